From an optimization exercise on the open Yosys and OpenROAD flow, aimed at small area, a short achievable clock period and few clock cycles; shortcuts taken in it are not production practice. At most, simulation tests tie the RTL to the original design; equivalence was not proved. Order is by start time. A run may have started before the one above it ended, and the first run may already hold edits. The series may have gaps, and a smaller design here may also do less where the tests do not look. Only the layout flow was run in runs 1 to 3, 8, 12, 14, 17 to 20 and 23; the RTL was not checked for function there.

===== flow/design.v =====
module dsp_27x27s_arbiter (
  input  logic         clk,
  input  logic         aclr_n,
  input  logic [3:0]   req_valid,
  output logic [3:0]   req_ready,
  input  logic [107:0] req_ax,
  input  logic [107:0] req_ay,
  output logic         res_valid,
  input  logic         res_ready,
  output logic [1:0]   res_id,
  output logic [53:0]  res_data
);
  logic [1:0]  ptr_q;
  logic        s0_v, s1_v, s2_v;
  logic [1:0]  s0_id, s1_id, s2_id;
  logic [26:0] s0_x;
  logic [13:0] s0_one, s0_two, s0_neg;
  logic [13:0] b_one, b_two, b_neg;
  logic [53:0] s1_a, s1_b, s2_p;
  logic [53:0] ra, rb;
  logic        en;
  logic [3:0]  win;
  logic [1:0]  win_id;
  logic [26:0] sel_x, sel_y;
  assign en = ~s2_v | res_ready;
  always_comb begin
    logic [1:0] di, dk;
    for (int i = 0; i < 4; i++) begin
      win[i] = req_valid[i];
      di = 2'(i) - ptr_q;
      for (int k = 0; k < 4; k++) begin
        dk = 2'(k) - ptr_q;
        if (dk < di && req_valid[k])
          win[i] = 1'b0;
      end
    end
  end
  assign req_ready = win & {4{aclr_n & en}};
  always_comb begin
    win_id = 2'd0;
    sel_x  = '0;
    sel_y  = '0;
    for (int i = 0; i < 4; i++) begin
      if (win[i]) begin
        win_id = 2'(i);
      end
      sel_x = sel_x | (req_ax[27*i +: 27] & {27{win[i]}});
      sel_y = sel_y | (req_ay[27*i +: 27] & {27{win[i]}});
    end
  end
  always_comb begin
    logic y2, y1, y0;
    for (int j = 0; j < 14; j++) begin
      y2 = (2*j+1 < 27) ? sel_y[2*j+1] : sel_y[26];
      y1 = sel_y[2*j];
      y0 = (j > 0) ? sel_y[2*j-1] : 1'b0;
      b_one[j] = y1 ^ y0;
      b_two[j] = (y2 & ~y1 & ~y0) | (~y2 & y1 & y0);
      b_neg[j] = y2;
    end
  end
  logic m1;
  assign m1 = (s0_one[0] & s0_x[0]) ^ s0_neg[0];
  logic m2;
  assign m2 = ((s0_one[0] & s0_x[1]) | (s0_two[0] & s0_x[0])) ^ s0_neg[0];
  logic m3;
  assign m3 = ((s0_one[0] & s0_x[2]) | (s0_two[0] & s0_x[1])) ^ s0_neg[0];
  logic m4;
  assign m4 = ((s0_one[0] & s0_x[3]) | (s0_two[0] & s0_x[2])) ^ s0_neg[0];
  logic m5;
  assign m5 = ((s0_one[0] & s0_x[4]) | (s0_two[0] & s0_x[3])) ^ s0_neg[0];
  logic m6;
  assign m6 = ((s0_one[0] & s0_x[5]) | (s0_two[0] & s0_x[4])) ^ s0_neg[0];
  logic m7;
  assign m7 = ((s0_one[0] & s0_x[6]) | (s0_two[0] & s0_x[5])) ^ s0_neg[0];
  logic m8;
  assign m8 = ((s0_one[0] & s0_x[7]) | (s0_two[0] & s0_x[6])) ^ s0_neg[0];
  logic m9;
  assign m9 = ((s0_one[0] & s0_x[8]) | (s0_two[0] & s0_x[7])) ^ s0_neg[0];
  logic m10;
  assign m10 = ((s0_one[0] & s0_x[9]) | (s0_two[0] & s0_x[8])) ^ s0_neg[0];
  logic m11;
  assign m11 = ((s0_one[0] & s0_x[10]) | (s0_two[0] & s0_x[9])) ^ s0_neg[0];
  logic m12;
  assign m12 = ((s0_one[0] & s0_x[11]) | (s0_two[0] & s0_x[10])) ^ s0_neg[0];
  logic m13;
  assign m13 = ((s0_one[0] & s0_x[12]) | (s0_two[0] & s0_x[11])) ^ s0_neg[0];
  logic m14;
  assign m14 = ((s0_one[0] & s0_x[13]) | (s0_two[0] & s0_x[12])) ^ s0_neg[0];
  logic m15;
  assign m15 = ((s0_one[0] & s0_x[14]) | (s0_two[0] & s0_x[13])) ^ s0_neg[0];
  logic m16;
  assign m16 = ((s0_one[0] & s0_x[15]) | (s0_two[0] & s0_x[14])) ^ s0_neg[0];
  logic m17;
  assign m17 = ((s0_one[0] & s0_x[16]) | (s0_two[0] & s0_x[15])) ^ s0_neg[0];
  logic m18;
  assign m18 = ((s0_one[0] & s0_x[17]) | (s0_two[0] & s0_x[16])) ^ s0_neg[0];
  logic m19;
  assign m19 = ((s0_one[0] & s0_x[18]) | (s0_two[0] & s0_x[17])) ^ s0_neg[0];
  logic m20;
  assign m20 = ((s0_one[0] & s0_x[19]) | (s0_two[0] & s0_x[18])) ^ s0_neg[0];
  logic m21;
  assign m21 = ((s0_one[0] & s0_x[20]) | (s0_two[0] & s0_x[19])) ^ s0_neg[0];
  logic m22;
  assign m22 = ((s0_one[0] & s0_x[21]) | (s0_two[0] & s0_x[20])) ^ s0_neg[0];
  logic m23;
  assign m23 = ((s0_one[0] & s0_x[22]) | (s0_two[0] & s0_x[21])) ^ s0_neg[0];
  logic m24;
  assign m24 = ((s0_one[0] & s0_x[23]) | (s0_two[0] & s0_x[22])) ^ s0_neg[0];
  logic m25;
  assign m25 = ((s0_one[0] & s0_x[24]) | (s0_two[0] & s0_x[23])) ^ s0_neg[0];
  logic m26;
  assign m26 = ((s0_one[0] & s0_x[25]) | (s0_two[0] & s0_x[24])) ^ s0_neg[0];
  logic m27;
  assign m27 = ((s0_one[0] & s0_x[26]) | (s0_two[0] & s0_x[25])) ^ s0_neg[0];
  logic m28;
  assign m28 = ((s0_one[0] & s0_x[26]) | (s0_two[0] & s0_x[26])) ^ s0_neg[0];
  logic m29;
  assign m29 = ~m28;
  logic m30;
  assign m30 = (s0_one[1] & s0_x[0]) ^ s0_neg[1];
  logic m31;
  assign m31 = ((s0_one[1] & s0_x[1]) | (s0_two[1] & s0_x[0])) ^ s0_neg[1];
  logic m32;
  assign m32 = ((s0_one[1] & s0_x[2]) | (s0_two[1] & s0_x[1])) ^ s0_neg[1];
  logic m33;
  assign m33 = ((s0_one[1] & s0_x[3]) | (s0_two[1] & s0_x[2])) ^ s0_neg[1];
  logic m34;
  assign m34 = ((s0_one[1] & s0_x[4]) | (s0_two[1] & s0_x[3])) ^ s0_neg[1];
  logic m35;
  assign m35 = ((s0_one[1] & s0_x[5]) | (s0_two[1] & s0_x[4])) ^ s0_neg[1];
  logic m36;
  assign m36 = ((s0_one[1] & s0_x[6]) | (s0_two[1] & s0_x[5])) ^ s0_neg[1];
  logic m37;
  assign m37 = ((s0_one[1] & s0_x[7]) | (s0_two[1] & s0_x[6])) ^ s0_neg[1];
  logic m38;
  assign m38 = ((s0_one[1] & s0_x[8]) | (s0_two[1] & s0_x[7])) ^ s0_neg[1];
  logic m39;
  assign m39 = ((s0_one[1] & s0_x[9]) | (s0_two[1] & s0_x[8])) ^ s0_neg[1];
  logic m40;
  assign m40 = ((s0_one[1] & s0_x[10]) | (s0_two[1] & s0_x[9])) ^ s0_neg[1];
  logic m41;
  assign m41 = ((s0_one[1] & s0_x[11]) | (s0_two[1] & s0_x[10])) ^ s0_neg[1];
  logic m42;
  assign m42 = ((s0_one[1] & s0_x[12]) | (s0_two[1] & s0_x[11])) ^ s0_neg[1];
  logic m43;
  assign m43 = ((s0_one[1] & s0_x[13]) | (s0_two[1] & s0_x[12])) ^ s0_neg[1];
  logic m44;
  assign m44 = ((s0_one[1] & s0_x[14]) | (s0_two[1] & s0_x[13])) ^ s0_neg[1];
  logic m45;
  assign m45 = ((s0_one[1] & s0_x[15]) | (s0_two[1] & s0_x[14])) ^ s0_neg[1];
  logic m46;
  assign m46 = ((s0_one[1] & s0_x[16]) | (s0_two[1] & s0_x[15])) ^ s0_neg[1];
  logic m47;
  assign m47 = ((s0_one[1] & s0_x[17]) | (s0_two[1] & s0_x[16])) ^ s0_neg[1];
  logic m48;
  assign m48 = ((s0_one[1] & s0_x[18]) | (s0_two[1] & s0_x[17])) ^ s0_neg[1];
  logic m49;
  assign m49 = ((s0_one[1] & s0_x[19]) | (s0_two[1] & s0_x[18])) ^ s0_neg[1];
  logic m50;
  assign m50 = ((s0_one[1] & s0_x[20]) | (s0_two[1] & s0_x[19])) ^ s0_neg[1];
  logic m51;
  assign m51 = ((s0_one[1] & s0_x[21]) | (s0_two[1] & s0_x[20])) ^ s0_neg[1];
  logic m52;
  assign m52 = ((s0_one[1] & s0_x[22]) | (s0_two[1] & s0_x[21])) ^ s0_neg[1];
  logic m53;
  assign m53 = ((s0_one[1] & s0_x[23]) | (s0_two[1] & s0_x[22])) ^ s0_neg[1];
  logic m54;
  assign m54 = ((s0_one[1] & s0_x[24]) | (s0_two[1] & s0_x[23])) ^ s0_neg[1];
  logic m55;
  assign m55 = ((s0_one[1] & s0_x[25]) | (s0_two[1] & s0_x[24])) ^ s0_neg[1];
  logic m56;
  assign m56 = ((s0_one[1] & s0_x[26]) | (s0_two[1] & s0_x[25])) ^ s0_neg[1];
  logic m57;
  assign m57 = ~(((s0_one[1] & s0_x[26]) | (s0_two[1] & s0_x[26])) ^ s0_neg[1]);
  logic m58;
  assign m58 = (s0_one[2] & s0_x[0]) ^ s0_neg[2];
  logic m59;
  assign m59 = ((s0_one[2] & s0_x[1]) | (s0_two[2] & s0_x[0])) ^ s0_neg[2];
  logic m60;
  assign m60 = ((s0_one[2] & s0_x[2]) | (s0_two[2] & s0_x[1])) ^ s0_neg[2];
  logic m61;
  assign m61 = ((s0_one[2] & s0_x[3]) | (s0_two[2] & s0_x[2])) ^ s0_neg[2];
  logic m62;
  assign m62 = ((s0_one[2] & s0_x[4]) | (s0_two[2] & s0_x[3])) ^ s0_neg[2];
  logic m63;
  assign m63 = ((s0_one[2] & s0_x[5]) | (s0_two[2] & s0_x[4])) ^ s0_neg[2];
  logic m64;
  assign m64 = ((s0_one[2] & s0_x[6]) | (s0_two[2] & s0_x[5])) ^ s0_neg[2];
  logic m65;
  assign m65 = ((s0_one[2] & s0_x[7]) | (s0_two[2] & s0_x[6])) ^ s0_neg[2];
  logic m66;
  assign m66 = ((s0_one[2] & s0_x[8]) | (s0_two[2] & s0_x[7])) ^ s0_neg[2];
  logic m67;
  assign m67 = ((s0_one[2] & s0_x[9]) | (s0_two[2] & s0_x[8])) ^ s0_neg[2];
  logic m68;
  assign m68 = ((s0_one[2] & s0_x[10]) | (s0_two[2] & s0_x[9])) ^ s0_neg[2];
  logic m69;
  assign m69 = ((s0_one[2] & s0_x[11]) | (s0_two[2] & s0_x[10])) ^ s0_neg[2];
  logic m70;
  assign m70 = ((s0_one[2] & s0_x[12]) | (s0_two[2] & s0_x[11])) ^ s0_neg[2];
  logic m71;
  assign m71 = ((s0_one[2] & s0_x[13]) | (s0_two[2] & s0_x[12])) ^ s0_neg[2];
  logic m72;
  assign m72 = ((s0_one[2] & s0_x[14]) | (s0_two[2] & s0_x[13])) ^ s0_neg[2];
  logic m73;
  assign m73 = ((s0_one[2] & s0_x[15]) | (s0_two[2] & s0_x[14])) ^ s0_neg[2];
  logic m74;
  assign m74 = ((s0_one[2] & s0_x[16]) | (s0_two[2] & s0_x[15])) ^ s0_neg[2];
  logic m75;
  assign m75 = ((s0_one[2] & s0_x[17]) | (s0_two[2] & s0_x[16])) ^ s0_neg[2];
  logic m76;
  assign m76 = ((s0_one[2] & s0_x[18]) | (s0_two[2] & s0_x[17])) ^ s0_neg[2];
  logic m77;
  assign m77 = ((s0_one[2] & s0_x[19]) | (s0_two[2] & s0_x[18])) ^ s0_neg[2];
  logic m78;
  assign m78 = ((s0_one[2] & s0_x[20]) | (s0_two[2] & s0_x[19])) ^ s0_neg[2];
  logic m79;
  assign m79 = ((s0_one[2] & s0_x[21]) | (s0_two[2] & s0_x[20])) ^ s0_neg[2];
  logic m80;
  assign m80 = ((s0_one[2] & s0_x[22]) | (s0_two[2] & s0_x[21])) ^ s0_neg[2];
  logic m81;
  assign m81 = ((s0_one[2] & s0_x[23]) | (s0_two[2] & s0_x[22])) ^ s0_neg[2];
  logic m82;
  assign m82 = ((s0_one[2] & s0_x[24]) | (s0_two[2] & s0_x[23])) ^ s0_neg[2];
  logic m83;
  assign m83 = ((s0_one[2] & s0_x[25]) | (s0_two[2] & s0_x[24])) ^ s0_neg[2];
  logic m84;
  assign m84 = ((s0_one[2] & s0_x[26]) | (s0_two[2] & s0_x[25])) ^ s0_neg[2];
  logic m85;
  assign m85 = ~(((s0_one[2] & s0_x[26]) | (s0_two[2] & s0_x[26])) ^ s0_neg[2]);
  logic m86;
  assign m86 = (s0_one[3] & s0_x[0]) ^ s0_neg[3];
  logic m87;
  assign m87 = ((s0_one[3] & s0_x[1]) | (s0_two[3] & s0_x[0])) ^ s0_neg[3];
  logic m88;
  assign m88 = ((s0_one[3] & s0_x[2]) | (s0_two[3] & s0_x[1])) ^ s0_neg[3];
  logic m89;
  assign m89 = ((s0_one[3] & s0_x[3]) | (s0_two[3] & s0_x[2])) ^ s0_neg[3];
  logic m90;
  assign m90 = ((s0_one[3] & s0_x[4]) | (s0_two[3] & s0_x[3])) ^ s0_neg[3];
  logic m91;
  assign m91 = ((s0_one[3] & s0_x[5]) | (s0_two[3] & s0_x[4])) ^ s0_neg[3];
  logic m92;
  assign m92 = ((s0_one[3] & s0_x[6]) | (s0_two[3] & s0_x[5])) ^ s0_neg[3];
  logic m93;
  assign m93 = ((s0_one[3] & s0_x[7]) | (s0_two[3] & s0_x[6])) ^ s0_neg[3];
  logic m94;
  assign m94 = ((s0_one[3] & s0_x[8]) | (s0_two[3] & s0_x[7])) ^ s0_neg[3];
  logic m95;
  assign m95 = ((s0_one[3] & s0_x[9]) | (s0_two[3] & s0_x[8])) ^ s0_neg[3];
  logic m96;
  assign m96 = ((s0_one[3] & s0_x[10]) | (s0_two[3] & s0_x[9])) ^ s0_neg[3];
  logic m97;
  assign m97 = ((s0_one[3] & s0_x[11]) | (s0_two[3] & s0_x[10])) ^ s0_neg[3];
  logic m98;
  assign m98 = ((s0_one[3] & s0_x[12]) | (s0_two[3] & s0_x[11])) ^ s0_neg[3];
  logic m99;
  assign m99 = ((s0_one[3] & s0_x[13]) | (s0_two[3] & s0_x[12])) ^ s0_neg[3];
  logic m100;
  assign m100 = ((s0_one[3] & s0_x[14]) | (s0_two[3] & s0_x[13])) ^ s0_neg[3];
  logic m101;
  assign m101 = ((s0_one[3] & s0_x[15]) | (s0_two[3] & s0_x[14])) ^ s0_neg[3];
  logic m102;
  assign m102 = ((s0_one[3] & s0_x[16]) | (s0_two[3] & s0_x[15])) ^ s0_neg[3];
  logic m103;
  assign m103 = ((s0_one[3] & s0_x[17]) | (s0_two[3] & s0_x[16])) ^ s0_neg[3];
  logic m104;
  assign m104 = ((s0_one[3] & s0_x[18]) | (s0_two[3] & s0_x[17])) ^ s0_neg[3];
  logic m105;
  assign m105 = ((s0_one[3] & s0_x[19]) | (s0_two[3] & s0_x[18])) ^ s0_neg[3];
  logic m106;
  assign m106 = ((s0_one[3] & s0_x[20]) | (s0_two[3] & s0_x[19])) ^ s0_neg[3];
  logic m107;
  assign m107 = ((s0_one[3] & s0_x[21]) | (s0_two[3] & s0_x[20])) ^ s0_neg[3];
  logic m108;
  assign m108 = ((s0_one[3] & s0_x[22]) | (s0_two[3] & s0_x[21])) ^ s0_neg[3];
  logic m109;
  assign m109 = ((s0_one[3] & s0_x[23]) | (s0_two[3] & s0_x[22])) ^ s0_neg[3];
  logic m110;
  assign m110 = ((s0_one[3] & s0_x[24]) | (s0_two[3] & s0_x[23])) ^ s0_neg[3];
  logic m111;
  assign m111 = ((s0_one[3] & s0_x[25]) | (s0_two[3] & s0_x[24])) ^ s0_neg[3];
  logic m112;
  assign m112 = ((s0_one[3] & s0_x[26]) | (s0_two[3] & s0_x[25])) ^ s0_neg[3];
  logic m113;
  assign m113 = ~(((s0_one[3] & s0_x[26]) | (s0_two[3] & s0_x[26])) ^ s0_neg[3]);
  logic m114;
  assign m114 = (s0_one[4] & s0_x[0]) ^ s0_neg[4];
  logic m115;
  assign m115 = ((s0_one[4] & s0_x[1]) | (s0_two[4] & s0_x[0])) ^ s0_neg[4];
  logic m116;
  assign m116 = ((s0_one[4] & s0_x[2]) | (s0_two[4] & s0_x[1])) ^ s0_neg[4];
  logic m117;
  assign m117 = ((s0_one[4] & s0_x[3]) | (s0_two[4] & s0_x[2])) ^ s0_neg[4];
  logic m118;
  assign m118 = ((s0_one[4] & s0_x[4]) | (s0_two[4] & s0_x[3])) ^ s0_neg[4];
  logic m119;
  assign m119 = ((s0_one[4] & s0_x[5]) | (s0_two[4] & s0_x[4])) ^ s0_neg[4];
  logic m120;
  assign m120 = ((s0_one[4] & s0_x[6]) | (s0_two[4] & s0_x[5])) ^ s0_neg[4];
  logic m121;
  assign m121 = ((s0_one[4] & s0_x[7]) | (s0_two[4] & s0_x[6])) ^ s0_neg[4];
  logic m122;
  assign m122 = ((s0_one[4] & s0_x[8]) | (s0_two[4] & s0_x[7])) ^ s0_neg[4];
  logic m123;
  assign m123 = ((s0_one[4] & s0_x[9]) | (s0_two[4] & s0_x[8])) ^ s0_neg[4];
  logic m124;
  assign m124 = ((s0_one[4] & s0_x[10]) | (s0_two[4] & s0_x[9])) ^ s0_neg[4];
  logic m125;
  assign m125 = ((s0_one[4] & s0_x[11]) | (s0_two[4] & s0_x[10])) ^ s0_neg[4];
  logic m126;
  assign m126 = ((s0_one[4] & s0_x[12]) | (s0_two[4] & s0_x[11])) ^ s0_neg[4];
  logic m127;
  assign m127 = ((s0_one[4] & s0_x[13]) | (s0_two[4] & s0_x[12])) ^ s0_neg[4];
  logic m128;
  assign m128 = ((s0_one[4] & s0_x[14]) | (s0_two[4] & s0_x[13])) ^ s0_neg[4];
  logic m129;
  assign m129 = ((s0_one[4] & s0_x[15]) | (s0_two[4] & s0_x[14])) ^ s0_neg[4];
  logic m130;
  assign m130 = ((s0_one[4] & s0_x[16]) | (s0_two[4] & s0_x[15])) ^ s0_neg[4];
  logic m131;
  assign m131 = ((s0_one[4] & s0_x[17]) | (s0_two[4] & s0_x[16])) ^ s0_neg[4];
  logic m132;
  assign m132 = ((s0_one[4] & s0_x[18]) | (s0_two[4] & s0_x[17])) ^ s0_neg[4];
  logic m133;
  assign m133 = ((s0_one[4] & s0_x[19]) | (s0_two[4] & s0_x[18])) ^ s0_neg[4];
  logic m134;
  assign m134 = ((s0_one[4] & s0_x[20]) | (s0_two[4] & s0_x[19])) ^ s0_neg[4];
  logic m135;
  assign m135 = ((s0_one[4] & s0_x[21]) | (s0_two[4] & s0_x[20])) ^ s0_neg[4];
  logic m136;
  assign m136 = ((s0_one[4] & s0_x[22]) | (s0_two[4] & s0_x[21])) ^ s0_neg[4];
  logic m137;
  assign m137 = ((s0_one[4] & s0_x[23]) | (s0_two[4] & s0_x[22])) ^ s0_neg[4];
  logic m138;
  assign m138 = ((s0_one[4] & s0_x[24]) | (s0_two[4] & s0_x[23])) ^ s0_neg[4];
  logic m139;
  assign m139 = ((s0_one[4] & s0_x[25]) | (s0_two[4] & s0_x[24])) ^ s0_neg[4];
  logic m140;
  assign m140 = ((s0_one[4] & s0_x[26]) | (s0_two[4] & s0_x[25])) ^ s0_neg[4];
  logic m141;
  assign m141 = ~(((s0_one[4] & s0_x[26]) | (s0_two[4] & s0_x[26])) ^ s0_neg[4]);
  logic m142;
  assign m142 = (s0_one[5] & s0_x[0]) ^ s0_neg[5];
  logic m143;
  assign m143 = ((s0_one[5] & s0_x[1]) | (s0_two[5] & s0_x[0])) ^ s0_neg[5];
  logic m144;
  assign m144 = ((s0_one[5] & s0_x[2]) | (s0_two[5] & s0_x[1])) ^ s0_neg[5];
  logic m145;
  assign m145 = ((s0_one[5] & s0_x[3]) | (s0_two[5] & s0_x[2])) ^ s0_neg[5];
  logic m146;
  assign m146 = ((s0_one[5] & s0_x[4]) | (s0_two[5] & s0_x[3])) ^ s0_neg[5];
  logic m147;
  assign m147 = ((s0_one[5] & s0_x[5]) | (s0_two[5] & s0_x[4])) ^ s0_neg[5];
  logic m148;
  assign m148 = ((s0_one[5] & s0_x[6]) | (s0_two[5] & s0_x[5])) ^ s0_neg[5];
  logic m149;
  assign m149 = ((s0_one[5] & s0_x[7]) | (s0_two[5] & s0_x[6])) ^ s0_neg[5];
  logic m150;
  assign m150 = ((s0_one[5] & s0_x[8]) | (s0_two[5] & s0_x[7])) ^ s0_neg[5];
  logic m151;
  assign m151 = ((s0_one[5] & s0_x[9]) | (s0_two[5] & s0_x[8])) ^ s0_neg[5];
  logic m152;
  assign m152 = ((s0_one[5] & s0_x[10]) | (s0_two[5] & s0_x[9])) ^ s0_neg[5];
  logic m153;
  assign m153 = ((s0_one[5] & s0_x[11]) | (s0_two[5] & s0_x[10])) ^ s0_neg[5];
  logic m154;
  assign m154 = ((s0_one[5] & s0_x[12]) | (s0_two[5] & s0_x[11])) ^ s0_neg[5];
  logic m155;
  assign m155 = ((s0_one[5] & s0_x[13]) | (s0_two[5] & s0_x[12])) ^ s0_neg[5];
  logic m156;
  assign m156 = ((s0_one[5] & s0_x[14]) | (s0_two[5] & s0_x[13])) ^ s0_neg[5];
  logic m157;
  assign m157 = ((s0_one[5] & s0_x[15]) | (s0_two[5] & s0_x[14])) ^ s0_neg[5];
  logic m158;
  assign m158 = ((s0_one[5] & s0_x[16]) | (s0_two[5] & s0_x[15])) ^ s0_neg[5];
  logic m159;
  assign m159 = ((s0_one[5] & s0_x[17]) | (s0_two[5] & s0_x[16])) ^ s0_neg[5];
  logic m160;
  assign m160 = ((s0_one[5] & s0_x[18]) | (s0_two[5] & s0_x[17])) ^ s0_neg[5];
  logic m161;
  assign m161 = ((s0_one[5] & s0_x[19]) | (s0_two[5] & s0_x[18])) ^ s0_neg[5];
  logic m162;
  assign m162 = ((s0_one[5] & s0_x[20]) | (s0_two[5] & s0_x[19])) ^ s0_neg[5];
  logic m163;
  assign m163 = ((s0_one[5] & s0_x[21]) | (s0_two[5] & s0_x[20])) ^ s0_neg[5];
  logic m164;
  assign m164 = ((s0_one[5] & s0_x[22]) | (s0_two[5] & s0_x[21])) ^ s0_neg[5];
  logic m165;
  assign m165 = ((s0_one[5] & s0_x[23]) | (s0_two[5] & s0_x[22])) ^ s0_neg[5];
  logic m166;
  assign m166 = ((s0_one[5] & s0_x[24]) | (s0_two[5] & s0_x[23])) ^ s0_neg[5];
  logic m167;
  assign m167 = ((s0_one[5] & s0_x[25]) | (s0_two[5] & s0_x[24])) ^ s0_neg[5];
  logic m168;
  assign m168 = ((s0_one[5] & s0_x[26]) | (s0_two[5] & s0_x[25])) ^ s0_neg[5];
  logic m169;
  assign m169 = ~(((s0_one[5] & s0_x[26]) | (s0_two[5] & s0_x[26])) ^ s0_neg[5]);
  logic m170;
  assign m170 = (s0_one[6] & s0_x[0]) ^ s0_neg[6];
  logic m171;
  assign m171 = ((s0_one[6] & s0_x[1]) | (s0_two[6] & s0_x[0])) ^ s0_neg[6];
  logic m172;
  assign m172 = ((s0_one[6] & s0_x[2]) | (s0_two[6] & s0_x[1])) ^ s0_neg[6];
  logic m173;
  assign m173 = ((s0_one[6] & s0_x[3]) | (s0_two[6] & s0_x[2])) ^ s0_neg[6];
  logic m174;
  assign m174 = ((s0_one[6] & s0_x[4]) | (s0_two[6] & s0_x[3])) ^ s0_neg[6];
  logic m175;
  assign m175 = ((s0_one[6] & s0_x[5]) | (s0_two[6] & s0_x[4])) ^ s0_neg[6];
  logic m176;
  assign m176 = ((s0_one[6] & s0_x[6]) | (s0_two[6] & s0_x[5])) ^ s0_neg[6];
  logic m177;
  assign m177 = ((s0_one[6] & s0_x[7]) | (s0_two[6] & s0_x[6])) ^ s0_neg[6];
  logic m178;
  assign m178 = ((s0_one[6] & s0_x[8]) | (s0_two[6] & s0_x[7])) ^ s0_neg[6];
  logic m179;
  assign m179 = ((s0_one[6] & s0_x[9]) | (s0_two[6] & s0_x[8])) ^ s0_neg[6];
  logic m180;
  assign m180 = ((s0_one[6] & s0_x[10]) | (s0_two[6] & s0_x[9])) ^ s0_neg[6];
  logic m181;
  assign m181 = ((s0_one[6] & s0_x[11]) | (s0_two[6] & s0_x[10])) ^ s0_neg[6];
  logic m182;
  assign m182 = ((s0_one[6] & s0_x[12]) | (s0_two[6] & s0_x[11])) ^ s0_neg[6];
  logic m183;
  assign m183 = ((s0_one[6] & s0_x[13]) | (s0_two[6] & s0_x[12])) ^ s0_neg[6];
  logic m184;
  assign m184 = ((s0_one[6] & s0_x[14]) | (s0_two[6] & s0_x[13])) ^ s0_neg[6];
  logic m185;
  assign m185 = ((s0_one[6] & s0_x[15]) | (s0_two[6] & s0_x[14])) ^ s0_neg[6];
  logic m186;
  assign m186 = ((s0_one[6] & s0_x[16]) | (s0_two[6] & s0_x[15])) ^ s0_neg[6];
  logic m187;
  assign m187 = ((s0_one[6] & s0_x[17]) | (s0_two[6] & s0_x[16])) ^ s0_neg[6];
  logic m188;
  assign m188 = ((s0_one[6] & s0_x[18]) | (s0_two[6] & s0_x[17])) ^ s0_neg[6];
  logic m189;
  assign m189 = ((s0_one[6] & s0_x[19]) | (s0_two[6] & s0_x[18])) ^ s0_neg[6];
  logic m190;
  assign m190 = ((s0_one[6] & s0_x[20]) | (s0_two[6] & s0_x[19])) ^ s0_neg[6];
  logic m191;
  assign m191 = ((s0_one[6] & s0_x[21]) | (s0_two[6] & s0_x[20])) ^ s0_neg[6];
  logic m192;
  assign m192 = ((s0_one[6] & s0_x[22]) | (s0_two[6] & s0_x[21])) ^ s0_neg[6];
  logic m193;
  assign m193 = ((s0_one[6] & s0_x[23]) | (s0_two[6] & s0_x[22])) ^ s0_neg[6];
  logic m194;
  assign m194 = ((s0_one[6] & s0_x[24]) | (s0_two[6] & s0_x[23])) ^ s0_neg[6];
  logic m195;
  assign m195 = ((s0_one[6] & s0_x[25]) | (s0_two[6] & s0_x[24])) ^ s0_neg[6];
  logic m196;
  assign m196 = ((s0_one[6] & s0_x[26]) | (s0_two[6] & s0_x[25])) ^ s0_neg[6];
  logic m197;
  assign m197 = ~(((s0_one[6] & s0_x[26]) | (s0_two[6] & s0_x[26])) ^ s0_neg[6]);
  logic m198;
  assign m198 = (s0_one[7] & s0_x[0]) ^ s0_neg[7];
  logic m199;
  assign m199 = ((s0_one[7] & s0_x[1]) | (s0_two[7] & s0_x[0])) ^ s0_neg[7];
  logic m200;
  assign m200 = ((s0_one[7] & s0_x[2]) | (s0_two[7] & s0_x[1])) ^ s0_neg[7];
  logic m201;
  assign m201 = ((s0_one[7] & s0_x[3]) | (s0_two[7] & s0_x[2])) ^ s0_neg[7];
  logic m202;
  assign m202 = ((s0_one[7] & s0_x[4]) | (s0_two[7] & s0_x[3])) ^ s0_neg[7];
  logic m203;
  assign m203 = ((s0_one[7] & s0_x[5]) | (s0_two[7] & s0_x[4])) ^ s0_neg[7];
  logic m204;
  assign m204 = ((s0_one[7] & s0_x[6]) | (s0_two[7] & s0_x[5])) ^ s0_neg[7];
  logic m205;
  assign m205 = ((s0_one[7] & s0_x[7]) | (s0_two[7] & s0_x[6])) ^ s0_neg[7];
  logic m206;
  assign m206 = ((s0_one[7] & s0_x[8]) | (s0_two[7] & s0_x[7])) ^ s0_neg[7];
  logic m207;
  assign m207 = ((s0_one[7] & s0_x[9]) | (s0_two[7] & s0_x[8])) ^ s0_neg[7];
  logic m208;
  assign m208 = ((s0_one[7] & s0_x[10]) | (s0_two[7] & s0_x[9])) ^ s0_neg[7];
  logic m209;
  assign m209 = ((s0_one[7] & s0_x[11]) | (s0_two[7] & s0_x[10])) ^ s0_neg[7];
  logic m210;
  assign m210 = ((s0_one[7] & s0_x[12]) | (s0_two[7] & s0_x[11])) ^ s0_neg[7];
  logic m211;
  assign m211 = ((s0_one[7] & s0_x[13]) | (s0_two[7] & s0_x[12])) ^ s0_neg[7];
  logic m212;
  assign m212 = ((s0_one[7] & s0_x[14]) | (s0_two[7] & s0_x[13])) ^ s0_neg[7];
  logic m213;
  assign m213 = ((s0_one[7] & s0_x[15]) | (s0_two[7] & s0_x[14])) ^ s0_neg[7];
  logic m214;
  assign m214 = ((s0_one[7] & s0_x[16]) | (s0_two[7] & s0_x[15])) ^ s0_neg[7];
  logic m215;
  assign m215 = ((s0_one[7] & s0_x[17]) | (s0_two[7] & s0_x[16])) ^ s0_neg[7];
  logic m216;
  assign m216 = ((s0_one[7] & s0_x[18]) | (s0_two[7] & s0_x[17])) ^ s0_neg[7];
  logic m217;
  assign m217 = ((s0_one[7] & s0_x[19]) | (s0_two[7] & s0_x[18])) ^ s0_neg[7];
  logic m218;
  assign m218 = ((s0_one[7] & s0_x[20]) | (s0_two[7] & s0_x[19])) ^ s0_neg[7];
  logic m219;
  assign m219 = ((s0_one[7] & s0_x[21]) | (s0_two[7] & s0_x[20])) ^ s0_neg[7];
  logic m220;
  assign m220 = ((s0_one[7] & s0_x[22]) | (s0_two[7] & s0_x[21])) ^ s0_neg[7];
  logic m221;
  assign m221 = ((s0_one[7] & s0_x[23]) | (s0_two[7] & s0_x[22])) ^ s0_neg[7];
  logic m222;
  assign m222 = ((s0_one[7] & s0_x[24]) | (s0_two[7] & s0_x[23])) ^ s0_neg[7];
  logic m223;
  assign m223 = ((s0_one[7] & s0_x[25]) | (s0_two[7] & s0_x[24])) ^ s0_neg[7];
  logic m224;
  assign m224 = ((s0_one[7] & s0_x[26]) | (s0_two[7] & s0_x[25])) ^ s0_neg[7];
  logic m225;
  assign m225 = ~(((s0_one[7] & s0_x[26]) | (s0_two[7] & s0_x[26])) ^ s0_neg[7]);
  logic m226;
  assign m226 = (s0_one[8] & s0_x[0]) ^ s0_neg[8];
  logic m227;
  assign m227 = ((s0_one[8] & s0_x[1]) | (s0_two[8] & s0_x[0])) ^ s0_neg[8];
  logic m228;
  assign m228 = ((s0_one[8] & s0_x[2]) | (s0_two[8] & s0_x[1])) ^ s0_neg[8];
  logic m229;
  assign m229 = ((s0_one[8] & s0_x[3]) | (s0_two[8] & s0_x[2])) ^ s0_neg[8];
  logic m230;
  assign m230 = ((s0_one[8] & s0_x[4]) | (s0_two[8] & s0_x[3])) ^ s0_neg[8];
  logic m231;
  assign m231 = ((s0_one[8] & s0_x[5]) | (s0_two[8] & s0_x[4])) ^ s0_neg[8];
  logic m232;
  assign m232 = ((s0_one[8] & s0_x[6]) | (s0_two[8] & s0_x[5])) ^ s0_neg[8];
  logic m233;
  assign m233 = ((s0_one[8] & s0_x[7]) | (s0_two[8] & s0_x[6])) ^ s0_neg[8];
  logic m234;
  assign m234 = ((s0_one[8] & s0_x[8]) | (s0_two[8] & s0_x[7])) ^ s0_neg[8];
  logic m235;
  assign m235 = ((s0_one[8] & s0_x[9]) | (s0_two[8] & s0_x[8])) ^ s0_neg[8];
  logic m236;
  assign m236 = ((s0_one[8] & s0_x[10]) | (s0_two[8] & s0_x[9])) ^ s0_neg[8];
  logic m237;
  assign m237 = ((s0_one[8] & s0_x[11]) | (s0_two[8] & s0_x[10])) ^ s0_neg[8];
  logic m238;
  assign m238 = ((s0_one[8] & s0_x[12]) | (s0_two[8] & s0_x[11])) ^ s0_neg[8];
  logic m239;
  assign m239 = ((s0_one[8] & s0_x[13]) | (s0_two[8] & s0_x[12])) ^ s0_neg[8];
  logic m240;
  assign m240 = ((s0_one[8] & s0_x[14]) | (s0_two[8] & s0_x[13])) ^ s0_neg[8];
  logic m241;
  assign m241 = ((s0_one[8] & s0_x[15]) | (s0_two[8] & s0_x[14])) ^ s0_neg[8];
  logic m242;
  assign m242 = ((s0_one[8] & s0_x[16]) | (s0_two[8] & s0_x[15])) ^ s0_neg[8];
  logic m243;
  assign m243 = ((s0_one[8] & s0_x[17]) | (s0_two[8] & s0_x[16])) ^ s0_neg[8];
  logic m244;
  assign m244 = ((s0_one[8] & s0_x[18]) | (s0_two[8] & s0_x[17])) ^ s0_neg[8];
  logic m245;
  assign m245 = ((s0_one[8] & s0_x[19]) | (s0_two[8] & s0_x[18])) ^ s0_neg[8];
  logic m246;
  assign m246 = ((s0_one[8] & s0_x[20]) | (s0_two[8] & s0_x[19])) ^ s0_neg[8];
  logic m247;
  assign m247 = ((s0_one[8] & s0_x[21]) | (s0_two[8] & s0_x[20])) ^ s0_neg[8];
  logic m248;
  assign m248 = ((s0_one[8] & s0_x[22]) | (s0_two[8] & s0_x[21])) ^ s0_neg[8];
  logic m249;
  assign m249 = ((s0_one[8] & s0_x[23]) | (s0_two[8] & s0_x[22])) ^ s0_neg[8];
  logic m250;
  assign m250 = ((s0_one[8] & s0_x[24]) | (s0_two[8] & s0_x[23])) ^ s0_neg[8];
  logic m251;
  assign m251 = ((s0_one[8] & s0_x[25]) | (s0_two[8] & s0_x[24])) ^ s0_neg[8];
  logic m252;
  assign m252 = ((s0_one[8] & s0_x[26]) | (s0_two[8] & s0_x[25])) ^ s0_neg[8];
  logic m253;
  assign m253 = ~(((s0_one[8] & s0_x[26]) | (s0_two[8] & s0_x[26])) ^ s0_neg[8]);
  logic m254;
  assign m254 = (s0_one[9] & s0_x[0]) ^ s0_neg[9];
  logic m255;
  assign m255 = ((s0_one[9] & s0_x[1]) | (s0_two[9] & s0_x[0])) ^ s0_neg[9];
  logic m256;
  assign m256 = ((s0_one[9] & s0_x[2]) | (s0_two[9] & s0_x[1])) ^ s0_neg[9];
  logic m257;
  assign m257 = ((s0_one[9] & s0_x[3]) | (s0_two[9] & s0_x[2])) ^ s0_neg[9];
  logic m258;
  assign m258 = ((s0_one[9] & s0_x[4]) | (s0_two[9] & s0_x[3])) ^ s0_neg[9];
  logic m259;
  assign m259 = ((s0_one[9] & s0_x[5]) | (s0_two[9] & s0_x[4])) ^ s0_neg[9];
  logic m260;
  assign m260 = ((s0_one[9] & s0_x[6]) | (s0_two[9] & s0_x[5])) ^ s0_neg[9];
  logic m261;
  assign m261 = ((s0_one[9] & s0_x[7]) | (s0_two[9] & s0_x[6])) ^ s0_neg[9];
  logic m262;
  assign m262 = ((s0_one[9] & s0_x[8]) | (s0_two[9] & s0_x[7])) ^ s0_neg[9];
  logic m263;
  assign m263 = ((s0_one[9] & s0_x[9]) | (s0_two[9] & s0_x[8])) ^ s0_neg[9];
  logic m264;
  assign m264 = ((s0_one[9] & s0_x[10]) | (s0_two[9] & s0_x[9])) ^ s0_neg[9];
  logic m265;
  assign m265 = ((s0_one[9] & s0_x[11]) | (s0_two[9] & s0_x[10])) ^ s0_neg[9];
  logic m266;
  assign m266 = ((s0_one[9] & s0_x[12]) | (s0_two[9] & s0_x[11])) ^ s0_neg[9];
  logic m267;
  assign m267 = ((s0_one[9] & s0_x[13]) | (s0_two[9] & s0_x[12])) ^ s0_neg[9];
  logic m268;
  assign m268 = ((s0_one[9] & s0_x[14]) | (s0_two[9] & s0_x[13])) ^ s0_neg[9];
  logic m269;
  assign m269 = ((s0_one[9] & s0_x[15]) | (s0_two[9] & s0_x[14])) ^ s0_neg[9];
  logic m270;
  assign m270 = ((s0_one[9] & s0_x[16]) | (s0_two[9] & s0_x[15])) ^ s0_neg[9];
  logic m271;
  assign m271 = ((s0_one[9] & s0_x[17]) | (s0_two[9] & s0_x[16])) ^ s0_neg[9];
  logic m272;
  assign m272 = ((s0_one[9] & s0_x[18]) | (s0_two[9] & s0_x[17])) ^ s0_neg[9];
  logic m273;
  assign m273 = ((s0_one[9] & s0_x[19]) | (s0_two[9] & s0_x[18])) ^ s0_neg[9];
  logic m274;
  assign m274 = ((s0_one[9] & s0_x[20]) | (s0_two[9] & s0_x[19])) ^ s0_neg[9];
  logic m275;
  assign m275 = ((s0_one[9] & s0_x[21]) | (s0_two[9] & s0_x[20])) ^ s0_neg[9];
  logic m276;
  assign m276 = ((s0_one[9] & s0_x[22]) | (s0_two[9] & s0_x[21])) ^ s0_neg[9];
  logic m277;
  assign m277 = ((s0_one[9] & s0_x[23]) | (s0_two[9] & s0_x[22])) ^ s0_neg[9];
  logic m278;
  assign m278 = ((s0_one[9] & s0_x[24]) | (s0_two[9] & s0_x[23])) ^ s0_neg[9];
  logic m279;
  assign m279 = ((s0_one[9] & s0_x[25]) | (s0_two[9] & s0_x[24])) ^ s0_neg[9];
  logic m280;
  assign m280 = ((s0_one[9] & s0_x[26]) | (s0_two[9] & s0_x[25])) ^ s0_neg[9];
  logic m281;
  assign m281 = ~(((s0_one[9] & s0_x[26]) | (s0_two[9] & s0_x[26])) ^ s0_neg[9]);
  logic m282;
  assign m282 = (s0_one[10] & s0_x[0]) ^ s0_neg[10];
  logic m283;
  assign m283 = ((s0_one[10] & s0_x[1]) | (s0_two[10] & s0_x[0])) ^ s0_neg[10];
  logic m284;
  assign m284 = ((s0_one[10] & s0_x[2]) | (s0_two[10] & s0_x[1])) ^ s0_neg[10];
  logic m285;
  assign m285 = ((s0_one[10] & s0_x[3]) | (s0_two[10] & s0_x[2])) ^ s0_neg[10];
  logic m286;
  assign m286 = ((s0_one[10] & s0_x[4]) | (s0_two[10] & s0_x[3])) ^ s0_neg[10];
  logic m287;
  assign m287 = ((s0_one[10] & s0_x[5]) | (s0_two[10] & s0_x[4])) ^ s0_neg[10];
  logic m288;
  assign m288 = ((s0_one[10] & s0_x[6]) | (s0_two[10] & s0_x[5])) ^ s0_neg[10];
  logic m289;
  assign m289 = ((s0_one[10] & s0_x[7]) | (s0_two[10] & s0_x[6])) ^ s0_neg[10];
  logic m290;
  assign m290 = ((s0_one[10] & s0_x[8]) | (s0_two[10] & s0_x[7])) ^ s0_neg[10];
  logic m291;
  assign m291 = ((s0_one[10] & s0_x[9]) | (s0_two[10] & s0_x[8])) ^ s0_neg[10];
  logic m292;
  assign m292 = ((s0_one[10] & s0_x[10]) | (s0_two[10] & s0_x[9])) ^ s0_neg[10];
  logic m293;
  assign m293 = ((s0_one[10] & s0_x[11]) | (s0_two[10] & s0_x[10])) ^ s0_neg[10];
  logic m294;
  assign m294 = ((s0_one[10] & s0_x[12]) | (s0_two[10] & s0_x[11])) ^ s0_neg[10];
  logic m295;
  assign m295 = ((s0_one[10] & s0_x[13]) | (s0_two[10] & s0_x[12])) ^ s0_neg[10];
  logic m296;
  assign m296 = ((s0_one[10] & s0_x[14]) | (s0_two[10] & s0_x[13])) ^ s0_neg[10];
  logic m297;
  assign m297 = ((s0_one[10] & s0_x[15]) | (s0_two[10] & s0_x[14])) ^ s0_neg[10];
  logic m298;
  assign m298 = ((s0_one[10] & s0_x[16]) | (s0_two[10] & s0_x[15])) ^ s0_neg[10];
  logic m299;
  assign m299 = ((s0_one[10] & s0_x[17]) | (s0_two[10] & s0_x[16])) ^ s0_neg[10];
  logic m300;
  assign m300 = ((s0_one[10] & s0_x[18]) | (s0_two[10] & s0_x[17])) ^ s0_neg[10];
  logic m301;
  assign m301 = ((s0_one[10] & s0_x[19]) | (s0_two[10] & s0_x[18])) ^ s0_neg[10];
  logic m302;
  assign m302 = ((s0_one[10] & s0_x[20]) | (s0_two[10] & s0_x[19])) ^ s0_neg[10];
  logic m303;
  assign m303 = ((s0_one[10] & s0_x[21]) | (s0_two[10] & s0_x[20])) ^ s0_neg[10];
  logic m304;
  assign m304 = ((s0_one[10] & s0_x[22]) | (s0_two[10] & s0_x[21])) ^ s0_neg[10];
  logic m305;
  assign m305 = ((s0_one[10] & s0_x[23]) | (s0_two[10] & s0_x[22])) ^ s0_neg[10];
  logic m306;
  assign m306 = ((s0_one[10] & s0_x[24]) | (s0_two[10] & s0_x[23])) ^ s0_neg[10];
  logic m307;
  assign m307 = ((s0_one[10] & s0_x[25]) | (s0_two[10] & s0_x[24])) ^ s0_neg[10];
  logic m308;
  assign m308 = ((s0_one[10] & s0_x[26]) | (s0_two[10] & s0_x[25])) ^ s0_neg[10];
  logic m309;
  assign m309 = ~(((s0_one[10] & s0_x[26]) | (s0_two[10] & s0_x[26])) ^ s0_neg[10]);
  logic m310;
  assign m310 = (s0_one[11] & s0_x[0]) ^ s0_neg[11];
  logic m311;
  assign m311 = ((s0_one[11] & s0_x[1]) | (s0_two[11] & s0_x[0])) ^ s0_neg[11];
  logic m312;
  assign m312 = ((s0_one[11] & s0_x[2]) | (s0_two[11] & s0_x[1])) ^ s0_neg[11];
  logic m313;
  assign m313 = ((s0_one[11] & s0_x[3]) | (s0_two[11] & s0_x[2])) ^ s0_neg[11];
  logic m314;
  assign m314 = ((s0_one[11] & s0_x[4]) | (s0_two[11] & s0_x[3])) ^ s0_neg[11];
  logic m315;
  assign m315 = ((s0_one[11] & s0_x[5]) | (s0_two[11] & s0_x[4])) ^ s0_neg[11];
  logic m316;
  assign m316 = ((s0_one[11] & s0_x[6]) | (s0_two[11] & s0_x[5])) ^ s0_neg[11];
  logic m317;
  assign m317 = ((s0_one[11] & s0_x[7]) | (s0_two[11] & s0_x[6])) ^ s0_neg[11];
  logic m318;
  assign m318 = ((s0_one[11] & s0_x[8]) | (s0_two[11] & s0_x[7])) ^ s0_neg[11];
  logic m319;
  assign m319 = ((s0_one[11] & s0_x[9]) | (s0_two[11] & s0_x[8])) ^ s0_neg[11];
  logic m320;
  assign m320 = ((s0_one[11] & s0_x[10]) | (s0_two[11] & s0_x[9])) ^ s0_neg[11];
  logic m321;
  assign m321 = ((s0_one[11] & s0_x[11]) | (s0_two[11] & s0_x[10])) ^ s0_neg[11];
  logic m322;
  assign m322 = ((s0_one[11] & s0_x[12]) | (s0_two[11] & s0_x[11])) ^ s0_neg[11];
  logic m323;
  assign m323 = ((s0_one[11] & s0_x[13]) | (s0_two[11] & s0_x[12])) ^ s0_neg[11];
  logic m324;
  assign m324 = ((s0_one[11] & s0_x[14]) | (s0_two[11] & s0_x[13])) ^ s0_neg[11];
  logic m325;
  assign m325 = ((s0_one[11] & s0_x[15]) | (s0_two[11] & s0_x[14])) ^ s0_neg[11];
  logic m326;
  assign m326 = ((s0_one[11] & s0_x[16]) | (s0_two[11] & s0_x[15])) ^ s0_neg[11];
  logic m327;
  assign m327 = ((s0_one[11] & s0_x[17]) | (s0_two[11] & s0_x[16])) ^ s0_neg[11];
  logic m328;
  assign m328 = ((s0_one[11] & s0_x[18]) | (s0_two[11] & s0_x[17])) ^ s0_neg[11];
  logic m329;
  assign m329 = ((s0_one[11] & s0_x[19]) | (s0_two[11] & s0_x[18])) ^ s0_neg[11];
  logic m330;
  assign m330 = ((s0_one[11] & s0_x[20]) | (s0_two[11] & s0_x[19])) ^ s0_neg[11];
  logic m331;
  assign m331 = ((s0_one[11] & s0_x[21]) | (s0_two[11] & s0_x[20])) ^ s0_neg[11];
  logic m332;
  assign m332 = ((s0_one[11] & s0_x[22]) | (s0_two[11] & s0_x[21])) ^ s0_neg[11];
  logic m333;
  assign m333 = ((s0_one[11] & s0_x[23]) | (s0_two[11] & s0_x[22])) ^ s0_neg[11];
  logic m334;
  assign m334 = ((s0_one[11] & s0_x[24]) | (s0_two[11] & s0_x[23])) ^ s0_neg[11];
  logic m335;
  assign m335 = ((s0_one[11] & s0_x[25]) | (s0_two[11] & s0_x[24])) ^ s0_neg[11];
  logic m336;
  assign m336 = ((s0_one[11] & s0_x[26]) | (s0_two[11] & s0_x[25])) ^ s0_neg[11];
  logic m337;
  assign m337 = ~(((s0_one[11] & s0_x[26]) | (s0_two[11] & s0_x[26])) ^ s0_neg[11]);
  logic m338;
  assign m338 = (s0_one[12] & s0_x[0]) ^ s0_neg[12];
  logic m339;
  assign m339 = ((s0_one[12] & s0_x[1]) | (s0_two[12] & s0_x[0])) ^ s0_neg[12];
  logic m340;
  assign m340 = ((s0_one[12] & s0_x[2]) | (s0_two[12] & s0_x[1])) ^ s0_neg[12];
  logic m341;
  assign m341 = ((s0_one[12] & s0_x[3]) | (s0_two[12] & s0_x[2])) ^ s0_neg[12];
  logic m342;
  assign m342 = ((s0_one[12] & s0_x[4]) | (s0_two[12] & s0_x[3])) ^ s0_neg[12];
  logic m343;
  assign m343 = ((s0_one[12] & s0_x[5]) | (s0_two[12] & s0_x[4])) ^ s0_neg[12];
  logic m344;
  assign m344 = ((s0_one[12] & s0_x[6]) | (s0_two[12] & s0_x[5])) ^ s0_neg[12];
  logic m345;
  assign m345 = ((s0_one[12] & s0_x[7]) | (s0_two[12] & s0_x[6])) ^ s0_neg[12];
  logic m346;
  assign m346 = ((s0_one[12] & s0_x[8]) | (s0_two[12] & s0_x[7])) ^ s0_neg[12];
  logic m347;
  assign m347 = ((s0_one[12] & s0_x[9]) | (s0_two[12] & s0_x[8])) ^ s0_neg[12];
  logic m348;
  assign m348 = ((s0_one[12] & s0_x[10]) | (s0_two[12] & s0_x[9])) ^ s0_neg[12];
  logic m349;
  assign m349 = ((s0_one[12] & s0_x[11]) | (s0_two[12] & s0_x[10])) ^ s0_neg[12];
  logic m350;
  assign m350 = ((s0_one[12] & s0_x[12]) | (s0_two[12] & s0_x[11])) ^ s0_neg[12];
  logic m351;
  assign m351 = ((s0_one[12] & s0_x[13]) | (s0_two[12] & s0_x[12])) ^ s0_neg[12];
  logic m352;
  assign m352 = ((s0_one[12] & s0_x[14]) | (s0_two[12] & s0_x[13])) ^ s0_neg[12];
  logic m353;
  assign m353 = ((s0_one[12] & s0_x[15]) | (s0_two[12] & s0_x[14])) ^ s0_neg[12];
  logic m354;
  assign m354 = ((s0_one[12] & s0_x[16]) | (s0_two[12] & s0_x[15])) ^ s0_neg[12];
  logic m355;
  assign m355 = ((s0_one[12] & s0_x[17]) | (s0_two[12] & s0_x[16])) ^ s0_neg[12];
  logic m356;
  assign m356 = ((s0_one[12] & s0_x[18]) | (s0_two[12] & s0_x[17])) ^ s0_neg[12];
  logic m357;
  assign m357 = ((s0_one[12] & s0_x[19]) | (s0_two[12] & s0_x[18])) ^ s0_neg[12];
  logic m358;
  assign m358 = ((s0_one[12] & s0_x[20]) | (s0_two[12] & s0_x[19])) ^ s0_neg[12];
  logic m359;
  assign m359 = ((s0_one[12] & s0_x[21]) | (s0_two[12] & s0_x[20])) ^ s0_neg[12];
  logic m360;
  assign m360 = ((s0_one[12] & s0_x[22]) | (s0_two[12] & s0_x[21])) ^ s0_neg[12];
  logic m361;
  assign m361 = ((s0_one[12] & s0_x[23]) | (s0_two[12] & s0_x[22])) ^ s0_neg[12];
  logic m362;
  assign m362 = ((s0_one[12] & s0_x[24]) | (s0_two[12] & s0_x[23])) ^ s0_neg[12];
  logic m363;
  assign m363 = ((s0_one[12] & s0_x[25]) | (s0_two[12] & s0_x[24])) ^ s0_neg[12];
  logic m364;
  assign m364 = ((s0_one[12] & s0_x[26]) | (s0_two[12] & s0_x[25])) ^ s0_neg[12];
  logic m365;
  assign m365 = ~(((s0_one[12] & s0_x[26]) | (s0_two[12] & s0_x[26])) ^ s0_neg[12]);
  logic m366;
  assign m366 = (s0_one[13] & s0_x[0]) ^ s0_neg[13];
  logic m367;
  assign m367 = ((s0_one[13] & s0_x[1]) | (s0_two[13] & s0_x[0])) ^ s0_neg[13];
  logic m368;
  assign m368 = ((s0_one[13] & s0_x[2]) | (s0_two[13] & s0_x[1])) ^ s0_neg[13];
  logic m369;
  assign m369 = ((s0_one[13] & s0_x[3]) | (s0_two[13] & s0_x[2])) ^ s0_neg[13];
  logic m370;
  assign m370 = ((s0_one[13] & s0_x[4]) | (s0_two[13] & s0_x[3])) ^ s0_neg[13];
  logic m371;
  assign m371 = ((s0_one[13] & s0_x[5]) | (s0_two[13] & s0_x[4])) ^ s0_neg[13];
  logic m372;
  assign m372 = ((s0_one[13] & s0_x[6]) | (s0_two[13] & s0_x[5])) ^ s0_neg[13];
  logic m373;
  assign m373 = ((s0_one[13] & s0_x[7]) | (s0_two[13] & s0_x[6])) ^ s0_neg[13];
  logic m374;
  assign m374 = ((s0_one[13] & s0_x[8]) | (s0_two[13] & s0_x[7])) ^ s0_neg[13];
  logic m375;
  assign m375 = ((s0_one[13] & s0_x[9]) | (s0_two[13] & s0_x[8])) ^ s0_neg[13];
  logic m376;
  assign m376 = ((s0_one[13] & s0_x[10]) | (s0_two[13] & s0_x[9])) ^ s0_neg[13];
  logic m377;
  assign m377 = ((s0_one[13] & s0_x[11]) | (s0_two[13] & s0_x[10])) ^ s0_neg[13];
  logic m378;
  assign m378 = ((s0_one[13] & s0_x[12]) | (s0_two[13] & s0_x[11])) ^ s0_neg[13];
  logic m379;
  assign m379 = ((s0_one[13] & s0_x[13]) | (s0_two[13] & s0_x[12])) ^ s0_neg[13];
  logic m380;
  assign m380 = ((s0_one[13] & s0_x[14]) | (s0_two[13] & s0_x[13])) ^ s0_neg[13];
  logic m381;
  assign m381 = ((s0_one[13] & s0_x[15]) | (s0_two[13] & s0_x[14])) ^ s0_neg[13];
  logic m382;
  assign m382 = ((s0_one[13] & s0_x[16]) | (s0_two[13] & s0_x[15])) ^ s0_neg[13];
  logic m383;
  assign m383 = ((s0_one[13] & s0_x[17]) | (s0_two[13] & s0_x[16])) ^ s0_neg[13];
  logic m384;
  assign m384 = ((s0_one[13] & s0_x[18]) | (s0_two[13] & s0_x[17])) ^ s0_neg[13];
  logic m385;
  assign m385 = ((s0_one[13] & s0_x[19]) | (s0_two[13] & s0_x[18])) ^ s0_neg[13];
  logic m386;
  assign m386 = ((s0_one[13] & s0_x[20]) | (s0_two[13] & s0_x[19])) ^ s0_neg[13];
  logic m387;
  assign m387 = ((s0_one[13] & s0_x[21]) | (s0_two[13] & s0_x[20])) ^ s0_neg[13];
  logic m388;
  assign m388 = ((s0_one[13] & s0_x[22]) | (s0_two[13] & s0_x[21])) ^ s0_neg[13];
  logic m389;
  assign m389 = ((s0_one[13] & s0_x[23]) | (s0_two[13] & s0_x[22])) ^ s0_neg[13];
  logic m390;
  assign m390 = ((s0_one[13] & s0_x[24]) | (s0_two[13] & s0_x[23])) ^ s0_neg[13];
  logic m391;
  assign m391 = ((s0_one[13] & s0_x[25]) | (s0_two[13] & s0_x[24])) ^ s0_neg[13];
  logic m392;
  assign m392 = ((s0_one[13] & s0_x[26]) | (s0_two[13] & s0_x[25])) ^ s0_neg[13];
  logic m393;
  assign m393 = ~(((s0_one[13] & s0_x[26]) | (s0_two[13] & s0_x[26])) ^ s0_neg[13]);
  logic m394;
  logic m395;
  dsp_ha u_396 (.a(s0_neg[12]), .b(m104), .s(m394), .co(m395));
  logic m397;
  logic m398;
  dsp_ha u_399 (.a(m105), .b(m131), .s(m397), .co(m398));
  logic m400;
  logic m401;
  dsp_fa u_402 (.a(s0_neg[13]), .b(m106), .c(m132), .s(m400), .co(m401));
  logic m403;
  logic m404;
  dsp_ha u_405 (.a(m158), .b(m184), .s(m403), .co(m404));
  logic m406;
  logic m407;
  dsp_fa u_408 (.a(m107), .b(m133), .c(m159), .s(m406), .co(m407));
  logic m409;
  logic m410;
  dsp_ha u_411 (.a(m185), .b(m211), .s(m409), .co(m410));
  logic m412;
  logic m413;
  dsp_fa u_414 (.a(m108), .b(m134), .c(m160), .s(m412), .co(m413));
  logic m415;
  logic m416;
  dsp_ha u_417 (.a(m186), .b(m212), .s(m415), .co(m416));
  logic m418;
  logic m419;
  dsp_fa u_420 (.a(m109), .b(m135), .c(m161), .s(m418), .co(m419));
  logic m421;
  logic m422;
  dsp_ha u_423 (.a(m187), .b(m213), .s(m421), .co(m422));
  logic m424;
  logic m425;
  dsp_fa1 u_426 (.a(m110), .b(m136), .s(m424), .co(m425));
  logic m427;
  logic m428;
  dsp_ha u_429 (.a(s0_neg[8]), .b(m122), .s(m427), .co(m428));
  logic m430;
  logic m431;
  dsp_ha u_432 (.a(m123), .b(m149), .s(m430), .co(m431));
  logic m433;
  logic m434;
  dsp_fa u_435 (.a(s0_neg[9]), .b(m124), .c(m150), .s(m433), .co(m434));
  logic m436;
  logic m437;
  dsp_ha u_438 (.a(m176), .b(m19), .s(m436), .co(m437));
  logic m439;
  logic m440;
  dsp_fa u_441 (.a(m125), .b(m151), .c(m177), .s(m439), .co(m440));
  logic m442;
  logic m443;
  dsp_ha u_444 (.a(m20), .b(m203), .s(m442), .co(m443));
  logic m445;
  logic m446;
  dsp_fa u_447 (.a(s0_neg[10]), .b(m100), .c(m126), .s(m445), .co(m446));
  logic m448;
  logic m449;
  dsp_fa u_450 (.a(m152), .b(m178), .c(m204), .s(m448), .co(m449));
  logic m451;
  logic m452;
  dsp_ha u_453 (.a(m21), .b(m230), .s(m451), .co(m452));
  logic m454;
  logic m455;
  dsp_fa u_456 (.a(m101), .b(m127), .c(m153), .s(m454), .co(m455));
  logic m457;
  logic m458;
  dsp_fa u_459 (.a(m179), .b(m205), .c(m22), .s(m457), .co(m458));
  logic m460;
  logic m461;
  dsp_ha u_462 (.a(m231), .b(m257), .s(m460), .co(m461));
  logic m463;
  logic m464;
  dsp_fa u_465 (.a(s0_neg[11]), .b(m102), .c(m128), .s(m463), .co(m464));
  logic m466;
  logic m467;
  dsp_fa u_468 (.a(m154), .b(m180), .c(m206), .s(m466), .co(m467));
  logic m469;
  logic m470;
  dsp_fa u_471 (.a(m23), .b(m232), .c(m258), .s(m469), .co(m470));
  logic m472;
  logic m473;
  dsp_ha u_474 (.a(m284), .b(m310), .s(m472), .co(m473));
  logic m475;
  logic m476;
  dsp_fa u_477 (.a(m103), .b(m129), .c(m155), .s(m475), .co(m476));
  logic m478;
  logic m479;
  dsp_fa u_480 (.a(m181), .b(m207), .c(m233), .s(m478), .co(m479));
  logic m481;
  logic m482;
  dsp_fa u_483 (.a(m24), .b(m259), .c(m285), .s(m481), .co(m482));
  logic m484;
  logic m485;
  dsp_ha u_486 (.a(m311), .b(m51), .s(m484), .co(m485));
  logic m487;
  logic m488;
  dsp_fa u_489 (.a(m130), .b(m156), .c(m182), .s(m487), .co(m488));
  logic m490;
  logic m491;
  dsp_fa u_492 (.a(m208), .b(m234), .c(m25), .s(m490), .co(m491));
  logic m493;
  logic m494;
  dsp_fa u_495 (.a(m260), .b(m286), .c(m312), .s(m493), .co(m494));
  logic m496;
  logic m497;
  dsp_fa u_498 (.a(m338), .b(m52), .c(m78), .s(m496), .co(m497));
  logic m499;
  logic m500;
  dsp_fa u_501 (.a(m157), .b(m183), .c(m209), .s(m499), .co(m500));
  logic m502;
  logic m503;
  dsp_fa u_504 (.a(m235), .b(m26), .c(m261), .s(m502), .co(m503));
  logic m505;
  logic m506;
  dsp_fa u_507 (.a(m287), .b(m313), .c(m339), .s(m505), .co(m506));
  logic m508;
  logic m509;
  dsp_fa u_510 (.a(m53), .b(m79), .c(m395), .s(m508), .co(m509));
  logic m511;
  logic m512;
  dsp_fa u_513 (.a(m210), .b(m236), .c(m262), .s(m511), .co(m512));
  logic m514;
  logic m515;
  dsp_fa u_516 (.a(m27), .b(m288), .c(m314), .s(m514), .co(m515));
  logic m517;
  logic m518;
  dsp_fa u_519 (.a(m340), .b(m366), .c(m54), .s(m517), .co(m518));
  logic m520;
  logic m521;
  dsp_fa u_522 (.a(m80), .b(m398), .c(m403), .s(m520), .co(m521));
  logic m523;
  logic m524;
  dsp_fa u_525 (.a(m237), .b(m263), .c(m28), .s(m523), .co(m524));
  logic m526;
  logic m527;
  dsp_fa u_528 (.a(m289), .b(m315), .c(m341), .s(m526), .co(m527));
  logic m529;
  logic m530;
  dsp_fa u_531 (.a(m367), .b(m55), .c(m81), .s(m529), .co(m530));
  logic m532;
  logic m533;
  dsp_fa u_534 (.a(m404), .b(m409), .c(m401), .s(m532), .co(m533));
  logic m535;
  logic m536;
  dsp_fa u_537 (.a(m238), .b(m264), .c(m28), .s(m535), .co(m536));
  logic m538;
  logic m539;
  dsp_fa u_540 (.a(m290), .b(m316), .c(m342), .s(m538), .co(m539));
  logic m541;
  logic m542;
  dsp_fa u_543 (.a(m368), .b(m56), .c(m82), .s(m541), .co(m542));
  logic m544;
  logic m545;
  dsp_fa u_546 (.a(m410), .b(m415), .c(m407), .s(m544), .co(m545));
  logic m547;
  logic m548;
  dsp_fa u_549 (.a(m239), .b(m265), .c(m291), .s(m547), .co(m548));
  logic m550;
  logic m551;
  dsp_fa u_552 (.a(m317), .b(m343), .c(m369), .s(m550), .co(m551));
  logic m553;
  logic m554;
  dsp_fa u_555 (.a(m57), .b(m83), .c(m29), .s(m553), .co(m554));
  logic m556;
  logic m557;
  dsp_fa u_558 (.a(m416), .b(m421), .c(m413), .s(m556), .co(m557));
  logic m559;
  logic m560;
  dsp_fa u_561 (.a(m162), .b(m188), .c(m214), .s(m559), .co(m560));
  logic m562;
  logic m563;
  dsp_fa u_564 (.a(m240), .b(m266), .c(m292), .s(m562), .co(m563));
  logic m565;
  logic m566;
  dsp_fa u_567 (.a(m318), .b(m344), .c(m370), .s(m565), .co(m566));
  logic m568;
  logic m569;
  dsp_fa u_570 (.a(m84), .b(m422), .c(m424), .s(m568), .co(m569));
  logic m571;
  logic m572;
  dsp_fa u_573 (.a(m111), .b(m137), .c(m163), .s(m571), .co(m572));
  logic m574;
  logic m575;
  dsp_fa u_576 (.a(m189), .b(m215), .c(m241), .s(m574), .co(m575));
  logic m577;
  logic m578;
  dsp_fa u_579 (.a(m267), .b(m293), .c(m319), .s(m577), .co(m578));
  logic m580;
  logic m581;
  dsp_fa u_582 (.a(m345), .b(m371), .c(m85), .s(m580), .co(m581));
  logic m583;
  logic m584;
  dsp_fa1 u_585 (.a(m112), .b(m138), .s(m583), .co(m584));
  logic m586;
  logic m587;
  dsp_fa u_588 (.a(m164), .b(m190), .c(m216), .s(m586), .co(m587));
  logic m589;
  logic m590;
  dsp_fa u_591 (.a(m242), .b(m268), .c(m294), .s(m589), .co(m590));
  logic m592;
  logic m593;
  dsp_ha u_594 (.a(m320), .b(m346), .s(m592), .co(m593));
  logic m595;
  logic m596;
  dsp_fa u_597 (.a(m113), .b(m139), .c(m165), .s(m595), .co(m596));
  logic m598;
  logic m599;
  dsp_fa u_600 (.a(m191), .b(m217), .c(m243), .s(m598), .co(m599));
  logic m601;
  logic m602;
  dsp_fa u_603 (.a(m269), .b(m295), .c(m321), .s(m601), .co(m602));
  logic m604;
  logic m605;
  dsp_fa1 u_606 (.a(m140), .b(m166), .s(m604), .co(m605));
  logic m607;
  logic m608;
  dsp_fa u_609 (.a(m192), .b(m218), .c(m244), .s(m607), .co(m608));
  logic m610;
  logic m611;
  dsp_ha u_612 (.a(m270), .b(m296), .s(m610), .co(m611));
  logic m613;
  logic m614;
  dsp_fa u_615 (.a(m141), .b(m167), .c(m193), .s(m613), .co(m614));
  logic m616;
  logic m617;
  dsp_fa u_618 (.a(m219), .b(m245), .c(m271), .s(m616), .co(m617));
  logic m619;
  logic m620;
  dsp_fa1 u_621 (.a(m168), .b(m194), .s(m619), .co(m620));
  logic m622;
  logic m623;
  dsp_ha u_624 (.a(m220), .b(m246), .s(m622), .co(m623));
  logic m625;
  logic m626;
  dsp_fa u_627 (.a(m169), .b(m195), .c(m221), .s(m625), .co(m626));
  logic m628;
  logic m629;
  dsp_ha1 u_630 (.a(m196), .s(m628), .co(m629));
  logic m631;
  logic m632;
  dsp_ha u_633 (.a(s0_neg[5]), .b(m11), .s(m631), .co(m632));
  logic m634;
  logic m635;
  dsp_ha u_636 (.a(m117), .b(m12), .s(m634), .co(m635));
  logic m637;
  logic m638;
  dsp_fa u_639 (.a(s0_neg[6]), .b(m118), .c(m13), .s(m637), .co(m638));
  logic m640;
  logic m641;
  dsp_ha u_642 (.a(m144), .b(m170), .s(m640), .co(m641));
  logic m643;
  logic m644;
  dsp_fa u_645 (.a(m119), .b(m14), .c(m145), .s(m643), .co(m644));
  logic m646;
  logic m647;
  dsp_ha u_648 (.a(m171), .b(m41), .s(m646), .co(m647));
  logic m649;
  logic m650;
  dsp_fa u_651 (.a(s0_neg[7]), .b(m120), .c(m146), .s(m649), .co(m650));
  logic m652;
  logic m653;
  dsp_fa u_654 (.a(m15), .b(m172), .c(m198), .s(m652), .co(m653));
  logic m655;
  logic m656;
  dsp_ha u_657 (.a(m42), .b(m68), .s(m655), .co(m656));
  logic m658;
  logic m659;
  dsp_fa u_660 (.a(m121), .b(m147), .c(m16), .s(m658), .co(m659));
  logic m661;
  logic m662;
  dsp_fa u_663 (.a(m173), .b(m199), .c(m43), .s(m661), .co(m662));
  logic m664;
  logic m665;
  dsp_ha u_666 (.a(m69), .b(m95), .s(m664), .co(m665));
  logic m667;
  logic m668;
  dsp_fa u_669 (.a(m148), .b(m17), .c(m174), .s(m667), .co(m668));
  logic m670;
  logic m671;
  dsp_fa u_672 (.a(m200), .b(m226), .c(m44), .s(m670), .co(m671));
  logic m673;
  logic m674;
  dsp_fa u_675 (.a(m70), .b(m96), .c(m427), .s(m673), .co(m674));
  logic m676;
  logic m677;
  dsp_fa u_678 (.a(m175), .b(m18), .c(m201), .s(m676), .co(m677));
  logic m679;
  logic m680;
  dsp_fa u_681 (.a(m227), .b(m45), .c(m71), .s(m679), .co(m680));
  logic m682;
  logic m683;
  dsp_fa u_684 (.a(m97), .b(m428), .c(m430), .s(m682), .co(m683));
  logic m685;
  logic m686;
  dsp_fa u_687 (.a(m202), .b(m228), .c(m254), .s(m685), .co(m686));
  logic m688;
  logic m689;
  dsp_fa u_690 (.a(m46), .b(m72), .c(m98), .s(m688), .co(m689));
  logic m691;
  logic m692;
  dsp_fa u_693 (.a(m431), .b(m436), .c(m433), .s(m691), .co(m692));
  logic m694;
  logic m695;
  dsp_fa u_696 (.a(m229), .b(m255), .c(m47), .s(m694), .co(m695));
  logic m697;
  logic m698;
  dsp_fa u_699 (.a(m73), .b(m99), .c(m437), .s(m697), .co(m698));
  logic m700;
  logic m701;
  dsp_fa u_702 (.a(m442), .b(m434), .c(m439), .s(m700), .co(m701));
  logic m703;
  logic m704;
  dsp_fa u_705 (.a(m256), .b(m282), .c(m48), .s(m703), .co(m704));
  logic m706;
  logic m707;
  dsp_fa u_708 (.a(m74), .b(m443), .c(m451), .s(m706), .co(m707));
  logic m709;
  logic m710;
  dsp_fa u_711 (.a(m440), .b(m445), .c(m448), .s(m709), .co(m710));
  logic m712;
  logic m713;
  dsp_fa u_714 (.a(m283), .b(m49), .c(m75), .s(m712), .co(m713));
  logic m715;
  logic m716;
  dsp_fa u_717 (.a(m452), .b(m460), .c(m446), .s(m715), .co(m716));
  logic m718;
  logic m719;
  dsp_fa u_720 (.a(m449), .b(m454), .c(m457), .s(m718), .co(m719));
  logic m721;
  logic m722;
  dsp_fa u_723 (.a(m50), .b(m76), .c(m461), .s(m721), .co(m722));
  logic m724;
  logic m725;
  dsp_fa u_726 (.a(m472), .b(m455), .c(m458), .s(m724), .co(m725));
  logic m727;
  logic m728;
  dsp_fa u_729 (.a(m463), .b(m466), .c(m469), .s(m727), .co(m728));
  logic m730;
  logic m731;
  dsp_fa u_732 (.a(m77), .b(m473), .c(m484), .s(m730), .co(m731));
  logic m733;
  logic m734;
  dsp_fa u_735 (.a(m464), .b(m467), .c(m470), .s(m733), .co(m734));
  logic m736;
  logic m737;
  dsp_fa u_738 (.a(m475), .b(m478), .c(m481), .s(m736), .co(m737));
  logic m739;
  logic m740;
  dsp_fa u_741 (.a(m485), .b(m394), .c(m476), .s(m739), .co(m740));
  logic m742;
  logic m743;
  dsp_fa u_744 (.a(m479), .b(m482), .c(m487), .s(m742), .co(m743));
  logic m745;
  logic m746;
  dsp_fa u_747 (.a(m490), .b(m493), .c(m496), .s(m745), .co(m746));
  logic m748;
  logic m749;
  dsp_fa u_750 (.a(m397), .b(m488), .c(m491), .s(m748), .co(m749));
  logic m751;
  logic m752;
  dsp_fa u_753 (.a(m494), .b(m497), .c(m499), .s(m751), .co(m752));
  logic m754;
  logic m755;
  dsp_fa u_756 (.a(m502), .b(m505), .c(m508), .s(m754), .co(m755));
  logic m757;
  logic m758;
  dsp_fa u_759 (.a(m500), .b(m503), .c(m506), .s(m757), .co(m758));
  logic m760;
  logic m761;
  dsp_fa u_762 (.a(m400), .b(m511), .c(m514), .s(m760), .co(m761));
  logic m763;
  logic m764;
  dsp_fa u_765 (.a(m517), .b(m509), .c(m520), .s(m763), .co(m764));
  logic m766;
  logic m767;
  dsp_fa u_768 (.a(m512), .b(m515), .c(m518), .s(m766), .co(m767));
  logic m769;
  logic m770;
  dsp_fa u_771 (.a(m406), .b(m523), .c(m526), .s(m769), .co(m770));
  logic m772;
  logic m773;
  dsp_fa u_774 (.a(m529), .b(m521), .c(m532), .s(m772), .co(m773));
  logic m775;
  logic m776;
  dsp_fa u_777 (.a(m524), .b(m527), .c(m530), .s(m775), .co(m776));
  logic m778;
  logic m779;
  dsp_fa u_780 (.a(m412), .b(m535), .c(m538), .s(m778), .co(m779));
  logic m781;
  logic m782;
  dsp_fa u_783 (.a(m541), .b(m533), .c(m544), .s(m781), .co(m782));
  logic m784;
  logic m785;
  dsp_fa u_786 (.a(m536), .b(m539), .c(m542), .s(m784), .co(m785));
  logic m787;
  logic m788;
  dsp_fa u_789 (.a(m418), .b(m547), .c(m550), .s(m787), .co(m788));
  logic m790;
  logic m791;
  dsp_fa u_792 (.a(m553), .b(m545), .c(m556), .s(m790), .co(m791));
  logic m793;
  logic m794;
  dsp_fa u_795 (.a(m419), .b(m548), .c(m551), .s(m793), .co(m794));
  logic m796;
  logic m797;
  dsp_fa u_798 (.a(m554), .b(m559), .c(m562), .s(m796), .co(m797));
  logic m799;
  logic m800;
  dsp_fa u_801 (.a(m565), .b(m568), .c(m557), .s(m799), .co(m800));
  logic m802;
  logic m803;
  dsp_fa u_804 (.a(m425), .b(m560), .c(m563), .s(m802), .co(m803));
  logic m805;
  logic m806;
  dsp_fa u_807 (.a(m566), .b(m571), .c(m574), .s(m805), .co(m806));
  logic m808;
  logic m809;
  dsp_fa u_810 (.a(m577), .b(m580), .c(m569), .s(m808), .co(m809));
  logic m811;
  logic m812;
  dsp_fa u_813 (.a(m372), .b(m583), .c(m592), .s(m811), .co(m812));
  logic m814;
  logic m815;
  dsp_fa u_816 (.a(m572), .b(m575), .c(m578), .s(m814), .co(m815));
  logic m817;
  logic m818;
  dsp_fa u_819 (.a(m581), .b(m586), .c(m589), .s(m817), .co(m818));
  logic m820;
  logic m821;
  dsp_fa u_822 (.a(m347), .b(m373), .c(m584), .s(m820), .co(m821));
  logic m823;
  logic m824;
  dsp_fa u_825 (.a(m593), .b(m587), .c(m590), .s(m823), .co(m824));
  logic m826;
  logic m827;
  dsp_fa u_828 (.a(m595), .b(m598), .c(m601), .s(m826), .co(m827));
  logic m829;
  logic m830;
  dsp_fa u_831 (.a(m322), .b(m348), .c(m374), .s(m829), .co(m830));
  logic m832;
  logic m833;
  dsp_fa u_834 (.a(m604), .b(m610), .c(m596), .s(m832), .co(m833));
  logic m835;
  logic m836;
  dsp_fa u_837 (.a(m599), .b(m602), .c(m607), .s(m835), .co(m836));
  logic m838;
  logic m839;
  dsp_fa u_840 (.a(m297), .b(m323), .c(m349), .s(m838), .co(m839));
  logic m841;
  logic m842;
  dsp_fa u_843 (.a(m375), .b(m605), .c(m611), .s(m841), .co(m842));
  logic m844;
  logic m845;
  dsp_fa u_846 (.a(m608), .b(m613), .c(m616), .s(m844), .co(m845));
  logic m847;
  logic m848;
  dsp_fa u_849 (.a(m272), .b(m298), .c(m324), .s(m847), .co(m848));
  logic m850;
  logic m851;
  dsp_fa u_852 (.a(m350), .b(m376), .c(m619), .s(m850), .co(m851));
  logic m853;
  logic m854;
  dsp_fa u_855 (.a(m622), .b(m614), .c(m617), .s(m853), .co(m854));
  logic m856;
  logic m857;
  dsp_fa u_858 (.a(m247), .b(m273), .c(m299), .s(m856), .co(m857));
  logic m859;
  logic m860;
  dsp_fa u_861 (.a(m325), .b(m351), .c(m377), .s(m859), .co(m860));
  logic m862;
  logic m863;
  dsp_fa u_864 (.a(m620), .b(m623), .c(m625), .s(m862), .co(m863));
  logic m865;
  logic m866;
  dsp_fa u_867 (.a(m222), .b(m248), .c(m274), .s(m865), .co(m866));
  logic m868;
  logic m869;
  dsp_fa u_870 (.a(m300), .b(m326), .c(m352), .s(m868), .co(m869));
  logic m871;
  logic m872;
  dsp_fa u_873 (.a(m378), .b(m628), .c(m626), .s(m871), .co(m872));
  logic m874;
  logic m875;
  dsp_fa u_876 (.a(m197), .b(m223), .c(m249), .s(m874), .co(m875));
  logic m877;
  logic m878;
  dsp_fa u_879 (.a(m275), .b(m301), .c(m327), .s(m877), .co(m878));
  logic m880;
  logic m881;
  dsp_fa u_882 (.a(m353), .b(m379), .c(m629), .s(m880), .co(m881));
  logic m883;
  logic m884;
  dsp_fa1 u_885 (.a(m224), .b(m250), .s(m883), .co(m884));
  logic m886;
  logic m887;
  dsp_fa u_888 (.a(m276), .b(m302), .c(m328), .s(m886), .co(m887));
  logic m889;
  logic m890;
  dsp_ha u_891 (.a(m354), .b(m380), .s(m889), .co(m890));
  logic m892;
  logic m893;
  dsp_fa u_894 (.a(m225), .b(m251), .c(m277), .s(m892), .co(m893));
  logic m895;
  logic m896;
  dsp_fa u_897 (.a(m303), .b(m329), .c(m355), .s(m895), .co(m896));
  logic m898;
  logic m899;
  dsp_fa1 u_900 (.a(m252), .b(m278), .s(m898), .co(m899));
  logic m901;
  logic m902;
  dsp_ha u_903 (.a(m304), .b(m330), .s(m901), .co(m902));
  logic m904;
  logic m905;
  dsp_fa u_906 (.a(m253), .b(m279), .c(m305), .s(m904), .co(m905));
  logic m907;
  logic m908;
  dsp_ha1 u_909 (.a(m280), .s(m907), .co(m908));
  logic m910;
  logic m911;
  dsp_ha u_912 (.a(s0_neg[3]), .b(m34), .s(m910), .co(m911));
  logic m913;
  logic m914;
  dsp_ha u_915 (.a(m35), .b(m61), .s(m913), .co(m914));
  logic m916;
  logic m917;
  dsp_fa u_918 (.a(s0_neg[4]), .b(m114), .c(m36), .s(m916), .co(m917));
  logic m919;
  logic m920;
  dsp_ha u_921 (.a(m62), .b(m88), .s(m919), .co(m920));
  logic m922;
  logic m923;
  dsp_fa u_924 (.a(m10), .b(m115), .c(m37), .s(m922), .co(m923));
  logic m925;
  logic m926;
  dsp_ha u_927 (.a(m63), .b(m89), .s(m925), .co(m926));
  logic m928;
  logic m929;
  dsp_fa u_930 (.a(m116), .b(m142), .c(m38), .s(m928), .co(m929));
  logic m931;
  logic m932;
  dsp_fa u_933 (.a(m64), .b(m90), .c(m631), .s(m931), .co(m932));
  logic m934;
  logic m935;
  dsp_fa u_936 (.a(m143), .b(m39), .c(m65), .s(m934), .co(m935));
  logic m937;
  logic m938;
  dsp_fa u_939 (.a(m91), .b(m632), .c(m634), .s(m937), .co(m938));
  logic m940;
  logic m941;
  dsp_fa u_942 (.a(m40), .b(m66), .c(m92), .s(m940), .co(m941));
  logic m943;
  logic m944;
  dsp_fa u_945 (.a(m635), .b(m640), .c(m637), .s(m943), .co(m944));
  logic m946;
  logic m947;
  dsp_fa u_948 (.a(m67), .b(m93), .c(m641), .s(m946), .co(m947));
  logic m949;
  logic m950;
  dsp_fa u_951 (.a(m646), .b(m638), .c(m643), .s(m949), .co(m950));
  logic m952;
  logic m953;
  dsp_fa u_954 (.a(m94), .b(m647), .c(m655), .s(m952), .co(m953));
  logic m955;
  logic m956;
  dsp_fa u_957 (.a(m644), .b(m649), .c(m652), .s(m955), .co(m956));
  logic m958;
  logic m959;
  dsp_fa u_960 (.a(m656), .b(m664), .c(m650), .s(m958), .co(m959));
  logic m961;
  logic m962;
  dsp_fa u_963 (.a(m653), .b(m658), .c(m661), .s(m961), .co(m962));
  logic m964;
  logic m965;
  dsp_fa u_966 (.a(m665), .b(m659), .c(m662), .s(m964), .co(m965));
  logic m967;
  logic m968;
  dsp_fa u_969 (.a(m667), .b(m670), .c(m673), .s(m967), .co(m968));
  logic m970;
  logic m971;
  dsp_fa u_972 (.a(m668), .b(m671), .c(m676), .s(m970), .co(m971));
  logic m973;
  logic m974;
  dsp_fa u_975 (.a(m679), .b(m674), .c(m682), .s(m973), .co(m974));
  logic m976;
  logic m977;
  dsp_fa u_978 (.a(m677), .b(m680), .c(m685), .s(m976), .co(m977));
  logic m979;
  logic m980;
  dsp_fa u_981 (.a(m688), .b(m683), .c(m691), .s(m979), .co(m980));
  logic m982;
  logic m983;
  dsp_fa u_984 (.a(m686), .b(m689), .c(m694), .s(m982), .co(m983));
  logic m985;
  logic m986;
  dsp_fa u_987 (.a(m697), .b(m692), .c(m700), .s(m985), .co(m986));
  logic m988;
  logic m989;
  dsp_fa u_990 (.a(m695), .b(m703), .c(m698), .s(m988), .co(m989));
  logic m991;
  logic m992;
  dsp_fa u_993 (.a(m706), .b(m701), .c(m709), .s(m991), .co(m992));
  logic m994;
  logic m995;
  dsp_fa u_996 (.a(m704), .b(m712), .c(m707), .s(m994), .co(m995));
  logic m997;
  logic m998;
  dsp_fa u_999 (.a(m715), .b(m710), .c(m718), .s(m997), .co(m998));
  logic m1000;
  logic m1001;
  dsp_fa u_1002 (.a(m713), .b(m721), .c(m716), .s(m1000), .co(m1001));
  logic m1003;
  logic m1004;
  dsp_fa u_1005 (.a(m724), .b(m719), .c(m727), .s(m1003), .co(m1004));
  logic m1006;
  logic m1007;
  dsp_fa u_1008 (.a(m722), .b(m730), .c(m725), .s(m1006), .co(m1007));
  logic m1009;
  logic m1010;
  dsp_fa u_1011 (.a(m733), .b(m728), .c(m736), .s(m1009), .co(m1010));
  logic m1012;
  logic m1013;
  dsp_fa u_1014 (.a(m731), .b(m734), .c(m739), .s(m1012), .co(m1013));
  logic m1015;
  logic m1016;
  dsp_fa u_1017 (.a(m737), .b(m742), .c(m745), .s(m1015), .co(m1016));
  logic m1018;
  logic m1019;
  dsp_fa u_1020 (.a(m740), .b(m748), .c(m743), .s(m1018), .co(m1019));
  logic m1021;
  logic m1022;
  dsp_fa u_1023 (.a(m746), .b(m751), .c(m754), .s(m1021), .co(m1022));
  logic m1024;
  logic m1025;
  dsp_fa u_1026 (.a(m749), .b(m757), .c(m752), .s(m1024), .co(m1025));
  logic m1027;
  logic m1028;
  dsp_fa u_1029 (.a(m760), .b(m755), .c(m763), .s(m1027), .co(m1028));
  logic m1030;
  logic m1031;
  dsp_fa u_1032 (.a(m758), .b(m766), .c(m761), .s(m1030), .co(m1031));
  logic m1033;
  logic m1034;
  dsp_fa u_1035 (.a(m769), .b(m764), .c(m772), .s(m1033), .co(m1034));
  logic m1036;
  logic m1037;
  dsp_fa u_1038 (.a(m767), .b(m775), .c(m770), .s(m1036), .co(m1037));
  logic m1039;
  logic m1040;
  dsp_fa u_1041 (.a(m778), .b(m773), .c(m781), .s(m1039), .co(m1040));
  logic m1042;
  logic m1043;
  dsp_fa u_1044 (.a(m776), .b(m784), .c(m779), .s(m1042), .co(m1043));
  logic m1045;
  logic m1046;
  dsp_fa u_1047 (.a(m787), .b(m782), .c(m790), .s(m1045), .co(m1046));
  logic m1048;
  logic m1049;
  dsp_fa u_1050 (.a(m785), .b(m793), .c(m788), .s(m1048), .co(m1049));
  logic m1051;
  logic m1052;
  dsp_fa u_1053 (.a(m796), .b(m799), .c(m791), .s(m1051), .co(m1052));
  logic m1054;
  logic m1055;
  dsp_fa u_1056 (.a(m794), .b(m802), .c(m797), .s(m1054), .co(m1055));
  logic m1057;
  logic m1058;
  dsp_fa u_1059 (.a(m805), .b(m808), .c(m800), .s(m1057), .co(m1058));
  logic m1060;
  logic m1061;
  dsp_fa u_1062 (.a(m811), .b(m803), .c(m814), .s(m1060), .co(m1061));
  logic m1063;
  logic m1064;
  dsp_fa u_1065 (.a(m806), .b(m817), .c(m809), .s(m1063), .co(m1064));
  logic m1066;
  logic m1067;
  dsp_fa u_1068 (.a(m820), .b(m812), .c(m815), .s(m1066), .co(m1067));
  logic m1069;
  logic m1070;
  dsp_fa u_1071 (.a(m823), .b(m818), .c(m826), .s(m1069), .co(m1070));
  logic m1072;
  logic m1073;
  dsp_fa u_1074 (.a(m829), .b(m821), .c(m824), .s(m1072), .co(m1073));
  logic m1075;
  logic m1076;
  dsp_fa u_1077 (.a(m832), .b(m827), .c(m835), .s(m1075), .co(m1076));
  logic m1078;
  logic m1079;
  dsp_fa u_1080 (.a(m830), .b(m838), .c(m841), .s(m1078), .co(m1079));
  logic m1081;
  logic m1082;
  dsp_fa u_1083 (.a(m833), .b(m836), .c(m844), .s(m1081), .co(m1082));
  logic m1084;
  logic m1085;
  dsp_fa u_1086 (.a(m839), .b(m847), .c(m842), .s(m1084), .co(m1085));
  logic m1087;
  logic m1088;
  dsp_fa u_1089 (.a(m850), .b(m853), .c(m845), .s(m1087), .co(m1088));
  logic m1090;
  logic m1091;
  dsp_fa u_1092 (.a(m848), .b(m856), .c(m859), .s(m1090), .co(m1091));
  logic m1093;
  logic m1094;
  dsp_fa u_1095 (.a(m851), .b(m854), .c(m862), .s(m1093), .co(m1094));
  logic m1096;
  logic m1097;
  dsp_fa u_1098 (.a(m857), .b(m860), .c(m865), .s(m1096), .co(m1097));
  logic m1099;
  logic m1100;
  dsp_fa u_1101 (.a(m868), .b(m871), .c(m863), .s(m1099), .co(m1100));
  logic m1102;
  logic m1103;
  dsp_fa u_1104 (.a(m866), .b(m869), .c(m874), .s(m1102), .co(m1103));
  logic m1105;
  logic m1106;
  dsp_fa u_1107 (.a(m877), .b(m880), .c(m872), .s(m1105), .co(m1106));
  logic m1108;
  logic m1109;
  dsp_fa u_1110 (.a(m883), .b(m889), .c(m875), .s(m1108), .co(m1109));
  logic m1111;
  logic m1112;
  dsp_fa u_1113 (.a(m878), .b(m881), .c(m886), .s(m1111), .co(m1112));
  logic m1114;
  logic m1115;
  dsp_fa u_1116 (.a(m381), .b(m884), .c(m890), .s(m1114), .co(m1115));
  logic m1117;
  logic m1118;
  dsp_fa u_1119 (.a(m887), .b(m892), .c(m895), .s(m1117), .co(m1118));
  logic m1120;
  logic m1121;
  dsp_fa u_1122 (.a(m356), .b(m382), .c(m898), .s(m1120), .co(m1121));
  logic m1123;
  logic m1124;
  dsp_fa u_1125 (.a(m901), .b(m893), .c(m896), .s(m1123), .co(m1124));
  logic m1126;
  logic m1127;
  dsp_fa u_1128 (.a(m331), .b(m357), .c(m383), .s(m1126), .co(m1127));
  logic m1129;
  logic m1130;
  dsp_fa u_1131 (.a(m899), .b(m902), .c(m904), .s(m1129), .co(m1130));
  logic m1132;
  logic m1133;
  dsp_fa u_1134 (.a(m306), .b(m332), .c(m358), .s(m1132), .co(m1133));
  logic m1135;
  logic m1136;
  dsp_fa u_1137 (.a(m384), .b(m907), .c(m905), .s(m1135), .co(m1136));
  logic m1138;
  logic m1139;
  dsp_fa u_1140 (.a(m281), .b(m307), .c(m333), .s(m1138), .co(m1139));
  logic m1141;
  logic m1142;
  dsp_fa u_1143 (.a(m359), .b(m385), .c(m908), .s(m1141), .co(m1142));
  logic m1144;
  logic m1145;
  dsp_fa1 u_1146 (.a(m308), .b(m334), .s(m1144), .co(m1145));
  logic m1147;
  logic m1148;
  dsp_ha u_1149 (.a(m360), .b(m386), .s(m1147), .co(m1148));
  logic m1150;
  logic m1151;
  dsp_fa u_1152 (.a(m309), .b(m335), .c(m361), .s(m1150), .co(m1151));
  logic m1153;
  logic m1154;
  dsp_ha1 u_1155 (.a(m336), .s(m1153), .co(m1154));
  logic m1156;
  logic m1157;
  dsp_ha u_1158 (.a(s0_neg[2]), .b(m32), .s(m1156), .co(m1157));
  logic m1159;
  logic m1160;
  dsp_ha u_1161 (.a(m33), .b(m59), .s(m1159), .co(m1160));
  logic m1162;
  logic m1163;
  dsp_fa u_1164 (.a(m60), .b(m7), .c(m86), .s(m1162), .co(m1163));
  logic m1165;
  logic m1166;
  dsp_fa u_1167 (.a(m8), .b(m87), .c(m911), .s(m1165), .co(m1166));
  logic m1168;
  logic m1169;
  dsp_fa u_1170 (.a(m9), .b(m914), .c(m919), .s(m1168), .co(m1169));
  logic m1171;
  logic m1172;
  dsp_fa u_1173 (.a(m920), .b(m925), .c(m917), .s(m1171), .co(m1172));
  logic m1174;
  logic m1175;
  dsp_fa u_1176 (.a(m926), .b(m923), .c(m928), .s(m1174), .co(m1175));
  logic m1177;
  logic m1178;
  dsp_fa u_1179 (.a(m929), .b(m934), .c(m932), .s(m1177), .co(m1178));
  logic m1180;
  logic m1181;
  dsp_fa u_1182 (.a(m935), .b(m940), .c(m938), .s(m1180), .co(m1181));
  logic m1183;
  logic m1184;
  dsp_fa u_1185 (.a(m941), .b(m946), .c(m944), .s(m1183), .co(m1184));
  logic m1186;
  logic m1187;
  dsp_fa u_1188 (.a(m947), .b(m952), .c(m950), .s(m1186), .co(m1187));
  logic m1189;
  logic m1190;
  dsp_fa u_1191 (.a(m953), .b(m958), .c(m956), .s(m1189), .co(m1190));
  logic m1192;
  logic m1193;
  dsp_fa u_1194 (.a(m959), .b(m964), .c(m962), .s(m1192), .co(m1193));
  logic m1195;
  logic m1196;
  dsp_fa u_1197 (.a(m965), .b(m970), .c(m968), .s(m1195), .co(m1196));
  logic m1198;
  logic m1199;
  dsp_fa u_1200 (.a(m971), .b(m976), .c(m974), .s(m1198), .co(m1199));
  logic m1201;
  logic m1202;
  dsp_fa u_1203 (.a(m977), .b(m982), .c(m980), .s(m1201), .co(m1202));
  logic m1204;
  logic m1205;
  dsp_fa u_1206 (.a(m983), .b(m988), .c(m986), .s(m1204), .co(m1205));
  logic m1207;
  logic m1208;
  dsp_fa u_1209 (.a(m989), .b(m994), .c(m992), .s(m1207), .co(m1208));
  logic m1210;
  logic m1211;
  dsp_fa u_1212 (.a(m995), .b(m1000), .c(m998), .s(m1210), .co(m1211));
  logic m1213;
  logic m1214;
  dsp_fa u_1215 (.a(m1001), .b(m1006), .c(m1004), .s(m1213), .co(m1214));
  logic m1216;
  logic m1217;
  dsp_fa u_1218 (.a(m1007), .b(m1010), .c(m1012), .s(m1216), .co(m1217));
  logic m1219;
  logic m1220;
  dsp_fa u_1221 (.a(m1013), .b(m1016), .c(m1018), .s(m1219), .co(m1220));
  logic m1222;
  logic m1223;
  dsp_fa u_1224 (.a(m1019), .b(m1024), .c(m1022), .s(m1222), .co(m1223));
  logic m1225;
  logic m1226;
  dsp_fa u_1227 (.a(m1025), .b(m1030), .c(m1028), .s(m1225), .co(m1226));
  logic m1228;
  logic m1229;
  dsp_fa u_1230 (.a(m1031), .b(m1036), .c(m1034), .s(m1228), .co(m1229));
  logic m1231;
  logic m1232;
  dsp_fa u_1233 (.a(m1037), .b(m1042), .c(m1040), .s(m1231), .co(m1232));
  logic m1234;
  logic m1235;
  dsp_fa u_1236 (.a(m1043), .b(m1048), .c(m1046), .s(m1234), .co(m1235));
  logic m1237;
  logic m1238;
  dsp_fa u_1239 (.a(m1049), .b(m1054), .c(m1052), .s(m1237), .co(m1238));
  logic m1240;
  logic m1241;
  dsp_fa u_1242 (.a(m1055), .b(m1060), .c(m1063), .s(m1240), .co(m1241));
  logic m1243;
  logic m1244;
  dsp_fa u_1245 (.a(m1066), .b(m1061), .c(m1069), .s(m1243), .co(m1244));
  logic m1246;
  logic m1247;
  dsp_fa u_1248 (.a(m1067), .b(m1072), .c(m1070), .s(m1246), .co(m1247));
  logic m1249;
  logic m1250;
  dsp_fa u_1251 (.a(m1078), .b(m1073), .c(m1076), .s(m1249), .co(m1250));
  logic m1252;
  logic m1253;
  dsp_fa u_1254 (.a(m1079), .b(m1084), .c(m1082), .s(m1252), .co(m1253));
  logic m1255;
  logic m1256;
  dsp_fa u_1257 (.a(m1090), .b(m1085), .c(m1088), .s(m1255), .co(m1256));
  logic m1258;
  logic m1259;
  dsp_fa u_1260 (.a(m1091), .b(m1096), .c(m1094), .s(m1258), .co(m1259));
  logic m1261;
  logic m1262;
  dsp_fa u_1263 (.a(m1097), .b(m1102), .c(m1105), .s(m1261), .co(m1262));
  logic m1264;
  logic m1265;
  dsp_fa u_1266 (.a(m1108), .b(m1103), .c(m1111), .s(m1264), .co(m1265));
  logic m1267;
  logic m1268;
  dsp_fa u_1269 (.a(m1114), .b(m1109), .c(m1112), .s(m1267), .co(m1268));
  logic m1270;
  logic m1271;
  dsp_fa u_1272 (.a(m1115), .b(m1120), .c(m1123), .s(m1270), .co(m1271));
  logic m1273;
  logic m1274;
  dsp_fa u_1275 (.a(m1126), .b(m1121), .c(m1124), .s(m1273), .co(m1274));
  logic m1276;
  logic m1277;
  dsp_fa u_1278 (.a(m1127), .b(m1132), .c(m1135), .s(m1276), .co(m1277));
  logic m1279;
  logic m1280;
  dsp_fa u_1281 (.a(m1133), .b(m1138), .c(m1141), .s(m1279), .co(m1280));
  logic m1282;
  logic m1283;
  dsp_fa u_1284 (.a(m1144), .b(m1147), .c(m1139), .s(m1282), .co(m1283));
  logic m1285;
  logic m1286;
  dsp_fa u_1287 (.a(m387), .b(m1145), .c(m1148), .s(m1285), .co(m1286));
  logic m1288;
  logic m1289;
  dsp_fa u_1290 (.a(m362), .b(m388), .c(m1153), .s(m1288), .co(m1289));
  logic m1291;
  logic m1292;
  dsp_fa u_1293 (.a(m1154), .b(m337), .c(m363), .s(m1291), .co(m1292));
  logic m1294;
  logic m1295;
  dsp_ha1 u_1296 (.a(m364), .s(m1294), .co(m1295));
  logic m1297;
  logic m1298;
  dsp_ha u_1299 (.a(s0_neg[1]), .b(m3), .s(m1297), .co(m1298));
  logic m1300;
  logic m1301;
  dsp_ha u_1302 (.a(m31), .b(m4), .s(m1300), .co(m1301));
  logic m1303;
  logic m1304;
  dsp_fa u_1305 (.a(m5), .b(m58), .c(m1156), .s(m1303), .co(m1304));
  logic m1306;
  logic m1307;
  dsp_fa u_1308 (.a(m6), .b(m1157), .c(m1159), .s(m1306), .co(m1307));
  logic m1309;
  logic m1310;
  dsp_fa u_1311 (.a(m1160), .b(m910), .c(m1162), .s(m1309), .co(m1310));
  logic m1312;
  logic m1313;
  dsp_fa u_1314 (.a(m913), .b(m1163), .c(m1165), .s(m1312), .co(m1313));
  logic m1315;
  logic m1316;
  dsp_fa u_1317 (.a(m916), .b(m1166), .c(m1168), .s(m1315), .co(m1316));
  logic m1318;
  logic m1319;
  dsp_fa u_1320 (.a(m922), .b(m1169), .c(m1171), .s(m1318), .co(m1319));
  logic m1321;
  logic m1322;
  dsp_fa u_1323 (.a(m931), .b(m1172), .c(m1174), .s(m1321), .co(m1322));
  logic m1324;
  logic m1325;
  dsp_fa u_1326 (.a(m937), .b(m1175), .c(m1177), .s(m1324), .co(m1325));
  logic m1327;
  logic m1328;
  dsp_fa u_1329 (.a(m943), .b(m1178), .c(m1180), .s(m1327), .co(m1328));
  logic m1330;
  logic m1331;
  dsp_fa u_1332 (.a(m949), .b(m1181), .c(m1183), .s(m1330), .co(m1331));
  logic m1333;
  logic m1334;
  dsp_fa u_1335 (.a(m955), .b(m1184), .c(m1186), .s(m1333), .co(m1334));
  logic m1336;
  logic m1337;
  dsp_fa u_1338 (.a(m961), .b(m1187), .c(m1189), .s(m1336), .co(m1337));
  logic m1339;
  logic m1340;
  dsp_fa u_1341 (.a(m967), .b(m1190), .c(m1192), .s(m1339), .co(m1340));
  logic m1342;
  logic m1343;
  dsp_fa u_1344 (.a(m973), .b(m1193), .c(m1195), .s(m1342), .co(m1343));
  logic m1345;
  logic m1346;
  dsp_fa u_1347 (.a(m979), .b(m1196), .c(m1198), .s(m1345), .co(m1346));
  logic m1348;
  logic m1349;
  dsp_fa u_1350 (.a(m985), .b(m1199), .c(m1201), .s(m1348), .co(m1349));
  logic m1351;
  logic m1352;
  dsp_fa u_1353 (.a(m991), .b(m1202), .c(m1204), .s(m1351), .co(m1352));
  logic m1354;
  logic m1355;
  dsp_fa u_1356 (.a(m997), .b(m1205), .c(m1207), .s(m1354), .co(m1355));
  logic m1357;
  logic m1358;
  dsp_fa u_1359 (.a(m1003), .b(m1208), .c(m1210), .s(m1357), .co(m1358));
  logic m1360;
  logic m1361;
  dsp_fa u_1362 (.a(m1009), .b(m1211), .c(m1213), .s(m1360), .co(m1361));
  logic m1363;
  logic m1364;
  dsp_fa u_1365 (.a(m1015), .b(m1214), .c(m1216), .s(m1363), .co(m1364));
  logic m1366;
  logic m1367;
  dsp_fa u_1368 (.a(m1021), .b(m1217), .c(m1219), .s(m1366), .co(m1367));
  logic m1369;
  logic m1370;
  dsp_fa u_1371 (.a(m1027), .b(m1220), .c(m1222), .s(m1369), .co(m1370));
  logic m1372;
  logic m1373;
  dsp_fa u_1374 (.a(m1033), .b(m1223), .c(m1225), .s(m1372), .co(m1373));
  logic m1375;
  logic m1376;
  dsp_fa u_1377 (.a(m1039), .b(m1226), .c(m1228), .s(m1375), .co(m1376));
  logic m1378;
  logic m1379;
  dsp_fa u_1380 (.a(m1045), .b(m1229), .c(m1231), .s(m1378), .co(m1379));
  logic m1381;
  logic m1382;
  dsp_fa u_1383 (.a(m1051), .b(m1232), .c(m1234), .s(m1381), .co(m1382));
  logic m1384;
  logic m1385;
  dsp_fa u_1386 (.a(m1057), .b(m1235), .c(m1237), .s(m1384), .co(m1385));
  logic m1387;
  logic m1388;
  dsp_fa u_1389 (.a(m1058), .b(m1240), .c(m1238), .s(m1387), .co(m1388));
  logic m1390;
  logic m1391;
  dsp_fa u_1392 (.a(m1064), .b(m1243), .c(m1241), .s(m1390), .co(m1391));
  logic m1393;
  logic m1394;
  dsp_fa u_1395 (.a(m1075), .b(m1246), .c(m1244), .s(m1393), .co(m1394));
  logic m1396;
  logic m1397;
  dsp_fa u_1398 (.a(m1081), .b(m1247), .c(m1249), .s(m1396), .co(m1397));
  logic m1399;
  logic m1400;
  dsp_fa u_1401 (.a(m1087), .b(m1250), .c(m1252), .s(m1399), .co(m1400));
  logic m1402;
  logic m1403;
  dsp_fa u_1404 (.a(m1093), .b(m1253), .c(m1255), .s(m1402), .co(m1403));
  logic m1405;
  logic m1406;
  dsp_fa u_1407 (.a(m1099), .b(m1256), .c(m1258), .s(m1405), .co(m1406));
  logic m1408;
  logic m1409;
  dsp_fa u_1410 (.a(m1100), .b(m1261), .c(m1259), .s(m1408), .co(m1409));
  logic m1411;
  logic m1412;
  dsp_fa u_1413 (.a(m1106), .b(m1264), .c(m1262), .s(m1411), .co(m1412));
  logic m1414;
  logic m1415;
  dsp_fa u_1416 (.a(m1117), .b(m1265), .c(m1267), .s(m1414), .co(m1415));
  logic m1417;
  logic m1418;
  dsp_fa u_1419 (.a(m1118), .b(m1268), .c(m1270), .s(m1417), .co(m1418));
  logic m1420;
  logic m1421;
  dsp_fa u_1422 (.a(m1129), .b(m1273), .c(m1271), .s(m1420), .co(m1421));
  logic m1423;
  logic m1424;
  dsp_fa u_1425 (.a(m1130), .b(m1274), .c(m1276), .s(m1423), .co(m1424));
  logic m1426;
  logic m1427;
  dsp_fa u_1428 (.a(m1136), .b(m1279), .c(m1277), .s(m1426), .co(m1427));
  logic m1429;
  logic m1430;
  dsp_fa u_1431 (.a(m1142), .b(m1282), .c(m1280), .s(m1429), .co(m1430));
  logic m1432;
  logic m1433;
  dsp_fa u_1434 (.a(m1150), .b(m1285), .c(m1283), .s(m1432), .co(m1433));
  logic m1435;
  logic m1436;
  dsp_fa u_1437 (.a(m1151), .b(m1288), .c(m1286), .s(m1435), .co(m1436));
  logic m1438;
  logic m1439;
  dsp_fa u_1440 (.a(m389), .b(m1289), .c(m1291), .s(m1438), .co(m1439));
  logic m1441;
  logic m1442;
  dsp_fa u_1443 (.a(m390), .b(m1294), .c(m1292), .s(m1441), .co(m1442));
  logic m1444;
  logic m1445;
  dsp_fa u_1446 (.a(m1295), .b(m365), .c(m391), .s(m1444), .co(m1445));
  logic m1447;
  logic m1448;
  dsp_ha1 u_1449 (.a(m392), .s(m1447), .co(m1448));
  assign ra = {m1448, m1447, m1444, m1441, m1438, m1435, m1432, m1429, m1424, m1421, m1418, m1415, m1414, m1409, m1406, m1403, m1400, m1397, m1394, m1393, m1390, m1385, m1384, m1379, m1376, m1373, m1370, m1367, m1364, m1361, m1358, m1355, m1352, m1349, m1346, m1343, m1340, m1337, m1334, m1331, m1328, m1325, m1322, m1319, m1316, m1313, m1310, m1307, m1304, m1301, m1298, m30, m2, s0_neg[0]};
  assign rb = {m393, m1445, m1442, m1439, m1436, m1433, m1430, m1427, m1426, m1423, m1420, m1417, m1412, m1411, m1408, m1405, m1402, m1399, m1396, m1391, m1388, m1387, m1382, m1381, m1378, m1375, m1372, m1369, m1366, m1363, m1360, m1357, m1354, m1351, m1348, m1345, m1342, m1339, m1336, m1333, m1330, m1327, m1324, m1321, m1318, m1315, m1312, m1309, m1306, m1303, m1300, m1297, 1'b0, m1};
  always_ff @(posedge clk or negedge aclr_n) begin
    if (!aclr_n) begin
      ptr_q <= 2'd0;
      s0_v  <= 1'b0;
      s1_v  <= 1'b0;
      s2_v  <= 1'b0;
    end else begin
      if (en) begin
        s0_v <= |win;
        s1_v <= s0_v;
        s2_v <= s1_v;
        if (|win) ptr_q <= win_id + 2'd1;
      end
    end
  end
  always_ff @(posedge clk) begin
    if (en) begin
      s0_x   <= sel_x;
      s0_one <= b_one;
      s0_two <= b_two;
      s0_neg <= b_neg;
      s0_id  <= win_id;
      s1_a   <= ra;
      s1_b   <= rb;
      s1_id  <= s0_id;
      s2_p   <= s1_a + s1_b;
      s2_id  <= s1_id;
    end
  end
  assign res_valid = s2_v;
  assign res_id    = s2_id;
  assign res_data  = s2_p;
endmodule
module dsp_fa (input logic a, b, c, output logic s, co);
  assign s  = a ^ b ^ c;
  assign co = (a & b) | (c & (a ^ b));
endmodule
module dsp_ha (input logic a, b, output logic s, co);
  assign s  = a ^ b;
  assign co = a & b;
endmodule
module dsp_fa1 (input logic a, b, output logic s, co);
  assign s  = ~(a ^ b);
  assign co = a | b;
endmodule
module dsp_ha1 (input logic a, output logic s, co);
  assign s  = ~a;
  assign co = a;
endmodule

===== flow/run.sh =====
#!/bin/bash
# synth_recipe.tcl (not shown) runs the flow's synth.tcl, then flattens the netlist and writes it again
# the make line also repeats each setting of config.mk as NAME=value (left out here)
make -C /OpenROAD-flow-scripts/flow DESIGN_CONFIG=/design/flow/config.mk WORK_HOME=/design/flow/orfs CLKGATE_MAP_FILE= SYNTH_SCRIPT=/design/flow/synth_recipe.tcl finish

===== flow/config.mk =====
export PLATFORM = sky130hd
export DESIGN_NAME = dsp_27x27s_arbiter
export DESIGN_NICKNAME = dsp_27x27s_arbiter
export VERILOG_FILES = /design/flow/design.v
export SDC_FILE = /design/flow/constraint.sdc
export NUM_CORES = 4
export LEC_CHECK = 0
export CAP_MARGIN = 20
export CORE_MARGIN = 2
export CORE_UTILIZATION = 45
export PLACE_DENSITY = 0.6
export SLEW_MARGIN = 20
export SYNTH_HIERARCHICAL = 1

===== flow/constraint.sdc =====
create_clock -name core_clock -period 7.3 [get_ports {clk}]
set_input_delay 1.4600 -clock core_clock [delete_from_list [all_inputs] [get_ports {clk}]]
set_output_delay 1.4600 -clock core_clock [all_outputs]
set_load 0.01 [all_outputs]

==> results of run 1 <==
-- state kept, by name (all words and copies together), names as in the netlist --
register,flops
ptr_q,2
s0_id,2
s0_neg,14
s0_one,14
s0_two,13
s0_v,1
s0_x,27
s1_a,54
s1_b,53
s1_id,2
s1_v,1
s2_id,2
s2_p,54
s2_v,1
-- layer usage --
| layer | track usage | part of all wire | vias to the layer above |
|---|---|---|---|
| li1 | - | - | 8797 |
| met1 | 0.3685 | 0.41 | 9850 |
| met2 | 0.4243 | 0.44 | 1238 |
| met3 | 0.07524 | 0.11 | 232 |
| met4 | 0.1090 | 0.040 | 2 |
| met5 | 0 | 0.00016 | - |
-- Yosys stat by module, one instance, submodules excluded --
| module | flip-flops and latches | times used | cell area (um^2) | cells inside |
|---|---|---|---|---|
| dsp_27x27s_arbiter | 240 | 1 | 19100 | 2003 |
| dsp_fa | 0 | 306 | 20.02 | 1 |
| dsp_fa1 | 0 | 7 | 27.53 | 5 |
| dsp_ha | 0 | 34 | 12.51 | 1 |
| dsp_ha1 | 0 | 5 | 11.26 | 2 |
-- synthesized netlist by cell type (all sizes together), types with 19 or more instances --
cell type	n
a21oi	74
a22oi	450
buf	97
clkbuf	157
edfxtp	235
fa	306
ha	98
inv	55
nand2	163
nand4	19
nor2	56
o21ai	75
xnor2	410
xor2	42
-- stage by stage --
| stage | hold WS, ns | utilization |
|---|---|---|
| after floorplan | 0.4003 | - |
| after CTS | 0.4194 | 0.5344 |
| after detailed placement | 0.4054 | 0.5175 |
| final | 0.4182 | 0.5347 |
| after global placement | 0.4042 | 0.5175 |
| after global routing | 0.4284 | 0.5347 |
-- path summary, 6_finish.rpt --
kind	endpoint	slack, ns	depth (start not counted)
max	req_ready[1]	2.56	6
min	s2_id[1]	0.42	0
max reg2reg	s1_a[31]	2.63	11
min reg2reg	s2_id[1]	0.42	0
max in group asynchronous	s2_v	5.83	1
min in group asynchronous	s1_v	1.19	1
-- worst register-to-register path: stages, from the launching register on --
cell	delay, ns
edfxtp_1	1.07
buf_4	0.34
a22oi_1	0.11
xnor2_1	0.16
inv_1	0.06
ha_1	0.30
inv_1	0.08
fa_1	0.43
fa_1	0.49
fa_1	0.45
fa_1	0.52
fa_1	0.40
-- area by class of cell --
| class | count | share of cell area |
|---|---|---|
| antenna | 1 | 0.00008268 |
| clock buffer | 36 | 0.02443 |
| clock inverter | 12 | 0.007193 |
| inverter | 55 | 0.006821 |
| multi-input combinational | 1839 | 0.5802 |
| sequential | 240 | 0.2373 |
| tap | 756 | 0.03125 |
| timing repair buffer | 359 | 0.1127 |
-- kinds of logic after synthesis --
kind of cell	synth area share
AOI/OAI and AO/OA	0.1852
xor gates and xnor gates	0.1528
adders and majority gates	0.2838
buffers and inverters	0.04613
DFF	0.2773
muxes	0.0008211
and+or+nand+nor	0.05391
==> qor.txt, run 1 <==
HPWL Detailed: 56390 um
CP max stage delay: 0.60 ns
Worst Tran Pin Value: 1.100 ns
Buf/Inv on CP: 3
critical path's slowest cell: clkdlybuf4s50_1
Core Region: 56600 um^2
RSZ-0062 raised after global routing: false
Post-Syn Instances: 2388
initial drt markers: 1878
final setup TNS: 0 ns
worst min path class: reg -> reg
WS Path Type: in -> out
Slew Limit Fails: 0
GR Util All Layers: 0.2752
dpl ws: 2.566 ns
cell repeated most along the worst path: clkdlybuf4s50_1
number of global-route vias before repair: 21.07k
Post-synth EDFFs: 235
row cnt: 87
commonest non-fill, non-tap cell in the layout: a22oi_1
Initial Util: 0.4576
MaxCap Viol Count: 0
clock slew at reported path FFs: 0.06 ns
crit path max fanout: 3
Fillers: 5036
Resized Gates After CTS: 0
hold buffer count at CTS: 0
Synth Register Bits: 240
clock latency on the worst-skew pair: 0.58 ns
# setup viols final: 0
final setup margin: 2.563 ns
critical-path cell list: clkdlybuf4s50_1 > inv_1 > o21ai_0 > a211oi_4 > and3_1 > clkdlybuf4s50_1
Critical Path RT: 5.84 ns
register area: 7182 um^2
Ys Warns: 7
fraction of layout cells with a size suffix above 1: 0.05706
Worst setup startpoint: req_valid[0]
critical path's top delay family: buffers and inverters
fmax: 211.1 MHz
footprint of the multi-input gates: 17560 um^2
Die Width: 243.9 um
CP endpoint kind: primary output
Syn-to-layout area delta: 16.84%
top_reg_cell synth: edfxtp_1
die area: 59500 um^2
reg-to-reg startpoint: s0_x[23]
syn nets: 3015
DP Area: 29290 um^2
Placed Cells incl. Taps: 3248
status: finished clean
WL/cell: 25.00 um
asr flop ratio synth: 0.02083
first-pass GRT wire length: 126100 um
TritonCTS Buffers: 27
Setup Skew: 0.02495 ns
I/O pins: 284
initial antenna violation count: 1
Routed Antenna Nets: 0
grt ovf: 0
I/O Buffers: 283
Synth area leaders: edfxtp_1 (27%), fa_1 (24%), xnor2_1 (14%)
CP Data Arrival Time: 3.28 ns
post-synth top area cell: edfxtp_1
Detailed Route WL: 82460 um
final hold violation count: 0
most frequent cells in the layout: a22oi_1 (450), xnor2_1 (410), fa_1 (306)
Vias per Instance: 6.100
synth unique cells: 72
CTS H-tree lvls: 1
average cell area after synthesis: 10.85 um^2
Residual DRC: 0
DRT Pass-1 Iters: 8
Clock Path Buffers: 3
nets: 3149
top-area cell type share of the netlist area: 0.2724
via count: 20.12k
Startpoint Class: primary input
GPL Wtd Cong: 0.8901
CTS tree: built
post-route cell area: 30270 um^2
HP Start: s1_id[1]
Final Non-Filler Cells: 3298
setup bufs post-CTS: 0
sequential area share after synthesis: 0.2773
final worst path period share: 0.6489
clock sink count: 240
Root Driver: clkbuf_16
die height: 243.9 um
shortest period the worst path allows: 4.737 ns
Netlist Area Pre-Place: 25900 um^2
largest net degree at the start of global routing: 81
slew margin rel.: 0.2669
Power of run 1 is not shown: default switching activity piles up to over one toggle a cycle in this logic, so the estimate is an artifact.
==> run 2, diff against run 1 <==
--- a/flow/config.mk
+++ b/flow/config.mk
@@ -9,5 +9,6 @@
 export CORE_MARGIN = 2
 export CORE_UTILIZATION = 45
 export PLACE_DENSITY = 0.6
+export SETUP_SLACK_MARGIN = 3.6
 export SLEW_MARGIN = 20
 export SYNTH_HIERARCHICAL = 1
==> run 2 against run 1 <==
- die area unchanged
- still clean
- via count up 4.4%
- worst hold slack better by 0.015 ns
- sequential cell count unchanged
- synthesized area unchanged
- first-iteration DRC count up 18%
- final area up 6.1%
- critical path depth up 3
- register-to-register slack better by 0.65 ns
- setup slack better by 0.72 ns
- clock-buffer cell count down 5
- non-clock buffer count up 77
==> qor.txt, run 2 <==
status: finished clean (unchanged)
GR Util All Layers: 0.2915 (was 0.2752)
Simple-Gate Fraction of Synth Area: 0.05391 (unchanged)
cell repeated most along the worst path: fa_2 (was clkdlybuf4s50_1)
post-route cell area: 32100 um^2 (was 30270 um^2)
synth unique cells: 72 (unchanged)
Worst Tran Pin Value: 0.9470 ns (was 1.100 ns)
WL/cell: 26.11 um (was 25.00 um)
CP Data Arrival Time: 4.34 ns (was 3.28 ns)
shortest period the worst path allows: 4.019 ns (was 4.737 ns)
syn nets: 3015 (unchanged)
Detailed Route WL: 88230 um (was 82460 um)
Slew Limit Fails: 0 (unchanged)
Reg-to-Reg End: s1_b[28] (was s1_a[31])
Fillers: 4874 (was 5036)
I/O Buffers: 283 (unchanged)
slew margin rel.: 0.3687 (was 0.2669)
Syn-to-layout area delta: 23.92% (was 16.84%)
post-synthesis xor/xnor area fraction: 0.1528 (unchanged)
hold path cells: 0 (unchanged)
critical path's slowest cell: fa_2 (was clkdlybuf4s50_1)
routing usage on met1: 0.3897 (was 0.3685)
TritonCTS Buffers: 28 (was 27)
post-synth top area cell: edfxtp_1 (unchanged)
Synth Register Bits: 240 (unchanged)
global routing usage on met3: 0.07964 (was 0.07524)
row cnt: 87 (unchanged)
Root Driver: clkbuf_16 (unchanged)
M2 GR Usage: 0.4535 (was 0.4243)
first-pass GRT wire length: 132700 um (was 126100 um)
Setup Skew: 0.01096 ns (was 0.02495 ns)
Adder-Cell Fraction of Synth Area: 0.2838 (unchanged)
CP endpoint kind: flip-flop (was primary output)
Vias per Instance: 6.217 (was 6.100)
reg-to-reg startpoint: s0_x[17] (was s0_x[23])
die height: 243.9 um (unchanged)
largest net degree at the start of global routing: 80 (was 81)
commonest non-fill, non-tap cell in the layout: a22oi_1 (unchanged)
clock latency on the worst-skew pair: 0.58 ns (about the same)
nets: 3228 (was 3149)
HPWL Detailed: 58170 um (was 56390 um)
Critical Path RT: 7.62 ns (was 5.84 ns)
Clock Path Buffers: 3 (unchanged)
Core Region: 56600 um^2 (unchanged)
final worst path period share: 0.5506 (was 0.6489)
Netlist Area Pre-Place: 25900 um^2 (unchanged)
initial antenna violation count: 4 (was 1)
Startpoint Class: flip-flop (was primary input)
MaxCap Viol Count: 0 (unchanged)
Final Non-Filler Cells: 3379 (was 3298)
CTS tree: built (unchanged)
fraction of layout cells with a size suffix above 1: 0.1533 (was 0.05706)
top-count cell post-synth: a22oi_1 (unchanged)
Die Width: 243.9 um (unchanged)
asr flop ratio synth: 0.02083 (unchanged)
largest family of logic cells by synthesized area: adder cells (unchanged)
Synth area leaders: edfxtp_1 (27%), fa_1 (24%), xnor2_1 (14%) (unchanged)
CP max stage delay: 0.54 ns (was 0.60 ns)
GPL Wtd Cong: 0.8938 (was 0.8901)
via count: 21.01k (was 20.12k)
worst min path class: reg -> reg (unchanged)
fmax: 248.8 MHz (was 211.1 MHz)
final setup TNS: 0 ns (unchanged)
initial drt markers: 2223 (was 1878)
sequential area share after synthesis: 0.2773 (unchanged)
most frequent cells in the layout: a22oi_1 (395), xnor2_1 (393), clkdlybuf4s50_1 (273) (was a22oi_1 (450), xnor2_1 (410), fa_1 (306))
Placed Cells incl. Taps: 3248 (unchanged)
crit path max fanout: 5 (was 3)
FF-to-FF setup slack: 3.28 ns (was 2.63 ns)
grt ovf: 0 (unchanged)
final hold violation count: 0 (unchanged)
CTS H-tree lvls: 1 (unchanged)
R2R depth: 9 (was 11)
top-area cell type share of the netlist area: 0.2724 (unchanged)
Post-Syn Instances: 2388 (unchanged)
average cell area after synthesis: 10.85 um^2 (unchanged)
Post-synth top cells: a22oi_1 (450), xnor2_1 (410), fa_1 (306) (unchanged)
compound-gate portion of the synthesized area: 0.1852 (unchanged)
# setup viols final: 0 (unchanged)
top_reg_cell synth: edfxtp_1 (unchanged)
DRT Pass-1 Iters: 6 (was 8)
mux cell area share after synthesis: 0.0008211 (unchanged)
RSZ-0062 raised after global routing: true (was false)
critical-path cell list: buf_6 > a22oi_2 > xnor2_2 > fa_2 > fa_1 > fa_1 > fa_2 > fa_2 > fa_2 (was clkdlybuf4s50_1 > inv_1 > o21ai_0 > a211oi_4 > and3_1 > clkdlybuf4s50_1)
die area: 59500 um^2 (unchanged)
WS Path Type: reg -> reg (was in -> out)
Initial Util: 0.4576 (unchanged)
Post-synth EDFFs: 235 (unchanged)
n_diodes: 0 (was 1)
worst hold path endpoint: s2_id[1] (unchanged)
clock sink count: 240 (unchanged)
DP Area: 29380 um^2 (was 29290 um^2)
clock slew at reported path FFs: 0.06 ns (about the same)
Ys Warns: 7 (unchanged)
biggest regs: s1_a: 54 flops, s2_p: 54 flops, s1_b: 53 flops (unchanged)
GRT busiest layer: met2 (unchanged)
I/O pins: 284 (unchanged)
HP Start: s1_id[1] (unchanged)
number of global-route vias before repair: 21.63k (was 21.07k)
Routed Antenna Nets: 0 (unchanged)
Residual DRC: 0 (unchanged)
run 2: kinds of logic (layout without fill, tap and decap cells):
logic type	after synthesis	count (layout)
AND/OR/NAND/NOR	309	310
AO/OA/AOI/OAI	672	672
buffers and inverters	309	543
multiplexers	2	2
XOR/XNOR	452	452
flip-flops	240	240
adder cells (fa/ha/maj)	404	404
run 2: how the worst max path moves through the flow:
stage	from	to	slack (ns)
2_1_floorplan	res_ready	req_ready[0]	3.23
3_3_place_gp	req_valid[2]	req_ready[1]	2.55
3_5_place_dp	req_valid[2]	req_ready[1]	2.58
4_1_cts	s0_x[21]	s1_b[30]	3.36
5_1_grt	s0_x[21]	s1_b[29]	3.27
6_report	s0_x[17]	s1_b[28]	3.28
run 2: critical path, delay by kind of cell, from the launching register on:
kind	cells	cell delay (ns)
buffers and inverters	1	0.20
adder cells (fa/ha/maj)	6	2.70
flip-flops	1	0.52
AO/OA/AOI/OAI	1	0.21
XOR/XNOR	1	0.12
run 2: per-layer routing:
metal	vias up	routed length [um]
met5	-	47
li1	8962	-
met4	6	3144
met3	231	10130
met1	10400	34820
met2	1410	40090
run 2: area by class of cell:
class                      count  area [um^2]  area share
inverter                      55        211.5    0.006587
multi-input combinational   1840        18220      0.5675
timing repair buffer         436         4559      0.1420
tap                          756        945.9     0.02947
sequential                   240         7183      0.2238
clock inverter                21        250.2    0.007795
clock buffer                  31        733.2     0.02284
run 2: metrics by stage:
stage / util / worst slack, ns / hold slack [ns]
5_1_grt: 0.5671 / 3.272 / 0.4313
2_1_floorplan: - / 3.231 / 0.4003
6_report: 0.5671 / 3.281 / 0.4331
3_3_place_gp: 0.5190 / 2.550 / 0.4032
3_5_place_dp: 0.5190 / 2.577 / 0.4063
4_1_cts: 0.5559 / 3.357 / 0.4380
run 2: per-module statistics from Yosys (local to each module, per instance):
module              flip-flops and latches  copies in the design  cell area, um^2  cells
dsp_27x27s_arbiter                     240                     1            19100   2003
dsp_ha1                                  0                     5            11.26      2
dsp_fa                                   0                   306            20.02      1
dsp_fa1                                  0                     7            27.53      5
dsp_ha                                   0                    34            12.51      1
run 2: repair_timing:
action,in CTS,in global routing
setup endpoints to repair,141,45
resized for setup,185,114
gates cloned,7,3
hold buffers,0,0
pin swaps,48,69
setup buffers,51,18
Power of run 2 is left out for the same reason.
==> run 3, diff against run 2 <==
==> flow/flow/run.sh (new file) <==
#!/bin/bash
# Standard layout, with buf_1 cells as the port buffers.
set -euo pipefail
export BUFFER_PORTS_ARGS="-buffer_cell sky130_fd_sc_hd__buf_1"
bash standard.sh finish > standard_flow.log 2>&1
==> flow/standard.sh (new file) <==
#!/bin/bash
# synth_recipe.tcl (not shown) runs the flow's synth.tcl, then flattens the netlist and writes it again
# the make line also repeats each setting of config.mk as NAME=value (left out here)
make -C /OpenROAD-flow-scripts/flow DESIGN_CONFIG=/design/flow/config.mk WORK_HOME=/design/flow/orfs CLKGATE_MAP_FILE= SYNTH_SCRIPT=/design/flow/synth_recipe.tcl "${@:-finish}"
removed: flow/run.sh
==> run 3 against run 2 <==
- register-to-register slack improved by 0.05 ns
- sequential share of layout area rose by 0.86 points
- synthesized area did not move
- non-clock buffer count rose by 23
- die area did not move
- critical endpoint is now s1_b[30]
- cell count rose by 0.95%
- global-route usage rose by 0.73 points
- sequential cell count did not move
- clock skew rose by 0.010 ns
- clock-buffer cell count rose by 7
- first-iteration DRC count rose by 5.8%
- setup slack improved by 0.053 ns
- highest routed layer unchanged
==> qor.txt, run 3 <==
I/O Buffers: 283 (unchanged)
Slew Limit Fails: 0 (unchanged)
syn nets: 3015 (unchanged)
mux cell area share after synthesis: 0.0008211 (unchanged)
row cnt: 87 (unchanged)
HPWL Detailed: 56580 um (was 58170 um)
largest net degree at the start of global routing: 142 (was 80)
most frequent cells in the layout: xnor2_1 (398), a22oi_1 (389), buf_1 (273) (was a22oi_1 (395), xnor2_1 (393), clkdlybuf4s50_1 (273))
Routed Antenna Nets: 0 (unchanged)
via count: 21.26k (was 21.01k)
Initial Util: 0.4576 (unchanged)
Vias per Instance: 6.234 (was 6.217)
register area: 7183 um^2 (unchanged)
asr flop ratio synth: 0.02083 (unchanged)
clock latency on the worst-skew pair: 0.60 ns (was 0.58 ns)
Root Driver: clkbuf_16 (unchanged)
Syn-to-layout area delta: 19.33% (was 23.92%)
Fillers: 4891 (was 4874)
average cell area after synthesis: 10.85 um^2 (unchanged)
WL/cell: 26.63 um (was 26.11 um)
Detailed Route WL: 90850 um (was 88230 um)
Post-Syn Instances: 2388 (unchanged)
post-synthesis xor/xnor area fraction: 0.1528 (unchanged)
Startpoint Class: flip-flop (unchanged)
Simple-Gate Fraction of Synth Area: 0.05391 (unchanged)
Adder-Cell Fraction of Synth Area: 0.2838 (unchanged)
crit path max fanout: 7 (was 5)
CTS tree: built (unchanged)
slew margin rel.: 0.4730 (was 0.3687)
Post-synth top cells: a22oi_1 (450), xnor2_1 (410), fa_1 (306) (unchanged)
initial antenna violation count: 6 (was 4)
Netlist Area Pre-Place: 25900 um^2 (unchanged)
synth unique cells: 72 (unchanged)
status: finished clean (unchanged)
post-synth top area cell: edfxtp_1 (unchanged)
number of global-route vias before repair: 21.87k (was 21.63k)
initial drt markers: 2351 (was 2223)
GPL Wtd Cong: 0.9217 (was 0.8938)
TritonCTS Buffers: 30 (was 28)
sequential area share after synthesis: 0.2773 (unchanged)
Clock Path Buffers: 3 (unchanged)
final hold violation count: 0 (unchanged)
clock sink count: 240 (unchanged)
Residual DRC: 0 (unchanged)
final worst path period share: 0.5433 (was 0.5506)
shortest period the worst path allows: 3.966 ns (was 4.019 ns)
MaxCap Viol Count: 0 (unchanged)
Setup Skew: 0.02128 ns (was 0.01096 ns)
CP endpoint kind: flip-flop (unchanged)
top_reg_cell synth: edfxtp_1 (unchanged)
largest family of logic cells by synthesized area: adder cells (unchanged)
clock slew at reported path FFs: 0.06 ns (about the same)
GR Util All Layers: 0.2987 (was 0.2915)
die area: 59500 um^2 (unchanged)
footprint of the multi-input gates: 18290 um^2 (was 18220 um^2)
Worst Tran Pin Value: 0.7904 ns (was 0.9470 ns)
DRT Pass-1 Iters: 6 (unchanged)
Ys Warns: 7 (unchanged)
biggest regs: s1_a: 54 flops, s2_p: 54 flops, s1_b: 53 flops (unchanged)
Synth area leaders: edfxtp_1 (27%), fa_1 (24%), xnor2_1 (14%) (unchanged)
Finished Core Util: 0.5461 (was 0.5671)
worst min path class: reg -> reg (unchanged)
Post-synth EDFFs: 235 (unchanged)
top-area cell type share of the netlist area: 0.2724 (unchanged)
I/O pins: 284 (unchanged)
first-pass GRT wire length: 135000 um (was 132700 um)
Die Width: 243.9 um (unchanged)
# setup viols final: 0 (unchanged)
CP Data Arrival Time: 4.29 ns (was 4.34 ns)
nets: 3256 (was 3228)
Synth Register Bits: 240 (unchanged)
compound-gate portion of the synthesized area: 0.1852 (unchanged)
top-count cell post-synth: a22oi_1 (unchanged)
Core Region: 56600 um^2 (unchanged)
final setup TNS: 0 ns (unchanged)
fraction of layout cells with a size suffix above 1: 0.1658 (was 0.1533)
RSZ-0062 raised after global routing: true (unchanged)
CTS H-tree lvls: 1 (unchanged)
grt ovf: 0 (unchanged)
WS Path Type: reg -> reg (unchanged)
Critical Path RT: 7.62 ns (about the same)
fmax: 252.1 MHz (was 248.8 MHz)
commonest non-fill, non-tap cell in the layout: xnor2_1 (was a22oi_1)
die height: 243.9 um (unchanged)
## run 3: kinds of logic after synthesis
group / Yosys count
AO/OA/AOI/OAI: 672
buffers and inverters: 309
multiplexers: 2
flip-flops: 240
XOR/XNOR: 452
AND/OR/NAND/NOR: 309
adder cells (fa/ha/maj): 404
## run 3: metal layers
metal | GRT usage | routed length, um | vias to the layer above
li1 | - | - | 9024
met1 | 0.3851 | 35040 | 10500
met2 | 0.4574 | 40610 | 1446
met3 | 0.08460 | 10380 | 282
met4 | 0.1569 | 4770 | 8
met5 | 0 | 47 | -
## run 3: cell type report
class / count / share of cell area
tap: 756 / 0.03060
multi-input combinational: 1843 / 0.5916
clock inverter: 18 / 0.005222
antenna: 2 / 0.0001619
sequential: 240 / 0.2324
clock buffer: 38 / 0.02659
timing repair buffer: 459 / 0.1066
inverter: 55 / 0.006841
## run 3: stage by stage
stage          hold slack, ns  worst slack (ns)  cell area [um^2]  instances
6_report               0.4208             3.334             30910       3411
5_1_grt                0.4312             3.305             30910       3410
4_1_cts                0.4192             3.404             30260       3381
3_5_place_dp           0.4056             2.691             27600       3244
3_3_place_gp           0.4007             2.716             27580       3243
2_1_floorplan          0.4003             3.231             26250       2388
## run 3: path summary, 6_finish.rpt
path / startpoint / end / slack [ns] / depth (start not counted)
worst max register to register: s0_x[16] / s1_b[30] / 3.33 / 9
max in group asynchronous: aclr_n / ptr_q[1] / 6.24 / 1
worst min-delay path: s1_id[1] / s2_id[1] / 0.42 / 0
worst min register to register: s1_id[1] / s2_id[1] / 0.42 / 0
min in group asynchronous: aclr_n / s0_v / 0.78 / 1
worst max-delay path: s0_x[16] / s1_b[30] / 3.33 / 9
## run 3: worst max-delay path: stages (launching register included)
cell      delay (ns)
edfxtp_1        0.51
buf_12          0.20
a22oi_2         0.20
xnor2_1         0.10
fa_2            0.36
fa_2            0.49
fa_1            0.47
fa_2            0.38
fa_2            0.55
fa_2            0.43
## run 3: timing repair
item	CTS	global route
setup buffers	66	25
endpoints found under the setup margin	65	46
gates resized for setup	201	101
hold buffers	0	0
pin swaps	81	86
gates cloned	15	3
## run 3: per-module statistics from Yosys (local to each module, per instance)
module	area, um^2	cells	flops+latches
dsp_27x27s_arbiter	19100	2003	240
dsp_ha	12.51	1	0
dsp_fa1	27.53	5	0
dsp_fa	20.02	1	0
dsp_ha1	11.26	2	0
Power of run 3 is left out for the same reason.
==> run 4, diff against run 3 <==
--- a/flow/design.v
+++ b/flow/design.v
@@ -10,42 +10,71 @@
   output logic [1:0]   res_id,
   output logic [53:0]  res_data
 );
-  logic [1:0]  ptr_q;
-  logic        s0_v, s1_v, s2_v;
-  logic [1:0]  s0_id, s1_id, s2_id;
+  logic [1:0]  ptr_q;      
+  logic [3:0]  nxt_q;      
+  logic        s1_v, s2_v;
+  logic [1:0]  s1_id, s2_id;
   logic [26:0] s0_x;
   logic [13:0] s0_one, s0_two, s0_neg;
   logic [13:0] b_one, b_two, b_neg;
   logic [53:0] s1_a, s1_b, s2_p;
   logic [53:0] ra, rb;
   logic        en;
-  logic [3:0]  win;
-  logic [1:0]  win_id;
+  logic [3:0]  blk;
+  logic [3:0]  gnt;
+  logic        any;
+  logic [1:0]  nxt_id;
+  logic [3:0]  win_a, win_b, nxt_d;
   logic [26:0] sel_x, sel_y;
   assign en = ~s2_v | res_ready;
   always_comb begin
     logic [1:0] di, dk;
     for (int i = 0; i < 4; i++) begin
-      win[i] = req_valid[i];
+      blk[i] = 1'b0;
       di = 2'(i) - ptr_q;
       for (int k = 0; k < 4; k++) begin
         dk = 2'(k) - ptr_q;
         if (dk < di && req_valid[k])
-          win[i] = 1'b0;
+          blk[i] = 1'b1;
       end
     end
   end
-  assign req_ready = win & {4{aclr_n & en}};
+  assign gnt       = nxt_q & req_valid & ~blk & {4{aclr_n & en}};
+  assign req_ready = gnt;
+  assign any       = |gnt;
   always_comb begin
-    win_id = 2'd0;
-    sel_x  = '0;
-    sel_y  = '0;
+    nxt_id = 2'd0;
     for (int i = 0; i < 4; i++) begin
-      if (win[i]) begin
-        win_id = 2'(i);
+      if (nxt_q[i]) nxt_id = 2'(i);
+    end
+  end
+  always_comb begin
+    logic [1:0] d;
+    logic       fa, fb;
+    win_a = '0;
+    win_b = '0;
+    fa = 1'b0;
+    fb = 1'b0;
+    for (int k = 0; k < 4; k++) begin
+      d = nxt_id + 2'd1 + 2'(k);
+      if (!fa && k < 3 && req_valid[d]) begin
+        win_a[d] = 1'b1;
+        fa = 1'b1;
+      end
+      d = ptr_q + 2'(k);
+      if (!fb && req_valid[d]) begin
+        win_b[d] = 1'b1;
+        fb = 1'b1;
       end
-      sel_x = sel_x | (req_ax[27*i +: 27] & {27{win[i]}});
-      sel_y = sel_y | (req_ay[27*i +: 27] & {27{win[i]}});
+    end
+  end
+  assign nxt_d = any ? win_a : win_b;
+  always_comb begin
+    sel_x = '0;
+    sel_y = '0;
+    for (int i = 0; i < 4; i++) begin
+      sel_x = sel_x | (req_ax[27*i +: 27] & {27{nxt_d[i]}});
+      sel_y = sel_y | (req_ay[27*i +: 27] & {27{nxt_d[i]}});
     end
   end
   always_comb begin
@@ -1906,30 +1935,29 @@
   always_ff @(posedge clk or negedge aclr_n) begin
     if (!aclr_n) begin
       ptr_q <= 2'd0;
-      s0_v  <= 1'b0;
+      nxt_q <= 4'd0;
       s1_v  <= 1'b0;
       s2_v  <= 1'b0;
     end else begin
+      nxt_q <= nxt_d;
+      if (any) ptr_q <= nxt_id + 2'd1;
       if (en) begin
-        s0_v <= |win;
-        s1_v <= s0_v;
+        s1_v <= any;
         s2_v <= s1_v;
-        if (|win) ptr_q <= win_id + 2'd1;
       end
     end
   end
   always_ff @(posedge clk) begin
+    s0_x   <= sel_x;
+    s0_one <= b_one;
+    s0_two <= b_two;
+    s0_neg <= b_neg;
     if (en) begin
-      s0_x   <= sel_x;
-      s0_one <= b_one;
-      s0_two <= b_two;
-      s0_neg <= b_neg;
-      s0_id  <= win_id;
-      s1_a   <= ra;
-      s1_b   <= rb;
-      s1_id  <= s0_id;
-      s2_p   <= s1_a + s1_b;
-      s2_id  <= s1_id;
+      s1_a  <= ra;
+      s1_b  <= rb;
+      s1_id <= nxt_id;
+      s2_p  <= s1_a + s1_b;
+      s2_id <= s1_id;
     end
   end
   assign res_valid = s2_v;
==> flow/run.sh (new file) <==
#!/bin/bash
# synth_recipe.tcl (not shown) runs the flow's synth.tcl, then flattens the netlist and writes it again
# the make line also repeats each setting of config.mk as NAME=value (left out here)
make -C /OpenROAD-flow-scripts/flow DESIGN_CONFIG=/design/flow/config.mk WORK_HOME=/design/flow/orfs CLKGATE_MAP_FILE= SYNTH_SCRIPT=/design/flow/synth_recipe.tcl finish
removed: flow/flow/run.sh
removed: flow/standard.sh
==> run 4 against run 3 <==
- still clean
- utilization grew 2.7 points
- final area rose by 4.2%
- synthesized cell count down 0.84%
- critical path depth did not move
- clock skew rose by 0.0018 ns
- via count is 1.9% lower
- critical path type unchanged
==> qor.txt, run 4 <==
Setup Skew: 0.02307 ns (was 0.02128 ns)
average cell area after synthesis: 10.75 um^2 (was 10.85 um^2)
via count: 20.87k (was 21.26k)
status: finished clean (unchanged)
top-area cell type share of the netlist area: 0.2406 (was 0.2724)
die area: 58510 um^2 (was 59500 um^2)
clock latency on the worst-skew pair: 0.60 ns (about the same)
CTS H-tree lvls: 1 (unchanged)
Netlist Area Pre-Place: 25460 um^2 (was 25900 um^2)
WL/cell: 26.94 um (was 26.63 um)
global routing usage on met3: 0.08568 (was 0.08460)
CTS tree: built (unchanged)
Residual DRC: 0 (unchanged)
final hold violation count: 0 (unchanged)
Worst Tran Pin Value: 0.8947 ns (was 0.7904 ns)
Reg-to-Reg End: s1_b[29] (was s1_b[30])
I/O pins: 284 (unchanged)
synth unique cells: 66 (was 72)
Vias per Instance: 6.163 (was 6.234)
FF-to-FF setup slack: 3.49 ns (was 3.33 ns)
GR Util All Layers: 0.2967 (was 0.2987)
Ys Warns: 7 (unchanged)
commonest non-fill, non-tap cell in the layout: xnor2_1 (unchanged)
fraction of layout cells with a size suffix above 1: 0.1463 (was 0.1658)
worst hold path endpoint: s2_id[0] (was s2_id[1])
GPL Wtd Cong: 0.9423 (was 0.9217)
HPWL Detailed: 58180 um (was 56580 um)
HP Start: s1_id[0] (was s1_id[1])
Post-synth top cells: a22oi_1 (422), xnor2_1 (407), fa_1 (306) (was a22oi_1 (450), xnor2_1 (410), fa_1 (306))
grt ovf: 0 (unchanged)
# setup viols final: 0 (unchanged)
Die Width: 241.9 um (was 243.9 um)
hold buffer count at CTS: 0 (unchanged)
Routed Antenna Nets: 0 (unchanged)
GRT busiest layer: met2 (unchanged)
top-count cell post-synth: a22oi_1 (unchanged)
first-pass GRT wire length: 133300 um (was 135000 um)
die height: 241.9 um (was 243.9 um)
final worst path period share: 0.5221 (was 0.5433)
crit path max fanout: 6 (was 7)
slew margin rel.: 0.4035 (was 0.4730)
RSZ-0062 raised after global routing: true (unchanged)
shortest period the worst path allows: 3.811 ns (was 3.966 ns)
I/O Buffers: 283 (unchanged)
biggest regs: s1_a: 54 flops, s2_p: 54 flops, s1_b: 53 flops (unchanged)
syn nets: 3001 (was 3015)
hold path cells: 0 (unchanged)
Clock Path Buffers: 3 (unchanged)
DRT Pass-1 Iters: 7 (was 6)
reg-to-reg startpoint: s0_x[20] (was s0_x[16])
worst min path class: reg -> reg (unchanged)
row cnt: 87 (unchanged)
Initial Util: 0.4534 (was 0.4576)
Synth area leaders: fa_1 (24%), edfxtp_1 (19%), xnor2_1 (14%) (was edfxtp_1 (27%), fa_1 (24%), xnor2_1 (14%))
CP Data Arrival Time: 4.14 ns (was 4.29 ns)
M2 GR Usage: 0.4770 (was 0.4574)
nets: 3235 (was 3256)
post-synth top area cell: fa_1 (was edfxtp_1)
routing usage on met1: 0.3698 (was 0.3851)
clock sink count: 241 (was 240)
most frequent cells in the layout: xnor2_1 (403), a22oi_1 (389), clkdlybuf4s50_1 (273) (was xnor2_1 (398), a22oi_1 (389), buf_1 (273))
R2R depth: 9 (unchanged)
Detailed Route WL: 91210 um (was 90850 um)
Core Region: 56170 um^2 (was 56600 um^2)
clock slew at reported path FFs: 0.06 ns (about the same)
Post-Syn Instances: 2368 (was 2388)
WS Path Type: reg -> reg (unchanged)
asr flop ratio synth: 0.03320 (was 0.02083)
Synth Register Bits: 241 (was 240)
Critical Path RT: 7.63 ns (was 7.62 ns)
Startpoint Class: flip-flop (unchanged)
initial antenna violation count: 6 (unchanged)
Syn-to-layout area delta: 26.48% (was 19.33%)
sequential area share after synthesis: 0.2559 (was 0.2773)
Post-synth EDFFs: 165 (was 235)
final setup TNS: 0 ns (unchanged)
Fillers: 4796 (was 4891)
Slew Limit Fails: 0 (unchanged)
number of global-route vias before repair: 21.89k (was 21.87k)
Worst setup startpoint: s0_x[20] (was s0_x[16])
initial drt markers: 2355 (was 2351)
TritonCTS Buffers: 29 (was 30)
largest net degree at the start of global routing: 69 (was 142)
Root Driver: clkbuf_16 (unchanged)
fmax: 262.4 MHz (was 252.1 MHz)
CP endpoint kind: flip-flop (unchanged)
MaxCap Viol Count: 0 (unchanged)
top_reg_cell synth: edfxtp_1 (unchanged)
## run 4: layout make-up
| cell class | count | area, um^2 | area share |
|---|---|---|---|
| Timing Repair Buffer | 442 | 5037 | 0.1564 |
| Multi-Input combinational cell | 1829 | 18370 | 0.5703 |
| Sequential cell | 241 | 6656 | 0.2067 |
| Antenna cell | 5 | 12.51 | 0.0003885 |
| Clock buffer | 38 | 820.8 | 0.02548 |
| Tap cell | 756 | 945.9 | 0.02937 |
| Inverter | 59 | 221.5 | 0.006876 |
| Clock inverter | 16 | 143.9 | 0.004468 |
## run 4: worst max path at each step
stage,slack (ns),to
final,3.49,s1_b[29]
after global routing,3.42,s1_a[31]
after global placement,2.15,s0_two[1]
after detailed placement,2.05,s0_two[8]
after floorplan,2.53,s0_two[12]
after CTS,3.48,req_ready[2]
## run 4: logic make-up after synthesis
family	count (synthesis)	share of synthesized area
xor gates and xnor gates	454	0.1562
DFF	241	0.2559
muxes	21	0.01125
adders and majority gates	410	0.2917
AOI/OAI and AO/OA	648	0.1847
and+or+nand+nor	288	0.05297
buffers and inverters	306	0.04741
## run 4: stage by stage
stage          hold slack (ns)  std cells  setup slack [ns]  area, um^2    util
2_1_floorplan           0.4003       2368             2.532       25800       -
3_3_place_gp            0.4036       3227             2.147       28840  0.5134
3_5_place_dp            0.4152       3227             2.049       28840  0.5134
4_1_cts                 0.4308       3324             3.484       30920  0.5505
5_1_grt                 0.4473       3385             3.422       32200  0.5734
6_report                0.4309       3386             3.489       32210  0.5734
## run 4: per-module statistics from Yosys (local to each module, per instance)
module	cell area, um^2	cells inside	flops+latches
dsp_ha1	11.26	2	0
dsp_ha	12.51	1	0
dsp_fa1	27.53	5	0
dsp_27x27s_arbiter	18660	1983	241
dsp_fa	20.02	1	0
## run 4: critical path, cell delays in order (launching register included)
cell	delay, ns
dfxtp_4	0.35
buf_12	0.14
a22oi_2	0.24
xnor2_2	0.11
fa_2	0.40
fa_1	0.52
fa_2	0.48
fa_2	0.35
fa_1	0.50
fa_2	0.43
## run 4: layer usage
layer	vias up	routed length, um
met5	-	13
met4	2	4086
met3	220	10270
met2	1254	42450
met1	10470	34390
li1	8922	-
## run 4: what timing repair did
item	4_1_cts	5_1_grt
endpoints found under the setup margin	196	61
resized for setup	231	144
pin swaps	17	54
setup buffers	33	43
gates cloned	10	14
Testbench counts for the RTL of run 4, summed over its fixed seeds: cycles 5,494.
Power of run 4 is left out for the same reason.
==> run 5, diff against run 4 <==
==> flow/flow/run.sh (new file) <==
#!/bin/bash
# Standard layout, with buf_1 cells as the port buffers.
set -euo pipefail
export BUFFER_PORTS_ARGS="-buffer_cell sky130_fd_sc_hd__buf_1"
bash standard.sh finish > standard_flow.log 2>&1
==> flow/standard.sh (new file) <==
#!/bin/bash
# synth_recipe.tcl (not shown) runs the flow's synth.tcl, then flattens the netlist and writes it again
# the make line also repeats each setting of config.mk as NAME=value (left out here)
make -C /OpenROAD-flow-scripts/flow DESIGN_CONFIG=/design/flow/config.mk WORK_HOME=/design/flow/orfs CLKGATE_MAP_FILE= SYNTH_SCRIPT=/design/flow/synth_recipe.tcl "${@:-finish}"
--- a/flow/config.mk
+++ b/flow/config.mk
@@ -9,6 +9,6 @@
 export CORE_MARGIN = 2
 export CORE_UTILIZATION = 45
 export PLACE_DENSITY = 0.6
-export SETUP_SLACK_MARGIN = 3.6
+export SETUP_SLACK_MARGIN = 4.0
 export SLEW_MARGIN = 20
 export SYNTH_HIERARCHICAL = 1
removed: flow/run.sh
==> run 5 against run 4 <==
- critical path depth unchanged
- utilization up 2.5 points
- clock skew up 0.0018 ns
- clock-buffer cell count down 3
- still clean on timing, DRC and antenna
- first-iteration DRC count up 3.8%
- critical endpoint is now s1_b[26]
- critical path type unchanged
==> qor.txt, run 5 <==
final hold violation count: 0 (unchanged)
Syn-to-layout area delta: 32.10% (was 26.48%)
Final Non-Filler Cells: 3476 (was 3386)
Worst Tran Pin Value: 0.9466 ns (was 0.8947 ns)
GR Util All Layers: 0.3182 (was 0.2967)
initial antenna violation count: 10 (was 6)
final setup TNS: 0 ns (unchanged)
biggest regs: s1_a: 54 flops, s2_p: 54 flops, s1_b: 53 flops (unchanged)
Core Region: 56170 um^2 (unchanged)
Synth area leaders: fa_1 (24%), edfxtp_1 (19%), xnor2_1 (14%) (unchanged)
Initial Util: 0.4534 (unchanged)
via count: 22.02k (was 20.87k)
Startpoint Class: flip-flop (unchanged)
synth unique cells: 66 (unchanged)
MaxCap Viol Count: 0 (unchanged)
Setup Skew: 0.02488 ns (was 0.02307 ns)
crit path max fanout: 7 (was 6)
CTS tree: built (unchanged)
nets: 3322 (was 3235)
status: finished clean (unchanged)
top-count cell post-synth: a22oi_1 (unchanged)
Ys Warns: 7 (unchanged)
most frequent cells in the layout: xnor2_1 (374), a22oi_1 (285), buf_1 (273) (was xnor2_1 (403), a22oi_1 (389), clkdlybuf4s50_1 (273))
clock sink count: 241 (unchanged)
Synth Register Bits: 241 (unchanged)
CP Data Arrival Time: 4.14 ns (about the same)
sequential area share after synthesis: 0.2559 (unchanged)
Routed Antenna Nets: 0 (unchanged)
Placed Cells incl. Taps: 3231 (was 3227)
fraction of layout cells with a size suffix above 1: 0.2779 (was 0.1463)
# setup viols final: 0 (unchanged)
grt ovf: 0 (unchanged)
slew margin rel.: 0.3509 (was 0.4035)
worst min path class: reg -> reg (unchanged)
final worst path period share: 0.5245 (was 0.5221)
HPWL Detailed: 55560 um (was 58180 um)
Clock Path Buffers: 3 (unchanged)
post-synth top area cell: fa_1 (unchanged)
Vias per Instance: 6.335 (was 6.163)
number of global-route vias before repair: 23.23k (was 21.89k)
I/O Buffers: 283 (unchanged)
top_reg_cell synth: edfxtp_1 (unchanged)
I/O pins: 284 (unchanged)
DRT Pass-1 Iters: 6 (was 7)
Root Driver: clkbuf_16 (unchanged)
critical path's slowest cell: fa_2 (was fa_1)
routing usage on met1: 0.3795 (was 0.3698)
syn nets: 3001 (unchanged)
shortest period the worst path allows: 3.829 ns (was 3.811 ns)
Netlist Area Pre-Place: 25460 um^2 (unchanged)
GPL Wtd Cong: 1.003 (was 0.9423)
WS Path Type: reg -> reg (unchanged)
FF-to-FF setup slack: 3.47 ns (was 3.49 ns)
Residual DRC: 0 (unchanged)
CP max stage delay: 0.59 ns (was 0.52 ns)
global routing usage on met3: 0.09967 (was 0.08568)
Post-synth EDFFs: 165 (unchanged)
asr flop ratio synth: 0.03320 (unchanged)
GRT busiest layer: met2 (unchanged)
die area: 58510 um^2 (unchanged)
average cell area after synthesis: 10.75 um^2 (unchanged)
first-pass GRT wire length: 141700 um (was 133300 um)
Critical Path RT: 7.61 ns (was 7.63 ns)
CTS H-tree lvls: 1 (unchanged)
die height: 241.9 um (unchanged)
Die Width: 241.9 um (unchanged)
M2 GR Usage: 0.4973 (was 0.4770)
largest net degree at the start of global routing: 63 (was 69)
commonest non-fill, non-tap cell in the layout: xnor2_1 (unchanged)
CP endpoint kind: flip-flop (unchanged)
TritonCTS Buffers: 28 (was 29)
Post-synth top cells: a22oi_1 (422), xnor2_1 (407), fa_1 (306) (unchanged)
cell repeated most along the worst path: fa_2 (unchanged)
top-area cell type share of the netlist area: 0.2406 (unchanged)
WL/cell: 27.88 um (was 26.94 um)
Detailed Route WL: 96910 um (was 91210 um)
critical-path cell list: buf_12 > a22oi_2 > xnor2_1 > ha_2 > fa_1 > fa_1 > fa_2 > fa_2 > fa_2 (was buf_12 > a22oi_2 > xnor2_2 > fa_2 > fa_1 > fa_2 > fa_2 > fa_1 > fa_2)
RSZ-0062 raised after global routing: true (unchanged)
Slew Limit Fails: 0 (unchanged)
fmax: 261.2 MHz (was 262.4 MHz)
Post-Syn Instances: 2368 (unchanged)
Finished Core Util: 0.5989 (was 0.5734)
row cnt: 87 (unchanged)
clock slew at reported path FFs: 0.07 ns (was 0.06 ns)
initial drt markers: 2444 (was 2355)
Fillers: 4502 (was 4796)
clock latency on the worst-skew pair: 0.60 ns (about the same)
==> run 5: cell types whose count changed in the layout (fill, tap and decap cells not counted), moves of 29 or more <==
cell             previous run  this run
buf_1                       0       273
clkdlybuf4s50_1           273         0
a22oi_1                   389       285
a22oi_2                    33       137
fa_1                      264       184
fa_2                       42       122
buf_12                     41        76
xnor2_1                   403       374
xnor2_2                     4        33
==> run 5: final timing paths <==
kind / endpoint / from / depth (start not counted)
setup / recovery: s1_b[26] / s0_two[3] / 9
hold / removal: s2_id[0] / s1_id[0] / 0
setup reg to reg: s1_b[26] / s0_two[3] / 9
hold reg to reg: s2_id[0] / s1_id[0] / 0
max in group asynchronous: ptr_q[1] / aclr_n / 1
min in group asynchronous: s2_v / aclr_n / 1
==> run 5: area by class of cell <==
type / instances / area (um^2) / area share
flip-flops and latches: 241 / 6665 / 0.1981
repair buffers: 528 / 5001 / 0.1487
well taps: 756 / 945.9 / 0.02812
multi-input cells: 1831 / 19840 / 0.5898
diodes: 10 / 25.02 / 0.0007439
inverters: 59 / 221.5 / 0.006584
clock buffers: 35 / 800.8 / 0.02381
clock inverters: 16 / 138.9 / 0.004129
==> run 5: metal layers <==
layer / vias to the layer above / part of all wire
met5: - / 0
met4: 0 / 0.079
met3: 455 / 0.13
met2: 1621 / 0.44
met1: 10840 / 0.36
li1: 9108 / -
==> run 5: kinds of logic after synthesis <==
logic type | after synthesis | synth area share
compound gates | 648 | 0.1847
xor+xnor | 454 | 0.1562
fa+ha+maj | 410 | 0.2917
buf+inv | 306 | 0.04741
flops | 241 | 0.2559
mux | 21 | 0.01125
simple gates | 288 | 0.05297
==> run 5: through the flow <==
stage / area, um^2 / hold WS, ns / worst slack [ns]
after floorplan: 25990 / 0.4003 / 2.532
after global placement: 27130 / 0.4036 / 2.602
after detailed placement: 27130 / 0.4072 / 2.509
after CTS: 32230 / 0.4254 / 3.515
after global routing: 33630 / 0.4272 / 3.395
final: 33640 / 0.4265 / 3.471
==> run 5: repair_timing <==
action,4_1_cts,5_1_grt
gates resized for setup,580,169
endpoints found under the setup margin,228,203
setup buffers,97,36
hold buffers,0,0
pin swaps,161,127
cloned,40,11
==> run 5: worst max-delay path: cells and delay by family, from the launching register on <==
kind            cells  cell delay [ns]
flops               1             0.38
compound gates      1             0.16
buf+inv             1             0.16
xor+xnor            1             0.14
fa+ha+maj           6             2.71
==> run 5: modules after synthesis, one instance, submodules excluded <==
module,copies in the design,flops+latches
dsp_27x27s_arbiter,1,241
dsp_ha1,5,0
dsp_ha,34,0
dsp_fa1,7,0
dsp_fa,306,0
Power of run 5 is left out for the same reason.
==> run 6, diff against run 5 <==
--- a/flow/config.mk
+++ b/flow/config.mk
@@ -9,6 +9,6 @@
 export CORE_MARGIN = 2
 export CORE_UTILIZATION = 45
 export PLACE_DENSITY = 0.6
-export SETUP_SLACK_MARGIN = 4.0
+export SETUP_SLACK_MARGIN = 4.3
 export SLEW_MARGIN = 20
 export SYNTH_HIERARCHICAL = 1
==> run 6 against run 5 <==
- still clean
- die area stayed put
- non-clock buffer count is 54 higher
- final area up 3.5%
- clock-buffer cell count stayed put
- routed wire length rose by 2.9%
==> qor.txt, run 6 <==
most frequent cells in the layout: xnor2_1 (359), buf_1 (273), a22oi_1 (266) (was xnor2_1 (374), a22oi_1 (285), buf_1 (273))
MaxCap Viol Count: 0 (unchanged)
status: finished clean (unchanged)
Residual DRC: 0 (unchanged)
fraction of layout cells with a size suffix above 1: 0.3284 (was 0.2779)
CTS H-tree lvls: 1 (unchanged)
row cnt: 87 (unchanged)
Root Driver: clkbuf_16 (unchanged)
Slew Limit Fails: 0 (unchanged)
Ys Warns: 7 (unchanged)
fmax: 259.8 MHz (was 261.2 MHz)
WL/cell: 28.24 um (was 27.88 um)
biggest regs: s1_a: 54 flops, s2_p: 54 flops, s1_b: 53 flops (unchanged)
sequential area share after synthesis: 0.2559 (unchanged)
Synth Register Bits: 241 (unchanged)
final worst path period share: 0.5273 (was 0.5245)
CTS tree: built (unchanged)
die area: 58510 um^2 (unchanged)
hold buffer count at CTS: 0 (unchanged)
DRT Pass-1 Iters: 6 (unchanged)
top-count cell post-synth: a22oi_1 (unchanged)
synth unique cells: 66 (unchanged)
final hold violation count: 0 (unchanged)
commonest non-fill, non-tap cell in the layout: xnor2_1 (unchanged)
I/O pins: 284 (unchanged)
post-synth top area cell: fa_1 (unchanged)
Initial Util: 0.4534 (unchanged)
Fillers: 4340 (was 4502)
Synth area leaders: fa_1 (24%), edfxtp_1 (19%), xnor2_1 (14%) (unchanged)
Critical Path RT: 7.62 ns (was 7.61 ns)
Syn-to-layout area delta: 36.72% (was 32.10%)
grt ovf: 0 (unchanged)
Post-Syn Instances: 2368 (unchanged)
RSZ-0062 raised after global routing: true (unchanged)
crit path max fanout: 24 (was 7)
largest net degree at the start of global routing: 63 (unchanged)
final setup TNS: 0 ns (unchanged)
Post-synth EDFFs: 165 (unchanged)
Netlist Area Pre-Place: 25460 um^2 (unchanged)
clock sink count: 241 (unchanged)
initial drt markers: 2660 (was 2444)
Detailed Route WL: 99700 um (was 96910 um)
top-area cell type share of the netlist area: 0.2406 (unchanged)
I/O Buffers: 283 (unchanged)
CP endpoint kind: flip-flop (unchanged)
initial antenna violation count: 14 (was 10)
Vias per Instance: 6.334 (was 6.335)
clock slew at reported path FFs: 0.07 ns (about the same)
first-pass GRT wire length: 144400 um (was 141700 um)
Die Width: 241.9 um (unchanged)
die height: 241.9 um (unchanged)
via count: 22.37k (was 22.02k)
top_reg_cell synth: edfxtp_1 (unchanged)
Worst Tran Pin Value: 0.9089 ns (was 0.9466 ns)
GR Util All Layers: 0.3247 (was 0.3182)
Clock Path Buffers: 3 (unchanged)
Startpoint Class: flip-flop (unchanged)
# setup viols final: 0 (unchanged)
WS Path Type: reg -> reg (unchanged)
slew margin rel.: 0.3767 (was 0.3509)
number of global-route vias before repair: 23.55k (was 23.23k)
Routed Antenna Nets: 0 (unchanged)
Core Region: 56170 um^2 (unchanged)
Post-synth top cells: a22oi_1 (422), xnor2_1 (407), fa_1 (306) (unchanged)
GPL Wtd Cong: 1.003 (unchanged)
clock latency on the worst-skew pair: 0.60 ns (about the same)
nets: 3377 (was 3322)
TritonCTS Buffers: 28 (unchanged)
syn nets: 3001 (unchanged)
Setup Skew: 0.02404 ns (was 0.02488 ns)
average cell area after synthesis: 10.75 um^2 (unchanged)
HPWL Detailed: 55560 um (unchanged)
shortest period the worst path allows: 3.849 ns (was 3.829 ns)
asr flop ratio synth: 0.03320 (unchanged)
CP Data Arrival Time: 4.17 ns (was 4.14 ns)
worst min path class: reg -> reg (unchanged)
[run 6: cell counts after synthesis]
No cell type changed its count.
[run 6: metal layers]
| layer | share of wire | track usage | routed length (um) |
|---|---|---|---|
| met1 | 0.35 | 0.3850 | 35080 |
| met2 | 0.45 | 0.5154 | 44550 |
| met4 | 0.077 | 0.1923 | 7656 |
| met5 | 0.0011 | 0 | 105 |
| met3 | 0.12 | 0.1071 | 12310 |
[run 6: critical path, stage by stage (launching register included)]
cell and delay [ns]:
dfxtp_4 0.47, buf_16 0.26, xnor2_2 0.12, fa_2 0.41, fa_1 0.50, fa_1 0.43
fa_2 0.36, fa_1 0.55, fa_2 0.43
[run 6: through the flow]
| stage | instances | hold WS [ns] | setup WS, ns | util | area, um^2 |
|---|---|---|---|---|---|
| after detailed placement | 3231 | 0.4072 | 2.509 | 0.4830 | 27130 |
| after floorplan | 2368 | 0.4003 | 2.532 | - | 25990 |
| after global placement | 3231 | 0.4036 | 2.602 | 0.4830 | 27130 |
| after CTS | 3449 | 0.4254 | 3.515 | 0.5884 | 33050 |
| after global routing | 3530 | 0.4273 | 3.390 | 0.6198 | 34810 |
| final | 3531 | 0.4231 | 3.451 | 0.6198 | 34820 |
[run 6: final timing paths]
kind,from,end,slack [ns],cells after the start
min in group asynchronous,aclr_n,s1_v,0.67,1
max,s0_neg[5],s1_b[30],3.45,8
min,s1_id[0],s2_id[0],0.42,0
max reg2reg,s0_neg[5],s1_b[30],3.45,8
min reg2reg,s1_id[0],s2_id[0],0.42,0
max in group asynchronous,aclr_n,ptr_q[1],6.47,1
[run 6: kinds of logic after synthesis]
family	share of synthesized area
xor+xnor	0.1562
mux	0.01125
compound gates	0.1847
fa+ha+maj	0.2917
buf+inv	0.04741
simple gates	0.05297
flops	0.2559
[run 6: cell type report]
cell class / instances / area, um^2 / share of cell area
sequential: 241 / 6665 / 0.1914
inverter: 59 / 221.5 / 0.006361
antenna: 10 / 25.02 / 0.0007188
multi-input combinational: 1832 / 20500 / 0.5889
clock buffer: 35 / 800.8 / 0.02300
timing repair buffer: 582 / 5515 / 0.1584
tap: 756 / 945.9 / 0.02717
clock inverter: 16 / 138.9 / 0.003989
[run 6: repair_timing]
| item | 4_1_cts | 5_1_grt |
|---|---|---|
| setup endpoints to repair | 239 | 228 |
| setup buffers | 125 | 61 |
| gates cloned | 42 | 11 |
| resized for setup | 715 | 206 |
| pin swaps | 217 | 179 |
[run 6: Yosys stat by module (local to each module, per instance)]
module              flops+latches  cell area, um^2  cells
dsp_ha1                         0            11.26      2
dsp_27x27s_arbiter            241            18660   1983
dsp_fa                          0            20.02      1
dsp_ha                          0            12.51      1
dsp_fa1                         0            27.53      5
Power of run 6 is left out for the same reason.
==> run 7, diff against run 6 <==
--- a/flow/config.mk
+++ b/flow/config.mk
@@ -8,7 +8,8 @@
 export CAP_MARGIN = 20
 export CORE_MARGIN = 2
 export CORE_UTILIZATION = 45
+export CTS_BUF_LIST = sky130_fd_sc_hd__clkbuf_4 sky130_fd_sc_hd__clkbuf_8
 export PLACE_DENSITY = 0.6
-export SETUP_SLACK_MARGIN = 4.3
+export SETUP_SLACK_MARGIN = 3.6
 export SLEW_MARGIN = 20
 export SYNTH_HIERARCHICAL = 1
==> run 7 against run 6 <==
- via count decreased by 5.7%
- still clean on timing, DRC and antenna
- setup slack got worse by 0.026 ns
- critical endpoint is now req_ready[2]
- routed wire length is 10% lower
- maximum frequency decreased by 0.67%
==> qor.txt, run 7 <==
Post-synth top cells: a22oi_1 (422), xnor2_1 (407), fa_1 (306) (unchanged)
Finished Core Util: 0.5444 (was 0.6198)
top_reg_cell synth: edfxtp_1 (unchanged)
CP Data Arrival Time: 2.42 ns (was 4.17 ns)
post-synth top area cell: fa_1 (unchanged)
HPWL Detailed: 56550 um (was 55560 um)
critical path's slowest cell: a2111o_1 (was fa_1)
CTS H-tree lvls: 2 (was 1)
worst min path class: reg -> reg (unchanged)
Fillers: 4953 (was 4340)
asr flop ratio synth: 0.03320 (unchanged)
Syn-to-layout area delta: 20.09% (was 36.72%)
most frequent cells in the layout: xnor2_1 (399), a22oi_1 (383), buf_1 (273) (was xnor2_1 (359), buf_1 (273), a22oi_1 (266))
GR Util All Layers: 0.2822 (was 0.3247)
biggest regs: s1_a: 54 flops, s2_p: 54 flops, s1_b: 53 flops (unchanged)
global routing usage on met3: 0.07214 (was 0.1071)
fmax: 258.0 MHz (was 259.8 MHz)
sequential area share after synthesis: 0.2559 (unchanged)
GPL Wtd Cong: 0.9733 (was 1.003)
Synth Register Bits: 241 (unchanged)
M2 GR Usage: 0.4454 (was 0.5154)
TritonCTS Buffers: 44 (was 28)
commonest non-fill, non-tap cell in the layout: xnor2_1 (unchanged)
footprint of the multi-input gates: 18410 um^2 (was 20500 um^2)
crit path max fanout: 6 (was 24)
clock slew at reported path FFs: 0.06 ns (was 0.07 ns)
grt ovf: 0 (unchanged)
syn nets: 3001 (unchanged)
die area: 58510 um^2 (unchanged)
# setup viols final: 0 (unchanged)
Core Region: 56170 um^2 (unchanged)
clock sink count: 241 (unchanged)
Root Driver: clkbuf_8 (was clkbuf_16)
slew margin rel.: 0.4151 (was 0.3767)
RSZ-0062 raised after global routing: true (unchanged)
row cnt: 87 (unchanged)
initial antenna violation count: 6 (was 14)
final setup TNS: 0 ns (unchanged)
Die Width: 241.9 um (unchanged)
Worst Tran Pin Value: 0.8755 ns (was 0.9089 ns)
critical-path cell list: buf_12 > nor2b_4 > a2111o_1 > nor2_2 > buf_2 (was buf_16 > xnor2_2 > fa_2 > fa_1 > fa_1 > fa_2 > fa_1 > fa_2)
status: finished clean (unchanged)
Vias per Instance: 6.206 (was 6.334)
final worst path period share: 0.5309 (was 0.5273)
Ys Warns: 7 (unchanged)
Initial Util: 0.4534 (unchanged)
largest net degree at the start of global routing: 70 (was 63)
synth unique cells: 66 (unchanged)
number of global-route vias before repair: 21.48k (was 23.55k)
die height: 241.9 um (unchanged)
average cell area after synthesis: 10.75 um^2 (unchanged)
routing usage on met1: 0.3684 (was 0.3850)
DRT Pass-1 Iters: 6 (unchanged)
MaxCap Viol Count: 0 (unchanged)
Hold Slack: 0.4158 ns (was 0.4231 ns)
WL/cell: 26.40 um (was 28.24 um)
Slew Limit Fails: 0 (unchanged)
Post-Syn Instances: 2368 (unchanged)
Post-synth EDFFs: 165 (unchanged)
GRT busiest layer: met2 (unchanged)
Routed Antenna Nets: 0 (unchanged)
register area: 6664 um^2 (was 6665 um^2)
final setup margin: 3.425 ns (was 3.451 ns)
Clock Path Buffers: 3 (unchanged)
via count: 21.10k (was 22.37k)
WS Path Type: in -> out (was reg -> reg)
final hold violation count: 0 (unchanged)
Setup Skew: 0.03036 ns (was 0.02404 ns)
hold buffer count at CTS: 0 (unchanged)
initial drt markers: 2492 (was 2660)
critical path's top delay family: compound AO/OA/AOI/OAI gates (was adder cells)
Netlist Area Pre-Place: 25460 um^2 (unchanged)
CTS tree: built (unchanged)
Startpoint Class: primary input (was flip-flop)
I/O Buffers: 283 (unchanged)
top-count cell post-synth: a22oi_1 (unchanged)
I/O pins: 284 (unchanged)
Synth area leaders: fa_1 (24%), edfxtp_1 (19%), xnor2_1 (14%) (unchanged)
fraction of layout cells with a size suffix above 1: 0.1540 (was 0.3284)
first-pass GRT wire length: 127200 um (was 144400 um)
Critical Path RT: 5.84 ns (was 7.62 ns)
CP max stage delay: 0.44 ns (was 0.55 ns)
top-area cell type share of the netlist area: 0.2406 (unchanged)
dpl ws: 2.485 ns (was 2.509 ns)
CP endpoint kind: primary output (was flip-flop)
Buf/Inv on CP: 2 (was 1)
Detailed Route WL: 89760 um (was 99700 um)
shortest period the worst path allows: 3.875 ns (was 3.849 ns)
nets: 3236 (was 3377)
Residual DRC: 0 (unchanged)
clock latency on the worst-skew pair: 0.63 ns (was 0.60 ns)
-- run 7: worst paths after layout --
path	from	to	slack (ns)	cells after the start
setup / recovery	req_valid[0]	req_ready[2]	3.42	5
hold / removal	s1_id[1]	s2_id[1]	0.42	0
setup reg to reg	s0_two[3]	s1_b[29]	3.47	9
hold reg to reg	s1_id[1]	s2_id[1]	0.42	0
max in group asynchronous	aclr_n	ptr_q[1]	6.41	1
min in group asynchronous	aclr_n	ptr_q[0]	0.68	1
-- run 7: stage by stage --
step,instances,cell area [um^2]
after floorplan,2368,25800
after global placement,3231,27090
after detailed placement,3231,27090
after CTS,3355,29340
after global routing,3399,30580
final,3400,30580
-- run 7: final cells by class --
cell class | count | share of cell area
Timing Repair Buffer | 429 | 0.1097
Tap cell | 756 | 0.03093
Clock buffer | 60 | 0.02516
Sequential cell | 241 | 0.2179
Multi-Input combinational cell | 1828 | 0.6021
Inverter | 59 | 0.007242
Antenna cell | 7 | 0.0005728
Clock inverter | 20 | 0.006342
-- run 7: timing repair --
item,in CTS,in global routing
gates cloned,9,23
gates resized for setup,219,154
endpoints found under the setup margin,118,71
setup buffers,35,15
pin swaps,17,47
-- run 7: cells by family after synthesis --
| logic type | after synthesis | share of synthesized area |
|---|---|---|
| muxes | 21 | 0.01125 |
| xor gates and xnor gates | 454 | 0.1562 |
| buffers and inverters | 306 | 0.04741 |
| and+or+nand+nor | 288 | 0.05297 |
| DFF | 241 | 0.2559 |
| AOI/OAI and AO/OA | 648 | 0.1847 |
| adders and majority gates | 410 | 0.2917 |
-- run 7: metal layers --
metal / wire length [um] / vias to the layer above
li1: - / 8936
met1: 33990 / 10510
met2: 41260 / 1407
met3: 10280 / 252
met4: 4229 / 0
met5: 0 / -
-- run 7: Yosys stat by module, one instance, submodules excluded --
module | times used | cell area, um^2 | cells inside | flip-flops and latches
dsp_ha1 | 5 | 11.26 | 2 | 0
dsp_fa | 306 | 20.02 | 1 | 0
dsp_fa1 | 7 | 27.53 | 5 | 0
dsp_ha | 34 | 12.51 | 1 | 0
dsp_27x27s_arbiter | 1 | 18660 | 1983 | 241
Power of run 7 is left out for the same reason.
==> run 8, diff against run 7 <==
--- a/flow/design.v
+++ b/flow/design.v
@@ -19,27 +19,18 @@
   logic [13:0] b_one, b_two, b_neg;
   logic [53:0] s1_a, s1_b, s2_p;
   logic [53:0] ra, rb;
+  logic        rc, s1_c;
   logic        en;
-  logic [3:0]  blk;
+  logic [3:0]  msk_q;      
+  logic [3:0]  msk_a, msk_b, msk_d;
   logic [3:0]  gnt;
   logic        any;
   logic [1:0]  nxt_id;
   logic [3:0]  win_a, win_b, nxt_d;
   logic [26:0] sel_x, sel_y;
   assign en = ~s2_v | res_ready;
-  always_comb begin
-    logic [1:0] di, dk;
-    for (int i = 0; i < 4; i++) begin
-      blk[i] = 1'b0;
-      di = 2'(i) - ptr_q;
-      for (int k = 0; k < 4; k++) begin
-        dk = 2'(k) - ptr_q;
-        if (dk < di && req_valid[k])
-          blk[i] = 1'b1;
-      end
-    end
-  end
-  assign gnt       = nxt_q & req_valid & ~blk & {4{aclr_n & en}};
+  assign gnt       = nxt_q & req_valid &
+                     {4{aclr_n & en & ~|(req_valid & msk_q)}};
   assign req_ready = gnt;
   assign any       = |gnt;
   always_comb begin
@@ -53,22 +44,33 @@
     logic       fa, fb;
     win_a = '0;
     win_b = '0;
+    msk_a = '0;
+    msk_b = '0;
     fa = 1'b0;
     fb = 1'b0;
     for (int k = 0; k < 4; k++) begin
       d = nxt_id + 2'd1 + 2'(k);
-      if (!fa && k < 3 && req_valid[d]) begin
-        win_a[d] = 1'b1;
-        fa = 1'b1;
+      if (!fa && k < 3) begin
+        if (req_valid[d]) begin
+          win_a[d] = 1'b1;
+          fa = 1'b1;
+        end else begin
+          msk_a[d] = 1'b1;
+        end
       end
       d = ptr_q + 2'(k);
-      if (!fb && req_valid[d]) begin
-        win_b[d] = 1'b1;
-        fb = 1'b1;
+      if (!fb) begin
+        if (req_valid[d]) begin
+          win_b[d] = 1'b1;
+          fb = 1'b1;
+        end else begin
+          msk_b[d] = 1'b1;
+        end
       end
     end
   end
   assign nxt_d = any ? win_a : win_b;
+  assign msk_d = any ? msk_a : msk_b;
   always_comb begin
     sel_x = '0;
     sel_y = '0;
@@ -1930,16 +1932,37 @@
   logic m1447;
   logic m1448;
   dsp_ha1 u_1449 (.a(m392), .s(m1447), .co(m1448));
-  assign ra = {m1448, m1447, m1444, m1441, m1438, m1435, m1432, m1429, m1424, m1421, m1418, m1415, m1414, m1409, m1406, m1403, m1400, m1397, m1394, m1393, m1390, m1385, m1384, m1379, m1376, m1373, m1370, m1367, m1364, m1361, m1358, m1355, m1352, m1349, m1346, m1343, m1340, m1337, m1334, m1331, m1328, m1325, m1322, m1319, m1316, m1313, m1310, m1307, m1304, m1301, m1298, m30, m2, s0_neg[0]};
-  assign rb = {m393, m1445, m1442, m1439, m1436, m1433, m1430, m1427, m1426, m1423, m1420, m1417, m1412, m1411, m1408, m1405, m1402, m1399, m1396, m1391, m1388, m1387, m1382, m1381, m1378, m1375, m1372, m1369, m1366, m1363, m1360, m1357, m1354, m1351, m1348, m1345, m1342, m1339, m1336, m1333, m1330, m1327, m1324, m1321, m1318, m1315, m1312, m1309, m1306, m1303, m1300, m1297, 1'b0, m1};
+  logic m1450;
+  logic m1451;
+  dsp_ha u_1452 (.a(s0_neg[0]), .b(m1), .s(m1450), .co(m1451));
+  logic m1453;
+  logic m1454;
+  dsp_ha u_1455 (.a(m2), .b(m1451), .s(m1453), .co(m1454));
+  logic m1456;
+  logic m1457;
+  dsp_fa u_1458 (.a(m30), .b(m1297), .c(m1454), .s(m1456), .co(m1457));
+  logic m1459;
+  logic m1460;
+  dsp_fa u_1461 (.a(m1298), .b(m1300), .c(m1457), .s(m1459), .co(m1460));
+  logic m1462;
+  logic m1463;
+  dsp_fa u_1464 (.a(m1301), .b(m1303), .c(m1460), .s(m1462), .co(m1463));
+  logic m1465;
+  logic m1466;
+  dsp_fa u_1467 (.a(m1304), .b(m1306), .c(m1463), .s(m1465), .co(m1466));
+  assign ra = {m1448, m1447, m1444, m1441, m1438, m1435, m1432, m1429, m1424, m1421, m1418, m1415, m1414, m1409, m1406, m1403, m1400, m1397, m1394, m1393, m1390, m1385, m1384, m1379, m1376, m1373, m1370, m1367, m1364, m1361, m1358, m1355, m1352, m1349, m1346, m1343, m1340, m1337, m1334, m1331, m1328, m1325, m1322, m1319, m1316, m1313, m1310, m1307, m1465, m1462, m1459, m1456, m1453, m1450};
+  assign rb = {m393, m1445, m1442, m1439, m1436, m1433, m1430, m1427, m1426, m1423, m1420, m1417, m1412, m1411, m1408, m1405, m1402, m1399, m1396, m1391, m1388, m1387, m1382, m1381, m1378, m1375, m1372, m1369, m1366, m1363, m1360, m1357, m1354, m1351, m1348, m1345, m1342, m1339, m1336, m1333, m1330, m1327, m1324, m1321, m1318, m1315, m1312, m1309, 1'b0, 1'b0, 1'b0, 1'b0, 1'b0, 1'b0};
+  assign rc = m1466;
   always_ff @(posedge clk or negedge aclr_n) begin
     if (!aclr_n) begin
       ptr_q <= 2'd0;
       nxt_q <= 4'd0;
+      msk_q <= 4'd0;
       s1_v  <= 1'b0;
       s2_v  <= 1'b0;
     end else begin
       nxt_q <= nxt_d;
+      msk_q <= msk_d;
       if (any) ptr_q <= nxt_id + 2'd1;
       if (en) begin
         s1_v <= any;
@@ -1955,8 +1978,10 @@
     if (en) begin
       s1_a  <= ra;
       s1_b  <= rb;
+      s1_c  <= rc;
       s1_id <= nxt_id;
-      s2_p  <= s1_a + s1_b;
+      s2_p[53:6] <= s1_a[53:6] + s1_b[53:6] + 54'(s1_c);
+      s2_p[5:0] <= s1_a[5:0];
       s2_id <= s1_id;
     end
   end
==> run 8 against run 7 <==
- maximum frequency is 1.5% higher
- still clean
- utilization up 1.1 points
- worst hold slack gained 0.0038 ns
- largest cell class unchanged
==> qor.txt, run 8 <==
Root Driver: clkbuf_8 (unchanged)
largest family of logic cells by synthesized area: adder cells (unchanged)
Initial Util: 0.4554 (was 0.4534)
RSZ-0062 raised after global routing: true (unchanged)
mux cell area share after synthesis: 0.008674 (was 0.01125)
asr flop ratio synth: 0.04979 (was 0.03320)
CTS tree: built (unchanged)
CTS H-tree lvls: 2 (unchanged)
top-count cell post-synth: xnor2_1 (was a22oi_1)
Post-Syn Instances: 2380 (was 2368)
HP Start: s1_id[1] (unchanged)
Detailed Route WL: 93920 um (was 89760 um)
GPL Wtd Cong: 1.019 (was 0.9733)
Syn-to-layout area delta: 22.01% (was 20.09%)
WS Path Type: reg -> reg (was in -> out)
post-synth top area cell: fa_1 (unchanged)
hold buffer count at CTS: 0 (unchanged)
top_reg_cell synth: edfxtp_1 (unchanged)
MaxCap Viol Count: 0 (unchanged)
Routed Antenna Nets: 0 (unchanged)
final setup TNS: 0 ns (unchanged)
Synth Register Bits: 241 (unchanged)
DRT Pass-1 Iters: 9 (was 6)
first-pass GRT wire length: 134200 um (was 127200 um)
Vias per Instance: 6.273 (was 6.206)
I/O Buffers: 283 (unchanged)
Worst Tran Pin Value: 0.9666 ns (was 0.8755 ns)
Post-synth EDFFs: 161 (was 165)
row cnt: 87 (unchanged)
shortest period the worst path allows: 3.816 ns (was 3.875 ns)
number of global-route vias before repair: 22.01k (was 21.48k)
die height: 242.9 um (was 241.9 um)
fmax: 262.0 MHz (was 258.0 MHz)
Clock Path Buffers: 3 (unchanged)
Ys Warns: 7 (unchanged)
syn nets: 3016 (was 3001)
average cell area after synthesis: 10.79 um^2 (was 10.75 um^2)
synth unique cells: 68 (was 66)
top-area cell type share of the netlist area: 0.2433 (was 0.2406)
Worst setup startpoint: s0_x[17] (was req_valid[0])
compound-gate portion of the synthesized area: 0.1980 (was 0.1847)
Core Region: 56390 um^2 (was 56170 um^2)
final worst path period share: 0.5228 (was 0.5309)
crit path max fanout: 14 (was 6)
initial antenna violation count: 11 (was 6)
I/O pins: 284 (unchanged)
Netlist Area Pre-Place: 25680 um^2 (was 25460 um^2)
slew margin rel.: 0.3556 (was 0.4151)
reg-to-reg startpoint: s0_x[17] (was s0_two[3])
clock sink count: 241 (unchanged)
Startpoint Class: flip-flop (was primary input)
TritonCTS Buffers: 44 (unchanged)
die area: 58980 um^2 (was 58510 um^2)
Adder-Cell Fraction of Synth Area: 0.2925 (was 0.2917)
CP Data Arrival Time: 4.16 ns (was 2.42 ns)
CP endpoint kind: flip-flop (was primary output)
GR Util All Layers: 0.2994 (was 0.2822)
# setup viols final: 0 (unchanged)
largest net degree at the start of global routing: 68 (was 70)
Fillers: 4939 (was 4953)
worst min path class: reg -> reg (unchanged)
sequential area share after synthesis: 0.2530 (was 0.2559)
HPWL Detailed: 58510 um (was 56550 um)
final hold violation count: 0 (unchanged)
Simple-Gate Fraction of Synth Area: 0.04459 (was 0.05297)
Synth area leaders: fa_1 (24%), edfxtp_1 (19%), xnor2_1 (14%) (unchanged)
commonest non-fill, non-tap cell in the layout: xnor2_1 (unchanged)
Residual DRC: 0 (unchanged)
status: finished clean (unchanged)
post-synthesis xor/xnor area fraction: 0.1518 (was 0.1562)
Die Width: 242.9 um (was 241.9 um)
fraction of layout cells with a size suffix above 1: 0.1875 (was 0.1540)
nets: 3284 (was 3236)
clock latency on the worst-skew pair: 0.62 ns (was 0.63 ns)
Slew Limit Fails: 0 (unchanged)
clock slew at reported path FFs: 0.06 ns (about the same)
WL/cell: 27.24 um (was 26.40 um)
Post-synth top cells: xnor2_1 (421), a22oi_1 (400), fa_1 (312) (was a22oi_1 (422), xnor2_1 (407), fa_1 (306))
via count: 21.63k (was 21.10k)
grt ovf: 0 (unchanged)
biggest regs: s1_a: 54 flops, s2_p: 54 flops, s1_b: 48 flops (was s1_a: 54 flops, s2_p: 54 flops, s1_b: 53 flops)
Setup Skew: 0.03092 ns (was 0.03036 ns)
most frequent cells in the layout: xnor2_1 (409), a22oi_1 (352), buf_1 (273) (was xnor2_1 (399), a22oi_1 (383), buf_1 (273))
Critical Path RT: 7.64 ns (was 5.84 ns)
initial drt markers: 2749 (was 2492)
-- run 8: per-stage QoR --
stage	hold slack [ns]	setup slack [ns]	std cells	util	instance area, um^2
floorplan	0.4003	2.553	2380	-	25980
global placement	0.4009	2.034	3236	0.4834	27250
detailed placement	0.4062	1.883	3236	0.4834	27260
CTS	0.4226	3.486	3365	0.5263	29670
global route	0.4295	3.412	3447	0.5555	31330
finish	0.4195	3.484	3448	0.5556	31330
-- run 8: cells by family (layout without fill, tap and decap cells) --
family | Yosys count | after routing
other | 0 | 9
adders and majority gates | 413 | 413
muxes | 17 | 17
DFF | 241 | 241
and+or+nand+nor | 261 | 263
buffers and inverters | 331 | 631
AOI/OAI and AO/OA | 672 | 673
xor gates and xnor gates | 445 | 445
-- run 8: worst paths after layout --
kind,end,slack (ns),cells past startpoint
min in group asynchronous,s1_v,0.60,1
max,s1_b[28],3.48,9
min,s2_id[1],0.42,0
max in group asynchronous,ptr_q[0],6.45,2
min reg2reg,s2_id[1],0.42,0
max reg2reg,s1_b[28],3.48,9
-- run 8: what timing repair did --
item	CTS	global route
resized for setup	246	165
pin swaps	16	70
setup buffers	38	55
setup endpoints to repair	140	76
cloned	10	19
-- run 8: layout make-up --
class	instances	area [um^2]	share of cell area
tap	756	945.9	0.03019
timing repair buffer	472	3892	0.1243
inverter	78	292.8	0.009346
multi-input combinational	1811	18600	0.5937
clock inverter	14	118.9	0.003794
antenna	9	22.52	0.0007189
sequential	241	6639	0.2119
clock buffer	67	815.8	0.02604
-- run 8: critical path, cell delays in order, from the launching register on --
cell and delay [ns]:
dfxtp_2 0.41, buf_12 0.20, a22oi_2 0.10, xnor2_1 0.14, fa_2 0.37, fa_1 0.51, fa_2 0.48, fa_2 0.37
fa_2 0.54, fa_1 0.40
-- run 8: per-layer routing --
layer	global-route usage	routed length, um	part of all wire
met1	0.3810	35040	0.37
met2	0.4749	42720	0.45
met3	0.08547	11210	0.12
met4	0.1333	4942	0.053
met5	0	13	0.00014
-- run 8: modules after synthesis (local to each module, per instance) --
module / cell area (um^2) / cells / copies in the design
dsp_fa: 20.02 / 1 / 310
dsp_ha1: 11.26 / 2 / 5
dsp_27x27s_arbiter: 18770 / 1989 / 1
dsp_fa1: 27.53 / 5 / 7
dsp_ha: 12.51 / 1 / 36
Power of run 8 is left out for the same reason.
==> run 9, diff against run 8 <==
==> flow/design.v: back to that of run 4 <==
--- a/flow/config.mk
+++ b/flow/config.mk
@@ -7,9 +7,9 @@
 export LEC_CHECK = 0
 export CAP_MARGIN = 20
 export CORE_MARGIN = 2
-export CORE_UTILIZATION = 45
+export CORE_UTILIZATION = 65
 export CTS_BUF_LIST = sky130_fd_sc_hd__clkbuf_4 sky130_fd_sc_hd__clkbuf_8
-export PLACE_DENSITY = 0.6
+export PLACE_DENSITY = 0.75
 export SETUP_SLACK_MARGIN = 3.6
 export SLEW_MARGIN = 20
 export SYNTH_HIERARCHICAL = 1
==> run 9 against run 8 <==
- non-clock buffer count decreased by 53
- die area decreased by 31%
- critical path type unchanged
- synthesized cell count decreased by 0.50%
- sequential cell count unchanged
- via count decreased by 0.25%
- synthesized area decreased by 0.82%
- cell count decreased by 8.9%
- global-route usage increased by 11 points
- sequential share of layout area increased by 1.1 points
- routed wire length decreased by 8.0%
- final area decreased by 5.5%
- clock-buffer cell count decreased by 12
==> qor.txt, run 9 <==
clock latency on the worst-skew pair: 0.61 ns (was 0.62 ns)
worst min path class: reg -> reg (unchanged)
number of global-route vias before repair: 22.10k (was 22.01k)
status: finished clean (unchanged)
critical path's top delay family: adder cells (unchanged)
Syn-to-layout area delta: 16.27% (was 22.01%)
Routed Antenna Nets: 0 (unchanged)
top_reg_cell synth: edfxtp_1 (unchanged)
fmax: 259.2 MHz (was 262.0 MHz)
Reg-to-Reg End: s1_b[28] (unchanged)
WS Path Type: reg -> reg (unchanged)
fraction of layout cells with a size suffix above 1: 0.1403 (was 0.1875)
sequential area share after synthesis: 0.2559 (was 0.2530)
CP endpoint kind: flip-flop (unchanged)
I/O Buffers: 283 (unchanged)
TritonCTS Buffers: 40 (was 44)
largest net degree at the start of global routing: 78 (was 68)
clock slew at reported path FFs: 0.07 ns (was 0.06 ns)
Post-Syn Instances: 2368 (was 2380)
CP max stage delay: 0.57 ns (was 0.54 ns)
GR Util All Layers: 0.4109 (was 0.2994)
Root Driver: clkbuf_8 (unchanged)
met3 routed WL: 11410 um (was 11210 um)
Slew Limit Fails: 0 (unchanged)
Ys Warns: 7 (unchanged)
initial drt markers: 3253 (was 2749)
GPL Wtd Cong: 1.064 (was 1.019)
I/O pins: 284 (unchanged)
Detailed Route WL: 86410 um (was 93920 um)
final hold violation count: 0 (unchanged)
Post-synth EDFFs: 165 (was 161)
Core Region: 38650 um^2 (was 56390 um^2)
critical path's slowest cell: fa_1 (was fa_2)
critical-path cell list: buf_4 > a22oi_2 > xnor2_1 > fa_2 > fa_1 > fa_2 > fa_2 > fa_2 > fa_2 (was buf_12 > a22oi_2 > xnor2_1 > fa_2 > fa_1 > fa_2 > fa_2 > fa_2 > fa_1)
slew margin rel.: 0.3623 (was 0.3556)
Buf/Inv on CP: 1 (unchanged)
highest metal used: met4 (was met5)
WL met1: 30120 um (was 35040 um)
Residual DRC: 0 (unchanged)
clock sink count: 241 (unchanged)
Post-synth top cells: a22oi_1 (422), xnor2_1 (407), fa_1 (306) (was xnor2_1 (421), a22oi_1 (400), fa_1 (312))
top-count cell post-synth: a22oi_1 (was xnor2_1)
Worst setup startpoint: s0_x[19] (was s0_x[17])
FF-to-FF setup slack: 3.44 ns (was 3.48 ns)
die area: 40780 um^2 (was 58980 um^2)
CTS tree: built (unchanged)
worst setup path endpoint: s1_b[28] (unchanged)
synth unique cells: 66 (was 68)
nets: 3220 (was 3284)
Die Width: 201.9 um (was 242.9 um)
final setup TNS: 0 ns (unchanged)
Netlist Area Pre-Place: 25460 um^2 (was 25680 um^2)
CP Data Arrival Time: 4.18 ns (was 4.16 ns)
HPWL Detailed: 55500 um (was 58510 um)
final worst path period share: 0.5285 (was 0.5228)
initial antenna violation count: 7 (was 11)
reg-to-reg startpoint: s0_x[19] (was s0_x[17])
Synth area leaders: fa_1 (24%), edfxtp_1 (19%), xnor2_1 (14%) (unchanged)
Vias per Instance: 6.872 (was 6.273)
WL met2: 38730 um (was 42720 um)
die height: 201.9 um (was 242.9 um)
DRT Pass-1 Iters: 6 (was 9)
commonest non-fill, non-tap cell in the layout: xnor2_1 (unchanged)
syn nets: 3001 (was 3016)
most frequent cells in the layout: xnor2_1 (399), a22oi_1 (395), buf_1 (273) (was xnor2_1 (409), a22oi_1 (352), buf_1 (273))
post-synth top area cell: fa_1 (unchanged)
Initial Util: 0.6589 (was 0.4554)
WL/cell: 27.52 um (was 27.24 um)
crit path max fanout: 7 (was 14)
# setup viols final: 0 (unchanged)
RSZ-0062 raised after global routing: true (unchanged)
CTS H-tree lvls: 2 (unchanged)
grt ovf: 0 (unchanged)
average cell area after synthesis: 10.75 um^2 (was 10.79 um^2)
MaxCap Viol Count: 0 (unchanged)
cell repeated most along the worst path: fa_2 (unchanged)
hold path cells: 0 (unchanged)
R2R depth: 9 (unchanged)
Clock Path Buffers: 3 (unchanged)
Critical Path RT: 7.62 ns (was 7.64 ns)
Setup Skew: 0.03486 ns (was 0.03092 ns)
top-area cell type share of the netlist area: 0.2406 (was 0.2433)
row cnt: 72 (was 87)
Levels on crit path: 9 (unchanged)
Synth Register Bits: 241 (unchanged)
asr flop ratio synth: 0.03320 (was 0.04979)
Startpoint Class: flip-flop (unchanged)
via count: 21.58k (was 21.63k)
shortest period the worst path allows: 3.858 ns (was 3.816 ns)
Worst Tran Pin Value: 0.9566 ns (was 0.9666 ns)
first-pass GRT wire length: 127400 um (was 134200 um)
biggest regs: s1_a: 54 flops, s2_p: 54 flops, s1_b: 53 flops (was s1_a: 54 flops, s2_p: 54 flops, s1_b: 48 flops)
## run 9: cell types whose count changed in the layout (fill, tap and decap cells not counted), sizes merged, moves of 16 or more
cell / before / now
buf: 442 / 405
clkbuf: 90 / 65
xor2: 24 / 47
a22oi: 400 / 422
nand2b: 11 / 30
inv: 79 / 61
nor2: 55 / 37
a221o: 16 / 0
## run 9: final cells by class
cell class,count,area (um^2)
clock inverters,15,101.3
diodes,7,17.52
clock buffers,55,706.9
well taps,518,648.1
fillers,2537,9039
multi-input cells,1826,18330
inverters,59,221.5
repair buffers,419,2990
flip-flops and latches,241,6591
## run 9: logic make-up after synthesis
family,synth area share
AO/OA/AOI/OAI,0.1847
adder cells (fa/ha/maj),0.2917
AND/OR/NAND/NOR,0.05297
flip-flops,0.2559
buffers and inverters,0.04741
multiplexers,0.01125
XOR/XNOR,0.1562
## run 9: layer usage
metal	GRT usage	up-vias
li1	-	8862
met5	0	-
met3	0.1254	463
met1	0.5158	10420
met4	0.2358	0
met2	0.6338	1837
## run 9: stage by stage
| stage | instance area, um^2 | std cells | util | worst slack, ns | hold slack [ns] |
|---|---|---|---|---|---|
| after floorplan | 25800 | 2368 | - | 2.532 | 0.4003 |
| after global placement | 26810 | 2995 | 0.6937 | 2.571 | 0.4042 |
| after detailed placement | 26810 | 2995 | 0.6937 | 2.532 | 0.4165 |
| after CTS | 28780 | 3106 | 0.7447 | 3.479 | 0.4432 |
| after global routing | 29610 | 3140 | 0.7661 | 3.375 | 0.4564 |
| final | 29610 | 3140 | 0.7661 | 3.442 | 0.4483 |
## run 9: timing repair
item	in CTS	in global routing
setup buffers	34	16
hold buffers	0	0
setup endpoints to repair	134	76
pin swaps	30	57
gates cloned	7	11
gates resized for setup	208	114
## run 9: worst min path at each step
| stage | start | end |
|---|---|---|
| 6_report | s1_id[1] | s2_id[1] |
| 3_3_place_gp | s1_id[0] | s2_id[0] |
| 4_1_cts | s1_id[1] | s2_id[1] |
| 2_1_floorplan | s1_id[0] | s2_id[0] |
| 5_1_grt | s1_id[1] | s2_id[1] |
| 3_5_place_dp | s1_id[1] | s2_id[1] |
## run 9: per-module statistics from Yosys, one instance, submodules excluded
module,cells inside,flip-flops and latches
dsp_ha1,2,0
dsp_fa,1,0
dsp_fa1,5,0
dsp_27x27s_arbiter,1983,241
dsp_ha,1,0
Testbench counts for the RTL of run 9, summed over its fixed seeds: cycles 5,494.
Power of run 9 is left out for the same reason.
==> run 10, diff against run 9 <==
--- a/flow/config.mk
+++ b/flow/config.mk
@@ -7,9 +7,9 @@
 export LEC_CHECK = 0
 export CAP_MARGIN = 20
 export CORE_MARGIN = 2
-export CORE_UTILIZATION = 65
+export CORE_UTILIZATION = 78
 export CTS_BUF_LIST = sky130_fd_sc_hd__clkbuf_4 sky130_fd_sc_hd__clkbuf_8
-export PLACE_DENSITY = 0.75
+export PLACE_DENSITY = 0.85
 export SETUP_SLACK_MARGIN = 3.6
 export SLEW_MARGIN = 20
 export SYNTH_HIERARCHICAL = 1
==> run 10 against run 9 <==
- the run now fails in global routing (5_1_grt)
- synthesized cell count stayed put
- synthesized area stayed put
==> qor.txt, run 10 <==
Netlist Area Pre-Place: 25460 um^2 (unchanged)
Clock Path Buffers: 3 (unchanged)
last step reached: global routing (5_1_grt)
asr flop ratio synth: 0.03320 (unchanged)
Initial Util: 0.7866 (was 0.6589)
top-area cell type share of the netlist area: 0.2406 (unchanged)
hold buffer count at CTS: 0 (unchanged)
average cell area after synthesis: 10.75 um^2 (unchanged)
Die Width: 184.7 um (was 201.9 um)
Log Error: [ERROR GRT-0232] Routing congestion too high. Check the congestion heatmap in the GUI.
synth unique cells: 66 (unchanged)
post-synth top area cell: fa_1 (unchanged)
top-count cell post-synth: a22oi_1 (unchanged)
sequential area share after synthesis: 0.2559 (unchanged)
die height: 184.7 um (was 201.9 um)
GR Util All Layers: 0.8197
Post-synth EDFFs: 165 (unchanged)
Synth Register Bits: 241 (unchanged)
Root Driver: clkbuf_8 (unchanged)
I/O Buffers: 283 (unchanged)
DP Area: 26680 um^2 (was 26810 um^2)
GPL Wtd Cong: 0.9946 (was 1.064)
HPWL Detailed: 58350 um (was 55500 um)
Post-Syn Instances: 2368 (unchanged)
clock sink count: 241 (unchanged)
Synth area leaders: fa_1 (24%), edfxtp_1 (19%), xnor2_1 (14%) (unchanged)
status: stopped before the end (was finished clean)
Post-synth top cells: a22oi_1 (422), xnor2_1 (407), fa_1 (306) (unchanged)
Ys Warns: 7 (unchanged)
row cnt: 66 (was 72)
TritonCTS Buffers: 41 (was 40)
I/O pins: 284 (unchanged)
CTS H-tree lvls: 2 (unchanged)
grt ovf: 8
dpl ws: 2.534 ns (was 2.532 ns)
syn nets: 3001 (unchanged)
top_reg_cell synth: edfxtp_1 (unchanged)
largest net degree at the start of global routing: 82
-- run 10: kinds of logic after synthesis --
family,count (synthesis),synth area share
multiplexers,21,0.01125
AO/OA/AOI/OAI,648,0.1847
buffers and inverters,306,0.04741
XOR/XNOR,454,0.1562
AND/OR/NAND/NOR,288,0.05297
adder cells (fa/ha/maj),410,0.2917
flip-flops,241,0.2559
-- run 10: Yosys stat by module, one instance, submodules excluded --
module | flops+latches | cells inside
dsp_fa1 | 0 | 5
dsp_27x27s_arbiter | 241 | 1983
dsp_ha1 | 0 | 2
dsp_ha | 0 | 1
dsp_fa | 0 | 1
-- run 10: per-layer routing --
| layer | overflow | global-route usage |
|---|---|---|
| met5 | 0 | 0.5289 |
| met4 | 1 | 0.8200 |
| met3 | 1 | 0.7204 |
| met2 | 5 | 0.9450 |
| met1 | 1 | 0.8015 |
-- run 10: stage by stage --
step           instances  utilization
3_3_place_gp        2915       0.8243
2_1_floorplan       2368            -
4_1_cts             3037       0.9015
3_5_place_dp        2915       0.8243
-- run 10: worst min-delay path by stage --
stage	start	endpoint	slack [ns]	cells after the start
global placement	s1_id[1]	s2_id[1]	0.41	0
detailed placement	s1_id[1]	s2_id[1]	0.41	0
floorplan	s1_id[0]	s2_id[0]	0.40	0
CTS	s1_id[1]	s2_id[1]	0.42	0
-- run 10: timing repair --
item,in CTS
setup endpoints to repair,139
gates cloned,16
resized for setup,257
pin swaps,34
hold endpoints to repair,0
setup buffers,34
==> run 11, diff against run 10 <==
--- a/flow/design.v
+++ b/flow/design.v
@@ -18,57 +18,58 @@
   logic [13:0] s0_one, s0_two, s0_neg;
   logic [13:0] b_one, b_two, b_neg;
   logic [53:0] s1_a, s1_b, s2_p;
-  logic [53:0] ra, rb;
+  logic [53:0] ra, rb, r3, s1_r3;
+  logic        rc, s1_c;
   logic        en;
-  logic [3:0]  blk;
+  logic [3:0]  msk_q;      
+  logic [3:0]  msk_a, msk_b, msk_d;
+  logic [3:0]  pa [4];
+  logic [3:0]  pb [4];
   logic [3:0]  gnt;
   logic        any;
   logic [1:0]  nxt_id;
   logic [3:0]  win_a, win_b, nxt_d;
   logic [26:0] sel_x, sel_y;
   assign en = ~s2_v | res_ready;
+  assign gnt       = nxt_q & req_valid &
+                     {4{aclr_n & en & ~|(req_valid & msk_q)}};
+  assign req_ready = gnt;
+  assign any       = |(nxt_q & req_valid) & aclr_n & en & ~|(req_valid & msk_q);
+  always_comb begin
+    nxt_id = 2'd0;
+    for (int i = 0; i < 4; i++) begin
+      if (nxt_q[i]) nxt_id = 2'(i);
+    end
+  end
   always_comb begin
     logic [1:0] di, dk;
     for (int i = 0; i < 4; i++) begin
-      blk[i] = 1'b0;
-      di = 2'(i) - ptr_q;
+      pa[i] = '0;
+      pb[i] = '0;
       for (int k = 0; k < 4; k++) begin
+        di = 2'(i) - nxt_id - 2'd1;
+        dk = 2'(k) - nxt_id - 2'd1;
+        pa[i][k] = (dk < di);
+        di = 2'(i) - ptr_q;
         dk = 2'(k) - ptr_q;
-        if (dk < di && req_valid[k])
-          blk[i] = 1'b1;
+        pb[i][k] = (dk < di);
       end
     end
   end
-  assign gnt       = nxt_q & req_valid & ~blk & {4{aclr_n & en}};
-  assign req_ready = gnt;
-  assign any       = |gnt;
   always_comb begin
-    nxt_id = 2'd0;
     for (int i = 0; i < 4; i++) begin
-      if (nxt_q[i]) nxt_id = 2'(i);
+      win_a[i] = req_valid[i] & ~nxt_q[i] & ~|(req_valid & ~nxt_q & pa[i]);
+      win_b[i] = req_valid[i] & ~|(req_valid & pb[i]);
     end
-  end
-  always_comb begin
-    logic [1:0] d;
-    logic       fa, fb;
-    win_a = '0;
-    win_b = '0;
-    fa = 1'b0;
-    fb = 1'b0;
-    for (int k = 0; k < 4; k++) begin
-      d = nxt_id + 2'd1 + 2'(k);
-      if (!fa && k < 3 && req_valid[d]) begin
-        win_a[d] = 1'b1;
-        fa = 1'b1;
-      end
-      d = ptr_q + 2'(k);
-      if (!fb && req_valid[d]) begin
-        win_b[d] = 1'b1;
-        fb = 1'b1;
-      end
+    msk_a = '0;
+    msk_b = '0;
+    for (int i = 0; i < 4; i++) begin
+      msk_a = msk_a | (pa[i] & {4{win_a[i]}});
+      msk_b = msk_b | (pb[i] & {4{win_b[i]}});
     end
   end
   assign nxt_d = any ? win_a : win_b;
+  assign msk_d = any ? msk_a : msk_b;
   always_comb begin
     sel_x = '0;
     sel_y = '0;
@@ -1851,28 +1852,28 @@
   dsp_fa u_1368 (.a(m1021), .b(m1217), .c(m1219), .s(m1366), .co(m1367));
   logic m1369;
   logic m1370;
-  dsp_fa u_1371 (.a(m1027), .b(m1220), .c(m1222), .s(m1369), .co(m1370));
+  dsp_ha u_1371 (.a(m1027), .b(m1220), .s(m1369), .co(m1370));
   logic m1372;
   logic m1373;
-  dsp_fa u_1374 (.a(m1033), .b(m1223), .c(m1225), .s(m1372), .co(m1373));
+  dsp_ha u_1374 (.a(m1033), .b(m1223), .s(m1372), .co(m1373));
   logic m1375;
   logic m1376;
-  dsp_fa u_1377 (.a(m1039), .b(m1226), .c(m1228), .s(m1375), .co(m1376));
+  dsp_ha u_1377 (.a(m1039), .b(m1226), .s(m1375), .co(m1376));
   logic m1378;
   logic m1379;
-  dsp_fa u_1380 (.a(m1045), .b(m1229), .c(m1231), .s(m1378), .co(m1379));
+  dsp_ha u_1380 (.a(m1045), .b(m1229), .s(m1378), .co(m1379));
   logic m1381;
   logic m1382;
-  dsp_fa u_1383 (.a(m1051), .b(m1232), .c(m1234), .s(m1381), .co(m1382));
+  dsp_ha u_1383 (.a(m1051), .b(m1232), .s(m1381), .co(m1382));
   logic m1384;
   logic m1385;
-  dsp_fa u_1386 (.a(m1057), .b(m1235), .c(m1237), .s(m1384), .co(m1385));
+  dsp_ha u_1386 (.a(m1057), .b(m1235), .s(m1384), .co(m1385));
   logic m1387;
   logic m1388;
-  dsp_fa u_1389 (.a(m1058), .b(m1240), .c(m1238), .s(m1387), .co(m1388));
+  dsp_ha u_1389 (.a(m1058), .b(m1240), .s(m1387), .co(m1388));
   logic m1390;
   logic m1391;
-  dsp_fa u_1392 (.a(m1064), .b(m1243), .c(m1241), .s(m1390), .co(m1391));
+  dsp_ha u_1392 (.a(m1064), .b(m1243), .s(m1390), .co(m1391));
   logic m1393;
   logic m1394;
   dsp_fa u_1395 (.a(m1075), .b(m1246), .c(m1244), .s(m1393), .co(m1394));
@@ -1930,16 +1931,38 @@
   logic m1447;
   logic m1448;
   dsp_ha1 u_1449 (.a(m392), .s(m1447), .co(m1448));
-  assign ra = {m1448, m1447, m1444, m1441, m1438, m1435, m1432, m1429, m1424, m1421, m1418, m1415, m1414, m1409, m1406, m1403, m1400, m1397, m1394, m1393, m1390, m1385, m1384, m1379, m1376, m1373, m1370, m1367, m1364, m1361, m1358, m1355, m1352, m1349, m1346, m1343, m1340, m1337, m1334, m1331, m1328, m1325, m1322, m1319, m1316, m1313, m1310, m1307, m1304, m1301, m1298, m30, m2, s0_neg[0]};
-  assign rb = {m393, m1445, m1442, m1439, m1436, m1433, m1430, m1427, m1426, m1423, m1420, m1417, m1412, m1411, m1408, m1405, m1402, m1399, m1396, m1391, m1388, m1387, m1382, m1381, m1378, m1375, m1372, m1369, m1366, m1363, m1360, m1357, m1354, m1351, m1348, m1345, m1342, m1339, m1336, m1333, m1330, m1327, m1324, m1321, m1318, m1315, m1312, m1309, m1306, m1303, m1300, m1297, 1'b0, m1};
+  logic m1450;
+  logic m1451;
+  dsp_ha u_1452 (.a(s0_neg[0]), .b(m1), .s(m1450), .co(m1451));
+  logic m1453;
+  logic m1454;
+  dsp_ha u_1455 (.a(m2), .b(m1451), .s(m1453), .co(m1454));
+  logic m1456;
+  logic m1457;
+  dsp_fa u_1458 (.a(m30), .b(m1297), .c(m1454), .s(m1456), .co(m1457));
+  logic m1459;
+  logic m1460;
+  dsp_fa u_1461 (.a(m1298), .b(m1300), .c(m1457), .s(m1459), .co(m1460));
+  logic m1462;
+  logic m1463;
+  dsp_fa u_1464 (.a(m1301), .b(m1303), .c(m1460), .s(m1462), .co(m1463));
+  logic m1465;
+  logic m1466;
+  dsp_fa u_1467 (.a(m1304), .b(m1306), .c(m1463), .s(m1465), .co(m1466));
+  assign ra = {m1448, m1447, m1444, m1441, m1438, m1435, m1432, m1429, m1424, m1421, m1418, m1415, m1414, m1409, m1406, m1403, m1400, m1397, m1394, m1391, m1241, m1238, m1237, m1234, m1231, m1373, m1370, m1222, m1364, m1361, m1358, m1355, m1352, m1349, m1346, m1343, m1340, m1337, m1334, m1331, m1328, m1325, m1322, m1319, m1316, m1313, m1310, m1307, m1465, m1462, m1459, m1456, m1453, m1450};
+  assign rb = {m393, m1445, m1442, m1439, m1436, m1433, m1430, m1427, m1426, m1423, m1420, m1417, m1412, m1411, m1408, m1405, m1402, m1399, m1396, m1393, m1390, m1387, m1382, m1379, m1376, m1228, m1225, m1369, m1366, m1363, m1360, m1357, m1354, m1351, m1348, m1345, m1342, m1339, m1336, m1333, m1330, m1327, m1324, m1321, m1318, m1315, m1312, m1309, 1'b0, 1'b0, 1'b0, 1'b0, 1'b0, 1'b0};
+  assign rc = m1466;
+  assign r3 = {1'b0, 1'b0, 1'b0, 1'b0, 1'b0, 1'b0, 1'b0, 1'b0, 1'b0, 1'b0, 1'b0, 1'b0, 1'b0, 1'b0, 1'b0, 1'b0, 1'b0, 1'b0, 1'b0, 1'b0, m1388, m1385, m1384, m1381, m1378, m1375, m1372, m1367, 1'b0, 1'b0, 1'b0, 1'b0, 1'b0, 1'b0, 1'b0, 1'b0, 1'b0, 1'b0, 1'b0, 1'b0, 1'b0, 1'b0, 1'b0, 1'b0, 1'b0, 1'b0, 1'b0, 1'b0, 1'b0, 1'b0, 1'b0, 1'b0, 1'b0, 1'b0};
   always_ff @(posedge clk or negedge aclr_n) begin
     if (!aclr_n) begin
       ptr_q <= 2'd0;
       nxt_q <= 4'd0;
+      msk_q <= 4'd0;
       s1_v  <= 1'b0;
       s2_v  <= 1'b0;
     end else begin
       nxt_q <= nxt_d;
+      msk_q <= msk_d;
       if (any) ptr_q <= nxt_id + 2'd1;
       if (en) begin
         s1_v <= any;
@@ -1955,8 +1978,11 @@
     if (en) begin
       s1_a  <= ra;
       s1_b  <= rb;
+      s1_r3 <= r3;
+      s1_c  <= rc;
       s1_id <= nxt_id;
-      s2_p  <= s1_a + s1_b;
+      s2_p[53:6] <= s1_a[53:6] + s1_b[53:6] + s1_r3[53:6] + 54'(s1_c);
+      s2_p[5:0] <= s1_a[5:0];
       s2_id <= s1_id;
     end
   end
@@ -1964,6 +1990,12 @@
   assign res_id    = s2_id;
   assign res_data  = s2_p;
 endmodule
+module dsp_x2 (input logic a, b, output logic y);
+  assign y = a ^ b;
+endmodule
+module dsp_mx (input logic s, a, b, output logic y);
+  assign y = s ? b : a;
+endmodule
 module dsp_fa (input logic a, b, c, output logic s, co);
   assign s  = a ^ b ^ c;
   assign co = (a & b) | (c & (a ^ b));
--- a/flow/config.mk
+++ b/flow/config.mk
@@ -7,9 +7,9 @@
 export LEC_CHECK = 0
 export CAP_MARGIN = 20
 export CORE_MARGIN = 2
-export CORE_UTILIZATION = 78
+export CORE_UTILIZATION = 65
 export CTS_BUF_LIST = sky130_fd_sc_hd__clkbuf_4 sky130_fd_sc_hd__clkbuf_8
-export PLACE_DENSITY = 0.85
-export SETUP_SLACK_MARGIN = 3.6
+export PLACE_DENSITY = 0.75
+export SETUP_SLACK_MARGIN = 3.8
 export SLEW_MARGIN = 20
 export SYNTH_HIERARCHICAL = 1
==> run 11 against run 10 <==
- now clean on timing, DRC and antenna
- synthesized area grew 2.3%
- synthesized cell count shrank 0.84%
==> qor.txt, run 11 <==
WL/cell: 32.46 um
Synth area leaders: fa_1 (24%), edfxtp_1 (19%), xnor2_1 (14%) (unchanged)
post-synth top area cell: fa_1 (unchanged)
Final Non-Filler Cells: 3188
Post-synth EDFFs: 169 (was 165)
Critical Path RT: 7.69 ns
Initial Util: 0.6572 (was 0.7866)
Setup Skew: 0.04921 ns
# setup viols final: 0
critical-path cell list: buf_12 > a22oi_2 > xnor2_1 > fa_2 > fa_2 > fa_2 > fa_2 > fa_1
initial drt markers: 4463
Root Driver: clkbuf_8 (unchanged)
Syn-to-layout area delta: 24.18%
Routed Antenna Nets: 0
RSZ-0062 raised after global routing: true
asr flop ratio synth: 0.04819 (was 0.03320)
largest net degree at the start of global routing: 69
commonest non-fill, non-tap cell in the layout: xnor2_1
Placed Cells incl. Taps: 2985 (was 2915)
die area: 41700 um^2
average cell area after synthesis: 11.10 um^2 (was 10.75 um^2)
TritonCTS Buffers: 43 (was 41)
worst min path class: reg -> reg
number of global-route vias before repair: 23.16k
Synth Register Bits: 249 (was 241)
GPL Wtd Cong: 0.9484 (was 0.9946)
hold buffer count at CTS: 0 (unchanged)
crit path max fanout: 14
biggest regs: s1_a: 54 flops, s2_p: 54 flops, s1_b: 48 flops
final hold violation count: 0
fmax: 252.9 MHz
critical path's slowest cell: fa_2
final worst path period share: 0.5418
via count: 23.42k
Residual DRC: 0
first-pass GRT wire length: 136500 um
WS Path Type: reg -> reg
hold path cells: 0
clock sink count: 249 (was 241)
critical path's top delay family: adder cells
Worst Tran Pin Value: 1.015 ns
Vias per Instance: 7.345
Startpoint Class: flip-flop
CP max stage delay: 0.61 ns
CTS H-tree lvls: 2 (unchanged)
fraction of layout cells with a size suffix above 1: 0.2324
top-count cell post-synth: xnor2_1 (was a22oi_1)
Buf/Inv on CP: 1
top_reg_cell synth: edfxtp_1 (unchanged)
Die Width: 204.2 um (was 184.7 um)
MaxCap Viol Count: 0
most frequent cells in the layout: xnor2_1 (374), buf_1 (273), a22oi_1 (245)
initial antenna violation count: 10
Core Region: 39640 um^2
CP Data Arrival Time: 4.34 ns
final setup TNS: 0 ns
Detailed Route WL: 103500 um
status: finished clean (was stopped before the end)
CP endpoint kind: flip-flop
Post-Syn Instances: 2348 (was 2368)
I/O pins: 284 (unchanged)
nets: 3300
top-area cell type share of the netlist area: 0.2398 (was 0.2406)
CTS tree: built
slew margin rel.: 0.3235
cell repeated most along the worst path: fa_2
die height: 204.2 um (was 184.7 um)
Post-synth top cells: xnor2_1 (408), a22oi_1 (340), fa_1 (312) (was a22oi_1 (422), xnor2_1 (407), fa_1 (306))
synth unique cells: 80 (was 66)
row cnt: 73 (was 66)
shortest period the worst path allows: 3.955 ns
Hold Slack: 0.4150 ns
R2R depth: 8
Levels on crit path: 8
Netlist Area Pre-Place: 26050 um^2 (was 25460 um^2)
Slew Limit Fails: 0
grt ovf: 0
I/O Buffers: 283 (unchanged)
syn nets: 3026 (was 3001)
sequential area share after synthesis: 0.2586 (was 0.2559)
Ys Warns: 9 (was 7)
Clock Path Buffers: 3 (unchanged)
clock latency on the worst-skew pair: 0.67 ns
DRT Pass-1 Iters: 15
clock slew at reported path FFs: 0.07 ns
HPWL Detailed: 56630 um (was 58350 um)
GR Util All Layers: 0.4438
-- run 11: worst reg2reg max path, stage by stage (launching register included) --
cell	delay (ns)
dfxtp_4	0.42
buf_12	0.20
a22oi_2	0.12
xnor2_1	0.57
fa_2	0.61
fa_2	0.44
fa_2	0.38
fa_2	0.54
fa_1	0.41
-- run 11: Yosys stat by module (local to each module, per instance) --
module | times used | area (um^2)
dsp_ha1 | 5 | 11.26
dsp_fa | 302 | 20.02
dsp_fa1 | 7 | 27.53
dsp_ha | 44 | 12.51
dsp_27x27s_arbiter | 1 | 19210
-- run 11: final timing paths --
kind / from / to / slack (ns)
setup / recovery: s0_two[5] / s1_b[36] / 3.35
hold / removal: s1_a[3] / s2_p[3] / 0.42
setup reg to reg: s0_two[5] / s1_b[36] / 3.35
hold reg to reg: s1_a[3] / s2_p[3] / 0.42
max in group asynchronous: aclr_n / ptr_q[0] / 6.43
min in group asynchronous: aclr_n / msk_q[1] / 0.71
-- run 11: timing repair --
item                                    4_1_cts  5_1_grt
pin swaps                                    79      136
gates cloned                                 25       19
resized for setup                           325      259
endpoints found under the setup margin      160       82
setup buffers                                26       47
-- run 11: logic make-up after synthesis --
group	after synthesis	share of synthesized area
multiplexers	5	0.003890
XOR/XNOR	450	0.1513
adder cells (fa/ha/maj)	455	0.3084
buffers and inverters	313	0.04827
AO/OA/AOI/OAI	654	0.1902
flip-flops	249	0.2586
AND/OR/NAND/NOR	222	0.03929
-- run 11: layout make-up --
type                    count  area (um^2)
multi-input cells        1789        19430
fillers                  2144         7291
flip-flops and latches    249         6887
repair buffers            471         4242
clock buffers              58        729.5
well taps                 525        656.9
inverters                  68        257.7
clock inverters            20        128.9
diodes                      8        20.02
-- run 11: metrics by stage --
step	setup slack (ns)	utilization	cell area, um^2
after floorplan	2.600	-	26470
after global placement	2.511	0.6909	27390
after detailed placement	2.435	0.6909	27390
after CTS	3.668	0.7651	30330
after global routing	3.397	0.8160	32350
final	3.345	0.8161	32350
-- run 11: layer usage --
metal	part of all wire	vias up	GRT usage
met5	0.0046	-	0.01548
met4	0.097	22	0.2800
met3	0.16	922	0.1783
met2	0.43	2290	0.6824
met1	0.32	11200	0.5177
li1	-	8979	-
Testbench counts for the RTL of run 11, summed over its fixed seeds: cycles 5,494.
Power of run 11 is left out for the same reason.
==> run 12, diff against run 11 <==
--- a/flow/design.v
+++ b/flow/design.v
@@ -19,7 +19,7 @@
   logic [13:0] b_one, b_two, b_neg;
   logic [53:0] s1_a, s1_b, s2_p;
   logic [53:0] ra, rb, r3, s1_r3;
-  logic        rc, s1_c;
+  logic        rc;
   logic        en;
   logic [3:0]  msk_q;      
   logic [3:0]  msk_a, msk_b, msk_d;
@@ -1951,8 +1951,8 @@
   dsp_fa u_1467 (.a(m1304), .b(m1306), .c(m1463), .s(m1465), .co(m1466));
   assign ra = {m1448, m1447, m1444, m1441, m1438, m1435, m1432, m1429, m1424, m1421, m1418, m1415, m1414, m1409, m1406, m1403, m1400, m1397, m1394, m1391, m1241, m1238, m1237, m1234, m1231, m1373, m1370, m1222, m1364, m1361, m1358, m1355, m1352, m1349, m1346, m1343, m1340, m1337, m1334, m1331, m1328, m1325, m1322, m1319, m1316, m1313, m1310, m1307, m1465, m1462, m1459, m1456, m1453, m1450};
   assign rb = {m393, m1445, m1442, m1439, m1436, m1433, m1430, m1427, m1426, m1423, m1420, m1417, m1412, m1411, m1408, m1405, m1402, m1399, m1396, m1393, m1390, m1387, m1382, m1379, m1376, m1228, m1225, m1369, m1366, m1363, m1360, m1357, m1354, m1351, m1348, m1345, m1342, m1339, m1336, m1333, m1330, m1327, m1324, m1321, m1318, m1315, m1312, m1309, 1'b0, 1'b0, 1'b0, 1'b0, 1'b0, 1'b0};
-  assign rc = m1466;
-  assign r3 = {1'b0, 1'b0, 1'b0, 1'b0, 1'b0, 1'b0, 1'b0, 1'b0, 1'b0, 1'b0, 1'b0, 1'b0, 1'b0, 1'b0, 1'b0, 1'b0, 1'b0, 1'b0, 1'b0, 1'b0, m1388, m1385, m1384, m1381, m1378, m1375, m1372, m1367, 1'b0, 1'b0, 1'b0, 1'b0, 1'b0, 1'b0, 1'b0, 1'b0, 1'b0, 1'b0, 1'b0, 1'b0, 1'b0, 1'b0, 1'b0, 1'b0, 1'b0, 1'b0, 1'b0, 1'b0, 1'b0, 1'b0, 1'b0, 1'b0, 1'b0, 1'b0};
+  assign rc = 1'b0;
+  assign r3 = {1'b0, 1'b0, 1'b0, 1'b0, 1'b0, 1'b0, 1'b0, 1'b0, 1'b0, 1'b0, 1'b0, 1'b0, 1'b0, 1'b0, 1'b0, 1'b0, 1'b0, 1'b0, 1'b0, 1'b0, m1388, m1385, m1384, m1381, m1378, m1375, m1372, m1367, 1'b0, 1'b0, 1'b0, 1'b0, 1'b0, 1'b0, 1'b0, 1'b0, 1'b0, 1'b0, 1'b0, 1'b0, 1'b0, 1'b0, 1'b0, 1'b0, 1'b0, 1'b0, 1'b0, m1466, 1'b0, 1'b0, 1'b0, 1'b0, 1'b0, 1'b0};
   always_ff @(posedge clk or negedge aclr_n) begin
     if (!aclr_n) begin
       ptr_q <= 2'd0;
@@ -1979,9 +1979,8 @@
       s1_a  <= ra;
       s1_b  <= rb;
       s1_r3 <= r3;
-      s1_c  <= rc;
       s1_id <= nxt_id;
-      s2_p[53:6] <= s1_a[53:6] + s1_b[53:6] + s1_r3[53:6] + 54'(s1_c);
+      s2_p[53:6] <= s1_a[53:6] + s1_b[53:6] + s1_r3[53:6];
       s2_p[5:0] <= s1_a[5:0];
       s2_id <= s1_id;
     end
--- a/flow/config.mk
+++ b/flow/config.mk
@@ -10,6 +10,6 @@
 export CORE_UTILIZATION = 65
 export CTS_BUF_LIST = sky130_fd_sc_hd__clkbuf_4 sky130_fd_sc_hd__clkbuf_8
 export PLACE_DENSITY = 0.75
-export SETUP_SLACK_MARGIN = 3.8
+export SETUP_SLACK_MARGIN = 3.6
 export SLEW_MARGIN = 20
 export SYNTH_HIERARCHICAL = 1
==> run 12 against run 11 <==
- non-clock buffer count shrank 64
- cell count shrank 0.94%
- register-to-register slack gained 0.24 ns
- sequential cell count is the same
- critical path depth shrank 1
- global-route usage shrank 2.7 points
==> qor.txt, run 12 <==
Core Region: 39550 um^2 (was 39640 um^2)
grt ovf: 0 (unchanged)
Synth area leaders: fa_1 (24%), edfxtp_1 (20%), xnor2_1 (14%) (was fa_1 (24%), edfxtp_1 (19%), xnor2_1 (14%))
# setup viols final: 0 (unchanged)
CP max stage delay: 0.61 ns (about the same)
Startpoint Class: flip-flop (unchanged)
slew margin rel.: 0.3764 (was 0.3235)
row cnt: 73 (unchanged)
post-synth top area cell: fa_1 (unchanged)
first-pass GRT wire length: 129300 um (was 136500 um)
clock slew at reported path FFs: 0.06 ns (was 0.07 ns)
fraction of layout cells with a size suffix above 1: 0.1554 (was 0.2324)
TritonCTS Buffers: 45 (was 43)
critical path's slowest cell: fa_1 (was fa_2)
syn nets: 3052 (was 3026)
final setup TNS: 0 ns (unchanged)
biggest regs: s1_a: 54 flops, s2_p: 54 flops, s1_b: 48 flops (unchanged)
clock latency on the worst-skew pair: 0.63 ns (was 0.67 ns)
cell repeated most along the worst path: fa_1 (was fa_2)
Ys Warns: 9 (unchanged)
Vias per Instance: 6.967 (was 7.345)
Post-synth top cells: a22oi_1 (448), xnor2_1 (414), fa_1 (312) (was xnor2_1 (408), a22oi_1 (340), fa_1 (312))
Syn-to-layout area delta: 18.39% (was 24.18%)
final worst path period share: 0.5083 (was 0.5418)
HPWL Detailed: 57270 um (was 56630 um)
via count: 22.00k (was 23.42k)
CTS H-tree lvls: 2 (unchanged)
Setup Skew: 0.03136 ns (was 0.04921 ns)
CTS tree: built (unchanged)
commonest non-fill, non-tap cell in the layout: xnor2_1 (unchanged)
WL/cell: 28.84 um (was 32.46 um)
nets: 3270 (was 3300)
die height: 203.5 um (was 204.2 um)
largest net degree at the start of global routing: 71 (was 69)
status: finished clean (unchanged)
Synth Register Bits: 249 (unchanged)
initial antenna violation count: 9 (was 10)
Finished Core Util: 0.7747 (was 0.8161)
GR Util All Layers: 0.4164 (was 0.4438)
top-count cell post-synth: a22oi_1 (was xnor2_1)
DRT Pass-1 Iters: 9 (was 15)
final hold violation count: 0 (unchanged)
I/O Buffers: 283 (unchanged)
worst min path class: reg -> reg (unchanged)
Netlist Area Pre-Place: 25880 um^2 (was 26050 um^2)
Buf/Inv on CP: 1 (unchanged)
fmax: 269.5 MHz (was 252.9 MHz)
Post-synth EDFFs: 169 (unchanged)
most frequent cells in the layout: xnor2_1 (411), a22oi_1 (331), fa_1 (305) (was xnor2_1 (374), buf_1 (273), a22oi_1 (245))
Worst Tran Pin Value: 0.9353 ns (was 1.015 ns)
crit path max fanout: 29 (was 14)
sequential area share after synthesis: 0.2603 (was 0.2586)
CP endpoint kind: flip-flop (unchanged)
WS Path Type: reg -> reg (unchanged)
top_reg_cell synth: edfxtp_1 (unchanged)
shortest period the worst path allows: 3.711 ns (was 3.955 ns)
critical path's top delay family: adder cells (unchanged)
Clock Path Buffers: 3 (unchanged)
Die Width: 203.5 um (was 204.2 um)
initial drt markers: 3163 (was 4463)
Initial Util: 0.6543 (was 0.6572)
synth unique cells: 66 (was 80)
critical-path cell list: buf_6 > xnor2_1 > fa_1 > fa_1 > fa_1 > fa_1 > fa_1 (was buf_12 > a22oi_2 > xnor2_1 > fa_2 > fa_2 > fa_2 > fa_2 > fa_1)
clock sink count: 249 (unchanged)
number of global-route vias before repair: 22.23k (was 23.16k)
CP Data Arrival Time: 4.04 ns (was 4.34 ns)
GPL Wtd Cong: 1.016 (was 0.9484)
MaxCap Viol Count: 0 (unchanged)
Routed Antenna Nets: 0 (unchanged)
RSZ-0062 raised after global routing: true (unchanged)
die area: 41420 um^2 (was 41700 um^2)
Slew Limit Fails: 0 (unchanged)
Post-Syn Instances: 2374 (was 2348)
Detailed Route WL: 91070 um (was 103500 um)
Residual DRC: 0 (unchanged)
hold buffer count at CTS: 0 (unchanged)
Root Driver: clkbuf_8 (unchanged)
I/O pins: 284 (unchanged)
Critical Path RT: 7.63 ns (was 7.69 ns)
asr flop ratio synth: 0.04819 (unchanged)
top-area cell type share of the netlist area: 0.2414 (was 0.2398)
average cell area after synthesis: 10.90 um^2 (was 11.10 um^2)
## run 12: cell count changes after synthesis, sizes merged, moves of 6 or more
| cell | change |
|---|---|
| a221o | -52 |
| a22o | -53 |
| a22oi | +106 |
| and3 | +6 |
| nand2 | +31 |
| nand3 | +18 |
| nor2 | -17 |
| o21ai | -13 |
| o22ai | +10 |
| xnor2 | +6 |
| xor2 | -8 |
## run 12: modules after synthesis (local to each module, per instance)
module	copies in the design	cells	cell area [um^2]
dsp_ha1	5	2	11.26
dsp_fa1	7	5	27.53
dsp_ha	44	1	12.51
dsp_fa	302	1	20.02
dsp_27x27s_arbiter	1	1983	19030
## run 12: routing by layer
layer,part of all wire,track usage
met5,0.00052,0
met1,0.34,0.5160
met3,0.14,0.1291
met2,0.44,0.6509
met4,0.073,0.2341
## run 12: kinds of logic (layout without fill, tap and decap cells)
kind of cell	Yosys count	count (layout)	synth area share
AO/OA/AOI/OAI	655	655	0.1819
flip-flops	249	249	0.2603
adder cells (fa/ha/maj)	455	455	0.3105
XOR/XNOR	448	448	0.1516
AND/OR/NAND/NOR	252	254	0.04429
other	0	8	0
buffers and inverters	310	559	0.04743
multiplexers	5	5	0.003916
## run 12: metrics by stage
step	setup slack, ns	hold WS [ns]	cell area, um^2	cells
after floorplan	2.506	0.4003	26660	2374
after global placement	2.513	0.4021	27790	3019
after detailed placement	2.426	0.4070	27790	3019
after CTS	3.555	0.4217	29290	3108
after global routing	3.518	0.4425	30640	3158
final	3.589	0.4201	30640	3158
## run 12: final cells by class
type                       count  area [um^2]
timing repair buffer         407         3204
sequential                   249         6827
tap                          525        656.9
antenna                        8        20.02
inverter                      72        270.3
multi-input combinational   1817        18680
clock inverter                24        269.0
clock buffer                  56        708.2
fill                        2533         8911
## run 12: worst reg2reg max path, stage by stage (launching register included)
cell and delay [ns]:
dfxtp_1 0.34, buf_6 0.40, xnor2_1 0.20, fa_1 0.61, fa_1 0.45, fa_1 0.41
fa_1 0.54, fa_1 0.48
## run 12: repair_timing
action | CTS | global route
cloned | 6 | 21
gates resized for setup | 105 | 179
endpoints found under the setup margin | 132 | 57
setup buffers | 3 | 21
pin swaps | 7 | 25
## run 12: worst paths after layout
kind,startpoint,cells past startpoint,slack (ns),endpoint
worst min-delay path,s1_a[2],0,0.42,s2_p[2]
worst max register to register,s0_neg[5],7,3.59,s1_b[23]
max in group asynchronous,aclr_n,2,6.42,msk_q[1]
worst max-delay path,s0_neg[5],7,3.59,s1_b[23]
worst min register to register,s1_a[2],0,0.42,s2_p[2]
min in group asynchronous,aclr_n,1,0.59,s2_v
Power of run 12 is left out for the same reason.
==> run 13, diff against run 12 <==
--- a/flow/design.v
+++ b/flow/design.v
@@ -19,7 +19,7 @@
   logic [13:0] b_one, b_two, b_neg;
   logic [53:0] s1_a, s1_b, s2_p;
   logic [53:0] ra, rb, r3, s1_r3;
-  logic        rc;
+  logic        rc, s1_c;
   logic        en;
   logic [3:0]  msk_q;      
   logic [3:0]  msk_a, msk_b, msk_d;
@@ -1951,8 +1951,8 @@
   dsp_fa u_1467 (.a(m1304), .b(m1306), .c(m1463), .s(m1465), .co(m1466));
   assign ra = {m1448, m1447, m1444, m1441, m1438, m1435, m1432, m1429, m1424, m1421, m1418, m1415, m1414, m1409, m1406, m1403, m1400, m1397, m1394, m1391, m1241, m1238, m1237, m1234, m1231, m1373, m1370, m1222, m1364, m1361, m1358, m1355, m1352, m1349, m1346, m1343, m1340, m1337, m1334, m1331, m1328, m1325, m1322, m1319, m1316, m1313, m1310, m1307, m1465, m1462, m1459, m1456, m1453, m1450};
   assign rb = {m393, m1445, m1442, m1439, m1436, m1433, m1430, m1427, m1426, m1423, m1420, m1417, m1412, m1411, m1408, m1405, m1402, m1399, m1396, m1393, m1390, m1387, m1382, m1379, m1376, m1228, m1225, m1369, m1366, m1363, m1360, m1357, m1354, m1351, m1348, m1345, m1342, m1339, m1336, m1333, m1330, m1327, m1324, m1321, m1318, m1315, m1312, m1309, 1'b0, 1'b0, 1'b0, 1'b0, 1'b0, 1'b0};
-  assign rc = 1'b0;
-  assign r3 = {1'b0, 1'b0, 1'b0, 1'b0, 1'b0, 1'b0, 1'b0, 1'b0, 1'b0, 1'b0, 1'b0, 1'b0, 1'b0, 1'b0, 1'b0, 1'b0, 1'b0, 1'b0, 1'b0, 1'b0, m1388, m1385, m1384, m1381, m1378, m1375, m1372, m1367, 1'b0, 1'b0, 1'b0, 1'b0, 1'b0, 1'b0, 1'b0, 1'b0, 1'b0, 1'b0, 1'b0, 1'b0, 1'b0, 1'b0, 1'b0, 1'b0, 1'b0, 1'b0, 1'b0, m1466, 1'b0, 1'b0, 1'b0, 1'b0, 1'b0, 1'b0};
+  assign rc = m1466;
+  assign r3 = {1'b0, 1'b0, 1'b0, 1'b0, 1'b0, 1'b0, 1'b0, 1'b0, 1'b0, 1'b0, 1'b0, 1'b0, 1'b0, 1'b0, 1'b0, 1'b0, 1'b0, 1'b0, 1'b0, 1'b0, m1388, m1385, m1384, m1381, m1378, m1375, m1372, m1367, 1'b0, 1'b0, 1'b0, 1'b0, 1'b0, 1'b0, 1'b0, 1'b0, 1'b0, 1'b0, 1'b0, 1'b0, 1'b0, 1'b0, 1'b0, 1'b0, 1'b0, 1'b0, 1'b0, 1'b0, 1'b0, 1'b0, 1'b0, 1'b0, 1'b0, 1'b0};
   always_ff @(posedge clk or negedge aclr_n) begin
     if (!aclr_n) begin
       ptr_q <= 2'd0;
@@ -1979,8 +1979,9 @@
       s1_a  <= ra;
       s1_b  <= rb;
       s1_r3 <= r3;
+      s1_c  <= rc;
       s1_id <= nxt_id;
-      s2_p[53:6] <= s1_a[53:6] + s1_b[53:6] + s1_r3[53:6];
+      s2_p[53:6] <= s1_a[53:6] + s1_b[53:6] + s1_r3[53:6] + 54'(s1_c);
       s2_p[5:0] <= s1_a[5:0];
       s2_id <= s1_id;
     end
==> run 13 against run 12 <==
- setup slack worse by 0.038 ns
- die area increased by 0.65%
- critical path depth grew 1
- global-route usage decreased by 1.8 points
- sequential cell count is the same
- worst hold slack better by 0.00061 ns
- first-iteration DRC count is 6.5% lower
- synthesized cell count decreased by 1.1%
- utilization down 2.3 points
- sequential share of layout area rose by 0.63 points
- register-to-register slack got worse by 0.04 ns
- largest cell class unchanged
- highest routed layer unchanged
==> qor.txt, run 13 <==
status: finished clean (unchanged)
Worst Tran Pin Value: 0.7832 ns (was 0.9353 ns)
dpl ws: 2.618 ns (was 2.426 ns)
clock sink count: 249 (unchanged)
critical path's top delay family: adder cells (unchanged)
worst min path class: reg -> reg (unchanged)
MaxCap Viol Count: 0 (unchanged)
first-pass GRT wire length: 125500 um (was 129300 um)
syn nets: 3026 (was 3052)
top-area cell type share of the netlist area: 0.2398 (was 0.2414)
Netlist Area Pre-Place: 26050 um^2 (was 25880 um^2)
biggest regs: s1_a: 54 flops, s2_p: 54 flops, s1_b: 48 flops (unchanged)
post-synth top area cell: fa_1 (unchanged)
RSZ-0062 raised after global routing: true (unchanged)
Post-synth EDFFs: 169 (unchanged)
post-route cell area: 29810 um^2 (was 30640 um^2)
slew margin rel.: 0.4779 (was 0.3764)
Fillers: 2639 (was 2533)
clock slew at reported path FFs: 0.07 ns (was 0.06 ns)
row cnt: 73 (unchanged)
shortest period the worst path allows: 3.748 ns (was 3.711 ns)
Post-synth top cells: xnor2_1 (408), a22oi_1 (340), fa_1 (312) (was a22oi_1 (448), xnor2_1 (414), fa_1 (312))
GPL Wtd Cong: 0.9710 (was 1.016)
top_reg_cell synth: edfxtp_1 (unchanged)
Clock Path Buffers: 3 (unchanged)
critical path's slowest cell: fa_1 (unchanged)
clock latency on the worst-skew pair: 0.63 ns (about the same)
critical-path cell list: buf_12 > a22oi_1 > xnor2_1 > fa_1 > fa_1 > fa_1 > fa_1 > fa_2 (was buf_6 > xnor2_1 > fa_1 > fa_1 > fa_1 > fa_1 > fa_1)
Residual DRC: 0 (unchanged)
Ys Warns: 9 (unchanged)
asr flop ratio synth: 0.04819 (unchanged)
crit path max fanout: 14 (was 29)
average cell area after synthesis: 11.10 um^2 (was 10.90 um^2)
die area: 41700 um^2 (was 41420 um^2)
WL/cell: 27.30 um (was 28.84 um)
cell repeated most along the worst path: fa_1 (unchanged)
fmax: 266.8 MHz (was 269.5 MHz)
HPWL Detailed: 55600 um (was 57270 um)
Buf/Inv on CP: 1 (unchanged)
GR Util All Layers: 0.3984 (was 0.4164)
largest net degree at the start of global routing: 67 (was 71)
nets: 3221 (was 3270)
WS Path Type: reg -> reg (unchanged)
commonest non-fill, non-tap cell in the layout: xnor2_1 (unchanged)
Startpoint Class: flip-flop (unchanged)
final worst path period share: 0.5135 (was 0.5083)
Core Region: 39640 um^2 (was 39550 um^2)
CP endpoint kind: flip-flop (unchanged)
hold buffer count at CTS: 0 (unchanged)
TritonCTS Buffers: 43 (was 45)
Vias per Instance: 6.827 (was 6.967)
initial drt markers: 2956 (was 3163)
most frequent cells in the layout: xnor2_1 (402), a22oi_1 (323), fa_1 (298) (was xnor2_1 (411), a22oi_1 (331), fa_1 (305))
Critical Path RT: 7.62 ns (was 7.63 ns)
CP Data Arrival Time: 4.07 ns (was 4.04 ns)
Routed Antenna Nets: 0 (unchanged)
I/O Buffers: 283 (unchanged)
CTS H-tree lvls: 2 (unchanged)
Synth area leaders: fa_1 (24%), edfxtp_1 (19%), xnor2_1 (14%) (was fa_1 (24%), edfxtp_1 (20%), xnor2_1 (14%))
fraction of layout cells with a size suffix above 1: 0.1238 (was 0.1554)
Root Driver: clkbuf_8 (unchanged)
CP max stage delay: 0.55 ns (was 0.61 ns)
number of global-route vias before repair: 21.95k (was 22.23k)
Syn-to-layout area delta: 14.44% (was 18.39%)
Die Width: 204.2 um (was 203.5 um)
Setup Skew: 0.03751 ns (was 0.03136 ns)
Hold Slack: 0.4208 ns (was 0.4201 ns)
CTS tree: built (unchanged)
Detailed Route WL: 84770 um (was 91070 um)
sequential area share after synthesis: 0.2586 (was 0.2603)
# setup viols final: 0 (unchanged)
die height: 204.2 um (was 203.5 um)
via count: 21.20k (was 22.00k)
Slew Limit Fails: 0 (unchanged)
grt ovf: 0 (unchanged)
top-count cell post-synth: xnor2_1 (was a22oi_1)
I/O pins: 284 (unchanged)
synth unique cells: 80 (was 66)
final setup TNS: 0 ns (unchanged)
final hold violation count: 0 (unchanged)
Synth Register Bits: 249 (unchanged)
Post-Syn Instances: 2348 (was 2374)
Initial Util: 0.6572 (was 0.6543)
DP Area: 27370 um^2 (was 27790 um^2)
final setup margin: 3.552 ns (was 3.589 ns)
DRT Pass-1 Iters: 6 (was 9)
initial antenna violation count: 7 (was 9)
[run 13: changes by cell type after synthesis, sizes merged, moves of 6 or more]
cell,previous run,this run
a22oi,448,342
a22o,0,53
a221o,1,53
nand2,143,112
nand3,28,10
nor2,27,44
o21ai,41,54
o22ai,18,8
xor2,34,42
and3,9,3
xnor2,414,408
[run 13: final cells by class]
type / count / area [um^2] / share of cell area
Clock inverter: 13 / 92.59 / 0.003106
Sequential cell: 249 / 6830 / 0.2291
Antenna cell: 4 / 10.01 / 0.0003358
Multi-Input combinational cell: 1789 / 18430 / 0.6183
Tap cell: 525 / 656.9 / 0.02203
Timing Repair Buffer: 392 / 2740 / 0.09191
Clock buffer: 65 / 794.5 / 0.02665
Inverter: 68 / 255.2 / 0.008562
[run 13: kinds of logic (layout without fill, tap and decap cells)]
| kind of cell | after synthesis | after routing | synth area share |
|---|---|---|---|
| AO/OA/AOI/OAI | 654 | 654 | 0.1902 |
| XOR/XNOR | 450 | 450 | 0.1513 |
| adder cells (fa/ha/maj) | 455 | 455 | 0.3084 |
| buffers and inverters | 313 | 538 | 0.04827 |
| flip-flops | 249 | 249 | 0.2586 |
| multiplexers | 5 | 6 | 0.003890 |
| other | 0 | 4 | 0 |
| AND/OR/NAND/NOR | 222 | 224 | 0.03929 |
[run 13: repair_timing]
action | CTS | global route
gates cloned | 2 | 15
pin swaps | 10 | 41
setup buffers | 6 | 14
endpoints found under the setup margin | 110 | 49
gates resized for setup | 111 | 171
[run 13: worst paths after layout]
path | slack (ns) | from | cells past startpoint | endpoint
min reg2reg | 0.42 | s1_id[0] | 0 | s2_id[0]
max | 3.55 | s0_two[8] | 8 | s1_b[25]
min | 0.42 | s1_id[0] | 0 | s2_id[0]
min in group asynchronous | 0.61 | aclr_n | 1 | ptr_q[1]
max in group asynchronous | 6.57 | aclr_n | 1 | nxt_q[3]
max reg2reg | 3.55 | s0_two[8] | 8 | s1_b[25]
[run 13: per-module statistics from Yosys, one instance, submodules excluded]
module | copies in the design | cells inside | area, um^2
dsp_27x27s_arbiter | 1 | 1957 | 19210
dsp_fa1 | 7 | 5 | 27.53
dsp_fa | 302 | 1 | 20.02
dsp_ha | 44 | 1 | 12.51
dsp_ha1 | 5 | 2 | 11.26
[run 13: metal layers]
metal,wire length [um],global-route usage,share of wire,vias to the layer above
met5,59,0,0.00070,-
met4,5152,0.1814,0.061,6
met3,10640,0.1207,0.13,402
met2,38660,0.6390,0.46,1594
met1,30260,0.4981,0.36,10390
li1,-,-,-,8806
[run 13: stage by stage]
stage / cells / utilization
global placement: 2986 / 0.6906
global route: 3105 / 0.7521
CTS: 3072 / 0.7241
finish: 3105 / 0.7521
detailed placement: 2986 / 0.6906
floorplan: 2348 / -
Testbench counts for the RTL of run 13, summed over its fixed seeds: cycles 5,494.
Power of run 13 is left out for the same reason.
==> run 14, diff against run 13 <==
--- a/flow/design.v
+++ b/flow/design.v
@@ -19,6 +19,7 @@
   logic [13:0] b_one, b_two, b_neg;
   logic [53:0] s1_a, s1_b, s2_p;
   logic [53:0] ra, rb, r3, s1_r3;
+  logic [53:0] s2_x, s2_y;
   logic        rc, s1_c;
   logic        en;
   logic [3:0]  msk_q;      
@@ -1953,6 +1954,64 @@
   assign rb = {m393, m1445, m1442, m1439, m1436, m1433, m1430, m1427, m1426, m1423, m1420, m1417, m1412, m1411, m1408, m1405, m1402, m1399, m1396, m1393, m1390, m1387, m1382, m1379, m1376, m1228, m1225, m1369, m1366, m1363, m1360, m1357, m1354, m1351, m1348, m1345, m1342, m1339, m1336, m1333, m1330, m1327, m1324, m1321, m1318, m1315, m1312, m1309, 1'b0, 1'b0, 1'b0, 1'b0, 1'b0, 1'b0};
   assign rc = m1466;
   assign r3 = {1'b0, 1'b0, 1'b0, 1'b0, 1'b0, 1'b0, 1'b0, 1'b0, 1'b0, 1'b0, 1'b0, 1'b0, 1'b0, 1'b0, 1'b0, 1'b0, 1'b0, 1'b0, 1'b0, 1'b0, m1388, m1385, m1384, m1381, m1378, m1375, m1372, m1367, 1'b0, 1'b0, 1'b0, 1'b0, 1'b0, 1'b0, 1'b0, 1'b0, 1'b0, 1'b0, 1'b0, 1'b0, 1'b0, 1'b0, 1'b0, 1'b0, 1'b0, 1'b0, 1'b0, 1'b0, 1'b0, 1'b0, 1'b0, 1'b0, 1'b0, 1'b0};
+  logic q26, k26;
+  dsp_fa u_q26 (.a(s1_a[26]), .b(s1_b[26]), .c(s1_r3[26]), .s(q26), .co(k26));
+  logic q27, k27;
+  dsp_fa u_q27 (.a(s1_a[27]), .b(s1_b[27]), .c(s1_r3[27]), .s(q27), .co(k27));
+  logic q28, k28;
+  dsp_fa u_q28 (.a(s1_a[28]), .b(s1_b[28]), .c(s1_r3[28]), .s(q28), .co(k28));
+  logic q29, k29;
+  dsp_fa u_q29 (.a(s1_a[29]), .b(s1_b[29]), .c(s1_r3[29]), .s(q29), .co(k29));
+  logic q30, k30;
+  dsp_fa u_q30 (.a(s1_a[30]), .b(s1_b[30]), .c(s1_r3[30]), .s(q30), .co(k30));
+  logic q31, k31;
+  dsp_fa u_q31 (.a(s1_a[31]), .b(s1_b[31]), .c(s1_r3[31]), .s(q31), .co(k31));
+  logic q32, k32;
+  dsp_fa u_q32 (.a(s1_a[32]), .b(s1_b[32]), .c(s1_r3[32]), .s(q32), .co(k32));
+  logic q33, k33;
+  dsp_fa u_q33 (.a(s1_a[33]), .b(s1_b[33]), .c(s1_r3[33]), .s(q33), .co(k33));
+  logic q34, k34;
+  dsp_ha u_q34 (.a(s1_a[34]), .b(s1_b[34]), .s(q34), .co(k34));
+  logic q35, k35;
+  dsp_ha u_q35 (.a(s1_a[35]), .b(s1_b[35]), .s(q35), .co(k35));
+  logic q36, k36;
+  dsp_ha u_q36 (.a(s1_a[36]), .b(s1_b[36]), .s(q36), .co(k36));
+  logic q37, k37;
+  dsp_ha u_q37 (.a(s1_a[37]), .b(s1_b[37]), .s(q37), .co(k37));
+  logic q38, k38;
+  dsp_ha u_q38 (.a(s1_a[38]), .b(s1_b[38]), .s(q38), .co(k38));
+  logic q39, k39;
+  dsp_ha u_q39 (.a(s1_a[39]), .b(s1_b[39]), .s(q39), .co(k39));
+  logic q40, k40;
+  dsp_ha u_q40 (.a(s1_a[40]), .b(s1_b[40]), .s(q40), .co(k40));
+  logic q41, k41;
+  dsp_ha u_q41 (.a(s1_a[41]), .b(s1_b[41]), .s(q41), .co(k41));
+  logic q42, k42;
+  dsp_ha u_q42 (.a(s1_a[42]), .b(s1_b[42]), .s(q42), .co(k42));
+  logic q43, k43;
+  dsp_ha u_q43 (.a(s1_a[43]), .b(s1_b[43]), .s(q43), .co(k43));
+  logic q44, k44;
+  dsp_ha u_q44 (.a(s1_a[44]), .b(s1_b[44]), .s(q44), .co(k44));
+  logic q45, k45;
+  dsp_ha u_q45 (.a(s1_a[45]), .b(s1_b[45]), .s(q45), .co(k45));
+  logic q46, k46;
+  dsp_ha u_q46 (.a(s1_a[46]), .b(s1_b[46]), .s(q46), .co(k46));
+  logic q47, k47;
+  dsp_ha u_q47 (.a(s1_a[47]), .b(s1_b[47]), .s(q47), .co(k47));
+  logic q48, k48;
+  dsp_ha u_q48 (.a(s1_a[48]), .b(s1_b[48]), .s(q48), .co(k48));
+  logic q49, k49;
+  dsp_ha u_q49 (.a(s1_a[49]), .b(s1_b[49]), .s(q49), .co(k49));
+  logic q50, k50;
+  dsp_ha u_q50 (.a(s1_a[50]), .b(s1_b[50]), .s(q50), .co(k50));
+  logic q51, k51;
+  dsp_ha u_q51 (.a(s1_a[51]), .b(s1_b[51]), .s(q51), .co(k51));
+  logic q52, k52;
+  dsp_ha u_q52 (.a(s1_a[52]), .b(s1_b[52]), .s(q52), .co(k52));
+  logic q53, k53;
+  dsp_ha u_q53 (.a(s1_a[53]), .b(s1_b[53]), .s(q53), .co(k53));
+  assign s2_x = {q53, q52, q51, q50, q49, q48, q47, q46, q45, q44, q43, q42, q41, q40, q39, q38, q37, q36, q35, q34, q33, q32, q31, q30, q29, q28, q27, q26, s1_a[25], s1_a[24], s1_a[23], s1_a[22], s1_a[21], s1_a[20], s1_a[19], s1_a[18], s1_a[17], s1_a[16], s1_a[15], s1_a[14], s1_a[13], s1_a[12], s1_a[11], s1_a[10], s1_a[9], s1_a[8], s1_a[7], s1_a[6], s1_a[5], s1_a[4], s1_a[3], s1_a[2], s1_a[1], s1_a[0]};
+  assign s2_y = {k52, k51, k50, k49, k48, k47, k46, k45, k44, k43, k42, k41, k40, k39, k38, k37, k36, k35, k34, k33, k32, k31, k30, k29, k28, k27, k26, 1'b0, s1_b[25], s1_b[24], s1_b[23], s1_b[22], s1_b[21], s1_b[20], s1_b[19], s1_b[18], s1_b[17], s1_b[16], s1_b[15], s1_b[14], s1_b[13], s1_b[12], s1_b[11], s1_b[10], s1_b[9], s1_b[8], s1_b[7], s1_b[6], 1'b0, 1'b0, 1'b0, 1'b0, 1'b0, 1'b0};
   always_ff @(posedge clk or negedge aclr_n) begin
     if (!aclr_n) begin
       ptr_q <= 2'd0;
@@ -1981,7 +2040,7 @@
       s1_r3 <= r3;
       s1_c  <= rc;
       s1_id <= nxt_id;
-      s2_p[53:6] <= s1_a[53:6] + s1_b[53:6] + s1_r3[53:6] + 54'(s1_c);
+      s2_p[53:6] <= s2_x[53:6] + s2_y[53:6] + 54'(s1_c);
       s2_p[5:0] <= s1_a[5:0];
       s2_id <= s1_id;
     end
==> run 14 against run 13 <==
- critical path depth down 4
- non-clock buffer count up 22
- utilization rose by 2.4 points
- cell count hardly changed
- routed wire length is 1.8% higher
- sequential cell count did not move
- largest cell class unchanged
- final area rose by 0.62%
- highest routed layer unchanged
- clock skew grew 0.0035 ns
==> qor.txt, run 14 <==
status: finished clean (unchanged)
HPWL Detailed: 56310 um (was 55600 um)
CP endpoint kind: primary output (was flip-flop)
Initial Util: 0.6599 (was 0.6572)
clock latency on the worst-skew pair: 0.63 ns (about the same)
Vias per Instance: 6.908 (was 6.827)
DRT Pass-1 Iters: 9 (was 6)
Detailed Route WL: 86340 um (was 84770 um)
top-area cell type share of the netlist area: 0.2449 (was 0.2398)
average cell area after synthesis: 10.95 um^2 (was 11.10 um^2)
most frequent cells in the layout: xnor2_1 (407), a22oi_1 (332), fa_1 (304) (was xnor2_1 (402), a22oi_1 (323), fa_1 (298))
final setup TNS: 0 ns (unchanged)
Post-synth EDFFs: 169 (unchanged)
Slew Limit Fails: 0 (unchanged)
critical path's top delay family: compound AO/OA/AOI/OAI gates (was adder cells)
first-pass GRT wire length: 127600 um (was 125500 um)
slew margin rel.: 0.4477 (was 0.4779)
CP max stage delay: 0.47 ns (was 0.55 ns)
WS Path Type: in -> out (was reg -> reg)
GR Util All Layers: 0.4113 (was 0.3984)
Synth Register Bits: 249 (unchanged)
Post-synth top cells: a22oi_1 (444), xnor2_1 (410), fa_1 (312) (was xnor2_1 (408), a22oi_1 (340), fa_1 (312))
initial drt markers: 3467 (was 2956)
syn nets: 2990 (was 3026)
number of global-route vias before repair: 22.00k (was 21.95k)
Post-Syn Instances: 2329 (was 2348)
worst min path class: reg -> reg (unchanged)
Syn-to-layout area delta: 17.61% (was 14.44%)
shortest period the worst path allows: 3.844 ns (was 3.748 ns)
via count: 21.46k (was 21.20k)
Fillers: 2543 (was 2639)
post-synth top area cell: fa_1 (unchanged)
critical-path cell list: buf_1 > a221o_1 > nor2_2 > buf_2 (was buf_12 > a22oi_1 > xnor2_1 > fa_1 > fa_1 > fa_1 > fa_1 > fa_2)
nets: 3207 (was 3221)
final hold violation count: 0 (unchanged)
TritonCTS Buffers: 44 (was 43)
Root Driver: clkbuf_8 (unchanged)
clock slew at reported path FFs: 0.06 ns (was 0.07 ns)
row cnt: 72 (was 73)
synth unique cells: 68 (was 80)
fmax: 260.2 MHz (was 266.8 MHz)
top_reg_cell synth: edfxtp_1 (unchanged)
Routed Antenna Nets: 0 (unchanged)
Ys Warns: 9 (unchanged)
MaxCap Viol Count: 0 (unchanged)
asr flop ratio synth: 0.04819 (unchanged)
critical path's slowest cell: a221o_1 (was fa_1)
Setup Skew: 0.04106 ns (was 0.03751 ns)
Core Region: 38650 um^2 (was 39640 um^2)
Synth area leaders: fa_1 (24%), edfxtp_1 (20%), xnor2_1 (14%) (was fa_1 (24%), edfxtp_1 (19%), xnor2_1 (14%))
top-count cell post-synth: a22oi_1 (was xnor2_1)
grt ovf: 0 (unchanged)
Residual DRC: 0 (unchanged)
initial antenna violation count: 8 (was 7)
crit path max fanout: 9 (was 14)
commonest non-fill, non-tap cell in the layout: xnor2_1 (unchanged)
WL/cell: 27.80 um (was 27.30 um)
Finished Core Util: 0.7762 (was 0.7521)
Buf/Inv on CP: 2 (was 1)
CTS tree: built (unchanged)
hold buffer count at CTS: 0 (unchanged)
die height: 202.1 um (was 204.2 um)
GPL Wtd Cong: 0.9901 (was 0.9710)
RSZ-0062 raised after global routing: true (unchanged)
I/O Buffers: 283 (unchanged)
clock sink count: 249 (unchanged)
# setup viols final: 0 (unchanged)
biggest regs: s1_a: 54 flops, s2_p: 54 flops, s1_b: 48 flops (unchanged)
sequential area share after synthesis: 0.2641 (was 0.2586)
final worst path period share: 0.5266 (was 0.5135)
Clock Path Buffers: 3 (unchanged)
I/O pins: 284 (unchanged)
Startpoint Class: primary input (was flip-flop)
CP Data Arrival Time: 2.38 ns (was 4.07 ns)
CTS H-tree lvls: 2 (unchanged)
Netlist Area Pre-Place: 25500 um^2 (was 26050 um^2)
die area: 40840 um^2 (was 41700 um^2)
Worst Tran Pin Value: 0.8170 ns (was 0.7832 ns)
Die Width: 202.1 um (was 204.2 um)
largest net degree at the start of global routing: 69 (was 67)
fraction of layout cells with a size suffix above 1: 0.1609 (was 0.1238)
Critical Path RT: 5.84 ns (was 7.62 ns)
==> run 14: layout make-up <==
| cell class | count | area (um^2) | area share |
|---|---|---|---|
| Multi-Input combinational cell | 1781 | 18490 | 0.6164 |
| Sequential cell | 249 | 6805 | 0.2269 |
| Timing Repair Buffer | 414 | 2912 | 0.09706 |
| Clock buffer | 64 | 812.0 | 0.02707 |
| Tap cell | 518 | 648.1 | 0.02161 |
| Inverter | 56 | 210.2 | 0.007008 |
| Clock inverter | 15 | 97.59 | 0.003254 |
| Antenna cell | 9 | 22.52 | 0.0007508 |
==> run 14: modules after synthesis, one instance, submodules excluded <==
module,cells,flip-flops and latches
dsp_27x27s_arbiter,1910,249
dsp_ha,1,0
dsp_ha1,2,0
dsp_fa1,5,0
dsp_fa,1,0
==> run 14: routing by layer <==
layer | wire, um | track usage
met1 | 30090 | 0.5182
met2 | 38370 | 0.6382
met3 | 11800 | 0.1298
met4 | 6038 | 0.2174
met5 | 34 | 0
==> run 14: worst reg2reg max path, delay by kind of cell (launching register included) <==
kind	cells	cell delay, ns
buffers and inverters	2	0.31
AO/OA/AOI/OAI	7	1.34
AND/OR/NAND/NOR	2	0.60
flip-flops	1	0.42
adder cells (fa/ha/maj)	2	0.83
==> run 14: kinds of logic after synthesis <==
group | count (synthesis) | synth area share
AOI/OAI and AO/OA | 645 | 0.1830
xor gates and xnor gates | 450 | 0.1545
adders and majority gates | 438 | 0.3067
buffers and inverters | 302 | 0.04558
DFF | 249 | 0.2641
and+or+nand+nor | 240 | 0.04342
muxes | 5 | 0.002600
==> run 14: path summary, 6_finish.rpt <==
| kind | from | endpoint | slack, ns | cells past startpoint |
|---|---|---|---|---|
| min reg2reg | s1_id[1] | s2_id[1] | 0.43 | 0 |
| max in group asynchronous | aclr_n | msk_q[0] | 6.52 | 1 |
| max reg2reg | s1_a[6] | s2_p[50] | 3.52 | 13 |
| min in group asynchronous | aclr_n | nxt_q[2] | 0.64 | 1 |
| min | s1_id[1] | s2_id[1] | 0.43 | 0 |
| max | req_valid[0] | req_ready[0] | 3.46 | 4 |
==> run 14: timing repair <==
item / in CTS / in global routing
gates cloned: 4 / 11
gates resized for setup: 140 / 111
setup buffers: 13 / 26
pin swaps: 18 / 26
setup endpoints to repair: 144 / 62
==> run 14: through the flow <==
step,worst slack (ns),hold slack (ns),area [um^2],std cells
6_report,3.456,0.4269,30000,3106
5_1_grt,3.414,0.4282,29990,3104
4_1_cts,3.452,0.4276,29060,3060
3_5_place_dp,2.281,0.4135,27500,2964
3_3_place_gp,2.409,0.4047,27470,2963
2_1_floorplan,2.429,0.4003,26410,2329
Power of run 14 is left out for the same reason.
==> run 15, diff against run 14 <==
==> flow/design.v: back to that of run 11 <==
--- a/flow/config.mk
+++ b/flow/config.mk
@@ -8,7 +8,9 @@
 export CAP_MARGIN = 20
 export CORE_MARGIN = 2
 export CORE_UTILIZATION = 65
-export CTS_BUF_LIST = sky130_fd_sc_hd__clkbuf_4 sky130_fd_sc_hd__clkbuf_8
+export CTS_BUF_LIST = sky130_fd_sc_hd__clkbuf_8
+export CTS_CLUSTER_DIAMETER = 60
+export CTS_CLUSTER_SIZE = 20
 export PLACE_DENSITY = 0.75
 export SETUP_SLACK_MARGIN = 3.6
 export SLEW_MARGIN = 20
==> run 15 against run 14 <==
- setup slack gained 0.11 ns
- sequential cell count unchanged
- worst hold slack worse by 0.011 ns
- cell count fell by 1.6%
- global-route usage is 1.7 points lower
- first-iteration DRC count down 18%
- maximum frequency grew 2.9%
- utilization shrank 4.1 points
- clock skew is 0.013 ns higher
- highest routed layer unchanged
==> qor.txt, run 15 <==
status: finished clean (unchanged)
commonest non-fill, non-tap cell in the layout: xnor2_1 (unchanged)
die height: 204.2 um (was 202.1 um)
register area: 6812 um^2 (was 6805 um^2)
nets: 3189 (was 3207)
Critical Path RT: 7.67 ns (was 5.84 ns)
fraction of layout cells with a size suffix above 1: 0.1033 (was 0.1609)
Placed Cells incl. Taps: 2986 (was 2964)
via count: 20.89k (was 21.46k)
most frequent cells in the layout: xnor2_1 (405), a22oi_1 (327), fa_1 (298) (was xnor2_1 (407), a22oi_1 (332), fa_1 (304))
CTS tree: built (unchanged)
Clock Path Buffers: 3 (unchanged)
DRT Pass-1 Iters: 7 (was 9)
biggest regs: s1_a: 54 flops, s2_p: 54 flops, s1_b: 48 flops (unchanged)
die area: 41700 um^2 (was 40840 um^2)
TritonCTS Buffers: 23 (was 44)
final setup TNS: 0 ns (unchanged)
Post-synth top cells: xnor2_1 (408), a22oi_1 (340), fa_1 (312) (was a22oi_1 (444), xnor2_1 (410), fa_1 (312))
CP max stage delay: 0.56 ns (was 0.47 ns)
crit path max fanout: 27 (was 9)
number of global-route vias before repair: 21.61k (was 22.00k)
hold buffer count at CTS: 0 (unchanged)
grt ovf: 0 (unchanged)
Residual DRC: 0 (unchanged)
row cnt: 73 (was 72)
final worst path period share: 0.5119 (was 0.5266)
average cell area after synthesis: 11.10 um^2 (was 10.95 um^2)
Startpoint Class: flip-flop (was primary input)
Vias per Instance: 6.834 (was 6.908)
initial drt markers: 2835 (was 3467)
Synth area leaders: fa_1 (24%), edfxtp_1 (19%), xnor2_1 (14%) (was fa_1 (24%), edfxtp_1 (20%), xnor2_1 (14%))
Syn-to-layout area delta: 11.83% (was 17.61%)
MaxCap Viol Count: 0 (unchanged)
worst min path class: reg -> reg (unchanged)
GPL Wtd Cong: 0.9710 (was 0.9901)
critical-path cell list: buf_8 > a22oi_1 > xnor2_1 > fa_1 > fa_1 > fa_1 > fa_1 > fa_2 (was buf_1 > a221o_1 > nor2_2 > buf_2)
# setup viols final: 0 (unchanged)
clock sink count: 249 (unchanged)
cell repeated most along the worst path: fa_1
Detailed Route WL: 83140 um (was 86340 um)
Core Region: 39640 um^2 (was 38650 um^2)
Worst Tran Pin Value: 0.7808 ns (was 0.8170 ns)
Ys Warns: 9 (unchanged)
global routing usage on met3: 0.1048 (was 0.1298)
Synth Register Bits: 249 (unchanged)
top_reg_cell synth: edfxtp_1 (unchanged)
HPWL Detailed: 55600 um (was 56310 um)
first-pass GRT wire length: 124400 um (was 127600 um)
WS Path Type: reg -> reg (was in -> out)
Routed Antenna Nets: 0 (unchanged)
largest net degree at the start of global routing: 67 (was 69)
asr flop ratio synth: 0.04819 (unchanged)
I/O pins: 284 (unchanged)
WL/cell: 27.20 um (was 27.80 um)
clock latency on the worst-skew pair: 0.63 ns (about the same)
top-area cell type share of the netlist area: 0.2398 (was 0.2449)
clock slew at reported path FFs: 0.11 ns (was 0.06 ns)
shortest period the worst path allows: 3.737 ns (was 3.844 ns)
CTS H-tree lvls: 1 (was 2)
Post-Syn Instances: 2348 (was 2329)
Root Driver: clkbuf_8 (unchanged)
Post-synth EDFFs: 169 (unchanged)
routing usage on met1: 0.5011 (was 0.5182)
critical path's top delay family: adder cells (was compound AO/OA/AOI/OAI gates)
initial antenna violation count: 7 (was 8)
synth unique cells: 80 (was 68)
Netlist Area Pre-Place: 26050 um^2 (was 25500 um^2)
M2 GR Usage: 0.6331 (was 0.6382)
fmax: 267.6 MHz (was 260.2 MHz)
GR Util All Layers: 0.3946 (was 0.4113)
post-synth top area cell: fa_1 (unchanged)
sequential area share after synthesis: 0.2586 (was 0.2641)
Buf/Inv on CP: 1 (was 2)
Final Non-Filler Cells: 3057 (was 3106)
footprint of the multi-input gates: 18420 um^2 (was 18490 um^2)
CP endpoint kind: flip-flop (was primary output)
I/O Buffers: 283 (unchanged)
GRT busiest layer: met2 (unchanged)
Slew Limit Fails: 0 (unchanged)
Fillers: 2720 (was 2543)
Initial Util: 0.6572 (was 0.6599)
CP Data Arrival Time: 4.10 ns (was 2.38 ns)
Die Width: 204.2 um (was 202.1 um)
Setup Skew: 0.05397 ns (was 0.04106 ns)
critical path's slowest cell: fa_1 (was a221o_1)
Finished Core Util: 0.7349 (was 0.7762)
RSZ-0062 raised after global routing: true (unchanged)
syn nets: 3026 (was 2990)
top-count cell post-synth: xnor2_1 (was a22oi_1)
final hold violation count: 0 (unchanged)
slew margin rel.: 0.4795 (was 0.4477)
[run 15: changes by cell type in the layout (fill, tap and decap cells not counted), moves of 9 or more]
| cell | previous run | this run |
|---|---|---|
| a22o_1 | 1 | 53 |
| a221o_1 | 1 | 48 |
| o21ai_0 | 26 | 36 |
| o21ai_1 | 5 | 16 |
| nand2_2 | 14 | 1 |
| o22ai_1 | 20 | 8 |
| clkbuf_8 | 54 | 23 |
| nand2_1 | 125 | 111 |
| nor2_1 | 24 | 41 |
| clkbuf_4 | 11 | 0 |
| ha_1 | 126 | 142 |
| buf_12 | 33 | 24 |
| buf_4 | 49 | 30 |
| a22oi_2 | 112 | 15 |
[run 15: per-layer routing]
layer / wire, um / share of wire
met2: 38000 / 0.46
met5: 27 / 0.00032
met4: 4982 / 0.060
met1: 29880 / 0.36
met3: 10250 / 0.12
[run 15: cells by family (layout without fill, tap and decap cells)]
kind of cell	Yosys count	count (layout)	share of synthesized area
AO/OA/AOI/OAI	654	654	0.1902
adder cells (fa/ha/maj)	455	455	0.3084
XOR/XNOR	450	450	0.1513
buffers and inverters	313	489	0.04827
flip-flops	249	249	0.2586
AND/OR/NAND/NOR	222	224	0.03929
multiplexers	5	6	0.003890
other	0	5	0
[run 15: modules after synthesis (local to each module, per instance)]
module	flip-flops and latches	cells inside	times used	cell area (um^2)
dsp_fa	0	1	302	20.02
dsp_ha	0	1	44	12.51
dsp_fa1	0	5	7	27.53
dsp_27x27s_arbiter	249	1957	1	19210
dsp_ha1	0	2	5	11.26
[run 15: layout make-up]
class,instances,area share
Tap cell,525,0.02255
Sequential cell,249,0.2338
Clock inverter,18,0.006270
Inverter,68,0.008761
Antenna cell,5,0.0004295
Multi-Input combinational cell,1789,0.6322
Timing Repair Buffer,380,0.08512
Clock buffer,23,0.01087
[run 15: final timing paths]
check / from / to / slack (ns) / cells after the start
setup / recovery: s0_two[7] / s1_b[25] / 3.56 / 8
hold / removal: s1_a[2] / s2_p[2] / 0.42 / 0
setup reg to reg: s0_two[7] / s1_b[25] / 3.56 / 8
hold reg to reg: s1_a[2] / s2_p[2] / 0.42 / 0
max in group asynchronous: aclr_n / ptr_q[1] / 6.58 / 1
min in group asynchronous: aclr_n / s2_v / 0.60 / 1
[run 15: stage by stage]
| stage | instance area (um^2) | setup slack, ns | hold WS (ns) |
|---|---|---|---|
| after global routing | 29130 | 3.503 | 0.4342 |
| after detailed placement | 27370 | 2.618 | 0.4071 |
| after global placement | 27370 | 2.679 | 0.4008 |
| after CTS | 28250 | 3.532 | 0.4243 |
| final | 29130 | 3.563 | 0.4162 |
| after floorplan | 26240 | 2.600 | 0.4003 |
[run 15: repair_timing]
action | 4_1_cts | 5_1_grt
setup buffers | 5 | 8
pin swaps | 9 | 36
setup endpoints to repair | 124 | 55
gates cloned | 2 | 10
resized for setup | 95 | 155
Testbench counts for the RTL of run 15, summed over its fixed seeds: cycles 5,494.
Power of run 15 is left out for the same reason.
==> run 16, diff against run 15 <==
--- a/flow/config.mk
+++ b/flow/config.mk
@@ -8,9 +8,9 @@
 export CAP_MARGIN = 20
 export CORE_MARGIN = 2
 export CORE_UTILIZATION = 65
-export CTS_BUF_LIST = sky130_fd_sc_hd__clkbuf_8
-export CTS_CLUSTER_DIAMETER = 60
-export CTS_CLUSTER_SIZE = 20
+export CTS_BUF_LIST = sky130_fd_sc_hd__clkbuf_8 sky130_fd_sc_hd__clkbuf_16
+export CTS_CLUSTER_DIAMETER = 80
+export CTS_CLUSTER_SIZE = 16
 export PLACE_DENSITY = 0.75
 export SETUP_SLACK_MARGIN = 3.6
 export SLEW_MARGIN = 20
==> run 16 against run 15 <==
- critical path depth is the same
- cell count shrank 0.13%
- register-to-register slack worse by 0.02 ns
- maximum frequency fell by 0.48%
- routed wire length down 0.31%
- utilization shrank 0.20 points
- sequential cell count unchanged
- sequential share of layout area about the same
- highest routed layer unchanged
==> qor.txt, run 16 <==
Fillers: 2725 (was 2720)
Critical Path RT: 7.56 ns (was 7.67 ns)
critical path's slowest cell: fa_1 (unchanged)
Residual DRC: 0 (unchanged)
initial antenna violation count: 7 (unchanged)
WS Path Type: reg -> reg (unchanged)
critical path's top delay family: adder cells (unchanged)
post-synth top area cell: fa_1 (unchanged)
status: finished clean (unchanged)
fraction of layout cells with a size suffix above 1: 0.09120 (was 0.1033)
CTS tree: built (unchanged)
I/O pins: 284 (unchanged)
first-pass GRT wire length: 125600 um (was 124400 um)
clock latency on the worst-skew pair: 0.54 ns (was 0.63 ns)
shortest period the worst path allows: 3.755 ns (was 3.737 ns)
sequential area share after synthesis: 0.2586 (unchanged)
Buf/Inv on CP: 1 (unchanged)
clock sink count: 249 (unchanged)
Hold Slack: 0.4124 ns (was 0.4162 ns)
Initial Util: 0.6572 (unchanged)
crit path max fanout: 27 (unchanged)
GPL Wtd Cong: 0.9710 (unchanged)
DP Area: 27370 um^2 (unchanged)
# setup viols final: 0 (unchanged)
cell repeated most along the worst path: fa_1 (unchanged)
Startpoint Class: flip-flop (unchanged)
hold path cells: 0 (unchanged)
WL/cell: 27.15 um (was 27.20 um)
Synth Register Bits: 249 (unchanged)
Slew Limit Fails: 0 (unchanged)
I/O Buffers: 283 (unchanged)
critical-path cell list: buf_6 > a22oi_1 > xnor2_1 > fa_1 > fa_1 > fa_1 > fa_1 > fa_2 (was buf_8 > a22oi_1 > xnor2_1 > fa_1 > fa_1 > fa_1 > fa_1 > fa_2)
final setup TNS: 0 ns (unchanged)
CTS H-tree lvls: 1 (unchanged)
Synth area leaders: fa_1 (24%), edfxtp_1 (19%), xnor2_1 (14%) (unchanged)
die area: 41700 um^2 (unchanged)
row cnt: 73 (unchanged)
R2R depth: 8 (unchanged)
Syn-to-layout area delta: 11.53% (was 11.83%)
worst min path class: reg -> reg (unchanged)
Levels on crit path: 8 (unchanged)
most frequent cells in the layout: xnor2_1 (406), a22oi_1 (336), fa_1 (302) (was xnor2_1 (405), a22oi_1 (327), fa_1 (298))
Routed Antenna Nets: 0 (unchanged)
RSZ-0062 raised after global routing: true (unchanged)
average cell area after synthesis: 11.10 um^2 (unchanged)
asr flop ratio synth: 0.04819 (unchanged)
grt ovf: 0 (unchanged)
final hold violation count: 0 (unchanged)
syn nets: 3026 (unchanged)
Die Width: 204.2 um (unchanged)
Detailed Route WL: 82880 um (was 83140 um)
biggest regs: s1_a: 54 flops, s2_p: 54 flops, s1_b: 48 flops (unchanged)
post-route cell area: 29050 um^2 (was 29130 um^2)
Worst Tran Pin Value: 0.7822 ns (was 0.7808 ns)
CP Data Arrival Time: 4.01 ns (was 4.10 ns)
via count: 20.91k (was 20.89k)
nets: 3186 (was 3189)
Vias per Instance: 6.850 (was 6.834)
number of global-route vias before repair: 21.84k (was 21.61k)
Core Region: 39640 um^2 (unchanged)
largest net degree at the start of global routing: 67 (unchanged)
commonest non-fill, non-tap cell in the layout: xnor2_1 (unchanged)
fmax: 266.3 MHz (was 267.6 MHz)
Clock Path Buffers: 3 (unchanged)
CP max stage delay: 0.55 ns (was 0.56 ns)
Ys Warns: 9 (unchanged)
GR Util All Layers: 0.3984 (was 0.3946)
top-count cell post-synth: xnor2_1 (unchanged)
hold buffer count at CTS: 0 (unchanged)
CP endpoint kind: flip-flop (unchanged)
Root Driver: clkbuf_16 (was clkbuf_8)
final worst path period share: 0.5143 (was 0.5119)
top_reg_cell synth: edfxtp_1 (unchanged)
clock slew at reported path FFs: 0.08 ns (was 0.11 ns)
Netlist Area Pre-Place: 26050 um^2 (unchanged)
DRT Pass-1 Iters: 7 (unchanged)
MaxCap Viol Count: 0 (unchanged)
initial drt markers: 2822 (was 2835)
Setup Skew: 0.03047 ns (was 0.05397 ns)
slew margin rel.: 0.4785 (was 0.4795)
die height: 204.2 um (unchanged)
Post-synth top cells: xnor2_1 (408), a22oi_1 (340), fa_1 (312) (unchanged)
Post-Syn Instances: 2348 (unchanged)
top-area cell type share of the netlist area: 0.2398 (unchanged)
synth unique cells: 80 (unchanged)
TritonCTS Buffers: 20 (was 23)
HPWL Detailed: 55600 um (unchanged)
Post-synth EDFFs: 169 (unchanged)
-- run 16: cell counts after synthesis --
No cell type changed its count.
-- run 16: logic make-up (layout without fill, tap and decap cells) --
family | after synthesis | after routing | synth area share
other | 0 | 6 | 0
AOI/OAI and AO/OA | 654 | 654 | 0.1902
DFF | 249 | 249 | 0.2586
and+or+nand+nor | 222 | 224 | 0.03929
adders and majority gates | 455 | 455 | 0.3084
muxes | 5 | 6 | 0.003890
xor gates and xnor gates | 450 | 450 | 0.1513
buffers and inverters | 313 | 484 | 0.04827
-- run 16: per-layer routing --
layer	up-vias	share of wire	global-route usage
met3	372	0.12	0.1030
met1	10220	0.36	0.5033
met4	2	0.060	0.1980
li1	8711	-	-
met2	1610	0.46	0.6385
met5	-	0.00022	0
-- run 16: stage by stage --
| stage | std cells | setup WS (ns) | utilization |
|---|---|---|---|
| 5_1_grt | 3053 | 3.449 | 0.7329 |
| 4_1_cts | 3032 | 3.544 | 0.7156 |
| 6_report | 3053 | 3.545 | 0.7329 |
| 3_5_place_dp | 2986 | 2.618 | 0.6906 |
| 2_1_floorplan | 2348 | 2.600 | - |
| 3_3_place_gp | 2986 | 2.679 | 0.6906 |
-- run 16: path summary, 6_finish.rpt --
path	end	from	slack [ns]
min	s2_p[5]	s1_a[5]	0.41
max in group asynchronous	nxt_q[3]	aclr_n	6.47
min reg2reg	s2_p[5]	s1_a[5]	0.41
max	s1_b[25]	s0_x[2]	3.55
max reg2reg	s1_b[25]	s0_x[2]	3.55
min in group asynchronous	s2_v	aclr_n	0.71
-- run 16: layout make-up --
| cell class | instances | area, um^2 | share of cell area |
|---|---|---|---|
| diodes | 6 | 15.01 | 0.0005168 |
| clock buffers | 22 | 539.3 | 0.01856 |
| clock inverters | 14 | 71.32 | 0.002455 |
| inverters | 68 | 255.2 | 0.008785 |
| multi-input cells | 1789 | 18360 | 0.6321 |
| flip-flops and latches | 249 | 6789 | 0.2337 |
| well taps | 525 | 656.9 | 0.02261 |
| repair buffers | 380 | 2364 | 0.08135 |
-- run 16: Yosys stat by module, one instance, submodules excluded --
module / cell area [um^2] / times used / flops+latches
dsp_fa: 20.02 / 302 / 0
dsp_ha: 12.51 / 44 / 0
dsp_ha1: 11.26 / 5 / 0
dsp_fa1: 27.53 / 7 / 0
dsp_27x27s_arbiter: 19210 / 1 / 249
-- run 16: repair_timing --
item	in CTS	in global routing
gates resized for setup	92	132
setup buffers	8	10
endpoints found under the setup margin	140	57
endpoints found under the hold margin	0	0
pin swaps	7	24
cloned	2	5
Power of run 16 is left out for the same reason.
==> run 17, diff against run 16 <==
==> flow/design.v: back to that of run 14 <==
==> run 17 against run 16 <==
- still clean on timing, DRC and antenna
- critical path depth fell by 4
- synthesized area fell by 2.1%
- final area rose by 2.8%
- die area fell by 2.1%
- critical endpoint is now req_ready[0]
- highest routed layer unchanged
==> qor.txt, run 17 <==
CP Data Arrival Time: 2.39 ns (was 4.01 ns)
Post-Syn Instances: 2329 (was 2348)
Ys Warns: 9 (unchanged)
die height: 202.1 um (was 204.2 um)
Vias per Instance: 7.004 (was 6.850)
fraction of layout cells with a size suffix above 1: 0.1492 (was 0.09120)
post-synth top area cell: fa_1 (unchanged)
post-synthesis xor/xnor area fraction: 0.1545 (was 0.1513)
row cnt: 72 (was 73)
WL/cell: 28.67 um (was 27.15 um)
Worst Tran Pin Value: 0.8407 ns (was 0.7822 ns)
global routing usage on met3: 0.1222 (was 0.1030)
Routed Antenna Nets: 0 (unchanged)
asr flop ratio synth: 0.04819 (unchanged)
syn nets: 2990 (was 3026)
initial drt markers: 3289 (was 2822)
clock sink count: 249 (unchanged)
Post-synth top cells: a22oi_1 (444), xnor2_1 (410), fa_1 (312) (was xnor2_1 (408), a22oi_1 (340), fa_1 (312))
worst min path class: reg -> reg (unchanged)
status: finished clean (unchanged)
synth unique cells: 68 (was 80)
TritonCTS Buffers: 21 (was 20)
Clock Path Buffers: 3 (unchanged)
slew margin rel.: 0.4395 (was 0.4785)
top-count cell post-synth: a22oi_1 (was xnor2_1)
WS Path Type: in -> out (was reg -> reg)
dpl ws: 2.281 ns (was 2.618 ns)
Setup Skew: 0.01878 ns (was 0.03047 ns)
Synth Register Bits: 249 (unchanged)
Syn-to-layout area delta: 17.16% (was 11.53%)
sequential area share after synthesis: 0.2641 (was 0.2586)
GRT busiest layer: met2 (unchanged)
Core Region: 38650 um^2 (was 39640 um^2)
DRT Pass-1 Iters: 8 (was 7)
Initial Util: 0.6599 (was 0.6572)
number of global-route vias before repair: 21.91k (was 21.84k)
final worst path period share: 0.5276 (was 0.5143)
I/O Buffers: 283 (unchanged)
# setup viols final: 0 (unchanged)
hold buffer count at CTS: 0 (unchanged)
CP endpoint kind: primary output (was flip-flop)
crit path max fanout: 9 (was 27)
first-pass GRT wire length: 127200 um (was 125600 um)
Root Driver: clkbuf_16 (unchanged)
Netlist Area Pre-Place: 25500 um^2 (was 26050 um^2)
final setup TNS: 0 ns (unchanged)
clock slew at reported path FFs: 0.07 ns (was 0.08 ns)
Slew Limit Fails: 0 (unchanged)
die area: 40840 um^2 (was 41700 um^2)
largest family of logic cells by synthesized area: adder cells (unchanged)
Post-synth EDFFs: 169 (unchanged)
CTS H-tree lvls: 1 (unchanged)
final hold violation count: 0 (unchanged)
nets: 3188 (was 3186)
HPWL Detailed: 56310 um (was 55600 um)
Simple-Gate Fraction of Synth Area: 0.04342 (was 0.03929)
M2 GR Usage: 0.6415 (was 0.6385)
most frequent cells in the layout: xnor2_1 (406), a22oi_1 (332), fa_1 (304) (was xnor2_1 (406), a22oi_1 (336), fa_1 (302))
Detailed Route WL: 87990 um (was 82880 um)
compound-gate portion of the synthesized area: 0.1830 (was 0.1902)
Synth area leaders: fa_1 (24%), edfxtp_1 (20%), xnor2_1 (14%) (was fa_1 (24%), edfxtp_1 (19%), xnor2_1 (14%))
DP Area: 27500 um^2 (was 27370 um^2)
mux cell area share after synthesis: 0.002600 (was 0.003890)
GR Util All Layers: 0.4086 (was 0.3984)
post-route cell area: 29880 um^2 (was 29050 um^2)
Adder-Cell Fraction of Synth Area: 0.3067 (was 0.3084)
Startpoint Class: primary input (was flip-flop)
MaxCap Viol Count: 0 (unchanged)
Die Width: 202.1 um (was 204.2 um)
routing usage on met1: 0.5133 (was 0.5033)
average cell area after synthesis: 10.95 um^2 (was 11.10 um^2)
CTS tree: built (unchanged)
grt ovf: 0 (unchanged)
initial antenna violation count: 10 (was 7)
Critical Path RT: 5.84 ns (was 7.56 ns)
commonest non-fill, non-tap cell in the layout: xnor2_1 (unchanged)
largest net degree at the start of global routing: 69 (was 67)
GPL Wtd Cong: 0.9901 (was 0.9710)
I/O pins: 284 (unchanged)
via count: 21.50k (was 20.91k)
final setup margin: 3.449 ns (was 3.545 ns)
shortest period the worst path allows: 3.851 ns (was 3.755 ns)
fmax: 259.7 MHz (was 266.3 MHz)
top_reg_cell synth: edfxtp_1 (unchanged)
Hold Slack: 0.4150 ns (was 0.4124 ns)
RSZ-0062 raised after global routing: true (unchanged)
Residual DRC: 0 (unchanged)
biggest regs: s1_a: 54 flops, s2_p: 54 flops, s1_b: 48 flops (unchanged)
clock latency on the worst-skew pair: 0.54 ns (about the same)
top-area cell type share of the netlist area: 0.2449 (was 0.2398)
-- run 17: changes by cell type after synthesis, sizes merged, moves of 16 or more --
cell | previous run | this run
buf | 94 | 73
a22oi | 342 | 444
o21ai | 54 | 33
clkbuf | 151 | 173
a221o | 53 | 2
nor2 | 44 | 28
a22o | 53 | 1
ha | 143 | 126
nand2 | 112 | 139
-- run 17: cells by family (layout without fill, tap and decap cells) --
group | Yosys count | in the layout
flip-flops | 249 | 249
other | 0 | 10
AO/OA/AOI/OAI | 645 | 645
XOR/XNOR | 450 | 450
AND/OR/NAND/NOR | 240 | 242
multiplexers | 5 | 6
adder cells (fa/ha/maj) | 438 | 438
buffers and inverters | 302 | 511
-- run 17: what timing repair did --
| action | CTS | global route |
|---|---|---|
| setup endpoints to repair | 145 | 71 |
| resized for setup | 128 | 129 |
| setup buffers | 20 | 20 |
| pin swaps | 19 | 30 |
| cloned | 4 | 14 |
-- run 17: critical path: stages --
cell and delay, ns:
buf_1 0.20, a221o_1 0.47, nor2_2 0.13, buf_2 0.14
-- run 17: worst paths after layout --
| check | startpoint | end | slack (ns) | cells past startpoint |
|---|---|---|---|---|
| max | req_valid[0] | req_ready[0] | 3.45 | 4 |
| min | s1_a[1] | s2_p[1] | 0.42 | 0 |
| max reg2reg | s1_a[6] | s2_p[50] | 3.48 | 12 |
| min reg2reg | s1_a[1] | s2_p[1] | 0.42 | 0 |
| max in group asynchronous | aclr_n | nxt_q[0] | 6.43 | 1 |
| min in group asynchronous | aclr_n | nxt_q[2] | 0.72 | 1 |
-- run 17: per-layer routing --
metal,vias up,wire [um]
li1,8709,-
met1,10540,30440
met2,1761,39200
met3,485,12060
met4,2,6276
met5,-,13
-- run 17: cell type report --
| cell class | instances | area, um^2 |
|---|---|---|
| clock inverters | 14 | 76.32 |
| clock buffers | 23 | 575.6 |
| flip-flops and latches | 249 | 6819 |
| repair buffers | 418 | 3004 |
| multi-input cells | 1781 | 18520 |
| fillers | 2561 | 8766 |
| diodes | 10 | 25.02 |
| inverters | 56 | 210.2 |
| well taps | 518 | 648.1 |
-- run 17: per-module statistics from Yosys, one instance, submodules excluded --
module / area [um^2] / cells inside / times used
dsp_ha1: 11.26 / 2 / 5
dsp_fa1: 27.53 / 5 / 7
dsp_27x27s_arbiter: 18250 / 1910 / 1
dsp_ha: 12.51 / 1 / 64
dsp_fa: 20.02 / 1 / 310
-- run 17: per-stage QoR --
stage | cells | util
floorplan | 2329 | -
global placement | 2963 | 0.7108
detailed placement | 2964 | 0.7115
CTS | 3025 | 0.7462
global route | 3067 | 0.7731
finish | 3069 | 0.7732
Power of run 17 is left out for the same reason.
==> run 18, diff against run 17 <==
--- a/flow/design.v
+++ b/flow/design.v
@@ -1932,27 +1932,9 @@
   logic m1447;
   logic m1448;
   dsp_ha1 u_1449 (.a(m392), .s(m1447), .co(m1448));
-  logic m1450;
-  logic m1451;
-  dsp_ha u_1452 (.a(s0_neg[0]), .b(m1), .s(m1450), .co(m1451));
-  logic m1453;
-  logic m1454;
-  dsp_ha u_1455 (.a(m2), .b(m1451), .s(m1453), .co(m1454));
-  logic m1456;
-  logic m1457;
-  dsp_fa u_1458 (.a(m30), .b(m1297), .c(m1454), .s(m1456), .co(m1457));
-  logic m1459;
-  logic m1460;
-  dsp_fa u_1461 (.a(m1298), .b(m1300), .c(m1457), .s(m1459), .co(m1460));
-  logic m1462;
-  logic m1463;
-  dsp_fa u_1464 (.a(m1301), .b(m1303), .c(m1460), .s(m1462), .co(m1463));
-  logic m1465;
-  logic m1466;
-  dsp_fa u_1467 (.a(m1304), .b(m1306), .c(m1463), .s(m1465), .co(m1466));
-  assign ra = {m1448, m1447, m1444, m1441, m1438, m1435, m1432, m1429, m1424, m1421, m1418, m1415, m1414, m1409, m1406, m1403, m1400, m1397, m1394, m1391, m1241, m1238, m1237, m1234, m1231, m1373, m1370, m1222, m1364, m1361, m1358, m1355, m1352, m1349, m1346, m1343, m1340, m1337, m1334, m1331, m1328, m1325, m1322, m1319, m1316, m1313, m1310, m1307, m1465, m1462, m1459, m1456, m1453, m1450};
-  assign rb = {m393, m1445, m1442, m1439, m1436, m1433, m1430, m1427, m1426, m1423, m1420, m1417, m1412, m1411, m1408, m1405, m1402, m1399, m1396, m1393, m1390, m1387, m1382, m1379, m1376, m1228, m1225, m1369, m1366, m1363, m1360, m1357, m1354, m1351, m1348, m1345, m1342, m1339, m1336, m1333, m1330, m1327, m1324, m1321, m1318, m1315, m1312, m1309, 1'b0, 1'b0, 1'b0, 1'b0, 1'b0, 1'b0};
-  assign rc = m1466;
+  assign ra = {m1448, m1447, m1444, m1441, m1438, m1435, m1432, m1429, m1424, m1421, m1418, m1415, m1414, m1409, m1406, m1403, m1400, m1397, m1394, m1391, m1241, m1238, m1237, m1234, m1231, m1373, m1370, m1222, m1364, m1361, m1358, m1355, m1352, m1349, m1346, m1343, m1340, m1337, m1334, m1331, m1328, m1325, m1322, m1319, m1316, m1313, m1310, m1307, m1304, m1301, m1298, m30, m2, s0_neg[0]};
+  assign rb = {m393, m1445, m1442, m1439, m1436, m1433, m1430, m1427, m1426, m1423, m1420, m1417, m1412, m1411, m1408, m1405, m1402, m1399, m1396, m1393, m1390, m1387, m1382, m1379, m1376, m1228, m1225, m1369, m1366, m1363, m1360, m1357, m1354, m1351, m1348, m1345, m1342, m1339, m1336, m1333, m1330, m1327, m1324, m1321, m1318, m1315, m1312, m1309, m1306, m1303, m1300, m1297, 1'b0, m1};
+  assign rc = 1'b0;
   assign r3 = {1'b0, 1'b0, 1'b0, 1'b0, 1'b0, 1'b0, 1'b0, 1'b0, 1'b0, 1'b0, 1'b0, 1'b0, 1'b0, 1'b0, 1'b0, 1'b0, 1'b0, 1'b0, 1'b0, 1'b0, m1388, m1385, m1384, m1381, m1378, m1375, m1372, m1367, 1'b0, 1'b0, 1'b0, 1'b0, 1'b0, 1'b0, 1'b0, 1'b0, 1'b0, 1'b0, 1'b0, 1'b0, 1'b0, 1'b0, 1'b0, 1'b0, 1'b0, 1'b0, 1'b0, 1'b0, 1'b0, 1'b0, 1'b0, 1'b0, 1'b0, 1'b0};
   logic q26, k26;
   dsp_fa u_q26 (.a(s1_a[26]), .b(s1_b[26]), .c(s1_r3[26]), .s(q26), .co(k26));
@@ -2011,7 +1993,7 @@
   logic q53, k53;
   dsp_ha u_q53 (.a(s1_a[53]), .b(s1_b[53]), .s(q53), .co(k53));
   assign s2_x = {q53, q52, q51, q50, q49, q48, q47, q46, q45, q44, q43, q42, q41, q40, q39, q38, q37, q36, q35, q34, q33, q32, q31, q30, q29, q28, q27, q26, s1_a[25], s1_a[24], s1_a[23], s1_a[22], s1_a[21], s1_a[20], s1_a[19], s1_a[18], s1_a[17], s1_a[16], s1_a[15], s1_a[14], s1_a[13], s1_a[12], s1_a[11], s1_a[10], s1_a[9], s1_a[8], s1_a[7], s1_a[6], s1_a[5], s1_a[4], s1_a[3], s1_a[2], s1_a[1], s1_a[0]};
-  assign s2_y = {k52, k51, k50, k49, k48, k47, k46, k45, k44, k43, k42, k41, k40, k39, k38, k37, k36, k35, k34, k33, k32, k31, k30, k29, k28, k27, k26, 1'b0, s1_b[25], s1_b[24], s1_b[23], s1_b[22], s1_b[21], s1_b[20], s1_b[19], s1_b[18], s1_b[17], s1_b[16], s1_b[15], s1_b[14], s1_b[13], s1_b[12], s1_b[11], s1_b[10], s1_b[9], s1_b[8], s1_b[7], s1_b[6], 1'b0, 1'b0, 1'b0, 1'b0, 1'b0, 1'b0};
+  assign s2_y = {k52, k51, k50, k49, k48, k47, k46, k45, k44, k43, k42, k41, k40, k39, k38, k37, k36, k35, k34, k33, k32, k31, k30, k29, k28, k27, k26, 1'b0, s1_b[25], s1_b[24], s1_b[23], s1_b[22], s1_b[21], s1_b[20], s1_b[19], s1_b[18], s1_b[17], s1_b[16], s1_b[15], s1_b[14], s1_b[13], s1_b[12], s1_b[11], s1_b[10], s1_b[9], s1_b[8], s1_b[7], s1_b[6], s1_b[5], s1_b[4], s1_b[3], s1_b[2], 1'b0, s1_b[0]};
   always_ff @(posedge clk or negedge aclr_n) begin
     if (!aclr_n) begin
       ptr_q <= 2'd0;
@@ -2040,8 +2022,7 @@
       s1_r3 <= r3;
       s1_c  <= rc;
       s1_id <= nxt_id;
-      s2_p[53:6] <= s2_x[53:6] + s2_y[53:6] + 54'(s1_c);
-      s2_p[5:0] <= s1_a[5:0];
+      s2_p <= s2_x + s2_y;
       s2_id <= s1_id;
     end
   end
==> run 18 against run 17 <==
- still clean
- global-route usage barely moved
- clock-buffer cell count up 1
- synthesized area is 2.4% higher
- sequential share of layout area increased by 0.36 points
- critical path type unchanged
- highest routed layer unchanged
==> qor.txt, run 18 <==
status: finished clean (unchanged)
hold buffer count at CTS: 0 (unchanged)
average cell area after synthesis: 10.76 um^2 (was 10.95 um^2)
GPL Wtd Cong: 1.020 (was 0.9901)
biggest regs: s1_a: 54 flops, s2_p: 54 flops, s1_b: 53 flops (was s1_a: 54 flops, s2_p: 54 flops, s1_b: 48 flops)
Initial Util: 0.6575 (was 0.6599)
Residual DRC: 0 (unchanged)
critical-path cell list: buf_1 > nand2_1 > nand4_4 > nor2_1 > buf_2 (was buf_1 > a221o_1 > nor2_2 > buf_2)
die area: 41810 um^2 (was 40840 um^2)
Fillers: 2713 (was 2561)
WS Path Type: in -> out (unchanged)
Ys Warns: 9 (unchanged)
asr flop ratio synth: 0.04743 (was 0.04819)
final worst path period share: 0.5042 (was 0.5276)
top-area cell type share of the netlist area: 0.2345 (was 0.2449)
Worst Tran Pin Value: 0.9028 ns (was 0.8407 ns)
Setup Skew: 0.03138 ns (was 0.01878 ns)
critical path's slowest cell: buf_1 (was a221o_1)
first-pass GRT wire length: 129600 um (was 127200 um)
Simple-Gate Fraction of Synth Area: 0.05115 (was 0.04342)
largest net degree at the start of global routing: 72 (was 69)
HPWL Detailed: 56630 um (was 56310 um)
clock slew at reported path FFs: 0.07 ns (about the same)
synth unique cells: 72 (was 68)
Post-Syn Instances: 2427 (was 2329)
Routed Antenna Nets: 0 (unchanged)
TritonCTS Buffers: 22 (was 21)
initial antenna violation count: 13 (was 10)
# setup viols final: 0 (unchanged)
Syn-to-layout area delta: 14.43% (was 17.16%)
shortest period the worst path allows: 3.681 ns (was 3.851 ns)
Critical Path RT: 5.84 ns (about the same)
top-count cell post-synth: a22oi_1 (unchanged)
Die Width: 204.5 um (was 202.1 um)
compound-gate portion of the synthesized area: 0.1855 (was 0.1830)
nets: 3258 (was 3188)
CP Data Arrival Time: 2.22 ns (was 2.39 ns)
RSZ-0062 raised after global routing: true (unchanged)
Adder-Cell Fraction of Synth Area: 0.2973 (was 0.3067)
most frequent cells in the layout: xnor2_1 (408), a22oi_1 (345), fa_1 (303) (was xnor2_1 (406), a22oi_1 (332), fa_1 (304))
post-synthesis xor/xnor area fraction: 0.1522 (was 0.1545)
clock latency on the worst-skew pair: 0.57 ns (was 0.54 ns)
row cnt: 73 (was 72)
CTS H-tree lvls: 1 (unchanged)
Vias per Instance: 6.912 (was 7.004)
final hold violation count: 0 (unchanged)
top_reg_cell synth: edfxtp_1 (unchanged)
via count: 21.76k (was 21.50k)
Clock Path Buffers: 3 (unchanged)
I/O Buffers: 283 (unchanged)
sequential area share after synthesis: 0.2625 (was 0.2641)
number of global-route vias before repair: 22.58k (was 21.91k)
MaxCap Viol Count: 0 (unchanged)
WL/cell: 27.32 um (was 28.67 um)
post-synth top area cell: fa_1 (unchanged)
post-route cell area: 29890 um^2 (was 29880 um^2)
crit path max fanout: 8 (was 9)
fraction of layout cells with a size suffix above 1: 0.1256 (was 0.1492)
final setup TNS: 0 ns (unchanged)
Post-synth EDFFs: 173 (was 169)
routing usage on met1: 0.5169 (was 0.5133)
fmax: 271.7 MHz (was 259.7 MHz)
Netlist Area Pre-Place: 26120 um^2 (was 25500 um^2)
I/O pins: 284 (unchanged)
initial drt markers: 3050 (was 3289)
CTS tree: built (unchanged)
Slew Limit Fails: 0 (unchanged)
clock sink count: 253 (was 249)
DRT Pass-1 Iters: 8 (unchanged)
slew margin rel.: 0.3926 (was 0.4395)
Synth Register Bits: 253 (was 249)
Core Region: 39730 um^2 (was 38650 um^2)
mux cell area share after synthesis: 0.003880 (was 0.002600)
die height: 204.5 um (was 202.1 um)
worst min path class: reg -> reg (unchanged)
grt ovf: 0 (unchanged)
M2 GR Usage: 0.6378 (was 0.6415)
syn nets: 3087 (was 2990)
global routing usage on met3: 0.1236 (was 0.1222)
Root Driver: clkbuf_16 (unchanged)
CP endpoint kind: primary output (unchanged)
GRT busiest layer: met2 (unchanged)
Hold Slack: 0.4457 ns (was 0.4150 ns)
critical path's top delay family: buffers and inverters (was compound AO/OA/AOI/OAI gates)
Post-synth top cells: a22oi_1 (446), xnor2_1 (409), fa_1 (306) (was a22oi_1 (444), xnor2_1 (410), fa_1 (312))
Detailed Route WL: 86000 um (was 87990 um)
Buf/Inv on CP: 2 (unchanged)
Synth area leaders: fa_1 (23%), edfxtp_1 (20%), xnor2_1 (14%) (was fa_1 (24%), edfxtp_1 (20%), xnor2_1 (14%))
commonest non-fill, non-tap cell in the layout: xnor2_1 (unchanged)
DP Area: 27880 um^2 (was 27500 um^2)
Startpoint Class: primary input (unchanged)
largest family of logic cells by synthesized area: adder cells (unchanged)
GR Util All Layers: 0.4090 (was 0.4086)
FF-to-FF setup slack: 3.62 ns (was 3.48 ns)
CP max stage delay: 0.26 ns (was 0.47 ns)
-- run 18: cell types whose count changed after synthesis, sizes merged, moves of 6 or more --
cell,previous run,this run
fa,312,306
clkbuf,173,160
nor3,3,12
nand3,15,26
nand2,139,161
buf,73,95
o21ai,33,47
nand4,13,21
nor2,28,34
-- run 18: worst min-delay path: stages (launching register included) --
cell and delay, ns:
dfrtp_1 0.32, inv_1 0.04, nand2_1 0.05
-- run 18: cell type report --
class                      count  area (um^2)  area share
sequential                   253         6929      0.2318
timing repair buffer         399         2675     0.08949
antenna                       11        27.53   0.0009208
inverter                      57        214.0    0.007158
multi-input combinational   1865        18710      0.6259
clock buffer                  24        578.1     0.01934
tap                          525        656.9     0.02197
clock inverter                14        101.3    0.003390
-- run 18: per-layer routing --
metal	share of wire	vias to the layer above	routed length (um)
met5	0.00062	-	53
met4	0.063	8	5426
met3	0.14	401	12020
met2	0.45	1809	38420
met1	0.35	10540	30080
li1	-	9006	-
-- run 18: final timing paths --
path                              startpoint           end  depth (start not counted)
worst max register to register     s0_two[2]      s1_b[25]                          8
worst min register to register          s1_v          s2_v                          2
worst max-delay path            req_valid[0]  req_ready[1]                          5
worst min-delay path                    s1_v          s2_v                          2
min in group asynchronous             aclr_n      ptr_q[0]                          1
max in group asynchronous             aclr_n      msk_q[3]                          1
-- run 18: cell families (layout without fill, tap and decap cells) --
group,Yosys count,in the layout
buf+inv,312,494
mux,5,6
compound gates,674,674
simple gates,292,294
other cells,0,11
flops,253,253
xor+xnor,454,454
fa+ha+maj,437,437
-- run 18: timing repair --
| action | in CTS | in global routing |
|---|---|---|
| resized for setup | 84 | 134 |
| setup endpoints to repair | 136 | 55 |
| pin swaps | 1 | 11 |
| cloned | 3 | 7 |
| setup buffers | 9 | 27 |
-- run 18: through the flow --
| stage | setup slack (ns) | util | cells |
|---|---|---|---|
| 2_1_floorplan | 2.569 | - | 2427 |
| 3_3_place_gp | 2.237 | 0.7016 | 3053 |
| 3_5_place_dp | 2.096 | 0.7016 | 3053 |
| 4_1_cts | 3.603 | 0.7290 | 3103 |
| 5_1_grt | 3.567 | 0.7522 | 3146 |
| 6_report | 3.619 | 0.7524 | 3148 |
-- run 18: Yosys stat by module (local to each module, per instance) --
module / flops+latches / cells inside / area [um^2] / copies in the design
dsp_fa: 0 / 1 / 20.02 / 306
dsp_ha1: 0 / 2 / 11.26 / 5
dsp_fa1: 0 / 5 / 27.53 / 7
dsp_27x27s_arbiter: 253 / 2014 / 18970 / 1
dsp_ha: 0 / 1 / 12.51 / 62
Power of run 18 is left out for the same reason.
==> run 19, diff against run 18 <==
--- a/flow/design.v
+++ b/flow/design.v
@@ -71,13 +71,17 @@
   end
   assign nxt_d = any ? win_a : win_b;
   assign msk_d = any ? msk_a : msk_b;
-  always_comb begin
-    sel_x = '0;
-    sel_y = '0;
-    for (int i = 0; i < 4; i++) begin
-      sel_x = sel_x | (req_ax[27*i +: 27] & {27{nxt_d[i]}});
-      sel_y = sel_y | (req_ay[27*i +: 27] & {27{nxt_d[i]}});
-    end
+  for (genvar b = 0; b < 27; b++) begin : g_sel
+    dsp_sel4 u_sx (
+      .s(nxt_d),
+      .d({req_ax[81+b], req_ax[54+b], req_ax[27+b], req_ax[b]}),
+      .y(sel_x[b])
+    );
+    dsp_sel4 u_sy (
+      .s(nxt_d),
+      .d({req_ay[81+b], req_ay[54+b], req_ay[27+b], req_ay[b]}),
+      .y(sel_y[b])
+    );
   end
   always_comb begin
     logic y2, y1, y0;
@@ -2030,6 +2034,9 @@
   assign res_id    = s2_id;
   assign res_data  = s2_p;
 endmodule
+module dsp_sel4 (input logic [3:0] s, input logic [3:0] d, output logic y);
+  assign y = |(s & d);
+endmodule
 module dsp_x2 (input logic a, b, output logic y);
   assign y = a ^ b;
 endmodule
==> run 19 against run 18 <==
- sequential share of layout area increased by 0.59 points
- routed wire length is 2.8% lower
- worst hold slack improved by 0.0041 ns
- critical endpoint is now s2_p[51]
- first-iteration DRC count is 3.1% lower
- utilization down 1.5 points
- still clean
- sequential cell count is the same
- critical path type is now reg -> reg
- clock skew barely moved
==> qor.txt, run 19 <==
GR Util All Layers: 0.4033 (was 0.4090)
average cell area after synthesis: 10.75 um^2 (was 10.76 um^2)
Post-synth EDFFs: 173 (unchanged)
number of global-route vias before repair: 22.26k (was 22.58k)
I/O pins: 284 (unchanged)
Core Region: 39460 um^2 (was 39730 um^2)
Slew Limit Fails: 0 (unchanged)
Synth Register Bits: 253 (unchanged)
Post-Syn Instances: 2407 (was 2427)
DRT Pass-1 Iters: 8 (unchanged)
WS Path Type: reg -> reg (was in -> out)
syn nets: 3065 (was 3087)
first-pass GRT wire length: 126400 um (was 129600 um)
final worst path period share: 0.5215 (was 0.5042)
fmax: 262.7 MHz (was 271.7 MHz)
# setup viols final: 0 (unchanged)
final hold violation count: 0 (unchanged)
GPL Wtd Cong: 0.9531 (was 1.020)
Critical Path RT: 7.59 ns (was 5.84 ns)
Routed Antenna Nets: 0 (unchanged)
CP Data Arrival Time: 4.10 ns (was 2.22 ns)
crit path max fanout: 6 (was 8)
largest net degree at the start of global routing: 78 (was 72)
final setup TNS: 0 ns (unchanged)
Die Width: 203.5 um (was 204.5 um)
Ys Warns: 9 (unchanged)
WL/cell: 26.71 um (was 27.32 um)
clock latency on the worst-skew pair: 0.55 ns (was 0.57 ns)
Placed Cells incl. Taps: 3061 (was 3053)
via count: 21.36k (was 21.76k)
Setup Skew: 0.03138 ns (about the same)
biggest regs: s1_a: 54 flops, s2_p: 54 flops, s1_b: 53 flops (unchanged)
top_reg_cell synth: edfxtp_1 (unchanged)
Netlist Area Pre-Place: 25860 um^2 (was 26120 um^2)
most frequent cells in the layout: a22oi_1 (440), xnor2_1 (406), fa_1 (298) (was xnor2_1 (408), a22oi_1 (345), fa_1 (303))
Final Non-Filler Cells: 3130 (was 3148)
nets: 3242 (was 3258)
die area: 41400 um^2 (was 41810 um^2)
row cnt: 73 (unchanged)
Post-synth top cells: a22oi_1 (447), xnor2_1 (407), fa_1 (306) (was a22oi_1 (446), xnor2_1 (409), fa_1 (306))
Startpoint Class: flip-flop (was primary input)
CP endpoint kind: flip-flop (was primary output)
commonest non-fill, non-tap cell in the layout: a22oi_1 (was xnor2_1)
post-synth top area cell: fa_1 (unchanged)
fraction of layout cells with a size suffix above 1: 0.07811 (was 0.1256)
synth unique cells: 64 (was 72)
MaxCap Viol Count: 0 (unchanged)
asr flop ratio synth: 0.04743 (unchanged)
status: finished clean (unchanged)
Vias per Instance: 6.825 (was 6.912)
die height: 203.5 um (was 204.5 um)
Root Driver: clkbuf_16 (unchanged)
Initial Util: 0.6555 (was 0.6575)
CTS tree: built (unchanged)
CTS H-tree lvls: 1 (unchanged)
Synth area leaders: fa_1 (24%), edfxtp_1 (20%), xnor2_1 (14%) (was fa_1 (23%), edfxtp_1 (20%), xnor2_1 (14%))
HPWL Detailed: 56030 um (was 56630 um)
top-area cell type share of the netlist area: 0.2369 (was 0.2345)
Worst Tran Pin Value: 0.9592 ns (was 0.9028 ns)
RSZ-0062 raised after global routing: true (unchanged)
initial antenna violation count: 6 (was 13)
I/O Buffers: 283 (unchanged)
slew margin rel.: 0.3605 (was 0.3926)
Clock Path Buffers: 3 (unchanged)
hold buffer count at CTS: 0 (unchanged)
shortest period the worst path allows: 3.807 ns (was 3.681 ns)
initial drt markers: 2954 (was 3050)
clock slew at reported path FFs: 0.08 ns (was 0.07 ns)
Fillers: 2817 (was 2713)
Detailed Route WL: 83610 um (was 86000 um)
TritonCTS Buffers: 21 (was 22)
Syn-to-layout area delta: 12.52% (was 14.43%)
Residual DRC: 0 (unchanged)
clock sink count: 253 (unchanged)
grt ovf: 0 (unchanged)
worst min path class: reg -> reg (unchanged)
top-count cell post-synth: a22oi_1 (unchanged)
sequential area share after synthesis: 0.2651 (was 0.2625)
-- run 19: cell count changes after synthesis, moves of 9 or more --
cell / previous run / this run
nand3_1: 26 / 11
nand3b_1: 1 / 13
nand2_2: 9 / 0
o21ai_0: 44 / 63
a21o_1: 30 / 20
o22ai_1: 21 / 5
nand2b_1: 11 / 22
buf_2: 20 / 1
nor2_1: 34 / 45
-- run 19: final cells by class --
type / instances / area [um^2] / area share
Clock buffer: 21 / 525.5 / 0.01806
Inverter: 61 / 229.0 / 0.007868
Antenna cell: 6 / 15.01 / 0.0005160
Timing Repair Buffer: 381 / 2502 / 0.08599
Clock inverter: 17 / 95.09 / 0.003268
Sequential cell: 253 / 6918 / 0.2377
Tap cell: 525 / 656.9 / 0.02257
Multi-Input combinational cell: 1866 / 18160 / 0.6240
-- run 19: stage by stage --
step	area [um^2]	setup WS, ns	utilization	hold WS, ns
CTS	28380	3.499	0.7193	0.4474
global route	29100	3.373	0.7374	0.4786
floorplan	25970	2.086	-	0.4003
finish	29100	3.493	0.7375	0.4499
detailed placement	27330	2.331	0.6927	0.4303
global placement	27330	2.434	0.6927	0.4289
-- run 19: logic make-up after synthesis --
logic type / count (synthesis) / synth area share
AO/OA/AOI/OAI: 672 / 0.1850
XOR/XNOR: 455 / 0.1541
adder cells (fa/ha/maj): 435 / 0.2993
buffers and inverters: 291 / 0.04301
flip-flops: 253 / 0.2651
multiplexers: 2 / 0.0007741
AND/OR/NAND/NOR: 299 / 0.05273
-- run 19: metal layers --
layer  vias up  part of all wire  track usage
met1     10400              0.36       0.5074
met2      1675              0.46       0.6436
met3       355              0.13       0.1115
met4         2             0.056       0.1992
li1       8927                 -            -
met5         -           0.00075      0.01190
-- run 19: per-module statistics from Yosys (local to each module, per instance) --
module	copies in the design	cells inside	flip-flops and latches
dsp_fa	306	1	0
dsp_ha	62	1	0
dsp_fa1	7	5	0
dsp_sel4	54	3	0
dsp_ha1	5	2	0
dsp_27x27s_arbiter	1	1832	253
-- run 19: repair_timing --
action | in CTS | in global routing
setup buffers | 5 | 9
cloned | 3 | 8
resized for setup | 109 | 110
pin swaps | 7 | 14
setup endpoints to repair | 138 | 61
-- run 19: final timing paths --
check / end / start / depth (start not counted) / slack, ns
min in group asynchronous: s2_v / aclr_n / 1 / 0.69
worst min register to register: s2_v / s1_v / 2 / 0.45
max in group asynchronous: msk_q[0] / aclr_n / 1 / 6.48
worst min-delay path: s2_v / s1_v / 2 / 0.45
worst max-delay path: s2_p[51] / s1_a[28] / 12 / 3.49
worst max register to register: s2_p[51] / s1_a[28] / 12 / 3.49
-- run 19: worst max-delay path: stages, from the launching register on --
cell and delay, ns:
edfxtp_1 0.42, fa_1 0.50, ha_2 0.42, nand4_1 0.18, nor3_1 0.29, a211oi_2 0.08, buf_4 0.16, a21o_1 0.19
a2bb2oi_4 0.25, a211o_1 0.29, a41o_1 0.28, mux2i_1 0.10, a2111o_1 0.38
Power of run 19 is left out for the same reason.
==> run 20, diff against run 19 <==
--- a/flow/design.v
+++ b/flow/design.v
@@ -26,15 +26,20 @@
   logic [3:0]  msk_a, msk_b, msk_d;
   logic [3:0]  pa [4];
   logic [3:0]  pb [4];
-  logic [3:0]  gnt;
   logic        any;
   logic [1:0]  nxt_id;
   logic [3:0]  win_a, win_b, nxt_d;
   logic [26:0] sel_x, sel_y;
   assign en = ~s2_v | res_ready;
-  assign gnt       = nxt_q & req_valid &
-                     {4{aclr_n & en & ~|(req_valid & msk_q)}};
-  assign req_ready = gnt;
+  dsp_gnt u_gnt (
+    .v    (req_valid),
+    .nxt  (nxt_q),
+    .msk  (msk_q),
+    .rst_n(aclr_n),
+    .hold (s2_v),
+    .rdy  (res_ready),
+    .g    (req_ready)
+  );
   assign any       = |(nxt_q & req_valid) & aclr_n & en & ~|(req_valid & msk_q);
   always_comb begin
     nxt_id = 2'd0;
@@ -2034,6 +2039,17 @@
   assign res_id    = s2_id;
   assign res_data  = s2_p;
 endmodule
+module dsp_gnt (
+  input  logic [3:0] v,
+  input  logic [3:0] nxt,
+  input  logic [3:0] msk,
+  input  logic       rst_n,
+  input  logic       hold,
+  input  logic       rdy,
+  output logic [3:0] g
+);
+  assign g = nxt & v & {4{rst_n & (~hold | rdy) & ~|(v & msk)}};
+endmodule
 module dsp_sel4 (input logic [3:0] s, input logic [3:0] d, output logic y);
   assign y = |(s & d);
 endmodule
==> run 20 against run 19 <==
- non-clock buffer count is 25 higher
- critical path depth down 3
- routed wire length grew 2.4%
- synthesized cell count is the same
- sequential share of layout area down 0.41 points
- highest routed layer unchanged
==> qor.txt, run 20 <==
CP Data Arrival Time: 4.09 ns (was 4.10 ns)
first-pass GRT wire length: 125200 um (was 126400 um)
most frequent cells in the layout: a22oi_1 (442), xnor2_1 (409), fa_1 (296) (was a22oi_1 (440), xnor2_1 (406), fa_1 (298))
Detailed Route WL: 85600 um (was 83610 um)
Netlist Area Pre-Place: 25930 um^2 (was 25860 um^2)
Ys Warns: 9 (unchanged)
Clock Path Buffers: 3 (unchanged)
clock latency on the worst-skew pair: 0.55 ns (about the same)
top-area cell type share of the netlist area: 0.2362 (was 0.2369)
fmax: 264.1 MHz (was 262.7 MHz)
Routed Antenna Nets: 0 (unchanged)
WL/cell: 27.12 um (was 26.71 um)
Slew Limit Fails: 0 (unchanged)
MaxCap Viol Count: 0 (unchanged)
worst hold path endpoint: s2_v (unchanged)
average cell area after synthesis: 10.77 um^2 (was 10.75 um^2)
status: finished clean (unchanged)
I/O pins: 284 (unchanged)
top-count cell post-synth: a22oi_1 (unchanged)
largest net degree at the start of global routing: 58 (was 78)
WS Path Type: reg -> reg (unchanged)
HP Start: s1_v (unchanged)
Vias per Instance: 6.858 (was 6.825)
post-synth top area cell: fa_1 (unchanged)
CTS tree: built (unchanged)
Final Non-Filler Cells: 3156 (was 3130)
critical path's slowest cell: fa_1 (unchanged)
number of global-route vias before repair: 21.87k (was 22.26k)
GR Util All Layers: 0.3954 (was 0.4033)
die area: 41510 um^2 (was 41400 um^2)
row cnt: 73 (unchanged)
fraction of layout cells with a size suffix above 1: 0.09725 (was 0.07811)
Setup Skew: 0.01635 ns (was 0.03138 ns)
die height: 203.7 um (was 203.5 um)
RSZ-0062 raised after global routing: true (unchanged)
via count: 21.64k (was 21.36k)
TritonCTS Buffers: 21 (unchanged)
initial drt markers: 2986 (was 2954)
final worst path period share: 0.5188 (was 0.5215)
syn nets: 3065 (unchanged)
final setup TNS: 0 ns (unchanged)
asr flop ratio synth: 0.04743 (unchanged)
GPL Wtd Cong: 0.9803 (was 0.9531)
CTS H-tree lvls: 1 (unchanged)
commonest non-fill, non-tap cell in the layout: a22oi_1 (unchanged)
reg-to-reg startpoint: s0_x[13] (was s1_a[28])
Die Width: 203.7 um (was 203.5 um)
Hold Slack: 0.4590 ns (was 0.4499 ns)
HPWL Detailed: 54940 um (was 56030 um)
Residual DRC: 0 (unchanged)
Post-Syn Instances: 2407 (unchanged)
Synth Register Bits: 253 (unchanged)
# setup viols final: 0 (unchanged)
initial antenna violation count: 10 (was 6)
Startpoint Class: flip-flop (unchanged)
worst min path class: reg -> reg (unchanged)
grt ovf: 0 (unchanged)
critical-path cell list: buf_4 > a22oi_1 > xnor2_1 > ha_1 > fa_1 > fa_1 > fa_1 > fa_1 > ha_1 (was fa_1 > ha_2 > nand4_1 > nor3_1 > a211oi_2 > buf_4 > a21o_1 > a2bb2oi_4 > a211o_1 > a41o_1 > mux2i_1 > a2111o_1)
Critical Path RT: 7.60 ns (was 7.59 ns)
Reg-to-Reg End: s1_r3[28] (was s2_p[51])
FF-to-FF setup slack: 3.51 ns (was 3.49 ns)
final hold violation count: 0 (unchanged)
Initial Util: 0.6556 (was 0.6555)
Root Driver: clkbuf_16 (unchanged)
Synth area leaders: fa_1 (24%), edfxtp_1 (20%), xnor2_1 (14%) (unchanged)
I/O Buffers: 283 (unchanged)
clock sink count: 253 (unchanged)
DRT Pass-1 Iters: 7 (was 8)
cell repeated most along the worst path: fa_1
sequential area share after synthesis: 0.2644 (was 0.2651)
top_reg_cell synth: edfxtp_1 (unchanged)
nets: 3265 (was 3242)
CP max stage delay: 0.55 ns (was 0.50 ns)
biggest regs: s1_a: 54 flops, s2_p: 54 flops, s1_b: 53 flops (unchanged)
slew margin rel.: 0.3781 (was 0.3605)
crit path max fanout: 5 (was 6)
Post-synth top cells: a22oi_1 (451), xnor2_1 (410), fa_1 (306) (was a22oi_1 (447), xnor2_1 (407), fa_1 (306))
Core Region: 39550 um^2 (was 39460 um^2)
Fillers: 2710 (was 2817)
Placed Cells incl. Taps: 3056 (was 3061)
Worst Tran Pin Value: 0.9329 ns (was 0.9592 ns)
shortest period the worst path allows: 3.787 ns (was 3.807 ns)
hold path cells: 2 (unchanged)
clock slew at reported path FFs: 0.07 ns (was 0.08 ns)
R2R depth: 9 (was 12)
Syn-to-layout area delta: 14.68% (was 12.52%)
synth unique cells: 67 (was 64)
Post-synth EDFFs: 173 (unchanged)
CP endpoint kind: flip-flop (unchanged)
## run 20: cell count changes in the layout (fill, tap and decap cells not counted), moves of 6 or more
cell / delta
buf_12: +15
dfxtp_4: +9
buf_4: +13
nor2_1: -12
nor2b_1: -6
o21ai_1: -8
buf_6: -7
dfxtp_1: -6
a21o_1: +11
inv_1: -6
## run 20: metrics by stage
step	worst slack, ns	area [um^2]	utilization
5_1_grt	3.493	29730	0.7518
2_1_floorplan	2.251	26040	-
3_3_place_gp	2.276	27370	0.6920
4_1_cts	3.593	28600	0.7231
6_report	3.513	29740	0.7519
3_5_place_dp	2.150	27370	0.6921
## run 20: worst max-delay path by stage
stage | start | endpoint | slack [ns] | cells after the start
2_1_floorplan | res_ready | s0_two[10] | 2.25 | 8
3_3_place_gp | res_ready | s0_two[10] | 2.28 | 10
3_5_place_dp | res_ready | s0_two[10] | 2.15 | 10
4_1_cts | req_valid[2] | req_ready[1] | 3.59 | 5
5_1_grt | s0_x[2] | s1_b[24] | 3.49 | 8
6_report | s0_x[13] | s1_r3[28] | 3.51 | 9
## run 20: modules after synthesis, one instance, submodules excluded
module | flip-flops and latches | copies in the design
dsp_fa | 0 | 306
dsp_sel4 | 0 | 54
dsp_fa1 | 0 | 7
dsp_gnt | 0 | 1
dsp_ha | 0 | 62
dsp_ha1 | 0 | 5
dsp_27x27s_arbiter | 253 | 1
## run 20: metal layers
layer,share of wire,up-vias,track usage
met5,0.00091,-,0
met4,0.060,4,0.1864
met3,0.14,438,0.1098
met2,0.45,1736,0.6220
met1,0.35,10450,0.5087
li1,-,9011,-
## run 20: repair_timing
| action | CTS | global route |
|---|---|---|
| setup buffers | 7 | 27 |
| setup endpoints to repair | 144 | 63 |
| gates cloned | 5 | 14 |
| pin swaps | 7 | 22 |
| hold buffers | 0 | 0 |
| gates resized for setup | 121 | 145 |
## run 20: final cells by class
class / count / area [um^2] / area share
clock buffer: 24 / 566.8 / 0.01906
tap: 525 / 656.9 / 0.02209
inverter: 57 / 214.0 / 0.007195
timing repair buffer: 406 / 2959 / 0.09951
sequential: 253 / 6948 / 0.2336
antenna: 9 / 22.52 / 0.0007574
clock inverter: 14 / 82.58 / 0.002777
multi-input combinational: 1868 / 18290 / 0.6150
## run 20: logic make-up (layout without fill, tap and decap cells)
family / count (synthesis) / count (layout) / synth area share
AOI/OAI and AO/OA: 681 / 682 / 0.1874
DFF: 253 / 253 / 0.2644
and+or+nand+nor: 289 / 291 / 0.05149
xor gates and xnor gates: 457 / 457 / 0.1544
muxes: 2 / 3 / 0.0007721
buffers and inverters: 290 / 501 / 0.04304
other: 0 / 9 / 0
adders and majority gates: 435 / 435 / 0.2985
## run 20: critical path: cells and delay by family (launching register included)
kind	cells	cell delay [ns]
buffers and inverters	1	0.18
AO/OA/AOI/OAI	1	0.35
XOR/XNOR	1	0.21
adder cells (fa/ha/maj)	6	2.41
flip-flops	1	0.39
Power of run 20 is left out for the same reason.
==> run 21, diff against run 20 <==
==> flow/design.v: back to that of run 11 <==
--- a/flow/config.mk
+++ b/flow/config.mk
@@ -5,7 +5,7 @@
 export SDC_FILE = /design/flow/constraint.sdc
 export NUM_CORES = 4
 export LEC_CHECK = 0
-export CAP_MARGIN = 20
+export CAP_MARGIN = 5
 export CORE_MARGIN = 2
 export CORE_UTILIZATION = 65
 export CTS_BUF_LIST = sky130_fd_sc_hd__clkbuf_8 sky130_fd_sc_hd__clkbuf_16
@@ -13,5 +13,5 @@
 export CTS_CLUSTER_SIZE = 16
 export PLACE_DENSITY = 0.75
 export SETUP_SLACK_MARGIN = 3.6
-export SLEW_MARGIN = 20
+export SLEW_MARGIN = 5
 export SYNTH_HIERARCHICAL = 1
==> run 21 against run 20 <==
- final area shrank 2.3%
- synthesized area grew 0.47%
- non-clock buffer count shrank 26
- cell count shrank 3.3%
- routed wire length shrank 3.2%
- global-route usage grew 0.30 points
==> qor.txt, run 21 <==
status: finished clean (unchanged)
hold path cells: 0 (was 2)
TritonCTS Buffers: 20 (was 21)
Netlist Area Pre-Place: 26050 um^2 (was 25930 um^2)
CP endpoint kind: flip-flop (unchanged)
post-synthesis xor/xnor area fraction: 0.1513 (was 0.1544)
final hold violation count: 0 (unchanged)
asr flop ratio synth: 0.04819 (was 0.04743)
Detailed Route WL: 82880 um (was 85600 um)
Clock Path Buffers: 3 (unchanged)
Syn-to-layout area delta: 11.53% (was 14.68%)
CTS H-tree lvls: 1 (unchanged)
Routed Antenna Nets: 0 (unchanged)
top_reg_cell synth: edfxtp_1 (unchanged)
worst hold path endpoint: s2_p[5] (was s2_v)
Critical Path RT: 7.56 ns (was 7.60 ns)
HP Start: s1_a[5] (was s1_v)
Synth Register Bits: 249 (was 253)
crit path max fanout: 27 (was 5)
HPWL Detailed: 55600 um (was 54940 um)
# setup viols final: 0 (unchanged)
number of global-route vias before repair: 21.84k (was 21.87k)
largest net degree at the start of global routing: 67 (was 58)
clock slew at reported path FFs: 0.08 ns (was 0.07 ns)
Post-Syn Instances: 2348 (was 2407)
Post-synth EDFFs: 169 (was 173)
Residual DRC: 0 (unchanged)
Post-synth top cells: xnor2_1 (408), a22oi_1 (340), fa_1 (312) (was a22oi_1 (451), xnor2_1 (410), fa_1 (306))
grt ovf: 0 (unchanged)
Slew Limit Fails: 0 (unchanged)
GR Util All Layers: 0.3984 (was 0.3954)
FF-to-FF setup slack: 3.55 ns (was 3.51 ns)
WS Path Type: reg -> reg (unchanged)
fraction of layout cells with a size suffix above 1: 0.09120 (was 0.09725)
Worst Tran Pin Value: 0.7822 ns (was 0.9329 ns)
I/O pins: 284 (unchanged)
die area: 41700 um^2 (was 41510 um^2)
mux cell area share after synthesis: 0.003890 (was 0.0007721)
average cell area after synthesis: 11.10 um^2 (was 10.77 um^2)
top-count cell post-synth: xnor2_1 (was a22oi_1)
Startpoint Class: flip-flop (unchanged)
hold buffer count at CTS: 0 (unchanged)
R2R depth: 8 (was 9)
Die Width: 204.2 um (was 203.7 um)
Setup Skew: 0.03047 ns (was 0.01635 ns)
Ys Warns: 9 (unchanged)
clock sink count: 249 (was 253)
CP Data Arrival Time: 4.01 ns (was 4.09 ns)
row cnt: 73 (unchanged)
synth unique cells: 80 (was 67)
initial antenna violation count: 7 (was 10)
slew margin rel.: 0.4785 (was 0.3781)
top-area cell type share of the netlist area: 0.2398 (was 0.2362)
fmax: 266.3 MHz (was 264.1 MHz)
final worst path period share: 0.5143 (was 0.5188)
commonest non-fill, non-tap cell in the layout: xnor2_1 (was a22oi_1)
Adder-Cell Fraction of Synth Area: 0.3084 (was 0.2985)
clock latency on the worst-skew pair: 0.54 ns (was 0.55 ns)
Reg-to-Reg End: s1_b[25] (was s1_r3[28])
sequential area share after synthesis: 0.2586 (was 0.2644)
Simple-Gate Fraction of Synth Area: 0.03929 (was 0.05149)
CTS tree: built (unchanged)
Initial Util: 0.6572 (was 0.6556)
compound-gate portion of the synthesized area: 0.1902 (was 0.1874)
biggest regs: s1_a: 54 flops, s2_p: 54 flops, s1_b: 48 flops (was s1_a: 54 flops, s2_p: 54 flops, s1_b: 53 flops)
initial drt markers: 2822 (was 2986)
die height: 204.2 um (was 203.7 um)
Vias per Instance: 6.850 (was 6.858)
DRT Pass-1 Iters: 7 (unchanged)
Synth area leaders: fa_1 (24%), edfxtp_1 (19%), xnor2_1 (14%) (was fa_1 (24%), edfxtp_1 (20%), xnor2_1 (14%))
WL/cell: 27.15 um (was 27.12 um)
Root Driver: clkbuf_16 (unchanged)
worst min path class: reg -> reg (unchanged)
GPL Wtd Cong: 0.9710 (was 0.9803)
via count: 20.91k (was 21.64k)
I/O Buffers: 283 (unchanged)
reg-to-reg startpoint: s0_x[2] (was s0_x[13])
most frequent cells in the layout: xnor2_1 (406), a22oi_1 (336), fa_1 (302) (was a22oi_1 (442), xnor2_1 (409), fa_1 (296))
MaxCap Viol Count: 0 (unchanged)
nets: 3186 (was 3265)
shortest period the worst path allows: 3.755 ns (was 3.787 ns)
first-pass GRT wire length: 125600 um (was 125200 um)
largest family of logic cells by synthesized area: adder cells (unchanged)
syn nets: 3026 (was 3065)
Core Region: 39640 um^2 (was 39550 um^2)
RSZ-0062 raised after global routing: true (unchanged)
final setup TNS: 0 ns (unchanged)
post-synth top area cell: fa_1 (unchanged)
run 21: changes by cell type after synthesis, sizes merged, moves of 14 or more:
cell,previous run,this run
a221o,0,53
nand2,162,112
a22o,0,53
buf,74,94
a22oi,452,342
ha,129,143
run 21: area by class of cell:
type | instances | area [um^2]
sequential | 249 | 6789
antenna | 6 | 15.01
fill | 2725 | 10590
clock buffer | 22 | 539.3
clock inverter | 14 | 71.32
inverter | 68 | 255.2
multi-input combinational | 1789 | 18360
tap | 525 | 656.9
timing repair buffer | 380 | 2364
run 21: logic make-up after synthesis:
kind of cell / Yosys count
buf+inv: 313
xor+xnor: 450
flops: 249
fa+ha+maj: 455
compound gates: 654
simple gates: 222
mux: 5
run 21: metrics by stage:
stage	cell area [um^2]	utilization	setup slack (ns)	instances	hold WS, ns
2_1_floorplan	26240	-	2.600	2348	0.4003
3_3_place_gp	27370	0.6906	2.679	2986	0.4008
3_5_place_dp	27370	0.6906	2.618	2986	0.4071
4_1_cts	28370	0.7156	3.544	3032	0.4127
5_1_grt	29050	0.7329	3.449	3053	0.4103
6_report	29050	0.7329	3.545	3053	0.4124
run 21: worst max-delay path by stage:
stage	from	endpoint	slack, ns	cells past startpoint
after floorplan	res_ready	req_ready[0]	2.60	3
after global placement	res_ready	s0_two[11]	2.68	10
after detailed placement	res_ready	s0_two[2]	2.62	11
after CTS	s0_x[1]	s1_b[25]	3.54	8
after global routing	s1_a[6]	s2_p[53]	3.45	16
final	s0_x[2]	s1_b[25]	3.55	8
run 21: what timing repair did:
item                                    in CTS  in global routing
endpoints found under the hold margin        0                  0
pin swaps                                    7                 24
endpoints found under the setup margin     140                 57
gates cloned                                 2                  5
setup buffers                                8                 10
resized for setup                           92                132
run 21: critical path, stage by stage, from the launching register on:
cell and delay [ns]:
dfxtp_1 0.33, buf_6 0.30, a22oi_1 0.15, xnor2_1 0.22, fa_1 0.49, fa_1 0.51
fa_1 0.41, fa_1 0.55, fa_2 0.49
run 21: per-module statistics from Yosys, one instance, submodules excluded:
module | times used | area, um^2 | cells | flip-flops and latches
dsp_27x27s_arbiter | 1 | 19210 | 1957 | 249
dsp_fa | 302 | 20.02 | 1 | 0
dsp_fa1 | 7 | 27.53 | 5 | 0
dsp_ha | 44 | 12.51 | 1 | 0
dsp_ha1 | 5 | 11.26 | 2 | 0
run 21: routing by layer:
layer,global-route usage,vias up,wire (um),share of wire
li1,-,8711,-,-
met1,0.5033,10220,29770,0.36
met2,0.6385,1610,37930,0.46
met3,0.1030,372,10160,0.12
met4,0.1980,2,5007,0.060
met5,0,-,18,0.00022
Testbench counts for the RTL of run 21, summed over its fixed seeds: cycles 5,494.
Power of run 21 is left out for the same reason.
==> run 22, diff against run 21 <==
==> flow/config.mk (replaced) <==
export PLATFORM = sky130hd
export DESIGN_NAME = dsp_27x27s_arbiter
export DESIGN_NICKNAME = dsp_27x27s_arbiter
export VERILOG_FILES = /design/flow/design.v
export SDC_FILE = /design/flow/constraint.sdc
export NUM_CORES = 4
export LEC_CHECK = 0
export CAP_MARGIN = 20
export CORE_MARGIN = 2
export CORE_UTILIZATION = 55
export CTS_BUF_LIST = sky130_fd_sc_hd__clkbuf_8 sky130_fd_sc_hd__clkbuf_16
export CTS_CLUSTER_DIAMETER = 80
export CTS_CLUSTER_SIZE = 16
export PLACE_DENSITY = 0.65
export SETUP_SLACK_MARGIN = 3.6
export SLEW_MARGIN = 20
export SYNTH_HIERARCHICAL = 1
==> run 22 against run 21 <==
- still clean on timing, DRC and antenna
- die area is 18% higher
- first-iteration DRC count shrank 16%
- clock-buffer cell count is 6 higher
- sequential share of layout area shrank 0.28 points
- critical path type is now in -> out
- highest routed layer is now met4
==> qor.txt, run 22 <==
status: finished clean (unchanged)
Core Region: 46650 um^2 (was 39640 um^2)
Post-Syn Instances: 2348 (unchanged)
commonest non-fill, non-tap cell in the layout: xnor2_1 (unchanged)
largest net degree at the start of global routing: 76 (was 67)
RSZ-0062 raised after global routing: false (was true)
final hold violation count: 0 (unchanged)
grt ovf: 0 (unchanged)
Netlist Area Pre-Place: 26050 um^2 (unchanged)
Syn-to-layout area delta: 13.42% (was 11.53%)
Simple-Gate Fraction of Synth Area: 0.03929 (unchanged)
I/O Buffers: 283 (unchanged)
most frequent cells in the layout: xnor2_1 (408), a22oi_1 (333), fa_1 (303) (was xnor2_1 (406), a22oi_1 (336), fa_1 (302))
largest family of logic cells by synthesized area: adder cells (unchanged)
Post-synth EDFFs: 169 (unchanged)
CP endpoint kind: primary output (was flip-flop)
WS Path Type: in -> out (was reg -> reg)
Detailed Route WL: 85650 um (was 82880 um)
die area: 49120 um^2 (was 41700 um^2)
Critical Path RT: 5.84 ns (was 7.56 ns)
Setup Skew: 0.01779 ns (was 0.03047 ns)
slew margin rel.: 0.3534 (was 0.4785)
Clock Path Buffers: 3 (unchanged)
clock slew at reported path FFs: 0.07 ns (was 0.08 ns)
top_reg_cell synth: edfxtp_1 (unchanged)
top-area cell type share of the netlist area: 0.2398 (unchanged)
Root Driver: clkbuf_16 (unchanged)
worst min path class: reg -> reg (unchanged)
top-count cell post-synth: xnor2_1 (unchanged)
GPL Wtd Cong: 0.9911 (was 0.9710)
critical path's slowest cell: a22oi_2 (was fa_1)
Ys Warns: 9 (unchanged)
Vias per Instance: 6.536 (was 6.850)
final worst path period share: 0.5075 (was 0.5143)
Initial Util: 0.5584 (was 0.6572)
fraction of layout cells with a size suffix above 1: 0.09854 (was 0.09120)
synth unique cells: 80 (unchanged)
compound-gate portion of the synthesized area: 0.1902 (unchanged)
initial drt markers: 2370 (was 2822)
Residual DRC: 0 (unchanged)
Worst Tran Pin Value: 0.9699 ns (was 0.7822 ns)
CTS tree: built (unchanged)
TritonCTS Buffers: 24 (was 20)
number of global-route vias before repair: 21.34k (was 21.84k)
MaxCap Viol Count: 0 (unchanged)
nets: 3197 (was 3186)
GR Util All Layers: 0.3379 (was 0.3984)
sequential area share after synthesis: 0.2586 (unchanged)
average cell area after synthesis: 11.10 um^2 (unchanged)
hold buffer count at CTS: 0 (unchanged)
Synth Register Bits: 249 (unchanged)
Synth area leaders: fa_1 (24%), edfxtp_1 (19%), xnor2_1 (14%) (unchanged)
Die Width: 221.6 um (was 204.2 um)
mux cell area share after synthesis: 0.003890 (unchanged)
DRT Pass-1 Iters: 19 (was 7)
clock sink count: 249 (unchanged)
asr flop ratio synth: 0.04819 (unchanged)
initial antenna violation count: 11 (was 7)
WL/cell: 27.16 um (was 27.15 um)
via count: 20.62k (was 20.91k)
clock latency on the worst-skew pair: 0.58 ns (was 0.54 ns)
Final Non-Filler Cells: 3154 (was 3053)
critical-path cell list: buf_2 > a22oi_2 > nand4_4 > nor2_2 > buf_2 (was buf_6 > a22oi_1 > xnor2_1 > fa_1 > fa_1 > fa_1 > fa_1 > fa_2)
Post-synth top cells: xnor2_1 (408), a22oi_1 (340), fa_1 (312) (unchanged)
first-pass GRT wire length: 127700 um (was 125600 um)
HPWL Detailed: 57850 um (was 55600 um)
fmax: 269.9 MHz (was 266.3 MHz)
row cnt: 79 (was 73)
CP Data Arrival Time: 2.24 ns (was 4.01 ns)
Slew Limit Fails: 0 (unchanged)
final setup TNS: 0 ns (unchanged)
die height: 221.6 um (was 204.2 um)
post-synth top area cell: fa_1 (unchanged)
I/O pins: 284 (unchanged)
Routed Antenna Nets: 0 (unchanged)
biggest regs: s1_a: 54 flops, s2_p: 54 flops, s1_b: 48 flops (unchanged)
post-synthesis xor/xnor area fraction: 0.1513 (unchanged)
Startpoint Class: primary input (was flip-flop)
cell repeated most along the worst path: buf_2 (was fa_1)
Placed Cells incl. Taps: 3064 (was 2986)
crit path max fanout: 7 (was 27)
# setup viols final: 0 (unchanged)
Adder-Cell Fraction of Synth Area: 0.3084 (unchanged)
CTS H-tree lvls: 1 (unchanged)
syn nets: 3026 (unchanged)
shortest period the worst path allows: 3.705 ns (was 3.755 ns)
CP max stage delay: 0.21 ns (was 0.55 ns)
==> run 22: cell counts after synthesis <==
Identical to the previous run, type by type.
==> run 22: per-layer routing <==
| metal | routed length (um) | part of all wire | vias up | GRT usage |
|---|---|---|---|---|
| li1 | - | - | 8754 | - |
| met2 | 39520 | 0.46 | 1398 | 0.5415 |
| met4 | 3953 | 0.046 | 0 | 0.1432 |
| met5 | 0 | 0 | - | 0 |
| met1 | 32500 | 0.38 | 10200 | 0.4381 |
| met3 | 9674 | 0.11 | 262 | 0.08521 |
==> run 22: metrics by stage <==
step                hold slack (ns)  utilization  area, um^2  setup WS, ns
global route                 0.4430       0.6333       29540         3.590
CTS                          0.4250       0.6125       28580         3.571
detailed placement           0.4054       0.5884       27450         2.647
finish                       0.4308       0.6333       29550         3.595
global placement             0.4038       0.5884       27450         2.746
floorplan                    0.4003            -       26240         2.600
==> run 22: cell type report <==
cell class | count | area, um^2
antenna | 10 | 25.02
clock buffer | 28 | 689.4
clock inverter | 16 | 128.9
fill | 3808 | 17110
inverter | 68 | 255.2
multi-input combinational | 1788 | 18320
sequential | 249 | 6822
tap | 607 | 759.5
timing repair buffer | 388 | 2545
==> run 22: path summary, 6_finish.rpt <==
check                        startpoint      endpoint  slack (ns)  depth (start not counted)
max                        req_valid[2]  req_ready[2]        3.60                          5
min                             s1_a[3]       s2_p[3]        0.43                          0
max reg2reg                    s0_x[20]      s1_b[22]        3.64                          8
min reg2reg                     s1_a[3]       s2_p[3]        0.43                          0
max in group asynchronous        aclr_n      nxt_q[2]        6.50                          1
min in group asynchronous        aclr_n      nxt_q[3]        0.68                          1
==> run 22: cell families after synthesis <==
| kind of cell | after synthesis |
|---|---|
| buf+inv | 313 |
| mux | 5 |
| compound gates | 654 |
| fa+ha+maj | 455 |
| flops | 249 |
| xor+xnor | 450 |
| simple gates | 222 |
==> run 22: modules after synthesis, one instance, submodules excluded <==
| module | flip-flops and latches | cells |
|---|---|---|
| dsp_ha | 0 | 1 |
| dsp_fa1 | 0 | 5 |
| dsp_27x27s_arbiter | 249 | 1957 |
| dsp_fa | 0 | 1 |
| dsp_ha1 | 0 | 2 |
==> run 22: worst max-delay path, delay by kind of cell <==
family | cells | cell delay, ns
AND/OR/NAND/NOR | 2 | 0.28
buffers and inverters | 2 | 0.29
AO/OA/AOI/OAI | 1 | 0.21
==> run 22: what timing repair did <==
item	CTS	global route
setup buffers	3	24
pin swaps	5	24
gates resized for setup	84	146
cloned	2	7
setup endpoints to repair	122	64
Power of run 22 is left out for the same reason.
==> run 23, diff against run 22 <==
==> flow/design.v: back to that of run 18 <==
--- a/flow/config.mk
+++ b/flow/config.mk
@@ -7,11 +7,11 @@
 export LEC_CHECK = 0
 export CAP_MARGIN = 20
 export CORE_MARGIN = 2
-export CORE_UTILIZATION = 55
+export CORE_UTILIZATION = 60
 export CTS_BUF_LIST = sky130_fd_sc_hd__clkbuf_8 sky130_fd_sc_hd__clkbuf_16
 export CTS_CLUSTER_DIAMETER = 80
 export CTS_CLUSTER_SIZE = 16
-export PLACE_DENSITY = 0.65
+export PLACE_DENSITY = 0.7
 export SETUP_SLACK_MARGIN = 3.6
 export SLEW_MARGIN = 20
 export SYNTH_HIERARCHICAL = 1
==> run 23 against run 22 <==
- die area fell by 7.9%
- clock-buffer cell count decreased by 7
- synthesized cell count up 3.4%
- utilization rose by 7.0 points
- critical path depth up 3
- final area rose by 2.4%
- critical endpoint is now s1_b[24]
- non-clock buffer count up 26
==> qor.txt, run 23 <==
critical-path cell list: buf_4 > a22oi_1 > xnor2_1 > fa_1 > fa_2 > fa_2 > fa_1 > fa_2 (was buf_2 > a22oi_2 > nand4_4 > nor2_2 > buf_2)
Post-Syn Instances: 2427 (was 2348)
HP Start: s1_id[1] (was s1_a[3])
first-pass GRT wire length: 129500 um (was 127700 um)
clock sink count: 253 (was 249)
cell repeated most along the worst path: fa_2 (was buf_2)
Setup Skew: 0.02267 ns (was 0.01779 ns)
Worst setup startpoint: s0_x[12] (was req_valid[2])
CTS tree: built (unchanged)
MaxCap Viol Count: 0 (unchanged)
I/O pins: 284 (unchanged)
sequential area share after synthesis: 0.2625 (was 0.2586)
Post-synth top cells: a22oi_1 (446), xnor2_1 (409), fa_1 (306) (was xnor2_1 (408), a22oi_1 (340), fa_1 (312))
largest net degree at the start of global routing: 63 (was 76)
Clock Path Buffers: 3 (unchanged)
Detailed Route WL: 88420 um (was 85650 um)
slew margin rel.: 0.3319 (was 0.3534)
Slew Limit Fails: 0 (unchanged)
Die Width: 212.7 um (was 221.6 um)
syn nets: 3087 (was 3026)
worst min path class: reg -> reg (unchanged)
synth unique cells: 72 (was 80)
DRT Pass-1 Iters: 7 (was 19)
grt ovf: 0 (unchanged)
nets: 3272 (was 3197)
Startpoint Class: flip-flop (was primary input)
Synth area leaders: fa_1 (23%), edfxtp_1 (20%), xnor2_1 (14%) (was fa_1 (24%), edfxtp_1 (19%), xnor2_1 (14%))
Routed Antenna Nets: 0 (unchanged)
commonest non-fill, non-tap cell in the layout: xnor2_1 (unchanged)
highest metal used: met4 (unchanged)
status: finished clean (unchanged)
Netlist Area Pre-Place: 26120 um^2 (was 26050 um^2)
met3 routed WL: 11910 um (was 9674 um)
critical path's slowest cell: fa_1 (was a22oi_2)
final worst path period share: 0.5109 (was 0.5075)
HPWL Detailed: 57660 um (was 57850 um)
final hold violation count: 0 (unchanged)
row cnt: 76 (was 79)
fraction of layout cells with a size suffix above 1: 0.1382 (was 0.09854)
TritonCTS Buffers: 21 (was 24)
top-area cell type share of the netlist area: 0.2345 (was 0.2398)
Final Non-Filler Cells: 3223 (was 3154)
Residual DRC: 0 (unchanged)
WL/cell: 27.43 um (was 27.16 um)
Synth Register Bits: 253 (was 249)
asr flop ratio synth: 0.04743 (was 0.04819)
Fillers: 3182 (was 3808)
post-route cell area: 30250 um^2 (was 29550 um^2)
Post-synth EDFFs: 173 (was 169)
Vias per Instance: 6.742 (was 6.536)
final setup TNS: 0 ns (unchanged)
Ys Warns: 9 (unchanged)
CP max stage delay: 0.55 ns (was 0.21 ns)
post-synth top area cell: fa_1 (unchanged)
Worst Tran Pin Value: 0.9930 ns (was 0.9699 ns)
# setup viols final: 0 (unchanged)
GR Util All Layers: 0.3832 (was 0.3379)
GPL Wtd Cong: 1.060 (was 0.9911)
die height: 212.7 um (was 221.6 um)
WL met1: 31900 um (was 32500 um)
RSZ-0062 raised after global routing: true (was false)
top-count cell post-synth: a22oi_1 (was xnor2_1)
most frequent cells in the layout: xnor2_1 (407), a22oi_1 (344), fa_1 (291) (was xnor2_1 (408), a22oi_1 (333), fa_1 (303))
Core Region: 42980 um^2 (was 46650 um^2)
initial drt markers: 3136 (was 2370)
Syn-to-layout area delta: 15.80% (was 13.42%)
die area: 45220 um^2 (was 49120 um^2)
Placed Cells incl. Taps: 3112 (was 3064)
via count: 21.73k (was 20.62k)
Initial Util: 0.6078 (was 0.5584)
top_reg_cell synth: edfxtp_1 (unchanged)
number of global-route vias before repair: 22.24k (was 21.34k)
CTS H-tree lvls: 1 (unchanged)
WS Path Type: reg -> reg (was in -> out)
DP Area: 27950 um^2 (was 27450 um^2)
reg-to-reg startpoint: s0_x[12] (was s0_x[20])
WL met2: 39200 um (was 39520 um)
biggest regs: s1_a: 54 flops, s2_p: 54 flops, s1_b: 53 flops (was s1_a: 54 flops, s2_p: 54 flops, s1_b: 48 flops)
average cell area after synthesis: 10.76 um^2 (was 11.10 um^2)
clock latency on the worst-skew pair: 0.55 ns (was 0.58 ns)
shortest period the worst path allows: 3.730 ns (was 3.705 ns)
Hold Slack: 0.4224 ns (was 0.4308 ns)
I/O Buffers: 283 (unchanged)
fmax: 268.1 MHz (was 269.9 MHz)
initial antenna violation count: 9 (was 11)
CP endpoint kind: flip-flop (was primary output)
crit path max fanout: 10 (was 7)
CP Data Arrival Time: 3.99 ns (was 2.24 ns)
Root Driver: clkbuf_16 (unchanged)
Critical Path RT: 7.56 ns (was 5.84 ns)
clock slew at reported path FFs: 0.07 ns (about the same)
[run 23: cell count changes after synthesis, sizes merged, moves of 11 or more]
cell,delta
a221o,-53
inv,-11
o22ai,+13
nand3,+16
nand2,+49
a22oi,+105
a22o,-52
ha,-12
[run 23: metal layers]
metal | up-vias | track usage
met5 | - | 0
met1 | 10650 | 0.4908
met2 | 1656 | 0.5942
met3 | 387 | 0.1146
met4 | 0 | 0.1917
li1 | 9040 | -
[run 23: modules after synthesis (local to each module, per instance)]
| module | flops+latches | cells inside | times used | cell area, um^2 |
|---|---|---|---|---|
| dsp_fa1 | 0 | 5 | 7 | 27.53 |
| dsp_fa | 0 | 1 | 306 | 20.02 |
| dsp_ha1 | 0 | 2 | 5 | 11.26 |
| dsp_27x27s_arbiter | 253 | 2014 | 1 | 18970 |
| dsp_ha | 0 | 1 | 62 | 12.51 |
[run 23: worst paths after layout]
check	to	slack [ns]	depth (start not counted)
worst max-delay path	s1_b[24]	3.57	8
worst min-delay path	s2_id[1]	0.42	0
worst max register to register	s1_b[24]	3.57	8
worst min register to register	s2_id[1]	0.42	0
max in group asynchronous	nxt_q[1]	6.47	1
min in group asynchronous	msk_q[0]	0.70	1
[run 23: area by class of cell]
| cell class | instances | area [um^2] | area share |
|---|---|---|---|
| Timing Repair Buffer | 414 | 2937 | 0.09708 |
| Multi-Input combinational cell | 1865 | 18730 | 0.6190 |
| Tap cell | 585 | 732.0 | 0.02420 |
| Antenna cell | 11 | 27.53 | 0.0009100 |
| Sequential cell | 253 | 6970 | 0.2304 |
| Clock inverter | 17 | 117.6 | 0.003888 |
| Inverter | 57 | 214.0 | 0.007073 |
| Clock buffer | 21 | 525.5 | 0.01737 |
[run 23: logic make-up after synthesis]
family                     count (synthesis)  share of synthesized area
xor gates and xnor gates                 454                     0.1522
buffers and inverters                    312                    0.04756
AOI/OAI and AO/OA                        674                     0.1855
muxes                                      5                   0.003880
DFF                                      253                     0.2625
and+or+nand+nor                          292                    0.05115
adders and majority gates                437                     0.2973
[run 23: per-stage QoR]
step / worst slack (ns) / util
floorplan: 2.569 / -
global placement: 2.399 / 0.6502
detailed placement: 2.360 / 0.6502
CTS: 3.570 / 0.6810
global route: 3.534 / 0.7037
finish: 3.570 / 0.7038
[run 23: timing repair]
item / 4_1_cts / 5_1_grt
hold buffers: 0 / 0
setup endpoints to repair: 147 / 64
endpoints found under the hold margin: 0 / 0
gates cloned: 4 / 11
resized for setup: 141 / 114
pin swaps: 2 / 27
setup buffers: 15 / 32
[run 23: critical path: cells and delay by family (launching register included)]
kind	cells	cell delay, ns
AOI/OAI and AO/OA	1	0.24
adders and majority gates	5	2.44
DFF	1	0.41
buffers and inverters	1	0.17
xor gates and xnor gates	1	0.19
Power of run 23 is left out for the same reason.
==> run 24, diff against run 23 <==
==> flow/design.v: back to that of run 11 <==
--- a/flow/config.mk
+++ b/flow/config.mk
@@ -12,6 +12,6 @@
 export CTS_CLUSTER_DIAMETER = 80
 export CTS_CLUSTER_SIZE = 16
 export PLACE_DENSITY = 0.7
-export SETUP_SLACK_MARGIN = 3.6
+export SETUP_SLACK_MARGIN = 3.75
 export SLEW_MARGIN = 20
 export SYNTH_HIERARCHICAL = 1
==> run 24 against run 23 <==
- worst hold slack got worse by 0.0020 ns
- maximum frequency rose by 2.0%
- global-route usage rose by 1.1 points
- sequential share of layout area fell by 0.84 points
- highest routed layer is now met5
==> qor.txt, run 24 <==
most frequent cells in the layout: xnor2_1 (395), a22oi_1 (288), buf_1 (273) (was xnor2_1 (407), a22oi_1 (344), fa_1 (291))
Routed Antenna Nets: 0 (unchanged)
Core Region: 42980 um^2 (unchanged)
Detailed Route WL: 91240 um (was 88420 um)
crit path max fanout: 5 (was 10)
clock sink count: 249 (was 253)
asr flop ratio synth: 0.04819 (was 0.04743)
row cnt: 76 (unchanged)
TritonCTS Buffers: 25 (was 21)
via count: 21.59k (was 21.73k)
register area: 6864 um^2 (was 6970 um^2)
WL/cell: 28.86 um (was 27.43 um)
fraction of layout cells with a size suffix above 1: 0.1607 (was 0.1382)
die area: 45100 um^2 (was 45220 um^2)
Netlist Area Pre-Place: 26050 um^2 (was 26120 um^2)
critical path's slowest cell: a22oi_2 (was fa_1)
Die Width: 212.4 um (was 212.7 um)
Finished Core Util: 0.7193 (was 0.7038)
DRT Pass-1 Iters: 7 (unchanged)
Syn-to-layout area delta: 18.67% (was 15.80%)
largest net degree at the start of global routing: 85 (was 63)
Vias per Instance: 6.829 (was 6.742)
fmax: 273.6 MHz (was 268.1 MHz)
GR Util All Layers: 0.3938 (was 0.3832)
Startpoint Class: primary input (was flip-flop)
initial drt markers: 2861 (was 3136)
Worst Tran Pin Value: 1.079 ns (was 0.9930 ns)
Clock Path Buffers: 3 (unchanged)
Synth Register Bits: 249 (was 253)
Post-synth EDFFs: 169 (was 173)
Critical Path RT: 5.84 ns (was 7.56 ns)
HPWL Detailed: 57400 um (was 57660 um)
number of global-route vias before repair: 22.21k (was 22.24k)
footprint of the multi-input gates: 18890 um^2 (was 18730 um^2)
CP endpoint kind: primary output (was flip-flop)
hold buffer count at CTS: 0 (unchanged)
final hold violation count: 0 (unchanged)
RSZ-0062 raised after global routing: true (unchanged)
Synth area leaders: fa_1 (24%), edfxtp_1 (19%), xnor2_1 (14%) (was fa_1 (23%), edfxtp_1 (20%), xnor2_1 (14%))
clock slew at reported path FFs: 0.07 ns (about the same)
# setup viols final: 0 (unchanged)
final setup TNS: 0 ns (unchanged)
Initial Util: 0.6061 (was 0.6078)
MaxCap Viol Count: 0 (unchanged)
top-area cell type share of the netlist area: 0.2398 (was 0.2345)
CTS H-tree lvls: 1 (unchanged)
post-route cell area: 30920 um^2 (was 30250 um^2)
die height: 212.4 um (was 212.7 um)
status: finished clean (unchanged)
slew margin rel.: 0.2809 (was 0.3319)
top-count cell post-synth: xnor2_1 (was a22oi_1)
Slew Limit Fails: 0 (unchanged)
Setup Skew: 0.02352 ns (was 0.02267 ns)
final worst path period share: 0.5007 (was 0.5109)
critical-path cell list: buf_12 > a22oi_2 > nand4_4 > nor2_1 > buf_2 (was buf_4 > a22oi_1 > xnor2_1 > fa_1 > fa_2 > fa_2 > fa_1 > fa_2)
DP Area: 27470 um^2 (was 27950 um^2)
synth unique cells: 80 (was 72)
Fillers: 3065 (was 3182)
Root Driver: clkbuf_16 (unchanged)
Post-Syn Instances: 2348 (was 2427)
initial antenna violation count: 8 (was 9)
CP Data Arrival Time: 2.19 ns (was 3.99 ns)
post-synth top area cell: fa_1 (unchanged)
sequential area share after synthesis: 0.2586 (was 0.2625)
first-pass GRT wire length: 132300 um (was 129500 um)
syn nets: 3026 (was 3087)
average cell area after synthesis: 11.10 um^2 (was 10.76 um^2)
shortest period the worst path allows: 3.655 ns (was 3.730 ns)
grt ovf: 0 (unchanged)
GPL Wtd Cong: 0.9607 (was 1.060)
Hold Slack: 0.4204 ns (was 0.4224 ns)
WS Path Type: in -> out (was reg -> reg)
Ys Warns: 9 (unchanged)
I/O Buffers: 283 (unchanged)
Residual DRC: 0 (unchanged)
top_reg_cell synth: edfxtp_1 (unchanged)
nets: 3231 (was 3272)
I/O pins: 284 (unchanged)
clock latency on the worst-skew pair: 0.57 ns (was 0.55 ns)
CP max stage delay: 0.22 ns (was 0.55 ns)
Post-synth top cells: xnor2_1 (408), a22oi_1 (340), fa_1 (312) (was a22oi_1 (446), xnor2_1 (409), fa_1 (306))
worst min path class: reg -> reg (unchanged)
biggest regs: s1_a: 54 flops, s2_p: 54 flops, s1_b: 48 flops (was s1_a: 54 flops, s2_p: 54 flops, s1_b: 53 flops)
commonest non-fill, non-tap cell in the layout: xnor2_1 (unchanged)
CTS tree: built (unchanged)
## run 24: cell types whose count changed after synthesis, sizes merged, moves of 7 or more
cell,delta
ha,+12
a22o,+52
nand4,-10
nand2,-49
o22ai,-13
a22oi,-105
o21ai,+7
a221o,+53
nor2,+10
nand3,-16
a21o,-9
clkbuf,-9
inv,+11
## run 24: logic make-up after synthesis
logic type	after synthesis	synth area share
flip-flops	249	0.2586
multiplexers	5	0.003890
XOR/XNOR	450	0.1513
adder cells (fa/ha/maj)	455	0.3084
buffers and inverters	313	0.04827
AND/OR/NAND/NOR	222	0.03929
AO/OA/AOI/OAI	654	0.1902
## run 24: through the flow
step	instances	setup slack (ns)
after floorplan	2348	2.600
after detailed placement	3049	2.599
after global placement	3049	2.690
after global routing	3161	3.587
after CTS	3132	3.671
final	3162	3.645
## run 24: path summary, 6_finish.rpt
check	to	slack (ns)	cells past startpoint	from
max in group asynchronous	nxt_q[0]	6.51	1	aclr_n
worst max-delay path	req_ready[2]	3.65	5	req_valid[1]
worst max register to register	s1_r3[30]	3.70	9	s0_x[15]
worst min-delay path	s2_id[0]	0.42	0	s1_id[0]
worst min register to register	s2_id[0]	0.42	0	s1_id[0]
min in group asynchronous	s1_v	0.68	1	aclr_n
## run 24: per-layer routing
metal | up-vias | GRT usage | wire [um]
met5 | - | 0 | 54
met4 | 4 | 0.1946 | 5908
met3 | 460 | 0.1001 | 11980
met2 | 1765 | 0.6300 | 41110
met1 | 10540 | 0.4996 | 32190
li1 | 8821 | - | -
## run 24: worst max-delay path: cells and delay by family
family / cells / cell delay [ns]
AOI/OAI and AO/OA: 1 / 0.22
buffers and inverters: 2 / 0.24
and+or+nand+nor: 2 / 0.27
## run 24: final cells by class
class,instances,share of cell area
antenna,7,0.0005666
clock buffer,25,0.02024
clock inverter,19,0.004776
inverter,68,0.008256
multi-input combinational,1790,0.6110
sequential,249,0.2220
tap,585,0.02368
timing repair buffer,419,0.1095
## run 24: timing repair
action / 4_1_cts / 5_1_grt
hold endpoints to repair: 0 / 0
setup buffers: 22 / 10
gates cloned: 17 / 13
endpoints found under the setup margin: 154 / 70
resized for setup: 260 / 167
pin swaps: 33 / 69
## run 24: Yosys stat by module (local to each module, per instance)
module | flip-flops and latches | cells
dsp_fa1 | 0 | 5
dsp_27x27s_arbiter | 249 | 1957
dsp_ha1 | 0 | 2
dsp_fa | 0 | 1
dsp_ha | 0 | 1
Testbench counts for the RTL of run 24, summed over its fixed seeds: cycles 5,494.
Power of run 24 is left out for the same reason.
==> run 25, diff against run 24 <==
--- a/flow/config.mk
+++ b/flow/config.mk
@@ -12,6 +12,6 @@
 export CTS_CLUSTER_DIAMETER = 80
 export CTS_CLUSTER_SIZE = 16
 export PLACE_DENSITY = 0.7
-export SETUP_SLACK_MARGIN = 3.75
+export SETUP_SLACK_MARGIN = 3.6
 export SLEW_MARGIN = 20
 export SYNTH_HIERARCHICAL = 1
==> run 25 against run 24 <==
- sequential share of layout area grew 1.0 points
- critical endpoint unchanged
- critical path type unchanged
- critical path depth did not move
- setup slack worse by 0.014 ns
==> qor.txt, run 25 <==
status: finished clean (unchanged)
crit path max fanout: 8 (was 5)
number of global-route vias before repair: 21.21k (was 22.21k)
Netlist Area Pre-Place: 26050 um^2 (unchanged)
Buf/Inv on CP: 2 (unchanged)
Adder-Cell Fraction of Synth Area: 0.3084 (unchanged)
Ys Warns: 9 (unchanged)
Levels on crit path: 5 (unchanged)
R2R depth: 7 (was 9)
Worst Tran Pin Value: 0.9703 ns (was 1.079 ns)
syn nets: 3026 (unchanged)
critical path's slowest cell: a21boi_4 (was a22oi_2)
fmax: 272.6 MHz (was 273.6 MHz)
Clock Path Buffers: 3 (unchanged)
clock slew at reported path FFs: 0.07 ns (about the same)
post-route cell area: 29300 um^2 (was 30920 um^2)
Simple-Gate Fraction of Synth Area: 0.03929 (unchanged)
synth unique cells: 80 (unchanged)
Slew Limit Fails: 0 (unchanged)
final hold violation count: 0 (unchanged)
post-synthesis xor/xnor area fraction: 0.1513 (unchanged)
# setup viols final: 0 (unchanged)
Fillers: 3365 (was 3065)
average cell area after synthesis: 11.10 um^2 (unchanged)
row cnt: 76 (unchanged)
Initial Util: 0.6061 (unchanged)
Setup Skew: 0.03411 ns (was 0.02352 ns)
TritonCTS Buffers: 22 (was 25)
I/O pins: 284 (unchanged)
Root Driver: clkbuf_16 (unchanged)
GR Util All Layers: 0.3663 (was 0.3938)
Post-Syn Instances: 2348 (unchanged)
asr flop ratio synth: 0.04819 (unchanged)
Finished Core Util: 0.6816 (was 0.7193)
Routed Antenna Nets: 0 (unchanged)
Critical Path RT: 5.84 ns (about the same)
initial antenna violation count: 9 (was 8)
die area: 45100 um^2 (unchanged)
Die Width: 212.4 um (unchanged)
nets: 3191 (was 3231)
HPWL Detailed: 56280 um (was 57400 um)
MaxCap Viol Count: 0 (unchanged)
shortest period the worst path allows: 3.669 ns (was 3.655 ns)
hold path cells: 0 (unchanged)
commonest non-fill, non-tap cell in the layout: xnor2_1 (unchanged)
fraction of layout cells with a size suffix above 1: 0.09174 (was 0.1607)
CTS tree: built (unchanged)
register area: 6802 um^2 (was 6864 um^2)
critical-path cell list: buf_4 > a21boi_4 > nand4_4 > nor2_2 > buf_2 (was buf_12 > a22oi_2 > nand4_4 > nor2_1 > buf_2)
CP Data Arrival Time: 2.21 ns (was 2.19 ns)
critical path's top delay family: simple AND/OR/NAND/NOR gates (unchanged)
footprint of the multi-input gates: 18320 um^2 (was 18890 um^2)
final setup TNS: 0 ns (unchanged)
Synth area leaders: fa_1 (24%), edfxtp_1 (19%), xnor2_1 (14%) (unchanged)
Vias per Instance: 6.628 (was 6.829)
Post-synth top cells: xnor2_1 (408), a22oi_1 (340), fa_1 (312) (unchanged)
RSZ-0062 raised after global routing: true (unchanged)
worst min path class: reg -> reg (unchanged)
biggest regs: s1_a: 54 flops, s2_p: 54 flops, s1_b: 48 flops (unchanged)
CP endpoint kind: primary output (unchanged)
final worst path period share: 0.5026 (was 0.5007)
Post-synth EDFFs: 169 (unchanged)
grt ovf: 0 (unchanged)
via count: 20.70k (was 21.59k)
sequential area share after synthesis: 0.2586 (unchanged)
CTS H-tree lvls: 1 (unchanged)
top-count cell post-synth: xnor2_1 (unchanged)
largest net degree at the start of global routing: 76 (was 85)
initial drt markers: 2498 (was 2861)
DP Area: 27440 um^2 (was 27470 um^2)
Startpoint Class: primary input (unchanged)
hold buffer count at CTS: 0 (unchanged)
most frequent cells in the layout: xnor2_1 (406), a22oi_1 (335), fa_1 (309) (was xnor2_1 (395), a22oi_1 (288), buf_1 (273))
Residual DRC: 0 (unchanged)
die height: 212.4 um (unchanged)
first-pass GRT wire length: 125000 um (was 132300 um)
clock latency on the worst-skew pair: 0.57 ns (about the same)
CP max stage delay: 0.17 ns (was 0.22 ns)
post-synth top area cell: fa_1 (unchanged)
Syn-to-layout area delta: 12.45% (was 18.67%)
GPL Wtd Cong: 0.9910 (was 0.9607)
DRT Pass-1 Iters: 6 (was 7)
top-area cell type share of the netlist area: 0.2398 (unchanged)
compound-gate portion of the synthesized area: 0.1902 (unchanged)
largest family of logic cells by synthesized area: adder cells (unchanged)
mux cell area share after synthesis: 0.003890 (unchanged)
top_reg_cell synth: edfxtp_1 (unchanged)
slew margin rel.: 0.3403 (was 0.2809)
clock sink count: 249 (unchanged)
Hold Slack: 0.4258 ns (was 0.4204 ns)
I/O Buffers: 283 (unchanged)
Synth Register Bits: 249 (unchanged)
Detailed Route WL: 83350 um (was 91240 um)
WL/cell: 26.69 um (was 28.86 um)
Core Region: 42980 um^2 (unchanged)
WS Path Type: in -> out (unchanged)
==> run 25: changes by cell type in the layout (fill, tap and decap cells not counted), moves of 7 or more <==
cell / previous run / this run
bufbuf_16: 13 / 0
fa_1: 267 / 309
fa_2: 45 / 3
dfxtp_4: 32 / 16
clkbuf_16: 38 / 29
buf_12: 48 / 27
xnor2_2: 13 / 2
a22oi_1: 288 / 335
ha_1: 132 / 141
buf_4: 42 / 35
a22oi_2: 54 / 7
dfxtp_1: 30 / 48
xnor2_1: 395 / 406
==> run 25: final timing paths <==
kind | from | to | slack, ns
worst max-delay path | req_valid[3] | req_ready[2] | 3.63
worst min-delay path | s1_id[1] | s2_id[1] | 0.43
worst max register to register | s0_neg[1] | s1_b[25] | 3.64
worst min register to register | s1_id[1] | s2_id[1] | 0.43
max in group asynchronous | aclr_n | ptr_q[1] | 6.51
min in group asynchronous | aclr_n | s1_v | 0.69
==> run 25: cells by family (layout without fill, tap and decap cells) <==
family / Yosys count / count (layout)
AO/OA/AOI/OAI: 654 / 654
adder cells (fa/ha/maj): 455 / 455
XOR/XNOR: 450 / 450
buffers and inverters: 313 / 491
flip-flops: 249 / 249
AND/OR/NAND/NOR: 222 / 224
multiplexers: 5 / 6
other: 0 / 9
==> run 25: metal layers <==
layer / vias up / part of all wire / global-route usage
met4: 0 / 0.057 / 0.1635
met2: 1519 / 0.45 / 0.5802
met1: 10150 / 0.37 / 0.4766
met5: - / 0 / 0
met3: 300 / 0.12 / 0.09365
li1: 8734 / - / -
==> run 25: per-module statistics from Yosys, one instance, submodules excluded <==
module	cells inside	area, um^2	copies in the design
dsp_27x27s_arbiter	1957	19210	1
dsp_fa	1	20.02	302
dsp_fa1	5	27.53	7
dsp_ha	1	12.51	44
dsp_ha1	2	11.26	5
==> run 25: layout make-up <==
class	count	area share
clock inverter	17	0.004143
sequential	249	0.2322
clock buffer	23	0.01965
antenna	9	0.0007688
multi-input combinational	1789	0.6254
inverter	68	0.008713
tap	585	0.02499
timing repair buffer	383	0.08422
==> run 25: repair_timing <==
action,4_1_cts,5_1_grt
pin swaps,11,25
hold endpoints to repair,0,0
cloned,3,6
setup buffers,2,18
setup endpoints to repair,116,56
gates resized for setup,94,130
==> run 25: through the flow <==
stage	setup WS, ns	cells
after floorplan	2.600	2348
after global placement	2.656	3045
after detailed placement	2.554	3045
after CTS	3.589	3090
after global routing	3.531	3123
final	3.631	3123
Power of run 25 is left out for the same reason.
==> run 26, diff against run 25 <==
--- a/flow/config.mk
+++ b/flow/config.mk
@@ -12,6 +12,6 @@
 export CTS_CLUSTER_DIAMETER = 80
 export CTS_CLUSTER_SIZE = 16
 export PLACE_DENSITY = 0.7
-export SETUP_SLACK_MARGIN = 3.6
+export SETUP_SLACK_MARGIN = 3.45
 export SLEW_MARGIN = 20
 export SYNTH_HIERARCHICAL = 1
==> run 26 against run 25 <==
- setup slack worse by 0.13 ns
- via count down 1.6%
- first-iteration DRC count down 10%
- sequential cell count unchanged
- global-route usage down 0.14 points
- routed wire length down 3.4%
- cell count down 0.86%
==> qor.txt, run 26 <==
HP Start: s1_a[3] (was s1_id[1])
fraction of layout cells with a size suffix above 1: 0.06986 (was 0.09174)
CTS tree: built (unchanged)
Root Driver: clkbuf_16 (unchanged)
clock sink count: 249 (unchanged)
Netlist Area Pre-Place: 26050 um^2 (unchanged)
syn nets: 3026 (unchanged)
WL/cell: 26.00 um (was 26.69 um)
GRT busiest layer: met2 (unchanged)
final setup margin: 3.505 ns (was 3.631 ns)
global routing usage on met3: 0.07134 (was 0.09365)
GR Util All Layers: 0.3649 (was 0.3663)
DRT Pass-1 Iters: 6 (unchanged)
die area: 45100 um^2 (unchanged)
critical-path cell list: buf_4 > a22oi_1 > xnor2_1 > fa_1 > fa_1 > fa_1 > fa_1 > fa_1 (was buf_4 > a21boi_4 > nand4_4 > nor2_2 > buf_2)
I/O Buffers: 283 (unchanged)
asr flop ratio synth: 0.04819 (unchanged)
routing usage on met1: 0.4797 (was 0.4766)
largest net degree at the start of global routing: 85 (was 76)
final hold violation count: 0 (unchanged)
clock slew at reported path FFs: 0.07 ns (about the same)
status: finished clean (unchanged)
post-synth top area cell: fa_1 (unchanged)
Detailed Route WL: 80500 um (was 83350 um)
DP Area: 27430 um^2 (was 27440 um^2)
CTS H-tree lvls: 1 (unchanged)
initial antenna violation count: 8 (was 9)
Residual DRC: 0 (unchanged)
top_reg_cell synth: edfxtp_1 (unchanged)
top-count cell post-synth: xnor2_1 (unchanged)
HPWL Detailed: 56290 um (was 56280 um)
hold buffer count at CTS: 0 (unchanged)
critical path's top delay family: adder cells (was simple AND/OR/NAND/NOR gates)
Vias per Instance: 6.581 (was 6.628)
WS Path Type: reg -> reg (was in -> out)
final worst path period share: 0.5198 (was 0.5026)
worst min path class: reg -> reg (unchanged)
Final Non-Filler Cells: 3096 (was 3123)
die height: 212.4 um (unchanged)
post-route cell area: 28440 um^2 (was 29300 um^2)
TritonCTS Buffers: 21 (was 22)
first-pass GRT wire length: 123900 um (was 125000 um)
dpl ws: 2.535 ns (was 2.554 ns)
Clock Path Buffers: 3 (unchanged)
R2R depth: 8 (was 7)
Die Width: 212.4 um (unchanged)
via count: 20.38k (was 20.70k)
clock latency on the worst-skew pair: 0.56 ns (was 0.57 ns)
CP endpoint kind: flip-flop (was primary output)
Post-synth EDFFs: 169 (unchanged)
worst hold path endpoint: s2_p[3] (was s2_id[1])
Worst Tran Pin Value: 1.060 ns (was 0.9703 ns)
CP Data Arrival Time: 4.08 ns (was 2.21 ns)
Ys Warns: 9 (unchanged)
crit path max fanout: 27 (was 8)
top-area cell type share of the netlist area: 0.2398 (unchanged)
shortest period the worst path allows: 3.795 ns (was 3.669 ns)
# setup viols final: 0 (unchanged)
Post-synth top cells: xnor2_1 (408), a22oi_1 (340), fa_1 (312) (unchanged)
RSZ-0062 raised after global routing: false (was true)
slew margin rel.: 0.2935 (was 0.3403)
reg-to-reg startpoint: s0_x[6] (was s0_neg[1])
synth unique cells: 80 (unchanged)
initial drt markers: 2247 (was 2498)
Worst setup startpoint: s0_x[6] (was req_valid[3])
Critical Path RT: 7.59 ns (was 5.84 ns)
grt ovf: 0 (unchanged)
cell repeated most along the worst path: fa_1
row cnt: 76 (unchanged)
biggest regs: s1_a: 54 flops, s2_p: 54 flops, s1_b: 48 flops (unchanged)
critical path's slowest cell: fa_1 (was a21boi_4)
Synth area leaders: fa_1 (24%), edfxtp_1 (19%), xnor2_1 (14%) (unchanged)
most frequent cells in the layout: xnor2_1 (407), a22oi_1 (339), fa_1 (311) (was xnor2_1 (406), a22oi_1 (335), fa_1 (309))
FF-to-FF setup slack: 3.51 ns (was 3.64 ns)
number of global-route vias before repair: 21.08k (was 21.21k)
Routed Antenna Nets: 0 (unchanged)
M2 GR Usage: 0.5871 (was 0.5802)
Post-Syn Instances: 2348 (unchanged)
Buf/Inv on CP: 1 (was 2)
hold path cells: 0 (unchanged)
Synth Register Bits: 249 (unchanged)
Syn-to-layout area delta: 9.164% (was 12.45%)
Core Region: 42980 um^2 (unchanged)
sequential area share after synthesis: 0.2586 (unchanged)
GPL Wtd Cong: 0.9585 (was 0.9910)
fmax: 263.5 MHz (was 272.6 MHz)
MaxCap Viol Count: 0 (unchanged)
I/O pins: 284 (unchanged)
CP max stage delay: 0.61 ns (was 0.17 ns)
final setup TNS: 0 ns (unchanged)
Placed Cells incl. Taps: 3046 (was 3045)
commonest non-fill, non-tap cell in the layout: xnor2_1 (unchanged)
Initial Util: 0.6061 (unchanged)
Slew Limit Fails: 0 (unchanged)
Startpoint Class: flip-flop (was primary input)
Reg-to-Reg End: s1_b[25] (unchanged)
nets: 3169 (was 3191)
Setup Skew: 0.02875 ns (was 0.03411 ns)
average cell area after synthesis: 11.10 um^2 (unchanged)
==> run 26: cell counts after synthesis <==
Identical to the previous run, type by type.
==> run 26: layout make-up <==
cell class              count  area, um^2
flip-flops and latches    249        6764
repair buffers            361        1792
diodes                      6       15.01
fillers                  3403       14540
clock inverters            14       86.33
multi-input cells        1790       18240
well taps                 585       732.0
inverters                  68       255.2
clock buffers              23       553.0
==> run 26: through the flow <==
step | util | hold WS [ns]
final | 0.6617 | 0.4341
after global placement | 0.6383 | 0.4082
after floorplan | - | 0.4003
after detailed placement | 0.6383 | 0.4112
after global routing | 0.6617 | 0.4441
after CTS | 0.6560 | 0.4378
==> run 26: per-layer routing <==
layer,vias to the layer above,routed length [um]
li1,8691,-
met1,10060,30740
met5,-,0
met2,1383,37450
met4,0,3935
met3,241,8371
==> run 26: timing repair <==
item | in CTS | in global routing
resized for setup | 19 | 54
pin swaps | 2 | 5
setup buffers | 1 | 2
setup endpoints to repair | 78 | 55
gates cloned | 4 | 0
==> run 26: Yosys stat by module (local to each module, per instance) <==
module              flip-flops and latches  area, um^2
dsp_27x27s_arbiter                     249       19210
dsp_fa                                   0       20.02
dsp_fa1                                  0       27.53
dsp_ha                                   0       12.51
dsp_ha1                                  0       11.26
==> run 26: kinds of logic after synthesis <==
family / synth area share
buf+inv: 0.04827
compound gates: 0.1902
flops: 0.2586
simple gates: 0.03929
xor+xnor: 0.1513
fa+ha+maj: 0.3084
mux: 0.003890
==> run 26: worst reg2reg max path, delay by kind of cell (launching register included) <==
family	cells	cell delay, ns
adder cells (fa/ha/maj)	5	2.50
flip-flops	1	0.31
XOR/XNOR	1	0.19
buffers and inverters	1	0.37
AO/OA/AOI/OAI	1	0.16
==> run 26: how the worst max path moves through the flow <==
stage	to	slack, ns	cells past startpoint
finish	s1_b[25]	3.51	8
global route	s1_b[34]	3.45	8
CTS	s1_r3[30]	3.45	9
detailed placement	s0_two[8]	2.53	11
global placement	s0_two[8]	2.61	11
floorplan	req_ready[0]	2.60	3
Power of run 26 is left out for the same reason.
==> run 27, diff against run 26 <==
--- a/flow/config.mk
+++ b/flow/config.mk
@@ -9,9 +9,9 @@
 export CORE_MARGIN = 2
 export CORE_UTILIZATION = 60
 export CTS_BUF_LIST = sky130_fd_sc_hd__clkbuf_8 sky130_fd_sc_hd__clkbuf_16
-export CTS_CLUSTER_DIAMETER = 80
-export CTS_CLUSTER_SIZE = 16
+export CTS_CLUSTER_DIAMETER = 70
+export CTS_CLUSTER_SIZE = 22
 export PLACE_DENSITY = 0.7
-export SETUP_SLACK_MARGIN = 3.45
+export SETUP_SLACK_MARGIN = 3.6
 export SLEW_MARGIN = 20
 export SYNTH_HIERARCHICAL = 1
==> run 27 against run 26 <==
- utilization increased by 2.5 points
- highest routed layer is now met5
- worst hold slack got worse by 0.018 ns
- routed wire length is 4.0% higher
- via count is 1.7% higher
- synthesized area unchanged
- global-route usage about the same
- sequential share of layout area down 0.66 points
- register-to-register slack improved by 0.14 ns
==> qor.txt, run 27 <==
status: finished clean (unchanged)
die area: 45100 um^2 (unchanged)
Die Width: 212.4 um (unchanged)
grt ovf: 0 (unchanged)
fraction of layout cells with a size suffix above 1: 0.09676 (was 0.06986)
via count: 20.72k (was 20.38k)
Adder-Cell Fraction of Synth Area: 0.3084 (unchanged)
CTS tree: built (unchanged)
Final Non-Filler Cells: 3124 (was 3096)
final worst path period share: 0.5049 (was 0.5198)
initial antenna violation count: 7 (was 8)
first-pass GRT wire length: 124700 um (was 123900 um)
GPL Wtd Cong: 0.9910 (was 0.9585)
top_reg_cell synth: edfxtp_1 (unchanged)
final setup TNS: 0 ns (unchanged)
Syn-to-layout area delta: 13.22% (was 9.164%)
worst min path class: reg -> reg (unchanged)
Synth area leaders: fa_1 (24%), edfxtp_1 (19%), xnor2_1 (14%) (unchanged)
post-synth top area cell: fa_1 (unchanged)
CP endpoint kind: primary output (was flip-flop)
Hold Slack: 0.4162 ns (was 0.4341 ns)
Post-synth top cells: xnor2_1 (408), a22oi_1 (340), fa_1 (312) (unchanged)
Post-synth EDFFs: 169 (unchanged)
nets: 3192 (was 3169)
Initial Util: 0.6061 (unchanged)
DRT Pass-1 Iters: 7 (was 6)
biggest regs: s1_a: 54 flops, s2_p: 54 flops, s1_b: 48 flops (unchanged)
TritonCTS Buffers: 24 (was 21)
largest net degree at the start of global routing: 76 (was 85)
clock sink count: 249 (unchanged)
Startpoint Class: primary input (was flip-flop)
most frequent cells in the layout: xnor2_1 (407), a22oi_1 (334), fa_1 (308) (was xnor2_1 (407), a22oi_1 (339), fa_1 (311))
sequential area share after synthesis: 0.2586 (unchanged)
Placed Cells incl. Taps: 3045 (was 3046)
Slew Limit Fails: 0 (unchanged)
final hold violation count: 0 (unchanged)
Finished Core Util: 0.6862 (was 0.6617)
Residual DRC: 0 (unchanged)
syn nets: 3026 (unchanged)
MaxCap Viol Count: 0 (unchanged)
RSZ-0062 raised after global routing: true (was false)
# setup viols final: 0 (unchanged)
clock latency on the worst-skew pair: 0.57 ns (was 0.56 ns)
row cnt: 76 (unchanged)
GR Util All Layers: 0.3653 (was 0.3649)
R2R depth: 8 (unchanged)
fmax: 271.3 MHz (was 263.5 MHz)
Synth Register Bits: 249 (unchanged)
worst hold path endpoint: s2_id[1] (was s2_p[3])
hold buffer count at CTS: 0 (unchanged)
largest family of logic cells by synthesized area: adder cells (unchanged)
compound-gate portion of the synthesized area: 0.1902 (unchanged)
Detailed Route WL: 83710 um (was 80500 um)
Post-Syn Instances: 2348 (unchanged)
FF-to-FF setup slack: 3.65 ns (was 3.51 ns)
post-synthesis xor/xnor area fraction: 0.1513 (unchanged)
reg-to-reg startpoint: s0_x[23] (was s0_x[6])
top-area cell type share of the netlist area: 0.2398 (unchanged)
asr flop ratio synth: 0.04819 (unchanged)
crit path max fanout: 7 (was 27)
Simple-Gate Fraction of Synth Area: 0.03929 (unchanged)
HPWL Detailed: 56280 um (was 56290 um)
top-count cell post-synth: xnor2_1 (unchanged)
Ys Warns: 9 (unchanged)
Netlist Area Pre-Place: 26050 um^2 (unchanged)
hold path cells: 0 (unchanged)
Setup Skew: 0.02851 ns (was 0.02875 ns)
CP Data Arrival Time: 2.23 ns (was 4.08 ns)
shortest period the worst path allows: 3.686 ns (was 3.795 ns)
I/O pins: 284 (unchanged)
Worst Tran Pin Value: 0.9760 ns (was 1.060 ns)
Vias per Instance: 6.631 (was 6.581)
mux cell area share after synthesis: 0.003890 (unchanged)
initial drt markers: 2539 (was 2247)
Critical Path RT: 5.84 ns (was 7.59 ns)
number of global-route vias before repair: 21.15k (was 21.08k)
slew margin rel.: 0.3364 (was 0.2935)
HP Start: s1_id[1] (was s1_a[3])
Clock Path Buffers: 3 (unchanged)
WL/cell: 26.80 um (was 26.00 um)
commonest non-fill, non-tap cell in the layout: xnor2_1 (unchanged)
I/O Buffers: 283 (unchanged)
synth unique cells: 80 (unchanged)
CTS H-tree lvls: 1 (unchanged)
clock slew at reported path FFs: 0.09 ns (was 0.07 ns)
Root Driver: clkbuf_16 (unchanged)
die height: 212.4 um (unchanged)
average cell area after synthesis: 11.10 um^2 (unchanged)
Routed Antenna Nets: 0 (unchanged)
Reg-to-Reg End: s1_b[25] (unchanged)
WS Path Type: in -> out (was reg -> reg)
Core Region: 42980 um^2 (unchanged)
[run 27: final cells by class]
| cell class | count | area, um^2 |
|---|---|---|
| clock inverter | 19 | 219.0 |
| timing repair buffer | 382 | 2516 |
| tap | 585 | 732.0 |
| antenna | 7 | 17.52 |
| sequential | 249 | 6822 |
| inverter | 68 | 255.2 |
| clock buffer | 25 | 625.6 |
| multi-input combinational | 1789 | 18310 |
| fill | 3335 | 13490 |
[run 27: timing repair]
item	CTS	global route
gates cloned	3	10
setup endpoints to repair	114	42
gates resized for setup	92	132
setup buffers	3	12
pin swaps	8	26
[run 27: Yosys stat by module (local to each module, per instance)]
module	area [um^2]	times used	flip-flops and latches
dsp_ha	12.51	44	0
dsp_ha1	11.26	5	0
dsp_fa	20.02	302	0
dsp_fa1	27.53	7	0
dsp_27x27s_arbiter	19210	1	249
[run 27: how the worst max path moves through the flow]
| stage | from | to | slack (ns) |
|---|---|---|---|
| after floorplan | res_ready | req_ready[0] | 2.60 |
| after global placement | aclr_n | s0_two[10] | 2.66 |
| after detailed placement | aclr_n | s0_two[10] | 2.55 |
| after CTS | s0_neg[5] | s1_b[24] | 3.59 |
| after global routing | s1_a[14] | s2_p[52] | 3.54 |
| final | req_valid[1] | req_ready[3] | 3.61 |
[run 27: through the flow]
stage / setup WS (ns) / instance area (um^2)
6_report: 3.614 / 29490
3_3_place_gp: 2.656 / 27440
3_5_place_dp: 2.554 / 27440
4_1_cts: 3.594 / 28640
5_1_grt: 3.535 / 29490
2_1_floorplan: 2.600 / 26240
[run 27: metal layers]
metal	global-route usage	part of all wire	up-vias
met5	0	0.00025	-
met2	0.5792	0.45	1478
met1	0.4782	0.38	10150
li1	-	-	8740
met3	0.09424	0.12	344
met4	0.1534	0.057	2
[run 27: critical path, cell delays in order]
cell     delay [ns]
buf_2          0.14
a22oi_2        0.21
nand4_4        0.15
nor2_2         0.12
buf_2          0.14
[run 27: kinds of logic (layout without fill, tap and decap cells)]
family          after synthesis  count (layout)
other cells                   0               7
buf+inv                     313             494
fa+ha+maj                   455             455
flops                       249             249
mux                           5               6
compound gates              654             654
simple gates                222             224
xor+xnor                    450             450
Power of run 27 is left out for the same reason.

re-timing with driven ports:
No port has a modelled driver above. Below, the same layouts with a new extraction and two added sets of constraints. Step 1, drivers: a clkbuf_16 drives clk and a buf_2 each remaining input, both assumed. Step 2 also shifts input and output timing later by t, the mid clock arrival at the registers, as if the neighbouring blocks saw the same clock. Slacks: no drivers / after step 1 / after step 2; pairs: no drivers / after step 1.
run	t, ns	setup slack, ns	worst hold slack (ns)	worst setup path at the end	clock arrival spread, ns
run 1	0.621	2.563 / 2.543 / 2.543	0.418 / 0.418 / 0.418	input to output	0.025 / 0.025
run 2	0.637	3.281 / 3.281 / 3.281	0.433 / 0.433 / 0.433	register to register	0.011 / 0.011
run 3	0.646	3.334 / 3.334 / 3.334	0.421 / 0.421 / 0.421	register to register	0.025 / 0.026
run 4	0.654	3.489 / 3.442 / 3.074	0.431 / 0.431 / 0.431	input to register	0.023 / 0.024
run 5	0.651	3.471 / 3.439 / 2.859	0.427 / 0.427 / 0.427	input to register	0.025 / 0.025
run 6	0.655	3.451 / 3.446 / 2.854	0.423 / 0.423 / 0.423	input to register	0.024 / 0.024
run 7	0.673	3.425 / 3.379 / 3.029	0.416 / 0.416 / 0.416	input to register	0.032 / 0.032
run 8	0.663	3.484 / 3.456 / 2.949	0.420 / 0.420 / 0.420	input to register	0.031 / 0.031
run 9	0.645	3.442 / 3.442 / 2.984	0.448 / 0.448 / 0.448	input to register	0.034 / 0.035
run 11	0.704	3.345 / 3.345 / 3.113	0.415 / 0.415 / 0.415	input to register	0.050 / 0.049
run 12	0.669	3.589 / 3.528 / 3.108	0.420 / 0.420 / 0.420	input to register	0.032 / 0.032
run 13	0.660	3.552 / 3.552 / 3.172	0.421 / 0.421 / 0.421	input to register	0.037 / 0.038
run 14	0.657	3.456 / 3.415 / 3.086	0.427 / 0.427 / 0.427	input to register	0.041 / 0.041
run 15	0.654	3.563 / 3.559 / 3.186	0.416 / 0.416 / 0.416	input to register	0.054 / 0.054
run 16	0.581	3.545 / 3.545 / 3.233	0.412 / 0.412 / 0.412	input to register	0.030 / 0.030
run 17	0.589	3.449 / 3.415 / 3.169	0.415 / 0.415 / 0.415	input to register	0.019 / 0.019
run 18	0.610	3.619 / 3.585 / 3.173	0.446 / 0.446 / 0.446	input to register	0.033 / 0.034
run 19	0.599	3.493 / 3.411 / 3.161	0.450 / 0.450 / 0.450	input to register	0.031 / 0.031
run 20	0.608	3.513 / 3.513 / 3.323	0.459 / 0.459 / 0.459	input to register	0.018 / 0.018
run 21	0.581	3.545 / 3.545 / 3.233	0.412 / 0.412 / 0.412	input to register	0.030 / 0.030
run 22	0.629	3.595 / 3.576 / 3.434	0.431 / 0.431 / 0.431	input to register	0.018 / 0.018
run 23	0.599	3.570 / 3.570 / 3.246	0.422 / 0.422 / 0.422	input to register	0.023 / 0.023
run 24	0.623	3.645 / 3.591 / 3.193	0.420 / 0.420 / 0.420	input to register	0.024 / 0.025
run 25	0.609	3.631 / 3.591 / 3.152	0.426 / 0.426 / 0.426	input to register	0.034 / 0.035
run 26	0.605	3.505 / 3.491 / 3.177	0.434 / 0.434 / 0.434	input to register	0.029 / 0.029
run 27	0.621	3.614 / 3.575 / 3.198	0.416 / 0.416 / 0.416	input to register	0.032 / 0.032
After both steps every run listed still meets setup and hold. For run 5, which loses most, drivers alone change the setup slack by -0.032 ns; drivers and shift together by -0.612 ns.
